Background: an optimization exercise with open tools, aiming at small area and few clock cycles per item. Do not read the settings as production practice.
At most, simulation tests tie the RTL to the original design; equivalence was not proved.
Order is by start time. A run may have started before the one above it ended, and the first run may already hold edits.
Some runs may be left out. An edit can pass the tests and still lose a function that they never use.
For runs 3 and 17 to 19, only the layout was checked, not whether the RTL still works.

==> design.v <==
package lprd_pkg;
  localparam int unsigned ByteW   = 8;
  localparam int unsigned WordW   = 32;
  localparam int unsigned ErrW    = 3;
  localparam int unsigned FieldW  = 2;
  localparam int unsigned TdByteLsb  = 0;
  localparam int unsigned TdArgLsb   = TdByteLsb + ByteW;
  localparam int unsigned TdEndBit   = TdArgLsb + WordW;
  localparam int unsigned TdCountLsb = TdEndBit + 1;
  localparam int unsigned TdErrLsb   = TdCountLsb + WordW;
  localparam int unsigned TdUsedW    = TdErrLsb + ErrW;
  localparam int unsigned OutTdataW  = ((TdUsedW + 7) / 8) * 8;
  localparam int unsigned TdPadW     = OutTdataW - TdUsedW;
  localparam int unsigned CfgIdxW = 1;
  localparam logic [CfgIdxW-1:0] CfgMaxFrameBytes = 1'd0;
  localparam logic [CfgIdxW-1:0] CfgMaxArguments  = 1'd1;
  localparam logic [WordW-1:0] MaxFrameBytesRst = 32'd33554432;
  localparam logic [WordW-1:0] MaxArgumentsRst  = 32'd200000;
  localparam logic [WordW-1:0] FieldBytes       = 32'd4;
  typedef enum logic [2:0] {
    PH_FRAME_LEN,
    PH_ARG_COUNT,
    PH_ARG_LEN,
    PH_ARG_DATA,
    PH_ERROR
  } phase_e;
  typedef enum logic [ErrW-1:0] {
    ERR_NONE          = 3'd0,
    ERR_TOO_LONG      = 3'd1,
    ERR_TOO_MANY_ARGS = 3'd2,
    ERR_OVERRUN       = 3'd3,
    ERR_TRAILING      = 3'd4
  } err_e;
  typedef struct packed {
    logic [WordW-1:0] max_frame_bytes;
    logic [WordW-1:0] max_arguments;
  } lprd_limits_t;
  typedef struct packed {
    err_e             error_code;
    logic [WordW-1:0] frame_arg_count;
    logic             frame_done;
    logic             arg_end;
    logic [WordW-1:0] arg_number;
    logic [ByteW-1:0] data_byte;
    logic             data_valid;
  } lprd_result_t;
endpackage
import lprd_pkg::*;
module lprd_in_reg (
  input  logic                       clk_i,
  input  logic                       rst_ni,
  input  logic                       s_valid_i,
  output logic                       s_ready_o,
  input  logic [lprd_pkg::ByteW-1:0] s_data_i,
  input  logic                       take_i,
  output logic                       valid_o,
  output logic [lprd_pkg::ByteW-1:0] data_o
);
  logic             valid_q, valid_d;
  logic [ByteW-1:0] data_q;
  logic             load;
  assign s_ready_o = !valid_q || take_i;
  assign load      = s_valid_i && s_ready_o;
  assign valid_d   = load || (valid_q && !take_i);
  always_ff @(posedge clk_i or negedge rst_ni) begin
    if (!rst_ni) begin
      valid_q <= 1'b0;
    end else begin
      valid_q <= valid_d;
    end
  end
  always_ff @(posedge clk_i) begin
    if (load) begin
      data_q <= s_data_i;
    end
  end
  assign valid_o = valid_q;
  assign data_o  = data_q;
endmodule
import lprd_pkg::*;
module lprd_out_reg (
  input  logic                           clk_i,
  input  logic                           rst_ni,
  input  logic                           load_i,
  input  lprd_pkg::lprd_result_t         result_i,
  output logic                           ready_o,
  output logic                           m_valid_o,
  input  logic                           m_ready_i,
  output logic [lprd_pkg::OutTdataW-1:0] m_data_o,
  output logic                           m_last_o,
  output logic                           m_user_o
);
  logic         valid_q, valid_d;
  lprd_pkg::lprd_result_t res_q;
  assign ready_o = !valid_q || m_ready_i;
  assign valid_d = load_i || (valid_q && !m_ready_i);
  always_ff @(posedge clk_i or negedge rst_ni) begin
    if (!rst_ni) begin
      valid_q <= 1'b0;
    end else begin
      valid_q <= valid_d;
    end
  end
  always_ff @(posedge clk_i) begin
    if (load_i) begin
      res_q <= result_i;
    end
  end
  assign m_valid_o = valid_q;
  assign m_data_o  = {{TdPadW{1'b0}}, res_q.error_code, res_q.frame_arg_count,
                      res_q.arg_end, res_q.arg_number, res_q.data_byte};
  assign m_last_o  = res_q.frame_done;
  assign m_user_o  = res_q.data_valid;
endmodule
import lprd_pkg::*;
module lprd_parser (
  input  logic                       clk_i,
  input  logic                       rst_ni,
  input  logic                       step_i,
  input  logic [lprd_pkg::ByteW-1:0] byte_i,
  input  lprd_pkg::lprd_limits_t     limits_i,
  output lprd_pkg::lprd_result_t     result_o,
  output lprd_pkg::err_e             sticky_err_o
);
  lprd_pkg::phase_e             phase_q, phase_d;
  logic [FieldW-1:0]  pos_q, pos_d;
  logic [WordW-1:0]   acc_q, acc_d;
  logic [WordW-1:0]   fbl_q, fbl_d;
  logic [WordW-1:0]   args_q, args_d;
  logic [WordW-1:0]   abl_q, abl_d;
  logic [WordW-1:0]   cur_q, cur_d;
  lprd_pkg::err_e               err_q, err_d;
  logic [WordW-1:0]   fbl_dec, abl_dec, acc_new;
  logic [FieldW-1:0]  pos_new;
  logic               finish, boundary;
  logic               ev_data, ev_end, ev_done;
  assign fbl_dec = (phase_q != PH_FRAME_LEN && fbl_q != '0) ? fbl_q - WordW'(1) : fbl_q;
  assign abl_dec = (abl_q != '0) ? abl_q - WordW'(1) : abl_q;
  assign acc_new = {acc_q[WordW-ByteW-1:0], byte_i};
  assign pos_new = pos_q + FieldW'(1);
  always_comb begin
    phase_d  = phase_q;
    pos_d    = pos_q;
    acc_d    = acc_q;
    fbl_d    = fbl_q;
    args_d   = args_q;
    abl_d    = abl_q;
    cur_d    = cur_q;
    err_d    = err_q;
    finish   = 1'b0;
    boundary = 1'b0;
    ev_data  = 1'b0;
    ev_end   = 1'b0;
    ev_done  = 1'b0;
    if (step_i && phase_q != PH_ERROR) begin
      fbl_d = fbl_dec;
      if (phase_q == PH_ARG_DATA) begin
        ev_data = 1'b1;
        abl_d   = abl_dec;
        if (abl_dec == '0) begin
          finish = 1'b1;
        end
      end else begin
        acc_d = acc_new;
        pos_d = pos_new;
        if (pos_new == '0) begin
          acc_d = '0;
          case (phase_q)
            PH_FRAME_LEN: begin
              if (acc_new > limits_i.max_frame_bytes) begin
                err_d   = ERR_TOO_LONG;
                phase_d = PH_ERROR;
              end else if (acc_new < FieldBytes) begin
                err_d   = ERR_OVERRUN;
                phase_d = PH_ERROR;
              end else begin
                fbl_d   = acc_new;
                cur_d   = '0;
                phase_d = PH_ARG_COUNT;
              end
            end
            PH_ARG_COUNT: begin
              if (acc_new > limits_i.max_arguments) begin
                err_d   = ERR_TOO_MANY_ARGS;
                phase_d = PH_ERROR;
              end else begin
                args_d   = acc_new;
                boundary = 1'b1;
              end
            end
            PH_ARG_LEN: begin
              if (acc_new > fbl_dec) begin
                err_d   = ERR_OVERRUN;
                phase_d = PH_ERROR;
              end else if (acc_new == '0) begin
                finish = 1'b1;
              end else begin
                abl_d   = acc_new;
                phase_d = PH_ARG_DATA;
              end
            end
            default: begin
            end
          endcase
        end
      end
      if (finish) begin
        ev_end   = 1'b1;
        cur_d    = cur_q + WordW'(1);
        args_d   = args_q - WordW'(1);
        boundary = 1'b1;
      end
      if (boundary) begin
        if (args_d == '0) begin
          if (fbl_dec == '0) begin
            ev_done = 1'b1;
            phase_d = PH_FRAME_LEN;
          end else begin
            err_d   = ERR_TRAILING;
            phase_d = PH_ERROR;
          end
        end else if (fbl_dec < FieldBytes) begin
          err_d   = ERR_OVERRUN;
          phase_d = PH_ERROR;
        end else begin
          phase_d = PH_ARG_LEN;
        end
      end
    end
  end
  always_comb begin
    result_o                 = '0;
    result_o.error_code      = err_d;
    if (phase_d != PH_ERROR) begin
      result_o.data_valid      = ev_data;
      result_o.data_byte       = ev_data ? byte_i : '0;
      result_o.arg_number      = (ev_data || ev_end) ? cur_q : '0;
      result_o.arg_end         = ev_end;
      result_o.frame_done      = ev_done;
      result_o.frame_arg_count = ev_done ? cur_d : '0;
    end
  end
  always_ff @(posedge clk_i or negedge rst_ni) begin
    if (!rst_ni) begin
      phase_q <= PH_FRAME_LEN;
      pos_q   <= '0;
      acc_q   <= '0;
      fbl_q   <= '0;
      args_q  <= '0;
      abl_q   <= '0;
      cur_q   <= '0;
      err_q   <= ERR_NONE;
    end else begin
      phase_q <= phase_d;
      pos_q   <= pos_d;
      acc_q   <= acc_d;
      fbl_q   <= fbl_d;
      args_q  <= args_d;
      abl_q   <= abl_d;
      cur_q   <= cur_d;
      err_q   <= err_d;
    end
  end
  assign sticky_err_o = err_q;
endmodule
import lprd_pkg::*;
module length_prefixed_request_deframer_top (
  input  logic                           clk_i,
  input  logic                           rst_ni,
  input  logic                           s_axis_tvalid,
  output logic                           s_axis_tready,
  input  logic [lprd_pkg::ByteW-1:0]     s_axis_tdata,    
  output logic                           m_axis_tvalid,
  input  logic                           m_axis_tready,
  output logic [lprd_pkg::OutTdataW-1:0] m_axis_tdata,
  output logic                           m_axis_tlast,    
  output logic                           m_axis_tuser,    
  input  logic                           cfg_we_i,
  input  logic [lprd_pkg::CfgIdxW-1:0]   cfg_index_i,
  input  logic [lprd_pkg::WordW-1:0]     cfg_wdata_i
);
  lprd_pkg::lprd_limits_t     limits_q, limits_d;
  logic             in_valid, out_ready, step;
  logic [ByteW-1:0] in_byte;
  lprd_pkg::lprd_result_t     result;
  lprd_pkg::err_e             sticky_err;
  always_comb begin
    limits_d = limits_q;
    if (cfg_we_i) begin
      case (cfg_index_i)
        CfgMaxFrameBytes: limits_d.max_frame_bytes = cfg_wdata_i;
        CfgMaxArguments:  limits_d.max_arguments   = cfg_wdata_i;
        default: begin
        end
      endcase
    end
  end
  always_ff @(posedge clk_i or negedge rst_ni) begin
    if (!rst_ni) begin
      limits_q.max_frame_bytes <= MaxFrameBytesRst;
      limits_q.max_arguments   <= MaxArgumentsRst;
    end else begin
      limits_q <= limits_d;
    end
  end
  assign step = in_valid && out_ready;
  lprd_in_reg u_in_reg (
    .clk_i     (clk_i),
    .rst_ni    (rst_ni),
    .s_valid_i (s_axis_tvalid),
    .s_ready_o (s_axis_tready),
    .s_data_i  (s_axis_tdata),
    .take_i    (out_ready),
    .valid_o   (in_valid),
    .data_o    (in_byte)
  );
  lprd_parser u_parser (
    .clk_i        (clk_i),
    .rst_ni       (rst_ni),
    .step_i       (step),
    .byte_i       (in_byte),
    .limits_i     (limits_q),
    .result_o     (result),
    .sticky_err_o (sticky_err)
  );
  lprd_out_reg u_out_reg (
    .clk_i     (clk_i),
    .rst_ni    (rst_ni),
    .load_i    (step),
    .result_i  (result),
    .ready_o   (out_ready),
    .m_valid_o (m_axis_tvalid),
    .m_ready_i (m_axis_tready),
    .m_data_o  (m_axis_tdata),
    .m_last_o  (m_axis_tlast),
    .m_user_o  (m_axis_tuser)
  );
endmodule
==> run.sh <==
#!/bin/bash
# synth_recipe.tcl (not shown) runs the flow's synth.tcl, then flattens the netlist and writes it again
# the make line also repeats each setting of config.mk as NAME=value (left out here)
make -C /OpenROAD-flow-scripts/flow DESIGN_CONFIG=/design/flow/config.mk WORK_HOME=/design/flow/orfs CLKGATE_MAP_FILE= SYNTH_SCRIPT=/design/flow/synth_recipe.tcl finish
==> config.mk <==
export PLATFORM = sky130hd
export DESIGN_NAME = length_prefixed_request_deframer_top
export DESIGN_NICKNAME = length_prefixed_request_deframer_top
export VERILOG_FILES = /design/flow/design.v
export SDC_FILE = /design/flow/constraint.sdc
export NUM_CORES = 4
export LEC_CHECK = 0
export CAP_MARGIN = 20
export CORE_MARGIN = 2
export CORE_UTILIZATION = 40
export SLEW_MARGIN = 20
==> constraint.sdc <==
create_clock -name core_clock -period 7.0 [get_ports {clk_i}]
set_input_delay 1.4000 -clock core_clock [delete_from_list [all_inputs] [get_ports {clk_i}]]
set_output_delay 1.4000 -clock core_clock [all_outputs]
set_load 0.01 [all_outputs]
==> summary.txt, run 1 <==
The number of buffer and inverter instances along the worst setup path came out at 1. Of all cell types, the one taking the most synthesized area is dfrtp_1. For this block, the routed nets add up to 58500 um of wire. The number of antenna violations at the first check in global routing was 0. The maximum achievable frequency came out at approximately 160 MHz. The data arrival at the endpoint of the critical path came out at roughly 6.8 ns. The maximum clock insertion buffer count is 3.

Hold repair after CTS inserted 0 buffers. The final clock period utilization by the worst path came out at 91.0%. Setup violations remaining at the end of the flow were counted as 0. The worst-margin pin slew is approximately 1.1 ns. The most used flip-flop cell after synthesis is dfrtp_1. The flow ran to the end and the layout has no timing, DRC or antenna violations.

Traced cell by cell, the critical path runs through nor4_1, nand4_1, o31ai_1, or2_2, nor3_1, xnor2_1, ha_1, a211oi_1, o21ai_0, a221o_1, nor3_1, a22oi_1, o21ai_0, nand2_1, a2111oi_0, buf_4, a31o_2, o21ai_0, nand2_1, o21ai_0. In the post-synthesis netlist, the cell with the most instances is dfrtp_1. The fraction of registers with async set/reset came out at 72.4%. The number of different library cells in the post-synthesis netlist is between 70 and 80. The number of resized instances in the post-cts repair step is 0.

The adder and majority gate portion of the synthesized area is 6.75%. The floorplan row count came out at 79. The setup TNS is 0 ns. The placed wire-length estimate came out at 39700 um. The pin count of the biggest net entering global routing came out at around 150. Across the routed clock network, the largest skew measured is between 0.015 and 0.02 ns. The Yosys step of the flow raised 4 warnings. The number of nets in the finished design is around 2300. The wire length of the first global-routing pass is roughly 90000 um. During placement, the flow inserted port buffers numbering ~130.

The core region area is between 40000 and 50000 sq um. In this design, the critical path's most frequently occurring cell is o21ai_0. The number of max-capacitance violations reported came out at 0. The sequential cell area fraction in the yosys report is 44.1%. The critical path class is reg2reg. The post-layout minimum cycle time is 6.37 ns. The post-synthesis cell count came out at roughly 2100. The H-tree was split into 2 levels. The global-route usage over all layers came out at between 20% and 30%. By area, the combinational part of the netlist is dominated by simple AND/OR/NAND/NOR gates. The share of post-route cells with drive strength above 1 came out at approximately 8.5%. In this run the worst setup path terminates at u_parser.abl_q[22]. The detail-routed net length per standard cell is 20.6 um. For this design, the slowest cell found on the critical path is nor4_1. In this run the tightest slew margin relative to its limit is between 20% and 30%. The number of global-route vias before repair is between 15000 and 20000. The launching element of the worst setup path is u_parser.fbl_q[26].

The final count of pins violating max slew came out at 0. The instance count on the critical path is 20. The count of cells along the worst register-to-register path came out at 20. Detailed routing inserted a total of between 15000 and 20000 vias.

Grouping stages by cell kind, the critical path spends the most delay in compound AO/OA/AOI/OAI gates. The CTS tree is built. The clock reaches the later pin of the worst-skew pair after ~0.56 ns. The number of storage elements in the synthesis netlist is 312. The commonest cells after synthesis are dfrtp_1 (219), o21ai_0 (208), nand2_1 (203). The worst setup path is launched from a flip-flop. In the routed design, unresolved DRC markers number 0.

The vertical die dimension is roughly 220 um. Dividing the synthesized area by the synthesized cell count gives 8.94 sq um. The number of detailed-routing iterations run before antenna repair came out at 6. The count of nets left with antenna violations once routing finished came out at 0.

The synthesized design contains 86 enable-type register cells. Clock tree synthesis inserted a total of 39 buffers. The initial DRC count is 1312. The class of the most critical hold timing path is reg2reg. In this run the worst path has a maximum fanout of 22. Setup repair after global routing left no endpoint under its margin. The maximum single-stage delay on the critical path is between 0.6 and 0.7 ns. The via count normalized by instance count came out at 5.84. The startpoint identified for the worst register-to-register timing path is u_parser.fbl_q[26]. In the post-synthesis netlist, the biggest area contributors are dfrtp_1 (29%), edfxtp_1 (14%), ha_1 (6.8%), o21ai_0 (5.6%), nand2_1 (4.1%). The number of hold violations in the final report is 0.

The endpoint type of the worst setup path is a flip-flop. At the worst endpoint, the required time is between 7 and 8 ns. The area overhead of the layout relative to synthesis came out at 17.3%. The initial core utilization is 40.4%.

The buffers inserted during post-CTS setup optimization is 0. The netlist area before placement is between 15000 and 20000 sq um. The clock sink total is 312.

The horizontal die dimension is between 200 and 250 um. During I/O placement, the number of pins put on the boundary was 130. The total die area is 48500 sq um. The root buffer cell chosen for the clock tree is clkbuf_16. The area fraction in compound gates after synthesis came out at about 17%.

Setup slack on the worst reg-to-reg path comes out at between 0.6 and 0.7 ns. Summing the areas of all xor and xnor instances in the mapped netlist gives between 2 and 2.5% of the synthesized area. The clock input transition at the sequential cells of the worst setup and hold paths came out at 0.06 ns. The placer congestion estimate came out at ~0.93. The synthesized netlist devotes 22.4% of its cell area to simple gates. In the synthesized netlist, mux cells make up roughly 2.5% of the area. The proportion of netlist area held by the largest area contributor is approximately 29%. Global routing finished with a remaining overflow of 0. In this run the critical register-to-register path is captured at u_parser.abl_q[22].
## cells by family after synthesis
logic type | count (synthesis)
other | 1
buffers and inverters | 222
XOR/XNOR | 50
flip-flops | 312
AO/OA/AOI/OAI | 539
adder cells (fa/ha/maj) | 101
multiplexers | 42
AND/OR/NAND/NOR | 827
## cell type report
cell class | count | area (sq um)
repair buffers | 172 | 1630
multi-input cells | 1563 | 9630
well taps | 607 | 759
diodes | 1 | 2.50
fillers | 4440 | 24400
clock inverters | 17 | 154
inverters | 104 | 392
clock buffers | 55 | 1130
flip-flops and latches | 312 | 8250
## per-layer routing
metal / track usage [%] / up-vias / part of all wire [%]
met5: 0 / - / 0
met4: 9.13 / 0 / 3.6
met3: 4.00 / 119 / 6.3
met2: 40.0 / 556 / 47
met1: 32.5 / 8038 / 43
li1: - / 7834 / -
## state kept, by name (all words and copies together) (netlist names), 2 cells and up
register,cells
limits_q,64
u_in_reg.data_q,8
u_out_reg.res_q,78
u_parser.abl_q,32
u_parser.acc_q,24
u_parser.args_q,32
u_parser.cur_q,32
u_parser.err_q,3
u_parser.fbl_q,32
u_parser.phase_q,3
u_parser.pos_q,2
## placed cells by master (no fill, tap or decap), types with 16 or more instances in the layout
master and n:
dfrtp_1 219, or3_1 28, nor2b_1 22, o21ai_0 207
nand2b_1 27, nand4_1 38, nand3_1 65, nor3_1 66
clkdlybuf4s50_1 124, xor2_1 16, nor2_1 191, buf_4 45
a31oi_1 34, or4_1 22, o22ai_1 16, mux2_2 35
a21oi_1 143, xnor2_1 34, ha_1 101, and3_1 59
nor4_1 40, edfxtp_1 86, clkbuf_16 40, a211oi_1 27
inv_1 103, nand2_1 202
## how the worst min path moves through the flow
stage	startpoint	end	cells past startpoint
4_1_cts	u_parser.pos_q[0]	u_parser.pos_q[0]	1
3_5_place_dp	u_parser.pos_q[0]	u_parser.pos_q[0]	1
5_1_grt	limits_q[23]	limits_q[23]	1
3_3_place_gp	u_in_reg.valid_q	u_out_reg.valid_q	1
6_report	u_parser.pos_q[0]	u_parser.pos_q[0]	1
2_1_floorplan	u_parser.pos_q[0]	u_parser.pos_q[0]	1
## metrics by stage
stage                     setup WS [ns]  util (%)  area [sq um]  std cells  hold WS, ns
after global routing              0.191      47.3         21900       2830        0.519
after CTS                         0.450      47.3         21900       2830        0.484
after detailed placement          0.491      44.6         20700       2758        0.473
after global placement            0.700      44.6         20700       2758        0.468
after floorplan                    1.54         -         18700       2097        0.453
final                             0.631      47.3         21900       2831        0.488
Testbench counts, summed over its fixed seeds: cycles 28,321, items 28,305.
Power of run 1 is not shown: the default activity estimate is doubtful for this run.
==> run 2: changes to the inputs <==
==> design.v (replaced) <==
package lprd_pkg;
  localparam int unsigned ByteW   = 8;
  localparam int unsigned WordW   = 32;
  localparam int unsigned ErrW    = 3;
  localparam int unsigned FieldW  = 2;
  localparam int unsigned CurW    = 30;
  localparam int unsigned TdByteLsb  = 0;
  localparam int unsigned TdArgLsb   = TdByteLsb + ByteW;
  localparam int unsigned TdEndBit   = TdArgLsb + WordW;
  localparam int unsigned TdCountLsb = TdEndBit + 1;
  localparam int unsigned TdErrLsb   = TdCountLsb + WordW;
  localparam int unsigned TdUsedW    = TdErrLsb + ErrW;
  localparam int unsigned OutTdataW  = ((TdUsedW + 7) / 8) * 8;
  localparam int unsigned TdPadW     = OutTdataW - TdUsedW;
  localparam int unsigned CfgIdxW = 1;
  localparam logic [CfgIdxW-1:0] CfgMaxFrameBytes = 1'd0;
  localparam logic [CfgIdxW-1:0] CfgMaxArguments  = 1'd1;
  localparam logic [WordW-1:0] MaxFrameBytesRst = 32'd33554432;
  localparam logic [WordW-1:0] MaxArgumentsRst  = 32'd200000;
  localparam logic [WordW-1:0] FieldBytes       = 32'd4;
  typedef enum logic [1:0] {
    PH_FRAME_LEN,
    PH_ARG_COUNT,
    PH_ARG_LEN,
    PH_ARG_DATA
  } phase_e;
  typedef enum logic [ErrW-1:0] {
    ERR_NONE          = 3'd0,
    ERR_TOO_LONG      = 3'd1,
    ERR_TOO_MANY_ARGS = 3'd2,
    ERR_OVERRUN       = 3'd3,
    ERR_TRAILING      = 3'd4
  } err_e;
  typedef struct packed {
    logic [WordW-1:0] max_frame_bytes;
    logic [WordW-1:0] max_arguments;
  } lprd_limits_t;
  typedef struct packed {
    err_e             error_code;
    logic [WordW-1:0] frame_arg_count;
    logic             frame_done;
    logic             arg_end;
    logic [WordW-1:0] arg_number;
    logic [ByteW-1:0] data_byte;
    logic             data_valid;
  } lprd_result_t;
endpackage
import lprd_pkg::*;
module lprd_in_reg (
  input  logic                       clk_i,
  input  logic                       rst_ni,
  input  logic                       s_valid_i,
  output logic                       s_ready_o,
  input  logic [lprd_pkg::ByteW-1:0] s_data_i,
  input  logic                       take_i,
  output logic                       valid_o,
  output logic [lprd_pkg::ByteW-1:0] data_o
);
  logic             valid_q, valid_d;
  logic [ByteW-1:0] data_q;
  logic             load;
  assign s_ready_o = !valid_q || take_i;
  assign load      = s_valid_i && s_ready_o;
  assign valid_d   = load || (valid_q && !take_i);
  always_ff @(posedge clk_i or negedge rst_ni) begin
    if (!rst_ni) begin
      valid_q <= 1'b0;
    end else begin
      valid_q <= valid_d;
    end
  end
  always_ff @(posedge clk_i) begin
    if (load) begin
      data_q <= s_data_i;
    end
  end
  assign valid_o = valid_q;
  assign data_o  = data_q;
endmodule
import lprd_pkg::*;
module lprd_out_reg (
  input  lprd_pkg::lprd_result_t         result_i,
  output logic [lprd_pkg::OutTdataW-1:0] m_data_o,
  output logic                           m_last_o,
  output logic                           m_user_o
);
  assign m_data_o = {{TdPadW{1'b0}}, result_i.error_code, result_i.frame_arg_count,
                     result_i.arg_end, result_i.arg_number, result_i.data_byte};
  assign m_last_o = result_i.frame_done;
  assign m_user_o = result_i.data_valid;
endmodule
import lprd_pkg::*;
module lprd_parser (
  input  logic                       clk_i,
  input  logic                       rst_ni,
  input  logic                       step_i,
  input  logic [lprd_pkg::ByteW-1:0] byte_i,
  input  lprd_pkg::lprd_limits_t     limits_i,
  output lprd_pkg::lprd_result_t     result_o
);
  lprd_pkg::phase_e   phase_q, phase_d;
  lprd_pkg::err_e     err_q, err_d, err_new;
  logic [FieldW-1:0]  pos_q;
  logic [WordW-1:0]   acc_q;    
  logic [WordW-1:0]   fbl_q;    
  logic [WordW-1:0]   cnt_q;    
  logic [CurW-1:0]    cur_q;    
  logic [WordW-1:0]   acc_new;
  logic [CurW-1:0]    cur_inc;
  logic               in_data, field_done, finish, boundary, args_zero;
  logic               fbl_zero, fbl_short;
  logic               ev_data, ev_end, ev_done, ok;
  assign acc_new    = {acc_q[WordW-ByteW-1:0], byte_i};
  assign cur_inc    = cur_q + CurW'(1);
  assign in_data    = (phase_q == PH_ARG_DATA);
  assign field_done = !in_data && (pos_q == '1);
  assign fbl_zero   = (fbl_q[WordW-1:1] == '0);
  assign fbl_short  = (fbl_q[WordW-1:3] == '0) && (fbl_q[2:0] <= 3'd4);
  always_comb begin
    phase_d   = phase_q;
    err_new   = ERR_NONE;
    finish    = 1'b0;
    boundary  = 1'b0;
    args_zero = 1'b0;
    ev_done   = 1'b0;
    if (in_data) begin
      if (acc_q == WordW'(1)) begin
        finish = 1'b1;
      end
    end else if (field_done) begin
      case (phase_q)
        PH_FRAME_LEN: begin
          if (acc_new > limits_i.max_frame_bytes) begin
            err_new = ERR_TOO_LONG;
          end else if (acc_new < FieldBytes) begin
            err_new = ERR_OVERRUN;
          end else begin
            phase_d = PH_ARG_COUNT;
          end
        end
        PH_ARG_COUNT: begin
          if (acc_new > limits_i.max_arguments) begin
            err_new = ERR_TOO_MANY_ARGS;
          end else begin
            boundary  = 1'b1;
            args_zero = (acc_new == '0);
          end
        end
        default: begin   
          if (acc_new >= fbl_q) begin
            err_new = ERR_OVERRUN;
          end else if (acc_new == '0) begin
            finish = 1'b1;
          end else begin
            phase_d = PH_ARG_DATA;
          end
        end
      endcase
    end
    if (finish) begin
      boundary  = 1'b1;
      args_zero = (cnt_q[WordW-1:CurW] == '0) && (cnt_q[CurW-1:0] == cur_inc);
    end
    if (boundary) begin
      if (args_zero) begin
        if (fbl_zero) begin
          ev_done = 1'b1;
          phase_d = PH_FRAME_LEN;
        end else begin
          err_new = ERR_TRAILING;
        end
      end else if (fbl_short) begin
        err_new = ERR_OVERRUN;
      end else begin
        phase_d = PH_ARG_LEN;
      end
    end
  end
  assign err_d   = (err_q != ERR_NONE) ? err_q : err_new;
  assign ok      = (err_d == ERR_NONE);
  assign ev_data = in_data;
  assign ev_end  = finish;
  always_comb begin
    result_o                 = '0;
    result_o.error_code      = err_d;
    if (ok) begin
      result_o.data_valid      = ev_data;
      result_o.data_byte       = ev_data ? byte_i : '0;
      result_o.arg_number      = (ev_data || ev_end) ? WordW'(cur_q) : '0;
      result_o.arg_end         = ev_end;
      result_o.frame_done      = ev_done;
      result_o.frame_arg_count = (ev_done && finish) ? cnt_q : '0;
    end
  end
  always_ff @(posedge clk_i or negedge rst_ni) begin
    if (!rst_ni) begin
      phase_q <= PH_FRAME_LEN;
      pos_q   <= '0;
      err_q   <= ERR_NONE;
    end else if (step_i) begin
      phase_q <= phase_d;
      if (!in_data) begin
        pos_q <= pos_q + FieldW'(1);
      end
      err_q   <= err_d;
    end
  end
  always_ff @(posedge clk_i) begin
    if (step_i) begin
      acc_q <= in_data ? acc_q - WordW'(1) : acc_new;
      fbl_q <= (phase_q == PH_FRAME_LEN) ? acc_new : fbl_q - WordW'(1);
      if (phase_q == PH_ARG_COUNT) begin
        cnt_q <= acc_new;
      end
      if (phase_q == PH_FRAME_LEN) begin
        cur_q <= '0;
      end else if (finish) begin
        cur_q <= cur_inc;
      end
    end
  end
endmodule
import lprd_pkg::*;
module length_prefixed_request_deframer_top (
  input  logic                           clk_i,
  input  logic                           rst_ni,
  input  logic                           s_axis_tvalid,
  output logic                           s_axis_tready,
  input  logic [lprd_pkg::ByteW-1:0]     s_axis_tdata,    
  output logic                           m_axis_tvalid,
  input  logic                           m_axis_tready,
  output logic [lprd_pkg::OutTdataW-1:0] m_axis_tdata,
  output logic                           m_axis_tlast,    
  output logic                           m_axis_tuser,    
  input  logic                           cfg_we_i,
  input  logic [lprd_pkg::CfgIdxW-1:0]   cfg_index_i,
  input  logic [lprd_pkg::WordW-1:0]     cfg_wdata_i
);
  lprd_pkg::lprd_limits_t     limits_q;
  logic             in_valid, step;
  logic [ByteW-1:0] in_byte;
  lprd_pkg::lprd_result_t     result;
  always_ff @(posedge clk_i or negedge rst_ni) begin
    if (!rst_ni) begin
      limits_q.max_frame_bytes <= MaxFrameBytesRst;
      limits_q.max_arguments   <= MaxArgumentsRst;
    end else if (cfg_we_i) begin
      if (cfg_index_i == CfgMaxFrameBytes) begin
        limits_q.max_frame_bytes <= cfg_wdata_i;
      end else begin
        limits_q.max_arguments   <= cfg_wdata_i;
      end
    end
  end
  assign step = in_valid && m_axis_tready;
  lprd_in_reg u_in_reg (
    .clk_i     (clk_i),
    .rst_ni    (rst_ni),
    .s_valid_i (s_axis_tvalid),
    .s_ready_o (s_axis_tready),
    .s_data_i  (s_axis_tdata),
    .take_i    (m_axis_tready),
    .valid_o   (in_valid),
    .data_o    (in_byte)
  );
  lprd_parser u_parser (
    .clk_i    (clk_i),
    .rst_ni   (rst_ni),
    .step_i   (step),
    .byte_i   (in_byte),
    .limits_i (limits_q),
    .result_o (result)
  );
  lprd_out_reg u_out_reg (
    .result_i (result),
    .m_data_o (m_axis_tdata),
    .m_last_o (m_axis_tlast),
    .m_user_o (m_axis_tuser)
  );
  assign m_axis_tvalid = in_valid;
endmodule
==> summary.txt, run 2 <==
The cell area that synthesis handed to floorplanning was around 14000 sq um. The cell taking the most area after synthesis is edfxtp_1. In this design, the stage delay of the slowest critical-path cell is between 0.8 and 0.9 ns. The number of CTS-inserted buffers came out at 27. The number of different library cells in the post-synthesis netlist came out at 76.

Walking the worst path, the cells encountered are nand4_1, nor4_1, nand3_1, xor3_1, nand3_1, or4_1, o31ai_4, o21ai_1, nor4_1, clkdlybuf4s50_1. The setup TNS came out at 0 ns. The flip-flop count of the largest register after layout is 64. The proportion of netlist area held by the largest area contributor came out at 29.6%. The pin count of the biggest net entering global routing is 73. In this run the post-CTS setup repair buffer count came out at 0. For this run, the top clock speed supported by timing is 152 MHz. After layout, the worst setup slack is ~0.41 ns.

During synthesis, Yosys emitted a total of 3 warnings. The number of H-tree levels came out at 1. In this run the critical register-to-register path is launched from u_parser.cur_q[9]. After synthesis, the share of flip-flops with an asynchronous set or reset is 35.0%. For the worst setup path, the data required time is between 5 and 6 ns. The clock tree root buffer cell is clkbuf_16. The post-route netlist has 7.92% of its cells at a drive strength greater than 1. The initial core utilization is 40.6%. Ranked by instance count, the synthesized netlist is headed by nand2_1 (149), edfxtp_1 (134), o21ai_0 (122).

The count of cells along the worst register-to-register path is 9. The end of the worst register-to-register path is u_parser.err_q[0]. The detail-routed net length per standard cell is approximately 19 um. The via count of the routed design is 11150. Setup violations remaining at the end of the flow were counted as 0. The number of stages on the worst hold path came out at 1.

The placer congestion estimate came out at a little over 0.9. The number of storage elements in the synthesis netlist is 206. The number of max-capacitance violations reported is 0. The data arrival at the endpoint of the critical path is between 5 and 6 ns.

The global-route usage over all layers is 21.8%. The worst-margin pin slew came out at 0.950 ns. The number of global-route vias before repair came to between 10000 and 15000. The initial DRC count is approximately 850.

In the post-synthesis netlist, the biggest area contributors are edfxtp_1 (30%), dfrtp_1 (12%), ha_1 (9.4%), xnor2_1 (5.3%), o21ai_0 (4.5%). In the layout the commonest cells are nand2_1 (149), edfxtp_1 (134), o21ai_0 (122). The core region area is about 34000 sq um.

The post-layout minimum cycle time came out at 6.59 ns. The final clock period utilization by the worst path is a little over nine tenths. The boundary pin count is between 100 and 150. Dividing the detail-routed via count by the number of cells gives around 5.5. The mean area per synthesized cell is about 9.4 sq um. The residual DRC count came out at 0.

The worst setup slack before clock tree synthesis came out at between 1 and 1.5 ns. The quantity of I/O buffers inserted on ports came out at 121. Leaving out fill and tap cells, the most frequent cell in the layout is nand2_1. TritonCTS built the clock tree. The total die area came out at between 30000 and 40000 sq um. The placed wire-length estimate came out at 28500 um.

The run finished with no timing, DRC or antenna violations. The number of nets in the finished design came out at ~1700. Once the clock tree was built, the resizer swapped 0 gates to a different size. Headroom to the max-slew limit came out at a little over a third.

The worst setup path is launched from a flip-flop. The insertion delay of the later-clocked pin in the worst-skew pair is 0.55 ns. The clock tree skew after final layout came out at about 0.016 ns.

By startpoint and endpoint, the worst setup path is classified as reg2out. The total global routing overflow came out at 0. The count of antenna diodes in the layout is 0.

In the post-synthesis netlist, the cell with the most instances is nand2_1. In the synthesized netlist the dominant register cell turns out to be edfxtp_1. The final antenna-violating net count is 0. The class of the most critical hold timing path is reg2reg.

Setup repair after global routing left no endpoint under its margin. In this run the worst path has a maximum fanout of 8. Tracing the worst setup path back leads to its startpoint at u_parser.cur_q[9]. The number of synthesized flops with an enable pin is 134.

The top register by number of flip-flops is limits_q. The sequential cell area fraction in the yosys report is between 40% and 50%. The hold-fix buffer count after cts came out at 0.

Clock-pin slew was measured on the worst setup and hold paths at 0.06 ns. The number of hold violations in the final report was 0. The worst setup path is captured at an output pin.

The post-synthesis cell count is 1453. The final count of pins violating max slew came out at 0. On the critical path, the stage with the largest delay is an instance of nor4_1. The number of antenna violations at the first check in global routing is 0. The area overhead of the layout relative to synthesis is 19.0%. The clock sink total came out at a little over 200. After floorplanning, the core was divided into between 60 and 70 placement rows. The total routed wirelength came out at 38800 um. The vertical die dimension came out at around 190 um.

The startpoint of the lowest-slack hold path is u_parser.pos_q[0]. The register-to-register setup slack is ~3 ns. The horizontal die dimension is around 190 um.

The maximum clock insertion buffer count came out at 3. The first global-routing pass estimated a little over 60000 um of wire. The path with the worst hold slack has its endpoint at u_parser.pos_q[0]. The number of detailed-routing iterations run before antenna repair is 5.
run 2: cell count changes in the layout (fill, tap and decap cells not counted), moves of 25 or more:
cell      previous run  this run
xnor2_1             34        83
and2_1               9        36
o21ai_0            207       122
dfrtp_1            219        65
nand2_1            202       149
buf_4               45        20
a21oi_1            143        48
a31oi_1             34         9
nor2_1             191       119
edfxtp_1            86       134
and3_1              59        11
nor3_1              66        37
run 2: worst max-delay path, delay by kind of cell, from the launching register on:
family	cells	cell delay [ns]
XOR/XNOR	1	0.26
flip-flops	1	0.51
AO/OA/AOI/OAI	2	0.61
buffers and inverters	1	0.61
AND/OR/NAND/NOR	6	2.65
run 2: how the worst max path moves through the flow:
stage,endpoint,slack (ns),depth (start not counted)
after floorplan,m_axis_tdata[40],2.23,10
after global placement,m_axis_tdata[2],0.97,13
after detailed placement,m_axis_tdata[40],1.01,10
after CTS,m_axis_tdata[40],0.40,10
after global routing,m_axis_tdata[17],0.11,13
final,m_axis_tdata[40],0.41,10
run 2: kinds of logic after synthesis:
logic type	Yosys count	synth area share, %
AOI/OAI and AO/OA	253	11.3
xor gates and xnor gates	111	7.57
adders and majority gates	102	9.38
buffers and inverters	187	5.53
DFF	206	42.9
muxes	37	3.03
other	1	0.0276
and+or+nand+nor	556	20.3
run 2: final cells by class:
type	count	area (sq um)
clock buffers	34	754
fillers	3202	17300
repair buffers	140	1350
well taps	448	561
flip-flops and latches	206	5830
multi-input cells	1067	7080
inverters	115	433
clock inverters	16	179
run 2: routing by layer:
layer	GRT usage, %	vias up	wire [um]	part of all wire, %
li1	-	5394	-	-
met1	29.5	5398	17600	45
met2	37.0	297	18600	48
met3	2.55	61	1710	4.4
met4	5.95	0	888	2.3
met5	0	-	0	0
run 2: stage by stage:
stage | instance area [sq um] | hold slack (ns) | utilization (%) | cells
floorplan | 13600 | 0.448 | - | 1460
global placement | 15300 | 0.462 | 45.5 | 1976
detailed placement | 15300 | 0.467 | 45.5 | 1976
CTS | 16200 | 0.478 | 48.3 | 2026
global route | 16200 | 0.496 | 48.3 | 2026
finish | 16200 | 0.478 | 48.3 | 2026
Testbench counts for the RTL of run 2, summed over its fixed seeds: cycles 28,313, items 28,305.
Power of run 2 is not shown: the default activity estimate is doubtful for this run.
==> run 3: changes to the inputs <==
--- a/design.v
+++ b/design.v
@@ -111,10 +111,40 @@
   logic               fbl_zero, fbl_short;
   logic               ev_data, ev_end, ev_done, ok;
+  logic [WordW-1:0]   cmp_op;
+  logic               cmp_gt;
   assign acc_new    = {acc_q[WordW-ByteW-1:0], byte_i};
-  assign cur_inc    = cur_q + CurW'(1);
+  logic [WordW-1:0] fbl_dec, acc_dec;
+  logic [WordW:0]   fbl_bw, acc_bw;
+  logic [CurW:0]    cur_cy;
+  assign fbl_bw[0] = 1'b1;
+  assign acc_bw[0] = 1'b1;
+  assign cur_cy[0] = 1'b1;
+  for (genvar i = 0; i < WordW; i++) begin : g_dec
+    assign fbl_dec[i]  = fbl_q[i] ^ fbl_bw[i];
+    assign fbl_bw[i+1] = ~fbl_q[i] & fbl_bw[i];
+    assign acc_dec[i]  = acc_q[i] ^ acc_bw[i];
+    assign acc_bw[i+1] = ~acc_q[i] & acc_bw[i];
+  end
+  for (genvar i = 0; i < CurW; i++) begin : g_inc
+    assign cur_inc[i]  = cur_q[i] ^ cur_cy[i];
+    assign cur_cy[i+1] = cur_q[i] & cur_cy[i];
+  end
   assign in_data    = (phase_q == PH_ARG_DATA);
   assign field_done = !in_data && (pos_q == '1);
   assign fbl_zero   = (fbl_q[WordW-1:1] == '0);
   assign fbl_short  = (fbl_q[WordW-1:3] == '0) && (fbl_q[2:0] <= 3'd4);
+  always_comb begin
+    case (phase_q)
+      PH_FRAME_LEN: cmp_op = limits_i.max_frame_bytes;
+      PH_ARG_COUNT: cmp_op = limits_i.max_arguments;
+      default:      cmp_op = fbl_q;
+    endcase
+  end
+  logic [WordW:0] cmp_c;
+  assign cmp_c[0] = phase_q[1];
+  for (genvar i = 0; i < WordW; i++) begin : g_cmp
+    assign cmp_c[i+1] = (acc_new[i] & ~cmp_op[i]) | ((acc_new[i] | ~cmp_op[i]) & cmp_c[i]);
+  end
+  assign cmp_gt = cmp_c[WordW];
   always_comb begin
     phase_d   = phase_q;
@@ -131,5 +161,5 @@
       case (phase_q)
         PH_FRAME_LEN: begin
-          if (acc_new > limits_i.max_frame_bytes) begin
+          if (cmp_gt) begin
             err_new = ERR_TOO_LONG;
           end else if (acc_new < FieldBytes) begin
@@ -140,5 +170,5 @@
         end
         PH_ARG_COUNT: begin
-          if (acc_new > limits_i.max_arguments) begin
+          if (cmp_gt) begin
             err_new = ERR_TOO_MANY_ARGS;
           end else begin
@@ -148,5 +178,5 @@
         end
         default: begin   
-          if (acc_new >= fbl_q) begin
+          if (cmp_gt) begin
             err_new = ERR_OVERRUN;
           end else if (acc_new == '0) begin
@@ -208,6 +238,6 @@
   always_ff @(posedge clk_i) begin
     if (step_i) begin
-      acc_q <= in_data ? acc_q - WordW'(1) : acc_new;
-      fbl_q <= (phase_q == PH_FRAME_LEN) ? acc_new : fbl_q - WordW'(1);
+      acc_q <= in_data ? acc_dec : acc_new;
+      fbl_q <= (phase_q == PH_FRAME_LEN) ? acc_new : fbl_dec;
       if (phase_q == PH_ARG_COUNT) begin
         cnt_q <= acc_new;
==> summary.txt, run 3 <==
The library cells used most frequently in the layout, excluding fill and tap cells, are edfxtp_1 (134), mux2_2 (78), inv_1 (70), nor2_1 (70). The area overhead of the layout relative to synthesis is 30.2%. Setup repair after global routing could not meet its margin everywhere. The mean area per synthesized cell came out at 10.8 sq um.

Setup violations remaining at the end of the flow were counted as 74. The setup TNS came out at -115.82 ns. The pre-antenna-repair detailed-routing pass consisted of 5 iterations.

Yosys mapped a number of flops with a built-in enable equal to 134. After detailed placement, the design holds a cell count of 1619. The fraction of registers with async set/reset is a little over a third.

The worst register-to-register path ends at u_parser.phase_q[1]. Summed over all nets, the half-perimeter wirelength after detailed placement is roughly 22000 um. In the final layout, the multi-input gates occupy approximately 6400 sq um.

The clock input transition at the sequential cells of the worst setup and hold paths came out at roughly 0.06 ns. The clock sink total is about 200. The floorplan step defined a die boundary enclosing 31500 sq um. The sequential cell area fraction in the yosys report came out at 48.5%. The maximum achievable frequency came out at between 100 and 150 MHz.

The flip-flop count of the largest register after layout is 64. The pin count of the biggest net entering global routing is 73. The instance count on the critical path is 41. The number of global-route vias before repair is 8716. CTS placed an instance of clkbuf_16 at the clock tree root. Dividing the detail-routed via count by the number of cells gives 5.24.

STA puts the critical path data arrival time at 7.29 ns. The initial DRC count came out at 560. The launching element of the worst setup path is u_parser.cur_q[1]. Subtracting the final worst setup slack from the clock period gives ~8.7 ns. The floorplan row count came out at 63.

The number of different library cells in the post-synthesis netlist came out at 70. On the critical path, the stage with the largest delay is an instance of edfxtp_1. CTS built an H-tree with a depth of 1. The initial core utilization came out at 40.6%. The number of nets in the finished design came out at 1408.

The detail-routed net length per standard cell is 18.2 um. The total overflow left after global routing is 0. The most critical setup path has its endpoint at m_axis_tdata[4]. The number of storage elements in the synthesis netlist is 206. The critical path class is reg2out. The final non-filler cell total is ~1700. The hold-fix buffer count after cts is 0. The final count of pins violating max slew came out at 0. The proportion of netlist area held by the largest area contributor is around a third.

The register-to-register setup slack came out at 0.27 ns. The maximum clock insertion buffer count is 3. More flip-flops sit in one register than any other, and that register is limits_q. The count of fill cells added during filler insertion came out at between 2000 and 3000. At the pin with the least slew margin, the transition time is approximately 0.9 ns.

Among all cell types in the netlist, the one instantiated most often is edfxtp_1. The register cell area after layout came out at approximately 5800 sq um. The number of synthesis warnings is 3.

The worst slew margin relative to its limit is between 30% and 40%. The final clock period utilization by the worst path came out at 124%. Among all flip-flop cells after synthesis, the most frequent one is edfxtp_1. The number of hold violations in the final report came to 0. The final antenna-violating net count came out at 0. In the post-synthesis netlist, the biggest area contributors are edfxtp_1 (33%), dfrtp_1 (14%), ha_1 (9.4%), mux2_2 (7.3%), and2_1 (3.5%).

The count of antenna diodes in the layout came out at 0. Max-cap violations in this run came to 0. The count of cells along the worst register-to-register path is 41. The number of antenna violations at the first check in global routing came out at 0.

The first global-routing pass estimated ~48000 um of wire. The residual DRC count is 0. The via count of the routed design is 8800. The insertion delay of the later-clocked pin in the worst-skew pair came out at 0.52 ns. The boundary pin count is 130. The flow ran to the end, but the layout failed its checks. The least setup slack across all paths after layout is -1.69 ns. The cell area after layout is ~16000 sq um. The post-synthesis cell count came out at between 1000 and 1500. The placed instances occupy a cell area of 14400 sq um.

The startpoint identified for the worst hold timing path is u_parser.pos_q[0]. Routability-driven placement finished with a final weighted congestion of 0.889. The vertical die dimension is approximately 180 um.

The dominant delay contributor by cell family on the critical path is adder cells. The CTS tree is built. After synthesis, the most frequently instantiated cells are edfxtp_1 (134), nor2_1 (103), ha_1 (90).

The region available for standard cell placement spans roughly 30000 sq um. Clock tree synthesis inserted a total of 24 buffers. edfxtp_1 takes more of the synthesized area than any other cell. The most frequent standard cell in the layout excluding fill and tap cells is edfxtp_1.

The number of buffer and inverter instances along the worst setup path came out at 3. The type of origin of the critical path is a flip-flop. The global-route usage over all layers came out at around 20%. Input and output buffers added on the ports amount to around 120. The netlist area before placement came out at between 10000 and 15000 sq um. The worst setup path is captured at an output pin. The class of the most critical hold timing path is reg2reg. Measured along the x axis, the die boundary spans roughly 180 um. The post-route worst hold slack came out at slightly below 0.5 ns.

The data required time of the critical path is between 5 and 6 ns. The maximum single-stage delay on the critical path is 0.41 ns. The layout checks failed on setup timing. In this run the worst path has a maximum fanout of 5. In this run the critical register-to-register path is launched from u_parser.cur_q[1]. The most common cell type on the critical path is ha_4. After detailed routing, the total wire length is approximately 31000 um. On the final layout, the worst clock skew is a little over 0.01 ns. The share of post-route cells with drive strength above 1 is between 30 and 40%.
[run 3: worst min-delay path by stage]
stage                         to  slack [ns]  cells past startpoint
2_1_floorplan  u_parser.cnt_q[3]        0.42                      0
3_3_place_gp   u_parser.pos_q[0]        0.46                      1
3_5_place_dp   u_parser.pos_q[0]        0.47                      1
4_1_cts        u_parser.pos_q[0]        0.48                      1
5_1_grt        u_parser.pos_q[0]        0.50                      1
6_report       u_parser.pos_q[0]        0.49                      1
[run 3: cell type report]
type	instances	area share [%]
multi-input cells	779	41.0
flip-flops and latches	206	37.3
repair buffers	188	11.5
clock buffers	32	4.42
well taps	390	3.12
inverters	73	1.75
clock inverters	12	0.903
[run 3: timing repair]
| action | in CTS | in global routing |
|---|---|---|
| pin swaps | 20 | 13 |
| gates cloned | 5 | 1 |
| setup buffers | 12 | 3 |
| resized for setup | 389 | 51 |
| setup endpoints to repair | 75 | 78 |
| endpoints found under the hold margin | 0 | 0 |
[run 3: routing by layer]
layer | GRT usage [%] | part of all wire, %
met1 | 27.6 | 46
met2 | 32.4 | 47
met3 | 2.51 | 4.6
met4 | 4.68 | 2.0
met5 | 0 | 0
[run 3: stage by stage]
step	worst slack, ns	util, %
2_1_floorplan	-0.841	-
3_3_place_gp	-1.65	48.6
3_5_place_dp	-1.79	48.6
4_1_cts	-1.75	52.3
5_1_grt	-1.95	52.8
6_report	-1.69	52.8
[run 3: worst reg2reg max path: cells and delay by family (launching register included)]
family	cells	cell delay, ns
buf+inv	4	0.49
compound gates	2	0.23
flops	1	0.41
simple gates	6	0.85
xor+xnor	1	0.11
fa+ha+maj	28	4.41
[run 3: cells by family after synthesis]
group / synth area share [%]
fa+ha+maj: 10.6
other cells: 0.0312
flops: 48.5
xor+xnor: 2.48
buf+inv: 4.69
simple gates: 14.4
compound gates: 9.07
mux: 10.1
Power of run 3 is not shown: the default activity estimate is doubtful for this run.
==> run 4: changes to the inputs <==
--- a/design.v
+++ b/design.v
@@ -106,4 +106,5 @@
   logic [WordW-1:0]   cnt_q;    
   logic [CurW-1:0]    cur_q;    
+  logic               last_q;   
   logic [WordW-1:0]   acc_new;
   logic [CurW-1:0]    cur_inc;
@@ -190,5 +191,5 @@
     if (finish) begin
       boundary  = 1'b1;
-      args_zero = (cnt_q[WordW-1:CurW] == '0) && (cnt_q[CurW-1:0] == cur_inc);
+      args_zero = last_q;
     end
     if (boundary) begin
@@ -237,4 +238,7 @@
   end
   always_ff @(posedge clk_i) begin
+    last_q <= (cnt_q[WordW-1:CurW] == '0) && (cnt_q[CurW-1:0] == cur_inc);
+  end
+  always_ff @(posedge clk_i) begin
     if (step_i) begin
       acc_q <= in_data ? acc_dec : acc_new;
==> summary.txt, run 4 <==
The data required time of the critical path is about 7.3 ns. After detailed routing, the total wire length is approximately 29000 um. After synthesis, the netlist uses between 80 and 90 different library cells.

The number of stages on the worst hold path is 1. Among all flip-flop cells after synthesis, the most frequent one is edfxtp_1. Dividing the detail-routed wire length by the instance count gives between 15 and 20 um.

The floorplan row count is 63. In the synthesized netlist, the cells that appear most often are edfxtp_1 (134), and2_1 (102), ha_1 (90). The total die area is between 30000 and 40000 sq um.

The via count normalized by instance count is between 5 and 6. The run finished with no timing, DRC or antenna violations. The number of failing setup endpoints in the final timing report came out at 0.

By area the synthesized netlist is led by edfxtp_1 (33%), dfrtp_1 (13%), ha_1 (9.3%), mux2_2 (6.7%), and2_1 (5.3%). The number of detailed-routing iterations run before antenna repair is 5. Setup repair after global routing left no endpoint under its margin. The mean area per synthesized cell came out at approximately 11 sq um. The insertion delay of the later-clocked pin in the worst-skew pair came out at approximately 0.52 ns. The cell that appears most often on the critical path is ha_1.

The core region area came out at slightly below 30000 sq um. The final clock period utilization by the worst path came out at 96.8%. The boundary pin count came out at 130. The floorplan step set the die height to roughly 180 um. The residual DRC count is 0. The first global-routing pass estimated 45600 um of wire. The critical path's slowest cell is edfxtp_1. The area growth from synthesis to layout is 19.7%.

In this run the worst hold path is classified as reg2reg. For this run, the slowest stage of the critical path takes roughly 0.37 ns. The maximum achievable frequency is approximately 150 MHz. Input and output buffers added on the ports amount to 123.

Counting the buffers created by CTS gives 24. The number of hold violations in the final report is 0. Between clock sinks in the finished design, the worst skew comes to roughly 0.017 ns. The pin count of the biggest net entering global routing is 94.

The initial utilization of the core area, before any placement, comes to between 40% and 50%. The post-route netlist has between 10% and 20% of its cells at a drive strength greater than 1. Once placement completed, the tool counted placed cells totaling 1531. The top cell types in the final layout, fill and taps aside, are edfxtp_1 (134), clkdlybuf4s50_1 (122), and2_1 (102).

The setup TNS is 0 ns. STA classifies the critical path startpoint as a flip-flop. The initial DRC count is 497. The register with the most flip-flops in the final layout is limits_q. The number of antenna violations at the first check in global routing is 0. The global-route usage over all layers came out at a little under a fifth. Global routing finished with a remaining overflow of 0.

The post-layout minimum cycle time is 6.77 ns. The number of nets in the finished design came out at between 1000 and 1500. The endpoint type of the worst setup path is a flip-flop.

The CTS tree is built. The netlist area before placement came out at 12100 sq um. The final design utilization came out at between 40% and 50%. For this run, asynchronously set or reset flops after synthesis account for approximately a third.

The number of global-route vias before repair is between 8000 and 9000. The repair_antennas step left the layout with diodes totalling 0. The proportion of netlist area held by the largest area contributor came out at 33.4%. The count of cells along the worst register-to-register path came out at 34.

The number of max-capacitance violations reported is 0. In this run the worst path has a maximum fanout of 2. The final count of pins violating max slew is 0. The post-synthesis cell count is between 1000 and 1500. The placer congestion estimate is approximately 0.84. The data arrival at the endpoint of the critical path came out at about 7.0 ns. The final antenna-violating net count came out at 0.

The most used standard cell by instance count after synthesis is edfxtp_1. The sequential cell area fraction in the yosys report is 48.6%. The number of synthesis warnings is 3. By startpoint and endpoint, the worst setup path is classified as reg2reg. The hold-fix buffer count after cts came out at 0.

The final non-filler cell total came out at 1579. The synthesized design spends more area on one cell type than any other, namely edfxtp_1. The number of H-tree levels came out at 1.

The via count of the routed design is ~8000. The clock input transition at the sequential cells of the worst setup and hold paths came out at about 0.060 ns. The flip-flop count of the largest register after layout is 64. The placed wire-length estimate came out at approximately 21000 um. The longest clock path from root to sink contains 3 buffers. Headroom to the max-slew limit came out at 35.9%. The number of storage elements in the synthesis netlist is 207. For the pin with the worst max-slew slack, the measured transition is between 0.9 and 1 ns. Counting every sink on the clock net gives about 210. The number of synthesized flops with an enable pin is around 130. The most frequent standard cell in the layout excluding fill and tap cells is edfxtp_1. The cell sitting at the root of the clock tree is a clkbuf_16. The horizontal die dimension is between 150 and 200 um.
run 4: kinds of logic after synthesis:
family / Yosys count / share of synthesized area (%)
other cells: 1 / 0.0311
mux: 113 / 10.8
flops: 207 / 48.6
buf+inv: 123 / 4.80
compound gates: 175 / 9.75
fa+ha+maj: 99 / 10.1
xor+xnor: 34 / 2.47
simple gates: 297 / 13.5
run 4: layer usage:
layer / GRT usage [%] / vias to the layer above / wire (um)
met4: 4.54 / 0 / 729
met5: 0 / - / 0
li1: - / 4009 / -
met2: 28.8 / 203 / 12700
met1: 27.0 / 3954 / 13900
met3: 2.31 / 49 / 1260
run 4: critical path, delay by kind of cell, from the launching register on:
family                   cells  cell delay, ns
adder cells (fa/ha/maj)     30            5.77
XOR/XNOR                     1            0.14
AND/OR/NAND/NOR              1            0.06
buffers and inverters        1            0.06
AO/OA/AOI/OAI                1            0.07
flip-flops                   1            0.37
run 4: layout make-up:
type | count | area, sq um
fill | 2717 | 15200
sequential | 207 | 5860
multi-input combinational | 724 | 5700
timing repair buffer | 145 | 1390
clock buffer | 29 | 661
tap | 390 | 488
inverter | 69 | 262
clock inverter | 15 | 77.6
run 4: path summary, 6_finish.rpt:
kind,start,end,slack (ns)
min reg2reg,u_parser.pos_q[0],u_parser.pos_q[0],0.48
max,u_parser.acc_q[0],u_parser.acc_q[31],0.23
min in group asynchronous,rst_ni,limits_q[38],1.10
max in group asynchronous,rst_ni,u_parser.phase_q[0],5.26
max reg2reg,u_parser.acc_q[0],u_parser.acc_q[31],0.23
min,u_parser.pos_q[0],u_parser.pos_q[0],0.48
run 4: repair_timing:
item	CTS	global route
endpoints found under the hold margin	0	0
resized for setup	0	18
setup buffers	2	2
setup endpoints to repair	1	4
pin swaps	0	4
run 4: through the flow:
step                area [sq um]  worst slack (ns)  hold WS (ns)
floorplan                  12100             0.335         0.424
global placement           13600             0.126         0.461
detailed placement         13600           0.00627         0.475
global route               14400           0.00141         0.501
finish                     14400             0.227         0.483
CTS                        14400            0.0177         0.486
Testbench counts for the RTL of run 4, summed over its fixed seeds: cycles 28,313, items 28,305.
Power of run 4 is not shown: the default activity estimate is doubtful for this run.
==> run 5: changes to the inputs <==
==> flow/run.sh (new file) <==
#!/bin/bash
# The standard layout (standard.sh: the standard flow's synthesis and ORFS steps, unchanged), with
# smaller port buffers and a clock tree without dummy loads. Each tool's output goes to
# the ORFS logs under orfs/logs; make's own output goes to standard.log here.
set -euo pipefail
export BUFFER_PORTS_ARGS="-buffer_cell sky130_fd_sc_hd__buf_1"
export CTS_ARGS="-sink_clustering_enable -repair_clock_nets -dont_use_dummy_load"
bash standard.sh > standard.log 2>&1
==> standard.sh (new file) <==
#!/bin/bash
# synth_recipe.tcl (not shown) runs the flow's synth.tcl, then flattens the netlist and writes it again
# the make line also repeats each setting of config.mk as NAME=value (left out here)
make -C /OpenROAD-flow-scripts/flow DESIGN_CONFIG=/design/flow/config.mk WORK_HOME=/design/flow/orfs CLKGATE_MAP_FILE= SYNTH_SCRIPT=/design/flow/synth_recipe.tcl "${@:-finish}"
removed: run.sh
==> summary.txt, run 5 <==
Yosys mapped the design onto 84 distinct sky130hd cell types. After global routing, the most crowded layer is met2. The hold-fix buffer count after cts came out at 0. The tree is rooted in a clkbuf_16. In the routed layout, each cell is associated on average with a via count of about 5.2. Dividing the detail-routed wire length by the instance count gives ~18 um. The post-layout minimum cycle time came out at 6.77 ns. In the final layout, the share of cells above drive strength 1 is between 10% and 20%. The synthesized design spends more area on one cell type than any other, namely edfxtp_1.

The worst slew margin relative to its limit is around 28%. The number of storage elements in the synthesis netlist is approximately 210. The least setup slack across all paths after layout came out at roughly 0.23 ns. The final count of pins violating max slew is 0. The final clock period utilization by the worst path came out at a little over nine tenths. TritonCTS built the clock tree.

Ranked by instance count, the synthesized netlist is headed by edfxtp_1 (134), and2_1 (102), ha_1 (90). The worst hold path belongs to the class reg2reg. Buffers placed on the I/O ports in this run total 123. The most numerous cell type found on the critical path is ha_1.

The worst hold path terminates at u_parser.pos_q[0]. The insertion delay of the later-clocked pin in the worst-skew pair is ~0.52 ns. The critical path class is reg2reg. The number of nets in the finished design is 1305. The number of antenna violations at the first check in global routing is 0. The netlist area before placement came out at 12100 sq um. STA classifies the critical path endpoint as a flip-flop. The floorplan row count came out at 63. The data required time of the critical path came out at about 7.3 ns.

The boundary pin count came out at 130. The number of failing setup endpoints in the final timing report is 0. The mean area per synthesized cell came out at 11.5 sq um.

Sequential elements use 48.6% of the synthesized area. The placer congestion estimate is 0.830. The post-synthesis cell count came out at about 1000. For the worst flop-to-flop path, the logic depth is 34. From left edge to right edge, the die measures 178 um. The data arrival at the endpoint of the critical path came out at around 7 ns. The final non-filler cell total is around 1600. The sequential cells in the finished layout cover a total of a little under 6000 sq um. The count of antenna diodes in the layout is 0. The number of global-route vias before repair is around 8000. The multi-input combinational cells in the finished layout cover a total of about 5700 sq um. Among all stages on the critical path, the largest delay is contributed by edfxtp_1. Across all layers, the routed design uses slightly above 8000 vias. Summed over all layers, the global routing overflow is 0.

Among all flip-flop cells after synthesis, the most frequent one is edfxtp_1. The worst hold path begins at u_parser.pos_q[0]. The clock input transition at the sequential cells of the worst setup and hold paths came out at roughly 0.060 ns. The initial DRC count came out at 557. After synthesis, the cell types taking the most area are edfxtp_1 (33%), dfrtp_1 (13%), ha_1 (9.3%), mux2_2 (6.7%), and2_1 (5.3%).

The die covers 31500 sq um. Yosys mapped a number of flops with a built-in enable equal to ~130. Relative to the synthesized area, the layout overhead comes to 12.0%. The most frequent standard cell in the layout excluding fill and tap cells is edfxtp_1.

The clock sink total is slightly above 200. The met1 track demand over resource came out at approximately a quarter. The setup TNS came out at 0 ns.

Once placement completed, the tool counted placed cells totaling 1531. The worst-margin pin slew is around 1.1 ns. The setup check on the worst reg-to-reg path leaves a slack of 0.23 ns. The number of H-tree levels is 1. The first global-routing pass estimated 44500 um of wire. Between clock sinks in the finished design, the worst skew comes to slightly below 0.04 ns. Setup repair after global routing left no endpoint under its margin. The final antenna-violating net count came out at 0. The fraction of registers with async set/reset came out at between 30% and 40%. Max-cap violations in this run came to 0.

The global routing met3 resource utilization is ~2.3%. The pin count of the biggest net entering global routing came out at 94. More flip-flops sit in one register than any other, and that register is limits_q.

For this run, the detailed router's first-pass iteration total came to 4. The beginning of the worst register-to-register path is u_parser.acc_q[0]. The routing usage on met2 came out at between 20% and 30%. The count of fill cells added during filler insertion is around 2800. The worst setup slack before clock tree synthesis came out at about 0.044 ns.

For this block, the routed nets add up to around 28000 um of wire. Counting instances, the worst hold path has a depth of 1. The global-route usage over all layers came out at ~18%.

For this run, the number of Yosys warnings is 3. In the post-synthesis netlist, the cell with the most instances is edfxtp_1. The maximum single-stage delay on the critical path came out at roughly 0.34 ns.

The number of CTS-inserted buffers came out at 24. The proportion of netlist area held by the largest area contributor is about a third. The largest fanout of any net on the critical path is 2. The number of hold violations in the final report is 0. The run finished with no timing, DRC or antenna violations. For this run, design rule violations remaining after detail routing come to 0. The flip-flop count of the largest register after layout came out at 64.

The maximum achievable frequency came out at 148 MHz. In the layout the commonest cells are edfxtp_1 (134), buf_1 (122), and2_1 (102). The type of origin of the critical path is a flip-flop. Hold timing on the final database bottoms out at a slack of a little under 0.5 ns.

The core region area is a little under 30000 sq um. The worst register-to-register path ends at u_parser.acc_q[31]. The placed wire-length estimate came out at 20700 um. Once the floorplan was initialized, standard cells occupied around two fifths of the core.

The floorplan step set the die height to approximately 180 um. The maximum clock insertion buffer count is 3.
[run 5: changes by cell type in the layout (fill, tap and decap cells not counted), sizes merged]
cell           delta
clkdlybuf4s50   -122
buf             +120
clkinv           -11
clkbuf            -5
clkinvlp          -2
inv               -2
[run 5: how the worst max path moves through the flow]
stage	cells after the start	slack [ns]	start	endpoint
2_1_floorplan	34	0.34	u_parser.acc_q[0]	u_parser.acc_q[31]
3_5_place_dp	34	0.04	u_parser.fbl_q[0]	u_parser.fbl_q[31]
4_1_cts	34	0.08	u_parser.fbl_q[0]	u_parser.fbl_q[31]
3_3_place_gp	34	0.14	u_parser.fbl_q[0]	u_parser.fbl_q[31]
5_1_grt	32	0.002	u_parser.cur_q[1]	u_parser.last_q
6_report	34	0.23	u_parser.acc_q[0]	u_parser.acc_q[31]
[run 5: layer usage]
metal / wire length [um] / vias up
li1: - / 3983
met1: 14000 / 3878
met2: 12500 / 233
met3: 1380 / 36
met4: 533 / 0
met5: 0 / -
[run 5: metrics by stage]
| step | area (sq um) | util (%) |
|---|---|---|
| 4_1_cts | 13500 | 45.4 |
| 3_5_place_dp | 12900 | 43.4 |
| 3_3_place_gp | 12900 | 43.4 |
| 6_report | 13500 | 45.6 |
| 5_1_grt | 13500 | 45.6 |
| 2_1_floorplan | 12100 | - |
[run 5: worst max-delay path: cells and delay by family, from the launching register on]
family | cells | cell delay (ns)
buf+inv | 1 | 0.08
fa+ha+maj | 30 | 5.81
compound gates | 1 | 0.07
simple gates | 1 | 0.06
xor+xnor | 1 | 0.14
flops | 1 | 0.34
[run 5: layout make-up]
type | instances | area share [%]
clock buffer | 24 | 4.45
sequential | 207 | 43.3
timing repair buffer | 143 | 4.54
tap | 390 | 3.61
inverter | 69 | 1.94
multi-input combinational | 724 | 42.1
[run 5: kinds of logic (layout without fill, tap and decap cells)]
| family | count (synthesis) | after routing | share of synthesized area, % |
|---|---|---|---|
| AND/OR/NAND/NOR | 297 | 297 | 13.5 |
| flip-flops | 207 | 207 | 48.6 |
| AO/OA/AOI/OAI | 175 | 175 | 9.75 |
| buffers and inverters | 123 | 236 | 4.80 |
| multiplexers | 113 | 113 | 10.8 |
| adder cells (fa/ha/maj) | 99 | 99 | 10.1 |
| XOR/XNOR | 34 | 34 | 2.47 |
| other | 1 | 6 | 0.0311 |
[run 5: repair_timing]
item,CTS,global route
setup endpoints to repair,0,5
setup buffers,0,2
gates resized for setup,0,17
Power of run 5 is not shown: the default activity estimate is doubtful for this run.
==> run 6: changes to the inputs <==
--- a/flow/run.sh
+++ b/flow/run.sh
@@ -5,4 +5,4 @@
 set -euo pipefail
 export BUFFER_PORTS_ARGS="-buffer_cell sky130_fd_sc_hd__buf_1"
-export CTS_ARGS="-sink_clustering_enable -repair_clock_nets -dont_use_dummy_load"
+export CTS_ARGS="-sink_clustering_enable -repair_clock_nets -dont_use_dummy_load -buf_list {sky130_fd_sc_hd__clkbuf_4}"
 bash standard.sh > standard.log 2>&1
==> summary.txt, run 6 <==
The flow ran to the end and the layout has no timing, DRC or antenna violations. In the global route stage, overall resource usage came out at 18.3%. At the pin with the least slew margin, the transition time is approximately 1 ns.

The most used flip-flop cell after synthesis is edfxtp_1. The number of global-route vias before repair was 8146. The sequential cell area fraction in the yosys report came out at roughly 49%. The number of max-capacitance violations reported is 0.

The cell that appears most often on the critical path is ha_1. The clock sink total came out at about 210. limits_q holds more flip-flops than any other register. On the final layout, the worst clock skew is 0.0776 ns. Entering global routing, the biggest net connects 94 pins. The endpoint identified for the worst register-to-register timing path is u_parser.acc_q[31]. The final clock period utilization by the worst path is slightly below 100%. The fraction of registers with async set/reset came out at 34.8%. The most heavily used metal layer in global routing is met2. The synthesized design devotes to its leading area cell type between 30% and 40% of total area. The setup TNS came out at 0 ns. The initial utilization of the core area, before any placement, comes to between 40% and 50%. The library cell used most frequently in the layout, excluding fill and tap cells, is edfxtp_1.

The area growth from synthesis to layout is 10.7%. The number of CTS-inserted buffers came out at 58. The number of different library cells in the post-synthesis netlist came out at 84. The mean area per synthesized cell is about 11 sq um. The cell area after layout is around 13000 sq um. Counting flops with a built-in enable in the synthesized netlist gives 134.

The top cell types in the final layout, fill and taps aside, are edfxtp_1 (134), buf_1 (122), and2_1 (102). The placed instances occupy a cell area of 12900 sq um. The maximum clock insertion buffer count came out at 3. Global routing used 3.23% of the available met3 tracks. Setup violations remaining at the end of the flow were counted as 0. The maximum achievable frequency came out at about 150 MHz.

For met1 alone, demand over resource in global routing was a little over a quarter. The placer congestion estimate is between 0.8 and 0.9. The boundary pin count came out at 130. The worst setup path is launched from a flip-flop.

The register-to-register setup slack is between 0.2 and 0.25 ns. The endpoint type of the worst setup path is a flip-flop. The core region is approximately 30000 sq um. The insertion delay of the later-clocked pin in the worst-skew pair came out at 0.68 ns. The post-synthesis cell count is approximately 1000. The data arrival at the endpoint of the critical path came out at a little over 7 ns. The final count of pins violating max slew is 0. The synthesized design contains ~210 register bits. Ranked by instance count, the synthesized netlist is headed by edfxtp_1 (134), and2_1 (102), ha_1 (90). The most common cell in the synthesized netlist is edfxtp_1.

Sorting the synthesized cells by area gives the leading types as edfxtp_1 (33%), dfrtp_1 (13%), ha_1 (9.3%), mux2_2 (6.7%), and2_1 (5.3%). The placed wire-length estimate is 20700 um. The vertical die dimension came out at roughly 180 um. Counting cells, the worst reg-to-reg path comes to 34. After detailed routing, the average wire length per cell comes to ~18 um. The netlist area before placement is about 12000 sq um. Among all stages on the critical path, the largest delay is contributed by edfxtp_1.

The data required time of the critical path is between 7 and 8 ns. Buffers placed on the I/O ports in this run total 123. TritonCTS built the clock tree. The total global routing overflow is 0. For met2 alone, demand over resource in global routing was 28.4%. The clock tree root buffer cell is clkbuf_4. The min-delay analysis places its worst path in the category reg2reg. The wire length of the first global-routing pass came out at approximately 45000 um. The routed layout has between 8000 and 9000 vias. After the last flow step, the layout net total stands at between 1000 and 1500. The critical path ends at u_parser.acc_q[31]. The initial DRC count is 594. Tracing the worst setup path back leads to its startpoint at u_parser.acc_q[0]. The number of hold violations in the final report is 0.

The number of detailed-routing iterations run before antenna repair came out at 4. The residual DRC count is 0. For the finished layout, the period the worst path requires is 6.77 ns. Summed over all instances, the cell type with the most area after synthesis is edfxtp_1. The clock input transition at the sequential cells of the worst setup and hold paths came out at 0.07 ns. Counting buffers and inverters, the worst setup path is 34 cells deep. The total routed wirelength is around 29000 um. The largest fanout of any net on the critical path is 2. The number of H-tree levels came out at 2. The total die area came out at around 32000 sq um.

The critical path is of the reg2reg type. During synthesis, Yosys emitted a total of 3 warnings. The horizontal die dimension is around 180 um. The flip-flop count of the largest register after layout is 64.

The final antenna-violating net count is 0. The maximum single-stage delay on the critical path is approximately 0.34 ns. Fill cells in the final layout number ~2900. The startpoint identified for the worst register-to-register timing path is u_parser.acc_q[0].

The via count normalized by instance count is between 5 and 6. Headroom to the max-slew limit came out at around a third. The kind of cell with the highest combined delay along the critical path is adder cells. The floorplan row count came out at 63. The share of post-route cells with drive strength above 1 came out at about 17%. The number of buffer and inverter instances along the worst setup path came out at 1. The number of antenna violations at the first check in global routing was 1. Setup repair after global routing left no endpoint under its margin.
## run 6: cell count changes in the layout (fill, tap and decap cells not counted)
cell / before / now
a21oi_2: 3 / 2
diode_2: 0 / 1
ha_2: 16 / 15
a21oi_4: 0 / 1
ha_1: 74 / 75
clkbuf_16: 24 / 0
clkbuf_4: 0 / 58
buf_4: 20 / 19
## run 6: timing repair
action / in CTS / in global routing
resized for setup: 0 / 17
setup endpoints to repair: 0 / 34
setup buffers: 0 / 1
hold buffers: 0 / 0
## run 6: worst min path at each step
stage	from	to	slack, ns	depth (start not counted)
2_1_floorplan	u_parser.acc_q[12]	u_parser.cnt_q[20]	0.42	0
5_1_grt	limits_q[51]	limits_q[51]	0.51	1
6_report	u_parser.pos_q[0]	u_parser.pos_q[0]	0.49	1
3_3_place_gp	u_parser.pos_q[0]	u_parser.pos_q[0]	0.46	1
4_1_cts	u_parser.pos_q[0]	u_parser.pos_q[0]	0.49	1
3_5_place_dp	u_parser.pos_q[0]	u_parser.pos_q[0]	0.48	1
## run 6: area by class of cell
type | count | area (sq um) | area share [%]
timing repair buffer | 142 | 606 | 4.54
antenna | 1 | 2.50 | 0.0188
inverter | 69 | 262 | 1.96
clock buffer | 58 | 435 | 3.26
multi-input combinational | 724 | 5700 | 42.7
sequential | 207 | 5860 | 43.9
tap | 390 | 488 | 3.66
## run 6: per-stage QoR
| stage | worst slack, ns | hold WS (ns) | utilization [%] | cells |
|---|---|---|---|---|
| final | 0.231 | 0.490 | 45.0 | 1591 |
| after global routing | 0.00496 | 0.513 | 45.0 | 1591 |
| after CTS | 0.0804 | 0.488 | 44.8 | 1589 |
| after detailed placement | 0.0440 | 0.476 | 43.4 | 1531 |
| after global placement | 0.137 | 0.465 | 43.4 | 1531 |
| after floorplan | 0.335 | 0.424 | - | 1054 |
## run 6: cell families after synthesis
family | share of synthesized area [%]
buffers and inverters | 4.80
muxes | 10.8
xor gates and xnor gates | 2.47
other | 0.0311
DFF | 48.6
adders and majority gates | 10.1
and+or+nand+nor | 13.5
AOI/OAI and AO/OA | 9.75
## run 6: layer usage
metal	vias up	part of all wire, %
met1	3907	49
met5	-	0
met4	0	1.6
li1	4059	-
met2	243	44
met3	40	5.3
Power of run 6 is not shown: the default activity estimate is doubtful for this run.
==> run 7: changes to the inputs <==
--- a/flow/run.sh
+++ b/flow/run.sh
@@ -5,4 +5,4 @@
 set -euo pipefail
 export BUFFER_PORTS_ARGS="-buffer_cell sky130_fd_sc_hd__buf_1"
-export CTS_ARGS="-sink_clustering_enable -repair_clock_nets -dont_use_dummy_load -buf_list {sky130_fd_sc_hd__clkbuf_4}"
+export CTS_ARGS="-sink_clustering_enable -repair_clock_nets -dont_use_dummy_load -buf_list {sky130_fd_sc_hd__clkbuf_16} -sink_clustering_size 30 -sink_clustering_max_diameter 100"
 bash standard.sh > standard.log 2>&1
==> summary.txt, run 7 <==
Setup repair after global routing left no endpoint under its margin. The core region is approximately 30000 sq um. The count of antenna diodes in the layout is 0. In this run the worst path has a maximum fanout of 4. The fraction of registers with async set/reset came out at a little over a third.

The tightest min-delay check is of the reg2reg type. At the worst endpoint, the arrival time is around 7 ns. The quantity of I/O buffers inserted on ports is approximately 120. The number of H-tree levels came out at 1. For hold timing, the worst endpoint is u_parser.pos_q[0].

Clock tree synthesis selected as its root buffer the cell clkbuf_16. Static timing analysis puts the maximum clock frequency at roughly 150 MHz. By count the netlist is led by edfxtp_1 (134), and2_1 (102), ha_1 (90). The post-layout minimum cycle time is between 6 and 7 ns. The sequential cell area fraction in the yosys report came out at about half.

The number of synthesized flops with an enable pin is 134. The number of synthesis warnings is 3. The number of placed instances, taps included, is about 1500. Summing every instance area after synthesis gives around 12000 sq um. The total die area is around 32000 sq um. The initial core utilization came out at between 40% and 50%.

The number of storage elements in the synthesis netlist came out at roughly 210. The initial DRC count came out at around 520. The detail-routed net length per standard cell is between 15 and 20 um. The critical path class is reg2reg.

The beginning of the worst register-to-register path is u_parser.fbl_q[0]. The pin count of the biggest net entering global routing is 94. TritonCTS created 11 clock buffers. The number of global-route vias before repair came out at around 8000.

At the end of routability-driven placement, the weighted congestion stood at ~0.83. The worst slew margin relative to its limit is roughly 30%. The clock input transition at the sequential cells of the worst setup and hold paths came out at 0.11 ns.

The wire-length estimate of the detail-placed layout is 20700 um. Counting stages on the worst path, the most repeated cell is ha_1. The register with the most flip-flops in the layout has 64 of them.

Max-cap violations in this run came to 0. Each instance of the synthesized netlist takes up on average roughly 11 sq um. Setup total negative slack on the finished layout was measured at 0 ns. Dividing the final minimum period by the clock period gives 97.0%. The number of antenna violations at the first check in global routing is 0. Leaving out fill and tap cells, the most frequent cell in the layout is edfxtp_1.

The insertion delay of the later-clocked pin in the worst-skew pair is 0.47 ns. The wire length of the first global-routing pass came out at 43900 um. The number of nets in the finished design came out at 1291. The final count of pins violating max slew is 0. The worst register-to-register path ends at u_parser.fbl_q[31]. The area overhead of the layout relative to synthesis came out at 9.37%.

The boundary pin count is 130. After floorplanning, the core was divided into 63 placement rows. The number of failing setup endpoints in the final timing report came out at 0. In the layout the commonest cells are edfxtp_1 (134), buf_1 (122), and2_1 (102). The residual DRC count is 0. The die is approximately 180 um wide. The number of hold violations in the final report came out at 0. The cell taking the most area after synthesis is edfxtp_1. The most used flip-flop cell after synthesis is edfxtp_1. The via count normalized by instance count is 5.26. The finished layout holds ~1500 standard cells, fillers aside. The clock tree skew after final layout came out at ~0.035 ns. The maximum clock insertion buffer count came out at 3. The run finished with no timing, DRC or antenna violations. The count of fill cells added during filler insertion is around 2900. The maximum single-stage delay on the critical path is roughly 0.4 ns. The total routed wirelength is ~28000 um. The vertical die dimension is approximately 180 um. In the synthesized netlist, the number of instances is between 1000 and 1500. The worst setup path is captured at a flip-flop. TritonCTS built the clock tree. Before antenna repair, the detailed router went through 7 iterations. The number of stages on the worst hold path came out at 1.

STA classifies the critical path startpoint as a flip-flop. The clock sink total is between 200 and 250. The count of cells along the worst register-to-register path came out at 34. The register-to-register setup slack is ~0.21 ns.

The final route contains 8118 vias. The global-route usage over all layers is between 10% and 20%. In the final layout, the share of cells above drive strength 1 is 14.5%. In this run the remaining antenna-violating nets after routing total 0. Among all cell types in the netlist, the one instantiated most often is edfxtp_1. The proportion of netlist area held by the largest area contributor came out at between 30% and 40%. The top register by number of flip-flops is limits_q. Sorting the synthesized cells by area gives the leading types as edfxtp_1 (33%), dfrtp_1 (13%), ha_1 (9.3%), mux2_2 (6.7%), and2_1 (5.3%). Yosys mapped the design onto 84 distinct sky130hd cell types. The data required time of the critical path came out at 7.20 ns. The post-route worst hold slack is about 0.5 ns. At the pin with the least slew margin, the transition time is 1.05 ns. The worst hold path begins at u_parser.pos_q[0]. Global routing finished with a remaining overflow of 0.

The slowest stage of the critical path is the edfxtp_1 cell.
## run 7: changes by cell type in the layout (fill, tap and decap cells not counted), sizes merged
cell,previous run,this run
diode,1,0
clkbuf,58,11
## run 7: cell type report
| cell class | instances | area (sq um) | share of cell area, % |
|---|---|---|---|
| flip-flops and latches | 207 | 5860 | 44.4 |
| well taps | 390 | 488 | 3.70 |
| multi-input cells | 724 | 5700 | 43.2 |
| inverters | 69 | 262 | 1.98 |
| clock buffers | 11 | 275 | 2.09 |
| repair buffers | 142 | 606 | 4.59 |
## run 7: worst max-delay path by stage
| stage | cells after the start | startpoint | slack (ns) | end |
|---|---|---|---|---|
| after floorplan | 34 | u_parser.acc_q[0] | 0.34 | u_parser.acc_q[31] |
| after global routing | 34 | u_parser.acc_q[1] | 0.01 | u_parser.acc_q[31] |
| final | 34 | u_parser.fbl_q[0] | 0.21 | u_parser.fbl_q[31] |
| after global placement | 34 | u_parser.fbl_q[0] | 0.14 | u_parser.fbl_q[31] |
| after CTS | 34 | u_parser.fbl_q[0] | 0.007 | u_parser.fbl_q[31] |
| after detailed placement | 34 | u_parser.fbl_q[0] | 0.04 | u_parser.fbl_q[31] |
## run 7: what timing repair did
item | 4_1_cts | 5_1_grt
hold buffers | 0 | 0
resized for setup | 0 | 21
endpoints found under the setup margin | 0 | 6
setup buffers | 0 | 1
## run 7: worst max-delay path: cells and delay by family (launching register included)
family | cells | cell delay, ns
flip-flops | 1 | 0.40
XOR/XNOR | 1 | 0.13
AND/OR/NAND/NOR | 1 | 0.07
AO/OA/AOI/OAI | 1 | 0.07
buffers and inverters | 1 | 0.06
adder cells (fa/ha/maj) | 30 | 5.78
## run 7: stage by stage
stage / setup slack, ns / cell area (sq um) / util (%)
after floorplan: 0.335 / 12100 / -
after global placement: 0.137 / 12900 / 43.4
after detailed placement: 0.0440 / 12900 / 43.4
after CTS: 0.00668 / 13100 / 44.3
after global routing: 0.0111 / 13200 / 44.5
final: 0.207 / 13200 / 44.5
## run 7: kinds of logic after synthesis
family | after synthesis | share of synthesized area, %
AND/OR/NAND/NOR | 297 | 13.5
buffers and inverters | 123 | 4.80
adder cells (fa/ha/maj) | 99 | 10.1
other | 1 | 0.0311
XOR/XNOR | 34 | 2.47
multiplexers | 113 | 10.8
flip-flops | 207 | 48.6
AO/OA/AOI/OAI | 175 | 9.75
## run 7: per-layer routing
layer  part of all wire (%)  vias to the layer above  track usage [%]
met5                      0                        -                0
met4                    1.7                        0             3.35
met3                    4.1                       23             1.69
met2                     44                      213             27.9
met1                     50                     3935             26.9
li1                       -                     3947                -
Power of run 7 is not shown: the default activity estimate is doubtful for this run.
==> run 8: changes to the inputs <==
--- a/flow/run.sh
+++ b/flow/run.sh
@@ -5,4 +5,4 @@
 set -euo pipefail
 export BUFFER_PORTS_ARGS="-buffer_cell sky130_fd_sc_hd__buf_1"
-export CTS_ARGS="-sink_clustering_enable -repair_clock_nets -dont_use_dummy_load -buf_list {sky130_fd_sc_hd__clkbuf_16} -sink_clustering_size 30 -sink_clustering_max_diameter 100"
+export CTS_ARGS="-sink_clustering_enable -repair_clock_nets -dont_use_dummy_load -buf_list {sky130_fd_sc_hd__clkbuf_8} -sink_clustering_size 20 -sink_clustering_max_diameter 60"
 bash standard.sh > standard.log 2>&1
==> summary.txt, run 8 <==
The run finished with no timing, DRC or antenna violations. The routed layout has slightly above 8000 vias. The clock tree skew after final layout came out at between 0.05 and 0.06 ns.

The worst hold path begins at u_parser.pos_q[0]. For this run, the number of Yosys warnings is 3. Hold repair after CTS inserted 0 buffers. Of all flip-flops after synthesis, the portion carrying an async set or reset was a little over a third.

The placer congestion estimate came out at 0.830. The insertion delay of the later-clocked pin in the worst-skew pair is ~0.53 ns. The cell area after layout is around 13000 sq um. The vertical die dimension came out at 178 um. The sequential cell area fraction in the yosys report is 48.6%. The clock drives 207 sinks.

The final count of pins violating max slew came out at 0. STA classifies the critical path startpoint as a flip-flop. By instance count, the leading cell after synthesis is edfxtp_1. Setup violations remaining at the end of the flow were counted as 0.

The worst slew margin relative to its limit came out at 31.0%. The residual DRC count is 0. The initial core utilization is about two fifths. Sorting the synthesized cells by how often they occur yields edfxtp_1 (134), and2_1 (102), ha_1 (90). The pin count of the biggest net entering global routing is between 90 and 100. The synthesized design contains between 200 and 250 register bits. Compared with the post-synthesis result, the final layout area differs by 9.13%. The post-layout minimum cycle time is 6.79 ns. The biggest area contributor in the post-synthesis netlist is edfxtp_1. The count of cells along the worst register-to-register path came out at 34.

Summing every instance area after synthesis gives between 10000 and 15000 sq um. Among all flip-flop cells after synthesis, the most frequent one is edfxtp_1. The setup check on the worst reg-to-reg path leaves a slack of roughly 0.21 ns. The horizontal die dimension came out at 178 um. The total global routing overflow came out at 0. Dividing the final minimum period by the clock period gives between 90% and 100%. The register with the most flip-flops in the final layout is limits_q. The post-placement cell count came out at ~1500.

The clock tree root buffer cell is clkbuf_8. The clock input transition at the sequential cells of the worst setup and hold paths came out at roughly 0.12 ns. The boundary pin count is between 100 and 150. The core region area is 29600 sq um.

The number of stages on the worst hold path came out at 1. The most numerous cell type found on the critical path is ha_1. The endpoint identified for the worst register-to-register timing path is u_parser.fbl_q[31]. The detail-routed net length per standard cell is approximately 18 um. The number of synthesized flops with an enable pin is 134.

The data arrival at the endpoint of the critical path is 7.06 ns. TritonCTS built the clock tree. The post-synthesis cell count came out at around 1000.

Global routing consumed, over all layers together, ~18% of the routing resources. The number of detailed-routing iterations run before antenna repair came out at 5. 0 antenna diodes ended up in the layout. The final antenna-violating net count came out at 0. The proportion of netlist area held by the largest area contributor came out at 33.4%. Leaving out fill and tap cells, the most frequent cell in the layout is edfxtp_1. The worst setup path is of the reg2reg kind.

The flip-flop count of the largest register after layout came out at 64. The final non-filler cell total came out at approximately 1600. After synthesis, the mean cell area works out to between 10 and 15 sq um. In the layout the commonest cells are edfxtp_1 (134), buf_1 (122), and2_1 (102). In this run the critical register-to-register path is launched from u_parser.fbl_q[0]. The worst-margin pin slew is about 1 ns.

The initial DRC count is about 550. The final design utilization came out at between 40% and 50%. Detailed placement ended at an HPWL of slightly above 20000 um. The number of different library cells in the post-synthesis netlist is 84. The endpoint type of the worst setup path is a flip-flop. The end of the worst hold path is u_parser.pos_q[0]. The number of global-route vias before repair is 7833. In this run the worst hold path is classified as reg2reg. The wire length of the first global-routing pass is around 44000 um. The number of CTS-inserted buffers is 19. In the routed layout, each cell is associated on average with a via count of around 5.2.

The number of max-capacitance violations reported is 0. For this run, the top clock speed supported by timing is ~150 MHz. The die covers between 30000 and 40000 sq um.

The maximum single-stage delay on the critical path came out at a little under 0.4 ns. The largest fanout of any net on the critical path is 4. Port buffering added 123 buffers. The number of antenna violations at the first check in global routing is 0. STA puts the critical path data required time at about 7.3 ns. The maximum clock insertion buffer count is 3. The setup TNS is 0 ns. The floorplan row count came out at 63.

Sorting the synthesized cells by area gives the leading types as edfxtp_1 (33%), dfrtp_1 (13%), ha_1 (9.3%), mux2_2 (6.7%), and2_1 (5.3%). After detailed placement, the total cell area comes to ~13000 sq um. Among all stages on the critical path, the largest delay is contributed by edfxtp_1. The total routed wirelength came out at 28200 um.

The number of H-tree levels is 1. The number of nets in the finished design came out at approximately 1300. The share of post-route cells with drive strength above 1 is 14.6%.

The number of hold violations in the final report came out at 0.
[run 8: per-stage QoR]
step	hold slack, ns	worst slack [ns]
floorplan	0.424	0.335
global placement	0.465	0.137
finish	0.492	0.209
global route	0.524	-0.00120
CTS	0.496	0.0853
detailed placement	0.476	0.0440
[run 8: kinds of logic (layout without fill, tap and decap cells)]
group	after synthesis	after routing	share of synthesized area, %
flops	207	207	48.6
simple gates	297	297	13.5
xor+xnor	34	34	2.47
fa+ha+maj	99	99	10.1
mux	113	113	10.8
buf+inv	123	230	4.80
other cells	1	6	0.0311
compound gates	175	175	9.75
[run 8: cell type report]
class                           instances  area (sq um)
Clock buffer                           19           262
Fill cell                            2869         16500
Multi-Input combinational cell        724          5690
Inverter                               69           262
Tap cell                              390           488
Sequential cell                       207          5860
Timing Repair Buffer                  142           606
[run 8: worst max path at each step]
stage,end,from,slack [ns],cells past startpoint
floorplan,u_parser.acc_q[31],u_parser.acc_q[0],0.34,34
global placement,u_parser.fbl_q[31],u_parser.fbl_q[0],0.14,34
detailed placement,u_parser.fbl_q[31],u_parser.fbl_q[0],0.04,34
CTS,u_parser.acc_q[31],u_parser.acc_q[0],0.09,34
global route,u_parser.fbl_q[31],u_parser.fbl_q[0],-0.001,34
finish,u_parser.fbl_q[31],u_parser.fbl_q[0],0.21,34
[run 8: timing repair]
action | CTS | global route
setup buffers | 0 | 1
setup endpoints to repair | 0 | 4
resized for setup | 0 | 15
[run 8: worst max-delay path: cells and delay by family, from the launching register on]
family                     cells  cell delay (ns)
AOI/OAI and AO/OA              1             0.07
xor gates and xnor gates       1             0.13
adders and majority gates     30             5.86
buffers and inverters          1             0.06
DFF                            1             0.39
and+or+nand+nor                1             0.07
[run 8: per-layer routing]
| metal | vias to the layer above | GRT usage [%] | wire length (um) |
|---|---|---|---|
| li1 | 3960 | - | - |
| met1 | 3907 | 26.7 | 14000 |
| met2 | 210 | 28.1 | 12400 |
| met3 | 27 | 2.08 | 1270 |
| met4 | 0 | 3.31 | 491 |
| met5 | - | 0 | 0 |
Power of run 8 is not shown: the default activity estimate is doubtful for this run.
==> run 9: changes to the inputs <==
==> flow/run.sh (replaced) <==
#!/bin/bash
# The standard layout (standard.sh: the standard flow's synthesis and ORFS steps, unchanged), with
# smaller port buffers, a clock tree of fewer, smaller buffers and no dummy loads, and
# ORFS's power recovery (downsizing cells off the critical paths) after global routing.
# Each tool's output goes to the ORFS logs under orfs/logs; make's goes to standard.log.
set -euo pipefail
export BUFFER_PORTS_ARGS="-buffer_cell sky130_fd_sc_hd__buf_1"
export CTS_ARGS="-sink_clustering_enable -repair_clock_nets -dont_use_dummy_load -buf_list {sky130_fd_sc_hd__clkbuf_16} -sink_clustering_size 30 -sink_clustering_max_diameter 100"
export RECOVER_POWER=100
bash standard.sh > standard.log 2>&1
--- a/config.mk
+++ b/config.mk
@@ -8,4 +8,4 @@
 export CAP_MARGIN = 20
 export CORE_MARGIN = 2
-export CORE_UTILIZATION = 40
+export CORE_UTILIZATION = 65
 export SLEW_MARGIN = 20
==> summary.txt, run 9 <==
The clock sink total came out at 207. The final count of pins violating max slew is around 320. Counting flops per register, the top entry is limits_q. The initial DRC count came out at 589. The cell taking the most area after synthesis is edfxtp_1. In this run the core area contains about 50 standard-cell rows. The insertion delay of the later-clocked pin in the worst-skew pair came out at around 0.46 ns. The clock tree skew after final layout is around 0.038 ns.

The netlist area before placement is ~12000 sq um. The data arrival at the endpoint of the critical path is between 7 and 8 ns. The placer congestion estimate came out at roughly 0.95. The total die area is 19700 sq um. The top cell types in the final layout, fill and taps aside, are edfxtp_1 (134), buf_1 (122), mux2_2 (72). The count of antenna diodes in the layout is 0. The maximum single-stage delay on the critical path came out at approximately 0.38 ns. The clock input transition at the sequential cells of the worst setup and hold paths came out at 0.11 ns.

The post-layout minimum cycle time is between 6 and 7 ns. The final non-filler cell total is 1380. The via count normalized by instance count is slightly below 6.

The number of different library cells in the post-synthesis netlist is 84. The floorplan step defined a core boundary enclosing roughly 18000 sq um. Along the worst path, the maximum fanout reaches 2. The total global routing overflow is 0. The fraction of registers with async set/reset came out at about a third. Measured along the x axis, the die boundary spans around 140 um. The setup TNS is 0 ns.

In this run the worst hold path is classified as reg2reg. The number of global-route vias before repair is 7927. The register with the most flip-flops in the layout has 64 of them. The critical path's slowest cell is edfxtp_1. The proportion of netlist area held by the largest area contributor is around a third. From bottom edge to top edge, the die measures around 140 um. The worst slew margin relative to its limit is -150%.

The via count of the routed design came out at 8093. The initial core utilization is ~67%. The post-route worst hold slack came out at 0.489 ns. The mean area per synthesized cell came out at around 11 sq um. The sequential cell area fraction in the yosys report came out at between 40 and 50%. At the pin with the least slew margin, the transition time is 3.75 ns. The number of failing setup endpoints in the final timing report came out at 0. The quantity of I/O buffers inserted on ports is approximately 120. The number of antenna violations at the first check in global routing is 0.

By instance count, the leading cell after synthesis is edfxtp_1. The number of hold violations in the final report was 0. Setup repair after global routing left no endpoint under its margin.

The area overhead of the layout relative to synthesis came out at 7.07%. In this run, placement finished with an instance count of roughly 1400. The critical path class is reg2reg.

The worst setup path is launched from a flip-flop. The wire length of the first global-routing pass came out at approximately 42000 um. Summed over all layers, the routed wires come to roughly 26000 um. The most used flip-flop cell after synthesis is edfxtp_1. The detail-routed net length per standard cell is 18.6 um. The endpoint type of the worst setup path is a flip-flop.

The layout checks failed on capacitance limit, slew limit. TritonCTS built the clock tree. Ranked by total cell area, the synthesized netlist is headed by edfxtp_1 (33%), dfrtp_1 (13%), ha_1 (9.3%), mux2_2 (6.7%), and2_1 (5.3%). The run finished, with violations left.

The number of nets in the finished design is 1289. Counting the buffers created by CTS gives 11. The pin count of the biggest net entering global routing came out at 73. The number of H-tree levels is 1. Among the stages of the critical path, the cell type that occurs most often is ha_1.

The post-synthesis cell count came out at about 1000. Yosys mapped a number of flops with a built-in enable equal to around 130. After synthesis the netlist holds a flip-flop and latch count of 207. The cell sitting at the root of the clock tree is a clkbuf_16. The count of fill cells added during filler insertion is 1349. The data required time of the critical path is ~7.2 ns.

In the routed design, unresolved DRC markers number 0. 130 I/O pins were placed. Leaving out fill and tap cells, the most frequent cell in the layout is edfxtp_1. The share of post-route cells with drive strength above 1 is a little over an eighth. Static timing analysis puts the maximum clock frequency at between 100 and 150 MHz. Global routing consumed, over all layers together, 26.8% of the routing resources. The placed wire-length estimate is approximately 19000 um. The maximum clock insertion buffer count came out at 3.

The final clock period utilization by the worst path came out at between 90 and 100%. The number of synthesis warnings is 3. The number of max-capacitance violations reported is 7. The number of detailed-routing iterations run before antenna repair came out at 5. The final antenna-violating net count came out at 0. Sorting the synthesized cells by how often they occur yields edfxtp_1 (134), and2_1 (102), ha_1 (90).
[run 9: through the flow]
| stage | setup WS, ns | util [%] | area [sq um] |
|---|---|---|---|
| after floorplan | 0.335 | - | 12100 |
| after global placement | 0.170 | 70.0 | 12700 |
| after detailed placement | 0.0286 | 70.0 | 12700 |
| after CTS | 0.0151 | 71.5 | 12900 |
| after global routing | 0.00257 | 71.4 | 12900 |
| final | 0.201 | 71.4 | 12900 |
[run 9: final timing paths]
path / startpoint / to / slack [ns] / depth (start not counted)
min reg2reg: u_parser.pos_q[0] / u_parser.pos_q[0] / 0.49 / 1
max in group asynchronous: rst_ni / u_parser.phase_q[0] / 2.31 / 2
max reg2reg: u_parser.acc_q[1] / u_parser.acc_q[31] / 0.20 / 34
max: u_parser.acc_q[1] / u_parser.acc_q[31] / 0.20 / 34
min: u_parser.pos_q[0] / u_parser.pos_q[0] / 0.49 / 1
min in group asynchronous: rst_ni / limits_q[51] / 2.33 / 2
[run 9: repair_timing]
item                                    in CTS  in global routing
hold endpoints to repair                     0                  0
setup buffers                                0                  0
endpoints found under the setup margin       1                  6
hold buffers                                 0                  0
pin swaps                                    0                  4
gates resized for setup                      1                 27
[run 9: kinds of logic (layout without fill, tap and decap cells)]
family | Yosys count | after routing | share of synthesized area [%]
compound gates | 175 | 175 | 9.75
fa+ha+maj | 99 | 99 | 10.1
xor+xnor | 34 | 34 | 2.47
flops | 207 | 207 | 48.6
other cells | 1 | 6 | 0.0311
buf+inv | 123 | 220 | 4.80
mux | 113 | 113 | 10.8
simple gates | 297 | 297 | 13.5
[run 9: critical path: cells and delay by family, from the launching register on]
family,cells,cell delay [ns]
DFF,1,0.38
adders and majority gates,30,5.80
and+or+nand+nor,1,0.07
buffers and inverters,1,0.07
xor gates and xnor gates,1,0.14
AOI/OAI and AO/OA,1,0.08
[run 9: area by class of cell]
type	count	area [sq um]	share of cell area, %
flip-flops and latches	207	5860	45.4
multi-input cells	724	5680	44.0
repair buffers	140	554	4.29
well taps	229	287	2.22
clock buffers	11	275	2.13
inverters	69	262	2.03
[run 9: per-layer routing]
metal  vias to the layer above  global-route usage, %  wire, um
li1                       3941                      -         -
met1                      3842                   38.5     11700
met2                       264                   44.2     11900
met3                        46                   2.53      1340
met4                         0                   7.34       729
met5                         -                      0         0
Power of run 9 is not shown: the default activity estimate is doubtful for this run.
==> run 10: changes to the inputs <==
--- a/flow/run.sh
+++ b/flow/run.sh
@@ -6,5 +6,5 @@
 set -euo pipefail
 export BUFFER_PORTS_ARGS="-buffer_cell sky130_fd_sc_hd__buf_1"
-export CTS_ARGS="-sink_clustering_enable -repair_clock_nets -dont_use_dummy_load -buf_list {sky130_fd_sc_hd__clkbuf_16} -sink_clustering_size 30 -sink_clustering_max_diameter 100"
+export CTS_ARGS="-sink_clustering_enable -repair_clock_nets -dont_use_dummy_load -buf_list {sky130_fd_sc_hd__clkbuf_8} -sink_clustering_size 16 -sink_clustering_max_diameter 50"
 export RECOVER_POWER=100
 bash standard.sh > standard.log 2>&1
==> summary.txt, run 10 <==
In this run the critical register-to-register path is launched from u_parser.acc_q[1]. After detailed routing, the number of remaining DRC violations is 0. Across every metal layer, demand over resource in global routing totals 27.2%.

The tool flagged a number of max-cap violations equal to 7. By instance count, the leading cell after synthesis is edfxtp_1. In this run the deepest clock path goes through 3 buffers.

The detail-routed net length per standard cell came out at roughly 19 um. At the pin with the least slew margin, the transition time is approximately 3.8 ns. The adder and majority gate portion of the synthesized area is approximately 10%. More flip-flops sit in one register than any other, and that register is limits_q. The worst setup path is captured at a flip-flop. The total die area is approximately 20000 sq um.

Data arrives at the worst endpoint at 7.06 ns. The share of post-route cells with drive strength above 1 is approximately 14%. Among all flip-flop cells after synthesis, the most frequent one is edfxtp_1.

The insertion delay of the later-clocked pin in the worst-skew pair is around 0.53 ns. The clock input transition at the sequential cells of the worst setup and hold paths is around 0.09 ns. The initial core utilization came out at between 60% and 70%.

The final count of pins violating max slew is 318. The number of antenna violations at the first check in global routing is 0. Summing the areas of all xor and xnor instances in the mapped netlist gives 2.47% of the synthesized area. The number of failing setup endpoints in the final timing report came out at 0. The clock sink total is ~210. By count the netlist is led by edfxtp_1 (134), and2_1 (102), ha_1 (90).

The placer congestion estimate came out at 0.951. The maximum single-stage delay on the critical path came out at ~0.36 ns. The area growth from synthesis to layout is 7.37%. In this run the worst setup path begins at u_parser.acc_q[1].

The proportion of netlist area held by the largest area contributor is 33.4%. The post-layout minimum cycle time came out at 6.79 ns. The count of buffers added on input and output ports is between 100 and 150.

The number of synthesized flops with an enable pin came out at around 130. In this run the remaining antenna-violating nets after routing total 0. The total global routing overflow is 0. In this run, the number of DRC markers left after iteration 0 of detailed routing was ~470. By area, the combinational part of the netlist is dominated by simple AND/OR/NAND/NOR gates.

The pin count of the biggest net entering global routing came out at between 70 and 80. The type of origin of the critical path is a flip-flop. The number of stages on the worst hold path is 1. The die is 140 um wide. The critical path class is reg2reg. The run finished, with violations left. The maximum achievable frequency came out at 147 MHz. TritonCTS built the clock tree. The most numerous cell type found on the critical path is ha_1. A clean result was blocked by capacitance limit, slew limit. The cell taking the most area after synthesis is edfxtp_1. CTS built an H-tree with a depth of 1.

The count of cells along the worst register-to-register path came out at 34. After clock tree synthesis, the setup repair step added 0 buffers. The total area inside the core boundary comes to between 15000 and 20000 sq um. The worst hold path terminates at u_parser.pos_q[0]. The first global-routing pass estimated between 40000 and 50000 um of wire. STA puts the critical path data required time at 7.28 ns. The setup TNS is 0 ns.

The number of CTS-inserted buffers is 23. The critical path's slowest cell is edfxtp_1. The netlist area before placement came out at 12100 sq um. The placed wire-length estimate is roughly 19000 um. The number of nets in the finished design came out at roughly 1300. During synthesis, Yosys emitted a total of 3 warnings.

The via count of the routed design is roughly 8200. The die is approximately 140 um tall. The post-synthesis cell count is approximately 1000.

The worst slew margin relative to its limit came out at -155%. The number of different library cells in the post-synthesis netlist came out at 84. After synthesis, the mean cell area works out to ~11 sq um. The flip-flop count of the largest register after layout came out at 64. The end of the worst register-to-register path is u_parser.acc_q[31].

The number of antenna diodes in the final layout is 0. The largest fanout of any net on the critical path came out at 2. The clock tree skew after final layout is roughly 0.050 ns.

The library cells used most frequently in the layout, excluding fill and tap cells, are edfxtp_1 (134), buf_1 (122), mux2_2 (72). The number of global-route vias before repair was around 8100. The via count normalized by instance count came out at a little under 6. The register-to-register setup slack came out at roughly 0.21 ns. Setup repair after global routing left no endpoint under its margin.

The worst hold path begins at u_parser.pos_q[0]. Of the total synthesized cell area, the portion taken by AND, OR, NAND and NOR gates is a little over an eighth. In this run, synthesis produced a sequential element count of just over 200. The number of detailed-routing iterations run before antenna repair is 5. The floorplan row count came out at between 40 and 50. The worst path uses 96.9% of the clock period.

The sequential cell area fraction in the yosys report came out at 48.6%. Summing the areas of all compound-gate instances in the mapped netlist gives about a tenth of the synthesized area. The path class of the tightest hold or removal check is reg2reg.

The number of hold violations in the final report is 0. After detailed routing, the total wire length is 25900 um. The portion of synthesized area spent on multiplexers is between 10% and 20%. The fraction of registers with async set/reset came out at 34.8%.

Yosys attributes the largest share of cell area to edfxtp_1 (33%), dfrtp_1 (13%), ha_1 (9.3%), mux2_2 (6.7%), and2_1 (5.3%). The tree is rooted in a clkbuf_8. 130 I/O pins were placed. The library cell used most frequently in the layout, excluding fill and tap cells, is edfxtp_1.
[run 10: cell counts after synthesis]
No cell type changed its count.
[run 10: worst max path at each step]
| stage | end | slack [ns] | cells after the start |
|---|---|---|---|
| 6_report | u_parser.acc_q[31] | 0.21 | 34 |
| 5_1_grt | u_parser.last_q | 0.007 | 32 |
| 4_1_cts | u_parser.acc_q[31] | 0.02 | 34 |
| 3_5_place_dp | u_parser.acc_q[31] | 0.03 | 34 |
| 3_3_place_gp | u_parser.fbl_q[31] | 0.17 | 34 |
| 2_1_floorplan | u_parser.acc_q[31] | 0.34 | 34 |
[run 10: worst max-delay path, delay by kind of cell, from the launching register on]
| family | cells | cell delay (ns) |
|---|---|---|
| adders and majority gates | 30 | 5.84 |
| buffers and inverters | 1 | 0.07 |
| AOI/OAI and AO/OA | 1 | 0.08 |
| xor gates and xnor gates | 1 | 0.14 |
| DFF | 1 | 0.36 |
| and+or+nand+nor | 1 | 0.07 |
[run 10: routing by layer]
metal	track usage, %	wire [um]	up-vias	part of all wire [%]
li1	-	-	3965	-
met1	38.7	11600	3828	45
met2	44.4	11900	301	46
met3	3.18	1620	57	6.3
met4	8.24	767	0	3.0
met5	0	0	-	0
[run 10: final cells by class]
cell class,instances,area (sq um)
sequential,207,5860
clock buffer,23,317
timing repair buffer,140,554
tap,229,287
inverter,69,262
fill,1345,5140
multi-input combinational,724,5670
[run 10: kinds of logic (layout without fill, tap and decap cells)]
logic type,after synthesis,count (layout)
AOI/OAI and AO/OA,175,175
and+or+nand+nor,297,297
other,1,6
adders and majority gates,99,99
xor gates and xnor gates,34,34
DFF,207,207
muxes,113,113
buffers and inverters,123,232
[run 10: what timing repair did]
item,CTS,global route
hold buffers,0,0
gates resized for setup,0,26
setup endpoints to repair,0,5
[run 10: metrics by stage]
stage	std cells	area (sq um)	setup WS, ns	utilization [%]	hold WS [ns]
final	1392	12900	0.214	71.6	0.489
after global routing	1392	12900	0.00678	71.6	0.507
after CTS	1392	13000	0.0176	71.7	0.487
after detailed placement	1369	12700	0.0286	70.0	0.469
after global placement	1369	12700	0.170	70.0	0.463
after floorplan	1054	12100	0.335	-	0.424
Power of run 10 is not shown: the default activity estimate is doubtful for this run.
==> run 11: changes to the inputs <==
==> flow/run.sh (replaced) <==
#!/bin/bash
# The standard layout (standard.sh: the standard flow's synthesis and ORFS steps, unchanged), with
# smaller port buffers and a clock tree of fewer buffers and no dummy loads.
# Each tool's output goes to the ORFS logs under orfs/logs; make's goes to standard.log.
set -euo pipefail
export BUFFER_PORTS_ARGS="-buffer_cell sky130_fd_sc_hd__buf_1"
export CTS_ARGS="-sink_clustering_enable -repair_clock_nets -dont_use_dummy_load -buf_list {sky130_fd_sc_hd__clkbuf_16} -sink_clustering_size 25 -sink_clustering_max_diameter 60"
bash standard.sh > standard.log 2>&1
--- a/config.mk
+++ b/config.mk
@@ -8,4 +8,4 @@
 export CAP_MARGIN = 20
 export CORE_MARGIN = 2
-export CORE_UTILIZATION = 65
+export CORE_UTILIZATION = 40
 export SLEW_MARGIN = 20
==> summary.txt, run 11 <==
The number of antenna violations at the first check in global routing is 0. The largest fanout of any net on the critical path came out at 2. The number of CTS-inserted buffers is 18.

After routing, the total negative slack on setup checks comes to 0 ns. The post-layout minimum cycle time came out at 6.77 ns. After synthesis, the largest area contributor takes up around a third of total cell area. The clock input transition at the sequential cells of the worst setup and hold paths is about 0.09 ns. Hold repair after CTS inserted 0 buffers. The count of antenna diodes in the layout came out at 0. The number of synthesized flops with an enable pin came out at ~130. The worst-margin pin slew is about 0.99 ns. In the post-synthesis netlist, the cell with the most instances is edfxtp_1. During synthesis, Yosys emitted a total of 3 warnings. The flip-flop count of the largest register after layout came out at between 60 and 70. The final antenna-violating net count is 0. STA classifies the critical path endpoint as a flip-flop. The pin count of the biggest net entering global routing came out at 94. The number of H-tree levels is 1. The floorplan row count came out at between 60 and 70. The initial core utilization came out at 40.7%. The number of detailed-routing iterations run before antenna repair is 4. The synthesized design contains ~210 register bits. Synthesis produced a netlist whose cell count is ~1000. The quantity of I/O buffers inserted on ports came out at roughly 120. The placed wire-length estimate came out at between 20000 and 25000 um.

Once layout is complete, the utilization of the core stands at a little under half. The synthesized netlist occupies a cell area of between 10000 and 15000 sq um. The share of post-route cells with drive strength above 1 is between 10 and 15%. The wire length of the first global-routing pass is between 40000 and 50000 um.

The fraction of registers with async set/reset came out at 34.8%. The mean area per synthesized cell is 11.5 sq um. In this run the tightest slew margin relative to its limit is 33.3%. The clock sink total came out at between 200 and 250. Across the run, the number of max-cap violations was 0. The worst setup path is launched from a flip-flop. The vertical die dimension came out at ~180 um. The placer congestion estimate came out at 0.830. TritonCTS built the clock tree. The final non-filler cell total came out at between 1500 and 2000. The setup path with the least slack is of type reg2reg. The maximum achievable frequency came out at 148 MHz. The number of different library cells in the post-synthesis netlist came out at 84. In the layout the commonest cells are edfxtp_1 (134), buf_1 (122), and2_1 (102).

The number of global-route vias before repair came to 7844. Setup repair after global routing left no endpoint under its margin. The insertion delay of the later-clocked pin in the worst-skew pair came out at 0.51 ns. The run finished with no timing, DRC or antenna violations. The commonest cells after synthesis are edfxtp_1 (134), and2_1 (102), ha_1 (90).

On the worst path, the slowest cell contributes a delay of 0.35 ns. The final count of pins violating max slew is 0. Leaving out fill and tap cells, the most frequent cell in the layout is edfxtp_1. For the final database, setup skew stands at around 0.053 ns.

The final clock period utilization by the worst path came out at ~97%. The clock tree root buffer cell is clkbuf_16. The via count normalized by instance count is a little over 5. The data arrival at the endpoint of the critical path is between 7 and 8 ns. The post-placement cell count came out at between 1500 and 2000. The boundary pin count came out at 130.

The core region area is between 20000 and 30000 sq um. In the synthesized netlist the dominant register cell turns out to be edfxtp_1. limits_q holds more flip-flops than any other register. The sequential cell area fraction in the yosys report is 48.6%.

The horizontal die dimension came out at between 150 and 200 um. The detail-routed net length per standard cell came out at 18.1 um. The slowest stage of the critical path is the edfxtp_1 cell.

The data required time of the critical path is 7.27 ns. From synthesis to final layout, the design area changed by 10.7%. The maximum clock insertion buffer count is 3. Global routing finished with a remaining overflow of 0.

The residual DRC count is 0. The total die area is approximately 32000 sq um. The number of hold violations in the final report is 0. The global-route usage over all layers came out at approximately 18%. The via count of the routed design came out at about 8000. The tightest min-delay check is of the reg2reg type.

The final layout contains routed wiring with a total length of 28100 um. Ranked by total cell area, the synthesized netlist is headed by edfxtp_1 (33%), dfrtp_1 (13%), ha_1 (9.3%), mux2_2 (6.7%), and2_1 (5.3%). The number of failing setup endpoints in the final timing report came out at 0. The initial DRC count came out at 522. The most common cell type on the critical path is ha_1. The cell taking the most area after synthesis is edfxtp_1.

The number of nets in the finished design is 1298.
## run 11: cell count changes in the layout (fill, tap and decap cells not counted), moves of 2 or more
cell / previous run / this run
ha_2: 23 / 14
a31oi_1: 7 / 5
clkbuf_8: 23 / 0
and2_1: 58 / 102
buf_4: 3 / 19
and2_0: 44 / 0
clkbuf_1: 13 / 0
ha_1: 66 / 76
a31oi_4: 0 / 2
clkbuf_16: 0 / 18
## run 11: metal layers
layer	vias up	part of all wire, %	global-route usage [%]
met3	31	4.1	2.10
met1	3876	50	26.6
met5	-	0	0
met2	180	44	28.0
li1	3962	-	-
met4	0	1.9	3.72
## run 11: path summary, 6_finish.rpt
check,startpoint,to,slack (ns),cells after the start
min in group asynchronous,rst_ni,u_parser.pos_q[0],1.11,2
setup reg to reg,u_parser.acc_q[0],u_parser.acc_q[31],0.23,34
hold / removal,u_parser.pos_q[0],u_parser.pos_q[0],0.48,1
setup / recovery,u_parser.acc_q[0],u_parser.acc_q[31],0.23,34
max in group asynchronous,rst_ni,u_parser.phase_q[0],5.26,2
hold reg to reg,u_parser.pos_q[0],u_parser.pos_q[0],0.48,1
## run 11: cell families after synthesis
family / count (synthesis) / synth area share, %
muxes: 113 / 10.8
DFF: 207 / 48.6
and+or+nand+nor: 297 / 13.5
AOI/OAI and AO/OA: 175 / 9.75
other: 1 / 0.0311
buffers and inverters: 123 / 4.80
adders and majority gates: 99 / 10.1
xor gates and xnor gates: 34 / 2.47
## run 11: metrics by stage
stage          worst slack (ns)  area, sq um  hold slack (ns)
4_1_cts                  0.0863        13300            0.490
6_report                  0.230        13300            0.485
2_1_floorplan             0.335        12100            0.424
3_5_place_dp             0.0440        12900            0.476
3_3_place_gp              0.137        12900            0.465
5_1_grt                 0.00702        13300            0.516
## run 11: cell type report
class                      count  area [sq um]
multi-input combinational    724          5690
inverter                      69           262
timing repair buffer         142           606
fill                        2855         16300
sequential                   207          5860
clock buffer                  18           450
tap                          390           488
## run 11: worst max-delay path, delay by kind of cell (launching register included)
family	cells	cell delay [ns]
XOR/XNOR	1	0.14
AO/OA/AOI/OAI	1	0.07
adder cells (fa/ha/maj)	30	5.85
flip-flops	1	0.35
buffers and inverters	1	0.08
AND/OR/NAND/NOR	1	0.06
## run 11: repair_timing
item,4_1_cts,5_1_grt
setup endpoints to repair,0,4
gates resized for setup,0,15
setup buffers,0,1
Power of run 11 is not shown: the default activity estimate is doubtful for this run.
==> run 12: changes to the inputs <==
--- a/flow/run.sh
+++ b/flow/run.sh
@@ -5,4 +5,4 @@
 set -euo pipefail
 export BUFFER_PORTS_ARGS="-buffer_cell sky130_fd_sc_hd__buf_1"
-export CTS_ARGS="-sink_clustering_enable -repair_clock_nets -dont_use_dummy_load -buf_list {sky130_fd_sc_hd__clkbuf_16} -sink_clustering_size 25 -sink_clustering_max_diameter 60"
+export CTS_ARGS="-sink_clustering_enable -repair_clock_nets -dont_use_dummy_load -buf_list {sky130_fd_sc_hd__clkbuf_8} -sink_clustering_size 16 -sink_clustering_max_diameter 50"
 bash standard.sh > standard.log 2>&1
==> summary.txt, run 12 <==
The register-to-register setup slack came out at 0.22 ns. The number of synthesized flops with an enable pin came out at 134. The class of the most critical hold timing path is reg2reg. The most frequent standard cell in the layout excluding fill and tap cells is edfxtp_1. The repair_antennas step left the layout with diodes totalling 0. After detailed placement, the total cell area comes to 12900 sq um. The final count of pins violating max slew is 0. STA puts the critical path data arrival time at roughly 7 ns.

The number of detailed-routing iterations run before antenna repair came out at 5. The cell area after layout came out at 13300 sq um. The largest fanout of any net on the critical path came out at 4. Of all cell types, the one taking the most synthesized area is edfxtp_1.

The total global routing overflow is 0. The boundary pin count came out at 130. The end of the worst register-to-register path is u_parser.fbl_q[31]. The data required time of the critical path is between 7 and 8 ns. The core region area is between 20000 and 30000 sq um.

The library cells used most frequently in the layout, excluding fill and tap cells, are edfxtp_1 (134), buf_1 (122), and2_1 (102). The pin count of the biggest net entering global routing is 94. The sequential cell area fraction in the yosys report is between 40% and 50%. The via count normalized by instance count came out at roughly 5.2. The placed wire-length estimate is 20700 um. The number of different library cells in the post-synthesis netlist came out at 84.

The post-route worst hold slack came out at between 0.4 and 0.5 ns. The quantity of I/O buffers inserted on ports came out at about 120. The layer flagged by global routing as most heavily used is met2. Setup repair after global routing left no endpoint under its margin.

The placer congestion estimate is around 0.83. The total die area is ~32000 sq um. The critical path in this run is classified as reg2reg. The final antenna-violating net count is 0.

Measured in cells, the most critical reg-to-reg path has a length of 34. For this run, asynchronously set or reset flops after synthesis account for a little over a third. On the worst path, the slowest cell contributes a delay of between 0.3 and 0.4 ns. The startpoint of the lowest-slack hold path is u_parser.pos_q[0]. The post-layout minimum cycle time came out at ~6.8 ns. Between clock sinks in the finished design, the worst skew comes to about 0.037 ns. Counting stages on the worst path, the most repeated cell is ha_1. The critical path's slowest cell is edfxtp_1. The initial DRC count came out at about 530.

The maximum clock insertion buffer count is 3. By count the netlist is led by edfxtp_1 (134), and2_1 (102), ha_1 (90). The number of nets in the finished design is about 1300.

The number of H-tree levels is 1. The number of hold violations in the final report came out at 0. The worst hold path terminates at u_parser.pos_q[0]. The floorplan row count is between 60 and 70. The number of failing setup endpoints in the final timing report is 0. By area the synthesized netlist is led by edfxtp_1 (33%), dfrtp_1 (13%), ha_1 (9.3%), mux2_2 (6.7%), and2_1 (5.3%). The worst slew margin relative to its limit is between 30% and 40%. In the synthesized netlist the dominant register cell turns out to be edfxtp_1.

The detail-routed net length per standard cell came out at about 18 um. The met1 track demand over resource is between 20% and 30%. The number of storage elements in the synthesis netlist is about 210. The beginning of the worst register-to-register path is u_parser.fbl_q[0]. The clock input transition at the sequential cells of the worst setup and hold paths is approximately 0.080 ns. The share of synthesized area in the top cell type comes to about a third.

For this run, the total global-route usage over all layers was measured as a little under a fifth. The vertical die dimension came out at approximately 180 um. The flip-flop count of the largest register after layout came out at 64. The tool flagged a number of max-cap violations equal to 0.

The CTS tree is built. The global routing met3 resource utilization is around 2.3%. The hold-fix buffer count after cts came out at 0. The number of antenna violations at the first check in global routing is 0.

The maximum achievable frequency came out at approximately 150 MHz. The final clock period utilization by the worst path is a little under 100%. Among all cell types in the netlist, the one instantiated most often is edfxtp_1. The via count of the routed design is approximately 8100.

The worst setup path is launched from a flip-flop. The number of stages on the worst hold path came out at 1. The cell count after synthesis came out at approximately 1000. The worst-margin pin slew came out at roughly 1.0 ns. The top register by number of flip-flops is limits_q.

The initial core utilization came out at between 40% and 50%. The number of CTS-inserted buffers is 26. The area overhead of the layout relative to synthesis came out at 9.99%.

The number of global-route vias before repair came out at 7911. The insertion delay of the later-clocked pin in the worst-skew pair is 0.54 ns. The share of post-route cells with drive strength above 1 is approximately 15%.

The wire length of the first global-routing pass is ~44000 um. The clock sink total came out at 207. The residual DRC count came out at 0.

For this run, the number of Yosys warnings is 3. The cell sitting at the root of the clock tree is a clkbuf_8. For this block, the routed nets add up to about 28000 um of wire. The endpoint type of the worst setup path is a flip-flop. The routing usage on met2 came out at 28.3%.

Summed over all failing endpoints, the final setup total negative slack is 0 ns. The mean area per synthesized cell came out at 11.5 sq um. The netlist area before placement came out at about 12000 sq um. The run finished with no timing, DRC or antenna violations.

The die is between 150 and 200 um wide.
==> run 12: how the worst max path moves through the flow <==
stage	startpoint	to	slack [ns]	cells after the start
detailed placement	u_parser.fbl_q[0]	u_parser.fbl_q[31]	0.04	34
global route	u_parser.fbl_q[0]	u_parser.fbl_q[31]	0.006	34
floorplan	u_parser.acc_q[0]	u_parser.acc_q[31]	0.34	34
CTS	u_parser.fbl_q[0]	u_parser.fbl_q[31]	0.05	34
finish	u_parser.fbl_q[0]	u_parser.fbl_q[31]	0.22	34
global placement	u_parser.fbl_q[0]	u_parser.fbl_q[31]	0.14	34
==> run 12: area by class of cell <==
type	instances	area [sq um]
Multi-Input combinational cell	724	5690
Tap cell	390	488
Fill cell	2884	16400
Timing Repair Buffer	142	606
Clock buffer	26	358
Inverter	69	262
Sequential cell	207	5860
==> run 12: layer usage <==
layer	vias to the layer above	wire length [um]
li1	3973	-
met1	3915	14100
met2	212	12500
met3	32	1350
met4	0	535
met5	-	0
==> run 12: cell families (layout without fill, tap and decap cells) <==
kind of cell	after synthesis	count (layout)	share of synthesized area [%]
compound gates	175	175	9.75
xor+xnor	34	34	2.47
fa+ha+maj	99	99	10.1
buf+inv	123	237	4.80
flops	207	207	48.6
mux	113	113	10.8
other cells	1	6	0.0311
simple gates	297	297	13.5
==> run 12: through the flow <==
stage	utilization, %	instances	setup WS (ns)
6_report	44.7	1558	0.219
5_1_grt	44.7	1558	0.00550
4_1_cts	44.6	1557	0.0519
3_5_place_dp	43.4	1531	0.0440
3_3_place_gp	43.4	1531	0.137
2_1_floorplan	-	1054	0.335
==> run 12: what timing repair did <==
item | 4_1_cts | 5_1_grt
endpoints found under the setup margin | 0 | 5
gates resized for setup | 0 | 18
setup buffers | 0 | 1
==> run 12: worst max-delay path, delay by kind of cell (launching register included) <==
family | cells | cell delay, ns
buffers and inverters | 1 | 0.06
and+or+nand+nor | 1 | 0.07
DFF | 1 | 0.39
xor gates and xnor gates | 1 | 0.13
AOI/OAI and AO/OA | 1 | 0.07
adders and majority gates | 30 | 5.79
Power of run 12 is not shown: the default activity estimate is doubtful for this run.
==> run 13: changes to the inputs <==
--- a/design.v
+++ b/design.v
@@ -112,5 +112,4 @@
   logic               fbl_zero, fbl_short;
   logic               ev_data, ev_end, ev_done, ok;
-  logic [WordW-1:0]   cmp_op;
   logic               cmp_gt;
   assign acc_new    = {acc_q[WordW-ByteW-1:0], byte_i};
@@ -135,17 +134,14 @@
   assign fbl_zero   = (fbl_q[WordW-1:1] == '0);
   assign fbl_short  = (fbl_q[WordW-1:3] == '0) && (fbl_q[2:0] <= 3'd4);
-  always_comb begin
-    case (phase_q)
-      PH_FRAME_LEN: cmp_op = limits_i.max_frame_bytes;
-      PH_ARG_COUNT: cmp_op = limits_i.max_arguments;
-      default:      cmp_op = fbl_q;
-    endcase
-  end
-  logic [WordW:0] cmp_c;
-  assign cmp_c[0] = phase_q[1];
-  for (genvar i = 0; i < WordW; i++) begin : g_cmp
-    assign cmp_c[i+1] = (acc_new[i] & ~cmp_op[i]) | ((acc_new[i] | ~cmp_op[i]) & cmp_c[i]);
-  end
-  assign cmp_gt = cmp_c[WordW];
+  lprd_cmp u_cmp (
+    .sel_frame_i (phase_q == PH_FRAME_LEN),
+    .sel_args_i  (phase_q == PH_ARG_COUNT),
+    .sel_left_i  (phase_q[1]),
+    .max_frame_i (limits_i.max_frame_bytes),
+    .max_args_i  (limits_i.max_arguments),
+    .left_i      (fbl_q),
+    .field_i     (acc_new),
+    .gt_o        (cmp_gt)
+  );
   always_comb begin
     phase_d   = phase_q;
@@ -255,4 +251,25 @@
   end
 endmodule
+module lprd_cmp (
+  input  logic                       sel_frame_i,
+  input  logic                       sel_args_i,
+  input  logic                       sel_left_i,
+  input  logic [lprd_pkg::WordW-1:0] max_frame_i,
+  input  logic [lprd_pkg::WordW-1:0] max_args_i,
+  input  logic [lprd_pkg::WordW-1:0] left_i,
+  input  logic [lprd_pkg::WordW-1:0] field_i,
+  output logic                       gt_o
+);
+  logic [WordW-1:0] op_n;
+  logic [WordW:0]   c;
+  assign op_n = ~(({WordW{sel_frame_i}} & max_frame_i)
+                | ({WordW{sel_args_i}}  & max_args_i)
+                | ({WordW{sel_left_i}}  & left_i));
+  assign c[0] = sel_left_i;
+  for (genvar i = 0; i < WordW; i++) begin : g_c
+    assign c[i+1] = (field_i[i] & op_n[i]) | ((field_i[i] | op_n[i]) & c[i]);
+  end
+  assign gt_o = c[WordW];
+endmodule
 import lprd_pkg::*;
 module length_prefixed_request_deframer_top (
==> summary.txt, run 13 <==
The run finished with no timing, DRC or antenna violations. The cell taking the most area after synthesis is edfxtp_1. The total global routing overflow came out at 0. The clock tree root buffer cell is clkbuf_8.

The horizontal die dimension is around 180 um. The final count of pins violating max slew came out at 0. The worst slew margin relative to its limit is 37.1%. The most common cell in the synthesized netlist is edfxtp_1. Ranked by instance count, the synthesized netlist is headed by edfxtp_1 (134), ha_1 (90), nor2_1 (89). The data arrival at the endpoint of the critical path came out at 7.02 ns. Detailed placement ended at an HPWL of just over 20000 um.

The data required time of the critical path is between 7 and 8 ns. The number of synthesis warnings came out at 3. The boundary pin count came out at 130. The core region area is 29500 sq um. For the pin with the worst max-slew slack, the measured transition is around 0.94 ns. The via count of the routed design is around 8500.

More flip-flops sit in one register than any other, and that register is limits_q. The slowest stage of the critical path is the edfxtp_1 cell. The filler cells instantiated in the layout total around 2800. The library cell used most frequently in the layout, excluding fill and tap cells, is edfxtp_1. In this run the tool buffered the top-level ports with 123 buffer cells. Counting instances, the worst hold path has a depth of 1.

The number of storage elements in the synthesis netlist came out at approximately 210. Clock-pin slew was measured on the worst setup and hold paths at roughly 0.08 ns. The number of antenna violations at the first check in global routing is 0. The detail-routed net length per standard cell came out at between 15 and 20 um. The number of CTS-inserted buffers came out at 27. The worst path in the final design needs a cycle of 6.73 ns, including I/O delays and setup. STA classifies the critical path startpoint as a flip-flop. The number of global-route vias before repair came out at approximately 8000.

The area overhead of the layout relative to synthesis is 11.1%. Counting cells, the worst reg-to-reg path comes to 34. Measured along the y axis, the die boundary spans around 180 um. The global-route usage over all layers came out at a little under a fifth. The count of antenna diodes in the layout came out at 0. The total die area is 31200 sq um. The number of synthesized flops with an enable pin came out at between 100 and 150. For this run, the top clock speed supported by timing is 149 MHz. The final clock period utilization by the worst path came out at between 90% and 100%.

For this run, design rule violations remaining after detail routing come to 0. In the final layout, the share of cells above drive strength 1 is between 10 and 15%. The final antenna-violating net count is 0. The total routed wirelength came out at 28800 um. The path with the worst hold slack has its endpoint at u_parser.pos_q[0]. The initial core utilization came out at 40.4%. The insertion delay of the later-clocked pin in the worst-skew pair came out at 0.57 ns. The sequential cell area fraction in the yosys report came out at between 40 and 50%. The setup TNS is 0 ns. The worst hold path begins at u_parser.pos_q[0]. The net count of the finished layout is approximately 1300. The via count normalized by instance count is around 5.4. The flip-flop count of the largest register after layout came out at 64. The clock tree skew after final layout came out at ~0.065 ns. The clock net in this run drives a total of slightly above 200 sinks.

The fraction of registers with async set/reset came out at roughly a third. Setup violations remaining at the end of the flow were counted as 0. The number of different library cells in the post-synthesis netlist is between 60 and 70.

The beginning of the worst register-to-register path is u_parser.fbl_q[0]. The number of hold violations in the final report is 0. The longest clock path from root to sink contains 3 buffers. The floorplan row count came out at 63.

The wire length of the first global-routing pass is 45000 um. The post-synthesis cell count is around 1100. The number of max-capacitance violations reported came out at 0. In the layout the commonest cells are edfxtp_1 (134), buf_1 (122), nor2_1 (88).

The number of H-tree levels is 1. In this run the critical register-to-register path is captured at u_parser.fbl_q[31]. The critical path is of the reg2reg type.

The class of the most critical hold timing path is reg2reg. The proportion of netlist area held by the largest area contributor is 33.7%. The mean area per synthesized cell is roughly 11 sq um. The largest fanout of any net on the critical path came out at 4. For this run, the detailed router's first-pass iteration total came to 5. The worst register-to-register path has a setup slack of between 0.2 and 0.3 ns. The netlist area before placement came out at approximately 12000 sq um. The placer congestion estimate is 0.832.

In the post-synthesis netlist, the biggest area contributors are edfxtp_1 (34%), dfrtp_1 (14%), ha_1 (9.4%), mux2_2 (7.0%), and2_1 (3.8%). The hold-fix buffer count after cts is 0. Counting stages on the worst path, the most repeated cell is ha_1. Among all flip-flop cells after synthesis, the most frequent one is edfxtp_1. The CTS tree is built. On the worst path, the slowest cell contributes a delay of 0.37 ns. The initial DRC count came out at 539. Entering global routing, the biggest net connects 94 pins. STA classifies the critical path endpoint as a flip-flop.
run 13: cell types whose count changed in the layout (fill, tap and decap cells not counted), sizes merged, moves of 4 or more:
cell | previous run | this run
nor2 | 50 | 89
and3 | 2 | 34
a21oi | 49 | 80
and2 | 102 | 72
o21ai | 50 | 23
nand2 | 58 | 41
mux2 | 88 | 77
nand2b | 14 | 6
mux2i | 25 | 31
nor2b | 7 | 13
nor3 | 18 | 12
a211oi | 13 | 8
a2111oi | 0 | 4
run 13: per-stage QoR:
stage               instance area (sq um)  std cells  utilization (%)  worst slack (ns)  hold WS (ns)
global placement                    12800       1556             43.3             0.129         0.464
floorplan                           11900       1082                -             0.246         0.424
global route                        13200       1584             44.9         -0.000535         0.520
detailed placement                  12800       1556             43.3            0.0458         0.478
CTS                                 13100       1583             44.6            0.0547         0.493
finish                              13200       1584             44.9             0.268         0.490
run 13: timing repair:
item | in CTS | in global routing
setup buffers | 0 | 1
setup endpoints to repair | 0 | 73
gates resized for setup | 0 | 24
run 13: final cells by class:
cell class / instances / area [sq um] / area share, %
sequential: 207 / 5860 / 44.3
timing repair buffer: 141 / 601 / 4.54
clock buffer: 27 / 372 / 2.81
multi-input combinational: 749 / 5660 / 42.7
inverter: 70 / 263 / 1.98
tap: 390 / 488 / 3.69
run 13: logic make-up (layout without fill, tap and decap cells):
family	after synthesis	in the layout	share of synthesized area, %
simple gates	318	318	13.9
other cells	1	6	0.0315
fa+ha+maj	99	99	10.2
xor+xnor	34	34	2.50
buf+inv	126	238	4.42
flops	207	207	49.1
compound gates	184	184	9.93
mux	108	108	9.91
run 13: how the worst max path moves through the flow:
stage                             start                 end  slack (ns)  cells past startpoint
global route          u_parser.fbl_q[0]  u_parser.fbl_q[31]     -0.0005                     34
finish                u_parser.fbl_q[0]  u_parser.fbl_q[31]        0.27                     34
global placement      u_parser.fbl_q[0]  u_parser.fbl_q[31]        0.13                     34
detailed placement    u_parser.fbl_q[0]  u_parser.fbl_q[31]        0.05                     34
floorplan             u_parser.acc_q[0]  u_parser.acc_q[31]        0.25                     34
CTS                 u_parser.phase_q[0]     m_axis_tdata[8]        0.05                     15
run 13: critical path: cells and delay by family (launching register included):
kind	cells	cell delay, ns
fa+ha+maj	30	5.78
flops	1	0.37
xor+xnor	1	0.13
buf+inv	1	0.07
simple gates	1	0.07
compound gates	1	0.07
run 13: routing by layer:
layer | track usage [%] | vias up | share of wire, %
met1 | 27.5 | 4103 | 49
met2 | 28.0 | 264 | 43
met5 | 0 | - | 0
met3 | 2.56 | 37 | 5.5
met4 | 3.75 | 0 | 1.9
li1 | - | 4098 | -
Testbench counts for the RTL of run 13, summed over its fixed seeds: cycles 28,313, items 28,305.
Power of run 13 is not shown: the default activity estimate is doubtful for this run.
==> run 14: changes to the inputs <==
--- a/flow/run.sh
+++ b/flow/run.sh
@@ -5,4 +5,4 @@
 set -euo pipefail
 export BUFFER_PORTS_ARGS="-buffer_cell sky130_fd_sc_hd__buf_1"
-export CTS_ARGS="-sink_clustering_enable -repair_clock_nets -dont_use_dummy_load -buf_list {sky130_fd_sc_hd__clkbuf_8} -sink_clustering_size 16 -sink_clustering_max_diameter 50"
+export CTS_ARGS="-sink_clustering_enable -repair_clock_nets -dont_use_dummy_load -buf_list {sky130_fd_sc_hd__clkbuf_4} -sink_clustering_size 12 -sink_clustering_max_diameter 40"
 bash standard.sh > standard.log 2>&1
==> summary.txt, run 14 <==
The number of hold violations in the final report is 0. The number of max-capacitance violations reported came out at 0. The net count of the finished layout is about 1300. The boundary pin count came out at 130. The initial DRC count came out at ~530. The clock tree root buffer cell is clkbuf_4.

The number of antenna violations at the first check in global routing is 1. The vertical die dimension is around 180 um. The fraction of registers with async set/reset is between 30% and 40%. The maximum achievable frequency is ~150 MHz. After synthesis, flip-flops and latches occupy 49.1% of the total area. The area overhead of the layout relative to synthesis is 10.3%. The residual DRC count came out at 0. The pin count of the biggest net entering global routing is 94. The mean area per synthesized cell came out at around 11 sq um. The number of CTS-inserted buffers is 35. For the worst-skew pair, the clock arrives at the later sink with an insertion delay of ~0.65 ns. The worst slew margin relative to its limit is 37.7%.

The finished layout holds between 1500 and 2000 standard cells, fillers aside. In the post-synthesis netlist, the biggest area contributors are edfxtp_1 (34%), dfrtp_1 (14%), ha_1 (9.4%), mux2_2 (7.0%), and2_1 (3.8%). Along the worst path, the maximum fanout reaches 3. The worst-margin pin slew is between 0.9 and 1 ns. Setup repair after global routing could not meet its margin everywhere. The number of different library cells in the post-synthesis netlist came out at 67.

The min-delay analysis places its worst path in the category reg2reg. The via count normalized by instance count is about 5.4. The clock input transition at the sequential cells of the worst setup and hold paths is around 0.1 ns. The number of failing setup endpoints in the final timing report is 0.

The netlist area before placement came out at roughly 12000 sq um. The total routed wirelength is about 29000 um. Summed over all nets, the half-perimeter wirelength after detailed placement is between 20000 and 25000 um. Hold timing on the final database bottoms out at a slack of about 0.49 ns.

The maximum single-stage delay on the critical path is 0.35 ns. The post-layout minimum cycle time is just under 7 ns. The type of origin of the critical path is a flip-flop. The share of post-route cells with drive strength above 1 came out at 14.8%. The setup path with the least slack is of type reg2reg. The critical path's slowest cell is edfxtp_1.

Once the floorplan was initialized, standard cells occupied between 40% and 50% of the core. Among all cell types in the netlist, the one instantiated most often is edfxtp_1. The via count of the routed design came out at around 8500. The wire length of the first global-routing pass came out at between 40000 and 50000 um. The setup check on the worst reg-to-reg path leaves a slack of ~0.25 ns. CTS saw 207 sinks. More flip-flops sit in one register than any other, and that register is limits_q. The library cell used most frequently in the layout, excluding fill and tap cells, is edfxtp_1. The first detailed-routing pass took 5 iterations. The post-synthesis cell count is about 1100. The clock tree skew after final layout is around 0.10 ns.

The core region area came out at 29500 sq um. TritonCTS built the clock tree. The run finished with no timing, DRC or antenna violations. In the layout the commonest cells are edfxtp_1 (134), buf_1 (122), nor2_1 (88). The post-placement cell count came out at 1556. The number of H-tree levels is 2. The number of global-route vias before repair came out at between 8000 and 9000. The final count of pins violating max slew is 0. The most used flip-flop cell after synthesis is edfxtp_1. The detail-routed net length per standard cell is approximately 18 um.

The count of fill cells added during filler insertion came out at ~2800. The synthesized design devotes to its leading area cell type between 30% and 40% of total area. The global-route usage over all layers is a little under a fifth. The number of synthesis warnings is 3.

The final clock period utilization by the worst path is between 90 and 100%. Counting flops with a built-in enable in the synthesized netlist gives 134. By count the netlist is led by edfxtp_1 (134), ha_1 (90), nor2_1 (89). The data required time of the critical path is between 7 and 8 ns. The count of buffers added on input and output ports is between 100 and 150. In this run the remaining antenna-violating nets after routing total 0. The horizontal die dimension came out at ~180 um. The synthesized design contains approximately 210 register bits. The total die area is 31200 sq um. Row generation in the floorplan step produced 63 rows. Counting stages on the worst path, the most repeated cell is ha_1. STA classifies the critical path endpoint as a flip-flop. The final design utilization is 44.6%. The total global routing overflow came out at 0. The flip-flop count of the largest register after layout is 64. The placer congestion estimate is roughly 0.83. edfxtp_1 takes more of the synthesized area than any other cell. The maximum clock insertion buffer count is 3.

The data arrival at the endpoint of the critical path is approximately 7 ns.
-- run 14: worst max-delay path: cells and delay by family, from the launching register on --
kind                       cells  cell delay, ns
adders and majority gates     30            5.77
DFF                            1            0.35
xor gates and xnor gates       1            0.13
buffers and inverters          1            0.09
AOI/OAI and AO/OA              1            0.08
and+or+nand+nor                1            0.06
-- run 14: final timing paths --
kind                              startpoint                   to  cells past startpoint
min reg2reg                u_parser.pos_q[0]    u_parser.pos_q[0]                      1
min in group asynchronous             rst_ni         limits_q[36]                      1
max in group asynchronous             rst_ni  u_parser.phase_q[0]                      1
min                        u_parser.pos_q[0]    u_parser.pos_q[0]                      1
max                        u_parser.acc_q[0]   u_parser.acc_q[31]                     34
max reg2reg                u_parser.acc_q[0]   u_parser.acc_q[31]                     34
-- run 14: cells by family after synthesis --
kind of cell | Yosys count | share of synthesized area [%]
multiplexers | 108 | 9.91
XOR/XNOR | 34 | 2.50
adder cells (fa/ha/maj) | 99 | 10.2
AO/OA/AOI/OAI | 184 | 9.93
other | 1 | 0.0315
buffers and inverters | 126 | 4.42
AND/OR/NAND/NOR | 318 | 13.9
flip-flops | 207 | 49.1
-- run 14: repair_timing --
| item | CTS | global route |
|---|---|---|
| pin swaps | 0 | 4 |
| endpoints found under the setup margin | 30 | 35 |
| resized for setup | 1 | 25 |
| setup buffers | 0 | 1 |
| hold buffers | 0 | 0 |
-- run 14: area by class of cell --
class                      count  area (sq um)  share of cell area, %
antenna                        2          5.00                 0.0381
clock buffer                  35           263                   2.00
inverter                      70           263                   2.00
multi-input combinational    749          5670                   43.1
sequential                   207          5860                   44.6
tap                          390           488                   3.71
timing repair buffer         141           601                   4.57
-- run 14: per-layer routing --
layer,vias to the layer above,part of all wire (%),GRT usage (%),wire [um]
met5,-,0,0,0
met4,0,2.0,4.75,573
met3,45,6.0,2.99,1730
met2,288,43,27.9,12400
met1,4075,49,27.2,14000
li1,4129,-,-,-
-- run 14: stage by stage --
stage                     area (sq um)  setup WS [ns]  setup TNS (ns)
after global placement           12800          0.129               0
after detailed placement         12800         0.0458               0
after CTS                        13000         0.0834               0
after floorplan                  11900          0.246               0
final                            13100          0.247               0
after global routing             13100       -0.00575        -0.00575
Power of run 14 is not shown: the default activity estimate is doubtful for this run.
==> run 15: changes to the inputs <==
--- a/flow/run.sh
+++ b/flow/run.sh
@@ -5,4 +5,4 @@
 set -euo pipefail
 export BUFFER_PORTS_ARGS="-buffer_cell sky130_fd_sc_hd__buf_1"
-export CTS_ARGS="-sink_clustering_enable -repair_clock_nets -dont_use_dummy_load -buf_list {sky130_fd_sc_hd__clkbuf_4} -sink_clustering_size 12 -sink_clustering_max_diameter 40"
+export CTS_ARGS="-sink_clustering_enable -repair_clock_nets -dont_use_dummy_load -buf_list {sky130_fd_sc_hd__clkbuf_4 sky130_fd_sc_hd__clkbuf_8} -sink_clustering_size 14 -sink_clustering_max_diameter 45"
 bash standard.sh > standard.log 2>&1
==> summary.txt, run 15 <==
The mean area per synthesized cell came out at about 11 sq um. Once layout is done, the placed cells without fillers occupy ~13000 sq um. The synthesized design contains between 100 and 150 enable-type register cells. The worst hold path belongs to the class reg2reg. Among all flip-flop cells after synthesis, the most frequent one is edfxtp_1.

The initial DRC count came out at 496. Setup repair after global routing left no endpoint under its margin. The number of different library cells in the post-synthesis netlist came out at 67. The setup TNS came out at 0 ns.

The worst slew margin relative to its limit is approximately 37%. The number of max-capacitance violations reported came out at 0. The quantity of I/O buffers inserted on ports came out at 123.

The number of synthesis warnings is 3. CTS placed an instance of clkbuf_8 at the clock tree root. The total die area is roughly 31000 sq um.

The clock tree skew after final layout is between 0.04 and 0.05 ns. The die is 177 um wide. The maximum clock insertion buffer count came out at 3. After synthesis, the most frequently instantiated cells are edfxtp_1 (134), ha_1 (90), nor2_1 (89). The number of H-tree levels is 1.

Counting flops per register, the top entry is limits_q. Detailed placement finished with a half-perimeter wire length of approximately 21000 um. Yosys instantiated no cell more often than edfxtp_1. The initial core utilization came out at 40.4%.

Counting flops with an async set or reset pin after synthesis yields a share of between 30% and 40%. The critical path in this run is classified as reg2reg. Entering global routing, the biggest net connects between 90 and 100 pins. The maximum single-stage delay on the critical path came out at roughly 0.34 ns. The vertical die dimension came out at around 180 um. The netlist area before placement came out at between 10000 and 15000 sq um. The smallest clock period supported by the final layout is computed as approximately 6.7 ns. The placer congestion estimate came out at about 0.83.

The total global routing overflow came out at 0. By area the synthesized netlist is led by edfxtp_1 (34%), dfrtp_1 (14%), ha_1 (9.4%), mux2_2 (7.0%), and2_1 (3.8%). The maximum achievable frequency came out at between 100 and 150 MHz. The post-synthesis cell count is about 1100. The number of failing setup endpoints in the final timing report is 0. The worst-margin pin slew came out at 0.938 ns.

In the layout the commonest cells are edfxtp_1 (134), buf_1 (122), nor2_1 (88). The residual DRC count is 0. At the end of the flow the core is filled with cells to 45.1%. Using the TritonRoute via totals, the vias-per-cell ratio works out to approximately 5.3. The clock sink total came out at 207.

Once detail routing completed, the nets flagged for antenna violations numbered 0. The worst setup path is launched from a flip-flop. The placed instance area is about 13000 sq um. The worst setup path is captured at a flip-flop. The flip-flop count of the largest register after layout is between 60 and 70. The largest fanout of any net on the critical path came out at 3.

The final clock period utilization by the worst path is 96.3%. The share of post-route cells with drive strength above 1 is about 15%. The boundary pin count came out at 130. The data required time of the critical path came out at roughly 7.3 ns.

For the worst-skew pair, the clock arrives at the later sink with an insertion delay of slightly below 0.6 ns. The proportion of netlist area held by the largest area contributor is about a third. The number of antenna violations at the first check in global routing came out at 0. For this design, the slowest cell found on the critical path is edfxtp_1. The sequential cell area fraction in the yosys report came out at between 40 and 50%. In this design, the critical path's most frequently occurring cell is ha_1. The number of storage elements in the synthesis netlist came out at slightly above 200. The final route contains around 8500 vias.

Leaving out fill and tap cells, the most frequent cell in the layout is edfxtp_1. The final count of pins violating max slew came out at 0. The total routed wirelength came out at 28800 um. The area overhead of the layout relative to synthesis came out at 11.5%. 0 antenna diodes ended up in the layout.

In this run the core area contains 63 standard-cell rows. The number of nets in the finished design came out at 1335. The number of hold violations in the final report came out at 0. At the placement stage, the worst setup path has a slack of roughly 0.046 ns. The number of clock buffers added by TritonCTS is 30.

The clock input transition at the sequential cells of the worst setup and hold paths is approximately 0.070 ns. The register-to-register setup slack came out at around 0.26 ns. edfxtp_1 takes more of the synthesized area than any other cell. The least setup slack across all paths after layout is ~0.26 ns. The core region is 29500 sq um.

The run finished with no timing, DRC or antenna violations. The detail-routed net length per standard cell came out at around 18 um. The number of global-route vias before repair is a little over 8000. TritonCTS built the clock tree. STA puts the critical path data arrival time at roughly 7 ns. The wire length of the first global-routing pass is between 40000 and 50000 um.

The first detailed-routing pass took 5 iterations. For this run, the total global-route usage over all layers was measured as between 15 and 20%.
-- run 15: cell counts after synthesis --
No cell type changed its count.
-- run 15: per-layer routing --
metal	up-vias	GRT usage (%)	routed length, um
li1	4109	-	-
met1	4078	27.3	14100
met2	259	28.1	12400
met3	44	2.62	1680
met4	0	4.13	629
met5	-	0	0
-- run 15: what timing repair did --
item	in CTS	in global routing
setup buffers	0	1
setup endpoints to repair	0	75
resized for setup	0	27
hold buffers	0	0
hold endpoints to repair	0	0
-- run 15: worst max-delay path: cells and delay by family (launching register included) --
family,cells,cell delay [ns]
AO/OA/AOI/OAI,1,0.08
XOR/XNOR,1,0.13
adder cells (fa/ha/maj),30,5.78
buffers and inverters,1,0.09
flip-flops,1,0.34
AND/OR/NAND/NOR,1,0.06
-- run 15: area by class of cell --
class | count | area (sq um)
Clock buffer | 30 | 413
Multi-Input combinational cell | 749 | 5670
Fill cell | 2820 | 16200
Sequential cell | 207 | 5860
Inverter | 70 | 263
Tap cell | 390 | 488
Timing Repair Buffer | 141 | 601
-- run 15: final timing paths --
check                             startpoint  cells after the start                  end
min in group asynchronous             rst_ni                      1         limits_q[41]
hold reg to reg            u_parser.pos_q[0]                      1    u_parser.pos_q[0]
setup reg to reg           u_parser.acc_q[0]                     34   u_parser.acc_q[31]
setup / recovery           u_parser.acc_q[0]                     34   u_parser.acc_q[31]
max in group asynchronous             rst_ni                      1  u_parser.phase_q[0]
hold / removal             u_parser.pos_q[0]                      1    u_parser.pos_q[0]
-- run 15: kinds of logic after synthesis --
| family | count (synthesis) | synth area share (%) |
|---|---|---|
| AOI/OAI and AO/OA | 184 | 9.93 |
| xor gates and xnor gates | 34 | 2.50 |
| adders and majority gates | 99 | 10.2 |
| buffers and inverters | 126 | 4.42 |
| DFF | 207 | 49.1 |
| muxes | 108 | 9.91 |
| other | 1 | 0.0315 |
| and+or+nand+nor | 318 | 13.9 |
-- run 15: through the flow --
stage | cells | hold slack [ns]
3_5_place_dp | 1556 | 0.478
2_1_floorplan | 1082 | 0.424
5_1_grt | 1587 | 0.520
4_1_cts | 1586 | 0.491
3_3_place_gp | 1556 | 0.464
6_report | 1587 | 0.489
Power of run 15 is not shown: the default activity estimate is doubtful for this run.
==> run 16: changes to the inputs <==
==> flow/run.sh (replaced) <==
#!/bin/bash
# The standard layout (standard.sh: the standard flow's synthesis and ORFS steps), with
#  - ABC mapping the logic with an area-oriented script (flow/mysynth.tcl wraps
#    synth_recipe.tcl; the registers are the standard flow's),
#  - smaller port buffers,
#  - a clock tree of fewer, smaller buffers and no dummy loads.
# Each tool's output goes to the ORFS logs under orfs/logs; make's goes to
# standard.log here.
set -euo pipefail
here=$(pwd)
sed "s#${here}/synth_recipe.tcl#${here}/flow/mysynth.tcl#g" standard.sh > flow_standard.sh
grep -q "flow/mysynth.tcl" flow_standard.sh
export BUFFER_PORTS_ARGS="-buffer_cell sky130_fd_sc_hd__buf_1"
export CTS_ARGS="-sink_clustering_enable -repair_clock_nets -dont_use_dummy_load -buf_list {sky130_fd_sc_hd__clkbuf_8} -sink_clustering_size 16 -sink_clustering_max_diameter 50"
bash flow_standard.sh > standard.log 2>&1
==> flow/area.abc (new file) <==
strash
&get -n
&st
&syn2
&dch -f
&nf -a -R 1000
&st
&dch -f
&nf -a -R 1000
&put
topo
dnsize -c
==> flow/mysynth.tcl (new file) <==
# The standard flow's synthesis script (synth_recipe.tcl in the work folder), with ABC's
# technology mapping run on an area-oriented script (area.abc beside this file)
# in place of ORFS's speed script. Everything else, registers included, is as
# synth_recipe.tcl makes it.
set my_abc_script [file join [file dirname [file normalize [info script]]] area.abc]
proc abc {args} {
  set i [lsearch -exact $args -script]
  if { $i >= 0 } {
    set args [lreplace $args $i [expr {$i + 1}] -script $::my_abc_script]
  }
  yosys abc {*}$args
}
source [file join [file dirname [file dirname [file normalize [info script]]]] synth_recipe.tcl]
==> summary.txt, run 16 <==
The flow ran to the end, but the layout failed its checks. The layout checks failed on setup timing. The post-layout minimum cycle time came out at just over 8 ns.

The floorplan row count came out at 59. The top register by number of flip-flops is limits_q. The pin count of the biggest net entering global routing is 73. The core region area came out at approximately 26000 sq um. The final route contains roughly 8000 vias. Sorting the synthesized cells by how often they occur yields edfxtp_1 (134), nor2_1 (100), clkinv_1 (94). The most used standard cell by instance count after synthesis is edfxtp_1. The number of synthesis warnings is 3. Between clock sinks in the finished design, the worst skew comes to a little over 0.07 ns. The library cell used most frequently in the layout, excluding fill and tap cells, is edfxtp_1. The end of the worst register-to-register path is u_parser.acc_q[31]. From left edge to right edge, the die measures 168 um. The total die area came out at between 20000 and 30000 sq um. The mean area per synthesized cell is roughly 12 sq um. The top cell types in the final layout, fill and taps aside, are edfxtp_1 (134), nor2_1 (90), clkinv_1 (88). After detailed routing, the number of remaining DRC violations is 0. The synthesized design spends more area on one cell type than any other, namely edfxtp_1. STA classifies the critical path endpoint as an output pin. The data arrival at the endpoint of the critical path came out at 6.82 ns. The quantity of I/O buffers inserted on ports came out at approximately 120.

In this run the register-to-register setup slack is roughly 0.25 ns. The maximum single-stage delay on the critical path came out at between 0.4 and 0.5 ns. In this design, the critical path's most frequently occurring cell is o21ai_1. The least setup slack across all paths after layout is -1.22 ns.

The first TritonRoute pass finished after 5 iterations. After the flow finishes, the layout carries non-filler instances totaling 1502. Across the run, the number of max-cap violations was 0. Cells fill 51.0% of the core in the end.

The insertion delay of the later-clocked pin in the worst-skew pair came out at 0.56 ns. CTS built an H-tree with a depth of 1. The placed wire-length estimate came out at between 15000 and 20000 um.

The number of antenna diodes in the final layout is 0. The wire length of the first global-routing pass came out at around 42000 um. The worst setup path is of the reg2out kind.

The final antenna-violating net count is 0. The total routed wirelength came out at around 27000 um. After the first detailed-routing iteration, the DRC count stood at about 450. Synthesis handed over a netlist of 932 instances. After detailed routing, the number of vias per cell comes to ~5.3.

The clock tree root buffer cell is clkbuf_8. The detail-routed net length per standard cell came out at 17.9 um. In this run, post-CTS hold repair placed 0 buffers. Counting flops with an async set or reset pin after synthesis yields a share of 34.8%. The boundary pin count is 130. The placer congestion estimate came out at 0.906. The number of failing setup endpoints in the final timing report is 76. The final clock period utilization by the worst path is 117%. The count of fill cells added during filler insertion came out at between 2000 and 2500. The number of antenna violations at the first check in global routing is 0.

The post-placement cell count came out at 1453. The worst-margin pin slew is 1.03 ns. Setup repair after global routing could not meet its margin everywhere.

The netlist area before placement came out at around 11000 sq um. On the critical path, the stage with the largest delay is an instance of dfrtp_4. The number of CTS-inserted buffers is 23.

In this run, synthesis produced a sequential element count of 207. In this run the tightest slew margin relative to its limit is around a third. The share of post-route cells with drive strength above 1 came out at between 20% and 30%. The timing endpoint of the critical path is m_axis_tdata[22]. The count of cells along the worst register-to-register path came out at 35. The clock input transition at the sequential cells of the worst setup and hold paths came out at ~0.08 ns. The global-route usage over all layers is 18.7%. The sequential cell area fraction in the yosys report is between 50% and 60%. TritonCTS built the clock tree. Measured along the y axis, the die boundary spans 168 um. The worst setup path is launched from a flip-flop. The instance count on the critical path is 42. The beginning of the worst register-to-register path is u_parser.acc_q[0]. The area overhead of the layout relative to synthesis came out at 24.6%. The register with the most flip-flops in the layout has 64 of them.

The most critical setup path has its startpoint at u_parser.phase_q[1]. The net count of the finished layout is roughly 1300. The class of the most critical hold timing path is reg2reg.

For this run, the top clock speed supported by timing is between 100 and 150 MHz. Data on the critical path is required at its endpoint by roughly 5.6 ns. Sorting the synthesized cells by area gives the leading types as edfxtp_1 (38%), dfrtp_1 (15%), ha_1 (11%), mux2_1 (6.8%), nor2_1 (3.5%). The tree built by TritonCTS fans out to about 210 sinks. The worst hold path begins at u_parser.pos_q[0].

The total global routing overflow came out at 0. The largest fanout of any net on the critical path came out at 15. The number of hold violations in the final report came to 0. The synthesized design contains roughly 130 enable-type register cells.

The final count of pins violating max slew came out at 0. The number of buffer and inverter instances along the worst setup path is 4. On the critical path the largest part of the delay comes from compound AO/OA/AOI/OAI gates. The number of different library cells in the post-synthesis netlist is 39. The maximum clock insertion buffer count came out at 3.

The proportion of netlist area held by the largest area contributor is about 38%. The number of global-route vias before repair came out at between 7000 and 8000. The initial core utilization is approximately 41%. Among all flip-flop cells after synthesis, the most frequent one is edfxtp_1.
[run 16: worst min path at each step]
| stage | endpoint | cells after the start |
|---|---|---|
| 4_1_cts | u_parser.pos_q[0] | 1 |
| 5_1_grt | u_parser.pos_q[0] | 1 |
| 3_5_place_dp | u_parser.pos_q[0] | 1 |
| 6_report | u_parser.pos_q[0] | 1 |
| 3_3_place_gp | u_parser.pos_q[0] | 1 |
| 2_1_floorplan | u_parser.pos_q[0] | 1 |
[run 16: cell type report]
type                       count  area [sq um]  share of cell area [%]
multi-input combinational    630          4950                    37.0
timing repair buffer         213          1460                    10.9
inverter                      94           363                    2.72
sequential                   207          5860                    43.9
clock buffer                  23           317                    2.37
tap                          335           419                    3.14
[run 16: cells by family after synthesis]
kind of cell,after synthesis,synth area share (%)
buffers and inverters,100,3.71
xor gates and xnor gates,9,0.735
DFF,207,54.6
AOI/OAI and AO/OA,172,10.4
and+or+nand+nor,284,12.9
adders and majority gates,93,10.8
muxes,66,6.92
other,1,0.0350
[run 16: repair_timing]
| action | 4_1_cts | 5_1_grt |
|---|---|---|
| resized for setup | 125 | 76 |
| pin swaps | 13 | 11 |
| setup buffers | 15 | 9 |
| gates cloned | 0 | 2 |
| setup endpoints to repair | 80 | 81 |
[run 16: per-layer routing]
metal,wire (um),track usage [%]
met1,12300,26.5
met2,12500,30.3
met3,1410,2.48
met4,649,5.26
met5,0,0
[run 16: through the flow]
stage	setup slack, ns	TNS [ns]	instance area (sq um)	hold WS [ns]
after floorplan	-1.08	-69.64	10900	0.448
after global placement	-0.695	-47.45	12200	0.466
after detailed placement	-0.819	-55.80	12200	0.473
after CTS	-1.31	-93.91	13000	0.486
after global routing	-1.77	-127.11	13400	0.510
final	-1.22	-85.94	13400	0.483
Power of run 16 is not shown: the default activity estimate is doubtful for this run.
==> run 17: changes to the inputs <==
--- a/design.v
+++ b/design.v
@@ -48,19 +48,37 @@
 import lprd_pkg::*;
 module lprd_in_reg (
-  input  logic                       clk_i,
-  input  logic                       rst_ni,
-  input  logic                       s_valid_i,
-  output logic                       s_ready_o,
-  input  logic [lprd_pkg::ByteW-1:0] s_data_i,
-  input  logic                       take_i,
-  output logic                       valid_o,
-  output logic [lprd_pkg::ByteW-1:0] data_o
+  input  logic s_valid_i,
+  output logic s_ready_o,
+  input  logic take_i,
+  output logic step_o
+);
+  assign s_ready_o = take_i;
+  assign step_o    = s_valid_i && take_i;
+endmodule
+import lprd_pkg::*;
+module lprd_out_reg (
+  input  logic                           clk_i,
+  input  logic                           rst_ni,
+  input  logic                           load_i,
+  input  logic                           data_valid_i,
+  input  logic                           arg_end_i,
+  input  logic                           frame_done_i,
+  input  logic [lprd_pkg::ByteW-1:0]     data_byte_i,
+  input  logic [lprd_pkg::CurW-1:0]      arg_number_i,
+  input  logic [lprd_pkg::CurW-1:0]      arg_count_i,
+  input  lprd_pkg::err_e                 error_code_i,
+  output logic                           ready_o,
+  output logic                           m_valid_o,
+  input  logic                           m_ready_i,
+  output logic [lprd_pkg::OutTdataW-1:0] m_data_o,
+  output logic                           m_last_o,
+  output logic                           m_user_o
 );
   logic             valid_q, valid_d;
-  logic [ByteW-1:0] data_q;
-  logic             load;
-  assign s_ready_o = !valid_q || take_i;
-  assign load      = s_valid_i && s_ready_o;
-  assign valid_d   = load || (valid_q && !take_i);
+  logic             dv_q, end_q, done_q;
+  logic [ByteW-1:0] byte_q;
+  logic [WordW-1:0] arg_number, arg_count;
+  assign ready_o = !valid_q || m_ready_i;
+  assign valid_d = load_i || (valid_q && !m_ready_i);
   always_ff @(posedge clk_i or negedge rst_ni) begin
     if (!rst_ni) begin
@@ -71,22 +89,17 @@
   end
   always_ff @(posedge clk_i) begin
-    if (load) begin
-      data_q <= s_data_i;
+    if (load_i) begin
+      dv_q   <= data_valid_i;
+      end_q  <= arg_end_i;
+      done_q <= frame_done_i;
+      byte_q <= data_byte_i;
     end
   end
-  assign valid_o = valid_q;
-  assign data_o  = data_q;
-endmodule
-import lprd_pkg::*;
-module lprd_out_reg (
-  input  lprd_pkg::lprd_result_t         result_i,
-  output logic [lprd_pkg::OutTdataW-1:0] m_data_o,
-  output logic                           m_last_o,
-  output logic                           m_user_o
-);
-  assign m_data_o = {{TdPadW{1'b0}}, result_i.error_code, result_i.frame_arg_count,
-                     result_i.arg_end, result_i.arg_number, result_i.data_byte};
-  assign m_last_o = result_i.frame_done;
-  assign m_user_o = result_i.data_valid;
+  assign arg_number = (dv_q || end_q) ? WordW'(arg_number_i) : '0;
+  assign arg_count  = done_q ? WordW'(arg_count_i) : '0;
+  assign m_valid_o = valid_q;
+  assign m_data_o  = {{TdPadW{1'b0}}, error_code_i, arg_count, end_q, arg_number, byte_q};
+  assign m_last_o  = done_q;
+  assign m_user_o  = dv_q;
 endmodule
 import lprd_pkg::*;
@@ -97,24 +110,31 @@
   input  logic [lprd_pkg::ByteW-1:0] byte_i,
   input  lprd_pkg::lprd_limits_t     limits_i,
-  output lprd_pkg::lprd_result_t     result_o
+  output logic                       data_valid_o,
+  output logic                       arg_end_o,
+  output logic                       frame_done_o,
+  output logic [lprd_pkg::ByteW-1:0] data_byte_o,
+  output logic [lprd_pkg::CurW-1:0]  arg_number_o,   
+  output logic [lprd_pkg::CurW-1:0]  arg_count_o,    
+  output lprd_pkg::err_e             error_code_o    
 );
   lprd_pkg::phase_e   phase_q, phase_d;
   lprd_pkg::err_e     err_q, err_d, err_new;
   logic [FieldW-1:0]  pos_q;
-  logic [WordW-1:0]   acc_q;    
-  logic [WordW-1:0]   fbl_q;    
-  logic [WordW-1:0]   cnt_q;    
-  logic [CurW-1:0]    cur_q;    
-  logic               last_q;   
-  logic [WordW-1:0]   acc_new;
+  logic [WordW-1:0]   acc_q;      
+  logic [WordW-1:0]   fbl_q;      
+  logic [CurW-1:0]    cnt_q;      
+  logic               cnt_big_q;  
+  logic [CurW-1:0]    cur_q;      
+  logic               end_q;      
+  logic               last_q;     
+  logic [WordW-1:0]   acc_new, fbl_dec, acc_dec;
+  logic [WordW:0]     fbl_bw, acc_bw;
   logic [CurW-1:0]    cur_inc;
+  logic [CurW:0]      cur_cy;
   logic               in_data, field_done, finish, boundary, args_zero;
   logic               fbl_zero, fbl_short;
-  logic               ev_data, ev_end, ev_done, ok;
+  logic               ev_done, ok;
   logic               cmp_gt;
-  assign acc_new    = {acc_q[WordW-ByteW-1:0], byte_i};
-  logic [WordW-1:0] fbl_dec, acc_dec;
-  logic [WordW:0]   fbl_bw, acc_bw;
-  logic [CurW:0]    cur_cy;
+  assign acc_new = {acc_q[WordW-ByteW-1:0], byte_i};
   assign fbl_bw[0] = 1'b1;
   assign acc_bw[0] = 1'b1;
@@ -204,20 +224,13 @@
     end
   end
-  assign err_d   = (err_q != ERR_NONE) ? err_q : err_new;
-  assign ok      = (err_d == ERR_NONE);
-  assign ev_data = in_data;
-  assign ev_end  = finish;
-  always_comb begin
-    result_o                 = '0;
-    result_o.error_code      = err_d;
-    if (ok) begin
-      result_o.data_valid      = ev_data;
-      result_o.data_byte       = ev_data ? byte_i : '0;
-      result_o.arg_number      = (ev_data || ev_end) ? WordW'(cur_q) : '0;
-      result_o.arg_end         = ev_end;
-      result_o.frame_done      = ev_done;
-      result_o.frame_arg_count = (ev_done && finish) ? cnt_q : '0;
-    end
-  end
+  assign err_d = (err_q != ERR_NONE) ? err_q : err_new;
+  assign ok    = (err_d == ERR_NONE);
+  assign data_valid_o = ok && in_data;
+  assign arg_end_o    = ok && finish;
+  assign frame_done_o = ok && ev_done;
+  assign data_byte_o  = (ok && in_data) ? byte_i : '0;
+  assign arg_number_o = cur_q;
+  assign arg_count_o  = cnt_q;
+  assign error_code_o = err_q;
   always_ff @(posedge clk_i or negedge rst_ni) begin
     if (!rst_ni) begin
@@ -234,5 +247,5 @@
   end
   always_ff @(posedge clk_i) begin
-    last_q <= (cnt_q[WordW-1:CurW] == '0) && (cnt_q[CurW-1:0] == cur_inc);
+    last_q <= !cnt_big_q && (cnt_q == cur_inc);
   end
   always_ff @(posedge clk_i) begin
@@ -241,11 +254,13 @@
       fbl_q <= (phase_q == PH_FRAME_LEN) ? acc_new : fbl_dec;
       if (phase_q == PH_ARG_COUNT) begin
-        cnt_q <= acc_new;
+        cnt_q     <= acc_new[CurW-1:0];
+        cnt_big_q <= (acc_new[WordW-1:CurW] != '0);
       end
       if (phase_q == PH_FRAME_LEN) begin
         cur_q <= '0;
-      end else if (finish) begin
+      end else if (end_q) begin
         cur_q <= cur_inc;
       end
+      end_q <= finish;
     end
   end
@@ -289,7 +304,9 @@
 );
   lprd_pkg::lprd_limits_t     limits_q;
-  logic             in_valid, step;
-  logic [ByteW-1:0] in_byte;
-  lprd_pkg::lprd_result_t     result;
+  logic                       out_ready, step;
+  logic                       data_valid, arg_end, frame_done;
+  logic [ByteW-1:0]           data_byte;
+  logic [CurW-1:0]            arg_number, arg_count;
+  lprd_pkg::err_e             error_code;
   always_ff @(posedge clk_i or negedge rst_ni) begin
     if (!rst_ni) begin
@@ -304,29 +321,41 @@
     end
   end
-  assign step = in_valid && m_axis_tready;
   lprd_in_reg u_in_reg (
-    .clk_i     (clk_i),
-    .rst_ni    (rst_ni),
     .s_valid_i (s_axis_tvalid),
     .s_ready_o (s_axis_tready),
-    .s_data_i  (s_axis_tdata),
-    .take_i    (m_axis_tready),
-    .valid_o   (in_valid),
-    .data_o    (in_byte)
+    .take_i    (out_ready),
+    .step_o    (step)
   );
   lprd_parser u_parser (
-    .clk_i    (clk_i),
-    .rst_ni   (rst_ni),
-    .step_i   (step),
-    .byte_i   (in_byte),
-    .limits_i (limits_q),
-    .result_o (result)
+    .clk_i        (clk_i),
+    .rst_ni       (rst_ni),
+    .step_i       (step),
+    .byte_i       (s_axis_tdata),
+    .limits_i     (limits_q),
+    .data_valid_o (data_valid),
+    .arg_end_o    (arg_end),
+    .frame_done_o (frame_done),
+    .data_byte_o  (data_byte),
+    .arg_number_o (arg_number),
+    .arg_count_o  (arg_count),
+    .error_code_o (error_code)
   );
   lprd_out_reg u_out_reg (
-    .result_i (result),
-    .m_data_o (m_axis_tdata),
-    .m_last_o (m_axis_tlast),
-    .m_user_o (m_axis_tuser)
+    .clk_i        (clk_i),
+    .rst_ni       (rst_ni),
+    .load_i       (step),
+    .data_valid_i (data_valid),
+    .arg_end_i    (arg_end),
+    .frame_done_i (frame_done),
+    .data_byte_i  (data_byte),
+    .arg_number_i (arg_number),
+    .arg_count_i  (arg_count),
+    .error_code_i (error_code),
+    .ready_o      (out_ready),
+    .m_valid_o    (m_axis_tvalid),
+    .m_ready_i    (m_axis_tready),
+    .m_data_o     (m_axis_tdata),
+    .m_last_o     (m_axis_tlast),
+    .m_user_o     (m_axis_tuser)
   );
-  assign m_axis_tvalid = in_valid;
 endmodule
==> flow/run.sh (replaced) <==
#!/bin/bash
# The standard layout (standard.sh: the standard flow's synthesis and ORFS steps, unchanged), with
# smaller port buffers and a clock tree of fewer buffers and no dummy loads.
# Each tool's output goes to the ORFS logs under orfs/logs; make's goes to standard.log.
set -euo pipefail
export BUFFER_PORTS_ARGS="-buffer_cell sky130_fd_sc_hd__buf_1"
export CTS_ARGS="-sink_clustering_enable -repair_clock_nets -dont_use_dummy_load -buf_list {sky130_fd_sc_hd__clkbuf_8} -sink_clustering_size 16 -sink_clustering_max_diameter 50"
bash standard.sh > standard.log 2>&1
removed: flow/area.abc
removed: flow/mysynth.tcl
==> summary.txt, run 17 <==
The flow ran to the end and the layout has no timing, DRC or antenna violations. For flop-to-flop paths, the worst setup slack is 0.23 ns. The number of hold violations in the final report came to 0. The CTS tree is built. The data required time of the critical path came out at around 7.3 ns. After technology mapping, the gate count stands at 1075. The area growth from synthesis to layout is 11.8%. Ranked by flip-flop count, first place goes to limits_q. The horizontal die dimension came out at approximately 180 um. Setup violations remaining at the end of the flow were counted as 0. The vertical die dimension is about 180 um. The boundary pin count is 130. The count of antenna diodes in the layout came out at 0.

The routed design has about 28000 um of wire. The via count normalized by instance count is around 5.2. The final critical path takes up between 90 and 100% of the cycle. The library cell used most frequently in the layout, excluding fill and tap cells, is edfxtp_1.

Detailed placement finished with a half-perimeter wire length of between 20000 and 25000 um. Once the floorplan was initialized, standard cells occupied 40.5% of the core. The congestion estimate from routability-driven global placement came to 0.835. The global-route usage over all layers came out at 18.0%. The sequential cell area fraction in the yosys report came out at between 40% and 50%. The count of fill cells added during filler insertion is around 2900.

The dominant delay contributor by cell family on the critical path is adder cells. The number of detailed-routing iterations run before antenna repair is 5. Across the run, the number of max-cap violations was 0.

By startpoint and endpoint, the worst setup path is classified as reg2reg. For the final database, setup skew stands at just over 0.04 ns. The first global-routing pass estimated 44400 um of wire. The worst-margin pin slew came out at 0.941 ns. The number of nets in the finished design came out at ~1300. The number of antenna violations at the first check in global routing is 0. CTS built an H-tree with a depth of 1. The share of post-route cells with drive strength above 1 is 15.6%. After clock tree synthesis, the clock-pin slew on the worst setup and hold paths is ~0.07 ns. The floorplan step defined a die boundary enclosing between 30000 and 40000 sq um.

Of all cell types, the one taking the most synthesized area is edfxtp_1. The floorplan row count came out at 63. The worst slew margin relative to its limit came out at about 37%. In the final layout, the registers with the most flip-flops are limits_q x64, u_parser.acc_q x32, u_parser.fbl_q x32.

In this run the critical register-to-register path is launched from u_parser.fbl_q[0]. The quantity of I/O buffers inserted on ports is ~120. The number of storage elements in the synthesis netlist is 210. The register with the most flip-flops in the layout has 64 of them. Together, buffers and inverters on the worst path number 1. For this run, the leading register cell type out of synthesis is edfxtp_1.

Tracing the worst setup path back leads to its startpoint at u_parser.fbl_q[0]. The pin count of the biggest net entering global routing came out at 93. The number of different library cells used by synthesis comes to 76. In this run the critical register-to-register path is captured at u_parser.fbl_q[31]. After synthesis, the share of flip-flops with an asynchronous set or reset is 34.3%. The number of synthesized flops with an enable pin is about 140. The netlist area before placement came out at between 10000 and 15000 sq um. In the layout the commonest cells are edfxtp_1 (137), buf_1 (120), nand2_1 (73), nor2_1 (73), inv_1 (71).

The core region area came out at slightly below 30000 sq um. The residual DRC count came out at 0. The class of the most critical hold timing path is reg2reg. After synthesis, the cell types taking the most area are edfxtp_1 (34%), dfrtp_1 (14%), ha_1 (9.4%), mux2_2 (6.3%), and2_1 (3.2%). Summed over all layers, the global routing overflow is 0.

The detailed router placed just over 8000 vias in this run. The post-route worst hold slack came out at approximately 0.49 ns. The maximum single-stage delay on the critical path came out at roughly 0.38 ns. The clock sink total came out at 210.

The type of origin of the critical path is a flip-flop. Once detail routing completed, the nets flagged for antenna violations numbered 0. After detailed routing, the average wire length per cell comes to 17.7 um. The data arrival at the endpoint of the critical path came out at between 7 and 8 ns. The Yosys step of the flow raised 3 warnings. The maximum achievable frequency came out at around 150 MHz. After synthesis, the largest area contributor takes up 34.4% of total cell area.

The number of CTS-inserted buffers came out at 31. Counting buffers and inverters, the worst setup path is 34 cells deep. The initial DRC count came out at just over 700. The largest fanout of any net on the critical path is 4. The clock tree root buffer cell is clkbuf_8. The number of global-route vias before repair came out at roughly 8100. The most common cell in the synthesized netlist is edfxtp_1. Buffers added to address setup during post-CTS repair amount to 0. The count of cells along the worst register-to-register path came out at 34.

The post-layout minimum cycle time came out at 6.77 ns. The mean area per synthesized cell came out at 11.1 sq um. For this design, the slowest cell found on the critical path is edfxtp_1. In the synthesized netlist, the cells that appear most often are edfxtp_1 (137), ha_1 (90), nor2_1 (75).

STA classifies the critical path endpoint as a flip-flop. The final count of pins violating max slew is 0. The most common cell type on the critical path is ha_1. Following the worst setup path forward leads to its endpoint at u_parser.fbl_q[31]. The insertion delay of the later-clocked pin in the worst-skew pair is approximately 0.6 ns. In this run the deepest clock path goes through 3 buffers.
[run 17: final cells by class]
type	instances	area [sq um]	area share (%)
flip-flops and latches	210	5950	44.5
well taps	390	488	3.65
repair buffers	143	623	4.67
inverters	75	282	2.11
clock buffers	31	427	3.20
multi-input cells	743	5590	41.8
[run 17: cells by family after synthesis]
family                     synth area share, %
adders and majority gates                 10.4
DFF                                       49.8
other                                   0.0314
muxes                                     9.25
xor gates and xnor gates                  2.49
and+or+nand+nor                           13.9
AOI/OAI and AO/OA                         9.57
buffers and inverters                     4.62
[run 17: worst register-to-register path, delay by kind of cell, from the launching register on]
family | cells | cell delay, ns
AOI/OAI and AO/OA | 1 | 0.07
xor gates and xnor gates | 1 | 0.13
adders and majority gates | 30 | 5.80
buffers and inverters | 1 | 0.06
DFF | 1 | 0.38
and+or+nand+nor | 1 | 0.06
[run 17: worst min path at each step]
stage / startpoint / endpoint / slack, ns / depth (start not counted)
after floorplan: u_parser.pos_q[0] / u_parser.pos_q[0] / 0.45 / 1
after global placement: u_parser.pos_q[0] / u_parser.pos_q[0] / 0.47 / 1
after detailed placement: u_parser.pos_q[0] / u_parser.pos_q[0] / 0.48 / 1
after CTS: u_parser.pos_q[0] / u_parser.pos_q[0] / 0.49 / 1
after global routing: limits_q[27] / limits_q[27] / 0.52 / 1
final: u_parser.pos_q[0] / u_parser.pos_q[0] / 0.49 / 1
[run 17: per-stage QoR]
step | instance area, sq um | TNS, ns | cells | utilization (%) | setup slack [ns]
global placement | 12800 | 0 | 1561 | 43.5 | 0.122
CTS | 13300 | 0 | 1592 | 45.0 | 0.00785
detailed placement | 12800 | -0.0961 | 1561 | 43.5 | -0.0961
global route | 13400 | -0.000170 | 1592 | 45.3 | -0.000170
finish | 13400 | 0 | 1592 | 45.3 | 0.225
floorplan | 12000 | 0 | 1082 | - | 0.277
[run 17: repair_timing]
item	in CTS	in global routing
endpoints found under the hold margin	0	0
hold buffers	0	0
setup endpoints to repair	1	4
pin swaps	1	5
gates resized for setup	1	35
cloned	0	0
[run 17: layer usage]
| layer | vias to the layer above | track usage, % | share of wire [%] |
|---|---|---|---|
| met5 | - | 0 | 0 |
| met3 | 44 | 2.71 | 5.3 |
| met1 | 3963 | 26.2 | 48 |
| met4 | 0 | 4.99 | 2.5 |
| li1 | 4057 | - | - |
| met2 | 225 | 28.0 | 44 |
Power of run 17 is not shown: the default activity estimate is doubtful for this run.
==> run 18: changes to the inputs <==
==> flow/run.sh (replaced) <==
#!/bin/bash
# The standard layout (standard.sh: the standard flow's synthesis and ORFS steps), with
#  - ABC mapping the logic with an area-oriented script (flow/mysynth.tcl wraps
#    synth_recipe.tcl; the registers are the standard flow's),
#  - smaller port buffers,
#  - a clock tree of fewer, smaller buffers and no dummy loads.
# Each tool's output goes to the ORFS logs under orfs/logs; make's goes to
# standard.log here.
set -euo pipefail
here=$(pwd)
sed "s#${here}/synth_recipe.tcl#${here}/flow/mysynth.tcl#g" standard.sh > flow_standard.sh
grep -q "flow/mysynth.tcl" flow_standard.sh
export BUFFER_PORTS_ARGS="-buffer_cell sky130_fd_sc_hd__buf_1"
export CTS_ARGS="-sink_clustering_enable -repair_clock_nets -dont_use_dummy_load -buf_list {sky130_fd_sc_hd__clkbuf_8} -sink_clustering_size 16 -sink_clustering_max_diameter 50"
bash flow_standard.sh > standard.log 2>&1
==> flow/area.abc (new file) <==
strash
&get -n
&st
&synch2
&dch -f
&nf -a -R 1000
&put
topo
dnsize -c
==> flow/mysynth.tcl (new file) <==
# The standard flow's synthesis script (synth_recipe.tcl in the work folder), with ABC's
# technology mapping run on an area-oriented script (area.abc beside this file)
# in place of ORFS's speed script. Everything else, registers included, is as
# synth_recipe.tcl makes it.
set my_abc_script [file join [file dirname [file normalize [info script]]] area.abc]
proc abc {args} {
  set i [lsearch -exact $args -script]
  if { $i >= 0 } {
    set args [lreplace $args $i [expr {$i + 1}] -script $::my_abc_script]
  }
  yosys abc {*}$args
}
source [file join [file dirname [file dirname [file normalize [info script]]]] synth_recipe.tcl]
==> summary.txt, run 18 <==
The number of different library cells in the post-synthesis netlist came out at 43. The area overhead of the layout relative to synthesis came out at 16.7%. In this run the tightest slew margin relative to its limit is 30.0%. The number of global-route vias before repair came out at ~7400. By count the netlist is led by edfxtp_1 (137), ha_1 (90), clkinv_1 (77). Counting flops with a built-in enable in the synthesized netlist gives 137. The worst setup path is launched from an input port. The library cell used most frequently in the layout, excluding fill and tap cells, is edfxtp_1. The quantity of I/O buffers inserted on ports is between 100 and 150. The worst hold path belongs to the class reg2reg. The placed wire-length estimate came out at roughly 18000 um.

In this run the critical register-to-register path is captured at u_out_reg.byte_q[0]. The number of antenna violations at the first check in global routing is 0. The share of post-route cells with drive strength above 1 came out at a little over an eighth.

The total global routing overflow is 0. The wire length of the first global-routing pass came out at approximately 41000 um. The proportion of netlist area held by the largest area contributor came out at about two fifths. The horizontal die dimension is around 170 um.

The number of hold violations in the final report is 0. The die is between 150 and 200 um tall. In the layout the commonest cells are edfxtp_1 (137), buf_1 (119), clkinv_1 (73).

The clock tree skew after final layout came out at 0.0581 ns. The cell taking the most area after synthesis is edfxtp_1. The hold-fix buffer count after cts is 0. More flip-flops sit in one register than any other, and that register is limits_q. The area of the multi-input gates is between 4000 and 5000 sq um. TritonCTS built the clock tree. Setup repair after global routing could not meet its margin everywhere. The insertion delay of the later-clocked pin in the worst-skew pair came out at 0.56 ns.

The worst register-to-register path begins at u_parser.phase_q[0]. Of the available clock period, the critical path in the final layout requires 107%. The total routed wirelength is approximately 26000 um. The critical path class is in2reg. The number of synthesis warnings is 3.

In the final layout, the registers with the most flip-flops are limits_q x64, u_parser.acc_q x32, u_parser.fbl_q x32. The clock sink total came out at 210. The critical path's slowest cell is or4_4. Once routing completed, OpenROAD measured the worst setup slack at -0.499 ns. After floorplanning, the core was divided into 60 placement rows. The timing endpoint of the critical path is u_out_reg.byte_q[0]. The number of detailed-routing iterations run before antenna repair came out at 8.

The number of failing setup endpoints in the final timing report came out at 16. STA classifies the critical path endpoint as a flip-flop. The flip-flop count of the largest register after layout came out at 64.

The data arrival at the endpoint of the critical path came out at around 8 ns. The global-route usage over all layers is between 15 and 20%. The flow ran to the end, but the layout failed its checks. The number of H-tree levels is 1.

The clock input transition at the sequential cells of the worst setup and hold paths is 0.07 ns. The die covers 28200 sq um. The reasons given for failing layout checks are setup timing. The fraction of registers with async set/reset is roughly 34%. At the end of routability-driven placement, the weighted congestion stood at 0.831. The clock passes through at most 3 buffers. The register-to-register setup slack is -0.22 ns.

Tracing the worst setup path back leads to its startpoint at s_axis_tdata[0]. The via count of the routed design came out at roughly 7600. The post-synthesis cell count is around 890.

The maximum single-stage delay on the critical path came out at approximately 0.45 ns. The final antenna-violating net count is 0. After synthesis the netlist holds a flip-flop and latch count of 210.

The final count of pins violating max slew was 0. The tree is rooted in a clkbuf_8. The via count normalized by instance count is 5.33. The netlist area before placement came out at around 11000 sq um.

In the synthesized netlist the dominant register cell turns out to be edfxtp_1. The count of cells along the worst register-to-register path is 40. Entering global routing, the biggest net connects 73 pins. The core region area is between 20000 and 30000 sq um. Along the worst hold path, the cell count comes to 1. The count of fill cells added during filler insertion is 2466. The number of CTS-inserted buffers is 25. The mean area per synthesized cell came out at ~12 sq um. The initial core utilization is 40.4%.

The number of nets in the finished design came out at 1221. The boundary pin count came out at 130. The data required time of the critical path came out at between 7 and 8 ns. Max-cap violations in this run came to 0. The register cell area after layout came out at between 5000 and 6000 sq um. The repair_antennas step left the layout with diodes totalling 0.

In the post-synthesis netlist, the cell with the most instances is edfxtp_1. The residual DRC count is 0. The most common cell type on the critical path is maj3_2. The post-layout minimum cycle time came out at between 7 and 8 ns. At the pin with the least slew margin, the transition time is between 1 and 1.5 ns. The initial DRC count came out at 676. By area the synthesized netlist is led by edfxtp_1 (38%), dfrtp_1 (15%), ha_1 (10%), mux2_1 (6.8%), and2_0 (3.3%). The largest fanout of any net on the critical path is 5.

The detail-routed net length per standard cell is 18.1 um. Hold is met by between 0.4 and 0.5 ns. The sequential cell area fraction in the yosys report came out at 55.2%. The maximum achievable frequency is 133 MHz.
run 18: layout make-up:
class                      instances  area share, %
sequential                       210           47.4
inverter                          77           2.31
timing repair buffer             167           6.52
multi-input combinational        604           37.7
clock buffer                      25           2.74
tap                              341           3.40
run 18: worst min path at each step:
stage,start,end,slack [ns]
global placement,limits_q[41],limits_q[41],0.47
finish,u_parser.pos_q[0],u_parser.pos_q[0],0.49
CTS,u_parser.pos_q[0],u_parser.pos_q[0],0.48
floorplan,u_parser.pos_q[0],u_parser.pos_q[0],0.45
global route,u_parser.pos_q[0],u_parser.pos_q[0],0.51
detailed placement,u_parser.pos_q[0],u_parser.pos_q[0],0.47
run 18: per-layer routing:
| layer | wire length [um] | track usage [%] |
|---|---|---|
| met3 | 1290 | 2.54 |
| met2 | 11900 | 29.4 |
| met5 | 0 | 0 |
| met4 | 373 | 3.94 |
| met1 | 12200 | 26.7 |
run 18: cells by family after synthesis:
group                    synth area share [%]
adder cells (fa/ha/maj)                  11.3
AND/OR/NAND/NOR                          11.9
other                                  0.0348
buffers and inverters                    3.31
AO/OA/AOI/OAI                            9.52
flip-flops                               55.2
multiplexers                             6.89
XOR/XNOR                                 1.87
run 18: repair_timing:
item | CTS | global route
pin swaps | 12 | 15
gates resized for setup | 12 | 45
cloned | 1 | 0
setup buffers | 2 | 5
setup endpoints to repair | 18 | 21
hold endpoints to repair | 0 | 0
run 18: critical path: cells and delay by family:
kind / cells / cell delay [ns]
AOI/OAI and AO/OA: 22 / 2.32
adders and majority gates: 9 / 2.80
buffers and inverters: 2 / 0.24
and+or+nand+nor: 7 / 1.01
run 18: per-stage QoR:
| stage | utilization (%) | setup WS (ns) | std cells | TNS (ns) | cell area [sq um] |
|---|---|---|---|---|---|
| 2_1_floorplan | - | -1.07 | 899 | -14.58 | 10800 |
| 3_3_place_gp | 45.0 | -1.12 | 1392 | -15.78 | 12000 |
| 3_5_place_dp | 45.0 | -1.14 | 1392 | -16.02 | 12000 |
| 4_1_cts | 46.5 | -0.448 | 1420 | -5.86 | 12400 |
| 5_1_grt | 47.1 | -0.834 | 1424 | -12.00 | 12600 |
| 6_report | 47.1 | -0.499 | 1424 | -6.79 | 12600 |
Power of run 18 is not shown: the default activity estimate is doubtful for this run.
==> run 19: changes to the inputs <==
--- a/design.v
+++ b/design.v
@@ -48,11 +48,33 @@
 import lprd_pkg::*;
 module lprd_in_reg (
-  input  logic s_valid_i,
-  output logic s_ready_o,
-  input  logic take_i,
-  output logic step_o
+  input  logic                       clk_i,
+  input  logic                       rst_ni,
+  input  logic                       s_valid_i,
+  output logic                       s_ready_o,
+  input  logic [lprd_pkg::ByteW-1:0] s_data_i,
+  input  logic                       take_i,
+  output logic                       valid_o,
+  output logic [lprd_pkg::ByteW-1:0] data_o
 );
-  assign s_ready_o = take_i;
-  assign step_o    = s_valid_i && take_i;
+  logic             valid_q, valid_d;
+  logic [ByteW-1:0] data_q;
+  logic             load;
+  assign s_ready_o = !valid_q || take_i;
+  assign load      = s_valid_i && s_ready_o;
+  assign valid_d   = load || (valid_q && !take_i);
+  always_ff @(posedge clk_i or negedge rst_ni) begin
+    if (!rst_ni) begin
+      valid_q <= 1'b0;
+    end else begin
+      valid_q <= valid_d;
+    end
+  end
+  always_ff @(posedge clk_i) begin
+    if (load) begin
+      data_q <= s_data_i;
+    end
+  end
+  assign valid_o = valid_q;
+  assign data_o  = data_q;
 endmodule
 import lprd_pkg::*;
@@ -304,5 +326,6 @@
 );
   lprd_pkg::lprd_limits_t     limits_q;
-  logic                       out_ready, step;
+  logic                       out_ready, step, in_valid;
+  logic [ByteW-1:0]           in_byte;
   logic                       data_valid, arg_end, frame_done;
   logic [ByteW-1:0]           data_byte;
@@ -322,14 +345,19 @@
   end
   lprd_in_reg u_in_reg (
+    .clk_i     (clk_i),
+    .rst_ni    (rst_ni),
     .s_valid_i (s_axis_tvalid),
     .s_ready_o (s_axis_tready),
+    .s_data_i  (s_axis_tdata),
     .take_i    (out_ready),
-    .step_o    (step)
+    .valid_o   (in_valid),
+    .data_o    (in_byte)
   );
+  assign step = in_valid && out_ready;
   lprd_parser u_parser (
     .clk_i        (clk_i),
     .rst_ni       (rst_ni),
     .step_i       (step),
-    .byte_i       (s_axis_tdata),
+    .byte_i       (in_byte),
     .limits_i     (limits_q),
     .data_valid_o (data_valid),
==> summary.txt, run 19 <==
Summing the sequential cell areas from Yosys gives 56.1% of the chip area. The clock input transition at the sequential cells of the worst setup and hold paths is approximately 0.10 ns. The placer congestion estimate is about 0.90. The run finished, with violations left. The synthesized netlist occupies a cell area of roughly 11000 sq um. The number of different library cells in the post-synthesis netlist came out at 45.

Sorting the synthesized cells by area gives the leading types as edfxtp_1 (39%), dfrtp_1 (15%), ha_1 (10%), mux2_1 (6.6%), o21ai_0 (3.2%). The number of storage elements in the synthesis netlist is roughly 220. CTS built an H-tree with a depth of 1.

The clock sink total came out at approximately 220. The number of antenna violations at the first check in global routing came out at 0. The number of buffer and inverter instances along the worst setup path is 0.

The area overhead of the layout relative to synthesis came out at 16.1%. After floorplanning, the core was sized to cover around 27000 sq um. Summing the areas of all fa, ha and maj instances in the mapped netlist gives a little under an eighth of the synthesized area. Across the whole layout, storage elements account for 6210 sq um. The placed wire-length estimate is roughly 19000 um.

The residual DRC count came out at 0. For this design the top-level I/O count stands at 130. The final count of pins violating max slew came out at 0. The insertion delay of the later-clocked pin in the worst-skew pair came out at 0.55 ns.

The share of post-route cells with drive strength above 1 came out at a little over an eighth. The maximum achievable frequency is ~130 MHz. The clock tree root buffer cell is clkbuf_8. The post-layout minimum cycle time came out at ~7.5 ns.

A synthesized cell averages ~12 sq um. Input and output buffers added on the ports amount to roughly 120. After synthesis, the largest family of logic cells by area is simple AND/OR/NAND/NOR gates. The least setup slack across all paths after layout came out at -0.485 ns. The most common cell in the synthesized netlist is edfxtp_1.

Setup violations remaining at the end of the flow were counted as 15. TritonCTS built the clock tree. Leaving out fill and tap cells, the most frequent cells in the layout are edfxtp_1 (145), buf_1 (120), clkinv_1 (82).

The final clock period utilization by the worst path came out at 107%. STA puts the critical path data required time at ~7.3 ns. The detailed router finished its first iteration with about 670 violations.

The post-synthesis cell count is ~910. The data arrival at the endpoint of the critical path is a little under 8 ns. STA classifies the critical path endpoint as a flip-flop. The number of max-capacitance violations reported is 0. The post-placement cell count is between 1000 and 1500. The number of nets in the finished design is about 1200. The Yosys step of the flow raised 4 warnings.

The count of antenna diodes in the layout came out at 0. The slowest stage of the critical path belongs to the cell a2111o_1. The register with the most flip-flops in the final layout is limits_q.

Of all flip-flops after synthesis, the portion carrying an async set or reset was 33.3%. The worst-margin pin slew came out at around 1.0 ns. The largest registers in the layout are limits_q x64, u_parser.acc_q x32, u_parser.fbl_q x32.

The worst slew margin relative to its limit is between 30% and 40%. The total die area is around 29000 sq um. The library cell used most frequently in the layout, excluding fill and tap cells, is edfxtp_1. The most used flip-flop cell after synthesis is edfxtp_1.

The pin count of the biggest net entering global routing is 80. The area of the multi-input gates came out at approximately 4800 sq um. The parity-gate share of the synthesized area counting xor and xnor cells is 0.870%. The die is 170 um wide. The post-synthesis simple-gate area fraction is between 10% and 20%. The detail-routed net length per standard cell is approximately 18 um. The register with the most flip-flops in the layout has 64 of them. The cell that appears most often on the critical path is maj3_2. The class of the most critical hold timing path is reg2reg.

The number of global-route vias before repair came out at between 7000 and 8000. The clock tree skew after final layout is roughly 0.055 ns. The critical path class is reg2reg.

The proportion of netlist area held by the largest area contributor is 39.3%. The first global-routing pass estimated between 40000 and 50000 um of wire. The layout has around 2500 filler cells. The initial core utilization is 41.0%. The vertical die dimension came out at 170 um. The number of hold violations in the final report is 0. The synthesized design spends more area on one cell type than any other, namely edfxtp_1. The via count normalized by instance count came out at about 5.4. The commonest cells after synthesis are edfxtp_1 (145), ha_1 (90), clkinv_1 (87). After the flow finishes, the layout carries non-filler instances totaling between 1000 and 1500. The via count of the routed design came out at 7787. The total global routing overflow is 0.

After synthesis, the share of cell area in mux cells is between 6 and 7%. The type of origin of the critical path is a flip-flop. In this design, the stage delay of the slowest critical-path cell is between 0.4 and 0.5 ns. The number of CTS-inserted buffers is 24. The number of detailed-routing iterations run before antenna repair is 7. Setup repair after global routing could not meet its margin everywhere. The hold-fix buffer count after cts came out at 0.

The number of synthesized flops with an enable pin is between 100 and 150. The run did not pass the layout checks because of setup timing. The area fraction in compound gates after synthesis came out at around a tenth. The floorplan row count came out at 60. The final layout contains routed wiring with a total length of 26200 um. The largest fanout of any net on the critical path is 4.

The final antenna-violating net count came out at 0. The global-route usage over all layers came out at between 10% and 20%. The maximum clock insertion buffer count is 3.

Grouping stages by cell kind, the critical path spends the most delay in adder cells.
run 19: changes by cell type in the layout (fill, tap and decap cells not counted), moves of 9 or more:
cell	before	now
a21oi_1	41	9
and2_0	51	33
clkinv_1	73	82
nand2_1	46	76
nor2_1	55	28
nor2b_1	32	48
o21ai_0	38	66
run 19: worst register-to-register path, delay by kind of cell (launching register included):
| kind | cells | cell delay, ns |
|---|---|---|
| adder cells (fa/ha/maj) | 12 | 3.67 |
| AO/OA/AOI/OAI | 17 | 2.09 |
| AND/OR/NAND/NOR | 8 | 0.92 |
| flip-flops | 1 | 0.45 |
| multiplexers | 1 | 0.13 |
run 19: worst paths after layout:
kind | startpoint | to | slack, ns | cells after the start
max | u_parser.phase_q[0] | u_out_reg.byte_q[3] | -0.48 | 38
min | u_parser.pos_q[0] | u_parser.pos_q[0] | 0.48 | 1
max reg2reg | u_parser.phase_q[0] | u_out_reg.byte_q[3] | -0.48 | 38
min reg2reg | u_parser.pos_q[0] | u_parser.pos_q[0] | 0.48 | 1
max in group asynchronous | rst_ni | u_parser.phase_q[1] | 5.18 | 2
min in group asynchronous | rst_ni | limits_q[24] | 0.76 | 1
run 19: through the flow:
step / TNS [ns] / utilization, % / cell area, sq um / hold slack (ns) / worst slack (ns)
2_1_floorplan: -26.08 / - / 11200 / 0.453 / -1.82
3_3_place_gp: -6.76 / 45.5 / 12300 / 0.466 / -0.580
3_5_place_dp: -7.91 / 45.5 / 12300 / 0.472 / -0.664
4_1_cts: -6.84 / 47.0 / 12700 / 0.483 / -0.567
5_1_grt: -10.70 / 47.5 / 12800 / 0.504 / -0.813
6_report: -5.62 / 47.5 / 12800 / 0.481 / -0.485
run 19: final cells by class:
cell class                      instances  area share [%]
Clock buffer                           24            2.57
Inverter                               87            2.55
Multi-Input combinational cell        602            37.0
Sequential cell                       219            48.4
Tap cell                              341            3.32
Timing Repair Buffer                  165            6.19
run 19: timing repair:
action,in CTS,in global routing
cloned,1,0
gates resized for setup,16,45
setup buffers,3,4
pin swaps,30,20
setup endpoints to repair,18,22
run 19: cell families (layout without fill, tap and decap cells):
logic type | after synthesis | after routing
and+or+nand+nor | 252 | 253
DFF | 219 | 219
AOI/OAI and AO/OA | 162 | 162
adders and majority gates | 102 | 102
buffers and inverters | 96 | 276
muxes | 66 | 66
xor gates and xnor gates | 11 | 11
other | 1 | 8
run 19: metal layers:
layer	wire length, um	up-vias	part of all wire (%)	track usage, %
li1	-	3736	-	-
met1	12300	3746	47	26.4
met2	11600	259	44	28.8
met3	1520	46	5.8	2.56
met4	777	0	3.0	6.02
met5	0	-	0	0
Power of run 19 is not shown: the default activity estimate is doubtful for this run.
==> run 20: changes to the inputs <==
--- a/design.v
+++ b/design.v
@@ -48,33 +48,11 @@
 import lprd_pkg::*;
 module lprd_in_reg (
-  input  logic                       clk_i,
-  input  logic                       rst_ni,
-  input  logic                       s_valid_i,
-  output logic                       s_ready_o,
-  input  logic [lprd_pkg::ByteW-1:0] s_data_i,
-  input  logic                       take_i,
-  output logic                       valid_o,
-  output logic [lprd_pkg::ByteW-1:0] data_o
+  input  logic s_valid_i,
+  output logic s_ready_o,
+  input  logic take_i,
+  output logic step_o
 );
-  logic             valid_q, valid_d;
-  logic [ByteW-1:0] data_q;
-  logic             load;
-  assign s_ready_o = !valid_q || take_i;
-  assign load      = s_valid_i && s_ready_o;
-  assign valid_d   = load || (valid_q && !take_i);
-  always_ff @(posedge clk_i or negedge rst_ni) begin
-    if (!rst_ni) begin
-      valid_q <= 1'b0;
-    end else begin
-      valid_q <= valid_d;
-    end
-  end
-  always_ff @(posedge clk_i) begin
-    if (load) begin
-      data_q <= s_data_i;
-    end
-  end
-  assign valid_o = valid_q;
-  assign data_o  = data_q;
+  assign s_ready_o = take_i;
+  assign step_o    = s_valid_i && take_i;
 endmodule
 import lprd_pkg::*;
@@ -299,13 +277,20 @@
 );
   logic [WordW-1:0] op_n;
-  logic [WordW:0]   c;
+  logic [ByteW:0]   c;        
   assign op_n = ~(({WordW{sel_frame_i}} & max_frame_i)
                 | ({WordW{sel_args_i}}  & max_args_i)
                 | ({WordW{sel_left_i}}  & left_i));
   assign c[0] = sel_left_i;
-  for (genvar i = 0; i < WordW; i++) begin : g_c
+  for (genvar i = 0; i < ByteW; i++) begin : g_c
     assign c[i+1] = (field_i[i] & op_n[i]) | ((field_i[i] | op_n[i]) & c[i]);
   end
-  assign gt_o = c[WordW];
+  logic [WordW:ByteW] h0, h1;
+  assign h0[ByteW] = 1'b0;
+  assign h1[ByteW] = 1'b1;
+  for (genvar i = ByteW; i < WordW; i++) begin : g_h
+    assign h0[i+1] = (field_i[i] & op_n[i]) | ((field_i[i] | op_n[i]) & h0[i]);
+    assign h1[i+1] = (field_i[i] & op_n[i]) | ((field_i[i] | op_n[i]) & h1[i]);
+  end
+  assign gt_o = c[ByteW] ? h1[WordW] : h0[WordW];
 endmodule
 import lprd_pkg::*;
@@ -326,6 +311,5 @@
 );
   lprd_pkg::lprd_limits_t     limits_q;
-  logic                       out_ready, step, in_valid;
-  logic [ByteW-1:0]           in_byte;
+  logic                       out_ready, step;
   logic                       data_valid, arg_end, frame_done;
   logic [ByteW-1:0]           data_byte;
@@ -345,19 +329,14 @@
   end
   lprd_in_reg u_in_reg (
-    .clk_i     (clk_i),
-    .rst_ni    (rst_ni),
     .s_valid_i (s_axis_tvalid),
     .s_ready_o (s_axis_tready),
-    .s_data_i  (s_axis_tdata),
     .take_i    (out_ready),
-    .valid_o   (in_valid),
-    .data_o    (in_byte)
+    .step_o    (step)
   );
-  assign step = in_valid && out_ready;
   lprd_parser u_parser (
     .clk_i        (clk_i),
     .rst_ni       (rst_ni),
     .step_i       (step),
-    .byte_i       (in_byte),
+    .byte_i       (s_axis_tdata),
     .limits_i     (limits_q),
     .data_valid_o (data_valid),
==> summary.txt, run 20 <==
The run finished with no timing, DRC or antenna violations. Sorting the synthesized cells by how often they occur yields edfxtp_1 (137), ha_1 (90), clkinv_1 (88). The clock sink total came out at 210. The final antenna-violating net count came out at 0. The worst path needs ~6.8 ns of the cycle, external delays included. The boundary pin count is 130. The number of antenna violations at the first check in global routing came out at 0. The count of antenna diodes in the layout came out at 0. The clock tree skew after final layout came out at around 0.046 ns.

The congestion estimate from routability-driven global placement came to 0.803. The core region area is between 20000 and 30000 sq um. The number of CTS-inserted buffers came out at 28. The maximum achievable frequency is roughly 150 MHz. The area growth from synthesis to layout is 17.2%. For this run, the leading register cell type out of synthesis is edfxtp_1. The horizontal die dimension came out at 168 um. The floorplan row count came out at 60. The worst slew margin relative to its limit came out at 31.2%. The number of stages on the worst hold path is 1.

The type of origin of the critical path is an input port. The worst setup path is captured at a flip-flop. The critical path's slowest cell is or3_4.

Summed over all failing endpoints, the final setup total negative slack is 0 ns. TritonCTS built the clock tree. The wire-length estimate of the detail-placed layout is 19100 um. The largest fanout of any net on the critical path came out at 5.

The via count normalized by instance count is ~5.4. The top register by number of flip-flops is limits_q. The count of cells along the worst register-to-register path is 34. The number of different library cells in the post-synthesis netlist is between 40 and 50. The total global routing overflow is 0.

In this run the vertical extent of the chip is about 170 um. The number of synthesized flops with an enable pin is roughly 140. The first detailed-routing pass ran for 9 iterations.

The proportion of netlist area held by the largest area contributor is 38.3%. The critical path in this run is classified as in2reg. The wire length of the first global-routing pass came out at 41800 um. The post-placement cell count came out at approximately 1400. In this run the worst hold path is classified as reg2reg. The global-route usage over all layers came out at 18.7%.

In the synthesized netlist, the number of instances is a little under 900. The total routed wirelength is 26600 um. In this run the tool buffered the top-level ports with 121 buffer cells. Entering global routing, the biggest net connects 73 pins. The detail-routed net length per standard cell came out at 18.6 um.

The initial DRC count is 607. The post-route worst hold slack came out at between 0.4 and 0.5 ns. Fill cells in the final layout number 2477. The number of max-capacitance violations reported came out at 0. The clock input transition at the sequential cells of the worst setup and hold paths is around 0.060 ns.

The path with the worst hold slack has its endpoint at limits_q[35]. Leaving out fill and tap cells, the most frequent cell in the layout is edfxtp_1. Clock latency on the worst-skew pair, taken at its later pin, is approximately 0.57 ns. The worst-margin pin slew came out at 1.03 ns. The largest registers in the layout are limits_q x64, u_parser.acc_q x32, u_parser.fbl_q x32. Hold repair after CTS inserted 0 buffers. The flip-flop count of the largest register after layout is 64. Setup repair after global routing could not meet its margin everywhere.

Setup violations remaining at the end of the flow were counted as 0. The fraction of registers with async set/reset is 34.3%. The sequential cell area fraction in the yosys report came out at roughly 55%. The maximum single-stage delay on the critical path came out at approximately 0.43 ns. In the layout the commonest cells are edfxtp_1 (137), buf_1 (119), clkinv_1 (84). At the worst endpoint, the arrival time is slightly above 7 ns. The tree is rooted in a clkbuf_8. In this run the critical register-to-register path is launched from u_parser.fbl_q[0].

The maximum clock insertion buffer count is 3. By area the synthesized netlist is led by edfxtp_1 (38%), dfrtp_1 (15%), ha_1 (10%), mux2_1 (6.8%), and2_0 (3.4%). The initial core utilization came out at approximately two fifths. Of all cell types, the one taking the most synthesized area is edfxtp_1. The netlist area before placement is around 11000 sq um. The residual DRC count is 0.

The via count of the routed design is between 7000 and 8000. The number of synthesis warnings is 3. The worst register-to-register path ends at u_parser.fbl_q[31]. The final non-filler cell total is 1430. The final clock period utilization by the worst path is a little over nine tenths.

The data required time of the critical path is ~7.4 ns. The number of storage elements in the synthesis netlist is 210. The number of H-tree levels came out at 1. The number of global-route vias before repair is between 7000 and 8000. The startpoint of the lowest-slack hold path is limits_q[35]. The final count of pins violating max slew is 0. The floorplan step defined a die boundary enclosing around 28000 sq um. The worst register-to-register path has a setup slack of 0.22 ns. The most common cell type on the critical path is maj3_2. The mean area per synthesized cell came out at between 10 and 15 sq um. The number of hold violations in the final report came out at 0. The final layout contains about 1200 nets. The share of post-route cells with drive strength above 1 is about 13%. The most common cell in the synthesized netlist is edfxtp_1.
run 20: changes by cell type after synthesis, sizes merged, moves of 18 or more:
cell and delta:
a21oi +30, o21ai -28, nor2b -18, nor2 +30, nand2 -33, and2 +19
run 20: cell type report:
| type | instances | area [sq um] | share of cell area, % |
|---|---|---|---|
| timing repair buffer | 169 | 823 | 6.53 |
| sequential | 210 | 5950 | 47.2 |
| clock buffer | 28 | 385 | 3.06 |
| tap | 341 | 427 | 3.39 |
| multi-input combinational | 594 | 4690 | 37.2 |
| inverter | 88 | 333 | 2.64 |
run 20: worst max-delay path by stage:
stage	from	to	slack (ns)	cells after the start
final	s_axis_tdata[0]	u_out_reg.byte_q[2]	0.22	36
after detailed placement	s_axis_tdata[0]	u_out_reg.byte_q[6]	-0.68	36
after global placement	s_axis_tdata[0]	u_out_reg.byte_q[0]	-0.61	36
after floorplan	u_parser.phase_q[1]	u_out_reg.byte_q[0]	-0.39	35
after CTS	s_axis_tdata[0]	u_out_reg.byte_q[2]	-0.008	36
after global routing	s_axis_tdata[0]	u_out_reg.byte_q[2]	-0.17	36
run 20: worst max-delay path: cells and delay by family:
family	cells	cell delay, ns
simple gates	9	1.31
fa+ha+maj	5	1.56
compound gates	21	2.80
buf+inv	1	0.10
run 20: metrics by stage:
| stage | instance area (sq um) | utilization [%] | worst slack, ns |
|---|---|---|---|
| 6_report | 12600 | 47.3 | 0.217 |
| 3_3_place_gp | 12000 | 44.9 | -0.611 |
| 3_5_place_dp | 12000 | 44.9 | -0.683 |
| 2_1_floorplan | 10800 | - | -0.388 |
| 4_1_cts | 12400 | 46.6 | -0.00809 |
| 5_1_grt | 12600 | 47.3 | -0.169 |
run 20: timing repair:
action                                  CTS  global route
pin swaps                                 8            31
setup buffers                             2             4
gates cloned                              1             0
endpoints found under the setup margin   13            20
gates resized for setup                  10            46
run 20: cell families after synthesis:
group	Yosys count	share of synthesized area (%)
mux	66	6.90
other cells	1	0.0349
flops	210	55.3
buf+inv	97	3.70
fa+ha+maj	95	10.9
simple gates	246	11.7
compound gates	167	10.5
xor+xnor	11	0.896
run 20: layer usage:
layer / vias to the layer above / global-route usage, % / wire length (um)
met2: 231 / 29.6 / 11900
li1: 3691 / - / -
met4: 0 / 4.99 / 647
met3: 44 / 2.70 / 1440
met5: - / 0 / 0
met1: 3784 / 27.0 / 12500
Testbench counts for the RTL of run 20, summed over its fixed seeds: cycles 28,313, items 28,305.
Power of run 20 is not shown: the default activity estimate is doubtful for this run.
==> run 21: changes to the inputs <==
--- a/config.mk
+++ b/config.mk
@@ -8,4 +8,4 @@
 export CAP_MARGIN = 20
 export CORE_MARGIN = 2
-export CORE_UTILIZATION = 40
+export CORE_UTILIZATION = 60
 export SLEW_MARGIN = 20
==> summary.txt, run 21 <==
The run finished with no timing, DRC or antenna violations. The critical path is of the in2reg type. Among all stages on the critical path, the largest delay is contributed by or3_4. The floorplan row count came out at 48. The wire length of the first global-routing pass came out at 38800 um. The clock sink total is 210. After clock tree synthesis, the clock-pin slew on the worst setup and hold paths is 0.08 ns. The number of synthesized flops with an enable pin is between 100 and 150. edfxtp_1 takes more of the synthesized area than any other cell.

In the routed layout, each cell is associated on average with a via count of slightly below 6. STA puts the critical path data required time at 7.38 ns. The final count of pins violating max slew is 0. The min-delay analysis places its worst path in the category reg2reg. Fill cells in the final layout number 1350. The final design utilization came out at a little over two thirds. The register with the most flip-flops in the layout has 64 of them. By area the synthesized netlist is led by edfxtp_1 (38%), dfrtp_1 (15%), ha_1 (10%), mux2_1 (6.8%), and2_0 (3.4%). Sorting the synthesized cells by how often they occur yields edfxtp_1 (137), ha_1 (90), clkinv_1 (88). The via count of the routed design came out at about 7700. The mux share of post-synthesis cell area is under 10%. Once the floorplan was initialized, standard cells occupied between 60 and 70% of the core.

The data arrival at the endpoint of the critical path is ~7.3 ns. The worst slew margin relative to its limit came out at 25.1%. The area overhead of the layout relative to synthesis is 14.3%. The most used standard cell by instance count after synthesis is edfxtp_1. By instance count, the cell type seen most on the critical path is maj3_2. The post-layout minimum cycle time came out at 6.87 ns.

The maximum achievable frequency came out at about 150 MHz. Counting along the longest clock path gives a buffer depth of 3. Clock tree synthesis selected as its root buffer the cell clkbuf_8. STA classifies the critical path startpoint as an input port. The first TritonRoute pass finished after 9 iterations. The share of post-route cells with drive strength above 1 is between 10% and 20%. TritonCTS built the clock tree. Max-cap violations in this run came to 0.

Setup repair after global routing could not meet its margin everywhere. Ranked by flip-flop count, first place goes to limits_q. After detailed routing, the average wire length per cell comes to ~19 um.

The library cell used most frequently in the layout, excluding fill and tap cells, is edfxtp_1. Global routing used about a quarter of the available tracks. Summing all non-filler instances in the final layout gives an area of roughly 12000 sq um. Entering global routing, the biggest net connects between 80 and 90 pins. The total global routing overflow is 0. The core region is about 17000 sq um. The number of hold violations in the final report came to 0.

The fraction of registers with async set/reset came out at approximately a third. The setup TNS came out at 0 ns. The final clock period utilization by the worst path came out at 98.1%. STA classifies the critical path endpoint as a flip-flop.

The largest registers in the layout are limits_q x64, u_parser.acc_q x32, u_parser.fbl_q x32. The post-placement cell count is roughly 1300. After synthesis the cells add up to around 11000 sq um.

The most used flip-flop cell after synthesis is edfxtp_1. The synthesized netlist devotes about an eighth of its cell area to simple gates. The library cells used most frequently in the layout, excluding fill and tap cells, are edfxtp_1 (137), buf_1 (119), clkinv_1 (85).

The number of different library cells in the post-synthesis netlist is 42. Counting the buffers created by CTS gives 22. The placer congestion estimate came out at 0.886. The number of antenna violations at the first check in global routing came out at 0. The residual DRC count came out at 0.

The hold-fix buffer count after cts is 0. After synthesis, the largest family of logic cells by area is simple AND/OR/NAND/NOR gates. The quantity of I/O buffers inserted on ports came out at between 100 and 150. The number of H-tree levels came out at 1. The number of synthesis warnings came out at 3. After legalization and detailed placement, the total HPWL measured 17600 um.

The boundary pin count is 130. Clock latency on the worst-skew pair, taken at its later pin, is ~0.56 ns. At the pin with the least slew margin, the transition time is 1.12 ns.

The repair_antennas step left the layout with diodes totalling 0. In the final design database the tool counted between 1000 and 1500 nets. The number of failing setup endpoints in the final timing report is 0. The total die area came out at around 19000 sq um. The sequential cell area fraction in the yosys report is between 50% and 60%. After detailed placement, the total cell area comes to around 12000 sq um. The mean area per synthesized cell is about 12 sq um. The area fraction in compound gates after synthesis came out at 10.5%. The initial DRC count came out at about 670. The parity-gate share of the synthesized area counting xor and xnor cells is 0.896%.

Synthesis produced approximately 890 cells. The adder and majority gate portion of the synthesized area is around 11%. The proportion of netlist area held by the largest area contributor is 38.3%.

The horizontal die dimension is 138 um. The final non-filler cell total came out at between 1000 and 1500. The vertical die dimension is between 100 and 150 um.

Across the routed clock network, the largest skew measured is between 0.06 and 0.07 ns. The maximum single-stage delay on the critical path is about 0.43 ns. The total routed wirelength came out at roughly 25000 um.

In this run the worst path has a maximum fanout of 5. The count of nets left with antenna violations once routing finished came out at 0. The number of global-route vias before repair came out at 7351. The number of storage elements in the synthesis netlist is 210.
-- run 21: logic make-up after synthesis --
kind of cell,after synthesis
flops,210
fa+ha+maj,95
other cells,1
compound gates,167
mux,66
buf+inv,97
xor+xnor,11
simple gates,246
-- run 21: final cells by class --
cell class	instances	area (sq um)	area share, %
Sequential cell	210	5950	48.4
Multi-Input combinational cell	594	4630	37.7
Timing Repair Buffer	164	792	6.44
Inverter	88	332	2.70
Clock buffer	22	303	2.46
Tap cell	225	282	2.29
-- run 21: per-stage QoR --
stage	hold slack [ns]	setup slack [ns]
3_5_place_dp	0.478	-0.622
5_1_grt	0.508	-0.169
2_1_floorplan	0.453	-0.388
4_1_cts	0.492	0.000502
3_3_place_gp	0.467	-0.517
6_report	0.489	0.132
-- run 21: critical path, delay by kind of cell --
| family | cells | cell delay, ns |
|---|---|---|
| buf+inv | 2 | 0.26 |
| compound gates | 21 | 2.79 |
| simple gates | 9 | 1.26 |
| fa+ha+maj | 5 | 1.53 |
-- run 21: worst paths after layout --
check | from | to | slack [ns] | cells after the start
worst min-delay path | u_parser.pos_q[0] | u_parser.pos_q[0] | 0.49 | 1
min in group asynchronous | rst_ni | limits_q[53] | 0.97 | 1
max in group asynchronous | rst_ni | u_parser.phase_q[1] | 5.19 | 1
worst min register to register | u_parser.pos_q[0] | u_parser.pos_q[0] | 0.49 | 1
worst max register to register | u_parser.acc_q[0] | u_parser.acc_q[31] | 0.24 | 34
worst max-delay path | s_axis_tdata[0] | u_out_reg.byte_q[4] | 0.13 | 37
-- run 21: routing by layer --
metal  GRT usage (%)  wire (um)
met4            9.69        735
met5               0          0
met1            39.1      11300
met2            40.9      11100
met3            3.87       1540
-- run 21: repair_timing --
item,4_1_cts,5_1_grt
resized for setup,8,43
pin swaps,5,29
gates cloned,1,0
endpoints found under the setup margin,10,20
setup buffers,0,1
Power of run 21 is not shown: the default activity estimate is doubtful for this run.
==> run 22: changes to the inputs <==
--- a/config.mk
+++ b/config.mk
@@ -8,4 +8,6 @@
 export CAP_MARGIN = 20
 export CORE_MARGIN = 2
-export CORE_UTILIZATION = 60
+export CORE_UTILIZATION = 40
 export SLEW_MARGIN = 20
+export SYNTH_HIERARCHICAL = 1
+export SYNTH_MINIMUM_KEEP_SIZE = 0
==> summary.txt, run 22 <==
By area the synthesized netlist is led by edfxtp_1 (38%), dfrtp_1 (15%), ha_1 (11%), mux2_1 (6.8%), and2_0 (3.4%). The share of post-route cells with drive strength above 1 is about 7.5%. The synthesized design spends more area on one cell type than any other, namely edfxtp_1. The Yosys step of the flow raised 9 warnings.

The register with the most flip-flops in the layout has 64 of them. The largest fanout of any net on the critical path came out at 4. In the post-synthesis netlist, the cell with the most instances is edfxtp_1. The worst slew margin relative to its limit came out at a little under a third. The number of hold violations in the final report is 0. The CTS tree is built. The post-layout minimum cycle time is ~6.6 ns. In the final layout, the registers with the most flip-flops are limits_q x64, u_parser.acc_q x32, u_parser.fbl_q x32. The mean area per synthesized cell came out at approximately 12 sq um. Data arrives at the worst endpoint at 6.90 ns. The quantity of I/O buffers inserted on ports came out at between 100 and 150. The number of nets in the finished design is ~1200. The sequential cell area fraction in the yosys report came out at 54.9%. After the first detailed-routing iteration, the DRC count stood at ~650.

The critical path's slowest cell is edfxtp_1. The fraction of registers with async set/reset came out at 34.3%. The number of H-tree levels came out at 1. The pin count of the biggest net entering global routing is 73.

In the synthesized netlist, the cells that appear most often are edfxtp_1 (137), ha_1 (91), clkinv_1 (84). The repair_antennas step left the layout with diodes totalling 0. The clock sink total is 210.

The path class of the tightest hold or removal check is reg2reg. For this run the aggregate overflow at the end of global routing stands at 0. The proportion of netlist area held by the largest area contributor is a little under two fifths.

The placer congestion estimate came out at between 0.8 and 0.9. The final antenna-violating net count is 0. limits_q holds more flip-flops than any other register. The most used flip-flop cell after synthesis is edfxtp_1. The hold-fix buffer count after cts came out at 0.

The number of detailed-routing iterations run before antenna repair came out at 6. The maximum achievable frequency is roughly 150 MHz. The clock tree skew after final layout is 0.0515 ns. The number of CTS-inserted buffers is 28.

The via count of the routed design came out at ~7700. The total die area came out at between 20000 and 30000 sq um. The number of synthesized flops with an enable pin is between 100 and 150.

After clock tree synthesis, the clock-pin slew on the worst setup and hold paths is around 0.09 ns. The most frequent standard cell in the layout excluding fill and tap cells is edfxtp_1. The tree is rooted in a clkbuf_8.

The data required time of the critical path is between 7 and 8 ns. The number of different library cells used by synthesis comes to 47. The final clock period utilization by the worst path is a little over nine tenths. The setup TNS is 0 ns. The maximum clock insertion buffer count came out at 3. The worst setup path is launched from a flip-flop. The library cells used most frequently in the layout, excluding fill and tap cells, are edfxtp_1 (137), buf_1 (120), ha_1 (88). In this run the count of I/O pins placed on the die edge is 130. Max-cap violations in this run came to 0.

The number of storage elements in the synthesis netlist came out at between 200 and 250. The residual DRC count is 0. The worst setup path is captured at a flip-flop. The number of antenna violations at the first check in global routing came to 0. The netlist area before placement came out at 10800 sq um. In this run the vertical extent of the chip is ~170 um.

The flow ran to the end and the layout has no timing, DRC or antenna violations. By instance count, the cell type seen most on the critical path is ha_1. The number of failing setup endpoints in the final timing report came out at 0. The initial core utilization is 40.4%. The global-route usage over all layers is a little under a fifth. The critical path class is reg2reg. The worst-margin pin slew came out at just over 1 ns. Counting every instance in the synthesized netlist gives approximately 900. The core region area came out at 26800 sq um. After detailed routing, the average wire length per cell comes to between 15 and 20 um. Detailed placement ended at an HPWL of roughly 19000 um. The area overhead of the layout relative to synthesis is 13.9%. The total routed wirelength is approximately 26000 um.

The via count normalized by instance count came out at roughly 5.4. In this run the core area contains 60 standard-cell rows. The final count of pins violating max slew came out at 0. The final design utilization came out at a little under half. The wire length of the first global-routing pass is roughly 42000 um. The number of global-route vias before repair came out at between 7000 and 8000. The maximum single-stage delay on the critical path is about 0.37 ns. The horizontal die dimension came out at ~170 um. The insertion delay of the later-clocked pin in the worst-skew pair came out at about 0.57 ns.
-- run 22: cells by family (layout without fill, tap and decap cells) --
group | after synthesis | after routing | synth area share [%]
AO/OA/AOI/OAI | 175 | 175 | 11.2
XOR/XNOR | 14 | 14 | 1.13
adder cells (fa/ha/maj) | 92 | 92 | 10.6
buffers and inverters | 97 | 266 | 3.81
flip-flops | 210 | 210 | 54.9
multiplexers | 65 | 65 | 6.76
other | 1 | 8 | 0.0346
AND/OR/NAND/NOR | 245 | 245 | 11.6
-- run 22: path summary, 6_finish.rpt --
path	start	end	slack, ns	cells past startpoint
hold / removal	limits_q[44]	limits_q[44]	0.49	1
max in group asynchronous	rst_ni	u_parser.phase_q[0]	5.23	2
min in group asynchronous	rst_ni	limits_q[56]	1.07	2
hold reg to reg	limits_q[44]	limits_q[44]	0.49	1
setup reg to reg	u_parser.acc_q[1]	u_parser.acc_q[31]	0.39	34
setup / recovery	u_parser.acc_q[1]	u_parser.acc_q[31]	0.39	34
-- run 22: layout make-up --
| class | instances | area, sq um |
|---|---|---|
| clock buffer | 28 | 385 |
| fill | 2530 | 14500 |
| inverter | 84 | 320 |
| multi-input combinational | 599 | 4550 |
| sequential | 210 | 5940 |
| tap | 341 | 427 |
| timing repair buffer | 154 | 709 |
-- run 22: metal layers --
layer	GRT usage, %	vias to the layer above	wire length [um]
li1	-	3688	-
met1	26.6	3686	12200
met2	29.4	272	11600
met3	2.55	47	1530
met4	5.88	0	667
met5	0	-	0
-- run 22: worst max-delay path, delay by kind of cell, from the launching register on --
kind	cells	cell delay [ns]
adder cells (fa/ha/maj)	30	5.56
flip-flops	1	0.37
XOR/XNOR	1	0.15
buffers and inverters	1	0.12
AO/OA/AOI/OAI	1	0.08
AND/OR/NAND/NOR	1	0.07
-- run 22: modules after synthesis, one instance, submodules excluded --
module,cells,flip-flops and latches
lprd_parser,601,134
lprd_cmp,78,0
lprd_out_reg,88,12
lprd_in_reg,2,0
length_prefixed_request_deframer_top,130,64
-- run 22: per-stage QoR --
stage	cells	worst slack, ns	instance area [sq um]	hold slack (ns)
5_1_grt	1416	-0.0144	12300	0.509
4_1_cts	1413	0.118	12300	0.489
3_3_place_gp	1385	-0.00550	11900	0.468
2_1_floorplan	906	0.103	10900	0.453
3_5_place_dp	1385	-0.0647	11900	0.474
6_report	1416	0.387	12300	0.486
-- run 22: repair_timing --
item	4_1_cts	5_1_grt
resized for setup	0	8
endpoints found under the setup margin	0	10
setup buffers	0	2
Power of run 22 is not shown: the default activity estimate is doubtful for this run.
==> run 23: changes to the inputs <==
--- a/design.v
+++ b/design.v
@@ -62,6 +62,6 @@
   input  logic                           load_i,
   input  logic                           data_valid_i,
-  input  logic                           arg_end_i,
-  input  logic                           frame_done_i,
+  input  logic                           arg_end_i,      
+  input  logic                           frame_done_i,   
   input  logic [lprd_pkg::ByteW-1:0]     data_byte_i,
   input  logic [lprd_pkg::CurW-1:0]      arg_number_i,
@@ -76,5 +76,5 @@
 );
   logic             valid_q, valid_d;
-  logic             dv_q, end_q, done_q;
+  logic             dv_q;
   logic [ByteW-1:0] byte_q;
   logic [WordW-1:0] arg_number, arg_count;
@@ -91,14 +91,12 @@
     if (load_i) begin
       dv_q   <= data_valid_i;
-      end_q  <= arg_end_i;
-      done_q <= frame_done_i;
       byte_q <= data_byte_i;
     end
   end
-  assign arg_number = (dv_q || end_q) ? WordW'(arg_number_i) : '0;
-  assign arg_count  = done_q ? WordW'(arg_count_i) : '0;
+  assign arg_number = (dv_q || arg_end_i) ? WordW'(arg_number_i) : '0;
+  assign arg_count  = frame_done_i ? WordW'(arg_count_i) : '0;
   assign m_valid_o = valid_q;
-  assign m_data_o  = {{TdPadW{1'b0}}, error_code_i, arg_count, end_q, arg_number, byte_q};
-  assign m_last_o  = done_q;
+  assign m_data_o  = {{TdPadW{1'b0}}, error_code_i, arg_count, arg_end_i, arg_number, byte_q};
+  assign m_last_o  = frame_done_i;
   assign m_user_o  = dv_q;
 endmodule
@@ -110,7 +108,7 @@
   input  logic [lprd_pkg::ByteW-1:0] byte_i,
   input  lprd_pkg::lprd_limits_t     limits_i,
-  output logic                       data_valid_o,
-  output logic                       arg_end_o,
-  output logic                       frame_done_o,
+  output logic                       data_valid_o,   
+  output logic                       arg_end_o,      
+  output logic                       frame_done_o,   
   output logic [lprd_pkg::ByteW-1:0] data_byte_o,
   output logic [lprd_pkg::CurW-1:0]  arg_number_o,   
@@ -227,6 +225,6 @@
   assign ok    = (err_d == ERR_NONE);
   assign data_valid_o = ok && in_data;
-  assign arg_end_o    = ok && finish;
-  assign frame_done_o = ok && ev_done;
+  assign arg_end_o    = end_q && (err_q == ERR_NONE);
+  assign frame_done_o = (phase_q == PH_FRAME_LEN) && (pos_q == '0) && (err_q == ERR_NONE);
   assign data_byte_o  = (ok && in_data) ? byte_i : '0;
   assign arg_number_o = cur_q;
==> summary.txt, run 23 <==
The horizontal die dimension is between 150 and 200 um. Setup repair after global routing left no endpoint under its margin. The most numerous cell type found on the critical path is ha_1. The endpoint identified for the worst register-to-register timing path is u_parser.last_q. The fraction of registers with async set/reset came out at between 30% and 40%. TritonCTS built the clock tree. The largest fanout of any net on the critical path came out at 2. In the global route stage, overall resource usage came out at a little under a fifth.

The floorplan row count is 60. The detailed router finished its first iteration with 671 violations. The placed wire-length estimate is 18900 um. The final antenna-violating net count is 0. The number of stages on the worst hold path is 1. The mapped netlist covers 10800 sq um. The final layout contains routed wiring with a total length of between 20000 and 30000 um. The clock tree skew after final layout came out at 0.0535 ns. The total global routing overflow came out at 0. STA classifies the critical path endpoint as a flip-flop. The largest registers in the layout are limits_q x64, u_parser.acc_q x32, u_parser.fbl_q x32. The final clock period utilization by the worst path is a little over nine tenths. The number of nets in the finished design came out at between 1000 and 1500. Leaving out fill and tap cells, the most frequent cell in the layout is edfxtp_1.

The number of detailed-routing iterations run before antenna repair is 6. The via count of the routed design is 7691. The clock input transition at the sequential cells of the worst setup and hold paths is roughly 0.1 ns. For the pin with the worst max-slew slack, the measured transition is ~1.0 ns. The worst register-to-register path begins at u_parser.cur_q[1]. The data required time of the critical path is ~7.4 ns. The number of global-route vias before repair is between 7000 and 8000. The worst pin sits at a relative slew slack of about a third. The cell taking the most area after synthesis is edfxtp_1. The post-synthesis cell count is ~900. The number of antenna violations at the first check in global routing is 0. The number of hold violations in the final report is 0.

The number of CTS-inserted buffers is 26. The most used standard cell by instance count after synthesis is edfxtp_1. For this design, the slowest cell found on the critical path is edfxtp_1. The via count normalized by instance count came out at roughly 5.4. The detail-routed net length per standard cell is 18.4 um. The run finished with no timing, DRC or antenna violations.

The number of H-tree levels came out at 1. Once the floorplan was initialized, standard cells occupied 40.5% of the core. The clock net in this run drives a total of approximately 210 sinks. The number of different library cells in the post-synthesis netlist is between 40 and 50. Data on the critical path arrives at its endpoint at 7.07 ns.

Summed over its instances, the top area cell type makes up between 30% and 40% of the synthesized netlist area. Before CTS, the worst setup slack after placement is -0.177 ns. The tree is rooted in a clkbuf_8.

The wire length of the first global-routing pass is ~42000 um. The path with the worst hold slack has its endpoint at limits_q[62]. The count of antenna diodes in the layout came out at 0. The worst setup path is launched from a flip-flop. The number of max-capacitance violations reported is 0. The quantity of I/O buffers inserted on ports came out at between 100 and 150. The flip-flop count of the largest register after layout came out at 64.

The most used flip-flop cell after synthesis is edfxtp_1. The number of synthesized flops with an enable pin came out at 135. The residual DRC count is 0.

The final count of pins violating max slew was 0. Grouping stages by cell kind, the critical path spends the most delay in adder cells. The sequential cell area fraction in the yosys report is between 50% and 60%.

130 I/O pins were placed. The mean area per synthesized cell came out at between 10 and 15 sq um. The critical path class is reg2reg. The share of post-route cells with drive strength above 1 is ~7.1%.

The total die area came out at ~28000 sq um. After layout, the worst setup slack is 0.361 ns. In this run, synthesis produced a sequential element count of roughly 210. Entering global routing, the biggest net connects 73 pins. The area overhead of the layout relative to synthesis is 13.5%. The worst hold path begins at limits_q[62].

The insertion delay of the later-clocked pin in the worst-skew pair is about 0.56 ns. Counting instances in the post-synthesis netlist gives the leading cell types as edfxtp_1 (135), ha_1 (92), clkinv_1 (87). The maximum achievable frequency is between 150 and 200 MHz. Leaving out fill and tap cells, the most frequent cells in the layout are edfxtp_1 (135), buf_1 (120), ha_1 (92).

For the finished layout, the period the worst path requires is roughly 6.6 ns. The vertical die dimension came out at 168 um. More flip-flops sit in one register than any other, and that register is limits_q. The register-to-register setup slack came out at around 0.36 ns.

The class of the most critical hold timing path is reg2reg. The largest single stage delay on the critical path is ~0.42 ns. In this run the deepest clock path goes through 3 buffers.

The number of failing setup endpoints in the final timing report is 0. The number of synthesis warnings came out at 9. The placer congestion estimate came out at 0.844. The number of buffer and inverter instances along the worst setup path is 0.

The count of cells along the worst register-to-register path came out at 31. The core region area is 26700 sq um. By area the synthesized netlist is led by edfxtp_1 (37%), dfrtp_1 (15%), ha_1 (11%), mux2_1 (6.7%), clkinv_1 (3.0%).
[run 23: cell types whose count changed after synthesis, sizes merged, moves of 3 or more]
cell and delta:
and2 -24, nor2b +19, and3 +9, nand2 -5, nor4 +4, clkinv +3, nor2 +3, nor3b +3
[run 23: kinds of logic (layout without fill, tap and decap cells)]
logic type | Yosys count | count (layout) | share of synthesized area [%]
xor+xnor | 14 | 14 | 1.13
buf+inv | 101 | 263 | 3.99
other cells | 1 | 8 | 0.0347
fa+ha+maj | 93 | 93 | 10.7
compound gates | 171 | 171 | 10.8
flops | 208 | 208 | 54.4
simple gates | 252 | 252 | 12.2
mux | 64 | 64 | 6.67
[run 23: worst max path at each step]
stage / start / end / slack (ns) / cells after the start
3_3_place_gp: s_axis_tdata[0] / u_out_reg.byte_q[0] / -0.15 / 33
6_report: u_parser.cur_q[1] / u_parser.last_q / 0.36 / 31
3_5_place_dp: u_parser.cur_q[0] / u_parser.last_q / -0.18 / 32
5_1_grt: u_parser.cur_q[1] / u_parser.last_q / 0.003 / 32
4_1_cts: u_parser.cur_q[0] / u_parser.last_q / 0.01 / 32
2_1_floorplan: u_parser.phase_q[1] / u_out_reg.byte_q[0] / 0.06 / 32
[run 23: area by class of cell]
cell class	instances	area (sq um)
sequential	208	5890
timing repair buffer	150	676
fill	2554	14500
clock buffer	26	358
multi-input combinational	602	4600
tap	341	427
inverter	87	327
[run 23: modules after synthesis (local to each module, per instance)]
module | times used | flops+latches | cells
lprd_in_reg | 1 | 0 | 2
length_prefixed_request_deframer_top | 1 | 64 | 130
lprd_parser | 1 | 134 | 607
lprd_out_reg | 1 | 10 | 87
lprd_cmp | 1 | 0 | 78
[run 23: repair_timing]
item	4_1_cts	5_1_grt
pin swaps	0	2
endpoints found under the setup margin	1	10
endpoints found under the hold margin	0	0
hold buffers	0	0
resized for setup	3	5
setup buffers	0	2
[run 23: stage by stage]
step	util, %	hold slack (ns)	setup TNS (ns)	instances	cell area, sq um
6_report	45.9	0.492	0	1414	12300
3_3_place_gp	44.3	0.468	-1.39	1386	11900
3_5_place_dp	44.3	0.474	-1.64	1386	11900
2_1_floorplan	-	0.457	0	911	10900
4_1_cts	45.7	0.492	0	1412	12200
5_1_grt	45.9	0.503	0	1414	12300
[run 23: metal layers]
| layer | share of wire (%) | global-route usage, % | vias to the layer above |
|---|---|---|---|
| met3 | 6.1 | 2.91 | 39 |
| met4 | 2.4 | 5.62 | 0 |
| met2 | 46 | 29.5 | 256 |
| met5 | 0 | 0 | - |
| met1 | 46 | 26.7 | 3690 |
| li1 | - | - | 3706 |
Testbench counts for the RTL of run 23, summed over its fixed seeds: cycles 28,313, items 28,305.
Power of run 23 is not shown: the default activity estimate is doubtful for this run.
==> run 24: changes to the inputs <==
--- a/flow/run.sh
+++ b/flow/run.sh
@@ -12,4 +12,4 @@
 grep -q "flow/mysynth.tcl" flow_standard.sh
 export BUFFER_PORTS_ARGS="-buffer_cell sky130_fd_sc_hd__buf_1"
-export CTS_ARGS="-sink_clustering_enable -repair_clock_nets -dont_use_dummy_load -buf_list {sky130_fd_sc_hd__clkbuf_8} -sink_clustering_size 16 -sink_clustering_max_diameter 50"
+export CTS_ARGS="-sink_clustering_enable -repair_clock_nets -dont_use_dummy_load -buf_list {sky130_fd_sc_hd__clkbuf_16} -sink_clustering_size 24 -sink_clustering_max_diameter 70"
 bash flow_standard.sh > standard.log 2>&1
==> summary.txt, run 24 <==
The run finished with no timing, DRC or antenna violations. The worst-margin pin slew came out at around 1 ns. After detailed placement, the design holds a cell count of around 1400. The type of origin of the critical path is a flip-flop. The core region area is ~27000 sq um. The count of fill cells added during filler insertion came out at approximately 2500. Clock-pin slew was measured on the worst setup and hold paths at approximately 0.090 ns. The cell area after layout came out at about 12000 sq um. The cell sitting at the root of the clock tree is a clkbuf_16. The total global routing overflow came out at 0.

By count the netlist is led by edfxtp_1 (135), ha_1 (92), clkinv_1 (87). The startpoint identified for the worst register-to-register timing path is u_parser.acc_q[1]. During synthesis, Yosys emitted a total of 9 warnings. Max-cap violations in this run came to 0. The initial DRC count came out at 599.

130 I/O pins were placed. The quantity of I/O buffers inserted on ports is 121. Setup slack on the worst reg-to-reg path comes out at 0.35 ns.

The area of the multi-input gates came out at approximately 4600 sq um. The placer congestion estimate came out at roughly 0.84. The number of antenna violations at the first check in global routing came to 0. Summing all placed instances gives a cell area of 11900 sq um. Derived from the worst setup path, the maximum achievable clock frequency is 150 MHz.

The clock tree skew after final layout is 0.0344 ns. The number of global-route vias before repair came out at between 7000 and 8000. The most frequent standard cell in the layout excluding fill and tap cells is edfxtp_1. The library cells used most frequently in the layout, excluding fill and tap cells, are edfxtp_1 (135), buf_1 (120), ha_1 (92). The largest fanout of any net on the critical path is 4. The register cell area after layout is a little under 6000 sq um.

The share of synthesized area in the top cell type comes to a little under two fifths. The vertical die dimension is 168 um. Setup repair after global routing left no endpoint under its margin.

Entering global routing, the biggest net connects 73 pins. The number of detailed-routing iterations run before antenna repair is 6. In the post-synthesis netlist, the biggest area contributors are edfxtp_1 (37%), dfrtp_1 (15%), ha_1 (11%), mux2_1 (6.7%), clkinv_1 (3.0%).

Yosys mapped a number of flops with a built-in enable equal to 135. The post-layout minimum cycle time is between 6 and 7 ns. In this run the worst setup path begins at u_parser.acc_q[1]. For the final routed database, the setup TNS stands at 0 ns. The slowest stage of the critical path is the edfxtp_1 cell.

Yosys instantiated no cell more often than edfxtp_1. The final count of pins violating max slew is 0. Once layout is complete, the utilization of the core stands at 46.1%. The die covers ~28000 sq um. The number of failing setup endpoints in the final timing report came out at 0.

The clock sink total is around 210. The total routed wirelength came out at roughly 26000 um. The number of hold violations in the final report came to 0. The worst slew margin relative to its limit came out at 32.5%. In this design, the critical path's most frequently occurring cell is ha_1. The maximum single-stage delay on the critical path is about 0.36 ns. The number of nets in the finished design is roughly 1200.

The largest registers in the layout are limits_q x64, u_parser.acc_q x32, u_parser.fbl_q x32. Of all cell types, the one taking the most synthesized area is edfxtp_1. The initial core utilization is between 40 and 50%. The residual DRC count came out at 0. The register with the most flip-flops in the layout has 64 of them.

After synthesis, the share of flip-flops with an asynchronous set or reset is 34.6%. The number of H-tree levels came out at 1. Clock tree synthesis inserted a total of 16 buffers. Data on the critical path arrives at its endpoint at ~6.9 ns. In this run the worst hold path is classified as reg2reg. The final non-filler cell total is roughly 1400.

After synthesis the cells add up to around 11000 sq um. The area overhead of the layout relative to synthesis came out at 14.0%. The final clock period utilization by the worst path is between 90% and 100%. The CTS tree is built. After floorplanning, the core was divided into 60 placement rows.

For this run, the total global-route usage over all layers was measured as about a fifth. The mean area per synthesized cell came out at between 10 and 15 sq um. The detail route stage leaves a number of antenna-violating nets equal to 0.

The wire length of the first global-routing pass is approximately 42000 um. The count of antenna diodes in the layout is 0. At the later pin of the worst-skew pair, clock insertion delay measures 0.49 ns. The count of cells along the worst register-to-register path came out at 34. After detailed routing, the number of vias per cell comes to roughly 5.5. The worst setup path is captured at a flip-flop. The worst setup path is of the reg2reg kind. Following the worst setup path forward leads to its endpoint at u_parser.acc_q[31]. At the worst endpoint, the required time is roughly 7.2 ns.

The placed wire-length estimate is about 19000 um. The post-synthesis cell count is around 900. Counting flops and latches in the post-synthesis netlist gives 208. The hold-fix buffer count after cts came out at 0.

In this run the critical register-to-register path is captured at u_parser.acc_q[31]. The clock passes through at most 3 buffers. In the synthesized netlist the dominant register cell turns out to be edfxtp_1. The number of different library cells in the post-synthesis netlist is 46.

The sequential cell area fraction in the yosys report is between 50 and 60%. After detailed routing, the average wire length per cell comes to ~19 um. The share of post-route cells with drive strength above 1 came out at 6.40%. The horizontal die dimension is approximately 170 um.

The routed layout has 7700 vias. More flip-flops sit in one register than any other, and that register is limits_q.
==> run 24: cell counts after synthesis <==
Identical to the previous run, type by type.
==> run 24: cell type report <==
type / instances / share of cell area [%]
clock buffers: 16 / 3.25
inverters: 87 / 2.65
multi-input cells: 602 / 37.4
flip-flops and latches: 208 / 47.7
well taps: 341 / 3.46
repair buffers: 150 / 5.48
==> run 24: cells by family (layout without fill, tap and decap cells) <==
logic type | Yosys count | in the layout | share of synthesized area [%]
XOR/XNOR | 14 | 14 | 1.13
flip-flops | 208 | 208 | 54.4
multiplexers | 64 | 64 | 6.67
other | 1 | 8 | 0.0347
buffers and inverters | 101 | 253 | 3.99
adder cells (fa/ha/maj) | 93 | 93 | 10.7
AO/OA/AOI/OAI | 171 | 171 | 10.8
AND/OR/NAND/NOR | 252 | 252 | 12.2
==> run 24: what timing repair did <==
item	4_1_cts	5_1_grt
endpoints found under the setup margin	1	10
cloned	0	0
pin swaps	0	2
setup buffers	0	2
endpoints found under the hold margin	0	0
gates resized for setup	2	9
==> run 24: modules after synthesis (local to each module, per instance) <==
module | times used | flops+latches | cells inside
lprd_cmp | 1 | 0 | 78
lprd_in_reg | 1 | 0 | 2
lprd_parser | 1 | 134 | 607
lprd_out_reg | 1 | 10 | 87
length_prefixed_request_deframer_top | 1 | 64 | 130
==> run 24: stage by stage <==
stage	hold WS, ns	worst slack (ns)
floorplan	0.457	0.0586
global placement	0.468	-0.149
detailed placement	0.474	-0.177
CTS	0.495	0.00115
global route	0.510	0.00830
finish	0.494	0.352
==> run 24: worst min path at each step <==
stage | slack (ns) | start | depth (start not counted) | end
floorplan | 0.46 | limits_q[63] | 1 | limits_q[63]
global placement | 0.47 | limits_q[40] | 1 | limits_q[40]
detailed placement | 0.47 | limits_q[32] | 1 | limits_q[32]
CTS | 0.50 | limits_q[34] | 1 | limits_q[34]
global route | 0.51 | limits_q[4] | 1 | limits_q[4]
finish | 0.49 | limits_q[62] | 1 | limits_q[62]
==> run 24: routing by layer <==
| metal | vias to the layer above | part of all wire [%] | global-route usage [%] |
|---|---|---|---|
| li1 | 3681 | - | - |
| met1 | 3731 | 46 | 26.7 |
| met2 | 245 | 46 | 29.7 |
| met3 | 43 | 5.4 | 2.28 |
| met4 | 0 | 2.6 | 5.81 |
| met5 | - | 0 | 0 |
==> run 24: worst max-delay path: cells and delay by family (launching register included) <==
family          cells  cell delay (ns)
compound gates      1             0.08
xor+xnor            1             0.14
fa+ha+maj          30             5.65
buf+inv             1             0.11
flops               1             0.36
simple gates        1             0.06
Power of run 24 is not shown: the default activity estimate is doubtful for this run.
==> run 25: changes to the inputs <==
--- a/flow/run.sh
+++ b/flow/run.sh
@@ -12,4 +12,4 @@
 grep -q "flow/mysynth.tcl" flow_standard.sh
 export BUFFER_PORTS_ARGS="-buffer_cell sky130_fd_sc_hd__buf_1"
-export CTS_ARGS="-sink_clustering_enable -repair_clock_nets -dont_use_dummy_load -buf_list {sky130_fd_sc_hd__clkbuf_16} -sink_clustering_size 24 -sink_clustering_max_diameter 70"
+export CTS_ARGS="-sink_clustering_enable -repair_clock_nets -dont_use_dummy_load -buf_list {sky130_fd_sc_hd__clkbuf_8} -sink_clustering_size 18 -sink_clustering_max_diameter 60"
 bash flow_standard.sh > standard.log 2>&1
==> flow/area.abc (replaced) <==
strash
dc2
dch -f
amap
topo
dnsize -c
==> summary.txt, run 25 <==
The boundary pin count came out at between 100 and 150. The quantity of I/O buffers inserted on ports is roughly 120. The placer congestion estimate is roughly 0.88. The final critical path takes up 115% of the cycle. The fraction of registers with async set/reset came out at ~35%. The number of max-capacitance violations reported came out at 0.

Together, buffers and inverters on the worst path number 3. For this configuration, the core starts out at a cell density of 40.9%. The worst setup slack before clock tree synthesis came out at -1.72 ns. The via count of the routed design is between 8000 and 9000.

Wires add up to around 28000 um. The parity-gate share of the synthesized area counting xor and xnor cells came out at 0%. Clock-pin slew was measured on the worst setup and hold paths at roughly 0.10 ns. The synthesized design contains around 140 enable-type register cells.

Excluding fillers, the count of instances in the completed layout stands at between 1500 and 2000. The wire length of the first global-routing pass came out at approximately 44000 um. In the layout the commonest cells are nor2_1 (151), clkinv_1 (135), edfxtp_1 (135).

The wire-length estimate of the detail-placed layout is about 20000 um. The number of CTS-inserted buffers is 19. Ranked by instance count, the synthesized netlist is headed by nor2_1 (162), clkinv_1 (138), edfxtp_1 (135). The worst setup path is launched from an input port. Between clock sinks in the finished design, the worst skew comes to 0.0707 ns. The pre-antenna-repair detailed-routing pass consisted of 7 iterations. Cells with a size suffix above 1 make up between 10% and 20% of the layout. The netlist area before placement came out at ~11000 sq um.

STA puts the critical path data required time at approximately 7.3 ns. The total global routing overflow is 0. The count of fill cells added during filler insertion is roughly 2500. Of all cell types, the one taking the most synthesized area is edfxtp_1. The number of hold buffers added after CTS was 0.

The tree is rooted in a clkbuf_8. The beginning of the worst register-to-register path is u_parser.phase_q[1]. The final design utilization came out at 48.6%. The data arrival at the endpoint of the critical path came out at 8.37 ns. On the critical path, the stage with the largest delay is an instance of or3_4.

In the synthesized netlist, mux cells make up 0% of the area. The register-to-register setup slack came out at -0.84 ns. The proportion of netlist area held by the largest area contributor came out at a little under two fifths. The area growth from synthesis to layout is 18.9%. The core region area came out at approximately 26000 sq um. Among the stages of the critical path, the cell type that occurs most often is a21oi_1.

The floorplan row count is 59. After detailed routing, the number of remaining DRC violations is 0. The register with the most flip-flops in the layout has 64 of them. Setup violations remaining at the end of the flow were counted as 15. The number of antenna violations at the first check in global routing is 0.

The count of cells along the worst register-to-register path came out at 69. The post-synthesis simple-gate area fraction came out at about 14%. The multi-input combinational cells in the finished layout cover a total of ~4500 sq um. The pin count of the biggest net entering global routing came out at 87. The flow ran to the end, but the layout failed its checks. The number of global-route vias before repair came to 8083.

The number of hold violations in the final report is 0. The via count normalized by instance count is between 5 and 6. The number of antenna diodes in the final layout is 0. The largest family of logic cells by synthesized area is compound AO/OA/AOI/OAI gates.

The setup path with the least slack is of type in2reg. Among all cell types in the netlist, the one instantiated most often is nor2_1. The top register by number of flip-flops is limits_q.

TritonCTS built the clock tree. The insertion delay of the later-clocked pin in the worst-skew pair is 0.55 ns. In the synthesized netlist the dominant register cell turns out to be edfxtp_1. The worst slew margin relative to its limit is 37.6%. For the finished layout, the period the worst path requires is ~8.1 ns.

The number of storage elements in the synthesis netlist came out at between 200 and 250. The register cell area after layout is roughly 5900 sq um. The startpoint of the lowest-slack hold path is limits_q[16].

The post-placement cell count came out at ~1500. The number of H-tree levels is 1. The number of stages on the worst hold path came out at 2. Setup repair after global routing could not meet its margin everywhere. The class of the most critical hold timing path is reg2reg. Measured along the y axis, the die boundary spans 168 um.

The area fraction in compound gates after synthesis came out at 14.8%. The maximum clock insertion buffer count came out at 3. The path with the worst hold slack has its endpoint at limits_q[16]. The total die area came out at 28100 sq um. The detail-routed net length per standard cell came out at around 18 um. STA classifies the critical path endpoint as a flip-flop. The number of different library cells in the post-synthesis netlist is 42.

In the final layout, the registers with the most flip-flops are limits_q x64, u_parser.acc_q x32, u_parser.fbl_q x32. The maximum single-stage delay on the critical path is about 0.38 ns. Grouping stages by cell kind, the critical path spends the most delay in compound AO/OA/AOI/OAI gates. The final count of pins violating max slew came to 0. The initial DRC count is around 720. The setup TNS came out at -14.32 ns. The horizontal die dimension is 168 um.

The worst register-to-register path ends at u_out_reg.byte_q[2]. Ranked by total cell area, the synthesized netlist is headed by edfxtp_1 (38%), dfrtp_1 (15%), ha_1 (11%), nor2_1 (5.7%), a21oi_1 (4.9%). The maximum achievable frequency is approximately 120 MHz. The post-synthesis cell count is 1013. The sequential cell area fraction in the yosys report is between 50% and 60%. Global routing consumed, over all layers together, 19.5% of the routing resources. In this run the layout check failures are setup timing. The clock sink total came out at 208.

In the post-route analysis, the smallest setup slack over all paths is -1.08 ns. The mean area per synthesized cell is approximately 11 sq um. The number of nets in the finished design is between 1000 and 1500. The largest fanout of any net on the critical path is 8. The number of synthesis warnings came out at 9. The adder and majority gate portion of the synthesized area is a little over a tenth. The worst-margin pin slew is a little over 0.9 ns. The most frequent standard cell in the layout excluding fill and tap cells is nor2_1. The final antenna-violating net count came out at 0.
==> run 25: cell types whose count changed after synthesis, sizes merged, moves of 10 or more <==
cell	delta
nor2b	+21
and2	-33
clkinv	+51
nor4	-11
o21ai	-23
a21oi	+64
and3	-11
a221oi	-13
mux2	-64
nor2	+96
or4	+10
nand2	-15
o22ai	+52
==> run 25: worst max-delay path by stage <==
stage	to	start	slack, ns	cells past startpoint
2_1_floorplan	u_out_reg.byte_q[0]	u_parser.phase_q[1]	-1.38	68
3_3_place_gp	u_out_reg.byte_q[1]	s_axis_tdata[0]	-1.67	69
3_5_place_dp	u_out_reg.byte_q[0]	s_axis_tdata[0]	-1.72	69
4_1_cts	u_out_reg.byte_q[0]	s_axis_tdata[0]	-1.02	69
5_1_grt	u_out_reg.byte_q[6]	s_axis_tdata[0]	-1.95	69
6_report	u_out_reg.byte_q[2]	s_axis_tdata[0]	-1.08	69
==> run 25: logic make-up (layout without fill, tap and decap cells) <==
| group | Yosys count | in the layout |
|---|---|---|
| AND/OR/NAND/NOR | 310 | 310 |
| AO/OA/AOI/OAI | 250 | 250 |
| flip-flops | 208 | 208 |
| buffers and inverters | 152 | 355 |
| adder cells (fa/ha/maj) | 92 | 92 |
| other | 1 | 8 |
==> run 25: routing by layer <==
layer | vias to the layer above | global-route usage (%) | share of wire (%)
met5 | - | 0 | 0
li1 | 4074 | - | -
met1 | 4017 | 27.9 | 46
met2 | 316 | 31.6 | 46
met3 | 34 | 2.69 | 6.1
met4 | 0 | 4.61 | 1.8
==> run 25: final cells by class <==
cell class	instances	area share, %
flip-flops and latches	208	46.2
multi-input cells	660	35.4
repair buffers	198	8.90
inverters	138	4.12
well taps	335	3.29
clock buffers	19	2.05
==> run 25: what timing repair did <==
item | 4_1_cts | 5_1_grt
gates resized for setup | 58 | 27
setup endpoints to repair | 16 | 16
setup buffers | 28 | 6
pin swaps | 22 | 16
==> run 25: per-module statistics from Yosys (local to each module, per instance) <==
module | flip-flops and latches | copies in the design | area, sq um
lprd_in_reg | 0 | 1 | 13.8
length_prefixed_request_deframer_top | 64 | 1 | 2300
lprd_parser | 134 | 1 | 6890
lprd_out_reg | 10 | 1 | 792
lprd_cmp | 0 | 1 | 712
==> run 25: through the flow <==
step	instance area, sq um	hold WS [ns]
after global routing	12700	0.524
after floorplan	10800	0.454
after global placement	12000	0.494
after detailed placement	12000	0.492
after CTS	12700	0.510
final	12700	0.506
==> run 25: worst reg2reg max path, delay by kind of cell (launching register included) <==
| kind | cells | cell delay [ns] |
|---|---|---|
| buffers and inverters | 3 | 0.44 |
| flip-flops | 1 | 0.53 |
| AND/OR/NAND/NOR | 30 | 2.32 |
| AO/OA/AOI/OAI | 36 | 4.33 |
Power of run 25 is not shown: the default activity estimate is doubtful for this run.
==> run 26: changes to the inputs <==
==> flow/area.abc (replaced) <==
strash
&get -n
&st
&synch2
&dch -f
&nf -a -R 1000
&put
topo
dnsize -c
==> summary.txt, run 26 <==
The flow ran to the end and the layout has no timing, DRC or antenna violations. The class of the most critical hold timing path is reg2reg. The worst setup path is captured at a flip-flop.

The data arrival at the endpoint of the critical path came out at roughly 7 ns. The fraction of registers with async set/reset is between 30% and 40%. The number of hold violations in the final report is 0. TritonCTS built the clock tree.

The largest fanout of any net on the critical path is 2. The worst-margin pin slew is 1.01 ns. The global-route usage over all layers is 18.7%.

The netlist area before placement came out at 10800 sq um. The cell sitting at the root of the clock tree is a clkbuf_8. After layout, the worst setup slack is roughly 0.35 ns. For this run, the leading register cell type out of synthesis is edfxtp_1.

The number of synthesized flops with an enable pin is roughly 140. The hold-fix buffer count after cts is 0. The area overhead of the layout relative to synthesis is 12.9%.

In this run the remaining antenna-violating nets after routing total 0. The horizontal die dimension is roughly 170 um. The number of global-route vias before repair came out at between 7000 and 8000.

The slowest stage of the critical path is the edfxtp_1 cell. Clock latency on the worst-skew pair, taken at its later pin, is ~0.52 ns. The number of nets in the finished design came out at ~1200. Input and output buffers added on the ports amount to between 100 and 150.

The number of different library cells in the post-synthesis netlist is 46. Averaged over all synthesized cells, the footprint is around 12 sq um. The clock tree skew after final layout is ~0.033 ns. The share of post-route cells with drive strength above 1 is under 10%. From bottom edge to top edge, the die measures 168 um.

The residual DRC count came out at 0. The worst slew margin relative to its limit came out at 32.6%. The maximum achievable frequency is 150 MHz. The worst path in the final design needs a cycle of 6.65 ns, including I/O delays and setup. The maximum single-stage delay on the critical path is 0.40 ns. For this design the top-level I/O count stands at 130. The count of antenna diodes in the layout came out at 0. The detail-routed net length per standard cell came out at roughly 19 um. The number of storage elements in the synthesis netlist came out at 208. The library cell used most frequently in the layout, excluding fill and tap cells, is edfxtp_1. Global routing finished with a remaining overflow of 0. The top register by number of flip-flops is limits_q. The count of fill cells added during filler insertion came out at between 2000 and 3000.

The final layout contains routed wiring with a total length of 26200 um. Setup repair after global routing left no endpoint under its margin. The number of detailed-routing iterations run before antenna repair came out at 6. The proportion of netlist area held by the largest area contributor is approximately 37%. The core region area came out at between 20000 and 30000 sq um.

In this design, the largest share of critical-path delay is due to adder cells. The worst setup slack before clock tree synthesis came out at -0.177 ns. The critical path is of the reg2reg type.

The final non-filler cell total is around 1400. The number of buffer and inverter instances along the worst setup path came out at 0. The longest clock path from root to sink contains 3 buffers. The post-synthesis cell count came out at about 900. The initial core utilization is 40.5%.

The biggest area contributor in the post-synthesis netlist is edfxtp_1. By instance count, the leading cell after synthesis is edfxtp_1. The data required time of the critical path is ~7.4 ns. The final clock period utilization by the worst path came out at 95.1%.

The final count of pins violating max slew was 0. After synthesis, the most frequently instantiated cells are edfxtp_1 (135), ha_1 (92), clkinv_1 (87). The post-route worst hold slack is 0.495 ns. The via count normalized by instance count came out at 5.49. The number of antenna violations at the first check in global routing is 0. The placed wire-length estimate is roughly 19000 um. The floorplan row count is 60.

The worst setup path is launched from a flip-flop. The total die area is between 20000 and 30000 sq um. The number of max-capacitance violations reported is 0.

In the post-synthesis netlist, the biggest area contributors are edfxtp_1 (37%), dfrtp_1 (15%), ha_1 (11%), mux2_1 (6.7%), clkinv_1 (3.0%). The flip-flop count of the largest register after layout is 64. The top cell types in the final layout, fill and taps aside, are edfxtp_1 (135), buf_1 (120), ha_1 (91). The pin count of the biggest net entering global routing came out at 73. The initial DRC count came out at 645.

In this design, the critical path's most frequently occurring cell is ha_1. The first global-routing pass estimated approximately 42000 um of wire. The clock input transition at the sequential cells of the worst setup and hold paths is about 0.090 ns. The final design utilization is between 40% and 50%.

The number of synthesis warnings is 9. The largest registers in the layout are limits_q x64, u_parser.acc_q x32, u_parser.fbl_q x32. Clock tree synthesis inserted a total of 20 buffers. The post-placement cell count is about 1400. The number of H-tree levels came out at 1. The routed layout has around 7700 vias. CTS saw approximately 210 sinks. Setup violations remaining at the end of the flow were counted as 0. The placer congestion estimate came out at 0.844.

The sequential cell area fraction in the yosys report came out at 54.4%.
-- run 26: worst paths after layout --
kind / startpoint / to / slack [ns] / cells past startpoint
max reg2reg: u_parser.cur_q[0] / u_parser.last_q / 0.35 / 31
max in group asynchronous: rst_ni / u_parser.phase_q[1] / 5.20 / 2
max: u_parser.cur_q[0] / u_parser.last_q / 0.35 / 31
min reg2reg: limits_q[4] / limits_q[4] / 0.50 / 1
min: limits_q[4] / limits_q[4] / 0.50 / 1
min in group asynchronous: rst_ni / limits_q[50] / 1.13 / 2
-- run 26: area by class of cell --
type | instances | area [sq um] | share of cell area, %
flip-flops and latches | 208 | 5890 | 48.2
multi-input cells | 602 | 4610 | 37.8
repair buffers | 150 | 676 | 5.54
well taps | 341 | 427 | 3.50
inverters | 87 | 327 | 2.68
clock buffers | 20 | 275 | 2.26
-- run 26: metrics by stage --
stage	instance area, sq um	TNS, ns
after global routing	12200	0
after CTS	12100	0
after floorplan	10900	0
final	12200	0
after global placement	11900	-1.39
after detailed placement	11900	-1.64
-- run 26: modules after synthesis (local to each module, per instance) --
module	flops+latches	cells inside
length_prefixed_request_deframer_top	64	130
lprd_cmp	0	78
lprd_in_reg	0	2
lprd_out_reg	10	87
lprd_parser	134	607
-- run 26: cell families (layout without fill, tap and decap cells) --
| family | Yosys count | count (layout) | synth area share [%] |
|---|---|---|---|
| and+or+nand+nor | 252 | 252 | 12.2 |
| DFF | 208 | 208 | 54.4 |
| AOI/OAI and AO/OA | 171 | 171 | 10.8 |
| buffers and inverters | 101 | 257 | 3.99 |
| adders and majority gates | 93 | 93 | 10.7 |
| muxes | 64 | 64 | 6.67 |
| xor gates and xnor gates | 14 | 14 | 1.13 |
| other | 1 | 8 | 0.0347 |
-- run 26: repair_timing --
| item | in CTS | in global routing |
|---|---|---|
| setup endpoints to repair | 1 | 11 |
| pin swaps | 0 | 2 |
| setup buffers | 0 | 2 |
| resized for setup | 3 | 7 |
-- run 26: metal layers --
| metal | GRT usage (%) | up-vias | wire [um] |
|---|---|---|---|
| li1 | - | 3685 | - |
| met2 | 29.2 | 266 | 11900 |
| met4 | 5.92 | 0 | 738 |
| met1 | 26.9 | 3735 | 12100 |
| met5 | 0 | - | 0 |
| met3 | 2.52 | 39 | 1440 |
Power of run 26 is not shown: the default activity estimate is doubtful for this run.
==> run 27: changes to the inputs <==
--- a/config.mk
+++ b/config.mk
@@ -8,5 +8,5 @@
 export CAP_MARGIN = 20
 export CORE_MARGIN = 2
-export CORE_UTILIZATION = 40
+export CORE_UTILIZATION = 50
 export SLEW_MARGIN = 20
 export SYNTH_HIERARCHICAL = 1
==> summary.txt, run 27 <==
The endpoint identified for the worst register-to-register timing path is u_parser.last_q. In the layout the commonest cells are edfxtp_1 (135), buf_1 (120), ha_1 (92). After detailed routing, the number of remaining DRC violations is 0. The CTS tree is built.

The largest family of logic cells by synthesized area is simple AND/OR/NAND/NOR gates. The placed wire-length estimate came out at 18200 um. After detailed routing, the average wire length per cell comes to 18.5 um. The data arrival at the endpoint of the critical path came out at roughly 7 ns. The sequential cell area fraction in the yosys report is roughly 54%. The netlist area before placement is between 10000 and 15000 sq um. After synthesis the netlist holds a flip-flop and latch count of 208. The first TritonRoute pass finished after 7 iterations.

STA classifies the critical path startpoint as a flip-flop. Yosys attributes the largest share of cell area to edfxtp_1 (37%), dfrtp_1 (15%), ha_1 (11%), mux2_1 (6.7%), clkinv_1 (3.0%). The clock tree skew after final layout came out at between 0.03 and 0.04 ns.

The number of hold violations in the final report is 0. The worst-margin pin slew came out at 1.00 ns. In this run the remaining antenna-violating nets after routing total 0. The number of failing setup endpoints in the final timing report came out at 0. The average instance in the mapped netlist occupies around 12 sq um. The number of stages on the worst hold path is 1. The parity-gate share of the synthesized area counting xor and xnor cells came out at between 1 and 1.5%.

The most used flip-flop cell after synthesis is edfxtp_1. The worst setup path is of the reg2reg kind. The post-synthesis cell count is 904.

The post-placement cell count came out at around 1300. At the worst endpoint, the required time is approximately 7.4 ns. The tightest hold path in the finished design has a slack of 0.491 ns. The largest fanout of any net on the critical path came out at 3. The clock sink total is roughly 210. Buffers inserted to repair hold after CTS numbered 0.

The number of H-tree levels is 1. The initialized floorplan defines between 50 and 60 standard-cell rows. The global-route usage over all layers came out at around 22%. The number of antenna violations at the first check in global routing is 0.

In this run the critical register-to-register path is launched from u_parser.cur_q[0]. Measured against the total synthesized area, the mux share comes to about 6.7%. The slowest stage of the critical path belongs to the cell edfxtp_1. The count of antenna diodes in the layout came out at 0. The placer congestion estimate came out at 0.823. The maximum achievable frequency came out at about 150 MHz. The most common cell type on the critical path is ha_1. The via count normalized by instance count came out at 5.68. The die covers approximately 23000 sq um. The number of synthesis warnings is 9. The synthesized netlist contains 46 unique library cells.

After the first detailed-routing iteration, the DRC count stood at between 500 and 600. The maximum clock insertion buffer count is 3. The adder and majority gate portion of the synthesized area is between 10% and 20%. The cell sitting at the root of the clock tree is a clkbuf_8.

The number of synthesized flops with an enable pin came out at about 140. Counting instances in the post-synthesis netlist gives the leading cell types as edfxtp_1 (135), ha_1 (92), clkinv_1 (87). Counting flops with an async set or reset pin after synthesis yields a share of 34.6%. The insertion delay of the later-clocked pin in the worst-skew pair is around 0.52 ns.

The area fraction in compound gates after synthesis came out at 10.8%. The horizontal die dimension came out at around 150 um. The area overhead of the layout relative to synthesis came out at 11.9%. The pin count of the biggest net entering global routing came out at about 130. The worst register-to-register path has a depth of 32. The maximum single-stage delay on the critical path is ~0.43 ns. The number of max-capacitance violations reported is 0.

Summed over its instances, the top area cell type makes up ~37% of the synthesized netlist area. The share of post-route cells with drive strength above 1 came out at between 6 and 7%. The via count of the routed design came out at around 7600.

The biggest area contributor in the post-synthesis netlist is edfxtp_1. The final count of pins violating max slew came out at 0. The region available for standard cell placement spans 21200 sq um. The largest registers in the layout are limits_q x64, u_parser.acc_q x32, u_parser.fbl_q x32. The worst setup path is captured at a flip-flop. The worst slew margin relative to its limit is about a third.

The initial core utilization is between 50 and 60%. The number of nets in the finished design is 1205. The number of clock buffers added by TritonCTS is 17.

Subtracting the final worst setup slack from the clock period gives 6.63 ns. In this run the worst hold path is classified as reg2reg. The final clock period utilization by the worst path is 94.8%. The wire length of the first global-routing pass came out at between 30000 and 40000 um. The clock input transition at the sequential cells of the worst setup and hold paths came out at around 0.11 ns. During I/O placement, the number of pins put on the boundary was 130. The count of fill cells added during filler insertion came out at 1897.

The total routed wirelength is ~25000 um. The register with the most flip-flops in the final layout is limits_q. The flow ran to the end and the layout has no timing, DRC or antenna violations.

The startpoint identified for the worst hold timing path is limits_q[32]. The number of global-route vias before repair is ~7200. For this run the aggregate overflow at the end of global routing stands at 0. Leaving out fill and tap cells, the most frequent cell in the layout is edfxtp_1. The post-synthesis simple-gate area fraction came out at ~12%. The most common cell in the synthesized netlist is edfxtp_1.

The flip-flop count of the largest register after layout is 64. The register-to-register setup slack is 0.37 ns. The worst hold path terminates at limits_q[32]. The vertical die dimension is about 150 um. The final non-filler cell total is ~1300. The quantity of I/O buffers inserted on ports is about 120.
[run 27: worst max path at each step]
stage,startpoint,end,cells past startpoint
floorplan,u_parser.phase_q[1],u_out_reg.byte_q[0],32
global placement,s_axis_tdata[0],u_out_reg.byte_q[6],34
detailed placement,s_axis_tdata[0],u_out_reg.byte_q[4],34
CTS,u_parser.cur_q[0],u_parser.last_q,32
global route,u_parser.cur_q[0],u_parser.last_q,32
finish,u_parser.cur_q[0],u_parser.last_q,32
[run 27: worst max-delay path, delay by kind of cell (launching register included)]
| family | cells | cell delay, ns |
|---|---|---|
| AO/OA/AOI/OAI | 1 | 0.31 |
| adder cells (fa/ha/maj) | 28 | 5.30 |
| buffers and inverters | 1 | 0.10 |
| flip-flops | 1 | 0.43 |
| AND/OR/NAND/NOR | 2 | 0.38 |
[run 27: cell type report]
type | count | area (sq um) | area share, %
sequential | 208 | 5890 | 48.6
multi-input combinational | 602 | 4620 | 38.1
timing repair buffer | 151 | 693 | 5.73
tap | 275 | 344 | 2.84
inverter | 87 | 327 | 2.70
clock buffer | 17 | 234 | 1.93
[run 27: logic make-up after synthesis]
group           Yosys count
other cells               1
mux                      64
buf+inv                 101
xor+xnor                 14
simple gates            252
fa+ha+maj                93
compound gates          171
flops                   208
[run 27: timing repair]
item	CTS	global route
setup endpoints to repair	1	10
pin swaps	0	2
endpoints found under the hold margin	0	0
gates resized for setup	3	8
setup buffers	0	2
[run 27: per-stage QoR]
stage	cell area (sq um)	util, %	setup slack (ns)	setup TNS, ns
6_report	12100	57.2	0.366	0
2_1_floorplan	10900	-	0.0586	0
5_1_grt	12100	57.2	-0.0431	-0.0919
3_5_place_dp	11800	55.7	-0.130	-1.12
4_1_cts	12000	56.9	0.0371	0
3_3_place_gp	11800	55.7	-0.0703	-0.603
[run 27: Yosys stat by module, one instance, submodules excluded]
module / flops+latches / cells inside
lprd_cmp: 0 / 78
lprd_in_reg: 0 / 2
lprd_parser: 134 / 607
lprd_out_reg: 10 / 87
length_prefixed_request_deframer_top: 64 / 130
[run 27: per-layer routing]
metal	share of wire (%)	GRT usage, %	up-vias
met3	5.3	3.16	37
met5	0	0	-
li1	-	-	3672
met2	47	36.0	216
met4	2.2	5.98	0
met1	46	31.5	3685
Power of run 27 is not shown: the default activity estimate is doubtful for this run.
==> run 28: changes to the inputs <==
--- a/flow/run.sh
+++ b/flow/run.sh
@@ -1,5 +1,6 @@
 #!/bin/bash
 # The standard layout (standard.sh: the standard flow's synthesis and ORFS steps), with
-#  - ABC mapping the logic with an area-oriented script (flow/mysynth.tcl wraps
+#  - ABC mapping the logic, adders included, with an area-oriented script
+#    (flow/mysynth.tcl wraps
 #    synth_recipe.tcl; the registers are the standard flow's),
 #  - smaller port buffers,
==> flow/mysynth.tcl (replaced) <==
# The standard flow's synthesis script (synth_recipe.tcl in the work folder), with ABC's
# technology mapping run on an area-oriented script (area.abc beside this file)
# in place of ORFS's speed script, and with adders left to ABC rather than
# extracted as half/full adder cells first. Everything else, registers
# included, is as synth_recipe.tcl makes it.
set my_abc_script [file join [file dirname [file normalize [info script]]] area.abc]
proc abc {args} {
  set i [lsearch -exact $args -script]
  if { $i >= 0 } {
    set args [lreplace $args $i [expr {$i + 1}] -script $::my_abc_script]
  }
  yosys abc {*}$args
}
proc extract_fa {args} { }
source [file join [file dirname [file dirname [file normalize [info script]]]] synth_recipe.tcl]
--- a/config.mk
+++ b/config.mk
@@ -8,5 +8,5 @@
 export CAP_MARGIN = 20
 export CORE_MARGIN = 2
-export CORE_UTILIZATION = 50
+export CORE_UTILIZATION = 40
 export SLEW_MARGIN = 20
 export SYNTH_HIERARCHICAL = 1
==> summary.txt, run 28 <==
For this run, the number of Yosys warnings is 9. The initial DRC count came out at between 700 and 800. The register cell area after layout is around 5900 sq um.

The wire length of the first global-routing pass came out at ~40000 um. The final clock period utilization by the worst path is between 80 and 90%. The hold-fix buffer count after cts came out at 0. Synthesis produced a netlist whose cell count is around 910. In this run the worst setup path begins at s_axis_tdata[0]. The number of different library cells in the post-synthesis netlist is between 40 and 50. The mean area per synthesized cell came out at about 11 sq um.

The residual DRC count came out at 0. The largest fanout of any net on the critical path came out at 9. Sequential cells were found to cover between 50% and 60% of the synthesized design area. The placer congestion estimate came out at 0.813. The total routed wirelength is between 20000 and 30000 um.

Ranked by flip-flop count, first place goes to limits_q. The area of the multi-input gates is roughly 4400 sq um. The cell taking the most area after synthesis is edfxtp_1.

Setup violations remaining at the end of the flow were counted as 0. The floorplan step defined a die boundary enclosing 27300 sq um. In the post-synthesis netlist, the cell with the most instances is edfxtp_1. The startpoint of the lowest-slack hold path is limits_q[31]. The filler cells instantiated in the layout total approximately 2500. The number of synthesized flops with an enable pin is about 140. The number of hold violations in the final report came out at 0.

The maximum achievable frequency is between 150 and 200 MHz. The min-delay analysis places its worst path in the category reg2reg. After detailed placement, the total cell area comes to approximately 11000 sq um. The worst setup path is launched from an input port. STA classifies the critical path endpoint as a flip-flop.

The largest registers in the layout are limits_q x64, u_parser.acc_q x32, u_parser.fbl_q x32. The clock sink total came out at ~210. In this run the post-CTS setup repair buffer count came out at 0. The core region area is ~26000 sq um. The number of global-route vias before repair is 7520.

The fraction of registers with async set/reset came out at between 30% and 40%. After detailed routing, the average wire length per cell comes to about 18 um. The placed wire-length estimate is 17300 um. Row generation in the floorplan step produced 59 rows.

The final count of pins violating max slew came out at 0. The number of max-capacitance violations reported came out at 0. The cell area after layout came out at between 10000 and 15000 sq um. The number of H-tree levels came out at 1. The via count normalized by instance count is between 5 and 6. In this run the vertical extent of the chip is around 170 um. The number of buffers and inverters on the critical path is 3. The detailed router placed 7800 vias in this run. The number of antenna violations at the first check in global routing is 0. The clock tree skew after final layout came out at 0.0456 ns. The count of cells along the worst register-to-register path is 34. For the pin with the worst max-slew slack, the measured transition is approximately 0.98 ns. At the worst endpoint, the required time is 7.28 ns. The worst hold path terminates at limits_q[31].

The number of resized instances in the post-cts repair step is 0. The flow ran to the end and the layout has no timing, DRC or antenna violations. In the synthesized netlist the dominant register cell turns out to be edfxtp_1. Setup slack on the worst reg-to-reg path comes out at around 0.86 ns. The final antenna-violating net count came out at 0. The maximum clock insertion buffer count came out at 3. Yosys attributes the largest share of cell area to edfxtp_1 (39%), dfrtp_1 (16%), mux2_1 (6.9%), nor2_1 (4.1%), xnor2_1 (3.4%).

The maximum single-stage delay on the critical path came out at roughly 0.28 ns. Of the cells placed in the final design, the portion with a size suffix greater than 1 is under 10%. Setup repair after global routing left no endpoint under its margin. The setup TNS is 0 ns.

In the synthesized netlist, the cells that appear most often are edfxtp_1 (135), nor2_1 (114), dfrtp_1 (65). On the critical path, the stage with the largest delay is an instance of a21oi_1. Across every metal layer, demand over resource in global routing totals 18.8%. The clock tree root buffer cell is clkbuf_8. The initial core utilization came out at between 40% and 50%. The insertion delay of the later-clocked pin in the worst-skew pair came out at 0.53 ns. The worst setup path is of the in2reg kind. The cell family contributing the most delay on the critical path is compound AO/OA/AOI/OAI gates. The area overhead of the layout relative to synthesis came out at 11.8%. The number of CTS-inserted buffers came out at 19.

Entering global routing, the biggest net connects 80 pins. The mapped netlist covers ~10000 sq um. For the finished layout, the period the worst path requires is 6.15 ns. The synthesized design contains 208 register bits.

The library cell used most frequently in the layout, excluding fill and tap cells, is edfxtp_1. The flip-flop count of the largest register after layout is 64. The boundary pin count is 130. The number of detailed-routing iterations run before antenna repair came out at 7. The startpoint identified for the worst register-to-register timing path is u_parser.phase_q[0]. The number of nets in the finished design came out at approximately 1100. Summed over its instances, the top area cell type makes up 38.9% of the synthesized netlist area.

The top cell types in the final layout, fill and taps aside, are edfxtp_1 (135), buf_1 (120), nor2_1 (113). The worst slew margin relative to its limit is 34.9%. TritonCTS built the clock tree. The data arrival at the endpoint of the critical path is 6.43 ns.

The floorplan step set the die width to roughly 170 um. The total global routing overflow is 0. The clock input transition at the sequential cells of the worst setup and hold paths is approximately 0.090 ns. The quantity of I/O buffers inserted on ports came out at around 120. The number of stages on the worst hold path came out at 1. The count of antenna diodes in the layout came out at 0. The end of the worst register-to-register path is u_out_reg.byte_q[3].
==> run 28: cell count changes after synthesis, moves of 15 or more <==
cell / delta
a31oi_1: +23
clkinv_1: -76
ha_1: -92
nand2_1: +18
nor2_1: +48
nor2b_1: -16
nor3_1: +15
o21ai_0: +16
xnor2_1: +36
xor2_1: +17
==> run 28: cell families after synthesis <==
family,after synthesis,share of synthesized area (%)
simple gates,336,15.8
compound gates,209,13.6
flops,208,56.5
xor+xnor,67,5.64
mux,64,6.92
buf+inv,25,1.41
fa+ha+maj,1,0.0961
other cells,1,0.0360
==> run 28: worst max-delay path by stage <==
stage / end / slack, ns / depth (start not counted)
floorplan: u_out_reg.byte_q[0] / 0.08 / 32
global placement: u_out_reg.byte_q[7] / 0.43 / 33
detailed placement: u_out_reg.byte_q[2] / 0.38 / 34
CTS: u_out_reg.byte_q[2] / 0.90 / 34
global route: u_out_reg.byte_q[3] / 0.03 / 34
finish: u_out_reg.byte_q[3] / 0.85 / 34
==> run 28: layout make-up <==
cell class,count,area share [%]
Timing Repair Buffer,139,5.10
Inverter,11,0.398
Clock buffer,19,2.25
Multi-Input combinational cell,685,38.1
Tap cell,335,3.60
Sequential cell,208,50.6
==> run 28: per-module statistics from Yosys, one instance, submodules excluded <==
| module | cells inside | area, sq um |
|---|---|---|
| lprd_in_reg | 2 | 13.8 |
| lprd_parser | 614 | 6640 |
| length_prefixed_request_deframer_top | 130 | 2340 |
| lprd_cmp | 78 | 624 |
| lprd_out_reg | 87 | 788 |
==> run 28: worst reg2reg max path, delay by kind of cell (launching register included) <==
| kind | cells | cell delay (ns) |
|---|---|---|
| AO/OA/AOI/OAI | 25 | 4.09 |
| adder cells (fa/ha/maj) | 1 | 0.20 |
| buffers and inverters | 2 | 0.42 |
| flip-flops | 1 | 0.45 |
| AND/OR/NAND/NOR | 6 | 0.74 |
==> run 28: metal layers <==
metal | GRT usage [%] | vias up | part of all wire, %
met2 | 30.3 | 232 | 46
met4 | 5.25 | 0 | 2.1
met3 | 2.30 | 40 | 5.2
li1 | - | 3742 | -
met5 | 0 | - | 0
met1 | 26.7 | 3786 | 47
==> run 28: stage by stage <==
| stage | instances | setup slack, ns | hold slack [ns] | util (%) |
|---|---|---|---|---|
| after floorplan | 918 | 0.0829 | 0.457 | - |
| after global placement | 1378 | 0.428 | 0.469 | 44.0 |
| after detailed placement | 1378 | 0.379 | 0.476 | 44.0 |
| after CTS | 1397 | 0.900 | 0.494 | 45.0 |
| after global routing | 1397 | 0.0346 | 0.518 | 45.0 |
| final | 1397 | 0.853 | 0.492 | 45.0 |
Power of run 28 is not shown: the default activity estimate is doubtful for this run.
==> run 29: changes to the inputs <==
==> flow/area.abc (replaced) <==
strash
&get -n
&st
&syn2
&dch -f
&nf -a -R 1000
&st
&dch -f
&nf -a -R 1000
&put
topo
dnsize -c
==> summary.txt, run 29 <==
The run finished with no timing, DRC or antenna violations. The post-synthesis cell count is between 900 and 1000. The final route contains 8081 vias. The vertical die dimension is 165 um.

The first global-routing pass estimated 41600 um of wire. The most used standard cell by instance count after synthesis is nor2_1. The total routed wirelength is ~26000 um. After floorplanning, the core was divided into 58 placement rows. The number of hold violations in the final report came out at 0. The maximum single-stage delay on the critical path came out at ~0.34 ns.

The number of failing setup endpoints in the final timing report came out at 0. The initial utilization of the core area, before any placement, comes to 40.9%. The total global routing overflow came out at 0. The core region area is 25300 sq um. The initial DRC count came out at 888. The final design utilization is a little under half.

Data on the critical path arrives at its endpoint at 7.14 ns. The final non-filler cell total is 1433. The post-layout minimum cycle time is slightly below 7 ns. In this run the tightest slew margin relative to its limit is 36.6%.

The class of the most critical hold timing path is reg2reg. 130 I/O pins were placed. Counting flops and latches in the post-synthesis netlist gives 208. In this run the biggest area consumer among cell types represents between 30% and 40% of the synthesized area. The area overhead of the layout relative to synthesis came out at 15.3%.

The least setup slack across all paths after layout is between 0.1 and 0.15 ns. The register with the most flip-flops in the layout has 64 of them. The largest registers in the layout are limits_q x64, u_parser.acc_q x32, u_parser.fbl_q x32.

In this run, distinct cell masters in the synthesized netlist total 47. The share of post-route cells with drive strength above 1 came out at under 10%. The clock reaches the later pin of the worst-skew pair after ~0.54 ns. The clock tree skew after final layout came out at 0.0605 ns. Setup repair after global routing could not meet its margin everywhere.

After synthesis, the cell types taking the most area are edfxtp_1 (39%), dfrtp_1 (16%), mux2_1 (7.0%), nor2_1 (5.1%), o21ai_0 (3.1%). TritonCTS built the clock tree. The maximum clock insertion buffer count is 3.

The fraction of registers with async set/reset is 34.6%. The mean area per synthesized cell is 11.2 sq um. The count of antenna diodes in the layout is 0. The largest fanout of any net on the critical path came out at 5. For the pin with the worst max-slew slack, the measured transition is 0.951 ns. The post-route worst hold slack came out at 0.496 ns. The hold-fix buffer count after cts came out at 0. The library cells used most frequently in the layout, excluding fill and tap cells, are nor2_1 (137), edfxtp_1 (135), buf_1 (119). The pin count of the biggest net entering global routing came out at 73.

Ranked by flip-flop count, first place goes to limits_q. The quantity of I/O buffers inserted on ports came out at between 100 and 150. The critical path in this run is classified as in2reg.

The number of global-route vias before repair came out at 7687. The number of CTS-inserted buffers is 17. The sequential cell area fraction in the yosys report is between 50 and 60%.

Counting every sink on the clock net gives 208. The post-placement cell count is 1405. The number of synthesis warnings is 9. The final antenna-violating net count came out at 0. In this run the register-to-register setup slack is about 0.29 ns. The final clock period utilization by the worst path is between 90% and 100%. The total die area came out at approximately 27000 sq um. The first detailed-routing pass ran for 5 iterations. The final layout contains ~1200 nets. The count of fill cells added during filler insertion came out at 2368. The placed wire-length estimate came out at about 18000 um.

The residual DRC count came out at 0. The clock input transition at the sequential cells of the worst setup and hold paths is about 0.1 ns. The number of H-tree levels is 1. The final count of pins violating max slew is 0. The worst setup slack before clock tree synthesis came out at -0.745 ns.

The detail-routed net length per standard cell came out at around 18 um. The global-route usage over all layers came out at around 19%. The number of max-capacitance violations reported came out at 0.

In the synthesized netlist the dominant register cell turns out to be edfxtp_1. The cell taking the most area after synthesis is edfxtp_1. The via count normalized by instance count came out at between 5 and 6.

The library cell used most frequently in the layout, excluding fill and tap cells, is nor2_1. The maximum achievable frequency came out at roughly 150 MHz. The placer congestion estimate is slightly above 0.8. The worst setup path is captured at a flip-flop. The horizontal die dimension is between 150 and 200 um. The number of antenna violations at the first check in global routing is 0.

The data required time of the critical path is 7.28 ns. The clock tree root buffer cell is clkbuf_8. The synthesized design contains between 100 and 150 enable-type register cells. The worst setup path is launched from an input port.

The netlist area before placement came out at around 10000 sq um. The critical path's slowest cell is maj3_2. By count the netlist is led by nor2_1 (140), edfxtp_1 (135), dfrtp_1 (65), o21ai_0 (65), mux2_1 (64).
[run 29: changes by cell type after synthesis, sizes merged, moves of 5 or more]
| cell | change |
|---|---|
| a21oi | +16 |
| a31oi | +6 |
| maj3 | +5 |
| nand2 | -11 |
| nand3 | +5 |
| nor2 | +26 |
| o21ai | +6 |
| or3 | +7 |
| xnor2 | -14 |
| xor2 | -14 |
[run 29: cell type report]
type                       instances  area [sq um]  area share [%]
tap                              330           413            3.46
inverter                          11          53.8           0.451
multi-input combinational        696          4470            37.5
clock buffer                      17           234            1.96
timing repair buffer             171           877            7.35
sequential                       208          5890            49.3
[run 29: what timing repair did]
action	4_1_cts	5_1_grt
pin swaps	1	11
setup buffers	11	4
setup endpoints to repair	9	13
gates resized for setup	14	19
[run 29: final timing paths]
check	from	end	cells past startpoint
setup / recovery	s_axis_tdata[0]	u_out_reg.byte_q[7]	37
hold / removal	limits_q[63]	limits_q[63]	1
setup reg to reg	u_parser.phase_q[1]	u_out_reg.byte_q[7]	36
hold reg to reg	limits_q[63]	limits_q[63]	1
max in group asynchronous	rst_ni	u_parser.phase_q[1]	1
min in group asynchronous	rst_ni	limits_q[31]	1
[run 29: metrics by stage]
step / TNS (ns) / instance area [sq um]
CTS: 0 / 11900
global route: -2.03 / 11900
global placement: -6.71 / 11500
floorplan: 0 / 10400
finish: 0 / 11900
detailed placement: -8.45 / 11500
[run 29: layer usage]
metal  vias up  GRT usage, %  routed length (um)
met5         -             0                   0
met4         0          4.55                 443
met3        31          2.41                1450
met2       252          31.7               12200
met1      3953          27.2               12000
li1       3845             -                   -
[run 29: Yosys stat by module (local to each module, per instance)]
module,times used,cells inside,flops+latches,area (sq um)
lprd_cmp,1,76,0,624
length_prefixed_request_deframer_top,1,130,64,2340
lprd_out_reg,1,87,10,788
lprd_in_reg,1,2,0,13.8
lprd_parser,1,627,134,6580
[run 29: logic make-up after synthesis]
kind of cell / Yosys count / share of synthesized area, %
simple gates: 352 / 16.5
flops: 208 / 56.8
xor+xnor: 39 / 3.30
mux: 65 / 7.06
compound gates: 226 / 14.3
buf+inv: 25 / 1.41
fa+ha+maj: 6 / 0.580
other cells: 1 / 0.0362
[run 29: critical path, delay by kind of cell]
kind	cells	cell delay, ns
adder cells (fa/ha/maj)	6	1.92
AO/OA/AOI/OAI	22	2.71
AND/OR/NAND/NOR	5	0.62
buffers and inverters	3	0.29
multiplexers	1	0.21
Power of run 29 is not shown: the default activity estimate is doubtful for this run.
==> run 30: changes to the inputs <==
--- a/design.v
+++ b/design.v
@@ -65,5 +65,5 @@
   input  logic                           frame_done_i,   
   input  logic [lprd_pkg::ByteW-1:0]     data_byte_i,
-  input  logic [lprd_pkg::CurW-1:0]      arg_number_i,
+  input  logic [lprd_pkg::CurW-1:0]      arg_number_n_i,  
   input  logic [lprd_pkg::CurW-1:0]      arg_count_i,
   input  lprd_pkg::err_e                 error_code_i,
@@ -79,4 +79,6 @@
   logic [ByteW-1:0] byte_q;
   logic [WordW-1:0] arg_number, arg_count;
+  logic [CurW-1:0]  arg_number_i;
+  assign arg_number_i = ~arg_number_n_i;
   assign ready_o = !valid_q || m_ready_i;
   assign valid_d = load_i || (valid_q && !m_ready_i);
@@ -112,5 +114,5 @@
   output logic                       frame_done_o,   
   output logic [lprd_pkg::ByteW-1:0] data_byte_o,
-  output logic [lprd_pkg::CurW-1:0]  arg_number_o,   
+  output logic [lprd_pkg::CurW-1:0]  arg_number_n_o,  
   output logic [lprd_pkg::CurW-1:0]  arg_count_o,    
   output lprd_pkg::err_e             error_code_o    
@@ -123,11 +125,11 @@
   logic [CurW-1:0]    cnt_q;      
   logic               cnt_big_q;  
-  logic [CurW-1:0]    cur_q;      
+  logic [CurW-1:0]    cur_nq;     
   logic               end_q;      
   logic               last_q;     
   logic [WordW-1:0]   acc_new, fbl_dec, acc_dec;
   logic [WordW:0]     fbl_bw, acc_bw;
-  logic [CurW-1:0]    cur_inc;
-  logic [CurW:0]      cur_cy;
+  logic [CurW-1:0]    cur_inc_n;   
+  logic [CurW:0]      cur_bw;
   logic               in_data, field_done, finish, boundary, args_zero;
   logic               fbl_zero, fbl_short;
@@ -137,5 +139,5 @@
   assign fbl_bw[0] = 1'b1;
   assign acc_bw[0] = 1'b1;
-  assign cur_cy[0] = 1'b1;
+  assign cur_bw[0] = 1'b1;
   for (genvar i = 0; i < WordW; i++) begin : g_dec
     assign fbl_dec[i]  = fbl_q[i] ^ fbl_bw[i];
@@ -145,6 +147,6 @@
   end
   for (genvar i = 0; i < CurW; i++) begin : g_inc
-    assign cur_inc[i]  = cur_q[i] ^ cur_cy[i];
-    assign cur_cy[i+1] = cur_q[i] & cur_cy[i];
+    assign cur_inc_n[i]  = cur_nq[i] ^ cur_bw[i];
+    assign cur_bw[i+1]   = ~cur_nq[i] & cur_bw[i];
   end
   assign in_data    = (phase_q == PH_ARG_DATA);
@@ -228,5 +230,5 @@
   assign frame_done_o = (phase_q == PH_FRAME_LEN) && (pos_q == '0) && (err_q == ERR_NONE);
   assign data_byte_o  = (ok && in_data) ? byte_i : '0;
-  assign arg_number_o = cur_q;
+  assign arg_number_n_o = cur_nq;
   assign arg_count_o  = cnt_q;
   assign error_code_o = err_q;
@@ -245,5 +247,5 @@
   end
   always_ff @(posedge clk_i) begin
-    last_q <= !cnt_big_q && (cnt_q == cur_inc);
+    last_q <= !cnt_big_q && ((cnt_q ^ cur_inc_n) == '1);
   end
   always_ff @(posedge clk_i) begin
@@ -256,7 +258,7 @@
       end
       if (phase_q == PH_FRAME_LEN) begin
-        cur_q <= '0;
+        cur_nq <= '1;
       end else if (end_q) begin
-        cur_q <= cur_inc;
+        cur_nq <= cur_inc_n;
       end
       end_q <= finish;
@@ -312,5 +314,5 @@
   logic                       data_valid, arg_end, frame_done;
   logic [ByteW-1:0]           data_byte;
-  logic [CurW-1:0]            arg_number, arg_count;
+  logic [CurW-1:0]            arg_number_n, arg_count;
   lprd_pkg::err_e             error_code;
   always_ff @(posedge clk_i or negedge rst_ni) begin
@@ -342,5 +344,5 @@
     .frame_done_o (frame_done),
     .data_byte_o  (data_byte),
-    .arg_number_o (arg_number),
+    .arg_number_n_o (arg_number_n),
     .arg_count_o  (arg_count),
     .error_code_o (error_code)
@@ -354,5 +356,5 @@
     .frame_done_i (frame_done),
     .data_byte_i  (data_byte),
-    .arg_number_i (arg_number),
+    .arg_number_n_i (arg_number_n),
     .arg_count_i  (arg_count),
     .error_code_i (error_code),
==> flow/area.abc (replaced) <==
strash
&get -n
&st
&synch2
&dch -f
&nf -a -R 1000
&put
topo
dnsize -c
==> summary.txt, run 30 <==
The run finished with no timing, DRC or antenna violations. The pin count of the biggest net entering global routing came out at 73. The core region area came out at around 25000 sq um. The proportion of netlist area held by the largest area contributor is about two fifths. The register-to-register setup slack came out at about 0.56 ns.

Clock-pin slew was measured on the worst setup and hold paths at about 0.09 ns. The parity-gate share of the synthesized area counting xor and xnor cells is under 10%. The synthesized design contains about 140 enable-type register cells. The final count of pins violating max slew is 0. The mean area per synthesized cell came out at about 11 sq um. The synthesized netlist devotes approximately 15% of its cell area to simple gates. For this block, the routed nets add up to approximately 26000 um of wire. The sequential cell area fraction in the yosys report came out at about 57%.

The post-layout minimum cycle time came out at ~6.4 ns. The initial core utilization came out at just over 40%. The wire length of the first global-routing pass is 40400 um. The final antenna-violating net count came out at 0. The clock tree root buffer cell is clkbuf_8.

The number of antenna violations at the first check in global routing is 0. The total global routing overflow is 0. The clock tree skew after final layout came out at between 0.05 and 0.06 ns.

By area the synthesized netlist is led by edfxtp_1 (39%), dfrtp_1 (16%), mux2_1 (7.0%), nor2_1 (4.5%), a222oi_1 (3.1%). The synthesized netlist devotes approximately an eighth of its cell area to compound gates. The register with the most flip-flops in the layout has between 60 and 70 of them. The area overhead of the layout relative to synthesis is 11.7%. The first TritonRoute pass finished after 6 iterations. Using the TritonRoute via totals, the vias-per-cell ratio works out to 5.59. The placed wire-length estimate came out at around 17000 um. Max-cap violations in this run came to 0. The library cell used most frequently in the layout, excluding fill and tap cells, is edfxtp_1. The cell taking the most area after synthesis is edfxtp_1. The worst slew margin relative to its limit came out at between 30% and 40%. In the synthesized netlist the dominant register cell turns out to be edfxtp_1. The residual DRC count is 0. The final design utilization is between 40 and 50%. The die covers about 27000 sq um. The clock sink total came out at about 210. The largest individual stage delay along the critical path comes from the cell dfrtp_2. The mux share of post-synthesis cell area is 6.99%. In this run, the number of DRC markers left after iteration 0 of detailed routing was 780. The adder and majority gate portion of the synthesized area is less than 1%. In the final layout, the registers with the most flip-flops are limits_q x64, u_parser.acc_q x32, u_parser.fbl_q x32.

The worst setup path is of the reg2reg kind. The endpoint type of the worst setup path is a flip-flop. The CTS tree is built. The worst setup path is launched from a flip-flop. The tightest min-delay check is of the reg2reg type. Detailed routing inserted a total of between 7000 and 8000 vias. At the later pin of the worst-skew pair, clock insertion delay measures between 0.5 and 0.6 ns. Measured along the x axis, the die boundary spans about 160 um. The number of storage elements in the synthesis netlist is approximately 210. The placer congestion estimate is 0.846. The maximum single-stage delay on the critical path is 0.60 ns.

In this run the number of H-tree levels came out at 1. In this run the vertical extent of the chip is between 150 and 200 um. The post-synthesis cell count is approximately 900. The global-route usage over all layers came out at about a fifth.

The count of antenna diodes in the layout is 0. The number of synthesis warnings is 9. Of all flip-flops after synthesis, the portion carrying an async set or reset was about 35%. The share of post-route cells with drive strength above 1 came out at 5.22%. The floorplan row count is slightly below 60. The quantity of I/O buffers inserted on ports is ~120. The number of global-route vias before repair is 7561. The data arrival at the endpoint of the critical path came out at roughly 6.7 ns. The number of different library cells in the post-synthesis netlist came out at 44. The most used standard cell by instance count after synthesis is edfxtp_1.

The worst-margin pin slew is ~0.92 ns. The final clock period utilization by the worst path came out at just over 90%. Setup repair after global routing left no endpoint under its margin. The post-route worst hold slack is approximately 0.49 ns.

The setup TNS is 0 ns. By area, the combinational part of the netlist is dominated by simple AND/OR/NAND/NOR gates. In the layout the commonest cells are edfxtp_1 (135), nor2_1 (122), buf_1 (120). The number of failing setup endpoints in the final timing report is 0. limits_q holds more flip-flops than any other register. The data required time of the critical path came out at 7.24 ns. The number of hold violations in the final report came out at 0. The number of CTS-inserted buffers came out at 18. The boundary pin count is between 100 and 150. The maximum clock insertion buffer count is 3. After synthesis, the most frequently instantiated cells are edfxtp_1 (135), nor2_1 (123), nand2_1 (79).

Of all nets on the critical path, the largest fanout is 18. The netlist area before placement came out at around 10000 sq um. The number of nets in the finished design is about 1100. The maximum achievable frequency is 155 MHz. Post-CTS timing repair inserted 0 buffers for setup. The detail-routed net length per standard cell is between 15 and 20 um. Counting stages on the worst path, the most repeated cell is o21ai_0.
-- run 30: changes by cell type in the layout (fill, tap and decap cells not counted), moves of 10 or more --
cell      delta
buf_4       -28
xor2_1      +24
nor2b_1     -29
nor2_1      -15
nand2b_1    +10
nand2_1     +35
a21oi_1     -14
-- run 30: per-layer routing --
metal | wire length (um) | track usage [%]
met1 | 11800 | 26.0
met2 | 12000 | 31.4
met3 | 1510 | 2.39
met4 | 429 | 4.58
met5 | 0 | 0
-- run 30: worst max-delay path, delay by kind of cell, from the launching register on --
| kind | cells | cell delay [ns] |
|---|---|---|
| AOI/OAI and AO/OA | 25 | 4.16 |
| and+or+nand+nor | 6 | 0.83 |
| DFF | 1 | 0.60 |
| buffers and inverters | 2 | 0.37 |
| adders and majority gates | 1 | 0.19 |
-- run 30: modules after synthesis (local to each module, per instance) --
module	times used	flops+latches	cell area, sq um
length_prefixed_request_deframer_top	1	64	2340
lprd_parser	1	134	6610
lprd_cmp	1	0	624
lprd_in_reg	1	0	13.8
lprd_out_reg	1	10	713
-- run 30: what timing repair did --
item | CTS | global route
hold buffers | 0 | 0
setup endpoints to repair | 0 | 1
gates resized for setup | 0 | 1
-- run 30: metrics by stage --
step                cells  instance area (sq um)  worst slack, ns
floorplan             909                  10300            0.287
global placement     1365                  11300            0.352
detailed placement   1365                  11300            0.244
CTS                  1383                  11500            0.570
global route         1383                  11500           0.0515
finish               1383                  11500            0.559
-- run 30: worst paths after layout --
path,end,depth (start not counted),start
setup / recovery,u_out_reg.byte_q[7],34,u_parser.phase_q[1]
hold / removal,limits_q[58],1,limits_q[58]
setup reg to reg,u_out_reg.byte_q[7],34,u_parser.phase_q[1]
hold reg to reg,limits_q[58],1,limits_q[58]
max in group asynchronous,u_parser.phase_q[1],2,rst_ni
min in group asynchronous,limits_q[38],2,rst_ni
-- run 30: layout make-up --
class | count | area [sq um]
fillers | 2411 | 13700
flip-flops and latches | 208 | 5890
multi-input cells | 681 | 4350
repair buffers | 140 | 598
well taps | 330 | 413
clock buffers | 18 | 248
inverters | 6 | 23.8
-- run 30: cell families after synthesis --
logic type,count (synthesis)
simple gates,340
mux,64
buf+inv,20
fa+ha+maj,1
flops,208
compound gates,197
xor+xnor,71
other cells,1
Testbench counts for the RTL of run 30, summed over its fixed seeds: cycles 28,313, items 28,305.
Power of run 30 is not shown: the default activity estimate is doubtful for this run.
==> run 31: changes to the inputs <==
--- a/flow/run.sh
+++ b/flow/run.sh
@@ -13,4 +13,4 @@
 grep -q "flow/mysynth.tcl" flow_standard.sh
 export BUFFER_PORTS_ARGS="-buffer_cell sky130_fd_sc_hd__buf_1"
-export CTS_ARGS="-sink_clustering_enable -repair_clock_nets -dont_use_dummy_load -buf_list {sky130_fd_sc_hd__clkbuf_8} -sink_clustering_size 18 -sink_clustering_max_diameter 60"
+export CTS_ARGS="-sink_clustering_enable -repair_clock_nets -dont_use_dummy_load -buf_list {sky130_fd_sc_hd__clkbuf_4} -sink_clustering_size 10 -sink_clustering_max_diameter 35"
 bash flow_standard.sh > standard.log 2>&1
==> summary.txt, run 31 <==
Setup slack closes at about 0.63 ns. Detailed routing inserted a total of 7816 vias. After floorplanning, the core was divided into 58 placement rows. The startpoint identified for the worst register-to-register timing path is u_parser.phase_q[1]. The worst path needs around 6.4 ns of the cycle, external delays included.

The first global-routing pass estimated 40600 um of wire. The sequential cell area fraction in the yosys report came out at between 50% and 60%. Setup repair after global routing left no endpoint under its margin. STA puts the critical path data required time at 7.38 ns. The final antenna-violating net count came out at 0. Global routing used 19.0% of the available tracks. The maximum single-stage delay on the critical path came out at 0.60 ns.

The number of H-tree levels is 2. The cell area after layout is around 12000 sq um. The core region is approximately 25000 sq um.

The total routed wirelength came out at 25900 um. The clock input transition at the sequential cells of the worst setup and hold paths is approximately 0.10 ns. The commonest cells after synthesis are edfxtp_1 (135), nor2_1 (123), nand2_1 (79). The root buffer cell chosen for the clock tree is clkbuf_4. The number of synthesis warnings is 9. The residual DRC count came out at 0. STA puts the critical path data arrival time at 6.75 ns. The hold-fix buffer count after cts came out at 0.

The initial core utilization is about two fifths. For this run the aggregate overflow at the end of global routing stands at 0. The layer flagged by global routing as most heavily used is met2.

The parity-gate share of the synthesized area counting xor and xnor cells came out at roughly 6.0%. Counting cells, the worst reg-to-reg path comes to 34. In this run the register-to-register setup slack is around 0.63 ns. TritonCTS built the clock tree. In the synthesized netlist the dominant register cell turns out to be edfxtp_1. The min-delay analysis places its worst path in the category reg2reg. The number of global-route vias before repair came to ~7700. The buffers inserted during post-CTS setup optimization came out at 0.

In this run, CTS created clock tree buffers numbering 37. The flip-flop count of the largest register after layout came out at 64. The endpoint type of the worst setup path is a flip-flop.

The quantity of I/O buffers inserted on ports is between 100 and 150. The worst register-to-register path ends at u_out_reg.byte_q[3]. The post-placement cell count is roughly 1400. The placed instance area is ~11000 sq um. The worst setup slack before clock tree synthesis is 0.244 ns. The fraction of registers with async set/reset came out at between 30% and 40%. In this run the deepest clock path goes through 3 buffers. The initial DRC count is between 800 and 900. The synthesized design contains about 210 register bits. The maximum achievable frequency came out at 157 MHz. After synthesis, the netlist uses 44 different library cells. At the later pin of the worst-skew pair, clock insertion delay measures about 0.62 ns.

The worst-margin pin slew came out at 0.946 ns. The final non-filler cell total came out at between 1000 and 1500. The number of detailed-routing iterations run before antenna repair is 7.

The die covers around 27000 sq um. Entering global routing, the biggest net connects 73 pins. The largest registers in the layout are limits_q x64, u_parser.acc_q x32, u_parser.fbl_q x32.

The clock net in this run drives a total of 208 sinks. The final count of pins violating max slew is 0. Sorting the synthesized cells by area gives the leading types as edfxtp_1 (39%), dfrtp_1 (16%), mux2_1 (7.0%), nor2_1 (4.5%), a222oi_1 (3.1%). The mux share of post-synthesis cell area is 6.99%. Headroom to the max-slew limit came out at 36.9%. The vertical die dimension came out at 165 um. The cell taking the most area after synthesis is edfxtp_1. In the layout the commonest cells are edfxtp_1 (135), nor2_1 (122), buf_1 (120).

The number of antenna violations at the first check in global routing is 1. Along the worst path, the maximum fanout reaches 18. The share of post-route cells with drive strength above 1 came out at under 10%. Global routing used ~26% of the available met1 tracks. The placer congestion estimate came out at 0.846.

The flow ran to the end and the layout has no timing, DRC or antenna violations. The netlist area before placement is between 10000 and 15000 sq um. Setup violations remaining at the end of the flow were counted as 0. Of the post-synthesis cell area, the dominant cell type holds around two fifths.

The critical path is of the reg2reg type. The critical path starts at u_parser.phase_q[1]. The worst setup path is launched from a flip-flop. By area, the combinational part of the netlist is dominated by simple AND/OR/NAND/NOR gates. The number of max-capacitance violations reported is 0. Summing the areas of all compound-gate instances in the mapped netlist gives approximately an eighth of the synthesized area. The most common cell type on the critical path is o21ai_0. The number of nets in the finished design is 1120. The timing endpoint of the critical path is u_out_reg.byte_q[3].

The setup TNS came out at 0 ns. limits_q holds more flip-flops than any other register. The post-synthesis cell count is between 900 and 1000. The via count normalized by instance count came out at roughly 5.6. The adder and majority gate portion of the synthesized area came out at less than 1%. After legalization and detailed placement, the total HPWL measured approximately 17000 um. Leaving out fill and tap cells, the most frequent cell in the layout is edfxtp_1. Global routing consumed, on the met3 layer, under 10% of the routing resources. Dividing the final minimum period by the clock period gives around nine tenths. The mean area per synthesized cell came out at ~11 sq um. The horizontal die dimension came out at 165 um. In the global route stage, met2 resource usage came out at a little under a third. The most used standard cell by instance count after synthesis is edfxtp_1. The slowest stage of the critical path is the dfrtp_2 cell. The detail-routed net length per standard cell came out at 18.4 um. The clock tree skew after final layout came out at around 0.050 ns.

The post-synthesis simple-gate area fraction came out at between 10% and 20%. The boundary pin count came out at 130. Compared with the post-synthesis result, the final layout area differs by 12.1%. The number of synthesized flops with an enable pin is ~140. The number of hold violations in the final report came out at 0.
==> run 31: cell counts after synthesis <==
No cell type changed its count.
==> run 31: layout make-up <==
class                   count  area (sq um)
well taps                 330           413
multi-input cells         681          4350
inverters                   6          23.8
repair buffers            140           598
clock buffers              37           278
fillers                  2430         13700
diodes                      1          2.50
flip-flops and latches    208          5890
==> run 31: worst min path at each step <==
stage	slack [ns]	depth (start not counted)	startpoint	to
6_report	0.49	1	limits_q[58]	limits_q[58]
5_1_grt	0.51	1	limits_q[58]	limits_q[58]
4_1_cts	0.50	1	limits_q[63]	limits_q[63]
3_5_place_dp	0.47	1	limits_q[63]	limits_q[63]
3_3_place_gp	0.47	1	limits_q[63]	limits_q[63]
2_1_floorplan	0.46	1	limits_q[63]	limits_q[63]
==> run 31: kinds of logic after synthesis <==
| kind of cell | count (synthesis) |
|---|---|
| AOI/OAI and AO/OA | 197 |
| xor gates and xnor gates | 71 |
| adders and majority gates | 1 |
| buffers and inverters | 20 |
| DFF | 208 |
| muxes | 64 |
| other | 1 |
| and+or+nand+nor | 340 |
==> run 31: what timing repair did <==
item,4_1_cts,5_1_grt
setup endpoints to repair,0,1
resized for setup,0,1
endpoints found under the hold margin,0,0
==> run 31: Yosys stat by module, one instance, submodules excluded <==
module	cells	area, sq um	flops+latches
lprd_in_reg	2	13.8	0
lprd_cmp	78	624	0
length_prefixed_request_deframer_top	130	2340	64
lprd_parser	605	6610	134
lprd_out_reg	87	713	10
==> run 31: layer usage <==
layer / up-vias / part of all wire [%] / wire length [um]
li1: 3739 / - / -
met5: - / 0 / 0
met1: 3776 / 45 / 11700
met3: 45 / 6.5 / 1690
met4: 0 / 2.0 / 514
met2: 256 / 46 / 11900
==> run 31: critical path: cells and delay by family, from the launching register on <==
family                   cells  cell delay, ns
flip-flops                   1            0.60
AND/OR/NAND/NOR              6            0.83
AO/OA/AOI/OAI               25            4.15
buffers and inverters        2            0.37
adder cells (fa/ha/maj)      1            0.20
==> run 31: through the flow <==
step / hold WS (ns) / util (%)
detailed placement: 0.475 / 44.6
CTS: 0.496 / 45.7
global placement: 0.469 / 44.6
global route: 0.510 / 45.7
floorplan: 0.457 / -
finish: 0.494 / 45.7
Power of run 31 is not shown: the default activity estimate is doubtful for this run.
==> run 32: changes to the inputs <==
--- a/flow/run.sh
+++ b/flow/run.sh
@@ -13,4 +13,4 @@
 grep -q "flow/mysynth.tcl" flow_standard.sh
 export BUFFER_PORTS_ARGS="-buffer_cell sky130_fd_sc_hd__buf_1"
-export CTS_ARGS="-sink_clustering_enable -repair_clock_nets -dont_use_dummy_load -buf_list {sky130_fd_sc_hd__clkbuf_4} -sink_clustering_size 10 -sink_clustering_max_diameter 35"
+export CTS_ARGS="-sink_clustering_enable -repair_clock_nets -dont_use_dummy_load -buf_list {sky130_fd_sc_hd__clkbuf_8} -sink_clustering_size 16 -sink_clustering_max_diameter 50"
 bash flow_standard.sh > standard.log 2>&1
==> summary.txt, run 32 <==
The maximum single-stage delay on the critical path is roughly 0.59 ns. The vertical die dimension is between 150 and 200 um. The library cells used most frequently in the layout, excluding fill and tap cells, are edfxtp_1 (135), nor2_1 (122), buf_1 (120). Summed over all nets, the half-perimeter wirelength after detailed placement is ~17000 um.

In the final layout, the registers with the most flip-flops are limits_q x64, u_parser.acc_q x32, u_parser.fbl_q x32. The sequential cell area fraction in the yosys report is 57.1%. The data arrival at the endpoint of the critical path is between 6 and 7 ns. The adder and majority gate portion of the synthesized area is 0.0971%. The initial DRC count is 746.

Measured against its own limit, the worst slew margin works out to a little under two fifths. The quantity of I/O buffers inserted on ports came out at 121. Synthesis instantiated between 40 and 50 different standard cells from the library. The area fraction in compound gates after synthesis came out at 13.0%.

Wires add up to 25700 um. The number of global-route vias before repair is 7601. The via count normalized by instance count came out at between 5 and 6. Of the total synthesized cell area, the portion taken by AND, OR, NAND and NOR gates is 15.5%. The global-route usage over all layers is roughly a fifth. The final antenna-violating net count came out at 0. TritonCTS built the clock tree. The pin count of the biggest net entering global routing is 73. The number of detailed-routing iterations run before antenna repair is 6.

The worst setup path is launched from a flip-flop. The final non-filler cell total is 1390. The maximum achievable frequency is roughly 160 MHz.

On the critical path, the stage with the largest delay is an instance of dfrtp_2. The detail-routed net length per standard cell is between 15 and 20 um. The fraction of registers with async set/reset came out at between 30% and 40%.

Max-cap violations in this run came to 0. The critical path class is reg2reg. The core region area came out at roughly 25000 sq um. The most used standard cell by instance count after synthesis is edfxtp_1. The count of antenna diodes in the layout is 0.

The clock tree root buffer cell is clkbuf_8. Setup repair after global routing left no endpoint under its margin. The setup TNS came out at 0 ns. The horizontal die dimension is roughly 160 um.

In the routed design, unresolved DRC markers number 0. The mean area per synthesized cell is roughly 11 sq um. Ranked by flip-flop count, first place goes to limits_q. The cell area that synthesis handed to floorplanning was about 10000 sq um.

The number of antenna violations at the first check in global routing is 0. The post-synthesis cell count came out at roughly 900. The cell taking the most area after synthesis is edfxtp_1. The worst-margin pin slew came out at 0.938 ns.

The number of CTS-inserted buffers is 25. The total die area came out at 27100 sq um. The later pin in the worst-skew pair is clocked with a latency of roughly 0.55 ns. The buffers inserted during post-CTS setup optimization came out at 0. After clock tree synthesis, the clock-pin slew on the worst setup and hold paths is approximately 0.08 ns.

Counting stages on the worst path, the most repeated cell is o21ai_0. The clock sink total is roughly 210. The wire length of the first global-routing pass is between 40000 and 50000 um. The library cell used most frequently in the layout, excluding fill and tap cells, is edfxtp_1. The boundary pin count is 130.

Ranked by total cell area, the synthesized netlist is headed by edfxtp_1 (39%), dfrtp_1 (16%), mux2_1 (7.0%), nor2_1 (4.5%), a222oi_1 (3.1%). The number of hold violations in the final report came out at 0. The longest clock path from root to sink contains 3 buffers. Row generation in the floorplan step produced 58 rows. The flow ran to the end and the layout has no timing, DRC or antenna violations. The proportion of netlist area held by the largest area contributor came out at about two fifths. The post-route netlist has under 10% of its cells at a drive strength greater than 1. The most used flip-flop cell after synthesis is edfxtp_1. The number of synthesized flops with an enable pin came out at around 140. By area, the combinational part of the netlist is dominated by simple AND/OR/NAND/NOR gates. The initial core utilization is between 40% and 50%.

The placer congestion estimate is approximately 0.85. The total global routing overflow is 0. The number of resized instances in the post-cts repair step is 0.

Counting flops and latches in the post-synthesis netlist gives ~210. The flip-flop count of the largest register after layout is 64. The path class of the tightest hold or removal check is reg2reg. The via count of the routed design is around 7800. The setup check on the worst reg-to-reg path leaves a slack of approximately 0.60 ns. Counting instances in the post-synthesis netlist gives the leading cell types as edfxtp_1 (135), nor2_1 (123), nand2_1 (79). The mux share of post-synthesis cell area came out at 6.99%. Setup violations remaining at the end of the flow were counted as 0. The final clock period utilization by the worst path came out at around 90%. The data required time of the critical path came out at 7.29 ns. The parity-gate share of the synthesized area counting xor and xnor cells is under 10%.

The post-layout minimum cycle time is around 6.4 ns. Of all nets on the critical path, the largest fanout is 18. The post-placement cell count came out at 1365. The number of nets in the finished design came out at 1108. The number of synthesis warnings came out at 9. The area overhead of the layout relative to synthesis is 12.7%. The worst setup path is captured at a flip-flop.

The clock tree skew after final layout is roughly 0.055 ns. The final count of pins violating max slew is 0. The hold-fix buffer count after cts came out at 0. The number of H-tree levels came out at 1.
## run 32: cell counts after synthesis
Identical to the previous run, type by type.
## run 32: final timing paths
kind                                startpoint                   to  cells past startpoint
setup / recovery           u_parser.phase_q[1]  u_out_reg.byte_q[7]                     34
min in group asynchronous               rst_ni         limits_q[37]                      2
max in group asynchronous               rst_ni  u_parser.phase_q[1]                      2
hold / removal                    limits_q[62]         limits_q[62]                      1
hold reg to reg                   limits_q[62]         limits_q[62]                      1
setup reg to reg           u_parser.phase_q[1]  u_out_reg.byte_q[7]                     34
## run 32: kinds of logic (layout without fill, tap and decap cells)
logic type      count (synthesis)  count (layout)
xor+xnor                       71              71
other cells                     1               8
compound gates                197             197
buf+inv                        20             171
flops                         208             208
mux                            64              64
simple gates                  340             340
fa+ha+maj                       1               1
## run 32: Yosys stat by module (local to each module, per instance)
| module | copies in the design | flip-flops and latches | cells inside |
|---|---|---|---|
| lprd_out_reg | 1 | 10 | 87 |
| lprd_parser | 1 | 134 | 605 |
| lprd_cmp | 1 | 0 | 78 |
| lprd_in_reg | 1 | 0 | 2 |
| length_prefixed_request_deframer_top | 1 | 64 | 130 |
## run 32: worst max-delay path: cells and delay by family, from the launching register on
family | cells | cell delay, ns
flops | 1 | 0.59
compound gates | 25 | 4.16
buf+inv | 2 | 0.37
simple gates | 6 | 0.81
fa+ha+maj | 1 | 0.20
## run 32: per-layer routing
layer / share of wire, % / up-vias / global-route usage, %
li1: - / 3708 / -
met3: 6.7 / 28 / 2.76
met5: 0 / - / 0
met4: 1.4 / 0 / 4.23
met1: 45 / 3793 / 26.3
met2: 46 / 266 / 31.5
## run 32: layout make-up
type,instances,area (sq um)
inverter,6,23.8
clock buffer,25,344
tap,330,413
sequential,208,5890
fill,2409,13600
timing repair buffer,140,598
multi-input combinational,681,4350
## run 32: stage by stage
step	setup slack (ns)	instance area (sq um)	hold slack [ns]	util [%]
global route	0.0583	11600	0.507	46.0
floorplan	0.287	10300	0.457	-
global placement	0.352	11300	0.469	44.6
detailed placement	0.244	11300	0.475	44.6
CTS	0.594	11600	0.493	46.0
finish	0.602	11600	0.493	46.0
Power of run 32 is not shown: the default activity estimate is doubtful for this run.

-- what the ideal ports hide --
The flow's constraints put no driver on any port. The routed layouts listed below were extracted and timed again, unchanged, in two steps. Step 1, drivers: a clkbuf_16 drives clk_i and a buf_2 each remaining input, both assumed. Step 2 adds t to the input delays and takes it off the output delays; t is the mean of the earliest and latest rising clock arrival at the registers after step 1. Input paths then give back, and output paths get back, about the clock's delay inside the block. Slacks: no drivers / after step 1 / after step 2; pairs: no drivers / after step 1.
| run | t (ns) | setup WS [ns] | hold WS [ns] | clock arrival spread, ns | worst data-port slew with drivers (ns) |
|---|---|---|---|---|---|
| run 1 | 0.609 | 0.631 / 0.631 / 0.631 | 0.488 / 0.488 / 0.488 | 0.018 / 0.018 | 0.05 |
| run 2 | 0.589 | 0.415 / 0.364 / 0.953 | 0.478 / 0.478 / 0.478 | 0.016 / 0.016 | 0.04 |
| run 3 | 0.561 | -1.694 / -1.743 / -1.182 | 0.486 / 0.486 / 0.486 | 0.010 / 0.010 | 0.04 |
| run 4 | 0.552 | 0.227 / 0.227 / 0.227 | 0.483 / 0.483 / 0.483 | 0.017 / 0.017 | 0.05 |
| run 5 | 0.548 | 0.230 / 0.230 / 0.230 | 0.482 / 0.482 / 0.482 | 0.040 / 0.040 | 0.05 |
| run 6 | 0.682 | 0.231 / 0.231 / 0.231 | 0.490 / 0.490 / 0.490 | 0.077 / 0.077 | 0.05 |
| run 7 | 0.498 | 0.207 / 0.207 / 0.207 | 0.488 / 0.488 / 0.488 | 0.035 / 0.035 | 0.05 |
| run 8 | 0.544 | 0.209 / 0.209 / 0.209 | 0.492 / 0.492 / 0.492 | 0.059 / 0.059 | 0.05 |
| run 9 | 0.494 | 0.201 / 0.201 / 0.201 | 0.489 / 0.489 / 0.489 | 0.038 / 0.038 | 0.04 |
| run 10 | 0.551 | 0.214 / 0.214 / 0.214 | 0.489 / 0.489 / 0.489 | 0.051 / 0.051 | 0.04 |
| run 11 | 0.532 | 0.230 / 0.230 / 0.230 | 0.485 / 0.485 / 0.485 | 0.053 / 0.054 | 0.05 |
| run 12 | 0.573 | 0.219 / 0.219 / 0.219 | 0.484 / 0.484 / 0.484 | 0.043 / 0.044 | 0.05 |
| run 13 | 0.575 | 0.268 / 0.268 / 0.268 | 0.490 / 0.490 / 0.490 | 0.065 / 0.065 | 0.05 |
| run 14 | 0.635 | 0.247 / 0.247 / 0.247 | 0.492 / 0.492 / 0.492 | 0.104 / 0.104 | 0.04 |
| run 15 | 0.602 | 0.261 / 0.261 / 0.261 | 0.489 / 0.489 / 0.489 | 0.043 / 0.044 | 0.05 |
| run 16 | 0.567 | -1.221 / -1.266 / -0.699 | 0.483 / 0.483 / 0.483 | 0.072 / 0.072 | 0.05 |
| run 17 | 0.609 | 0.225 / 0.225 / 0.225 | 0.485 / 0.485 / 0.485 | 0.055 / 0.055 | 0.07 |
| run 18 | 0.577 | -0.499 / -0.490 / -1.067 | 0.486 / 0.486 / 0.486 | 0.058 / 0.058 | 0.05 |
| run 19 | 0.562 | -0.485 / -0.485 / -0.485 | 0.481 / 0.481 / 0.481 | 0.054 / 0.055 | 0.04 |
| run 20 | 0.587 | 0.217 / 0.219 / -0.364 | 0.490 / 0.490 / 0.490 | 0.046 / 0.047 | 0.04 |
| run 21 | 0.576 | 0.132 / 0.140 / -0.436 | 0.489 / 0.489 / 0.489 | 0.064 / 0.063 | 0.04 |
| run 22 | 0.589 | 0.387 / 0.387 / -0.023 | 0.486 / 0.486 / 0.486 | 0.051 / 0.051 | 0.04 |
| run 23 | 0.573 | 0.361 / 0.361 / 0.049 | 0.492 / 0.492 / 0.492 | 0.065 / 0.065 | 0.04 |
| run 24 | 0.525 | 0.352 / 0.352 / 0.090 | 0.494 / 0.494 / 0.494 | 0.035 / 0.034 | 0.04 |
| run 25 | 0.552 | -1.079 / -1.076 / -1.628 | 0.506 / 0.506 / 0.506 | 0.071 / 0.070 | 0.06 |
| run 26 | 0.550 | 0.345 / 0.345 / 0.008 | 0.495 / 0.495 / 0.495 | 0.033 / 0.033 | 0.04 |
| run 27 | 0.536 | 0.366 / 0.366 / 0.183 | 0.491 / 0.491 / 0.491 | 0.039 / 0.039 | 0.04 |
| run 28 | 0.556 | 0.853 / 0.856 / 0.320 | 0.492 / 0.492 / 0.492 | 0.046 / 0.046 | 0.04 |
| run 29 | 0.555 | 0.133 / 0.135 / -0.420 | 0.496 / 0.496 / 0.496 | 0.061 / 0.061 | 0.05 |
| run 30 | 0.540 | 0.559 / 0.559 / 0.201 | 0.494 / 0.494 / 0.494 | 0.057 / 0.057 | 0.04 |
| run 31 | 0.637 | 0.625 / 0.625 / 0.281 | 0.494 / 0.494 / 0.494 | 0.056 / 0.056 | 0.04 |
| run 32 | 0.572 | 0.602 / 0.602 / 0.247 | 0.493 / 0.493 / 0.493 | 0.061 / 0.061 | 0.04 |
With both steps, setup timing fails in run 20, run 21, run 22 and run 29, where it was met with ideal ports. The setup slack of run 20, which loses most, moves by +0.002 ns with the drivers and by -0.581 ns with both steps.
